What follows belongs to an exercise in optimizing a design on an open flow for small area, a short achievable clock period and few clock cycles; a production flow would make more cautious choices. At most, simulation tests tie the RTL to the original design; equivalence was not proved. The runs stand in the order in which they began. Some may have run side by side, so a run need not build on the results above it, and the first need not be the original design. Some runs may be left out. An edit can pass the tests and still lose a function that they never use. For runs 2, 3, 6 to 8, 15 to 18 and 25, only the layout was checked, not whether the RTL still works.

===== design/flow/config.mk =====
export PLATFORM = sky130hd
export DESIGN_NAME = krnl_acc
export DESIGN_NICKNAME = krnl_acc
export VERILOG_FILES = /design/flow/design.v
export SDC_FILE = /design/flow/constraint.sdc
export NUM_CORES = 4
export LEC_CHECK = 0
export CAP_MARGIN = 20
export CORE_MARGIN = 2
export CORE_UTILIZATION = 40
export SLEW_MARGIN = 20

===== design/flow/constraint.sdc =====
create_clock -name core_clock -period 9.0 [get_ports {ap_clk}]
set_input_delay 1.8000 -clock core_clock [delete_from_list [all_inputs] [get_ports {ap_clk}]]
set_output_delay 1.8000 -clock core_clock [all_outputs]
set_load 0.01 [all_outputs]

===== design/flow/design.v =====
`default_nettype none
package acc_pkg;
  localparam int LANES  = 4;
  localparam int LANE_W = 16;
  localparam int ACC_W  = 32;
  localparam int DATA_W = LANES * LANE_W;
endpackage
`default_nettype wire
`default_nettype none
`timescale 1ns/1ns
module acc_ctrl (
  input  logic        ap_clk,
  input  logic        ap_rst_n,
  input  logic        ap_start,
  input  logic [31:0] cfg,
  input  logic        ifm_valid,
  input  logic        wgt_valid,
  input  logic        ofm_ready,
  output logic        ap_idle,
  output logic        ap_done,
  output logic        take,        
  output logic        fresh,       
  output logic        ofm_valid
);
  logic        busy;        
  logic        in_act;      
  logic        done_q;
  logic        out_q;       
  logic        last_in;     
  logic [15:0] ci_q;        
  logic [15:0] pc;          
  logic [15:0] wc;          
  logic start_acc;
  logic word_end;
  logic emit;
  assign start_acc = ap_start && !busy;
  assign take      = in_act && ifm_valid && wgt_valid && (!out_q || ofm_ready);
  assign word_end  = (pc == 16'd0);
  assign emit      = out_q && ofm_ready;
  always_ff @(posedge ap_clk) begin
    if (!ap_rst_n) begin
      busy    <= 1'b0;
      in_act  <= 1'b0;
      done_q  <= 1'b0;
      out_q   <= 1'b0;
      fresh   <= 1'b1;
    end else begin
      done_q <= 1'b0;
      if (start_acc) begin
        busy   <= 1'b1;
        in_act <= 1'b1;
        fresh  <= 1'b1;
      end
      if (take) begin
        fresh <= word_end;
        if (word_end && last_in) in_act <= 1'b0;
      end
      if (take && word_end) begin
        out_q <= 1'b1;
      end else if (emit) begin
        out_q <= 1'b0;
      end
      if (emit && !in_act && !(take && word_end)) begin
        busy   <= 1'b0;
        done_q <= 1'b1;
      end
    end
  end
  always_ff @(posedge ap_clk) begin
    if (start_acc) begin
      ci_q    <= cfg[31:16];
      pc      <= cfg[31:16] - 16'd1;
      wc      <= cfg[15:0] - 16'd1;
      last_in <= (cfg[15:0] == 16'd1);
    end else if (take) begin
      if (word_end) begin
        pc      <= ci_q - 16'd1;
        wc      <= wc - 16'd1;
        last_in <= (wc == 16'd1);
      end else begin
        pc <= pc - 16'd1;
      end
    end
  end
  assign ap_idle   = !busy;
  assign ap_done   = done_q;
  assign ofm_valid = out_q;
endmodule
`default_nettype wire
`default_nettype none
`timescale 1ns/1ns
module mac_engine (
  input  logic          ap_clk,
  input  logic          take,
  input  logic          fresh,
  input  logic [63:0]   ifm_data,
  input  logic [63:0]   wgt_data,
  output logic [127:0]  ofm_data
);
  logic [3:0][31:0] acc;
  logic [63:0]      a;
  logic [63:0]      b;
  always_comb begin
    for (int i = 0; i < 8; i++) begin
      a[i*8 +: 8] = ifm_data[(7-i)*8 +: 8];
      b[i*8 +: 8] = wgt_data[(7-i)*8 +: 8];
    end
  end
  always_ff @(posedge ap_clk) begin
    if (take) begin
      for (int l = 0; l < 4; l++) begin
        acc[l] <= (fresh ? 32'd0 : acc[l]) + 32'(a[l*16 +: 16]) * 32'(b[l*16 +: 16]);
      end
    end
  end
  always_comb begin
    for (int l = 0; l < 4; l++) begin
      for (int i = 0; i < 4; i++) begin
        ofm_data[l*32 + i*8 +: 8] = acc[l][(3-i)*8 +: 8];
      end
    end
  end
endmodule
`default_nettype wire
`default_nettype none
`timescale 1ns/1ns
module krnl_acc (
  input  logic               ap_clk,
  input  logic               ap_rst_n,
  input  logic               ap_start,
  input  logic [31:0]        cfg,
  output logic               ap_idle,
  output logic               ap_done,
  input  logic               ifm_valid,
  output logic               ifm_ready,
  input  logic [63:0]        ifm_data,
  input  logic               wgt_valid,
  output logic               wgt_ready,
  input  logic [63:0]        wgt_data,
  output logic               ofm_valid,
  input  logic               ofm_ready,
  output logic [127:0]       ofm_data
);
  logic take;
  logic fresh;
  acc_ctrl i_acc_ctrl (
    .ap_clk    (ap_clk),
    .ap_rst_n  (ap_rst_n),
    .ap_start  (ap_start),
    .cfg       (cfg),
    .ifm_valid (ifm_valid),
    .wgt_valid (wgt_valid),
    .ofm_ready (ofm_ready),
    .ap_idle   (ap_idle),
    .ap_done   (ap_done),
    .take      (take),
    .fresh     (fresh),
    .ofm_valid (ofm_valid)
  );
  mac_engine i_mac_engine (
    .ap_clk   (ap_clk),
    .take     (take),
    .fresh    (fresh),
    .ifm_data (ifm_data),
    .wgt_data (wgt_data),
    .ofm_data (ofm_data)
  );
  assign ifm_ready = take;
  assign wgt_ready = take;
endmodule
`default_nettype wire

===== design/flow/run.sh =====
#!/bin/bash
# synth_recipe.tcl (not shown) runs the flow's synth.tcl, then flattens the netlist and writes it again
# the make line also repeats each setting of config.mk as NAME=value (left out here)
make -C /OpenROAD-flow-scripts/flow DESIGN_CONFIG=/design/flow/config.mk WORK_HOME=/design/flow/orfs CLKGATE_MAP_FILE= SYNTH_SCRIPT=/design/flow/synth_recipe.tcl finish

==> results.yml, run 1 <==
outcome:
  status: "no timing/DRC/antenna violations"
logic_synthesis:
  netlist_instances: 4876
  synthArstFlopShare_pct: 0
  postSynthAreaPerCell_um2: 9.18
  synth_enable_flop_cells: 177
  ys_seq_area_share_pct: 12.1
  ys_types: 69
  mappedNetlistArea_um2: 44800
  ys.warnings.count: 2
  synth_flop_cell: "edfxtp_1"
  synth_seq_cells: 182
sta:
  rsz0062_at_grt: "false"
  setup_viol: 0
  max_slew_margin_pct: 33.7
  clock_skew_ps: 33.2
  max_freq_ghz: 0.122
  fin_tns_setup_ps: 0
  min_period_over_period_pct: 91.1
  fin_ws_ps: 801
  finalHoldViolCount: 0
  worst_pin_slew_ps: 986
  slew_viol_final: 0
  fin_crit_ps: 8200
layout:
  fillers: 10835
  layout_commonest_cell: "inv_1"
  syn_to_final_growth_pct: 13.3
  drive_gt1_share_pct: 3.72
  stdcell_area_um2: 50700
  final_util_pct: 45.8
  num_antenna_cells: 0
  finalNetCount: 6638
  final_cell_mix: "inv_1 (1,240), fa_1 (900), nand2_1 (636)"
routing:
  drt.antenna.violating_nets: 0
  wire_per_inst_um: 17.5
  first_iter_violations: 1462
  dr.pass1.iters: 5
  vias: 32556
  route.detailed.drc: 0
  drt-total-wl_um: 116000
  viasPerCell: 4.88
floorplanning:
  die_area_um2: 115000
  initial_core_util_pct: 40.4
  core-area_um2: 111000
  ios: 299
  die_y_um: 339
  rows: 122
  die_x_um: 339
clock_network:
  root_buffer: "clkbuf_16"
  cts_inserted_buffers: 17
  cts.sinks: 182
  cts_tree: "built"
  clock_latency_ps: 540
  ctsHoldBuffers: 0
  cts_resized: 0
  clockBufferDepth: 2
  ctsHtreeMaxLevel: 4
  cts_setup_buffers: 0
  clkTransAtPathRegs_ps: 90
setup_path:
  crit_required_ps: 9270
  start_kind: "input pin"
  r2r_slack_ps: 2990
  startpoint: "wgt_data[63]"
  crit_type: "in2reg"
  timing.rr.start: "i_acc_ctrl.fresh"
  end_kind: "flop"
  worstPathArrival_ps: 8470
  cp_max_fo: 16
min_path:
  hold_class: "reg2reg"
  hold_start: "i_acc_ctrl.last_in"
grt:
  grt_pass1_vias: 35527
  grt_pass1_wl_um: 192000
  grt_use_total_pct: 21.2
  grt_max_degree: 77
  antenna_found_initial: 0
  grt_overflow_total: 0
placement:
  hpwlAfterDp_um: 96800
  place_area_um2: 50100
  routabilityCongestion: 0.887
  pre_cts_ws_ps: 326
  io_buffers: 298
flow_run:
  maxCapViolCount: 0
==> stage by stage <==
stage | cells | hold slack (ps)
6_report | 6672 | 476
5_1_grt | 6672 | 523
4_1_cts | 6672 | 477
3_5_place_dp | 6640 | 451
3_3_place_gp | 6640 | 453
2_1_floorplan | 4876 | 407
==> registers in the layout, summed over array words and instances (netlist names), 16 cells and up <==
signal            count
i_acc_ctrl.pc        16
i_mac_engine.acc    128
i_acc_ctrl.ci_q      16
i_acc_ctrl.wc        16
==> logic make-up after synthesis <==
kind of cell / share of synthesized area (%)
AO/OA/AOI/OAI: 5.02
XOR/XNOR: 2.89
adder cells (fa/ha/maj): 51.4
buffers and inverters: 11.8
flip-flops: 12.1
multiplexers: 0.115
AND/OR/NAND/NOR: 16.7
==> synthesized netlist by cell type, drive strengths merged, types with 9 or more instances <==
cell type  count  area [um2]
and3          16         105
a31oi         12        90.1
edfxtp       177        5320
o211ai        10        75.1
xnor2        107         937
o21a          19         143
xor2          41         359
nand4         12        75.1
nor2          96         363
clkbuf       158         593
nor3          27         135
nand2        637        2390
a21o          51         383
nor4          14        87.6
nand2b        92         576
o21ai         69         345
ha           401        5020
a21oi        111         559
nor2b         68         425
nand3         34         170
and2         466        2920
inv         1242        4660
o21bai         9        67.6
fa           900       18000
==> worst paths after layout <==
kind,end,cells past startpoint
max,i_mac_engine.acc[30],22
min,i_acc_ctrl.in_act,1
max reg2reg,i_mac_engine.acc[93],18
min reg2reg,i_acc_ctrl.in_act,1
==> area by class of cell <==
| class | instances | area [um2] | area share, % |
|---|---|---|---|
| Clock buffer | 17 | 425 | 0.839 |
| Clock inverter | 15 | 193 | 0.380 |
| Inverter | 1242 | 4670 | 9.20 |
| Multi-Input combinational cell | 3290 | 34100 | 67.2 |
| Sequential cell | 182 | 5420 | 10.7 |
| Tap cell | 1488 | 1860 | 3.67 |
| Timing Repair Buffer | 438 | 4060 | 8.00 |
==> critical path, cell delays in order <==
cell and delay, ps:
clkdlybuf4s50_1 970, nand2_1 180, fa_1 580, inv_1 50, fa_1 500, inv_1 70
fa_1 530, inv_1 50, fa_1 450, fa_1 490, inv_1 50, fa_1 470
inv_1 50, ha_1 320, o21a_1 210, o21a_1 190, a221oi_1 270, o21ai_1 240
a21oi_1 220, o211ai_1 250, a211oi_1 400, xnor2_1 120
==> routing by layer <==
layer / vias up / routed length, um / share of wire (%) / track usage, %
li1: 15098 / - / - / -
met1: 16556 / 49800 / 43 / 27.9
met2: 773 / 56300 / 48 / 35.4
met3: 129 / 7550 / 6.5 / 4.72
met4: 0 / 2800 / 2.4 / 5.65
met5: - / 0 / 0 / 0
Testbench counts, summed over its fixed seeds: cycles 10,645.
Power of run 1 is not shown: the default activity estimate is doubtful for this run.
==> run 2: changes to the inputs <==
--- a/design/flow/design.v
+++ b/design/flow/design.v
@@ -21,3 +21,4 @@
   output logic        take,        
-  output logic        fresh,       
+  output logic        adv,         
+  output logic        p_first,     
   output logic        ofm_valid
@@ -28,2 +29,7 @@
   logic        out_q;       
+  logic        o_last;      
+  logic        p_v;         
+  logic        p_last;      
+  logic        p_jlast;     
+  logic        fresh;       
   logic        last_in;     
@@ -36,5 +42,6 @@
   assign start_acc = ap_start && !busy;
-  assign take      = in_act && ifm_valid && wgt_valid && (!out_q || ofm_ready);
-  assign word_end  = (pc == 16'd0);
   assign emit      = out_q && ofm_ready;
+  assign adv       = p_v && (!out_q || ofm_ready);
+  assign take      = in_act && ifm_valid && wgt_valid && (!p_v || adv);
+  assign word_end  = (pc == 16'd0);
   always_ff @(posedge ap_clk) begin
@@ -45,2 +52,3 @@
       out_q   <= 1'b0;
+      p_v     <= 1'b0;
       fresh   <= 1'b1;
@@ -57,3 +65,8 @@
       end
-      if (take && word_end) begin
+      if (take) begin
+        p_v <= 1'b1;
+      end else if (adv) begin
+        p_v <= 1'b0;
+      end
+      if (adv && p_last) begin
         out_q <= 1'b1;
@@ -62,3 +75,3 @@
       end
-      if (emit && !in_act && !(take && word_end)) begin
+      if (emit && o_last) begin
         busy   <= 1'b0;
@@ -69,2 +82,12 @@
   always_ff @(posedge ap_clk) begin
+    if (take) begin
+      p_first <= fresh;
+      p_last  <= word_end;
+      p_jlast <= last_in;
+    end
+    if (adv && p_last) begin
+      o_last <= p_jlast;
+    end
+  end
+  always_ff @(posedge ap_clk) begin
     if (start_acc) begin
@@ -90,2 +113,927 @@
 `default_nettype none
+module mac_lane (
+  input  logic [15:0] a,
+  input  logic [15:0] b,
+  input  logic [31:0] s_in,
+  input  logic [31:0] c_in,
+  output logic [31:0] s_out,
+  output logic [31:0] c_out
+);
+  logic [255:0] pp;
+  logic hs0;
+  logic hc0;
+  logic fs0;
+  logic fc0;
+  logic hs1;
+  logic hc1;
+  logic fs1;
+  logic fc1;
+  logic fs2;
+  logic fc2;
+  logic hs2;
+  logic hc2;
+  logic fs3;
+  logic fc3;
+  logic fs4;
+  logic fc4;
+  logic fs5;
+  logic fc5;
+  logic hs3;
+  logic hc3;
+  logic fs6;
+  logic fc6;
+  logic fs7;
+  logic fc7;
+  logic fs8;
+  logic fc8;
+  logic fs9;
+  logic fc9;
+  logic hs4;
+  logic hc4;
+  logic fs10;
+  logic fc10;
+  logic fs11;
+  logic fc11;
+  logic fs12;
+  logic fc12;
+  logic fs13;
+  logic fc13;
+  logic hs5;
+  logic hc5;
+  logic fs14;
+  logic fc14;
+  logic fs15;
+  logic fc15;
+  logic fs16;
+  logic fc16;
+  logic fs17;
+  logic fc17;
+  logic fs18;
+  logic fc18;
+  logic fs19;
+  logic fc19;
+  logic fs20;
+  logic fc20;
+  logic fs21;
+  logic fc21;
+  logic fs22;
+  logic fc22;
+  logic fs23;
+  logic fc23;
+  logic hs6;
+  logic hc6;
+  logic fs24;
+  logic fc24;
+  logic hs7;
+  logic hc7;
+  logic fs25;
+  logic fc25;
+  logic fs26;
+  logic fc26;
+  logic hs8;
+  logic hc8;
+  logic fs27;
+  logic fc27;
+  logic fs28;
+  logic fc28;
+  logic fs29;
+  logic fc29;
+  logic hs9;
+  logic hc9;
+  logic fs30;
+  logic fc30;
+  logic fs31;
+  logic fc31;
+  logic fs32;
+  logic fc32;
+  logic fs33;
+  logic fc33;
+  logic fs34;
+  logic fc34;
+  logic fs35;
+  logic fc35;
+  logic fs36;
+  logic fc36;
+  logic fs37;
+  logic fc37;
+  logic fs38;
+  logic fc38;
+  logic fs39;
+  logic fc39;
+  logic fs40;
+  logic fc40;
+  logic fs41;
+  logic fc41;
+  logic fs42;
+  logic fc42;
+  logic fs43;
+  logic fc43;
+  logic fs44;
+  logic fc44;
+  logic fs45;
+  logic fc45;
+  logic fs46;
+  logic fc46;
+  logic fs47;
+  logic fc47;
+  logic fs48;
+  logic fc48;
+  logic fs49;
+  logic fc49;
+  logic fs50;
+  logic fc50;
+  logic fs51;
+  logic fc51;
+  logic fs52;
+  logic fc52;
+  logic fs53;
+  logic fc53;
+  logic fs54;
+  logic fc54;
+  logic fs55;
+  logic fc55;
+  logic fs56;
+  logic fc56;
+  logic fs57;
+  logic fc57;
+  logic fs58;
+  logic fc58;
+  logic fs59;
+  logic fc59;
+  logic fs60;
+  logic fc60;
+  logic fs61;
+  logic fc61;
+  logic fs62;
+  logic fc62;
+  logic fs63;
+  logic fc63;
+  logic fs64;
+  logic fc64;
+  logic fs65;
+  logic fc65;
+  logic fs66;
+  logic fc66;
+  logic fs67;
+  logic fc67;
+  logic fs68;
+  logic fc68;
+  logic fs69;
+  logic fc69;
+  logic fs70;
+  logic fc70;
+  logic fs71;
+  logic fc71;
+  logic fs72;
+  logic fc72;
+  logic fs73;
+  logic fc73;
+  logic fs74;
+  logic fc74;
+  logic fs75;
+  logic fc75;
+  logic fs76;
+  logic fc76;
+  logic fs77;
+  logic fc77;
+  logic fs78;
+  logic fc78;
+  logic fs79;
+  logic fc79;
+  logic hs10;
+  logic hc10;
+  logic fs80;
+  logic fc80;
+  logic hs11;
+  logic hc11;
+  logic fs81;
+  logic fc81;
+  logic fs82;
+  logic fc82;
+  logic hs12;
+  logic hc12;
+  logic fs83;
+  logic fc83;
+  logic fs84;
+  logic fc84;
+  logic fs85;
+  logic fc85;
+  logic fs86;
+  logic fc86;
+  logic fs87;
+  logic fc87;
+  logic fs88;
+  logic fc88;
+  logic fs89;
+  logic fc89;
+  logic fs90;
+  logic fc90;
+  logic fs91;
+  logic fc91;
+  logic fs92;
+  logic fc92;
+  logic fs93;
+  logic fc93;
+  logic fs94;
+  logic fc94;
+  logic fs95;
+  logic fc95;
+  logic fs96;
+  logic fc96;
+  logic fs97;
+  logic fc97;
+  logic fs98;
+  logic fc98;
+  logic fs99;
+  logic fc99;
+  logic fs100;
+  logic fc100;
+  logic fs101;
+  logic fc101;
+  logic fs102;
+  logic fc102;
+  logic fs103;
+  logic fc103;
+  logic fs104;
+  logic fc104;
+  logic fs105;
+  logic fc105;
+  logic fs106;
+  logic fc106;
+  logic fs107;
+  logic fc107;
+  logic fs108;
+  logic fc108;
+  logic fs109;
+  logic fc109;
+  logic fs110;
+  logic fc110;
+  logic fs111;
+  logic fc111;
+  logic fs112;
+  logic fc112;
+  logic fs113;
+  logic fc113;
+  logic fs114;
+  logic fc114;
+  logic fs115;
+  logic fc115;
+  logic fs116;
+  logic fc116;
+  logic fs117;
+  logic fc117;
+  logic fs118;
+  logic fc118;
+  logic fs119;
+  logic fc119;
+  logic fs120;
+  logic fc120;
+  logic fs121;
+  logic fc121;
+  logic fs122;
+  logic fc122;
+  logic fs123;
+  logic fc123;
+  logic fs124;
+  logic fc124;
+  logic fs125;
+  logic fc125;
+  logic fs126;
+  logic fc126;
+  logic fs127;
+  logic fc127;
+  logic fs128;
+  logic fc128;
+  logic fs129;
+  logic fc129;
+  logic fs130;
+  logic fc130;
+  logic fs131;
+  logic fc131;
+  logic fs132;
+  logic fc132;
+  logic fs133;
+  logic fc133;
+  logic fs134;
+  logic fc134;
+  logic fs135;
+  logic fc135;
+  logic fs136;
+  logic fc136;
+  logic fs137;
+  logic fc137;
+  logic fs138;
+  logic fc138;
+  logic fs139;
+  logic fc139;
+  logic fs140;
+  logic fc140;
+  logic fs141;
+  logic fc141;
+  logic fs142;
+  logic fc142;
+  logic hs13;
+  logic hc13;
+  logic fs143;
+  logic fc143;
+  logic hs14;
+  logic hc14;
+  logic fs144;
+  logic fc144;
+  logic fs145;
+  logic fc145;
+  logic fs146;
+  logic fc146;
+  logic fs147;
+  logic fc147;
+  logic fs148;
+  logic fc148;
+  logic fs149;
+  logic fc149;
+  logic fs150;
+  logic fc150;
+  logic fs151;
+  logic fc151;
+  logic fs152;
+  logic fc152;
+  logic fs153;
+  logic fc153;
+  logic fs154;
+  logic fc154;
+  logic fs155;
+  logic fc155;
+  logic fs156;
+  logic fc156;
+  logic fs157;
+  logic fc157;
+  logic fs158;
+  logic fc158;
+  logic fs159;
+  logic fc159;
+  logic fs160;
+  logic fc160;
+  logic fs161;
+  logic fc161;
+  logic fs162;
+  logic fc162;
+  logic fs163;
+  logic fc163;
+  logic fs164;
+  logic fc164;
+  logic fs165;
+  logic fc165;
+  logic fs166;
+  logic fc166;
+  logic fs167;
+  logic fc167;
+  logic fs168;
+  logic fc168;
+  logic fs169;
+  logic fc169;
+  logic fs170;
+  logic fc170;
+  logic fs171;
+  logic fc171;
+  logic fs172;
+  logic fc172;
+  logic fs173;
+  logic fc173;
+  logic fs174;
+  logic fc174;
+  logic fs175;
+  logic fc175;
+  logic fs176;
+  logic fc176;
+  logic fs177;
+  logic fc177;
+  logic fs178;
+  logic fc178;
+  logic fs179;
+  logic fc179;
+  logic fs180;
+  logic fc180;
+  logic fs181;
+  logic fc181;
+  logic fs182;
+  logic fc182;
+  logic fs183;
+  logic fc183;
+  logic fs184;
+  logic fc184;
+  logic fs185;
+  logic fc185;
+  logic fs186;
+  logic fc186;
+  logic fs187;
+  logic fc187;
+  logic fs188;
+  logic fc188;
+  logic fs189;
+  logic fc189;
+  logic fs190;
+  logic fc190;
+  logic fs191;
+  logic fc191;
+  logic fs192;
+  logic fc192;
+  logic fs193;
+  logic fc193;
+  logic fs194;
+  logic fc194;
+  logic hs15;
+  logic hc15;
+  logic fs195;
+  logic fc195;
+  logic fs196;
+  logic fc196;
+  logic fs197;
+  logic fc197;
+  logic fs198;
+  logic fc198;
+  logic fs199;
+  logic fc199;
+  logic fs200;
+  logic fc200;
+  logic fs201;
+  logic fc201;
+  logic fs202;
+  logic fc202;
+  logic fs203;
+  logic fc203;
+  logic fs204;
+  logic fc204;
+  logic fs205;
+  logic fc205;
+  logic fs206;
+  logic fc206;
+  logic fs207;
+  logic fc207;
+  logic fs208;
+  logic fc208;
+  logic fs209;
+  logic fc209;
+  logic fs210;
+  logic fc210;
+  logic fs211;
+  logic fc211;
+  logic fs212;
+  logic fc212;
+  logic fs213;
+  logic fc213;
+  logic fs214;
+  logic fc214;
+  logic fs215;
+  logic fc215;
+  logic fs216;
+  logic fc216;
+  logic fs217;
+  logic fc217;
+  logic fs218;
+  logic fc218;
+  logic fs219;
+  logic fc219;
+  logic fs220;
+  logic fc220;
+  logic fs221;
+  logic fc221;
+  logic fs222;
+  logic fc222;
+  logic fs223;
+  logic fc223;
+  logic hs16;
+  logic hc16;
+  logic fs224;
+  logic fc224;
+  logic fs225;
+  logic fc225;
+  logic fs226;
+  logic fc226;
+  logic fs227;
+  logic fc227;
+  logic fs228;
+  logic fc228;
+  logic fs229;
+  logic fc229;
+  logic fs230;
+  logic fc230;
+  logic fs231;
+  logic fc231;
+  logic fs232;
+  logic fc232;
+  logic fs233;
+  logic fc233;
+  logic fs234;
+  logic fc234;
+  logic fs235;
+  logic fc235;
+  logic fs236;
+  logic fc236;
+  logic fs237;
+  logic fc237;
+  logic fs238;
+  logic fc238;
+  logic fs239;
+  logic fc239;
+  logic fs240;
+  logic fc240;
+  logic fs241;
+  logic fc241;
+  logic fs242;
+  logic fc242;
+  logic fs243;
+  logic fc243;
+  logic fs244;
+  logic fc244;
+  logic fs245;
+  logic fc245;
+  logic fs246;
+  logic fc246;
+  logic fs247;
+  logic fc247;
+  logic fs248;
+  logic fc248;
+  logic fs249;
+  logic fc249;
+  logic fs250;
+  logic fc250;
+  logic fs251;
+  logic fc251;
+  logic fs252;
+  logic fc252;
+  logic fs253;
+  logic fc253;
+  logic fs254;
+  always_comb begin
+    for (int i = 0; i < 16; i++) begin
+      for (int j = 0; j < 16; j++) begin
+        pp[i*16+j] = ~(a[i] & b[j]);
+      end
+    end
+  end
+  assign hs0 = ~(s_in[11] ^ c_in[11]);
+  assign hc0 = s_in[11] | c_in[11];
+  mac_fa u_fa0 (.a(s_in[12]), .b(c_in[12]), .c(pp[12]), .s(fs0), .co(fc0));
+  assign hs1 = ~(pp[27] ^ pp[42]);
+  assign hc1 = pp[27] | pp[42];
+  mac_fa u_fa1 (.a(s_in[13]), .b(c_in[13]), .c(pp[13]), .s(fs1), .co(fc1));
+  mac_fa u_fa2 (.a(pp[28]), .b(pp[43]), .c(pp[58]), .s(fs2), .co(fc2));
+  assign hs2 = ~(pp[73] ^ pp[88]);
+  assign hc2 = pp[73] | pp[88];
+  mac_fa u_fa3 (.a(s_in[14]), .b(c_in[14]), .c(pp[14]), .s(fs3), .co(fc3));
+  mac_fa u_fa4 (.a(pp[29]), .b(pp[44]), .c(pp[59]), .s(fs4), .co(fc4));
+  mac_fa u_fa5 (.a(pp[74]), .b(pp[89]), .c(pp[104]), .s(fs5), .co(fc5));
+  assign hs3 = ~(pp[119] ^ pp[134]);
+  assign hc3 = pp[119] | pp[134];
+  mac_fa u_fa6 (.a(s_in[15]), .b(c_in[15]), .c(pp[15]), .s(fs6), .co(fc6));
+  mac_fa u_fa7 (.a(pp[30]), .b(pp[45]), .c(pp[60]), .s(fs7), .co(fc7));
+  mac_fa u_fa8 (.a(pp[75]), .b(pp[90]), .c(pp[105]), .s(fs8), .co(fc8));
+  mac_fa u_fa9 (.a(pp[120]), .b(pp[135]), .c(pp[150]), .s(fs9), .co(fc9));
+  assign hs4 = ~(pp[165] ^ pp[180]);
+  assign hc4 = pp[165] | pp[180];
+  mac_fa u_fa10 (.a(s_in[16]), .b(c_in[16]), .c(pp[31]), .s(fs10), .co(fc10));
+  mac_fa u_fa11 (.a(pp[46]), .b(pp[61]), .c(pp[76]), .s(fs11), .co(fc11));
+  mac_fa u_fa12 (.a(pp[91]), .b(pp[106]), .c(pp[121]), .s(fs12), .co(fc12));
+  mac_fa u_fa13 (.a(pp[136]), .b(pp[151]), .c(pp[166]), .s(fs13), .co(fc13));
+  assign hs5 = ~(pp[181] ^ pp[196]);
+  assign hc5 = pp[181] | pp[196];
+  mac_fa u_fa14 (.a(s_in[17]), .b(c_in[17]), .c(pp[47]), .s(fs14), .co(fc14));
+  mac_fa u_fa15 (.a(pp[62]), .b(pp[77]), .c(pp[92]), .s(fs15), .co(fc15));
+  mac_fa u_fa16 (.a(pp[107]), .b(pp[122]), .c(pp[137]), .s(fs16), .co(fc16));
+  mac_fa u_fa17 (.a(pp[152]), .b(pp[167]), .c(pp[182]), .s(fs17), .co(fc17));
+  mac_fa u_fa18 (.a(s_in[18]), .b(c_in[18]), .c(pp[63]), .s(fs18), .co(fc18));
+  mac_fa u_fa19 (.a(pp[78]), .b(pp[93]), .c(pp[108]), .s(fs19), .co(fc19));
+  mac_fa u_fa20 (.a(pp[123]), .b(pp[138]), .c(pp[153]), .s(fs20), .co(fc20));
+  mac_fa u_fa21 (.a(s_in[19]), .b(c_in[19]), .c(pp[79]), .s(fs21), .co(fc21));
+  mac_fa u_fa22 (.a(pp[94]), .b(pp[109]), .c(pp[124]), .s(fs22), .co(fc22));
+  mac_fa u_fa23 (.a(s_in[20]), .b(c_in[20]), .c(pp[95]), .s(fs23), .co(fc23));
+  assign hs6 = ~(s_in[7] ^ c_in[7]);
+  assign hc6 = s_in[7] | c_in[7];
+  mac_fa u_fa24 (.a(s_in[8]), .b(c_in[8]), .c(pp[8]), .s(fs24), .co(fc24));
+  assign hs7 = ~(pp[23] ^ pp[38]);
+  assign hc7 = pp[23] | pp[38];
+  mac_fa u_fa25 (.a(s_in[9]), .b(c_in[9]), .c(pp[9]), .s(fs25), .co(fc25));
+  mac_fa u_fa26 (.a(pp[24]), .b(pp[39]), .c(pp[54]), .s(fs26), .co(fc26));
+  assign hs8 = ~(pp[69] ^ pp[84]);
+  assign hc8 = pp[69] | pp[84];
+  mac_fa u_fa27 (.a(s_in[10]), .b(c_in[10]), .c(pp[10]), .s(fs27), .co(fc27));
+  mac_fa u_fa28 (.a(pp[25]), .b(pp[40]), .c(pp[55]), .s(fs28), .co(fc28));
+  mac_fa u_fa29 (.a(pp[70]), .b(pp[85]), .c(pp[100]), .s(fs29), .co(fc29));
+  assign hs9 = ~(pp[115] ^ pp[130]);
+  assign hc9 = pp[115] | pp[130];
+  mac_fa u_fa30 (.a(hs0), .b(pp[11]), .c(pp[26]), .s(fs30), .co(fc30));
+  mac_fa u_fa31 (.a(pp[41]), .b(pp[56]), .c(pp[71]), .s(fs31), .co(fc31));
+  mac_fa u_fa32 (.a(pp[86]), .b(pp[101]), .c(pp[116]), .s(fs32), .co(fc32));
+  mac_fa u_fa33 (.a(pp[131]), .b(pp[146]), .c(pp[161]), .s(fs33), .co(fc33));
+  mac_fa u_fa34 (.a(hc0), .b(pp[57]), .c(pp[72]), .s(fs34), .co(fc34));
+  mac_fa u_fa35 (.a(pp[87]), .b(pp[102]), .c(pp[117]), .s(fs35), .co(fc35));
+  mac_fa u_fa36 (.a(pp[132]), .b(pp[147]), .c(pp[162]), .s(fs36), .co(fc36));
+  mac_fa u_fa37 (.a(pp[177]), .b(pp[192]), .c(hs1), .s(fs37), .co(fc37));
+  mac_fa u_fa38 (.a(pp[103]), .b(pp[118]), .c(pp[133]), .s(fs38), .co(fc38));
+  mac_fa u_fa39 (.a(pp[148]), .b(pp[163]), .c(pp[178]), .s(fs39), .co(fc39));
+  mac_fa u_fa40 (.a(pp[193]), .b(pp[208]), .c(hc1), .s(fs40), .co(fc40));
+  mac_fa u_fa41 (.a(hs2), .b(fc0), .c(fs1), .s(fs41), .co(fc41));
+  mac_fa u_fa42 (.a(pp[149]), .b(pp[164]), .c(pp[179]), .s(fs42), .co(fc42));
+  mac_fa u_fa43 (.a(pp[194]), .b(pp[209]), .c(pp[224]), .s(fs43), .co(fc43));
+  mac_fa u_fa44 (.a(hc2), .b(hs3), .c(fc1), .s(fs44), .co(fc44));
+  mac_fa u_fa45 (.a(fc2), .b(fs3), .c(fs4), .s(fs45), .co(fc45));
+  mac_fa u_fa46 (.a(pp[195]), .b(pp[210]), .c(pp[225]), .s(fs46), .co(fc46));
+  mac_fa u_fa47 (.a(pp[240]), .b(hc3), .c(hs4), .s(fs47), .co(fc47));
+  mac_fa u_fa48 (.a(fc3), .b(fc4), .c(fc5), .s(fs48), .co(fc48));
+  mac_fa u_fa49 (.a(fs6), .b(fs7), .c(fs8), .s(fs49), .co(fc49));
+  mac_fa u_fa50 (.a(pp[211]), .b(pp[226]), .c(pp[241]), .s(fs50), .co(fc50));
+  mac_fa u_fa51 (.a(hc4), .b(hs5), .c(fc6), .s(fs51), .co(fc51));
+  mac_fa u_fa52 (.a(fc7), .b(fc8), .c(fc9), .s(fs52), .co(fc52));
+  mac_fa u_fa53 (.a(fs10), .b(fs11), .c(fs12), .s(fs53), .co(fc53));
+  mac_fa u_fa54 (.a(pp[197]), .b(pp[212]), .c(pp[227]), .s(fs54), .co(fc54));
+  mac_fa u_fa55 (.a(pp[242]), .b(hc5), .c(fc10), .s(fs55), .co(fc55));
+  mac_fa u_fa56 (.a(fc11), .b(fc12), .c(fc13), .s(fs56), .co(fc56));
+  mac_fa u_fa57 (.a(fs14), .b(fs15), .c(fs16), .s(fs57), .co(fc57));
+  mac_fa u_fa58 (.a(pp[168]), .b(pp[183]), .c(pp[198]), .s(fs58), .co(fc58));
+  mac_fa u_fa59 (.a(pp[213]), .b(pp[228]), .c(pp[243]), .s(fs59), .co(fc59));
+  mac_fa u_fa60 (.a(fc14), .b(fc15), .c(fc16), .s(fs60), .co(fc60));
+  mac_fa u_fa61 (.a(fc17), .b(fs18), .c(fs19), .s(fs61), .co(fc61));
+  mac_fa u_fa62 (.a(pp[139]), .b(pp[154]), .c(pp[169]), .s(fs62), .co(fc62));
+  mac_fa u_fa63 (.a(pp[184]), .b(pp[199]), .c(pp[214]), .s(fs63), .co(fc63));
+  mac_fa u_fa64 (.a(pp[229]), .b(pp[244]), .c(fc18), .s(fs64), .co(fc64));
+  mac_fa u_fa65 (.a(fc19), .b(fc20), .c(fs21), .s(fs65), .co(fc65));
+  mac_fa u_fa66 (.a(pp[110]), .b(pp[125]), .c(pp[140]), .s(fs66), .co(fc66));
+  mac_fa u_fa67 (.a(pp[155]), .b(pp[170]), .c(pp[185]), .s(fs67), .co(fc67));
+  mac_fa u_fa68 (.a(pp[200]), .b(pp[215]), .c(pp[230]), .s(fs68), .co(fc68));
+  mac_fa u_fa69 (.a(pp[245]), .b(fc21), .c(fc22), .s(fs69), .co(fc69));
+  mac_fa u_fa70 (.a(s_in[21]), .b(c_in[21]), .c(pp[111]), .s(fs70), .co(fc70));
+  mac_fa u_fa71 (.a(pp[126]), .b(pp[141]), .c(pp[156]), .s(fs71), .co(fc71));
+  mac_fa u_fa72 (.a(pp[171]), .b(pp[186]), .c(pp[201]), .s(fs72), .co(fc72));
+  mac_fa u_fa73 (.a(pp[216]), .b(pp[231]), .c(pp[246]), .s(fs73), .co(fc73));
+  mac_fa u_fa74 (.a(s_in[22]), .b(c_in[22]), .c(pp[127]), .s(fs74), .co(fc74));
+  mac_fa u_fa75 (.a(pp[142]), .b(pp[157]), .c(pp[172]), .s(fs75), .co(fc75));
+  mac_fa u_fa76 (.a(pp[187]), .b(pp[202]), .c(pp[217]), .s(fs76), .co(fc76));
+  mac_fa u_fa77 (.a(s_in[23]), .b(c_in[23]), .c(pp[143]), .s(fs77), .co(fc77));
+  mac_fa u_fa78 (.a(pp[158]), .b(pp[173]), .c(pp[188]), .s(fs78), .co(fc78));
+  mac_fa u_fa79 (.a(s_in[24]), .b(c_in[24]), .c(pp[159]), .s(fs79), .co(fc79));
+  assign hs10 = ~(s_in[4] ^ c_in[4]);
+  assign hc10 = s_in[4] | c_in[4];
+  mac_fa u_fa80 (.a(s_in[5]), .b(c_in[5]), .c(pp[5]), .s(fs80), .co(fc80));
+  assign hs11 = ~(pp[20] ^ pp[35]);
+  assign hc11 = pp[20] | pp[35];
+  mac_fa u_fa81 (.a(s_in[6]), .b(c_in[6]), .c(pp[6]), .s(fs81), .co(fc81));
+  mac_fa u_fa82 (.a(pp[21]), .b(pp[36]), .c(pp[51]), .s(fs82), .co(fc82));
+  assign hs12 = ~(pp[66] ^ pp[81]);
+  assign hc12 = pp[66] | pp[81];
+  mac_fa u_fa83 (.a(hs6), .b(pp[7]), .c(pp[22]), .s(fs83), .co(fc83));
+  mac_fa u_fa84 (.a(pp[37]), .b(pp[52]), .c(pp[67]), .s(fs84), .co(fc84));
+  mac_fa u_fa85 (.a(pp[82]), .b(pp[97]), .c(pp[112]), .s(fs85), .co(fc85));
+  mac_fa u_fa86 (.a(hc6), .b(pp[53]), .c(pp[68]), .s(fs86), .co(fc86));
+  mac_fa u_fa87 (.a(pp[83]), .b(pp[98]), .c(pp[113]), .s(fs87), .co(fc87));
+  mac_fa u_fa88 (.a(pp[128]), .b(hs7), .c(fs24), .s(fs88), .co(fc88));
+  mac_fa u_fa89 (.a(pp[99]), .b(pp[114]), .c(pp[129]), .s(fs89), .co(fc89));
+  mac_fa u_fa90 (.a(pp[144]), .b(hc7), .c(hs8), .s(fs90), .co(fc90));
+  mac_fa u_fa91 (.a(fc24), .b(fs25), .c(fs26), .s(fs91), .co(fc91));
+  mac_fa u_fa92 (.a(pp[145]), .b(pp[160]), .c(hc8), .s(fs92), .co(fc92));
+  mac_fa u_fa93 (.a(hs9), .b(fc25), .c(fc26), .s(fs93), .co(fc93));
+  mac_fa u_fa94 (.a(fs27), .b(fs28), .c(fs29), .s(fs94), .co(fc94));
+  mac_fa u_fa95 (.a(pp[176]), .b(hc9), .c(fc27), .s(fs95), .co(fc95));
+  mac_fa u_fa96 (.a(fc28), .b(fc29), .c(fs30), .s(fs96), .co(fc96));
+  mac_fa u_fa97 (.a(fs31), .b(fs32), .c(fs33), .s(fs97), .co(fc97));
+  mac_fa u_fa98 (.a(fc30), .b(fc31), .c(fc32), .s(fs98), .co(fc98));
+  mac_fa u_fa99 (.a(fc33), .b(fs34), .c(fs35), .s(fs99), .co(fc99));
+  mac_fa u_fa100 (.a(fs36), .b(fs0), .c(fs37), .s(fs100), .co(fc100));
+  mac_fa u_fa101 (.a(fc34), .b(fc35), .c(fc36), .s(fs101), .co(fc101));
+  mac_fa u_fa102 (.a(fs38), .b(fs39), .c(fs2), .s(fs102), .co(fc102));
+  mac_fa u_fa103 (.a(fs40), .b(fc37), .c(fs41), .s(fs103), .co(fc103));
+  mac_fa u_fa104 (.a(fc38), .b(fc39), .c(fs42), .s(fs104), .co(fc104));
+  mac_fa u_fa105 (.a(fs43), .b(fs5), .c(fc40), .s(fs105), .co(fc105));
+  mac_fa u_fa106 (.a(fc41), .b(fs44), .c(fs45), .s(fs106), .co(fc106));
+  mac_fa u_fa107 (.a(fc42), .b(fc43), .c(fs46), .s(fs107), .co(fc107));
+  mac_fa u_fa108 (.a(fs9), .b(fs47), .c(fc44), .s(fs108), .co(fc108));
+  mac_fa u_fa109 (.a(fc45), .b(fs48), .c(fs49), .s(fs109), .co(fc109));
+  mac_fa u_fa110 (.a(fc46), .b(fs50), .c(fs13), .s(fs110), .co(fc110));
+  mac_fa u_fa111 (.a(fc47), .b(fc48), .c(fc49), .s(fs111), .co(fc111));
+  mac_fa u_fa112 (.a(fs51), .b(fs52), .c(fs53), .s(fs112), .co(fc112));
+  mac_fa u_fa113 (.a(fc50), .b(fs54), .c(fs17), .s(fs113), .co(fc113));
+  mac_fa u_fa114 (.a(fc51), .b(fc52), .c(fc53), .s(fs114), .co(fc114));
+  mac_fa u_fa115 (.a(fs55), .b(fs56), .c(fs57), .s(fs115), .co(fc115));
+  mac_fa u_fa116 (.a(fc54), .b(fs58), .c(fs59), .s(fs116), .co(fc116));
+  mac_fa u_fa117 (.a(fs20), .b(fc55), .c(fc56), .s(fs117), .co(fc117));
+  mac_fa u_fa118 (.a(fc57), .b(fs60), .c(fs61), .s(fs118), .co(fc118));
+  mac_fa u_fa119 (.a(fc58), .b(fc59), .c(fs62), .s(fs119), .co(fc119));
+  mac_fa u_fa120 (.a(fs63), .b(fs22), .c(fc60), .s(fs120), .co(fc120));
+  mac_fa u_fa121 (.a(fc61), .b(fs64), .c(fs65), .s(fs121), .co(fc121));
+  mac_fa u_fa122 (.a(fc62), .b(fc63), .c(fs66), .s(fs122), .co(fc122));
+  mac_fa u_fa123 (.a(fs67), .b(fs68), .c(fs23), .s(fs123), .co(fc123));
+  mac_fa u_fa124 (.a(fc64), .b(fc65), .c(fs69), .s(fs124), .co(fc124));
+  mac_fa u_fa125 (.a(fc66), .b(fc67), .c(fc68), .s(fs125), .co(fc125));
+  mac_fa u_fa126 (.a(fc23), .b(fs70), .c(fs71), .s(fs126), .co(fc126));
+  mac_fa u_fa127 (.a(fs72), .b(fs73), .c(fc69), .s(fs127), .co(fc127));
+  mac_fa u_fa128 (.a(pp[232]), .b(pp[247]), .c(fc70), .s(fs128), .co(fc128));
+  mac_fa u_fa129 (.a(fc71), .b(fc72), .c(fc73), .s(fs129), .co(fc129));
+  mac_fa u_fa130 (.a(fs74), .b(fs75), .c(fs76), .s(fs130), .co(fc130));
+  mac_fa u_fa131 (.a(pp[203]), .b(pp[218]), .c(pp[233]), .s(fs131), .co(fc131));
+  mac_fa u_fa132 (.a(pp[248]), .b(fc74), .c(fc75), .s(fs132), .co(fc132));
+  mac_fa u_fa133 (.a(fc76), .b(fs77), .c(fs78), .s(fs133), .co(fc133));
+  mac_fa u_fa134 (.a(pp[174]), .b(pp[189]), .c(pp[204]), .s(fs134), .co(fc134));
+  mac_fa u_fa135 (.a(pp[219]), .b(pp[234]), .c(pp[249]), .s(fs135), .co(fc135));
+  mac_fa u_fa136 (.a(fc77), .b(fc78), .c(fs79), .s(fs136), .co(fc136));
+  mac_fa u_fa137 (.a(s_in[25]), .b(c_in[25]), .c(pp[175]), .s(fs137), .co(fc137));
+  mac_fa u_fa138 (.a(pp[190]), .b(pp[205]), .c(pp[220]), .s(fs138), .co(fc138));
+  mac_fa u_fa139 (.a(pp[235]), .b(pp[250]), .c(fc79), .s(fs139), .co(fc139));
+  mac_fa u_fa140 (.a(s_in[26]), .b(c_in[26]), .c(pp[191]), .s(fs140), .co(fc140));
+  mac_fa u_fa141 (.a(pp[206]), .b(pp[221]), .c(pp[236]), .s(fs141), .co(fc141));
+  mac_fa u_fa142 (.a(s_in[27]), .b(c_in[27]), .c(pp[207]), .s(fs142), .co(fc142));
+  assign hs13 = ~(s_in[2] ^ c_in[2]);
+  assign hc13 = s_in[2] | c_in[2];
+  mac_fa u_fa143 (.a(s_in[3]), .b(c_in[3]), .c(pp[3]), .s(fs143), .co(fc143));
+  assign hs14 = ~(pp[18] ^ pp[33]);
+  assign hc14 = pp[18] | pp[33];
+  mac_fa u_fa144 (.a(hs10), .b(pp[4]), .c(pp[19]), .s(fs144), .co(fc144));
+  mac_fa u_fa145 (.a(pp[34]), .b(pp[49]), .c(pp[64]), .s(fs145), .co(fc145));
+  mac_fa u_fa146 (.a(hc10), .b(pp[50]), .c(pp[65]), .s(fs146), .co(fc146));
+  mac_fa u_fa147 (.a(pp[80]), .b(hs11), .c(fs80), .s(fs147), .co(fc147));
+  mac_fa u_fa148 (.a(pp[96]), .b(hc11), .c(hs12), .s(fs148), .co(fc148));
+  mac_fa u_fa149 (.a(fc80), .b(fs81), .c(fs82), .s(fs149), .co(fc149));
+  mac_fa u_fa150 (.a(hc12), .b(fc81), .c(fc82), .s(fs150), .co(fc150));
+  mac_fa u_fa151 (.a(fs83), .b(fs84), .c(fs85), .s(fs151), .co(fc151));
+  mac_fa u_fa152 (.a(fc83), .b(fc84), .c(fc85), .s(fs152), .co(fc152));
+  mac_fa u_fa153 (.a(fs86), .b(fs87), .c(fs88), .s(fs153), .co(fc153));
+  mac_fa u_fa154 (.a(fc86), .b(fc87), .c(fs89), .s(fs154), .co(fc154));
+  mac_fa u_fa155 (.a(fs90), .b(fc88), .c(fs91), .s(fs155), .co(fc155));
+  mac_fa u_fa156 (.a(fc89), .b(fs92), .c(fc90), .s(fs156), .co(fc156));
+  mac_fa u_fa157 (.a(fc91), .b(fs93), .c(fs94), .s(fs157), .co(fc157));
+  mac_fa u_fa158 (.a(fc92), .b(fc93), .c(fc94), .s(fs158), .co(fc158));
+  mac_fa u_fa159 (.a(fs95), .b(fs96), .c(fs97), .s(fs159), .co(fc159));
+  mac_fa u_fa160 (.a(fc95), .b(fc96), .c(fc97), .s(fs160), .co(fc160));
+  mac_fa u_fa161 (.a(fs98), .b(fs99), .c(fs100), .s(fs161), .co(fc161));
+  mac_fa u_fa162 (.a(fc98), .b(fc99), .c(fs101), .s(fs162), .co(fc162));
+  mac_fa u_fa163 (.a(fs102), .b(fc100), .c(fs103), .s(fs163), .co(fc163));
+  mac_fa u_fa164 (.a(fc101), .b(fc102), .c(fs104), .s(fs164), .co(fc164));
+  mac_fa u_fa165 (.a(fs105), .b(fc103), .c(fs106), .s(fs165), .co(fc165));
+  mac_fa u_fa166 (.a(fc104), .b(fs107), .c(fc105), .s(fs166), .co(fc166));
+  mac_fa u_fa167 (.a(fs108), .b(fc106), .c(fs109), .s(fs167), .co(fc167));
+  mac_fa u_fa168 (.a(fc107), .b(fs110), .c(fc108), .s(fs168), .co(fc168));
+  mac_fa u_fa169 (.a(fc109), .b(fs111), .c(fs112), .s(fs169), .co(fc169));
+  mac_fa u_fa170 (.a(fc110), .b(fs113), .c(fc111), .s(fs170), .co(fc170));
+  mac_fa u_fa171 (.a(fc112), .b(fs114), .c(fs115), .s(fs171), .co(fc171));
+  mac_fa u_fa172 (.a(fc113), .b(fs116), .c(fc114), .s(fs172), .co(fc172));
+  mac_fa u_fa173 (.a(fs117), .b(fc115), .c(fs118), .s(fs173), .co(fc173));
+  mac_fa u_fa174 (.a(fc116), .b(fs119), .c(fc117), .s(fs174), .co(fc174));
+  mac_fa u_fa175 (.a(fs120), .b(fc118), .c(fs121), .s(fs175), .co(fc175));
+  mac_fa u_fa176 (.a(fc119), .b(fs122), .c(fs123), .s(fs176), .co(fc176));
+  mac_fa u_fa177 (.a(fc120), .b(fc121), .c(fs124), .s(fs177), .co(fc177));
+  mac_fa u_fa178 (.a(fc122), .b(fc123), .c(fs125), .s(fs178), .co(fc178));
+  mac_fa u_fa179 (.a(fs126), .b(fc124), .c(fs127), .s(fs179), .co(fc179));
+  mac_fa u_fa180 (.a(fc125), .b(fc126), .c(fs128), .s(fs180), .co(fc180));
+  mac_fa u_fa181 (.a(fs129), .b(fs130), .c(fc127), .s(fs181), .co(fc181));
+  mac_fa u_fa182 (.a(fs131), .b(fc128), .c(fc129), .s(fs182), .co(fc182));
+  mac_fa u_fa183 (.a(fc130), .b(fs132), .c(fs133), .s(fs183), .co(fc183));
+  mac_fa u_fa184 (.a(fc131), .b(fs134), .c(fs135), .s(fs184), .co(fc184));
+  mac_fa u_fa185 (.a(fc132), .b(fc133), .c(fs136), .s(fs185), .co(fc185));
+  mac_fa u_fa186 (.a(fc134), .b(fc135), .c(fs137), .s(fs186), .co(fc186));
+  mac_fa u_fa187 (.a(fs138), .b(fc136), .c(fs139), .s(fs187), .co(fc187));
+  mac_fa u_fa188 (.a(pp[251]), .b(fc137), .c(fc138), .s(fs188), .co(fc188));
+  mac_fa u_fa189 (.a(fs140), .b(fs141), .c(fc139), .s(fs189), .co(fc189));
+  mac_fa u_fa190 (.a(pp[222]), .b(pp[237]), .c(pp[252]), .s(fs190), .co(fc190));
+  mac_fa u_fa191 (.a(fc140), .b(fc141), .c(fs142), .s(fs191), .co(fc191));
+  mac_fa u_fa192 (.a(s_in[28]), .b(c_in[28]), .c(pp[223]), .s(fs192), .co(fc192));
+  mac_fa u_fa193 (.a(pp[238]), .b(pp[253]), .c(fc142), .s(fs193), .co(fc193));
+  mac_fa u_fa194 (.a(s_in[29]), .b(c_in[29]), .c(pp[239]), .s(fs194), .co(fc194));
+  assign hs15 = ~(s_in[1] ^ c_in[1]);
+  assign hc15 = s_in[1] | c_in[1];
+  mac_fa u_fa195 (.a(hs13), .b(pp[2]), .c(pp[17]), .s(fs195), .co(fc195));
+  mac_fa u_fa196 (.a(hc13), .b(pp[48]), .c(hs14), .s(fs196), .co(fc196));
+  mac_fa u_fa197 (.a(hc14), .b(fc143), .c(fs144), .s(fs197), .co(fc197));
+  mac_fa u_fa198 (.a(fc144), .b(fc145), .c(fs146), .s(fs198), .co(fc198));
+  mac_fa u_fa199 (.a(fc146), .b(fs148), .c(fc147), .s(fs199), .co(fc199));
+  mac_fa u_fa200 (.a(fc148), .b(fc149), .c(fs150), .s(fs200), .co(fc200));
+  mac_fa u_fa201 (.a(fc150), .b(fc151), .c(fs152), .s(fs201), .co(fc201));
+  mac_fa u_fa202 (.a(fc152), .b(fs154), .c(fc153), .s(fs202), .co(fc202));
+  mac_fa u_fa203 (.a(fc154), .b(fs156), .c(fc155), .s(fs203), .co(fc203));
+  mac_fa u_fa204 (.a(fc156), .b(fc157), .c(fs158), .s(fs204), .co(fc204));
+  mac_fa u_fa205 (.a(fc158), .b(fc159), .c(fs160), .s(fs205), .co(fc205));
+  mac_fa u_fa206 (.a(fc160), .b(fs162), .c(fc161), .s(fs206), .co(fc206));
+  mac_fa u_fa207 (.a(fc162), .b(fs164), .c(fc163), .s(fs207), .co(fc207));
+  mac_fa u_fa208 (.a(fc164), .b(fs166), .c(fc165), .s(fs208), .co(fc208));
+  mac_fa u_fa209 (.a(fc166), .b(fs168), .c(fc167), .s(fs209), .co(fc209));
+  mac_fa u_fa210 (.a(fc168), .b(fs170), .c(fc169), .s(fs210), .co(fc210));
+  mac_fa u_fa211 (.a(fc170), .b(fs172), .c(fc171), .s(fs211), .co(fc211));
+  mac_fa u_fa212 (.a(fc172), .b(fs174), .c(fc173), .s(fs212), .co(fc212));
+  mac_fa u_fa213 (.a(fs176), .b(fc174), .c(fc175), .s(fs213), .co(fc213));
+  mac_fa u_fa214 (.a(fc176), .b(fs178), .c(fc177), .s(fs214), .co(fc214));
+  mac_fa u_fa215 (.a(fc178), .b(fs180), .c(fc179), .s(fs215), .co(fc215));
+  mac_fa u_fa216 (.a(fc180), .b(fs182), .c(fs183), .s(fs216), .co(fc216));
+  mac_fa u_fa217 (.a(fs184), .b(fc182), .c(fc183), .s(fs217), .co(fc217));
+  mac_fa u_fa218 (.a(fc184), .b(fs186), .c(fc185), .s(fs218), .co(fc218));
+  mac_fa u_fa219 (.a(fc186), .b(fs188), .c(fc187), .s(fs219), .co(fc219));
+  mac_fa u_fa220 (.a(fs190), .b(fc188), .c(fs191), .s(fs220), .co(fc220));
+  mac_fa u_fa221 (.a(fc190), .b(fs192), .c(fc191), .s(fs221), .co(fc221));
+  mac_fa u_fa222 (.a(pp[254]), .b(fc192), .c(fs194), .s(fs222), .co(fc222));
+  mac_fa u_fa223 (.a(s_in[30]), .b(c_in[30]), .c(pp[255]), .s(fs223), .co(fc223));
+  assign hs16 = ~(s_in[0] ^ c_in[0]);
+  assign hc16 = s_in[0] | c_in[0];
+  mac_fa u_fa224 (.a(hs15), .b(pp[1]), .c(pp[16]), .s(fs224), .co(fc224));
+  mac_fa u_fa225 (.a(hc15), .b(pp[32]), .c(fs195), .s(fs225), .co(fc225));
+  mac_fa u_fa226 (.a(fc195), .b(fs143), .c(fs196), .s(fs226), .co(fc226));
+  mac_fa u_fa227 (.a(fs145), .b(fc196), .c(fs197), .s(fs227), .co(fc227));
+  mac_fa u_fa228 (.a(fc197), .b(fs198), .c(fs147), .s(fs228), .co(fc228));
+  mac_fa u_fa229 (.a(fc198), .b(fs149), .c(fs199), .s(fs229), .co(fc229));
+  mac_fa u_fa230 (.a(fs151), .b(fc199), .c(fs200), .s(fs230), .co(fc230));
+  mac_fa u_fa231 (.a(fc200), .b(fs201), .c(fs153), .s(fs231), .co(fc231));
+  mac_fa u_fa232 (.a(fc201), .b(fs155), .c(fs202), .s(fs232), .co(fc232));
+  mac_fa u_fa233 (.a(fs157), .b(fc202), .c(fs203), .s(fs233), .co(fc233));
+  mac_fa u_fa234 (.a(fs159), .b(fc203), .c(fs204), .s(fs234), .co(fc234));
+  mac_fa u_fa235 (.a(fs161), .b(fc204), .c(fs205), .s(fs235), .co(fc235));
+  mac_fa u_fa236 (.a(fc205), .b(fs163), .c(fs206), .s(fs236), .co(fc236));
+  mac_fa u_fa237 (.a(fs165), .b(fc206), .c(fs207), .s(fs237), .co(fc237));
+  mac_fa u_fa238 (.a(fs167), .b(fc207), .c(fs208), .s(fs238), .co(fc238));
+  mac_fa u_fa239 (.a(fs169), .b(fc208), .c(fs209), .s(fs239), .co(fc239));
+  mac_fa u_fa240 (.a(fs171), .b(fc209), .c(fs210), .s(fs240), .co(fc240));
+  mac_fa u_fa241 (.a(fs173), .b(fc210), .c(fs211), .s(fs241), .co(fc241));
+  mac_fa u_fa242 (.a(fs175), .b(fc211), .c(fs212), .s(fs242), .co(fc242));
+  mac_fa u_fa243 (.a(fs177), .b(fc212), .c(fs213), .s(fs243), .co(fc243));
+  mac_fa u_fa244 (.a(fs179), .b(fc213), .c(fs214), .s(fs244), .co(fc244));
+  mac_fa u_fa245 (.a(fs181), .b(fs215), .c(fc214), .s(fs245), .co(fc245));
+  mac_fa u_fa246 (.a(fc181), .b(fs216), .c(fc215), .s(fs246), .co(fc246));
+  mac_fa u_fa247 (.a(fs185), .b(fc216), .c(fs217), .s(fs247), .co(fc247));
+  mac_fa u_fa248 (.a(fs187), .b(fc217), .c(fs218), .s(fs248), .co(fc248));
+  mac_fa u_fa249 (.a(fs189), .b(fc218), .c(fs219), .s(fs249), .co(fc249));
+  mac_fa u_fa250 (.a(fc189), .b(fs220), .c(fc219), .s(fs250), .co(fc250));
+  mac_fa u_fa251 (.a(fs193), .b(fc220), .c(fs221), .s(fs251), .co(fc251));
+  mac_fa u_fa252 (.a(fc193), .b(fs222), .c(fc221), .s(fs252), .co(fc252));
+  mac_fa u_fa253 (.a(fc194), .b(fs223), .c(fc222), .s(fs253), .co(fc253));
+  assign fs254 = s_in[31] ^ c_in[31] ^ fc223;
+  assign s_out[0] = hs16;
+  assign c_out[0] = pp[0];
+  assign s_out[1] = hc16;
+  assign c_out[1] = fs224;
+  assign s_out[2] = fc224;
+  assign c_out[2] = fs225;
+  assign s_out[3] = fc225;
+  assign c_out[3] = fs226;
+  assign s_out[4] = fc226;
+  assign c_out[4] = fs227;
+  assign s_out[5] = fc227;
+  assign c_out[5] = fs228;
+  assign s_out[6] = fc228;
+  assign c_out[6] = fs229;
+  assign s_out[7] = fc229;
+  assign c_out[7] = fs230;
+  assign s_out[8] = fc230;
+  assign c_out[8] = fs231;
+  assign s_out[9] = fc231;
+  assign c_out[9] = fs232;
+  assign s_out[10] = fc232;
+  assign c_out[10] = fs233;
+  assign s_out[11] = fc233;
+  assign c_out[11] = fs234;
+  assign s_out[12] = fc234;
+  assign c_out[12] = fs235;
+  assign s_out[13] = fc235;
+  assign c_out[13] = fs236;
+  assign s_out[14] = fc236;
+  assign c_out[14] = fs237;
+  assign s_out[15] = fc237;
+  assign c_out[15] = fs238;
+  assign s_out[16] = fc238;
+  assign c_out[16] = fs239;
+  assign s_out[17] = fc239;
+  assign c_out[17] = fs240;
+  assign s_out[18] = fc240;
+  assign c_out[18] = fs241;
+  assign s_out[19] = fc241;
+  assign c_out[19] = fs242;
+  assign s_out[20] = fc242;
+  assign c_out[20] = fs243;
+  assign s_out[21] = fc243;
+  assign c_out[21] = fs244;
+  assign s_out[22] = fc244;
+  assign c_out[22] = fs245;
+  assign s_out[23] = fc245;
+  assign c_out[23] = fs246;
+  assign s_out[24] = fc246;
+  assign c_out[24] = fs247;
+  assign s_out[25] = fc247;
+  assign c_out[25] = fs248;
+  assign s_out[26] = fc248;
+  assign c_out[26] = fs249;
+  assign s_out[27] = fc249;
+  assign c_out[27] = fs250;
+  assign s_out[28] = fc250;
+  assign c_out[28] = fs251;
+  assign s_out[29] = fc251;
+  assign c_out[29] = fs252;
+  assign s_out[30] = fc252;
+  assign c_out[30] = fs253;
+  assign s_out[31] = fc253;
+  assign c_out[31] = fs254;
+endmodule
+module mac_fa (
+  input  logic a,
+  input  logic b,
+  input  logic c,
+  output logic s,
+  output logic co
+);
+  assign s  = a ^ b ^ c;
+  assign co = (a & b) | (a & c) | (b & c);
+endmodule
+`default_nettype wire
+`default_nettype none
 `timescale 1ns/1ns
@@ -94,3 +1042,4 @@
   input  logic          take,
-  input  logic          fresh,
+  input  logic          adv,
+  input  logic          p_first,
   input  logic [63:0]   ifm_data,
@@ -99,15 +1048,16 @@
 );
-  logic [3:0][31:0] acc;
-  logic [63:0]      a;
-  logic [63:0]      b;
-  always_comb begin
-    for (int i = 0; i < 8; i++) begin
-      a[i*8 +: 8] = ifm_data[(7-i)*8 +: 8];
-      b[i*8 +: 8] = wgt_data[(7-i)*8 +: 8];
-    end
-  end
+  logic [63:0]      a_q;     
+  logic [63:0]      b_q;
+  logic [3:0][31:0] s_q;
+  logic [3:0][31:0] c_q;
+  logic [3:0][31:0] s_in;
+  logic [3:0][31:0] c_in;
+  logic [3:0][31:0] s_nx;
+  logic [3:0][31:0] c_nx;
+  logic [3:0][31:0] sum;
   always_ff @(posedge ap_clk) begin
     if (take) begin
-      for (int l = 0; l < 4; l++) begin
-        acc[l] <= (fresh ? 32'd0 : acc[l]) + 32'(a[l*16 +: 16]) * 32'(b[l*16 +: 16]);
+      for (int i = 0; i < 8; i++) begin
+        a_q[i*8 +: 8] <= ifm_data[(7-i)*8 +: 8];
+        b_q[i*8 +: 8] <= wgt_data[(7-i)*8 +: 8];
       end
@@ -115,2 +1065,21 @@
   end
+  for (genvar l = 0; l < 4; l++) begin : g_lane
+    assign s_in[l] = s_q[l] | {32{p_first}};
+    assign c_in[l] = c_q[l] | {32{p_first}};
+    mac_lane i_mac_lane (
+      .a     (a_q[l*16 +: 16]),
+      .b     (b_q[l*16 +: 16]),
+      .s_in  (s_in[l]),
+      .c_in  (c_in[l]),
+      .s_out (s_nx[l]),
+      .c_out (c_nx[l])
+    );
+    assign sum[l] = ~(s_q[l] + c_q[l] + 32'd1);
+  end
+  always_ff @(posedge ap_clk) begin
+    if (adv) begin
+      s_q <= s_nx;
+      c_q <= c_nx;
+    end
+  end
   always_comb begin
@@ -118,3 +1087,3 @@
       for (int i = 0; i < 4; i++) begin
-        ofm_data[l*32 + i*8 +: 8] = acc[l][(3-i)*8 +: 8];
+        ofm_data[l*32 + i*8 +: 8] = sum[l][(3-i)*8 +: 8];
       end
@@ -144,3 +1113,4 @@
   logic take;
-  logic fresh;
+  logic adv;
+  logic p_first;
   acc_ctrl i_acc_ctrl (
@@ -156,3 +1126,4 @@
     .take      (take),
-    .fresh     (fresh),
+    .adv       (adv),
+    .p_first   (p_first),
     .ofm_valid (ofm_valid)
@@ -162,3 +1133,4 @@
     .take     (take),
-    .fresh    (fresh),
+    .adv      (adv),
+    .p_first  (p_first),
     .ifm_data (ifm_data),
--- a/design/flow/config.mk
+++ b/design/flow/config.mk
@@ -10,2 +10,4 @@
 export CORE_UTILIZATION = 40
+export SETUP_SLACK_MARGIN = 4.5
 export SLEW_MARGIN = 20
+export SYNTH_HIERARCHICAL = 1
==> run 2 against run 1 <==
Net effect:
- wire length is 28% higher
- still clean
- count of clock-buffer cells in the layout rose by 49
- first-iteration DRC count increased by 94%
==> results.yml, run 2 <==
sta:
  rsz0062_at_grt: "true"
  setup_viol: 0
  fin_tns_setup_ps: 0
  fin_crit_ps: 5600
  finalHoldViolCount: 0
  clock_skew_ps: 56.2
  slew_viol_final: 0
  worst_pin_slew_ps: 1060
  whs_ps: 425
  min_period_over_period_pct: 62.2
  max_freq_ghz: 0.179
  max_slew_margin_pct: 29.2
placement:
  routabilityCongestion: 0.908
  hpwlAfterDp_um: 104000
  place_inst: 6276
  io_buffers: 298
grt:
  grt_pass1_vias: 38074
  grt_max_degree: 181
  grt_pass1_wl_um: 229000
  antenna_found_initial: 15
  grt_use_total_pct: 22.0
  grt_overflow_total: 0
outcome:
  status: "no timing/DRC/antenna violations"
routing:
  wire_per_inst_um: 22.7
  first_iter_violations: 2833
  drt-total-wl_um: 149000
  viasPerCell: 5.35
  vias: 35183
  drt.antenna.violating_nets: 0
  dr.pass1.iters: 5
  route.detailed.drc: 0
logic_synthesis:
  ys_top_cells_by_count: "nand2_1 (1,062), fa_1 (1,020), edfxtp_1 (437), buf_4 (354), or2_2 (259)"
  ys_types: 87
  synth_enable_flop_cells: 437
  mappedNetlistArea_um2: 52700
  synth_seq_cells: 443
  postSynthAreaPerCell_um2: 11.2
  yosysTopAreaCell: "fa_1"
  ys_seq_area_share_pct: 25.1
  synthMostInstantiatedCell: "nand2_1"
  ys.warnings.count: 9
  netlist.area_leader.share_pct: 38.7
  netlist_instances: 4688
  synthTopCellsByArea: "fa_1 (39%), edfxtp_1 (25%), nand2_1 (7.6%)"
  synthArstFlopShare_pct: 0
  synth_flop_cell: "edfxtp_1"
setup_path:
  cp_max_fo: 2
  rr_worst_depth: 7
  crit_required_ps: 7200
  crit_type: "reg2out"
  start_kind: "flop"
  end_kind: "output port"
  worstPathArrival_ps: 3800
clock_network:
  clockBufferDepth: 3
  root_buffer: "clkbuf_16"
  ctsHoldBuffers: 0
  clkTransAtPathRegs_ps: 60
  cts_tree: "built"
  cts_inserted_buffers: 58
  ctsHtreeMaxLevel: 2
  clock_latency_ps: 700
  cts.sinks: 443
layout:
  drive_gt1_share_pct: 22.1
  layout_commonest_cell: "nand2_1"
  syn_to_final_growth_pct: 15.7
  reg_top3: "i_mac_engine.c_q (128), i_mac_engine.s_q (128)"
  fin_cells: 6575
  final_cell_mix: "nand2_1 (1,043), fa_1 (1,016), edfxtp_1 (437)"
  finalNetCount: 6153
  fillers: 11891
floorplanning:
  die_x_um: 367
  initial_core_util_pct: 40.2
  ios: 299
  die_area_um2: 135000
  core-area_um2: 131000
  die_y_um: 367
  rows: 133
min_path:
  min_path_cells: 0
  hold_class: "reg2reg"
flow_run:
  maxCapViolCount: 0
-- run 2: cell types whose count changed after synthesis, moves of 120 or more --
cell and change:
and2_1 -369, or2_2 +255, nand2_1 +426, fa_1 +120, inv_1 -1005, edfxtp_1 +260
buf_4 +353, ha_1 -200
-- run 2: layer usage --
metal  vias up  wire (um)  global-route usage (%)
met5         -        100                       0
met4        18       3330                    5.27
met3       228      12800                    5.62
met2      1382      68800                    34.5
met1     18492      63900                    30.7
li1      15063          -                       -
-- run 2: logic make-up (layout without fill, tap and decap cells) --
group                    after synthesis  in the layout  synth area share [%]
adder cells (fa/ha/maj)             1221           1221                  43.5
multiplexers                           8              8                 0.154
XOR/XNOR                             151            151                  2.62
AND/OR/NAND/NOR                     1688           1688                  14.6
buffers and inverters                740            868                  8.39
other                                  0              4                     0
flip-flops                           443            443                  25.1
AO/OA/AOI/OAI                        437            437                  5.61
-- run 2: path summary, 6_finish.rpt --
check / slack (ps) / end / from
max: 3400 / ofm_data[70] / i_mac_engine.c_q[64]
min: 430 / i_acc_ctrl.o_last / i_acc_ctrl.p_jlast
max reg2reg: 4580 / i_mac_engine.c_q[114] / i_mac_engine.a_q[54]
min reg2reg: 430 / i_acc_ctrl.o_last / i_acc_ctrl.p_jlast
-- run 2: worst max-delay path, cell delays in order (launching register included) --
cell,delay (ps)
edfxtp_1,390
inv_2,100
ha_4,130
inv_2,30
fa_2,360
a21oi_4,180
o21ai_4,90
a211oi_4,360
nor3_4,80
nor4_4,250
buf_4,170
a31oi_4,130
a221oi_2,330
xor2_2,330
buf_2,210
-- run 2: repair_timing --
action	4_1_cts	5_1_grt
gates cloned	1	1
endpoints found under the setup margin	126	155
setup buffers	111	72
pin swaps	167	149
resized for setup	848	252
-- run 2: cell type report --
type | count | area [um2] | share of cell area [%]
Timing Repair inverter | 1 | 5.00 | 0.00821
Multi-Input combinational cell | 3505 | 37900 | 62.2
Timing Repair Buffer | 519 | 4620 | 7.58
Tap cell | 1755 | 2200 | 3.60
Antenna cell | 4 | 10.0 | 0.0164
Inverter | 238 | 897 | 1.47
Clock buffer | 66 | 1500 | 2.46
Sequential cell | 443 | 13200 | 21.7
Clock inverter | 44 | 566 | 0.927
-- run 2: modules after synthesis (local to each module, per instance) --
| module | flip-flops and latches | cells inside | times used | area (um2) |
|---|---|---|---|---|
| mac_engine | 384 | 1640 | 1 | 20100 |
| acc_ctrl | 59 | 319 | 1 | 3330 |
| mac_lane | 0 | 428 | 4 | 2240 |
| mac_fa | 0 | 1 | 1016 | 20.0 |
| krnl_acc | 0 | 1 | 1 | 7.51 |
-- run 2: metrics by stage --
step	instance area [um2]	utilization, %	worst slack (ps)
final	61000	46.5	3400
after global routing	61000	46.5	3180
after CTS	59400	45.3	3340
after detailed placement	54700	41.7	2840
after global placement	54700	41.7	2840
after floorplan	52800	-	2740
Power of run 2 is not shown: the default activity estimate is doubtful for this run.
==> run 3: changes to the inputs <==
--- a/design/flow/config.mk
+++ b/design/flow/config.mk
@@ -7,5 +7,6 @@
 export LEC_CHECK = 0
+export ABC_CLOCK_PERIOD_IN_PS = 4300
 export CAP_MARGIN = 20
 export CORE_MARGIN = 2
-export CORE_UTILIZATION = 40
+export CORE_UTILIZATION = 60
 export SETUP_SLACK_MARGIN = 4.5
==> run 3 against run 2 <==
Net effect:
- still clean
- critical path depth shrank 2
- via count grew 1.6%
- flip-flop and latch count is the same
- utilization grew 23 points
- fmax grew 2.7%
- area after synthesis is the same
- clock skew shrank 33 ps
- global-route usage grew 11 points
- die area shrank 33%
- critical path type unchanged
==> results.yml, run 3 <==
min_path:
  hold_class: "reg2reg"
  hold_start: "i_acc_ctrl.p_jlast"
  min_path_cells: 0
grt:
  grt_pass1_vias: 38749
  antenna_found_initial: 7
  grt_pass1_wl_um: 227000
  grt_overflow_total: 0
  grt_max_degree: 148
  grt_use_total_pct: 33.2
layout:
  stdcell_area_um2: 60000
  drive_gt1_share_pct: 21.6
  finalNetCount: 6180
  ff_latch_area_um2: 13200
  reg_top3: "i_mac_engine.c_q (128), i_mac_engine.s_q (128)"
  final_cell_mix: "nand2_1 (1,052), fa_1 (1,016), edfxtp_1 (437)"
  syn_to_final_growth_pct: 13.8
  fillers: 6425
  multiInputGateArea_um2: 37700
  layout_commonest_cell: "nand2_1"
sta:
  whs_ps: 430
  fin_ws_ps: 3550
  max_slew_margin_pct: 31.8
  fin_tns_setup_ps: 0
  finalHoldViolCount: 0
  clock_skew_ps: 23.6
  max_freq_ghz: 0.183
  fin_crit_ps: 5450
  rsz0062_at_grt: "true"
  slew_viol_final: 0
  worst_pin_slew_ps: 1020
  min_period_over_period_pct: 60.6
  setup_viol: 0
logic_synthesis:
  ys_top_cells_by_count: "nand2_1 (1,062), fa_1 (1,020), edfxtp_1 (437), buf_4 (354), or2_2 (259)"
  netlist.area_leader.share_pct: 38.7
  synthArstFlopShare_pct: 0
  synth_flop_cell: "edfxtp_1"
  ys_types: 87
  mappedNetlistArea_um2: 52700
  netlist_instances: 4688
  postSynthAreaPerCell_um2: 11.2
  yosysTopAreaCell: "fa_1"
  synthTopCellsByArea: "fa_1 (39%), edfxtp_1 (25%), nand2_1 (7.6%)"
  synthMostInstantiatedCell: "nand2_1"
  ys_seq_area_share_pct: 25.1
  ys.warnings.count: 9
  synth_seq_cells: 443
  synth_enable_flop_cells: 437
clock_network:
  root_buffer: "clkbuf_16"
  clkTransAtPathRegs_ps: 60
  ctsHtreeMaxLevel: 2
  cts.sinks: 443
  cts_tree: "built"
  clockBufferDepth: 3
  clock_latency_ps: 650
  cts_inserted_buffers: 57
  ctsHoldBuffers: 0
placement:
  routabilityCongestion: 0.915
  pre_cts_ws_ps: 3400
  io_buffers: 298
  place_area_um2: 54000
  hpwlAfterDp_um: 102000
setup_path:
  cp_top_family: "compound AO/OA/AOI/OAI gates"
  critical_path.max_stage_delay_ps: 460
  rr_worst_depth: 9
  crit_required_ps: 7200
  cpMostUsedCell: "buf_6"
  crit_type: "reg2out"
  timing.critical_path.buf_inv: 4
  crit_chain: "ha_1 -> o2111ai_2 -> a31o_2 -> buf_6 -> a211o_1 -> a21oi_4 -> buf_6 -> o31a_1 -> buf_6 -> nor4_4 -> a311oi_2 -> buf_2"
  end_kind: "output port"
  crit_cells: 12
  startpoint: "i_mac_engine.c_q[68]"
  slowest_stage: "ha_1"
  start_kind: "flop"
  timing.rr.start: "i_acc_ctrl.p_first"
  worstPathArrival_ps: 3650
  cp_max_fo: 5
floorplanning:
  ios: 299
  rows: 108
  initial_core_util_pct: 60.7
  core-area_um2: 86900
  die_x_um: 300
  die_y_um: 300
  die_area_um2: 90300
routing:
  route.detailed.drc: 0
  wire_per_inst_um: 24.7
  drt.antenna.violating_nets: 0
  viasPerCell: 5.97
  dr.pass1.iters: 5
  vias: 35758
  drt-total-wl_um: 148000
  first_iter_violations: 3301
outcome:
  status: "no timing/DRC/antenna violations"
flow_run:
  maxCapViolCount: 0
[run 3: changes by cell type in the layout (fill, tap and decap cells not counted), sizes merged]
cell,previous run,this run
buf,327,354
bufinv,11,6
diode,4,1
clkdlybuf4s50,176,178
clkinvlp,11,9
bufbuf,0,1
clkdlybuf4s15,1,2
clkinv,23,22
inv,238,237
[run 3: final timing paths]
check,end,slack [ps]
min,i_acc_ctrl.o_last,430
max reg2reg,i_mac_engine.c_q[48],4590
min reg2reg,i_acc_ctrl.o_last,430
max,ofm_data[73],3550
[run 3: cell type report]
type	instances	area share [%]
flip-flops and latches	443	22.1
multi-input cells	3505	62.9
inverters	238	1.50
well taps	1155	2.41
clock buffers	68	2.52
clock inverters	36	0.573
repair buffers	548	8.07
diodes	1	0.00417
[run 3: logic make-up (layout without fill, tap and decap cells)]
| logic type | after synthesis | count (layout) | share of synthesized area, % |
|---|---|---|---|
| DFF | 443 | 443 | 25.1 |
| adders and majority gates | 1221 | 1221 | 43.5 |
| muxes | 8 | 8 | 0.154 |
| and+or+nand+nor | 1688 | 1688 | 14.6 |
| xor gates and xnor gates | 151 | 151 | 2.62 |
| AOI/OAI and AO/OA | 437 | 437 | 5.61 |
| other | 0 | 1 | 0 |
| buffers and inverters | 740 | 890 | 8.39 |
[run 3: stage by stage]
stage,util (%),cells
4_1_cts,67.2,5905
6_report,69.1,5994
3_3_place_gp,62.1,5680
5_1_grt,69.1,5994
2_1_floorplan,-,4688
3_5_place_dp,62.1,5680
[run 3: what timing repair did]
item | in CTS | in global routing
setup buffers | 120 | 85
pin swaps | 183 | 152
cloned | 1 | 3
endpoints found under the setup margin | 176 | 128
gates resized for setup | 845 | 184
[run 3: per-layer routing]
| metal | up-vias | global-route usage [%] | routed length (um) |
|---|---|---|---|
| met5 | - | 0 | 46 |
| met2 | 1668 | 53.3 | 71400 |
| met1 | 18676 | 46.0 | 58500 |
| met3 | 300 | 6.62 | 13100 |
| met4 | 6 | 10.4 | 5160 |
| li1 | 15108 | - | - |
[run 3: Yosys stat by module, one instance, submodules excluded]
| module | area, um2 | copies in the design | flops+latches | cells |
|---|---|---|---|---|
| mac_fa | 20.0 | 1016 | 0 | 1 |
| mac_engine | 20100 | 1 | 384 | 1640 |
| mac_lane | 2240 | 4 | 0 | 428 |
| acc_ctrl | 3330 | 1 | 59 | 319 |
| krnl_acc | 7.51 | 1 | 0 | 1 |
[run 3: worst reg2reg max path, delay by kind of cell, from the launching register on]
family,cells,cell delay (ps)
buffers and inverters,2,400
AND/OR/NAND/NOR,1,340
adder cells (fa/ha/maj),6,2990
flip-flops,1,430
Power of run 3 is not shown: the default activity estimate is doubtful for this run.
==> run 4: changes to the inputs <==
==> design/flow/design.v (replaced) <==
`default_nettype none
package acc_pkg;
  localparam int LANES  = 4;
  localparam int LANE_W = 16;
  localparam int ACC_W  = 32;
  localparam int DATA_W = LANES * LANE_W;
endpackage
`default_nettype wire
`default_nettype none
`timescale 1ns/1ns
module acc_ctrl (
  input  logic        ap_clk,
  input  logic        ap_rst_n,
  input  logic        ap_start,
  input  logic [31:0] cfg,
  input  logic        ifm_valid,
  input  logic        wgt_valid,
  input  logic        ofm_ready,
  output logic        ap_idle,
  output logic        ap_done,
  output logic        take,        
  output logic        adv,         
  output logic        p_first,     
  output logic        adv_out,     
  output logic        ofm_valid
);
  logic        busy;        
  logic        in_act;      
  logic        done_q;
  logic        cs_fin;      
  logic        cs_last;     
  logic        out_q;       
  logic        o_last;      
  logic        p_v;         
  logic        p_last;      
  logic        p_jlast;     
  logic        fresh;       
  logic [15:0] ci_q;        
  logic [15:0] pc;          
  logic [15:0] wc;          
  logic [15:0] pc_cur;      
  logic [15:0] pc_dec;
  logic [15:0] wc_dec;
  logic        last_in;     
  logic start_acc;
  logic word_end;
  logic emit;
  assign start_acc = ap_start && !busy;
  assign emit      = out_q && ofm_ready;
  assign adv_out   = cs_fin && (!out_q || ofm_ready);
  assign adv       = p_v && (!cs_fin || adv_out);
  assign take      = in_act && ifm_valid && wgt_valid && (!p_v || adv);
  assign pc_cur    = fresh ? ci_q : pc;
  assign word_end  = (pc_cur == 16'd1);
  assign last_in   = (wc == 16'd1);
  always_comb begin
    logic bp;
    logic bw;
    bp = 1'b1;
    bw = 1'b1;
    for (int i = 0; i < 16; i++) begin
      pc_dec[i] = pc_cur[i] ^ bp;
      wc_dec[i] = wc[i] ^ bw;
      bp = bp & ~pc_cur[i];
      bw = bw & ~wc[i];
    end
  end
  always_ff @(posedge ap_clk) begin
    if (!ap_rst_n) begin
      busy    <= 1'b0;
      in_act  <= 1'b0;
      done_q  <= 1'b0;
      out_q   <= 1'b0;
      p_v     <= 1'b0;
      cs_fin  <= 1'b0;
      fresh   <= 1'b1;
    end else begin
      done_q <= 1'b0;
      if (start_acc) begin
        busy   <= 1'b1;
        in_act <= 1'b1;
        fresh  <= 1'b1;
      end
      if (take) begin
        fresh <= word_end;
        if (word_end && last_in) in_act <= 1'b0;
      end
      if (take) begin
        p_v <= 1'b1;
      end else if (adv) begin
        p_v <= 1'b0;
      end
      if (adv) begin
        cs_fin <= p_last;
      end else if (adv_out) begin
        cs_fin <= 1'b0;
      end
      if (adv_out) begin
        out_q <= 1'b1;
      end else if (emit) begin
        out_q <= 1'b0;
      end
      if (emit && o_last) begin
        busy   <= 1'b0;
        done_q <= 1'b1;
      end
    end
  end
  always_ff @(posedge ap_clk) begin
    if (take) begin
      p_first <= fresh;
      p_last  <= word_end;
      p_jlast <= last_in;
    end
    if (adv) begin
      cs_last <= p_jlast;
    end
    if (adv_out) begin
      o_last <= cs_last;
    end
  end
  always_ff @(posedge ap_clk) begin
    if (start_acc) begin
      ci_q <= cfg[31:16];
    end
    if (take) begin
      pc <= pc_dec;
    end
    if (start_acc) begin
      wc <= cfg[15:0];
    end else if (take && word_end) begin
      wc <= wc_dec;
    end
  end
  assign ap_idle   = !busy;
  assign ap_done   = done_q;
  assign ofm_valid = out_q;
endmodule
`default_nettype wire
`default_nettype none
module mac_lane (
  input  logic [15:0] a,
  input  logic [15:0] b,
  input  logic [31:0] s_in,
  input  logic [31:0] c_in,
  output logic [31:0] s_out,
  output logic [31:0] c_out
);
  logic [255:0] pp;
  logic hs0;
  logic hc0;
  logic fs0;
  logic fc0;
  logic hs1;
  logic hc1;
  logic fs1;
  logic fc1;
  logic fs2;
  logic fc2;
  logic hs2;
  logic hc2;
  logic fs3;
  logic fc3;
  logic fs4;
  logic fc4;
  logic fs5;
  logic fc5;
  logic hs3;
  logic hc3;
  logic fs6;
  logic fc6;
  logic fs7;
  logic fc7;
  logic fs8;
  logic fc8;
  logic fs9;
  logic fc9;
  logic hs4;
  logic hc4;
  logic fs10;
  logic fc10;
  logic fs11;
  logic fc11;
  logic fs12;
  logic fc12;
  logic fs13;
  logic fc13;
  logic hs5;
  logic hc5;
  logic fs14;
  logic fc14;
  logic fs15;
  logic fc15;
  logic fs16;
  logic fc16;
  logic fs17;
  logic fc17;
  logic fs18;
  logic fc18;
  logic fs19;
  logic fc19;
  logic fs20;
  logic fc20;
  logic fs21;
  logic fc21;
  logic fs22;
  logic fc22;
  logic fs23;
  logic fc23;
  logic hs6;
  logic hc6;
  logic fs24;
  logic fc24;
  logic hs7;
  logic hc7;
  logic fs25;
  logic fc25;
  logic fs26;
  logic fc26;
  logic hs8;
  logic hc8;
  logic fs27;
  logic fc27;
  logic fs28;
  logic fc28;
  logic fs29;
  logic fc29;
  logic hs9;
  logic hc9;
  logic fs30;
  logic fc30;
  logic fs31;
  logic fc31;
  logic fs32;
  logic fc32;
  logic fs33;
  logic fc33;
  logic fs34;
  logic fc34;
  logic fs35;
  logic fc35;
  logic fs36;
  logic fc36;
  logic fs37;
  logic fc37;
  logic fs38;
  logic fc38;
  logic fs39;
  logic fc39;
  logic fs40;
  logic fc40;
  logic fs41;
  logic fc41;
  logic fs42;
  logic fc42;
  logic fs43;
  logic fc43;
  logic fs44;
  logic fc44;
  logic fs45;
  logic fc45;
  logic fs46;
  logic fc46;
  logic fs47;
  logic fc47;
  logic fs48;
  logic fc48;
  logic fs49;
  logic fc49;
  logic fs50;
  logic fc50;
  logic fs51;
  logic fc51;
  logic fs52;
  logic fc52;
  logic fs53;
  logic fc53;
  logic fs54;
  logic fc54;
  logic fs55;
  logic fc55;
  logic fs56;
  logic fc56;
  logic fs57;
  logic fc57;
  logic fs58;
  logic fc58;
  logic fs59;
  logic fc59;
  logic fs60;
  logic fc60;
  logic fs61;
  logic fc61;
  logic fs62;
  logic fc62;
  logic fs63;
  logic fc63;
  logic fs64;
  logic fc64;
  logic fs65;
  logic fc65;
  logic fs66;
  logic fc66;
  logic fs67;
  logic fc67;
  logic fs68;
  logic fc68;
  logic fs69;
  logic fc69;
  logic fs70;
  logic fc70;
  logic fs71;
  logic fc71;
  logic fs72;
  logic fc72;
  logic fs73;
  logic fc73;
  logic fs74;
  logic fc74;
  logic fs75;
  logic fc75;
  logic fs76;
  logic fc76;
  logic fs77;
  logic fc77;
  logic fs78;
  logic fc78;
  logic fs79;
  logic fc79;
  logic hs10;
  logic hc10;
  logic fs80;
  logic fc80;
  logic hs11;
  logic hc11;
  logic fs81;
  logic fc81;
  logic fs82;
  logic fc82;
  logic hs12;
  logic hc12;
  logic fs83;
  logic fc83;
  logic fs84;
  logic fc84;
  logic fs85;
  logic fc85;
  logic fs86;
  logic fc86;
  logic fs87;
  logic fc87;
  logic fs88;
  logic fc88;
  logic fs89;
  logic fc89;
  logic fs90;
  logic fc90;
  logic fs91;
  logic fc91;
  logic fs92;
  logic fc92;
  logic fs93;
  logic fc93;
  logic fs94;
  logic fc94;
  logic fs95;
  logic fc95;
  logic fs96;
  logic fc96;
  logic fs97;
  logic fc97;
  logic fs98;
  logic fc98;
  logic fs99;
  logic fc99;
  logic fs100;
  logic fc100;
  logic fs101;
  logic fc101;
  logic fs102;
  logic fc102;
  logic fs103;
  logic fc103;
  logic fs104;
  logic fc104;
  logic fs105;
  logic fc105;
  logic fs106;
  logic fc106;
  logic fs107;
  logic fc107;
  logic fs108;
  logic fc108;
  logic fs109;
  logic fc109;
  logic fs110;
  logic fc110;
  logic fs111;
  logic fc111;
  logic fs112;
  logic fc112;
  logic fs113;
  logic fc113;
  logic fs114;
  logic fc114;
  logic fs115;
  logic fc115;
  logic fs116;
  logic fc116;
  logic fs117;
  logic fc117;
  logic fs118;
  logic fc118;
  logic fs119;
  logic fc119;
  logic fs120;
  logic fc120;
  logic fs121;
  logic fc121;
  logic fs122;
  logic fc122;
  logic fs123;
  logic fc123;
  logic fs124;
  logic fc124;
  logic fs125;
  logic fc125;
  logic fs126;
  logic fc126;
  logic fs127;
  logic fc127;
  logic fs128;
  logic fc128;
  logic fs129;
  logic fc129;
  logic fs130;
  logic fc130;
  logic fs131;
  logic fc131;
  logic fs132;
  logic fc132;
  logic fs133;
  logic fc133;
  logic fs134;
  logic fc134;
  logic fs135;
  logic fc135;
  logic fs136;
  logic fc136;
  logic fs137;
  logic fc137;
  logic fs138;
  logic fc138;
  logic fs139;
  logic fc139;
  logic fs140;
  logic fc140;
  logic fs141;
  logic fc141;
  logic fs142;
  logic fc142;
  logic hs13;
  logic hc13;
  logic fs143;
  logic fc143;
  logic hs14;
  logic hc14;
  logic fs144;
  logic fc144;
  logic fs145;
  logic fc145;
  logic fs146;
  logic fc146;
  logic fs147;
  logic fc147;
  logic fs148;
  logic fc148;
  logic fs149;
  logic fc149;
  logic fs150;
  logic fc150;
  logic fs151;
  logic fc151;
  logic fs152;
  logic fc152;
  logic fs153;
  logic fc153;
  logic fs154;
  logic fc154;
  logic fs155;
  logic fc155;
  logic fs156;
  logic fc156;
  logic fs157;
  logic fc157;
  logic fs158;
  logic fc158;
  logic fs159;
  logic fc159;
  logic fs160;
  logic fc160;
  logic fs161;
  logic fc161;
  logic fs162;
  logic fc162;
  logic fs163;
  logic fc163;
  logic fs164;
  logic fc164;
  logic fs165;
  logic fc165;
  logic fs166;
  logic fc166;
  logic fs167;
  logic fc167;
  logic fs168;
  logic fc168;
  logic fs169;
  logic fc169;
  logic fs170;
  logic fc170;
  logic fs171;
  logic fc171;
  logic fs172;
  logic fc172;
  logic fs173;
  logic fc173;
  logic fs174;
  logic fc174;
  logic fs175;
  logic fc175;
  logic fs176;
  logic fc176;
  logic fs177;
  logic fc177;
  logic fs178;
  logic fc178;
  logic fs179;
  logic fc179;
  logic fs180;
  logic fc180;
  logic fs181;
  logic fc181;
  logic fs182;
  logic fc182;
  logic fs183;
  logic fc183;
  logic fs184;
  logic fc184;
  logic fs185;
  logic fc185;
  logic fs186;
  logic fc186;
  logic fs187;
  logic fc187;
  logic fs188;
  logic fc188;
  logic fs189;
  logic fc189;
  logic fs190;
  logic fc190;
  logic fs191;
  logic fc191;
  logic fs192;
  logic fc192;
  logic fs193;
  logic fc193;
  logic fs194;
  logic fc194;
  logic hs15;
  logic hc15;
  logic fs195;
  logic fc195;
  logic fs196;
  logic fc196;
  logic fs197;
  logic fc197;
  logic fs198;
  logic fc198;
  logic fs199;
  logic fc199;
  logic fs200;
  logic fc200;
  logic fs201;
  logic fc201;
  logic fs202;
  logic fc202;
  logic fs203;
  logic fc203;
  logic fs204;
  logic fc204;
  logic fs205;
  logic fc205;
  logic fs206;
  logic fc206;
  logic fs207;
  logic fc207;
  logic fs208;
  logic fc208;
  logic fs209;
  logic fc209;
  logic fs210;
  logic fc210;
  logic fs211;
  logic fc211;
  logic fs212;
  logic fc212;
  logic fs213;
  logic fc213;
  logic fs214;
  logic fc214;
  logic fs215;
  logic fc215;
  logic fs216;
  logic fc216;
  logic fs217;
  logic fc217;
  logic fs218;
  logic fc218;
  logic fs219;
  logic fc219;
  logic fs220;
  logic fc220;
  logic fs221;
  logic fc221;
  logic fs222;
  logic fc222;
  logic fs223;
  logic fc223;
  logic hs16;
  logic hc16;
  logic fs224;
  logic fc224;
  logic fs225;
  logic fc225;
  logic fs226;
  logic fc226;
  logic fs227;
  logic fc227;
  logic fs228;
  logic fc228;
  logic fs229;
  logic fc229;
  logic fs230;
  logic fc230;
  logic fs231;
  logic fc231;
  logic fs232;
  logic fc232;
  logic fs233;
  logic fc233;
  logic fs234;
  logic fc234;
  logic fs235;
  logic fc235;
  logic fs236;
  logic fc236;
  logic fs237;
  logic fc237;
  logic fs238;
  logic fc238;
  logic fs239;
  logic fc239;
  logic fs240;
  logic fc240;
  logic fs241;
  logic fc241;
  logic fs242;
  logic fc242;
  logic fs243;
  logic fc243;
  logic fs244;
  logic fc244;
  logic fs245;
  logic fc245;
  logic fs246;
  logic fc246;
  logic fs247;
  logic fc247;
  logic fs248;
  logic fc248;
  logic fs249;
  logic fc249;
  logic fs250;
  logic fc250;
  logic fs251;
  logic fc251;
  logic fs252;
  logic fc252;
  logic fs253;
  logic fc253;
  logic fs254;
  always_comb begin
    for (int i = 0; i < 16; i++) begin
      for (int j = 0; j < 16; j++) begin
        pp[i*16+j] = ~(a[i] & b[j]);
      end
    end
  end
  assign hs0 = ~(pp[11] ^ pp[26]);
  assign hc0 = pp[11] | pp[26];
  mac_fa u_fa0 (.a(pp[12]), .b(pp[27]), .c(pp[42]), .s(fs0), .co(fc0));
  assign hs1 = ~(pp[57] ^ pp[72]);
  assign hc1 = pp[57] | pp[72];
  mac_fa u_fa1 (.a(pp[13]), .b(pp[28]), .c(pp[43]), .s(fs1), .co(fc1));
  mac_fa u_fa2 (.a(pp[58]), .b(pp[73]), .c(pp[88]), .s(fs2), .co(fc2));
  assign hs2 = ~(pp[103] ^ pp[118]);
  assign hc2 = pp[103] | pp[118];
  mac_fa u_fa3 (.a(pp[14]), .b(pp[29]), .c(pp[44]), .s(fs3), .co(fc3));
  mac_fa u_fa4 (.a(pp[59]), .b(pp[74]), .c(pp[89]), .s(fs4), .co(fc4));
  mac_fa u_fa5 (.a(pp[104]), .b(pp[119]), .c(pp[134]), .s(fs5), .co(fc5));
  assign hs3 = ~(pp[149] ^ pp[164]);
  assign hc3 = pp[149] | pp[164];
  mac_fa u_fa6 (.a(pp[15]), .b(pp[30]), .c(pp[45]), .s(fs6), .co(fc6));
  mac_fa u_fa7 (.a(pp[60]), .b(pp[75]), .c(pp[90]), .s(fs7), .co(fc7));
  mac_fa u_fa8 (.a(pp[105]), .b(pp[120]), .c(pp[135]), .s(fs8), .co(fc8));
  mac_fa u_fa9 (.a(pp[150]), .b(pp[165]), .c(pp[180]), .s(fs9), .co(fc9));
  assign hs4 = ~(pp[195] ^ pp[210]);
  assign hc4 = pp[195] | pp[210];
  mac_fa u_fa10 (.a(pp[31]), .b(pp[46]), .c(pp[61]), .s(fs10), .co(fc10));
  mac_fa u_fa11 (.a(pp[76]), .b(pp[91]), .c(pp[106]), .s(fs11), .co(fc11));
  mac_fa u_fa12 (.a(pp[121]), .b(pp[136]), .c(pp[151]), .s(fs12), .co(fc12));
  mac_fa u_fa13 (.a(pp[166]), .b(pp[181]), .c(pp[196]), .s(fs13), .co(fc13));
  assign hs5 = ~(pp[211] ^ pp[226]);
  assign hc5 = pp[211] | pp[226];
  mac_fa u_fa14 (.a(pp[47]), .b(pp[62]), .c(pp[77]), .s(fs14), .co(fc14));
  mac_fa u_fa15 (.a(pp[92]), .b(pp[107]), .c(pp[122]), .s(fs15), .co(fc15));
  mac_fa u_fa16 (.a(pp[137]), .b(pp[152]), .c(pp[167]), .s(fs16), .co(fc16));
  mac_fa u_fa17 (.a(pp[182]), .b(pp[197]), .c(pp[212]), .s(fs17), .co(fc17));
  mac_fa u_fa18 (.a(pp[63]), .b(pp[78]), .c(pp[93]), .s(fs18), .co(fc18));
  mac_fa u_fa19 (.a(pp[108]), .b(pp[123]), .c(pp[138]), .s(fs19), .co(fc19));
  mac_fa u_fa20 (.a(pp[153]), .b(pp[168]), .c(pp[183]), .s(fs20), .co(fc20));
  mac_fa u_fa21 (.a(pp[79]), .b(pp[94]), .c(pp[109]), .s(fs21), .co(fc21));
  mac_fa u_fa22 (.a(pp[124]), .b(pp[139]), .c(pp[154]), .s(fs22), .co(fc22));
  mac_fa u_fa23 (.a(pp[95]), .b(pp[110]), .c(pp[125]), .s(fs23), .co(fc23));
  assign hs6 = ~(pp[7] ^ pp[22]);
  assign hc6 = pp[7] | pp[22];
  mac_fa u_fa24 (.a(pp[8]), .b(pp[23]), .c(pp[38]), .s(fs24), .co(fc24));
  assign hs7 = ~(pp[53] ^ pp[68]);
  assign hc7 = pp[53] | pp[68];
  mac_fa u_fa25 (.a(pp[9]), .b(pp[24]), .c(pp[39]), .s(fs25), .co(fc25));
  mac_fa u_fa26 (.a(pp[54]), .b(pp[69]), .c(pp[84]), .s(fs26), .co(fc26));
  assign hs8 = ~(pp[99] ^ pp[114]);
  assign hc8 = pp[99] | pp[114];
  mac_fa u_fa27 (.a(pp[10]), .b(pp[25]), .c(pp[40]), .s(fs27), .co(fc27));
  mac_fa u_fa28 (.a(pp[55]), .b(pp[70]), .c(pp[85]), .s(fs28), .co(fc28));
  mac_fa u_fa29 (.a(pp[100]), .b(pp[115]), .c(pp[130]), .s(fs29), .co(fc29));
  assign hs9 = ~(pp[145] ^ pp[160]);
  assign hc9 = pp[145] | pp[160];
  mac_fa u_fa30 (.a(pp[41]), .b(pp[56]), .c(pp[71]), .s(fs30), .co(fc30));
  mac_fa u_fa31 (.a(pp[86]), .b(pp[101]), .c(pp[116]), .s(fs31), .co(fc31));
  mac_fa u_fa32 (.a(pp[131]), .b(pp[146]), .c(pp[161]), .s(fs32), .co(fc32));
  mac_fa u_fa33 (.a(pp[176]), .b(hs0), .c(s_in[11]), .s(fs33), .co(fc33));
  mac_fa u_fa34 (.a(pp[87]), .b(pp[102]), .c(pp[117]), .s(fs34), .co(fc34));
  mac_fa u_fa35 (.a(pp[132]), .b(pp[147]), .c(pp[162]), .s(fs35), .co(fc35));
  mac_fa u_fa36 (.a(pp[177]), .b(pp[192]), .c(hc0), .s(fs36), .co(fc36));
  mac_fa u_fa37 (.a(hs1), .b(fs0), .c(s_in[12]), .s(fs37), .co(fc37));
  mac_fa u_fa38 (.a(pp[133]), .b(pp[148]), .c(pp[163]), .s(fs38), .co(fc38));
  mac_fa u_fa39 (.a(pp[178]), .b(pp[193]), .c(pp[208]), .s(fs39), .co(fc39));
  mac_fa u_fa40 (.a(hc1), .b(hs2), .c(fc0), .s(fs40), .co(fc40));
  mac_fa u_fa41 (.a(fs1), .b(fs2), .c(s_in[13]), .s(fs41), .co(fc41));
  mac_fa u_fa42 (.a(pp[179]), .b(pp[194]), .c(pp[209]), .s(fs42), .co(fc42));
  mac_fa u_fa43 (.a(pp[224]), .b(hc2), .c(hs3), .s(fs43), .co(fc43));
  mac_fa u_fa44 (.a(fc1), .b(fc2), .c(fs3), .s(fs44), .co(fc44));
  mac_fa u_fa45 (.a(fs4), .b(fs5), .c(s_in[14]), .s(fs45), .co(fc45));
  mac_fa u_fa46 (.a(pp[225]), .b(pp[240]), .c(hc3), .s(fs46), .co(fc46));
  mac_fa u_fa47 (.a(hs4), .b(fc3), .c(fc4), .s(fs47), .co(fc47));
  mac_fa u_fa48 (.a(fc5), .b(fs6), .c(fs7), .s(fs48), .co(fc48));
  mac_fa u_fa49 (.a(fs8), .b(fs9), .c(s_in[15]), .s(fs49), .co(fc49));
  mac_fa u_fa50 (.a(pp[241]), .b(hc4), .c(hs5), .s(fs50), .co(fc50));
  mac_fa u_fa51 (.a(fc6), .b(fc7), .c(fc8), .s(fs51), .co(fc51));
  mac_fa u_fa52 (.a(fc9), .b(fs10), .c(fs11), .s(fs52), .co(fc52));
  mac_fa u_fa53 (.a(fs12), .b(fs13), .c(s_in[16]), .s(fs53), .co(fc53));
  mac_fa u_fa54 (.a(pp[227]), .b(pp[242]), .c(hc5), .s(fs54), .co(fc54));
  mac_fa u_fa55 (.a(fc10), .b(fc11), .c(fc12), .s(fs55), .co(fc55));
  mac_fa u_fa56 (.a(fc13), .b(fs14), .c(fs15), .s(fs56), .co(fc56));
  mac_fa u_fa57 (.a(fs16), .b(fs17), .c(s_in[17]), .s(fs57), .co(fc57));
  mac_fa u_fa58 (.a(pp[198]), .b(pp[213]), .c(pp[228]), .s(fs58), .co(fc58));
  mac_fa u_fa59 (.a(pp[243]), .b(fc14), .c(fc15), .s(fs59), .co(fc59));
  mac_fa u_fa60 (.a(fc16), .b(fc17), .c(fs18), .s(fs60), .co(fc60));
  mac_fa u_fa61 (.a(fs19), .b(fs20), .c(s_in[18]), .s(fs61), .co(fc61));
  mac_fa u_fa62 (.a(pp[169]), .b(pp[184]), .c(pp[199]), .s(fs62), .co(fc62));
  mac_fa u_fa63 (.a(pp[214]), .b(pp[229]), .c(pp[244]), .s(fs63), .co(fc63));
  mac_fa u_fa64 (.a(fc18), .b(fc19), .c(fc20), .s(fs64), .co(fc64));
  mac_fa u_fa65 (.a(fs21), .b(fs22), .c(s_in[19]), .s(fs65), .co(fc65));
  mac_fa u_fa66 (.a(pp[140]), .b(pp[155]), .c(pp[170]), .s(fs66), .co(fc66));
  mac_fa u_fa67 (.a(pp[185]), .b(pp[200]), .c(pp[215]), .s(fs67), .co(fc67));
  mac_fa u_fa68 (.a(pp[230]), .b(pp[245]), .c(fc21), .s(fs68), .co(fc68));
  mac_fa u_fa69 (.a(fc22), .b(fs23), .c(s_in[20]), .s(fs69), .co(fc69));
  mac_fa u_fa70 (.a(pp[111]), .b(pp[126]), .c(pp[141]), .s(fs70), .co(fc70));
  mac_fa u_fa71 (.a(pp[156]), .b(pp[171]), .c(pp[186]), .s(fs71), .co(fc71));
  mac_fa u_fa72 (.a(pp[201]), .b(pp[216]), .c(pp[231]), .s(fs72), .co(fc72));
  mac_fa u_fa73 (.a(pp[246]), .b(fc23), .c(s_in[21]), .s(fs73), .co(fc73));
  mac_fa u_fa74 (.a(pp[127]), .b(pp[142]), .c(pp[157]), .s(fs74), .co(fc74));
  mac_fa u_fa75 (.a(pp[172]), .b(pp[187]), .c(pp[202]), .s(fs75), .co(fc75));
  mac_fa u_fa76 (.a(pp[217]), .b(pp[232]), .c(pp[247]), .s(fs76), .co(fc76));
  mac_fa u_fa77 (.a(pp[143]), .b(pp[158]), .c(pp[173]), .s(fs77), .co(fc77));
  mac_fa u_fa78 (.a(pp[188]), .b(pp[203]), .c(pp[218]), .s(fs78), .co(fc78));
  mac_fa u_fa79 (.a(pp[159]), .b(pp[174]), .c(pp[189]), .s(fs79), .co(fc79));
  assign hs10 = ~(pp[4] ^ pp[19]);
  assign hc10 = pp[4] | pp[19];
  mac_fa u_fa80 (.a(pp[5]), .b(pp[20]), .c(pp[35]), .s(fs80), .co(fc80));
  assign hs11 = ~(pp[50] ^ pp[65]);
  assign hc11 = pp[50] | pp[65];
  mac_fa u_fa81 (.a(pp[6]), .b(pp[21]), .c(pp[36]), .s(fs81), .co(fc81));
  mac_fa u_fa82 (.a(pp[51]), .b(pp[66]), .c(pp[81]), .s(fs82), .co(fc82));
  assign hs12 = ~(pp[96] ^ s_in[6]);
  assign hc12 = pp[96] | s_in[6];
  mac_fa u_fa83 (.a(pp[37]), .b(pp[52]), .c(pp[67]), .s(fs83), .co(fc83));
  mac_fa u_fa84 (.a(pp[82]), .b(pp[97]), .c(pp[112]), .s(fs84), .co(fc84));
  mac_fa u_fa85 (.a(hs6), .b(s_in[7]), .c(c_in[7]), .s(fs85), .co(fc85));
  mac_fa u_fa86 (.a(pp[83]), .b(pp[98]), .c(pp[113]), .s(fs86), .co(fc86));
  mac_fa u_fa87 (.a(pp[128]), .b(hc6), .c(hs7), .s(fs87), .co(fc87));
  mac_fa u_fa88 (.a(fs24), .b(s_in[8]), .c(c_in[8]), .s(fs88), .co(fc88));
  mac_fa u_fa89 (.a(pp[129]), .b(pp[144]), .c(hc7), .s(fs89), .co(fc89));
  mac_fa u_fa90 (.a(hs8), .b(fc24), .c(fs25), .s(fs90), .co(fc90));
  mac_fa u_fa91 (.a(fs26), .b(s_in[9]), .c(c_in[9]), .s(fs91), .co(fc91));
  mac_fa u_fa92 (.a(hc8), .b(hs9), .c(fc25), .s(fs92), .co(fc92));
  mac_fa u_fa93 (.a(fc26), .b(fs27), .c(fs28), .s(fs93), .co(fc93));
  mac_fa u_fa94 (.a(fs29), .b(s_in[10]), .c(c_in[10]), .s(fs94), .co(fc94));
  mac_fa u_fa95 (.a(hc9), .b(fc27), .c(fc28), .s(fs95), .co(fc95));
  mac_fa u_fa96 (.a(fc29), .b(fs30), .c(fs31), .s(fs96), .co(fc96));
  mac_fa u_fa97 (.a(fs32), .b(c_in[11]), .c(fs33), .s(fs97), .co(fc97));
  mac_fa u_fa98 (.a(fc30), .b(fc31), .c(fc32), .s(fs98), .co(fc98));
  mac_fa u_fa99 (.a(fs34), .b(fs35), .c(c_in[12]), .s(fs99), .co(fc99));
  mac_fa u_fa100 (.a(fs36), .b(fc33), .c(fs37), .s(fs100), .co(fc100));
  mac_fa u_fa101 (.a(fc34), .b(fc35), .c(fs38), .s(fs101), .co(fc101));
  mac_fa u_fa102 (.a(fs39), .b(c_in[13]), .c(fc36), .s(fs102), .co(fc102));
  mac_fa u_fa103 (.a(fs40), .b(fc37), .c(fs41), .s(fs103), .co(fc103));
  mac_fa u_fa104 (.a(fc38), .b(fc39), .c(fs42), .s(fs104), .co(fc104));
  mac_fa u_fa105 (.a(c_in[14]), .b(fs43), .c(fc40), .s(fs105), .co(fc105));
  mac_fa u_fa106 (.a(fs44), .b(fc41), .c(fs45), .s(fs106), .co(fc106));
  mac_fa u_fa107 (.a(fc42), .b(c_in[15]), .c(fs46), .s(fs107), .co(fc107));
  mac_fa u_fa108 (.a(fc43), .b(fs47), .c(fc44), .s(fs108), .co(fc108));
  mac_fa u_fa109 (.a(fs48), .b(fc45), .c(fs49), .s(fs109), .co(fc109));
  mac_fa u_fa110 (.a(c_in[16]), .b(fc46), .c(fs50), .s(fs110), .co(fc110));
  mac_fa u_fa111 (.a(fc47), .b(fs51), .c(fc48), .s(fs111), .co(fc111));
  mac_fa u_fa112 (.a(fs52), .b(fc49), .c(fs53), .s(fs112), .co(fc112));
  mac_fa u_fa113 (.a(c_in[17]), .b(fs54), .c(fc50), .s(fs113), .co(fc113));
  mac_fa u_fa114 (.a(fc51), .b(fs55), .c(fc52), .s(fs114), .co(fc114));
  mac_fa u_fa115 (.a(fs56), .b(fc53), .c(fs57), .s(fs115), .co(fc115));
  mac_fa u_fa116 (.a(fs58), .b(c_in[18]), .c(fc54), .s(fs116), .co(fc116));
  mac_fa u_fa117 (.a(fc55), .b(fs59), .c(fc56), .s(fs117), .co(fc117));
  mac_fa u_fa118 (.a(fs60), .b(fc57), .c(fs61), .s(fs118), .co(fc118));
  mac_fa u_fa119 (.a(fc58), .b(fs62), .c(fs63), .s(fs119), .co(fc119));
  mac_fa u_fa120 (.a(c_in[19]), .b(fc59), .c(fs64), .s(fs120), .co(fc120));
  mac_fa u_fa121 (.a(fc60), .b(fc61), .c(fs65), .s(fs121), .co(fc121));
  mac_fa u_fa122 (.a(fc62), .b(fc63), .c(fs66), .s(fs122), .co(fc122));
  mac_fa u_fa123 (.a(fs67), .b(c_in[20]), .c(fc64), .s(fs123), .co(fc123));
  mac_fa u_fa124 (.a(fs68), .b(fc65), .c(fs69), .s(fs124), .co(fc124));
  mac_fa u_fa125 (.a(fc66), .b(fc67), .c(fs70), .s(fs125), .co(fc125));
  mac_fa u_fa126 (.a(fs71), .b(fs72), .c(c_in[21]), .s(fs126), .co(fc126));
  mac_fa u_fa127 (.a(fc68), .b(fc69), .c(fs73), .s(fs127), .co(fc127));
  mac_fa u_fa128 (.a(fc70), .b(fc71), .c(fc72), .s(fs128), .co(fc128));
  mac_fa u_fa129 (.a(fs74), .b(fs75), .c(fs76), .s(fs129), .co(fc129));
  mac_fa u_fa130 (.a(s_in[22]), .b(c_in[22]), .c(fc73), .s(fs130), .co(fc130));
  mac_fa u_fa131 (.a(pp[233]), .b(pp[248]), .c(fc74), .s(fs131), .co(fc131));
  mac_fa u_fa132 (.a(fc75), .b(fc76), .c(fs77), .s(fs132), .co(fc132));
  mac_fa u_fa133 (.a(fs78), .b(s_in[23]), .c(c_in[23]), .s(fs133), .co(fc133));
  mac_fa u_fa134 (.a(pp[204]), .b(pp[219]), .c(pp[234]), .s(fs134), .co(fc134));
  mac_fa u_fa135 (.a(pp[249]), .b(fc77), .c(fc78), .s(fs135), .co(fc135));
  mac_fa u_fa136 (.a(fs79), .b(s_in[24]), .c(c_in[24]), .s(fs136), .co(fc136));
  mac_fa u_fa137 (.a(pp[175]), .b(pp[190]), .c(pp[205]), .s(fs137), .co(fc137));
  mac_fa u_fa138 (.a(pp[220]), .b(pp[235]), .c(pp[250]), .s(fs138), .co(fc138));
  mac_fa u_fa139 (.a(fc79), .b(s_in[25]), .c(c_in[25]), .s(fs139), .co(fc139));
  mac_fa u_fa140 (.a(pp[191]), .b(pp[206]), .c(pp[221]), .s(fs140), .co(fc140));
  mac_fa u_fa141 (.a(pp[236]), .b(pp[251]), .c(s_in[26]), .s(fs141), .co(fc141));
  mac_fa u_fa142 (.a(pp[207]), .b(pp[222]), .c(pp[237]), .s(fs142), .co(fc142));
  assign hs13 = ~(pp[2] ^ pp[17]);
  assign hc13 = pp[2] | pp[17];
  mac_fa u_fa143 (.a(pp[3]), .b(pp[18]), .c(pp[33]), .s(fs143), .co(fc143));
  assign hs14 = ~(pp[48] ^ s_in[3]);
  assign hc14 = pp[48] | s_in[3];
  mac_fa u_fa144 (.a(pp[34]), .b(pp[49]), .c(pp[64]), .s(fs144), .co(fc144));
  mac_fa u_fa145 (.a(hs10), .b(s_in[4]), .c(c_in[4]), .s(fs145), .co(fc145));
  mac_fa u_fa146 (.a(pp[80]), .b(hc10), .c(hs11), .s(fs146), .co(fc146));
  mac_fa u_fa147 (.a(fs80), .b(s_in[5]), .c(c_in[5]), .s(fs147), .co(fc147));
  mac_fa u_fa148 (.a(hc11), .b(fc80), .c(fs81), .s(fs148), .co(fc148));
  mac_fa u_fa149 (.a(fs82), .b(c_in[6]), .c(hs12), .s(fs149), .co(fc149));
  mac_fa u_fa150 (.a(fc81), .b(fc82), .c(fs83), .s(fs150), .co(fc150));
  mac_fa u_fa151 (.a(fs84), .b(hc12), .c(fs85), .s(fs151), .co(fc151));
  mac_fa u_fa152 (.a(fc83), .b(fc84), .c(fs86), .s(fs152), .co(fc152));
  mac_fa u_fa153 (.a(fs87), .b(fc85), .c(fs88), .s(fs153), .co(fc153));
  mac_fa u_fa154 (.a(fc86), .b(fs89), .c(fc87), .s(fs154), .co(fc154));
  mac_fa u_fa155 (.a(fs90), .b(fc88), .c(fs91), .s(fs155), .co(fc155));
  mac_fa u_fa156 (.a(fc89), .b(fs92), .c(fc90), .s(fs156), .co(fc156));
  mac_fa u_fa157 (.a(fs93), .b(fc91), .c(fs94), .s(fs157), .co(fc157));
  mac_fa u_fa158 (.a(fc92), .b(fs95), .c(fc93), .s(fs158), .co(fc158));
  mac_fa u_fa159 (.a(fs96), .b(fc94), .c(fs97), .s(fs159), .co(fc159));
  mac_fa u_fa160 (.a(fc95), .b(fs98), .c(fc96), .s(fs160), .co(fc160));
  mac_fa u_fa161 (.a(fs99), .b(fc97), .c(fs100), .s(fs161), .co(fc161));
  mac_fa u_fa162 (.a(fc98), .b(fs101), .c(fc99), .s(fs162), .co(fc162));
  mac_fa u_fa163 (.a(fs102), .b(fc100), .c(fs103), .s(fs163), .co(fc163));
  mac_fa u_fa164 (.a(fc101), .b(fs104), .c(fc102), .s(fs164), .co(fc164));
  mac_fa u_fa165 (.a(fs105), .b(fc103), .c(fs106), .s(fs165), .co(fc165));
  mac_fa u_fa166 (.a(fc104), .b(fs107), .c(fc105), .s(fs166), .co(fc166));
  mac_fa u_fa167 (.a(fs108), .b(fc106), .c(fs109), .s(fs167), .co(fc167));
  mac_fa u_fa168 (.a(fc107), .b(fs110), .c(fc108), .s(fs168), .co(fc168));
  mac_fa u_fa169 (.a(fs111), .b(fc109), .c(fs112), .s(fs169), .co(fc169));
  mac_fa u_fa170 (.a(fs113), .b(fc110), .c(fc111), .s(fs170), .co(fc170));
  mac_fa u_fa171 (.a(fs114), .b(fc112), .c(fs115), .s(fs171), .co(fc171));
  mac_fa u_fa172 (.a(fs116), .b(fc113), .c(fc114), .s(fs172), .co(fc172));
  mac_fa u_fa173 (.a(fs117), .b(fc115), .c(fs118), .s(fs173), .co(fc173));
  mac_fa u_fa174 (.a(fs119), .b(fc116), .c(fc117), .s(fs174), .co(fc174));
  mac_fa u_fa175 (.a(fs120), .b(fc118), .c(fs121), .s(fs175), .co(fc175));
  mac_fa u_fa176 (.a(fc119), .b(fs122), .c(fs123), .s(fs176), .co(fc176));
  mac_fa u_fa177 (.a(fc120), .b(fc121), .c(fs124), .s(fs177), .co(fc177));
  mac_fa u_fa178 (.a(fc122), .b(fs125), .c(fs126), .s(fs178), .co(fc178));
  mac_fa u_fa179 (.a(fc123), .b(fc124), .c(fs127), .s(fs179), .co(fc179));
  mac_fa u_fa180 (.a(fs128), .b(fc125), .c(fs129), .s(fs180), .co(fc180));
  mac_fa u_fa181 (.a(fc126), .b(fc127), .c(fs130), .s(fs181), .co(fc181));
  mac_fa u_fa182 (.a(fc128), .b(fs131), .c(fc129), .s(fs182), .co(fc182));
  mac_fa u_fa183 (.a(fs132), .b(fs133), .c(fc130), .s(fs183), .co(fc183));
  mac_fa u_fa184 (.a(fs134), .b(fc131), .c(fs135), .s(fs184), .co(fc184));
  mac_fa u_fa185 (.a(fc132), .b(fc133), .c(fs136), .s(fs185), .co(fc185));
  mac_fa u_fa186 (.a(fc134), .b(fs137), .c(fs138), .s(fs186), .co(fc186));
  mac_fa u_fa187 (.a(fc135), .b(fc136), .c(fs139), .s(fs187), .co(fc187));
  mac_fa u_fa188 (.a(fc137), .b(fc138), .c(fs140), .s(fs188), .co(fc188));
  mac_fa u_fa189 (.a(c_in[26]), .b(fc139), .c(fs141), .s(fs189), .co(fc189));
  mac_fa u_fa190 (.a(pp[252]), .b(fc140), .c(fs142), .s(fs190), .co(fc190));
  mac_fa u_fa191 (.a(s_in[27]), .b(c_in[27]), .c(fc141), .s(fs191), .co(fc191));
  mac_fa u_fa192 (.a(pp[223]), .b(pp[238]), .c(pp[253]), .s(fs192), .co(fc192));
  mac_fa u_fa193 (.a(fc142), .b(s_in[28]), .c(c_in[28]), .s(fs193), .co(fc193));
  mac_fa u_fa194 (.a(pp[239]), .b(pp[254]), .c(s_in[29]), .s(fs194), .co(fc194));
  assign hs15 = ~(pp[1] ^ pp[16]);
  assign hc15 = pp[1] | pp[16];
  mac_fa u_fa195 (.a(pp[32]), .b(hs13), .c(s_in[2]), .s(fs195), .co(fc195));
  mac_fa u_fa196 (.a(hc13), .b(fs143), .c(c_in[3]), .s(fs196), .co(fc196));
  mac_fa u_fa197 (.a(fc143), .b(fs144), .c(hc14), .s(fs197), .co(fc197));
  mac_fa u_fa198 (.a(fc144), .b(fs146), .c(fc145), .s(fs198), .co(fc198));
  mac_fa u_fa199 (.a(fc146), .b(fs148), .c(fc147), .s(fs199), .co(fc199));
  mac_fa u_fa200 (.a(fc148), .b(fs150), .c(fc149), .s(fs200), .co(fc200));
  mac_fa u_fa201 (.a(fc150), .b(fs152), .c(fc151), .s(fs201), .co(fc201));
  mac_fa u_fa202 (.a(fc152), .b(fs154), .c(fc153), .s(fs202), .co(fc202));
  mac_fa u_fa203 (.a(fc154), .b(fs156), .c(fc155), .s(fs203), .co(fc203));
  mac_fa u_fa204 (.a(fc156), .b(fs158), .c(fc157), .s(fs204), .co(fc204));
  mac_fa u_fa205 (.a(fc158), .b(fs160), .c(fc159), .s(fs205), .co(fc205));
  mac_fa u_fa206 (.a(fc160), .b(fs162), .c(fc161), .s(fs206), .co(fc206));
  mac_fa u_fa207 (.a(fc162), .b(fs164), .c(fc163), .s(fs207), .co(fc207));
  mac_fa u_fa208 (.a(fc164), .b(fs166), .c(fc165), .s(fs208), .co(fc208));
  mac_fa u_fa209 (.a(fc166), .b(fs168), .c(fc167), .s(fs209), .co(fc209));
  mac_fa u_fa210 (.a(fc168), .b(fs170), .c(fc169), .s(fs210), .co(fc210));
  mac_fa u_fa211 (.a(fc170), .b(fs172), .c(fc171), .s(fs211), .co(fc211));
  mac_fa u_fa212 (.a(fc172), .b(fs174), .c(fc173), .s(fs212), .co(fc212));
  mac_fa u_fa213 (.a(fc174), .b(fs176), .c(fc175), .s(fs213), .co(fc213));
  mac_fa u_fa214 (.a(fs178), .b(fc176), .c(fc177), .s(fs214), .co(fc214));
  mac_fa u_fa215 (.a(fs180), .b(fc178), .c(fc179), .s(fs215), .co(fc215));
  mac_fa u_fa216 (.a(fc180), .b(fs182), .c(fc181), .s(fs216), .co(fc216));
  mac_fa u_fa217 (.a(fc182), .b(fs184), .c(fs185), .s(fs217), .co(fc217));
  mac_fa u_fa218 (.a(fs186), .b(fc184), .c(fc185), .s(fs218), .co(fc218));
  mac_fa u_fa219 (.a(fc186), .b(fs188), .c(fc187), .s(fs219), .co(fc219));
  mac_fa u_fa220 (.a(fc188), .b(fs190), .c(fc189), .s(fs220), .co(fc220));
  mac_fa u_fa221 (.a(fs192), .b(fc190), .c(fs193), .s(fs221), .co(fc221));
  mac_fa u_fa222 (.a(fc192), .b(c_in[29]), .c(fc193), .s(fs222), .co(fc222));
  mac_fa u_fa223 (.a(pp[255]), .b(s_in[30]), .c(c_in[30]), .s(fs223), .co(fc223));
  assign hs16 = ~(pp[0] ^ s_in[0]);
  assign hc16 = pp[0] | s_in[0];
  mac_fa u_fa224 (.a(hs15), .b(s_in[1]), .c(c_in[1]), .s(fs224), .co(fc224));
  mac_fa u_fa225 (.a(hc15), .b(c_in[2]), .c(fs195), .s(fs225), .co(fc225));
  mac_fa u_fa226 (.a(hs14), .b(fc195), .c(fs196), .s(fs226), .co(fc226));
  mac_fa u_fa227 (.a(fc196), .b(fs145), .c(fs197), .s(fs227), .co(fc227));
  mac_fa u_fa228 (.a(fs147), .b(fc197), .c(fs198), .s(fs228), .co(fc228));
  mac_fa u_fa229 (.a(fs149), .b(fc198), .c(fs199), .s(fs229), .co(fc229));
  mac_fa u_fa230 (.a(fc199), .b(fs151), .c(fs200), .s(fs230), .co(fc230));
  mac_fa u_fa231 (.a(fs153), .b(fc200), .c(fs201), .s(fs231), .co(fc231));
  mac_fa u_fa232 (.a(fs155), .b(fc201), .c(fs202), .s(fs232), .co(fc232));
  mac_fa u_fa233 (.a(fs157), .b(fc202), .c(fs203), .s(fs233), .co(fc233));
  mac_fa u_fa234 (.a(fc203), .b(fs204), .c(fs159), .s(fs234), .co(fc234));
  mac_fa u_fa235 (.a(fc204), .b(fs161), .c(fs205), .s(fs235), .co(fc235));
  mac_fa u_fa236 (.a(fs163), .b(fc205), .c(fs206), .s(fs236), .co(fc236));
  mac_fa u_fa237 (.a(fs165), .b(fc206), .c(fs207), .s(fs237), .co(fc237));
  mac_fa u_fa238 (.a(fs167), .b(fc207), .c(fs208), .s(fs238), .co(fc238));
  mac_fa u_fa239 (.a(fs169), .b(fc208), .c(fs209), .s(fs239), .co(fc239));
  mac_fa u_fa240 (.a(fs171), .b(fc209), .c(fs210), .s(fs240), .co(fc240));
  mac_fa u_fa241 (.a(fs173), .b(fc210), .c(fs211), .s(fs241), .co(fc241));
  mac_fa u_fa242 (.a(fs175), .b(fc211), .c(fs212), .s(fs242), .co(fc242));
  mac_fa u_fa243 (.a(fs177), .b(fc212), .c(fs213), .s(fs243), .co(fc243));
  mac_fa u_fa244 (.a(fs179), .b(fc213), .c(fs214), .s(fs244), .co(fc244));
  mac_fa u_fa245 (.a(fs181), .b(fc214), .c(fs215), .s(fs245), .co(fc245));
  mac_fa u_fa246 (.a(fs183), .b(fc215), .c(fs216), .s(fs246), .co(fc246));
  mac_fa u_fa247 (.a(fc183), .b(fs217), .c(fc216), .s(fs247), .co(fc247));
  mac_fa u_fa248 (.a(fs187), .b(fc217), .c(fs218), .s(fs248), .co(fc248));
  mac_fa u_fa249 (.a(fs189), .b(fc218), .c(fs219), .s(fs249), .co(fc249));
  mac_fa u_fa250 (.a(fs191), .b(fc219), .c(fs220), .s(fs250), .co(fc250));
  mac_fa u_fa251 (.a(fc191), .b(fs221), .c(fc220), .s(fs251), .co(fc251));
  mac_fa u_fa252 (.a(fs194), .b(fc221), .c(fs222), .s(fs252), .co(fc252));
  mac_fa u_fa253 (.a(fc194), .b(fs223), .c(fc222), .s(fs253), .co(fc253));
  assign fs254 = s_in[31] ^ c_in[31] ^ fc223;
  assign s_out[0] = hs16;
  assign c_out[0] = c_in[0];
  assign s_out[1] = hc16;
  assign c_out[1] = fs224;
  assign s_out[2] = fc224;
  assign c_out[2] = fs225;
  assign s_out[3] = fc225;
  assign c_out[3] = fs226;
  assign s_out[4] = fc226;
  assign c_out[4] = fs227;
  assign s_out[5] = fc227;
  assign c_out[5] = fs228;
  assign s_out[6] = fc228;
  assign c_out[6] = fs229;
  assign s_out[7] = fc229;
  assign c_out[7] = fs230;
  assign s_out[8] = fc230;
  assign c_out[8] = fs231;
  assign s_out[9] = fc231;
  assign c_out[9] = fs232;
  assign s_out[10] = fc232;
  assign c_out[10] = fs233;
  assign s_out[11] = fc233;
  assign c_out[11] = fs234;
  assign s_out[12] = fc234;
  assign c_out[12] = fs235;
  assign s_out[13] = fc235;
  assign c_out[13] = fs236;
  assign s_out[14] = fc236;
  assign c_out[14] = fs237;
  assign s_out[15] = fc237;
  assign c_out[15] = fs238;
  assign s_out[16] = fc238;
  assign c_out[16] = fs239;
  assign s_out[17] = fc239;
  assign c_out[17] = fs240;
  assign s_out[18] = fc240;
  assign c_out[18] = fs241;
  assign s_out[19] = fc241;
  assign c_out[19] = fs242;
  assign s_out[20] = fc242;
  assign c_out[20] = fs243;
  assign s_out[21] = fc243;
  assign c_out[21] = fs244;
  assign s_out[22] = fc244;
  assign c_out[22] = fs245;
  assign s_out[23] = fc245;
  assign c_out[23] = fs246;
  assign s_out[24] = fc246;
  assign c_out[24] = fs247;
  assign s_out[25] = fc247;
  assign c_out[25] = fs248;
  assign s_out[26] = fc248;
  assign c_out[26] = fs249;
  assign s_out[27] = fc249;
  assign c_out[27] = fs250;
  assign s_out[28] = fc250;
  assign c_out[28] = fs251;
  assign s_out[29] = fc251;
  assign c_out[29] = fs252;
  assign s_out[30] = fc252;
  assign c_out[30] = fs253;
  assign s_out[31] = fc253;
  assign c_out[31] = fs254;
endmodule
module mac_fa (
  input  logic a,
  input  logic b,
  input  logic c,
  output logic s,
  output logic co
);
  assign s  = a ^ b ^ c;
  assign co = (a & b) | (a & c) | (b & c);
endmodule
`default_nettype wire
`default_nettype none
`timescale 1ns/1ns
module mac_engine (
  input  logic          ap_clk,
  input  logic          take,
  input  logic          adv,
  input  logic          p_first,
  input  logic          adv_out,
  input  logic [63:0]   ifm_data,
  input  logic [63:0]   wgt_data,
  output logic [127:0]  ofm_data
);
  logic [63:0]      a_q;     
  logic [63:0]      b_q;
  logic [3:0][31:0] s_q;
  logic [3:0][31:0] c_q;
  logic [3:0][31:0] s_in;
  logic [3:0][31:0] c_in;
  logic [3:0][31:0] s_nx;
  logic [3:0][31:0] c_nx;
  logic [3:0][31:0] sum;
  logic [127:0]     o_q;     
  always_ff @(posedge ap_clk) begin
    if (take) begin
      for (int i = 0; i < 8; i++) begin
        a_q[i*8 +: 8] <= ifm_data[(7-i)*8 +: 8];
        b_q[i*8 +: 8] <= wgt_data[(7-i)*8 +: 8];
      end
    end
  end
  for (genvar l = 0; l < 4; l++) begin : g_lane
    assign s_in[l] = s_q[l] | {32{p_first}};
    assign c_in[l] = c_q[l] | {32{p_first}};
    mac_lane i_mac_lane (
      .a     (a_q[l*16 +: 16]),
      .b     (b_q[l*16 +: 16]),
      .s_in  (s_in[l]),
      .c_in  (c_in[l]),
      .s_out (s_nx[l]),
      .c_out (c_nx[l])
    );
    assign sum[l] = ~(s_q[l] + c_q[l] + 32'd1);
  end
  always_ff @(posedge ap_clk) begin
    if (adv) begin
      s_q <= s_nx;
      c_q <= c_nx;
    end
  end
  always_ff @(posedge ap_clk) begin
    if (adv_out) begin
      for (int l = 0; l < 4; l++) begin
        for (int i = 0; i < 4; i++) begin
          o_q[l*32 + i*8 +: 8] <= sum[l][(3-i)*8 +: 8];
        end
      end
    end
  end
  assign ofm_data = o_q;
endmodule
`default_nettype wire
`default_nettype none
`timescale 1ns/1ns
module krnl_acc (
  input  logic               ap_clk,
  input  logic               ap_rst_n,
  input  logic               ap_start,
  input  logic [31:0]        cfg,
  output logic               ap_idle,
  output logic               ap_done,
  input  logic               ifm_valid,
  output logic               ifm_ready,
  input  logic [63:0]        ifm_data,
  input  logic               wgt_valid,
  output logic               wgt_ready,
  input  logic [63:0]        wgt_data,
  output logic               ofm_valid,
  input  logic               ofm_ready,
  output logic [127:0]       ofm_data
);
  logic take;
  logic adv;
  logic p_first;
  logic adv_out;
  acc_ctrl i_acc_ctrl (
    .ap_clk    (ap_clk),
    .ap_rst_n  (ap_rst_n),
    .ap_start  (ap_start),
    .cfg       (cfg),
    .ifm_valid (ifm_valid),
    .wgt_valid (wgt_valid),
    .ofm_ready (ofm_ready),
    .ap_idle   (ap_idle),
    .ap_done   (ap_done),
    .take      (take),
    .adv       (adv),
    .p_first   (p_first),
    .adv_out   (adv_out),
    .ofm_valid (ofm_valid)
  );
  mac_engine i_mac_engine (
    .ap_clk   (ap_clk),
    .take     (take),
    .adv      (adv),
    .p_first  (p_first),
    .adv_out  (adv_out),
    .ifm_data (ifm_data),
    .wgt_data (wgt_data),
    .ofm_data (ofm_data)
  );
  assign ifm_ready = take;
  assign wgt_ready = take;
endmodule
`default_nettype wire
--- a/design/flow/config.mk
+++ b/design/flow/config.mk
@@ -7,7 +7,7 @@
 export LEC_CHECK = 0
-export ABC_CLOCK_PERIOD_IN_PS = 4300
+export ABC_CLOCK_PERIOD_IN_PS = 4000
 export CAP_MARGIN = 20
 export CORE_MARGIN = 2
-export CORE_UTILIZATION = 60
-export SETUP_SLACK_MARGIN = 4.5
+export CORE_UTILIZATION = 70
+export SETUP_SLACK_MARGIN = 4.9
 export SLEW_MARGIN = 20
==> run 4 against run 3 <==
Net effect:
- still clean
- cell count fell by 0.30%
- global-route usage rose by 1.7 points
- fmax rose by 27%
- design area rose by 3.2%
- synthesized cell count fell by 0.53%
- utilization rose by 9.4 points
- clock skew rose by 1.7 ps
- area after synthesis rose by 6.1%
- register-to-register slack improved by 430 ps
==> results.yml, run 4 <==
outcome:
  status: "no timing/DRC/antenna violations"
setup_path:
  end_kind: "output port"
  timing.critical_path.buf_inv: 3
  r2r_end: "i_mac_engine.c_q[112]"
  slowest_stage: "nor2b_4"
  cp_max_fo: 3
  timing.rr.start: "i_mac_engine.a_q[62]"
  r2r_slack_ps: 5020
  crit_type: "in2out"
  start_kind: "input pin"
  crit_chain: "buf_8 -> nor2b_4 -> a31oi_4 -> buf_12 -> buf_6"
  rr_worst_depth: 8
  crit_required_ps: 7200
  critical_path.max_stage_delay_ps: 160
  worstPathArrival_ps: 2480
  cp_top_family: "buffers and inverters"
sta:
  rsz0062_at_grt: "true"
  clock_skew_ps: 25.3
  max_freq_ghz: 0.234
  min_period_over_period_pct: 47.5
  fin_crit_ps: 4280
  fin_tns_setup_ps: 0
  worst_pin_slew_ps: 1120
  slew_viol_final: 0
  max_slew_margin_pct: 25.5
  setup_viol: 0
  finalHoldViolCount: 0
  whs_ps: 417
routing:
  viasPerCell: 6.06
  first_iter_violations: 3212
  drt.antenna.violating_nets: 0
  route.detailed.drc: 0
  dr.pass1.iters: 6
  vias: 36227
  drt-total-wl_um: 139000
  wire_per_inst_um: 23.2
logic_synthesis:
  synth_seq_cells: 572
  ys_top_cells_by_count: "fa_1 (1,020), nand2_1 (1,003), edfxtp_1 (565), buf_4 (345), or2_2 (258)"
  synthMostInstantiatedCell: "fa_1"
  synthArstFlopShare_pct: 0
  mappedNetlistArea_um2: 55900
  synth_enable_flop_cells: 565
  ys.warnings.count: 9
  netlist_instances: 4663
  synthMuxAreaShare_pct: 0.322
  synth_compound_area_share_pct: 4.73
  synthTopCellsByArea: "fa_1 (37%), edfxtp_1 (30%), nand2_1 (6.7%)"
  ys_types: 79
  yosys.area_share.simple_pct: 13.2
  ys_seq_area_share_pct: 30.6
  yosysTopAreaCell: "fa_1"
  synth_xor_area_share_pct: 1.96
  netlist.area_leader.share_pct: 36.5
  postSynthAreaPerCell_um2: 12.0
  synth_comb_area_leader: "adder cells"
  synth_adder_area_share_pct: 41.6
  synth_flop_cell: "edfxtp_1"
placement:
  io_buffers: 298
  hpwlAfterDp_um: 93900
  routabilityCongestion: 0.898
layout:
  reg_top3: "i_mac_engine.c_q (128), i_mac_engine.o_q (128), i_mac_engine.s_q (128)"
  final_cell_mix: "fa_1 (1,020), nand2_1 (1,003), edfxtp_1 (565)"
  finalNetCount: 6281
  ff_latch_area_um2: 17100
  drive_gt1_share_pct: 14.4
  num_antenna_cells: 0
  layout_commonest_cell: "fa_1"
  fillers: 4889
  syn_to_final_growth_pct: 10.8
  multiInputGateArea_um2: 34600
min_path:
  hold_start: "i_acc_ctrl.p_jlast"
  hold_class: "reg2reg"
  min_to: "i_acc_ctrl.cs_last"
  min_path_cells: 0
clock_network:
  clkTransAtPathRegs_ps: 60
  cts_inserted_buffers: 70
  cts_tree: "built"
  root_buffer: "clkbuf_16"
  cts.sinks: 572
  clock_latency_ps: 640
  ctsHtreeMaxLevel: 3
  clockBufferDepth: 3
floorplanning:
  initial_core_util_pct: 70.8
  rows: 103
  ios: 299
  die_area_um2: 82200
  die_x_um: 287
  die_y_um: 287
  core-area_um2: 79000
grt:
  grt_pass1_vias: 39006
  grt_max_degree: 141
  grt_overflow_total: 0
  antenna_found_initial: 3
  grt_use_total_pct: 34.9
  grt_pass1_wl_um: 217000
flow_run:
  maxCapViolCount: 0
-- run 4: cell types whose count changed in the layout (fill, tap and decap cells not counted), moves of 25 or more --
cell and delta:
a21oi_1 +34, a21oi_2 -25, and2_1 +34, buf_12 +31
buf_2 -85, buf_4 +97, buf_6 -73, clkdlybuf4s50_1 +115
edfxtp_1 +128, ha_1 +92, ha_4 -56, nand2_1 -49
-- run 4: what timing repair did --
| action | CTS | global route |
|---|---|---|
| cloned | 2 | 0 |
| endpoints found under the hold margin | 0 | 0 |
| hold buffers | 0 | 0 |
| setup endpoints to repair | 118 | 53 |
| gates resized for setup | 31 | 1 |
| setup buffers | 256 | 47 |
| pin swaps | 2 | 1 |
-- run 4: stage by stage --
step | cells | instance area, um2 | setup WS [ps] | util (%)
6_report | 5976 | 62000 | 4720 | 78.4
5_1_grt | 5976 | 62000 | 4710 | 78.4
4_1_cts | 5928 | 61600 | 4770 | 77.9
3_5_place_dp | 5541 | 57000 | 3480 | 72.1
3_3_place_gp | 5541 | 57000 | 3480 | 72.1
2_1_floorplan | 4663 | 56000 | 2300 | -
-- run 4: how the worst max path moves through the flow --
stage / slack (ps) / startpoint / cells after the start / end
6_report: 4720 / ofm_ready / 5 / ifm_ready
5_1_grt: 4710 / ofm_ready / 5 / ifm_ready
2_1_floorplan: 2300 / wgt_valid / 3 / wgt_ready
3_3_place_gp: 3480 / ofm_ready / 5 / ifm_ready
3_5_place_dp: 3480 / ofm_ready / 5 / ifm_ready
4_1_cts: 4770 / ofm_ready / 5 / ifm_ready
-- run 4: Yosys stat by module (local to each module, per instance) --
module | cells | area (um2) | flip-flops and latches
mac_engine | 1768 | 24000 | 512
acc_ctrl | 214 | 2810 | 60
mac_lane | 416 | 2200 | 0
mac_fa | 1 | 20.0 | 0
krnl_acc | 1 | 7.51 | 0
-- run 4: cell families (layout without fill, tap and decap cells) --
group	after synthesis	after routing
compound gates	396	396
xor+xnor	118	118
fa+ha+maj	1246	1246
buf+inv	710	973
flops	572	572
mux	18	18
simple gates	1603	1603
-- run 4: layer usage --
metal / up-vias / global-route usage [%] / share of wire (%)
met5: - / 0 / 0.019
met4: 4 / 12.7 / 3.8
met3: 408 / 7.36 / 9.8
met2: 1956 / 56.7 / 48
met1: 18503 / 47.1 / 38
li1: 15356 / - / -
-- run 4: cell type report --
type / count / area share [%]
Clock inverter: 38 / 0.388
Timing Repair Buffer: 620 / 9.67
Sequential cell: 572 / 27.6
Inverter: 224 / 1.36
Clock buffer: 91 / 3.02
Multi-Input combinational cell: 3381 / 55.8
Tap cell: 1050 / 2.12
-- run 4: worst register-to-register path: cells and delay by family (launching register included) --
family | cells | cell delay, ps
buffers and inverters | 1 | 40
AND/OR/NAND/NOR | 1 | 320
adder cells (fa/ha/maj) | 6 | 2680
flip-flops | 1 | 700
Testbench counts for the RTL of run 4, summed over its fixed seeds: cycles 11,029.
Power of run 4 is not shown: the default activity estimate is doubtful for this run.
==> run 5: changes to the inputs <==
--- a/design/flow/config.mk
+++ b/design/flow/config.mk
@@ -7,7 +7,7 @@
 export LEC_CHECK = 0
-export ABC_CLOCK_PERIOD_IN_PS = 4000
+export ABC_CLOCK_PERIOD_IN_PS = 4300
 export CAP_MARGIN = 20
 export CORE_MARGIN = 2
-export CORE_UTILIZATION = 70
-export SETUP_SLACK_MARGIN = 4.9
+export CORE_UTILIZATION = 60
+export SETUP_SLACK_MARGIN = 4.6
 export SLEW_MARGIN = 20
==> run 5 against run 4 <==
Net effect:
- still clean on timing, DRC and antenna
- via count fell by 5.6%
- count of clock-buffer cells in the layout down 16
- synthesized cell count stayed put
- design area down 3.2%
- highest routed layer unchanged
==> results.yml, run 5 <==
outcome:
  status: "no timing/DRC/antenna violations"
routing:
  wire_per_inst_um: 23.0
  drt.antenna.violating_nets: 0
  viasPerCell: 5.80
  vias: 34208
  first_iter_violations: 2468
  dr.pass1.iters: 5
  drt-total-wl_um: 136000
  route.detailed.drc: 0
sta:
  max_slew_margin_pct: 32.6
  fin_crit_ps: 4360
  clock_skew_ps: 36.5
  max_freq_ghz: 0.229
  worst_pin_slew_ps: 1010
  finalHoldViolCount: 0
  slew_viol_final: 0
  rsz0062_at_grt: "true"
  fin_tns_setup_ps: 0
  setup_viol: 0
  min_period_over_period_pct: 48.5
logic_synthesis:
  synth_enable_flop_cells: 565
  synth_flop_cell: "edfxtp_1"
  synth_seq_cells: 572
  mappedNetlistArea_um2: 55900
  netlist.area_leader.share_pct: 36.5
  synthArstFlopShare_pct: 0
  synthTopCellsByArea: "fa_1 (37%), edfxtp_1 (30%), nand2_1 (6.7%)"
  postSynthAreaPerCell_um2: 12.0
  yosysTopAreaCell: "fa_1"
  ys_types: 79
  netlist_instances: 4663
  ys.warnings.count: 9
  ys_top_cells_by_count: "fa_1 (1,020), nand2_1 (1,003), edfxtp_1 (565), buf_4 (345), or2_2 (258)"
  synthMostInstantiatedCell: "fa_1"
  ys_seq_area_share_pct: 30.6
grt:
  grt_pass1_wl_um: 213000
  grt_max_degree: 137
  grt_overflow_total: 0
  grt_use_total_pct: 29.5
  antenna_found_initial: 2
  grt_pass1_vias: 37108
layout:
  finalNetCount: 6017
  syn_to_final_growth_pct: 7.25
  final_util_pct: 65.1
  ff_latch_area_um2: 17100
  reg_top3: "i_mac_engine.c_q (128), i_mac_engine.o_q (128), i_mac_engine.s_q (128)"
  final_cell_mix: "fa_1 (1,020), nand2_1 (1,003), edfxtp_1 (565)"
  fillers: 7163
  layout_commonest_cell: "fa_1"
  num_antenna_cells: 0
  drive_gt1_share_pct: 9.94
  multiInputGateArea_um2: 34600
clock_network:
  cts_inserted_buffers: 72
  cts.sinks: 572
  root_buffer: "clkbuf_16"
  cts_tree: "built"
  ctsHtreeMaxLevel: 3
  clockBufferDepth: 3
  ctsHoldBuffers: 0
  clock_latency_ps: 660
  clkTransAtPathRegs_ps: 60
min_path:
  min_path_cells: 0
  min_to: "i_acc_ctrl.o_last"
  hold_start: "i_acc_ctrl.cs_last"
  hold_class: "reg2reg"
floorplanning:
  die_x_um: 309
  die_y_um: 309
  die_area_um2: 95700
  ios: 299
  rows: 111
  initial_core_util_pct: 60.7
  core-area_um2: 92100
placement:
  io_buffers: 298
  hpwlAfterDp_um: 99200
  routabilityCongestion: 0.891
setup_path:
  end_kind: "flop"
  worstPathArrival_ps: 4720
  r2r_slack_ps: 4640
  cp_max_fo: 16
  r2r_end: "i_mac_engine.c_q[50]"
  timing.rr.start: "i_mac_engine.a_q[24]"
  crit_required_ps: 9350
  start_kind: "flop"
  rr_worst_depth: 7
  crit_type: "reg2reg"
flow_run:
  maxCapViolCount: 0
## run 5: cell types whose count changed in the layout (fill, tap and decap cells not counted), moves of 4 or more
cell | previous run | this run
buf_4 | 279 | 44
buf_12 | 39 | 9
clkbuf_1 | 19 | 3
clkinvlp_4 | 4 | 11
bufinv_16 | 1 | 7
clkinv_1 | 17 | 12
clkinv_2 | 11 | 7
clkinv_8 | 1 | 5
## run 5: how the worst max path moves through the flow
stage | from | slack (ps) | end | depth (start not counted)
CTS | ifm_valid | 4640 | ifm_ready | 5
global route | i_mac_engine.a_q[20] | 4560 | i_mac_engine.c_q[50] | 7
floorplan | wgt_valid | 2300 | wgt_ready | 3
detailed placement | ofm_ready | 3870 | ifm_ready | 4
global placement | ofm_ready | 3880 | ifm_ready | 4
finish | i_mac_engine.a_q[24] | 4640 | i_mac_engine.c_q[50] | 7
## run 5: modules after synthesis (local to each module, per instance)
module,flip-flops and latches,area [um2],copies in the design
mac_engine,512,24000,1
acc_ctrl,60,2810,1
mac_lane,0,2200,4
mac_fa,0,20.0,1016
krnl_acc,0,7.51,1
## run 5: kinds of logic (layout without fill, tap and decap cells)
logic type,after synthesis,count (layout),share of synthesized area (%)
XOR/XNOR,118,118,1.96
AO/OA/AOI/OAI,396,396,4.73
multiplexers,18,18,0.322
buffers and inverters,710,706,7.65
flip-flops,572,572,30.6
adder cells (fa/ha/maj),1246,1246,41.6
AND/OR/NAND/NOR,1603,1603,13.2
## run 5: worst max-delay path, cell delays in order (launching register included)
cell	delay, ps
edfxtp_1	860
nand2_1	180
fa_1	540
fa_1	620
fa_1	450
fa_1	420
fa_1	520
fa_1	450
## run 5: per-stage QoR
step | instances | cell area, um2 | hold slack [ps] | setup slack [ps]
after global placement | 5740 | 57300 | 401 | 3880
after floorplan | 4663 | 56000 | 400 | 2300
after detailed placement | 5740 | 57300 | 426 | 3870
after CTS | 5871 | 59700 | 434 | 4640
after global routing | 5902 | 60000 | 444 | 4560
final | 5902 | 60000 | 430 | 4640
## run 5: final cells by class
cell class / count / area share (%)
flip-flops and latches: 572 / 28.5
repair buffers: 354 / 5.87
multi-input cells: 3381 / 57.7
well taps: 1243 / 2.59
clock inverters: 53 / 0.930
inverters: 224 / 1.40
clock buffers: 75 / 3.02
## run 5: what timing repair did
action / in CTS / in global routing
pin swaps: 1 / 0
setup endpoints to repair: 2 / 15
setup buffers: 3 / 31
gates resized for setup: 18 / 1
## run 5: per-layer routing
layer	global-route usage [%]	routed length [um]	up-vias
met5	0	9	-
met1	41.4	57400	17832
li1	-	-	14810
met2	46.9	64000	1330
met4	8.40	3720	2
met3	6.31	10700	234
Power of run 5 is not shown: the default activity estimate is doubtful for this run.
==> run 6: changes to the inputs <==
==> design/flow/design.v (replaced) <==
`default_nettype none
package acc_pkg;
  localparam int LANES  = 4;
  localparam int LANE_W = 16;
  localparam int ACC_W  = 32;
  localparam int DATA_W = LANES * LANE_W;
endpackage
`default_nettype wire
`default_nettype none
`timescale 1ns/1ns
module acc_ctrl (
  input  logic        ap_clk,
  input  logic        ap_rst_n,
  input  logic        ap_start,
  input  logic [31:0] cfg,
  input  logic        ifm_valid,
  input  logic        wgt_valid,
  input  logic        ofm_ready,
  output logic        ap_idle,
  output logic        ap_done,
  output logic        take,        
  output logic        adv,         
  output logic        clr,         
  output logic        adv_out,     
  output logic        ofm_valid
);
  logic        busy;        
  logic        in_act;      
  logic        done_q;
  logic        p_v;         
  logic        p_first;     
  logic        p_last;      
  logic        p_jlast;     
  logic        cs_fin;      
  logic        cs_last;     
  logic        out_q;       
  logic        o_last;      
  logic        fresh;       
  logic [15:0] ci_q;        
  logic [15:0] pc;          
  logic [15:0] wc;          
  logic [15:0] pc_cur;      
  logic [15:0] pc_dec;
  logic [15:0] wc_dec;
  logic        last_in;     
  logic start_acc;
  logic word_end;
  logic emit;
  logic p_v_nx;
  logic p_first_nx;
  logic cs_fin_nx;
  logic out_q_nx;
  assign start_acc = ap_start && !busy;
  assign emit      = out_q && ofm_ready;
  assign adv_out   = cs_fin && (!out_q || ofm_ready);
  assign take      = in_act && ifm_valid && wgt_valid && (!p_v || adv);
  assign p_v_nx     = take ? 1'b1 : (adv ? 1'b0 : p_v);
  assign p_first_nx = take ? fresh : p_first;
  assign cs_fin_nx  = adv ? p_last : (adv_out ? 1'b0 : cs_fin);
  assign out_q_nx   = adv_out ? 1'b1 : (emit ? 1'b0 : out_q);
  assign pc_cur    = fresh ? ci_q : pc;
  assign word_end  = (pc_cur == 16'd1);
  assign last_in   = (wc == 16'd1);
  always_comb begin
    logic bp;
    logic bw;
    bp = 1'b1;
    bw = 1'b1;
    for (int i = 0; i < 16; i++) begin
      pc_dec[i] = pc_cur[i] ^ bp;
      wc_dec[i] = wc[i] ^ bw;
      bp = bp & ~pc_cur[i];
      bw = bw & ~wc[i];
    end
  end
  always_ff @(posedge ap_clk) begin
    if (!ap_rst_n) begin
      busy    <= 1'b0;
      in_act  <= 1'b0;
      done_q  <= 1'b0;
      p_v     <= 1'b0;
      cs_fin  <= 1'b0;
      out_q   <= 1'b0;
      adv     <= 1'b0;
      clr     <= 1'b0;
      fresh   <= 1'b1;
    end else begin
      done_q <= 1'b0;
      if (start_acc) begin
        busy   <= 1'b1;
        in_act <= 1'b1;
        fresh  <= 1'b1;
      end
      if (take) begin
        fresh <= word_end;
        if (word_end && last_in) in_act <= 1'b0;
      end
      p_v    <= p_v_nx;
      cs_fin <= cs_fin_nx;
      out_q  <= out_q_nx;
      adv    <= p_v_nx && !(cs_fin_nx && out_q_nx);
      clr    <= p_v_nx && !(cs_fin_nx && out_q_nx) && p_first_nx;
      if (emit && o_last) begin
        busy   <= 1'b0;
        done_q <= 1'b1;
      end
    end
  end
  always_ff @(posedge ap_clk) begin
    if (take) begin
      p_first <= fresh;
      p_last  <= word_end;
      p_jlast <= last_in;
    end
    if (adv) begin
      cs_last <= p_jlast;
    end
    if (adv_out) begin
      o_last <= cs_last;
    end
  end
  always_ff @(posedge ap_clk) begin
    if (start_acc) begin
      ci_q <= cfg[31:16];
    end
    if (take) begin
      pc <= pc_dec;
    end
    if (start_acc) begin
      wc <= cfg[15:0];
    end else if (take && word_end) begin
      wc <= wc_dec;
    end
  end
  assign ap_idle   = !busy;
  assign ap_done   = done_q;
  assign ofm_valid = out_q;
endmodule
`default_nettype wire
`default_nettype none
module mac_lane (
  input  logic [15:0] a,
  input  logic [15:0] b,
  input  logic [31:0] s_in,
  input  logic [31:0] c_in,
  output logic [31:0] s_out,
  output logic [31:0] c_out
);
  logic [255:0] pp;
  logic hs0;
  logic hc0;
  logic fs0;
  logic fc0;
  logic hs1;
  logic hc1;
  logic fs1;
  logic fc1;
  logic fs2;
  logic fc2;
  logic hs2;
  logic hc2;
  logic fs3;
  logic fc3;
  logic fs4;
  logic fc4;
  logic fs5;
  logic fc5;
  logic hs3;
  logic hc3;
  logic fs6;
  logic fc6;
  logic fs7;
  logic fc7;
  logic fs8;
  logic fc8;
  logic fs9;
  logic fc9;
  logic hs4;
  logic hc4;
  logic fs10;
  logic fc10;
  logic fs11;
  logic fc11;
  logic fs12;
  logic fc12;
  logic fs13;
  logic fc13;
  logic hs5;
  logic hc5;
  logic fs14;
  logic fc14;
  logic fs15;
  logic fc15;
  logic fs16;
  logic fc16;
  logic fs17;
  logic fc17;
  logic fs18;
  logic fc18;
  logic fs19;
  logic fc19;
  logic fs20;
  logic fc20;
  logic fs21;
  logic fc21;
  logic fs22;
  logic fc22;
  logic fs23;
  logic fc23;
  logic hs6;
  logic hc6;
  logic fs24;
  logic fc24;
  logic hs7;
  logic hc7;
  logic fs25;
  logic fc25;
  logic fs26;
  logic fc26;
  logic hs8;
  logic hc8;
  logic fs27;
  logic fc27;
  logic fs28;
  logic fc28;
  logic fs29;
  logic fc29;
  logic hs9;
  logic hc9;
  logic fs30;
  logic fc30;
  logic fs31;
  logic fc31;
  logic fs32;
  logic fc32;
  logic fs33;
  logic fc33;
  logic fs34;
  logic fc34;
  logic fs35;
  logic fc35;
  logic fs36;
  logic fc36;
  logic fs37;
  logic fc37;
  logic fs38;
  logic fc38;
  logic fs39;
  logic fc39;
  logic fs40;
  logic fc40;
  logic fs41;
  logic fc41;
  logic fs42;
  logic fc42;
  logic fs43;
  logic fc43;
  logic fs44;
  logic fc44;
  logic fs45;
  logic fc45;
  logic fs46;
  logic fc46;
  logic fs47;
  logic fc47;
  logic fs48;
  logic fc48;
  logic fs49;
  logic fc49;
  logic fs50;
  logic fc50;
  logic fs51;
  logic fc51;
  logic fs52;
  logic fc52;
  logic fs53;
  logic fc53;
  logic fs54;
  logic fc54;
  logic fs55;
  logic fc55;
  logic fs56;
  logic fc56;
  logic fs57;
  logic fc57;
  logic fs58;
  logic fc58;
  logic fs59;
  logic fc59;
  logic fs60;
  logic fc60;
  logic fs61;
  logic fc61;
  logic fs62;
  logic fc62;
  logic fs63;
  logic fc63;
  logic fs64;
  logic fc64;
  logic fs65;
  logic fc65;
  logic fs66;
  logic fc66;
  logic fs67;
  logic fc67;
  logic fs68;
  logic fc68;
  logic fs69;
  logic fc69;
  logic fs70;
  logic fc70;
  logic fs71;
  logic fc71;
  logic fs72;
  logic fc72;
  logic fs73;
  logic fc73;
  logic fs74;
  logic fc74;
  logic fs75;
  logic fc75;
  logic fs76;
  logic fc76;
  logic fs77;
  logic fc77;
  logic fs78;
  logic fc78;
  logic fs79;
  logic fc79;
  logic hs10;
  logic hc10;
  logic fs80;
  logic fc80;
  logic hs11;
  logic hc11;
  logic fs81;
  logic fc81;
  logic fs82;
  logic fc82;
  logic hs12;
  logic hc12;
  logic fs83;
  logic fc83;
  logic fs84;
  logic fc84;
  logic fs85;
  logic fc85;
  logic fs86;
  logic fc86;
  logic fs87;
  logic fc87;
  logic fs88;
  logic fc88;
  logic fs89;
  logic fc89;
  logic fs90;
  logic fc90;
  logic fs91;
  logic fc91;
  logic fs92;
  logic fc92;
  logic fs93;
  logic fc93;
  logic fs94;
  logic fc94;
  logic fs95;
  logic fc95;
  logic fs96;
  logic fc96;
  logic fs97;
  logic fc97;
  logic fs98;
  logic fc98;
  logic fs99;
  logic fc99;
  logic fs100;
  logic fc100;
  logic fs101;
  logic fc101;
  logic fs102;
  logic fc102;
  logic fs103;
  logic fc103;
  logic fs104;
  logic fc104;
  logic fs105;
  logic fc105;
  logic fs106;
  logic fc106;
  logic fs107;
  logic fc107;
  logic fs108;
  logic fc108;
  logic fs109;
  logic fc109;
  logic fs110;
  logic fc110;
  logic fs111;
  logic fc111;
  logic fs112;
  logic fc112;
  logic fs113;
  logic fc113;
  logic fs114;
  logic fc114;
  logic fs115;
  logic fc115;
  logic fs116;
  logic fc116;
  logic fs117;
  logic fc117;
  logic fs118;
  logic fc118;
  logic fs119;
  logic fc119;
  logic fs120;
  logic fc120;
  logic fs121;
  logic fc121;
  logic fs122;
  logic fc122;
  logic fs123;
  logic fc123;
  logic fs124;
  logic fc124;
  logic fs125;
  logic fc125;
  logic fs126;
  logic fc126;
  logic fs127;
  logic fc127;
  logic fs128;
  logic fc128;
  logic fs129;
  logic fc129;
  logic fs130;
  logic fc130;
  logic fs131;
  logic fc131;
  logic fs132;
  logic fc132;
  logic fs133;
  logic fc133;
  logic fs134;
  logic fc134;
  logic fs135;
  logic fc135;
  logic fs136;
  logic fc136;
  logic fs137;
  logic fc137;
  logic fs138;
  logic fc138;
  logic fs139;
  logic fc139;
  logic fs140;
  logic fc140;
  logic fs141;
  logic fc141;
  logic fs142;
  logic fc142;
  logic hs13;
  logic hc13;
  logic fs143;
  logic fc143;
  logic hs14;
  logic hc14;
  logic fs144;
  logic fc144;
  logic fs145;
  logic fc145;
  logic fs146;
  logic fc146;
  logic fs147;
  logic fc147;
  logic fs148;
  logic fc148;
  logic fs149;
  logic fc149;
  logic fs150;
  logic fc150;
  logic fs151;
  logic fc151;
  logic fs152;
  logic fc152;
  logic fs153;
  logic fc153;
  logic fs154;
  logic fc154;
  logic fs155;
  logic fc155;
  logic fs156;
  logic fc156;
  logic fs157;
  logic fc157;
  logic fs158;
  logic fc158;
  logic fs159;
  logic fc159;
  logic fs160;
  logic fc160;
  logic fs161;
  logic fc161;
  logic fs162;
  logic fc162;
  logic fs163;
  logic fc163;
  logic fs164;
  logic fc164;
  logic fs165;
  logic fc165;
  logic fs166;
  logic fc166;
  logic fs167;
  logic fc167;
  logic fs168;
  logic fc168;
  logic fs169;
  logic fc169;
  logic fs170;
  logic fc170;
  logic fs171;
  logic fc171;
  logic fs172;
  logic fc172;
  logic fs173;
  logic fc173;
  logic fs174;
  logic fc174;
  logic fs175;
  logic fc175;
  logic fs176;
  logic fc176;
  logic fs177;
  logic fc177;
  logic fs178;
  logic fc178;
  logic fs179;
  logic fc179;
  logic fs180;
  logic fc180;
  logic fs181;
  logic fc181;
  logic fs182;
  logic fc182;
  logic fs183;
  logic fc183;
  logic fs184;
  logic fc184;
  logic fs185;
  logic fc185;
  logic fs186;
  logic fc186;
  logic fs187;
  logic fc187;
  logic fs188;
  logic fc188;
  logic fs189;
  logic fc189;
  logic fs190;
  logic fc190;
  logic fs191;
  logic fc191;
  logic fs192;
  logic fc192;
  logic fs193;
  logic fc193;
  logic fs194;
  logic fc194;
  logic hs15;
  logic hc15;
  logic fs195;
  logic fc195;
  logic fs196;
  logic fc196;
  logic fs197;
  logic fc197;
  logic fs198;
  logic fc198;
  logic fs199;
  logic fc199;
  logic fs200;
  logic fc200;
  logic fs201;
  logic fc201;
  logic fs202;
  logic fc202;
  logic fs203;
  logic fc203;
  logic fs204;
  logic fc204;
  logic fs205;
  logic fc205;
  logic fs206;
  logic fc206;
  logic fs207;
  logic fc207;
  logic fs208;
  logic fc208;
  logic fs209;
  logic fc209;
  logic fs210;
  logic fc210;
  logic fs211;
  logic fc211;
  logic fs212;
  logic fc212;
  logic fs213;
  logic fc213;
  logic fs214;
  logic fc214;
  logic fs215;
  logic fc215;
  logic fs216;
  logic fc216;
  logic fs217;
  logic fc217;
  logic fs218;
  logic fc218;
  logic fs219;
  logic fc219;
  logic fs220;
  logic fc220;
  logic fs221;
  logic fc221;
  logic fs222;
  logic fc222;
  logic fs223;
  logic fc223;
  logic hs16;
  logic hc16;
  logic fs224;
  logic fc224;
  logic fs225;
  logic fc225;
  logic fs226;
  logic fc226;
  logic fs227;
  logic fc227;
  logic fs228;
  logic fc228;
  logic fs229;
  logic fc229;
  logic fs230;
  logic fc230;
  logic fs231;
  logic fc231;
  logic fs232;
  logic fc232;
  logic fs233;
  logic fc233;
  logic fs234;
  logic fc234;
  logic fs235;
  logic fc235;
  logic fs236;
  logic fc236;
  logic fs237;
  logic fc237;
  logic fs238;
  logic fc238;
  logic fs239;
  logic fc239;
  logic fs240;
  logic fc240;
  logic fs241;
  logic fc241;
  logic fs242;
  logic fc242;
  logic fs243;
  logic fc243;
  logic fs244;
  logic fc244;
  logic fs245;
  logic fc245;
  logic fs246;
  logic fc246;
  logic fs247;
  logic fc247;
  logic fs248;
  logic fc248;
  logic fs249;
  logic fc249;
  logic fs250;
  logic fc250;
  logic fs251;
  logic fc251;
  logic fs252;
  logic fc252;
  logic fs253;
  logic fc253;
  logic fs254;
  always_comb begin
    for (int i = 0; i < 16; i++) begin
      for (int j = 0; j < 16; j++) begin
        pp[i*16+j] = ~(a[i] & b[j]);
      end
    end
  end
  assign hs0 = ~(s_in[11] ^ c_in[11]);
  assign hc0 = s_in[11] | c_in[11];
  mac_fa u_fa0 (.a(s_in[12]), .b(c_in[12]), .c(pp[12]), .s(fs0), .co(fc0));
  assign hs1 = ~(pp[27] ^ pp[42]);
  assign hc1 = pp[27] | pp[42];
  mac_fa u_fa1 (.a(s_in[13]), .b(c_in[13]), .c(pp[13]), .s(fs1), .co(fc1));
  mac_fa u_fa2 (.a(pp[28]), .b(pp[43]), .c(pp[58]), .s(fs2), .co(fc2));
  assign hs2 = ~(pp[73] ^ pp[88]);
  assign hc2 = pp[73] | pp[88];
  mac_fa u_fa3 (.a(s_in[14]), .b(c_in[14]), .c(pp[14]), .s(fs3), .co(fc3));
  mac_fa u_fa4 (.a(pp[29]), .b(pp[44]), .c(pp[59]), .s(fs4), .co(fc4));
  mac_fa u_fa5 (.a(pp[74]), .b(pp[89]), .c(pp[104]), .s(fs5), .co(fc5));
  assign hs3 = ~(pp[119] ^ pp[134]);
  assign hc3 = pp[119] | pp[134];
  mac_fa u_fa6 (.a(s_in[15]), .b(c_in[15]), .c(pp[15]), .s(fs6), .co(fc6));
  mac_fa u_fa7 (.a(pp[30]), .b(pp[45]), .c(pp[60]), .s(fs7), .co(fc7));
  mac_fa u_fa8 (.a(pp[75]), .b(pp[90]), .c(pp[105]), .s(fs8), .co(fc8));
  mac_fa u_fa9 (.a(pp[120]), .b(pp[135]), .c(pp[150]), .s(fs9), .co(fc9));
  assign hs4 = ~(pp[165] ^ pp[180]);
  assign hc4 = pp[165] | pp[180];
  mac_fa u_fa10 (.a(s_in[16]), .b(c_in[16]), .c(pp[31]), .s(fs10), .co(fc10));
  mac_fa u_fa11 (.a(pp[46]), .b(pp[61]), .c(pp[76]), .s(fs11), .co(fc11));
  mac_fa u_fa12 (.a(pp[91]), .b(pp[106]), .c(pp[121]), .s(fs12), .co(fc12));
  mac_fa u_fa13 (.a(pp[136]), .b(pp[151]), .c(pp[166]), .s(fs13), .co(fc13));
  assign hs5 = ~(pp[181] ^ pp[196]);
  assign hc5 = pp[181] | pp[196];
  mac_fa u_fa14 (.a(s_in[17]), .b(c_in[17]), .c(pp[47]), .s(fs14), .co(fc14));
  mac_fa u_fa15 (.a(pp[62]), .b(pp[77]), .c(pp[92]), .s(fs15), .co(fc15));
  mac_fa u_fa16 (.a(pp[107]), .b(pp[122]), .c(pp[137]), .s(fs16), .co(fc16));
  mac_fa u_fa17 (.a(pp[152]), .b(pp[167]), .c(pp[182]), .s(fs17), .co(fc17));
  mac_fa u_fa18 (.a(s_in[18]), .b(c_in[18]), .c(pp[63]), .s(fs18), .co(fc18));
  mac_fa u_fa19 (.a(pp[78]), .b(pp[93]), .c(pp[108]), .s(fs19), .co(fc19));
  mac_fa u_fa20 (.a(pp[123]), .b(pp[138]), .c(pp[153]), .s(fs20), .co(fc20));
  mac_fa u_fa21 (.a(s_in[19]), .b(c_in[19]), .c(pp[79]), .s(fs21), .co(fc21));
  mac_fa u_fa22 (.a(pp[94]), .b(pp[109]), .c(pp[124]), .s(fs22), .co(fc22));
  mac_fa u_fa23 (.a(s_in[20]), .b(c_in[20]), .c(pp[95]), .s(fs23), .co(fc23));
  assign hs6 = ~(s_in[7] ^ c_in[7]);
  assign hc6 = s_in[7] | c_in[7];
  mac_fa u_fa24 (.a(s_in[8]), .b(c_in[8]), .c(pp[8]), .s(fs24), .co(fc24));
  assign hs7 = ~(pp[23] ^ pp[38]);
  assign hc7 = pp[23] | pp[38];
  mac_fa u_fa25 (.a(s_in[9]), .b(c_in[9]), .c(pp[9]), .s(fs25), .co(fc25));
  mac_fa u_fa26 (.a(pp[24]), .b(pp[39]), .c(pp[54]), .s(fs26), .co(fc26));
  assign hs8 = ~(pp[69] ^ pp[84]);
  assign hc8 = pp[69] | pp[84];
  mac_fa u_fa27 (.a(s_in[10]), .b(c_in[10]), .c(pp[10]), .s(fs27), .co(fc27));
  mac_fa u_fa28 (.a(pp[25]), .b(pp[40]), .c(pp[55]), .s(fs28), .co(fc28));
  mac_fa u_fa29 (.a(pp[70]), .b(pp[85]), .c(pp[100]), .s(fs29), .co(fc29));
  assign hs9 = ~(pp[115] ^ pp[130]);
  assign hc9 = pp[115] | pp[130];
  mac_fa u_fa30 (.a(pp[11]), .b(pp[26]), .c(pp[41]), .s(fs30), .co(fc30));
  mac_fa u_fa31 (.a(pp[56]), .b(pp[71]), .c(pp[86]), .s(fs31), .co(fc31));
  mac_fa u_fa32 (.a(pp[101]), .b(pp[116]), .c(pp[131]), .s(fs32), .co(fc32));
  mac_fa u_fa33 (.a(pp[146]), .b(pp[161]), .c(pp[176]), .s(fs33), .co(fc33));
  mac_fa u_fa34 (.a(hc0), .b(pp[57]), .c(pp[72]), .s(fs34), .co(fc34));
  mac_fa u_fa35 (.a(pp[87]), .b(pp[102]), .c(pp[117]), .s(fs35), .co(fc35));
  mac_fa u_fa36 (.a(pp[132]), .b(pp[147]), .c(pp[162]), .s(fs36), .co(fc36));
  mac_fa u_fa37 (.a(pp[177]), .b(pp[192]), .c(hs1), .s(fs37), .co(fc37));
  mac_fa u_fa38 (.a(pp[103]), .b(pp[118]), .c(pp[133]), .s(fs38), .co(fc38));
  mac_fa u_fa39 (.a(pp[148]), .b(pp[163]), .c(pp[178]), .s(fs39), .co(fc39));
  mac_fa u_fa40 (.a(pp[193]), .b(pp[208]), .c(hc1), .s(fs40), .co(fc40));
  mac_fa u_fa41 (.a(hs2), .b(fc0), .c(fs1), .s(fs41), .co(fc41));
  mac_fa u_fa42 (.a(pp[149]), .b(pp[164]), .c(pp[179]), .s(fs42), .co(fc42));
  mac_fa u_fa43 (.a(pp[194]), .b(pp[209]), .c(pp[224]), .s(fs43), .co(fc43));
  mac_fa u_fa44 (.a(hc2), .b(hs3), .c(fc1), .s(fs44), .co(fc44));
  mac_fa u_fa45 (.a(fc2), .b(fs3), .c(fs4), .s(fs45), .co(fc45));
  mac_fa u_fa46 (.a(pp[195]), .b(pp[210]), .c(pp[225]), .s(fs46), .co(fc46));
  mac_fa u_fa47 (.a(pp[240]), .b(hc3), .c(hs4), .s(fs47), .co(fc47));
  mac_fa u_fa48 (.a(fc3), .b(fc4), .c(fc5), .s(fs48), .co(fc48));
  mac_fa u_fa49 (.a(fs6), .b(fs7), .c(fs8), .s(fs49), .co(fc49));
  mac_fa u_fa50 (.a(pp[211]), .b(pp[226]), .c(pp[241]), .s(fs50), .co(fc50));
  mac_fa u_fa51 (.a(hc4), .b(hs5), .c(fc6), .s(fs51), .co(fc51));
  mac_fa u_fa52 (.a(fc7), .b(fc8), .c(fc9), .s(fs52), .co(fc52));
  mac_fa u_fa53 (.a(fs10), .b(fs11), .c(fs12), .s(fs53), .co(fc53));
  mac_fa u_fa54 (.a(pp[197]), .b(pp[212]), .c(pp[227]), .s(fs54), .co(fc54));
  mac_fa u_fa55 (.a(pp[242]), .b(hc5), .c(fc10), .s(fs55), .co(fc55));
  mac_fa u_fa56 (.a(fc11), .b(fc12), .c(fc13), .s(fs56), .co(fc56));
  mac_fa u_fa57 (.a(fs14), .b(fs15), .c(fs16), .s(fs57), .co(fc57));
  mac_fa u_fa58 (.a(pp[168]), .b(pp[183]), .c(pp[198]), .s(fs58), .co(fc58));
  mac_fa u_fa59 (.a(pp[213]), .b(pp[228]), .c(pp[243]), .s(fs59), .co(fc59));
  mac_fa u_fa60 (.a(fc14), .b(fc15), .c(fc16), .s(fs60), .co(fc60));
  mac_fa u_fa61 (.a(fc17), .b(fs18), .c(fs19), .s(fs61), .co(fc61));
  mac_fa u_fa62 (.a(pp[139]), .b(pp[154]), .c(pp[169]), .s(fs62), .co(fc62));
  mac_fa u_fa63 (.a(pp[184]), .b(pp[199]), .c(pp[214]), .s(fs63), .co(fc63));
  mac_fa u_fa64 (.a(pp[229]), .b(pp[244]), .c(fc18), .s(fs64), .co(fc64));
  mac_fa u_fa65 (.a(fc19), .b(fc20), .c(fs21), .s(fs65), .co(fc65));
  mac_fa u_fa66 (.a(pp[110]), .b(pp[125]), .c(pp[140]), .s(fs66), .co(fc66));
  mac_fa u_fa67 (.a(pp[155]), .b(pp[170]), .c(pp[185]), .s(fs67), .co(fc67));
  mac_fa u_fa68 (.a(pp[200]), .b(pp[215]), .c(pp[230]), .s(fs68), .co(fc68));
  mac_fa u_fa69 (.a(pp[245]), .b(fc21), .c(fc22), .s(fs69), .co(fc69));
  mac_fa u_fa70 (.a(s_in[21]), .b(c_in[21]), .c(pp[111]), .s(fs70), .co(fc70));
  mac_fa u_fa71 (.a(pp[126]), .b(pp[141]), .c(pp[156]), .s(fs71), .co(fc71));
  mac_fa u_fa72 (.a(pp[171]), .b(pp[186]), .c(pp[201]), .s(fs72), .co(fc72));
  mac_fa u_fa73 (.a(pp[216]), .b(pp[231]), .c(pp[246]), .s(fs73), .co(fc73));
  mac_fa u_fa74 (.a(s_in[22]), .b(c_in[22]), .c(pp[127]), .s(fs74), .co(fc74));
  mac_fa u_fa75 (.a(pp[142]), .b(pp[157]), .c(pp[172]), .s(fs75), .co(fc75));
  mac_fa u_fa76 (.a(pp[187]), .b(pp[202]), .c(pp[217]), .s(fs76), .co(fc76));
  mac_fa u_fa77 (.a(s_in[23]), .b(c_in[23]), .c(pp[143]), .s(fs77), .co(fc77));
  mac_fa u_fa78 (.a(pp[158]), .b(pp[173]), .c(pp[188]), .s(fs78), .co(fc78));
  mac_fa u_fa79 (.a(s_in[24]), .b(c_in[24]), .c(pp[159]), .s(fs79), .co(fc79));
  assign hs10 = ~(s_in[4] ^ c_in[4]);
  assign hc10 = s_in[4] | c_in[4];
  mac_fa u_fa80 (.a(s_in[5]), .b(c_in[5]), .c(pp[5]), .s(fs80), .co(fc80));
  assign hs11 = ~(pp[20] ^ pp[35]);
  assign hc11 = pp[20] | pp[35];
  mac_fa u_fa81 (.a(s_in[6]), .b(c_in[6]), .c(pp[6]), .s(fs81), .co(fc81));
  mac_fa u_fa82 (.a(pp[21]), .b(pp[36]), .c(pp[51]), .s(fs82), .co(fc82));
  assign hs12 = ~(pp[66] ^ pp[81]);
  assign hc12 = pp[66] | pp[81];
  mac_fa u_fa83 (.a(pp[7]), .b(pp[22]), .c(pp[37]), .s(fs83), .co(fc83));
  mac_fa u_fa84 (.a(pp[52]), .b(pp[67]), .c(pp[82]), .s(fs84), .co(fc84));
  mac_fa u_fa85 (.a(pp[97]), .b(pp[112]), .c(hs6), .s(fs85), .co(fc85));
  mac_fa u_fa86 (.a(hc6), .b(pp[53]), .c(pp[68]), .s(fs86), .co(fc86));
  mac_fa u_fa87 (.a(pp[83]), .b(pp[98]), .c(pp[113]), .s(fs87), .co(fc87));
  mac_fa u_fa88 (.a(pp[128]), .b(hs7), .c(fs24), .s(fs88), .co(fc88));
  mac_fa u_fa89 (.a(pp[99]), .b(pp[114]), .c(pp[129]), .s(fs89), .co(fc89));
  mac_fa u_fa90 (.a(pp[144]), .b(hc7), .c(hs8), .s(fs90), .co(fc90));
  mac_fa u_fa91 (.a(fc24), .b(fs25), .c(fs26), .s(fs91), .co(fc91));
  mac_fa u_fa92 (.a(pp[145]), .b(pp[160]), .c(hc8), .s(fs92), .co(fc92));
  mac_fa u_fa93 (.a(hs9), .b(fc25), .c(fc26), .s(fs93), .co(fc93));
  mac_fa u_fa94 (.a(fs27), .b(fs28), .c(fs29), .s(fs94), .co(fc94));
  mac_fa u_fa95 (.a(hs0), .b(hc9), .c(fc27), .s(fs95), .co(fc95));
  mac_fa u_fa96 (.a(fc28), .b(fc29), .c(fs30), .s(fs96), .co(fc96));
  mac_fa u_fa97 (.a(fs31), .b(fs32), .c(fs33), .s(fs97), .co(fc97));
  mac_fa u_fa98 (.a(fc30), .b(fc31), .c(fc32), .s(fs98), .co(fc98));
  mac_fa u_fa99 (.a(fc33), .b(fs34), .c(fs35), .s(fs99), .co(fc99));
  mac_fa u_fa100 (.a(fs36), .b(fs0), .c(fs37), .s(fs100), .co(fc100));
  mac_fa u_fa101 (.a(fc34), .b(fc35), .c(fc36), .s(fs101), .co(fc101));
  mac_fa u_fa102 (.a(fs38), .b(fs39), .c(fs2), .s(fs102), .co(fc102));
  mac_fa u_fa103 (.a(fs40), .b(fc37), .c(fs41), .s(fs103), .co(fc103));
  mac_fa u_fa104 (.a(fc38), .b(fc39), .c(fs42), .s(fs104), .co(fc104));
  mac_fa u_fa105 (.a(fs43), .b(fs5), .c(fc40), .s(fs105), .co(fc105));
  mac_fa u_fa106 (.a(fc41), .b(fs44), .c(fs45), .s(fs106), .co(fc106));
  mac_fa u_fa107 (.a(fc42), .b(fc43), .c(fs46), .s(fs107), .co(fc107));
  mac_fa u_fa108 (.a(fs9), .b(fs47), .c(fc44), .s(fs108), .co(fc108));
  mac_fa u_fa109 (.a(fc45), .b(fs48), .c(fs49), .s(fs109), .co(fc109));
  mac_fa u_fa110 (.a(fc46), .b(fs50), .c(fs13), .s(fs110), .co(fc110));
  mac_fa u_fa111 (.a(fc47), .b(fc48), .c(fc49), .s(fs111), .co(fc111));
  mac_fa u_fa112 (.a(fs51), .b(fs52), .c(fs53), .s(fs112), .co(fc112));
  mac_fa u_fa113 (.a(fc50), .b(fs54), .c(fs17), .s(fs113), .co(fc113));
  mac_fa u_fa114 (.a(fc51), .b(fc52), .c(fc53), .s(fs114), .co(fc114));
  mac_fa u_fa115 (.a(fs55), .b(fs56), .c(fs57), .s(fs115), .co(fc115));
  mac_fa u_fa116 (.a(fc54), .b(fs58), .c(fs59), .s(fs116), .co(fc116));
  mac_fa u_fa117 (.a(fs20), .b(fc55), .c(fc56), .s(fs117), .co(fc117));
  mac_fa u_fa118 (.a(fc57), .b(fs60), .c(fs61), .s(fs118), .co(fc118));
  mac_fa u_fa119 (.a(fc58), .b(fc59), .c(fs62), .s(fs119), .co(fc119));
  mac_fa u_fa120 (.a(fs63), .b(fs22), .c(fc60), .s(fs120), .co(fc120));
  mac_fa u_fa121 (.a(fc61), .b(fs64), .c(fs65), .s(fs121), .co(fc121));
  mac_fa u_fa122 (.a(fc62), .b(fc63), .c(fs66), .s(fs122), .co(fc122));
  mac_fa u_fa123 (.a(fs67), .b(fs68), .c(fs23), .s(fs123), .co(fc123));
  mac_fa u_fa124 (.a(fc64), .b(fc65), .c(fs69), .s(fs124), .co(fc124));
  mac_fa u_fa125 (.a(fc66), .b(fc67), .c(fc68), .s(fs125), .co(fc125));
  mac_fa u_fa126 (.a(fc23), .b(fs70), .c(fs71), .s(fs126), .co(fc126));
  mac_fa u_fa127 (.a(fs72), .b(fs73), .c(fc69), .s(fs127), .co(fc127));
  mac_fa u_fa128 (.a(pp[232]), .b(pp[247]), .c(fc70), .s(fs128), .co(fc128));
  mac_fa u_fa129 (.a(fc71), .b(fc72), .c(fc73), .s(fs129), .co(fc129));
  mac_fa u_fa130 (.a(fs74), .b(fs75), .c(fs76), .s(fs130), .co(fc130));
  mac_fa u_fa131 (.a(pp[203]), .b(pp[218]), .c(pp[233]), .s(fs131), .co(fc131));
  mac_fa u_fa132 (.a(pp[248]), .b(fc74), .c(fc75), .s(fs132), .co(fc132));
  mac_fa u_fa133 (.a(fc76), .b(fs77), .c(fs78), .s(fs133), .co(fc133));
  mac_fa u_fa134 (.a(pp[174]), .b(pp[189]), .c(pp[204]), .s(fs134), .co(fc134));
  mac_fa u_fa135 (.a(pp[219]), .b(pp[234]), .c(pp[249]), .s(fs135), .co(fc135));
  mac_fa u_fa136 (.a(fc77), .b(fc78), .c(fs79), .s(fs136), .co(fc136));
  mac_fa u_fa137 (.a(s_in[25]), .b(c_in[25]), .c(pp[175]), .s(fs137), .co(fc137));
  mac_fa u_fa138 (.a(pp[190]), .b(pp[205]), .c(pp[220]), .s(fs138), .co(fc138));
  mac_fa u_fa139 (.a(pp[235]), .b(pp[250]), .c(fc79), .s(fs139), .co(fc139));
  mac_fa u_fa140 (.a(s_in[26]), .b(c_in[26]), .c(pp[191]), .s(fs140), .co(fc140));
  mac_fa u_fa141 (.a(pp[206]), .b(pp[221]), .c(pp[236]), .s(fs141), .co(fc141));
  mac_fa u_fa142 (.a(s_in[27]), .b(c_in[27]), .c(pp[207]), .s(fs142), .co(fc142));
  assign hs13 = ~(s_in[2] ^ c_in[2]);
  assign hc13 = s_in[2] | c_in[2];
  mac_fa u_fa143 (.a(s_in[3]), .b(c_in[3]), .c(pp[3]), .s(fs143), .co(fc143));
  assign hs14 = ~(pp[18] ^ pp[33]);
  assign hc14 = pp[18] | pp[33];
  mac_fa u_fa144 (.a(pp[4]), .b(pp[19]), .c(pp[34]), .s(fs144), .co(fc144));
  mac_fa u_fa145 (.a(pp[49]), .b(pp[64]), .c(hs10), .s(fs145), .co(fc145));
  mac_fa u_fa146 (.a(hc10), .b(pp[50]), .c(pp[65]), .s(fs146), .co(fc146));
  mac_fa u_fa147 (.a(pp[80]), .b(hs11), .c(fs80), .s(fs147), .co(fc147));
  mac_fa u_fa148 (.a(pp[96]), .b(hc11), .c(hs12), .s(fs148), .co(fc148));
  mac_fa u_fa149 (.a(fc80), .b(fs81), .c(fs82), .s(fs149), .co(fc149));
  mac_fa u_fa150 (.a(hc12), .b(fc81), .c(fc82), .s(fs150), .co(fc150));
  mac_fa u_fa151 (.a(fs83), .b(fs84), .c(fs85), .s(fs151), .co(fc151));
  mac_fa u_fa152 (.a(fc83), .b(fc84), .c(fs86), .s(fs152), .co(fc152));
  mac_fa u_fa153 (.a(fs87), .b(fc85), .c(fs88), .s(fs153), .co(fc153));
  mac_fa u_fa154 (.a(fc86), .b(fc87), .c(fs89), .s(fs154), .co(fc154));
  mac_fa u_fa155 (.a(fs90), .b(fc88), .c(fs91), .s(fs155), .co(fc155));
  mac_fa u_fa156 (.a(fc89), .b(fs92), .c(fc90), .s(fs156), .co(fc156));
  mac_fa u_fa157 (.a(fc91), .b(fs93), .c(fs94), .s(fs157), .co(fc157));
  mac_fa u_fa158 (.a(fc92), .b(fc93), .c(fc94), .s(fs158), .co(fc158));
  mac_fa u_fa159 (.a(fs95), .b(fs96), .c(fs97), .s(fs159), .co(fc159));
  mac_fa u_fa160 (.a(fc95), .b(fc96), .c(fc97), .s(fs160), .co(fc160));
  mac_fa u_fa161 (.a(fs98), .b(fs99), .c(fs100), .s(fs161), .co(fc161));
  mac_fa u_fa162 (.a(fc98), .b(fc99), .c(fs101), .s(fs162), .co(fc162));
  mac_fa u_fa163 (.a(fs102), .b(fc100), .c(fs103), .s(fs163), .co(fc163));
  mac_fa u_fa164 (.a(fc101), .b(fc102), .c(fs104), .s(fs164), .co(fc164));
  mac_fa u_fa165 (.a(fs105), .b(fc103), .c(fs106), .s(fs165), .co(fc165));
  mac_fa u_fa166 (.a(fc104), .b(fs107), .c(fc105), .s(fs166), .co(fc166));
  mac_fa u_fa167 (.a(fs108), .b(fc106), .c(fs109), .s(fs167), .co(fc167));
  mac_fa u_fa168 (.a(fc107), .b(fs110), .c(fc108), .s(fs168), .co(fc168));
  mac_fa u_fa169 (.a(fc109), .b(fs111), .c(fs112), .s(fs169), .co(fc169));
  mac_fa u_fa170 (.a(fc110), .b(fs113), .c(fc111), .s(fs170), .co(fc170));
  mac_fa u_fa171 (.a(fc112), .b(fs114), .c(fs115), .s(fs171), .co(fc171));
  mac_fa u_fa172 (.a(fc113), .b(fs116), .c(fc114), .s(fs172), .co(fc172));
  mac_fa u_fa173 (.a(fs117), .b(fc115), .c(fs118), .s(fs173), .co(fc173));
  mac_fa u_fa174 (.a(fc116), .b(fs119), .c(fc117), .s(fs174), .co(fc174));
  mac_fa u_fa175 (.a(fs120), .b(fc118), .c(fs121), .s(fs175), .co(fc175));
  mac_fa u_fa176 (.a(fc119), .b(fs122), .c(fs123), .s(fs176), .co(fc176));
  mac_fa u_fa177 (.a(fc120), .b(fc121), .c(fs124), .s(fs177), .co(fc177));
  mac_fa u_fa178 (.a(fc122), .b(fc123), .c(fs125), .s(fs178), .co(fc178));
  mac_fa u_fa179 (.a(fs126), .b(fc124), .c(fs127), .s(fs179), .co(fc179));
  mac_fa u_fa180 (.a(fc125), .b(fc126), .c(fs128), .s(fs180), .co(fc180));
  mac_fa u_fa181 (.a(fs129), .b(fs130), .c(fc127), .s(fs181), .co(fc181));
  mac_fa u_fa182 (.a(fs131), .b(fc128), .c(fc129), .s(fs182), .co(fc182));
  mac_fa u_fa183 (.a(fc130), .b(fs132), .c(fs133), .s(fs183), .co(fc183));
  mac_fa u_fa184 (.a(fc131), .b(fs134), .c(fs135), .s(fs184), .co(fc184));
  mac_fa u_fa185 (.a(fc132), .b(fc133), .c(fs136), .s(fs185), .co(fc185));
  mac_fa u_fa186 (.a(fc134), .b(fc135), .c(fs137), .s(fs186), .co(fc186));
  mac_fa u_fa187 (.a(fs138), .b(fc136), .c(fs139), .s(fs187), .co(fc187));
  mac_fa u_fa188 (.a(pp[251]), .b(fc137), .c(fc138), .s(fs188), .co(fc188));
  mac_fa u_fa189 (.a(fs140), .b(fs141), .c(fc139), .s(fs189), .co(fc189));
  mac_fa u_fa190 (.a(pp[222]), .b(pp[237]), .c(pp[252]), .s(fs190), .co(fc190));
  mac_fa u_fa191 (.a(fc140), .b(fc141), .c(fs142), .s(fs191), .co(fc191));
  mac_fa u_fa192 (.a(s_in[28]), .b(c_in[28]), .c(pp[223]), .s(fs192), .co(fc192));
  mac_fa u_fa193 (.a(pp[238]), .b(pp[253]), .c(fc142), .s(fs193), .co(fc193));
  mac_fa u_fa194 (.a(s_in[29]), .b(c_in[29]), .c(pp[239]), .s(fs194), .co(fc194));
  assign hs15 = ~(s_in[1] ^ c_in[1]);
  assign hc15 = s_in[1] | c_in[1];
  mac_fa u_fa195 (.a(pp[2]), .b(pp[17]), .c(pp[32]), .s(fs195), .co(fc195));
  mac_fa u_fa196 (.a(hc13), .b(pp[48]), .c(hs14), .s(fs196), .co(fc196));
  mac_fa u_fa197 (.a(hc14), .b(fc143), .c(fs144), .s(fs197), .co(fc197));
  mac_fa u_fa198 (.a(fc144), .b(fs146), .c(fc145), .s(fs198), .co(fc198));
  mac_fa u_fa199 (.a(fc146), .b(fs148), .c(fc147), .s(fs199), .co(fc199));
  mac_fa u_fa200 (.a(fc148), .b(fc149), .c(fs150), .s(fs200), .co(fc200));
  mac_fa u_fa201 (.a(fc150), .b(fs152), .c(fc151), .s(fs201), .co(fc201));
  mac_fa u_fa202 (.a(fc152), .b(fs154), .c(fc153), .s(fs202), .co(fc202));
  mac_fa u_fa203 (.a(fc154), .b(fs156), .c(fc155), .s(fs203), .co(fc203));
  mac_fa u_fa204 (.a(fc156), .b(fc157), .c(fs158), .s(fs204), .co(fc204));
  mac_fa u_fa205 (.a(fc158), .b(fc159), .c(fs160), .s(fs205), .co(fc205));
  mac_fa u_fa206 (.a(fc160), .b(fs162), .c(fc161), .s(fs206), .co(fc206));
  mac_fa u_fa207 (.a(fc162), .b(fs164), .c(fc163), .s(fs207), .co(fc207));
  mac_fa u_fa208 (.a(fc164), .b(fs166), .c(fc165), .s(fs208), .co(fc208));
  mac_fa u_fa209 (.a(fc166), .b(fs168), .c(fc167), .s(fs209), .co(fc209));
  mac_fa u_fa210 (.a(fc168), .b(fs170), .c(fc169), .s(fs210), .co(fc210));
  mac_fa u_fa211 (.a(fc170), .b(fs172), .c(fc171), .s(fs211), .co(fc211));
  mac_fa u_fa212 (.a(fc172), .b(fs174), .c(fc173), .s(fs212), .co(fc212));
  mac_fa u_fa213 (.a(fs176), .b(fc174), .c(fc175), .s(fs213), .co(fc213));
  mac_fa u_fa214 (.a(fc176), .b(fs178), .c(fc177), .s(fs214), .co(fc214));
  mac_fa u_fa215 (.a(fc178), .b(fs180), .c(fc179), .s(fs215), .co(fc215));
  mac_fa u_fa216 (.a(fc180), .b(fs182), .c(fs183), .s(fs216), .co(fc216));
  mac_fa u_fa217 (.a(fs184), .b(fc182), .c(fc183), .s(fs217), .co(fc217));
  mac_fa u_fa218 (.a(fc184), .b(fs186), .c(fc185), .s(fs218), .co(fc218));
  mac_fa u_fa219 (.a(fc186), .b(fs188), .c(fc187), .s(fs219), .co(fc219));
  mac_fa u_fa220 (.a(fs190), .b(fc188), .c(fs191), .s(fs220), .co(fc220));
  mac_fa u_fa221 (.a(fc190), .b(fs192), .c(fc191), .s(fs221), .co(fc221));
  mac_fa u_fa222 (.a(pp[254]), .b(fc192), .c(fs194), .s(fs222), .co(fc222));
  mac_fa u_fa223 (.a(s_in[30]), .b(c_in[30]), .c(pp[255]), .s(fs223), .co(fc223));
  assign hs16 = ~(s_in[0] ^ c_in[0]);
  assign hc16 = s_in[0] | c_in[0];
  mac_fa u_fa224 (.a(pp[1]), .b(pp[16]), .c(hs15), .s(fs224), .co(fc224));
  mac_fa u_fa225 (.a(hc15), .b(hs13), .c(fs195), .s(fs225), .co(fc225));
  mac_fa u_fa226 (.a(fc195), .b(fs143), .c(fs196), .s(fs226), .co(fc226));
  mac_fa u_fa227 (.a(fs145), .b(fc196), .c(fs197), .s(fs227), .co(fc227));
  mac_fa u_fa228 (.a(fc197), .b(fs147), .c(fs198), .s(fs228), .co(fc228));
  mac_fa u_fa229 (.a(fc198), .b(fs149), .c(fs199), .s(fs229), .co(fc229));
  mac_fa u_fa230 (.a(fs151), .b(fc199), .c(fs200), .s(fs230), .co(fc230));
  mac_fa u_fa231 (.a(fc200), .b(fs153), .c(fs201), .s(fs231), .co(fc231));
  mac_fa u_fa232 (.a(fc201), .b(fs155), .c(fs202), .s(fs232), .co(fc232));
  mac_fa u_fa233 (.a(fs157), .b(fc202), .c(fs203), .s(fs233), .co(fc233));
  mac_fa u_fa234 (.a(fs159), .b(fc203), .c(fs204), .s(fs234), .co(fc234));
  mac_fa u_fa235 (.a(fs161), .b(fc204), .c(fs205), .s(fs235), .co(fc235));
  mac_fa u_fa236 (.a(fc205), .b(fs163), .c(fs206), .s(fs236), .co(fc236));
  mac_fa u_fa237 (.a(fs165), .b(fc206), .c(fs207), .s(fs237), .co(fc237));
  mac_fa u_fa238 (.a(fs167), .b(fc207), .c(fs208), .s(fs238), .co(fc238));
  mac_fa u_fa239 (.a(fs169), .b(fc208), .c(fs209), .s(fs239), .co(fc239));
  mac_fa u_fa240 (.a(fs171), .b(fc209), .c(fs210), .s(fs240), .co(fc240));
  mac_fa u_fa241 (.a(fs173), .b(fc210), .c(fs211), .s(fs241), .co(fc241));
  mac_fa u_fa242 (.a(fs175), .b(fc211), .c(fs212), .s(fs242), .co(fc242));
  mac_fa u_fa243 (.a(fs177), .b(fc212), .c(fs213), .s(fs243), .co(fc243));
  mac_fa u_fa244 (.a(fs179), .b(fc213), .c(fs214), .s(fs244), .co(fc244));
  mac_fa u_fa245 (.a(fs181), .b(fc214), .c(fs215), .s(fs245), .co(fc245));
  mac_fa u_fa246 (.a(fc181), .b(fs216), .c(fc215), .s(fs246), .co(fc246));
  mac_fa u_fa247 (.a(fs185), .b(fc216), .c(fs217), .s(fs247), .co(fc247));
  mac_fa u_fa248 (.a(fs187), .b(fc217), .c(fs218), .s(fs248), .co(fc248));
  mac_fa u_fa249 (.a(fs189), .b(fc218), .c(fs219), .s(fs249), .co(fc249));
  mac_fa u_fa250 (.a(fc189), .b(fs220), .c(fc219), .s(fs250), .co(fc250));
  mac_fa u_fa251 (.a(fs193), .b(fc220), .c(fs221), .s(fs251), .co(fc251));
  mac_fa u_fa252 (.a(fc193), .b(fs222), .c(fc221), .s(fs252), .co(fc252));
  mac_fa u_fa253 (.a(fc194), .b(fs223), .c(fc222), .s(fs253), .co(fc253));
  assign fs254 = s_in[31] ^ c_in[31] ^ fc223;
  assign s_out[0] = hs16;
  assign c_out[0] = pp[0];
  assign s_out[1] = hc16;
  assign c_out[1] = fs224;
  assign s_out[2] = fc224;
  assign c_out[2] = fs225;
  assign s_out[3] = fc225;
  assign c_out[3] = fs226;
  assign s_out[4] = fc226;
  assign c_out[4] = fs227;
  assign s_out[5] = fc227;
  assign c_out[5] = fs228;
  assign s_out[6] = fc228;
  assign c_out[6] = fs229;
  assign s_out[7] = fc229;
  assign c_out[7] = fs230;
  assign s_out[8] = fc230;
  assign c_out[8] = fs231;
  assign s_out[9] = fc231;
  assign c_out[9] = fs232;
  assign s_out[10] = fc232;
  assign c_out[10] = fs233;
  assign s_out[11] = fc233;
  assign c_out[11] = fs234;
  assign s_out[12] = fc234;
  assign c_out[12] = fs235;
  assign s_out[13] = fc235;
  assign c_out[13] = fs236;
  assign s_out[14] = fc236;
  assign c_out[14] = fs237;
  assign s_out[15] = fc237;
  assign c_out[15] = fs238;
  assign s_out[16] = fc238;
  assign c_out[16] = fs239;
  assign s_out[17] = fc239;
  assign c_out[17] = fs240;
  assign s_out[18] = fc240;
  assign c_out[18] = fs241;
  assign s_out[19] = fc241;
  assign c_out[19] = fs242;
  assign s_out[20] = fc242;
  assign c_out[20] = fs243;
  assign s_out[21] = fc243;
  assign c_out[21] = fs244;
  assign s_out[22] = fc244;
  assign c_out[22] = fs245;
  assign s_out[23] = fc245;
  assign c_out[23] = fs246;
  assign s_out[24] = fc246;
  assign c_out[24] = fs247;
  assign s_out[25] = fc247;
  assign c_out[25] = fs248;
  assign s_out[26] = fc248;
  assign c_out[26] = fs249;
  assign s_out[27] = fc249;
  assign c_out[27] = fs250;
  assign s_out[28] = fc250;
  assign c_out[28] = fs251;
  assign s_out[29] = fc251;
  assign c_out[29] = fs252;
  assign s_out[30] = fc252;
  assign c_out[30] = fs253;
  assign s_out[31] = fc253;
  assign c_out[31] = fs254;
endmodule
module mac_fa (
  input  logic a,
  input  logic b,
  input  logic c,
  output logic s,
  output logic co
);
  assign s  = a ^ b ^ c;
  assign co = (a & b) | (a & c) | (b & c);
endmodule
`default_nettype wire
`default_nettype none
`timescale 1ns/1ns
module mac_engine (
  input  logic          ap_clk,
  input  logic          take,
  input  logic          adv,
  input  logic          clr,
  input  logic          adv_out,
  input  logic [63:0]   ifm_data,
  input  logic [63:0]   wgt_data,
  output logic [127:0]  ofm_data
);
  logic [63:0]      a_q;     
  logic [63:0]      b_q;
  logic [3:0][31:0] s_q;
  logic [3:0][31:0] c_q;
  logic [3:0][31:0] s_in;
  logic [3:0][31:0] c_in;
  logic [3:0][31:0] s_nx;
  logic [3:0][31:0] c_nx;
  logic [3:0][31:0] sum;
  logic [127:0]     o_q;     
  always_ff @(posedge ap_clk) begin
    if (take) begin
      for (int i = 0; i < 8; i++) begin
        a_q[i*8 +: 8] <= ifm_data[(7-i)*8 +: 8];
        b_q[i*8 +: 8] <= wgt_data[(7-i)*8 +: 8];
      end
    end
  end
  for (genvar l = 0; l < 4; l++) begin : g_lane
    assign s_in[l] = s_q[l] | {32{clr}};
    assign c_in[l] = c_q[l] | {32{clr}};
    mac_lane i_mac_lane (
      .a     (a_q[l*16 +: 16] & {16{adv}}),
      .b     (b_q[l*16 +: 16]),
      .s_in  (s_in[l]),
      .c_in  (c_in[l]),
      .s_out (s_nx[l]),
      .c_out (c_nx[l])
    );
    assign sum[l] = ~(s_q[l] + c_q[l] + 32'd1);
  end
  always_ff @(posedge ap_clk) begin
    s_q <= s_nx;
    c_q <= c_nx;
  end
  always_ff @(posedge ap_clk) begin
    if (adv_out) begin
      for (int l = 0; l < 4; l++) begin
        for (int i = 0; i < 4; i++) begin
          o_q[l*32 + i*8 +: 8] <= sum[l][(3-i)*8 +: 8];
        end
      end
    end
  end
  assign ofm_data = o_q;
endmodule
`default_nettype wire
`default_nettype none
`timescale 1ns/1ns
module krnl_acc (
  input  logic               ap_clk,
  input  logic               ap_rst_n,
  input  logic               ap_start,
  input  logic [31:0]        cfg,
  output logic               ap_idle,
  output logic               ap_done,
  input  logic               ifm_valid,
  output logic               ifm_ready,
  input  logic [63:0]        ifm_data,
  input  logic               wgt_valid,
  output logic               wgt_ready,
  input  logic [63:0]        wgt_data,
  output logic               ofm_valid,
  input  logic               ofm_ready,
  output logic [127:0]       ofm_data
);
  logic take;
  logic adv;
  logic clr;
  logic adv_out;
  acc_ctrl i_acc_ctrl (
    .ap_clk    (ap_clk),
    .ap_rst_n  (ap_rst_n),
    .ap_start  (ap_start),
    .cfg       (cfg),
    .ifm_valid (ifm_valid),
    .wgt_valid (wgt_valid),
    .ofm_ready (ofm_ready),
    .ap_idle   (ap_idle),
    .ap_done   (ap_done),
    .take      (take),
    .adv       (adv),
    .clr       (clr),
    .adv_out   (adv_out),
    .ofm_valid (ofm_valid)
  );
  mac_engine i_mac_engine (
    .ap_clk   (ap_clk),
    .take     (take),
    .adv      (adv),
    .clr      (clr),
    .adv_out  (adv_out),
    .ifm_data (ifm_data),
    .wgt_data (wgt_data),
    .ofm_data (ofm_data)
  );
  assign ifm_ready = take;
  assign wgt_ready = take;
endmodule
`default_nettype wire
--- a/design/flow/config.mk
+++ b/design/flow/config.mk
@@ -11,3 +11,3 @@
 export CORE_UTILIZATION = 60
-export SETUP_SLACK_MARGIN = 4.6
+export SETUP_SLACK_MARGIN = 4.7
 export SLEW_MARGIN = 20
==> run 6 against run 5 <==
Net effect:
- still clean on timing, DRC and antenna
- via count shrank 0.84%
- worst setup slack gained 110 ps
- worst hold slack lost 3.5 ps
- cell count grew 1.1%
- largest cell class unchanged
==> results.yml, run 6 <==
logic_synthesis:
  ys_top_cells_by_count: "nand2_1 (1,037), fa_1 (1,020), buf_4 (353), edfxtp_1 (308), dfxtp_1 (266)"
  ys_types: 79
  yosysTopAreaCell: "fa_1"
  synth_flop_cell: "edfxtp_1"
  synth_seq_cells: 574
  synth_enable_flop_cells: 308
  synthMostInstantiatedCell: "nand2_1"
  netlist.area_leader.share_pct: 37.8
  postSynthAreaPerCell_um2: 11.2
  synthTopCellsByArea: "fa_1 (38%), edfxtp_1 (17%), dfxtp_1 (9.9%)"
  netlist_instances: 4811
  synthArstFlopShare_pct: 0
  ys.warnings.count: 9
  mappedNetlistArea_um2: 54000
  ys_seq_area_share_pct: 27.0
clock_network:
  cts_tree: "built"
  cts_inserted_buffers: 71
  ctsHoldBuffers: 0
  clockBufferDepth: 3
  ctsHtreeMaxLevel: 3
  root_buffer: "clkbuf_16"
  clkTransAtPathRegs_ps: 60
  cts.sinks: 574
  clock_latency_ps: 650
outcome:
  status: "no timing/DRC/antenna violations"
sta:
  worst_pin_slew_ps: 959
  fin_crit_ps: 4250
  max_slew_margin_pct: 36.1
  finalHoldViolCount: 0
  min_period_over_period_pct: 47.2
  max_freq_ghz: 0.235
  clock_skew_ps: 21.3
  fin_tns_setup_ps: 0
  rsz0062_at_grt: "false"
  slew_viol_final: 0
  whs_ps: 427
  setup_viol: 0
setup_path:
  endpoint: "ifm_ready"
  slowest_stage: "a21oi_4"
  end_kind: "output port"
  r2r_end: "i_mac_engine.c_q[19]"
  cp_top_family: "buffers and inverters"
  worstPathArrival_ps: 2450
  start_kind: "input pin"
  crit_type: "in2out"
  crit_cells: 5
  crit_required_ps: 7200
  crit_chain: "buf_2 -> nand3_4 -> a21oi_4 -> buf_12 -> buf_6"
  timing.critical_path.buf_inv: 3
  cp_max_fo: 3
  startpoint: "ifm_valid"
  critical_path.max_stage_delay_ps: 170
  r2r_slack_ps: 4780
  timing.rr.start: "i_acc_ctrl.adv"
  rr_worst_depth: 10
layout:
  final_cell_mix: "nand2_1 (1,037), fa_1 (1,020), edfxtp_1 (308)"
  layout_commonest_cell: "nand2_1"
  syn_to_final_growth_pct: 7.46
  fillers: 7075
  ff_latch_area_um2: 14600
  drive_gt1_share_pct: 10.7
  reg_top3: "i_mac_engine.c_q (128), i_mac_engine.o_q (128), i_mac_engine.s_q (128)"
  finalNetCount: 6143
  multiInputGateArea_um2: 35000
routing:
  viasPerCell: 5.69
  route.detailed.drc: 0
  drt.antenna.violating_nets: 0
  first_iter_violations: 2685
  wire_per_inst_um: 22.6
  drt-total-wl_um: 135000
  vias: 33921
  dr.pass1.iters: 5
floorplanning:
  die_y_um: 304
  die_area_um2: 92400
  initial_core_util_pct: 60.3
  die_x_um: 304
  ios: 299
  core-area_um2: 89600
  rows: 110
grt:
  antenna_found_initial: 5
  grt_use_total_pct: 30.0
  grt_max_degree: 98
  grt_pass1_vias: 36991
  grt_pass1_wl_um: 213000
  grt_overflow_total: 0
placement:
  routabilityCongestion: 0.898
  hpwlAfterDp_um: 96500
  io_buffers: 298
min_path:
  hold_class: "reg2reg"
flow_run:
  maxCapViolCount: 0
-- run 6: repair_timing --
action | 4_1_cts | 5_1_grt
setup endpoints to repair | 137 | 54
resized for setup | 84 | 30
setup buffers | 8 | 19
pin swaps | 0 | 7
cloned | 3 | 2
-- run 6: worst min-delay path by stage --
stage	cells after the start	slack (ps)	startpoint	to
after floorplan	0	400	i_acc_ctrl.p_jlast	i_acc_ctrl.cs_last
after global placement	0	400	i_acc_ctrl.p_jlast	i_acc_ctrl.cs_last
after detailed placement	0	410	i_acc_ctrl.cs_last	i_acc_ctrl.o_last
after CTS	0	420	i_acc_ctrl.cs_last	i_acc_ctrl.o_last
after global routing	0	420	i_acc_ctrl.cs_last	i_acc_ctrl.o_last
final	0	430	i_acc_ctrl.p_jlast	i_acc_ctrl.cs_last
-- run 6: layout make-up --
class / instances / area share (%)
flip-flops and latches: 574 / 25.1
repair buffers: 359 / 6.38
well taps: 1176 / 2.54
clock buffers: 89 / 3.27
diodes: 1 / 0.00431
inverters: 259 / 1.68
clock inverters: 40 / 0.651
multi-input cells: 3466 / 60.3
-- run 6: worst reg2reg max path, stage by stage, from the launching register on --
cell and delay (ps):
dfxtp_4 370, buf_12 140, buf_4 130, and2_2 430, nand2_1 130, fa_1 490, fa_1 580, fa_1 450
fa_1 400, fa_1 550, fa_1 420
-- run 6: routing by layer --
| metal | part of all wire (%) | track usage, % | vias to the layer above |
|---|---|---|---|
| met5 | 0.0081 | 0 | - |
| met4 | 2.1 | 7.66 | 2 |
| met3 | 8.2 | 5.99 | 170 |
| met2 | 48 | 48.7 | 1334 |
| met1 | 42 | 41.8 | 17527 |
| li1 | - | - | 14888 |
-- run 6: logic make-up (layout without fill, tap and decap cells) --
| kind of cell | count (synthesis) | in the layout | share of synthesized area, % |
|---|---|---|---|
| compound gates | 398 | 398 | 4.79 |
| xor+xnor | 118 | 118 | 2.03 |
| fa+ha+maj | 1246 | 1246 | 43.1 |
| buf+inv | 771 | 747 | 8.39 |
| flops | 574 | 574 | 27.0 |
| mux | 18 | 18 | 0.343 |
| other cells | 0 | 1 | 0 |
| simple gates | 1686 | 1686 | 14.4 |
-- run 6: modules after synthesis (local to each module, per instance) --
| module | cells inside | area (um2) |
|---|---|---|
| mac_engine | 1862 | 21800 |
| acc_ctrl | 220 | 2890 |
| mac_lane | 428 | 2240 |
| mac_fa | 1 | 20.0 |
| krnl_acc | 1 | 7.51 |
-- run 6: through the flow --
stage	util [%]	worst slack, ps	cell area (um2)	instances
final	64.7	4750	58000	5964
after global routing	64.7	4700	58000	5964
after CTS	64.4	4690	57700	5941
after detailed placement	61.5	3250	55100	5801
after global placement	61.5	3280	55100	5801
after floorplan	-	2450	54000	4811
Power of run 6 is not shown: the default activity estimate is doubtful for this run.
==> run 7: changes to the inputs <==
--- a/design/flow/design.v
+++ b/design/flow/design.v
@@ -29,4 +29,2 @@
   logic        done_q;
-  logic        p_v;         
-  logic        p_first;     
   logic        p_last;      
@@ -48,4 +46,2 @@
   logic emit;
-  logic p_v_nx;
-  logic p_first_nx;
   logic cs_fin_nx;
@@ -55,7 +51,5 @@
   assign adv_out   = cs_fin && (!out_q || ofm_ready);
-  assign take      = in_act && ifm_valid && wgt_valid && (!p_v || adv);
-  assign p_v_nx     = take ? 1'b1 : (adv ? 1'b0 : p_v);
-  assign p_first_nx = take ? fresh : p_first;
-  assign cs_fin_nx  = adv ? p_last : (adv_out ? 1'b0 : cs_fin);
-  assign out_q_nx   = adv_out ? 1'b1 : (emit ? 1'b0 : out_q);
+  assign cs_fin_nx = adv ? p_last : (adv_out ? 1'b0 : cs_fin);
+  assign out_q_nx  = adv_out ? 1'b1 : (emit ? 1'b0 : out_q);
+  assign take      = in_act && ifm_valid && wgt_valid && !(cs_fin_nx && out_q_nx);
   assign pc_cur    = fresh ? ci_q : pc;
@@ -80,3 +74,2 @@
       done_q  <= 1'b0;
-      p_v     <= 1'b0;
       cs_fin  <= 1'b0;
@@ -97,7 +90,6 @@
       end
-      p_v    <= p_v_nx;
       cs_fin <= cs_fin_nx;
       out_q  <= out_q_nx;
-      adv    <= p_v_nx && !(cs_fin_nx && out_q_nx);
-      clr    <= p_v_nx && !(cs_fin_nx && out_q_nx) && p_first_nx;
+      adv    <= take;
+      clr    <= take && fresh;
       if (emit && o_last) begin
@@ -110,3 +102,2 @@
     if (take) begin
-      p_first <= fresh;
       p_last  <= word_end;
@@ -1068,3 +1059,2 @@
   input  logic          ap_clk,
-  input  logic          take,
   input  logic          adv,
@@ -1087,7 +1077,5 @@
   always_ff @(posedge ap_clk) begin
-    if (take) begin
-      for (int i = 0; i < 8; i++) begin
-        a_q[i*8 +: 8] <= ifm_data[(7-i)*8 +: 8];
-        b_q[i*8 +: 8] <= wgt_data[(7-i)*8 +: 8];
-      end
+    for (int i = 0; i < 8; i++) begin
+      a_q[i*8 +: 8] <= ifm_data[(7-i)*8 +: 8];
+      b_q[i*8 +: 8] <= wgt_data[(7-i)*8 +: 8];
     end
@@ -1164,3 +1152,2 @@
     .ap_clk   (ap_clk),
-    .take     (take),
     .adv      (adv),
--- a/design/flow/config.mk
+++ b/design/flow/config.mk
@@ -7,3 +7,3 @@
 export LEC_CHECK = 0
-export ABC_CLOCK_PERIOD_IN_PS = 4300
+export ABC_CLOCK_PERIOD_IN_PS = 4000
 export CAP_MARGIN = 20
@@ -11,3 +11,3 @@
 export CORE_UTILIZATION = 60
-export SETUP_SLACK_MARGIN = 4.7
+export SETUP_SLACK_MARGIN = 4.9
 export SLEW_MARGIN = 20
==> run 7 against run 6 <==
Net effect:
- fmax shrank 0.50%
- register-to-register slack improved by 130 ps
- global-route usage grew 0.51 points
- worst setup slack lost 21 ps
- design area shrank 0.31%
- area after synthesis down 2.4%
- critical path type unchanged
- synthesized cell count fell by 0.10%
- via count up 0.42%
- utilization is 1.8 points higher
- still clean
- cell count rose by 1.1%
- non-clock buffer count is 94 higher
- critical endpoint unchanged
- critical path depth is the same
==> results.yml, run 7 <==
clock_network:
  clkTransAtPathRegs_ps: 60
  clock_latency_ps: 630
  clockBufferDepth: 3
  cts_inserted_buffers: 70
  cts.sinks: 572
  root_buffer: "clkbuf_16"
  ctsHoldBuffers: 0
  ctsHtreeMaxLevel: 3
  cts_tree: "built"
grt:
  grt_max_degree: 66
  grt_pass1_wl_um: 210000
  grt_use_total_pct: 30.5
  grt_overflow_total: 0
  grt_pass1_vias: 36853
  antenna_found_initial: 4
setup_path:
  startpoint: "ifm_valid"
  cpMostUsedCell: "buf_6"
  crit_type: "in2out"
  start_kind: "input pin"
  timing.rr.start: "i_acc_ctrl.adv"
  slowest_stage: "a221oi_4"
  r2r_end: "i_mac_engine.c_q[18]"
  worstPathArrival_ps: 2470
  cp_top_family: "buffers and inverters"
  timing.critical_path.buf_inv: 3
  cp_max_fo: 3
  endpoint: "ifm_ready"
  critical_path.max_stage_delay_ps: 270
  crit_cells: 5
  r2r_slack_ps: 4910
  rr_worst_depth: 10
  crit_chain: "buf_6 -> nand3_4 -> a221oi_4 -> buf_12 -> buf_6"
  end_kind: "output port"
  crit_required_ps: 7200
logic_synthesis:
  ys_top_cells_by_count: "nand2_1 (1,036), fa_1 (1,020), dfxtp_1 (392), buf_4 (353), inv_1 (259)"
  mappedNetlistArea_um2: 52700
  synthMostInstantiatedCell: "nand2_1"
  synthTopCellsByArea: "fa_1 (39%), dfxtp_1 (15%), edfxtp_1 (10%)"
  ys.warnings.count: 9
  postSynthAreaPerCell_um2: 11.0
  synthArstFlopShare_pct: 0
  synth_seq_cells: 572
  synth_enable_flop_cells: 180
  netlist_instances: 4806
  synth_flop_cell: "dfxtp_1"
  netlist.area_leader.share_pct: 38.8
  ys_types: 79
  yosysTopAreaCell: "fa_1"
  ys_seq_area_share_pct: 25.2
sta:
  finalHoldViolCount: 0
  slew_viol_final: 0
  rsz0062_at_grt: "true"
  min_period_over_period_pct: 47.4
  setup_viol: 0
  max_freq_ghz: 0.234
  fin_tns_setup_ps: 0
  max_slew_margin_pct: 35.0
  fin_crit_ps: 4270
  clock_skew_ps: 17.3
  worst_pin_slew_ps: 974
placement:
  place_area_um2: 53700
  routabilityCongestion: 0.895
  hpwlAfterDp_um: 95100
  io_buffers: 298
floorplanning:
  die_area_um2: 90200
  rows: 108
  die_x_um: 300
  ios: 299
  initial_core_util_pct: 60.6
  die_y_um: 300
  core-area_um2: 86900
routing:
  dr.pass1.iters: 8
  route.detailed.drc: 0
  viasPerCell: 5.65
  wire_per_inst_um: 22.3
  first_iter_violations: 2622
  drt-total-wl_um: 134000
  drt.antenna.violating_nets: 0
  vias: 34062
layout:
  stdcell_area_um2: 57800
  syn_to_final_growth_pct: 9.80
  final_cell_mix: "nand2_1 (1,035), fa_1 (982), dfxtp_1 (374)"
  drive_gt1_share_pct: 13.8
  reg_top3: "i_mac_engine.c_q (128), i_mac_engine.o_q (128), i_mac_engine.s_q (128)"
  finalNetCount: 6234
  layout_commonest_cell: "nand2_1"
flow_run:
  maxCapViolCount: 0
min_path:
  hold_class: "reg2reg"
outcome:
  status: "no timing/DRC/antenna violations"
[run 7: changes by cell type after synthesis, sizes merged, moves of 2 or more]
cell,change
o21a,+2
nor2b,-2
dfxtp,+126
a21boi,-2
edfxtp,-128
[run 7: stage by stage]
stage	hold WS [ps]	util (%)	setup slack, ps	cells
3_3_place_gp	413	61.9	3620	5772
3_5_place_dp	421	61.9	3600	5772
4_1_cts	438	65.6	4730	5965
5_1_grt	448	66.6	4700	6030
6_report	433	66.6	4730	6032
2_1_floorplan	400	-	4340	4806
[run 7: timing repair]
item	4_1_cts	5_1_grt
pin swaps	33	46
cloned	5	8
setup buffers	64	56
resized for setup	162	83
setup endpoints to repair	160	68
[run 7: modules after synthesis (local to each module, per instance)]
module / cells inside / flops+latches / copies in the design
acc_ctrl: 215 / 60 / 1
mac_lane: 428 / 0 / 4
mac_fa: 1 / 0 / 1016
mac_engine: 1862 / 512 / 1
krnl_acc: 1 / 0 / 1
[run 7: worst min path at each step]
stage                                   from            endpoint  slack (ps)  depth (start not counted)
after detailed placement  i_acc_ctrl.cs_last   i_acc_ctrl.o_last         420                          0
final                     i_acc_ctrl.cs_last   i_acc_ctrl.o_last         430                          0
after CTS                 i_acc_ctrl.cs_last   i_acc_ctrl.o_last         440                          0
after global routing      i_acc_ctrl.p_jlast  i_acc_ctrl.cs_last         450                          0
after floorplan           i_acc_ctrl.p_jlast  i_acc_ctrl.cs_last         400                          0
after global placement    i_acc_ctrl.cs_last   i_acc_ctrl.o_last         410                          0
[run 7: layer usage]
| layer | track usage [%] | share of wire, % | vias up |
|---|---|---|---|
| met5 | 0 | 0 | - |
| met4 | 8.10 | 2.9 | 0 |
| met3 | 6.13 | 8.1 | 254 |
| met2 | 49.2 | 47 | 1417 |
| met1 | 42.5 | 42 | 17445 |
| li1 | - | - | 14946 |
[run 7: cell families after synthesis]
logic type	count (synthesis)	share of synthesized area, %
AND/OR/NAND/NOR	1684	14.7
adder cells (fa/ha/maj)	1246	44.1
buffers and inverters	771	8.60
flip-flops	572	25.2
AO/OA/AOI/OAI	397	4.93
XOR/XNOR	118	2.08
multiplexers	18	0.352
[run 7: cell type report]
cell class                 instances  area [um2]
timing repair buffer             453        4650
multi-input combinational       3466       35200
clock inverter                    36         359
inverter                         259         972
antenna                            3        7.51
tap                             1155        1450
sequential                       572       13300
fill                            6850       29100
clock buffer                      88        1920
Power of run 7 is not shown: the default activity estimate is doubtful for this run.
==> run 8: changes to the inputs <==
--- a/design/flow/config.mk
+++ b/design/flow/config.mk
@@ -7,3 +7,3 @@
 export LEC_CHECK = 0
-export ABC_CLOCK_PERIOD_IN_PS = 4000
+export ABC_CLOCK_PERIOD_IN_PS = 4300
 export CAP_MARGIN = 20
@@ -11,3 +11,3 @@
 export CORE_UTILIZATION = 60
-export SETUP_SLACK_MARGIN = 4.9
+export SETUP_SLACK_MARGIN = 4.7
 export SLEW_MARGIN = 20
==> run 8 against run 7 <==
Net effect:
- utilization fell by 0.81 points
- flip-flop and latch count did not move
- register-to-register slack got worse by 130 ps
- global-route usage fell by 0.50 points
- critical path type unchanged
- worst hold slack got worse by 6.7 ps
==> results.yml, run 8 <==
clock_network:
  cts_tree: "built"
  clock_latency_ps: 650
  ctsHtreeMaxLevel: 3
  cts_inserted_buffers: 72
  root_buffer: "clkbuf_16"
  clockBufferDepth: 3
  cts.sinks: 572
  clkTransAtPathRegs_ps: 50
  ctsHoldBuffers: 0
setup_path:
  start_kind: "input pin"
  rr_worst_depth: 11
  worstPathArrival_ps: 2500
  cp_max_fo: 4
  end_kind: "output port"
  endpoint: "ifm_ready"
  r2r_end: "i_mac_engine.c_q[115]"
  crit_required_ps: 7200
  crit_type: "in2out"
  r2r_slack_ps: 4780
  timing.rr.start: "i_acc_ctrl.adv"
  startpoint: "ofm_ready"
routing:
  drt-total-wl_um: 131000
  route.detailed.drc: 0
  dr.pass1.iters: 7
  wire_per_inst_um: 21.9
  first_iter_violations: 2209
  vias: 33534
  drt.antenna.violating_nets: 0
  viasPerCell: 5.61
placement:
  hpwlAfterDp_um: 94400
  routabilityCongestion: 0.918
  io_buffers: 298
layout:
  syn_to_final_growth_pct: 8.46
  num_antenna_cells: 0
  final_util_pct: 65.7
  drive_gt1_share_pct: 11.5
  reg_top3: "i_mac_engine.c_q (128), i_mac_engine.o_q (128), i_mac_engine.s_q (128)"
  layout_commonest_cell: "nand2_1"
  final_cell_mix: "nand2_1 (1,036), fa_1 (1,020), dfxtp_1 (390)"
  finalNetCount: 6177
floorplanning:
  ios: 299
  core-area_um2: 86900
  die_y_um: 300
  die_x_um: 300
  die_area_um2: 90200
  initial_core_util_pct: 60.6
  rows: 108
sta:
  max_freq_ghz: 0.232
  min_period_over_period_pct: 47.8
  fin_tns_setup_ps: 0
  worst_pin_slew_ps: 932
  whs_ps: 426
  clock_skew_ps: 26.8
  finalHoldViolCount: 0
  fin_crit_ps: 4300
  rsz0062_at_grt: "true"
  setup_viol: 0
  max_slew_margin_pct: 37.8
  slew_viol_final: 0
outcome:
  status: "no timing/DRC/antenna violations"
logic_synthesis:
  yosysTopAreaCell: "fa_1"
  synthTopCellsByArea: "fa_1 (39%), dfxtp_1 (15%), edfxtp_1 (10%)"
  netlist_instances: 4806
  ys_types: 79
  synth_enable_flop_cells: 180
  synth_flop_cell: "dfxtp_1"
  synthMostInstantiatedCell: "nand2_1"
  ys_seq_area_share_pct: 25.2
  netlist.area_leader.share_pct: 38.8
  postSynthAreaPerCell_um2: 11.0
  synthArstFlopShare_pct: 0
  ys.warnings.count: 9
  ys_top_cells_by_count: "nand2_1 (1,036), fa_1 (1,020), dfxtp_1 (392), buf_4 (353), inv_1 (259)"
  mappedNetlistArea_um2: 52700
  synth_seq_cells: 572
grt:
  grt_pass1_vias: 36563
  grt_pass1_wl_um: 207000
  grt_overflow_total: 0
  grt_use_total_pct: 30.0
  antenna_found_initial: 2
  grt_max_degree: 97
flow_run:
  maxCapViolCount: 0
min_path:
  hold_class: "reg2reg"
## run 8: cell types whose count changed in the layout (fill, tap and decap cells not counted), sizes merged
cell	change
clkinv	-2
bufinv	+2
bufbuf	+1
buf	-55
and2	-2
inv	+1
diode	-3
clkinvlp	+1
clkbuf	+4
## run 8: area by class of cell
class	instances	area, um2
clock buffer	95	2010
clock inverter	38	417
fill	6931	29800
inverter	259	972
multi-input combinational	3464	35000
sequential	572	13300
tap	1155	1450
timing repair buffer	396	3980
## run 8: per-layer routing
layer  wire length (um)  GRT usage (%)  up-vias
met5                  9              0        -
met4               3470           8.90        2
met2              61300           47.5     1314
met1              55400           42.0    17169
li1                   -              -    14832
met3              10800           6.24      217
## run 8: how the worst min path moves through the flow
stage	from	end	cells past startpoint	slack, ps
finish	i_acc_ctrl.p_jlast	i_acc_ctrl.cs_last	0	430
global route	i_acc_ctrl.p_jlast	i_acc_ctrl.cs_last	0	440
CTS	i_acc_ctrl.p_jlast	i_acc_ctrl.cs_last	0	430
detailed placement	i_acc_ctrl.cs_last	i_acc_ctrl.o_last	0	410
global placement	i_acc_ctrl.p_jlast	i_acc_ctrl.cs_last	0	410
floorplan	i_acc_ctrl.p_jlast	i_acc_ctrl.cs_last	0	400
## run 8: modules after synthesis (local to each module, per instance)
| module | cells inside | flip-flops and latches |
|---|---|---|
| mac_lane | 428 | 0 |
| acc_ctrl | 215 | 60 |
| mac_fa | 1 | 0 |
| krnl_acc | 1 | 0 |
| mac_engine | 1862 | 512 |
## run 8: cells by family after synthesis
logic type	after synthesis	share of synthesized area, %
simple gates	1684	14.7
fa+ha+maj	1246	44.1
buf+inv	771	8.60
compound gates	397	4.93
flops	572	25.2
xor+xnor	118	2.08
mux	18	0.352
## run 8: repair_timing
item / 4_1_cts / 5_1_grt
setup buffers: 9 / 65
gates cloned: 3 / 3
resized for setup: 111 / 29
pin swaps: 2 / 24
setup endpoints to repair: 136 / 47
## run 8: critical path, cell delays in order
cell	delay [ps]
buf_8	80
nor2b_4	40
a221oi_4	230
buf_4	160
buf_12	100
buf_6	90
## run 8: metrics by stage
step	setup WS (ps)	cells	area (um2)
after floorplan	4340	4806	52700
after global placement	3610	5766	53700
after detailed placement	3590	5766	53700
after CTS	4610	5911	56500
after global routing	4640	5979	57100
final	4700	5979	57100
Power of run 8 is not shown: the default activity estimate is doubtful for this run.
==> run 9: changes to the inputs <==
--- a/design/flow/design.v
+++ b/design/flow/design.v
@@ -21,3 +21,2 @@
   output logic        take,        
-  output logic        adv,         
   output logic        clr,         
@@ -27,2 +26,3 @@
   logic        busy;        
+  logic        adv;         
   logic        in_act;      
@@ -47,2 +47,3 @@
   logic cs_fin_nx;
+  logic may_block;
   logic out_q_nx;
@@ -53,3 +54,4 @@
   assign out_q_nx  = adv_out ? 1'b1 : (emit ? 1'b0 : out_q);
-  assign take      = in_act && ifm_valid && wgt_valid && !(cs_fin_nx && out_q_nx);
+  assign may_block = (adv && p_last && (cs_fin || out_q)) || (cs_fin && out_q);
+  assign take      = in_act && ifm_valid && wgt_valid && !may_block;
   assign pc_cur    = fresh ? ci_q : pc;
@@ -690,124 +692,124 @@
   end
-  assign hs0 = ~(s_in[11] ^ c_in[11]);
-  assign hc0 = s_in[11] | c_in[11];
-  mac_fa u_fa0 (.a(s_in[12]), .b(c_in[12]), .c(pp[12]), .s(fs0), .co(fc0));
-  assign hs1 = ~(pp[27] ^ pp[42]);
-  assign hc1 = pp[27] | pp[42];
-  mac_fa u_fa1 (.a(s_in[13]), .b(c_in[13]), .c(pp[13]), .s(fs1), .co(fc1));
-  mac_fa u_fa2 (.a(pp[28]), .b(pp[43]), .c(pp[58]), .s(fs2), .co(fc2));
-  assign hs2 = ~(pp[73] ^ pp[88]);
-  assign hc2 = pp[73] | pp[88];
-  mac_fa u_fa3 (.a(s_in[14]), .b(c_in[14]), .c(pp[14]), .s(fs3), .co(fc3));
-  mac_fa u_fa4 (.a(pp[29]), .b(pp[44]), .c(pp[59]), .s(fs4), .co(fc4));
-  mac_fa u_fa5 (.a(pp[74]), .b(pp[89]), .c(pp[104]), .s(fs5), .co(fc5));
-  assign hs3 = ~(pp[119] ^ pp[134]);
-  assign hc3 = pp[119] | pp[134];
-  mac_fa u_fa6 (.a(s_in[15]), .b(c_in[15]), .c(pp[15]), .s(fs6), .co(fc6));
-  mac_fa u_fa7 (.a(pp[30]), .b(pp[45]), .c(pp[60]), .s(fs7), .co(fc7));
-  mac_fa u_fa8 (.a(pp[75]), .b(pp[90]), .c(pp[105]), .s(fs8), .co(fc8));
-  mac_fa u_fa9 (.a(pp[120]), .b(pp[135]), .c(pp[150]), .s(fs9), .co(fc9));
-  assign hs4 = ~(pp[165] ^ pp[180]);
-  assign hc4 = pp[165] | pp[180];
-  mac_fa u_fa10 (.a(s_in[16]), .b(c_in[16]), .c(pp[31]), .s(fs10), .co(fc10));
-  mac_fa u_fa11 (.a(pp[46]), .b(pp[61]), .c(pp[76]), .s(fs11), .co(fc11));
-  mac_fa u_fa12 (.a(pp[91]), .b(pp[106]), .c(pp[121]), .s(fs12), .co(fc12));
-  mac_fa u_fa13 (.a(pp[136]), .b(pp[151]), .c(pp[166]), .s(fs13), .co(fc13));
-  assign hs5 = ~(pp[181] ^ pp[196]);
-  assign hc5 = pp[181] | pp[196];
-  mac_fa u_fa14 (.a(s_in[17]), .b(c_in[17]), .c(pp[47]), .s(fs14), .co(fc14));
-  mac_fa u_fa15 (.a(pp[62]), .b(pp[77]), .c(pp[92]), .s(fs15), .co(fc15));
-  mac_fa u_fa16 (.a(pp[107]), .b(pp[122]), .c(pp[137]), .s(fs16), .co(fc16));
-  mac_fa u_fa17 (.a(pp[152]), .b(pp[167]), .c(pp[182]), .s(fs17), .co(fc17));
-  mac_fa u_fa18 (.a(s_in[18]), .b(c_in[18]), .c(pp[63]), .s(fs18), .co(fc18));
-  mac_fa u_fa19 (.a(pp[78]), .b(pp[93]), .c(pp[108]), .s(fs19), .co(fc19));
-  mac_fa u_fa20 (.a(pp[123]), .b(pp[138]), .c(pp[153]), .s(fs20), .co(fc20));
-  mac_fa u_fa21 (.a(s_in[19]), .b(c_in[19]), .c(pp[79]), .s(fs21), .co(fc21));
-  mac_fa u_fa22 (.a(pp[94]), .b(pp[109]), .c(pp[124]), .s(fs22), .co(fc22));
-  mac_fa u_fa23 (.a(s_in[20]), .b(c_in[20]), .c(pp[95]), .s(fs23), .co(fc23));
-  assign hs6 = ~(s_in[7] ^ c_in[7]);
-  assign hc6 = s_in[7] | c_in[7];
-  mac_fa u_fa24 (.a(s_in[8]), .b(c_in[8]), .c(pp[8]), .s(fs24), .co(fc24));
-  assign hs7 = ~(pp[23] ^ pp[38]);
-  assign hc7 = pp[23] | pp[38];
-  mac_fa u_fa25 (.a(s_in[9]), .b(c_in[9]), .c(pp[9]), .s(fs25), .co(fc25));
-  mac_fa u_fa26 (.a(pp[24]), .b(pp[39]), .c(pp[54]), .s(fs26), .co(fc26));
-  assign hs8 = ~(pp[69] ^ pp[84]);
-  assign hc8 = pp[69] | pp[84];
-  mac_fa u_fa27 (.a(s_in[10]), .b(c_in[10]), .c(pp[10]), .s(fs27), .co(fc27));
-  mac_fa u_fa28 (.a(pp[25]), .b(pp[40]), .c(pp[55]), .s(fs28), .co(fc28));
-  mac_fa u_fa29 (.a(pp[70]), .b(pp[85]), .c(pp[100]), .s(fs29), .co(fc29));
-  assign hs9 = ~(pp[115] ^ pp[130]);
-  assign hc9 = pp[115] | pp[130];
-  mac_fa u_fa30 (.a(pp[11]), .b(pp[26]), .c(pp[41]), .s(fs30), .co(fc30));
-  mac_fa u_fa31 (.a(pp[56]), .b(pp[71]), .c(pp[86]), .s(fs31), .co(fc31));
-  mac_fa u_fa32 (.a(pp[101]), .b(pp[116]), .c(pp[131]), .s(fs32), .co(fc32));
-  mac_fa u_fa33 (.a(pp[146]), .b(pp[161]), .c(pp[176]), .s(fs33), .co(fc33));
-  mac_fa u_fa34 (.a(hc0), .b(pp[57]), .c(pp[72]), .s(fs34), .co(fc34));
-  mac_fa u_fa35 (.a(pp[87]), .b(pp[102]), .c(pp[117]), .s(fs35), .co(fc35));
-  mac_fa u_fa36 (.a(pp[132]), .b(pp[147]), .c(pp[162]), .s(fs36), .co(fc36));
-  mac_fa u_fa37 (.a(pp[177]), .b(pp[192]), .c(hs1), .s(fs37), .co(fc37));
-  mac_fa u_fa38 (.a(pp[103]), .b(pp[118]), .c(pp[133]), .s(fs38), .co(fc38));
-  mac_fa u_fa39 (.a(pp[148]), .b(pp[163]), .c(pp[178]), .s(fs39), .co(fc39));
-  mac_fa u_fa40 (.a(pp[193]), .b(pp[208]), .c(hc1), .s(fs40), .co(fc40));
-  mac_fa u_fa41 (.a(hs2), .b(fc0), .c(fs1), .s(fs41), .co(fc41));
-  mac_fa u_fa42 (.a(pp[149]), .b(pp[164]), .c(pp[179]), .s(fs42), .co(fc42));
-  mac_fa u_fa43 (.a(pp[194]), .b(pp[209]), .c(pp[224]), .s(fs43), .co(fc43));
-  mac_fa u_fa44 (.a(hc2), .b(hs3), .c(fc1), .s(fs44), .co(fc44));
+  assign hs0 = ~(pp[11] ^ pp[26]);
+  assign hc0 = pp[11] | pp[26];
+  mac_fa u_fa0 (.a(pp[12]), .b(pp[27]), .c(pp[42]), .s(fs0), .co(fc0));
+  assign hs1 = ~(pp[57] ^ pp[72]);
+  assign hc1 = pp[57] | pp[72];
+  mac_fa u_fa1 (.a(pp[13]), .b(pp[28]), .c(pp[43]), .s(fs1), .co(fc1));
+  mac_fa u_fa2 (.a(pp[58]), .b(pp[73]), .c(pp[88]), .s(fs2), .co(fc2));
+  assign hs2 = ~(pp[103] ^ pp[118]);
+  assign hc2 = pp[103] | pp[118];
+  mac_fa u_fa3 (.a(pp[14]), .b(pp[29]), .c(pp[44]), .s(fs3), .co(fc3));
+  mac_fa u_fa4 (.a(pp[59]), .b(pp[74]), .c(pp[89]), .s(fs4), .co(fc4));
+  mac_fa u_fa5 (.a(pp[104]), .b(pp[119]), .c(pp[134]), .s(fs5), .co(fc5));
+  assign hs3 = ~(pp[149] ^ pp[164]);
+  assign hc3 = pp[149] | pp[164];
+  mac_fa u_fa6 (.a(pp[15]), .b(pp[30]), .c(pp[45]), .s(fs6), .co(fc6));
+  mac_fa u_fa7 (.a(pp[60]), .b(pp[75]), .c(pp[90]), .s(fs7), .co(fc7));
+  mac_fa u_fa8 (.a(pp[105]), .b(pp[120]), .c(pp[135]), .s(fs8), .co(fc8));
+  mac_fa u_fa9 (.a(pp[150]), .b(pp[165]), .c(pp[180]), .s(fs9), .co(fc9));
+  assign hs4 = ~(pp[195] ^ pp[210]);
+  assign hc4 = pp[195] | pp[210];
+  mac_fa u_fa10 (.a(pp[31]), .b(pp[46]), .c(pp[61]), .s(fs10), .co(fc10));
+  mac_fa u_fa11 (.a(pp[76]), .b(pp[91]), .c(pp[106]), .s(fs11), .co(fc11));
+  mac_fa u_fa12 (.a(pp[121]), .b(pp[136]), .c(pp[151]), .s(fs12), .co(fc12));
+  mac_fa u_fa13 (.a(pp[166]), .b(pp[181]), .c(pp[196]), .s(fs13), .co(fc13));
+  assign hs5 = ~(pp[211] ^ pp[226]);
+  assign hc5 = pp[211] | pp[226];
+  mac_fa u_fa14 (.a(pp[47]), .b(pp[62]), .c(pp[77]), .s(fs14), .co(fc14));
+  mac_fa u_fa15 (.a(pp[92]), .b(pp[107]), .c(pp[122]), .s(fs15), .co(fc15));
+  mac_fa u_fa16 (.a(pp[137]), .b(pp[152]), .c(pp[167]), .s(fs16), .co(fc16));
+  mac_fa u_fa17 (.a(pp[182]), .b(pp[197]), .c(pp[212]), .s(fs17), .co(fc17));
+  mac_fa u_fa18 (.a(pp[63]), .b(pp[78]), .c(pp[93]), .s(fs18), .co(fc18));
+  mac_fa u_fa19 (.a(pp[108]), .b(pp[123]), .c(pp[138]), .s(fs19), .co(fc19));
+  mac_fa u_fa20 (.a(pp[153]), .b(pp[168]), .c(pp[183]), .s(fs20), .co(fc20));
+  mac_fa u_fa21 (.a(pp[79]), .b(pp[94]), .c(pp[109]), .s(fs21), .co(fc21));
+  mac_fa u_fa22 (.a(pp[124]), .b(pp[139]), .c(pp[154]), .s(fs22), .co(fc22));
+  mac_fa u_fa23 (.a(pp[95]), .b(pp[110]), .c(pp[125]), .s(fs23), .co(fc23));
+  assign hs6 = ~(pp[7] ^ pp[22]);
+  assign hc6 = pp[7] | pp[22];
+  mac_fa u_fa24 (.a(pp[8]), .b(pp[23]), .c(pp[38]), .s(fs24), .co(fc24));
+  assign hs7 = ~(pp[53] ^ pp[68]);
+  assign hc7 = pp[53] | pp[68];
+  mac_fa u_fa25 (.a(pp[9]), .b(pp[24]), .c(pp[39]), .s(fs25), .co(fc25));
+  mac_fa u_fa26 (.a(pp[54]), .b(pp[69]), .c(pp[84]), .s(fs26), .co(fc26));
+  assign hs8 = ~(pp[99] ^ pp[114]);
+  assign hc8 = pp[99] | pp[114];
+  mac_fa u_fa27 (.a(pp[10]), .b(pp[25]), .c(pp[40]), .s(fs27), .co(fc27));
+  mac_fa u_fa28 (.a(pp[55]), .b(pp[70]), .c(pp[85]), .s(fs28), .co(fc28));
+  mac_fa u_fa29 (.a(pp[100]), .b(pp[115]), .c(pp[130]), .s(fs29), .co(fc29));
+  assign hs9 = ~(pp[145] ^ pp[160]);
+  assign hc9 = pp[145] | pp[160];
+  mac_fa u_fa30 (.a(pp[41]), .b(pp[56]), .c(pp[71]), .s(fs30), .co(fc30));
+  mac_fa u_fa31 (.a(pp[86]), .b(pp[101]), .c(pp[116]), .s(fs31), .co(fc31));
+  mac_fa u_fa32 (.a(pp[131]), .b(pp[146]), .c(pp[161]), .s(fs32), .co(fc32));
+  mac_fa u_fa33 (.a(pp[176]), .b(hs0), .c(s_in[11]), .s(fs33), .co(fc33));
+  mac_fa u_fa34 (.a(pp[87]), .b(pp[102]), .c(pp[117]), .s(fs34), .co(fc34));
+  mac_fa u_fa35 (.a(pp[132]), .b(pp[147]), .c(pp[162]), .s(fs35), .co(fc35));
+  mac_fa u_fa36 (.a(pp[177]), .b(pp[192]), .c(hc0), .s(fs36), .co(fc36));
+  mac_fa u_fa37 (.a(hs1), .b(s_in[12]), .c(c_in[12]), .s(fs37), .co(fc37));
+  mac_fa u_fa38 (.a(pp[133]), .b(pp[148]), .c(pp[163]), .s(fs38), .co(fc38));
+  mac_fa u_fa39 (.a(pp[178]), .b(pp[193]), .c(pp[208]), .s(fs39), .co(fc39));
+  mac_fa u_fa40 (.a(hc1), .b(hs2), .c(s_in[13]), .s(fs40), .co(fc40));
+  mac_fa u_fa41 (.a(c_in[13]), .b(fc0), .c(fs1), .s(fs41), .co(fc41));
+  mac_fa u_fa42 (.a(pp[179]), .b(pp[194]), .c(pp[209]), .s(fs42), .co(fc42));
+  mac_fa u_fa43 (.a(pp[224]), .b(hc2), .c(hs3), .s(fs43), .co(fc43));
+  mac_fa u_fa44 (.a(s_in[14]), .b(c_in[14]), .c(fc1), .s(fs44), .co(fc44));
   mac_fa u_fa45 (.a(fc2), .b(fs3), .c(fs4), .s(fs45), .co(fc45));
-  mac_fa u_fa46 (.a(pp[195]), .b(pp[210]), .c(pp[225]), .s(fs46), .co(fc46));
-  mac_fa u_fa47 (.a(pp[240]), .b(hc3), .c(hs4), .s(fs47), .co(fc47));
+  mac_fa u_fa46 (.a(pp[225]), .b(pp[240]), .c(hc3), .s(fs46), .co(fc46));
+  mac_fa u_fa47 (.a(hs4), .b(s_in[15]), .c(c_in[15]), .s(fs47), .co(fc47));
   mac_fa u_fa48 (.a(fc3), .b(fc4), .c(fc5), .s(fs48), .co(fc48));
   mac_fa u_fa49 (.a(fs6), .b(fs7), .c(fs8), .s(fs49), .co(fc49));
-  mac_fa u_fa50 (.a(pp[211]), .b(pp[226]), .c(pp[241]), .s(fs50), .co(fc50));
-  mac_fa u_fa51 (.a(hc4), .b(hs5), .c(fc6), .s(fs51), .co(fc51));
+  mac_fa u_fa50 (.a(pp[241]), .b(hc4), .c(hs5), .s(fs50), .co(fc50));
+  mac_fa u_fa51 (.a(s_in[16]), .b(c_in[16]), .c(fc6), .s(fs51), .co(fc51));
   mac_fa u_fa52 (.a(fc7), .b(fc8), .c(fc9), .s(fs52), .co(fc52));
   mac_fa u_fa53 (.a(fs10), .b(fs11), .c(fs12), .s(fs53), .co(fc53));
-  mac_fa u_fa54 (.a(pp[197]), .b(pp[212]), .c(pp[227]), .s(fs54), .co(fc54));
-  mac_fa u_fa55 (.a(pp[242]), .b(hc5), .c(fc10), .s(fs55), .co(fc55));
+  mac_fa u_fa54 (.a(pp[227]), .b(pp[242]), .c(hc5), .s(fs54), .co(fc54));
+  mac_fa u_fa55 (.a(s_in[17]), .b(c_in[17]), .c(fc10), .s(fs55), .co(fc55));
   mac_fa u_fa56 (.a(fc11), .b(fc12), .c(fc13), .s(fs56), .co(fc56));
   mac_fa u_fa57 (.a(fs14), .b(fs15), .c(fs16), .s(fs57), .co(fc57));
-  mac_fa u_fa58 (.a(pp[168]), .b(pp[183]), .c(pp[198]), .s(fs58), .co(fc58));
-  mac_fa u_fa59 (.a(pp[213]), .b(pp[228]), .c(pp[243]), .s(fs59), .co(fc59));
+  mac_fa u_fa58 (.a(pp[198]), .b(pp[213]), .c(pp[228]), .s(fs58), .co(fc58));
+  mac_fa u_fa59 (.a(pp[243]), .b(s_in[18]), .c(c_in[18]), .s(fs59), .co(fc59));
   mac_fa u_fa60 (.a(fc14), .b(fc15), .c(fc16), .s(fs60), .co(fc60));
   mac_fa u_fa61 (.a(fc17), .b(fs18), .c(fs19), .s(fs61), .co(fc61));
-  mac_fa u_fa62 (.a(pp[139]), .b(pp[154]), .c(pp[169]), .s(fs62), .co(fc62));
-  mac_fa u_fa63 (.a(pp[184]), .b(pp[199]), .c(pp[214]), .s(fs63), .co(fc63));
-  mac_fa u_fa64 (.a(pp[229]), .b(pp[244]), .c(fc18), .s(fs64), .co(fc64));
+  mac_fa u_fa62 (.a(pp[169]), .b(pp[184]), .c(pp[199]), .s(fs62), .co(fc62));
+  mac_fa u_fa63 (.a(pp[214]), .b(pp[229]), .c(pp[244]), .s(fs63), .co(fc63));
+  mac_fa u_fa64 (.a(s_in[19]), .b(c_in[19]), .c(fc18), .s(fs64), .co(fc64));
   mac_fa u_fa65 (.a(fc19), .b(fc20), .c(fs21), .s(fs65), .co(fc65));
-  mac_fa u_fa66 (.a(pp[110]), .b(pp[125]), .c(pp[140]), .s(fs66), .co(fc66));
-  mac_fa u_fa67 (.a(pp[155]), .b(pp[170]), .c(pp[185]), .s(fs67), .co(fc67));
-  mac_fa u_fa68 (.a(pp[200]), .b(pp[215]), .c(pp[230]), .s(fs68), .co(fc68));
-  mac_fa u_fa69 (.a(pp[245]), .b(fc21), .c(fc22), .s(fs69), .co(fc69));
-  mac_fa u_fa70 (.a(s_in[21]), .b(c_in[21]), .c(pp[111]), .s(fs70), .co(fc70));
-  mac_fa u_fa71 (.a(pp[126]), .b(pp[141]), .c(pp[156]), .s(fs71), .co(fc71));
-  mac_fa u_fa72 (.a(pp[171]), .b(pp[186]), .c(pp[201]), .s(fs72), .co(fc72));
-  mac_fa u_fa73 (.a(pp[216]), .b(pp[231]), .c(pp[246]), .s(fs73), .co(fc73));
-  mac_fa u_fa74 (.a(s_in[22]), .b(c_in[22]), .c(pp[127]), .s(fs74), .co(fc74));
-  mac_fa u_fa75 (.a(pp[142]), .b(pp[157]), .c(pp[172]), .s(fs75), .co(fc75));
-  mac_fa u_fa76 (.a(pp[187]), .b(pp[202]), .c(pp[217]), .s(fs76), .co(fc76));
-  mac_fa u_fa77 (.a(s_in[23]), .b(c_in[23]), .c(pp[143]), .s(fs77), .co(fc77));
-  mac_fa u_fa78 (.a(pp[158]), .b(pp[173]), .c(pp[188]), .s(fs78), .co(fc78));
-  mac_fa u_fa79 (.a(s_in[24]), .b(c_in[24]), .c(pp[159]), .s(fs79), .co(fc79));
-  assign hs10 = ~(s_in[4] ^ c_in[4]);
-  assign hc10 = s_in[4] | c_in[4];
-  mac_fa u_fa80 (.a(s_in[5]), .b(c_in[5]), .c(pp[5]), .s(fs80), .co(fc80));
-  assign hs11 = ~(pp[20] ^ pp[35]);
-  assign hc11 = pp[20] | pp[35];
-  mac_fa u_fa81 (.a(s_in[6]), .b(c_in[6]), .c(pp[6]), .s(fs81), .co(fc81));
-  mac_fa u_fa82 (.a(pp[21]), .b(pp[36]), .c(pp[51]), .s(fs82), .co(fc82));
-  assign hs12 = ~(pp[66] ^ pp[81]);
-  assign hc12 = pp[66] | pp[81];
-  mac_fa u_fa83 (.a(pp[7]), .b(pp[22]), .c(pp[37]), .s(fs83), .co(fc83));
-  mac_fa u_fa84 (.a(pp[52]), .b(pp[67]), .c(pp[82]), .s(fs84), .co(fc84));
-  mac_fa u_fa85 (.a(pp[97]), .b(pp[112]), .c(hs6), .s(fs85), .co(fc85));
-  mac_fa u_fa86 (.a(hc6), .b(pp[53]), .c(pp[68]), .s(fs86), .co(fc86));
-  mac_fa u_fa87 (.a(pp[83]), .b(pp[98]), .c(pp[113]), .s(fs87), .co(fc87));
-  mac_fa u_fa88 (.a(pp[128]), .b(hs7), .c(fs24), .s(fs88), .co(fc88));
-  mac_fa u_fa89 (.a(pp[99]), .b(pp[114]), .c(pp[129]), .s(fs89), .co(fc89));
-  mac_fa u_fa90 (.a(pp[144]), .b(hc7), .c(hs8), .s(fs90), .co(fc90));
+  mac_fa u_fa66 (.a(pp[140]), .b(pp[155]), .c(pp[170]), .s(fs66), .co(fc66));
+  mac_fa u_fa67 (.a(pp[185]), .b(pp[200]), .c(pp[215]), .s(fs67), .co(fc67));
+  mac_fa u_fa68 (.a(pp[230]), .b(pp[245]), .c(s_in[20]), .s(fs68), .co(fc68));
+  mac_fa u_fa69 (.a(c_in[20]), .b(fc21), .c(fc22), .s(fs69), .co(fc69));
+  mac_fa u_fa70 (.a(pp[111]), .b(pp[126]), .c(pp[141]), .s(fs70), .co(fc70));
+  mac_fa u_fa71 (.a(pp[156]), .b(pp[171]), .c(pp[186]), .s(fs71), .co(fc71));
+  mac_fa u_fa72 (.a(pp[201]), .b(pp[216]), .c(pp[231]), .s(fs72), .co(fc72));
+  mac_fa u_fa73 (.a(pp[246]), .b(s_in[21]), .c(c_in[21]), .s(fs73), .co(fc73));
+  mac_fa u_fa74 (.a(pp[127]), .b(pp[142]), .c(pp[157]), .s(fs74), .co(fc74));
+  mac_fa u_fa75 (.a(pp[172]), .b(pp[187]), .c(pp[202]), .s(fs75), .co(fc75));
+  mac_fa u_fa76 (.a(pp[217]), .b(pp[232]), .c(pp[247]), .s(fs76), .co(fc76));
+  mac_fa u_fa77 (.a(pp[143]), .b(pp[158]), .c(pp[173]), .s(fs77), .co(fc77));
+  mac_fa u_fa78 (.a(pp[188]), .b(pp[203]), .c(pp[218]), .s(fs78), .co(fc78));
+  mac_fa u_fa79 (.a(pp[159]), .b(pp[174]), .c(pp[189]), .s(fs79), .co(fc79));
+  assign hs10 = ~(pp[4] ^ pp[19]);
+  assign hc10 = pp[4] | pp[19];
+  mac_fa u_fa80 (.a(pp[5]), .b(pp[20]), .c(pp[35]), .s(fs80), .co(fc80));
+  assign hs11 = ~(pp[50] ^ pp[65]);
+  assign hc11 = pp[50] | pp[65];
+  mac_fa u_fa81 (.a(pp[6]), .b(pp[21]), .c(pp[36]), .s(fs81), .co(fc81));
+  mac_fa u_fa82 (.a(pp[51]), .b(pp[66]), .c(pp[81]), .s(fs82), .co(fc82));
+  assign hs12 = ~(pp[96] ^ s_in[6]);
+  assign hc12 = pp[96] | s_in[6];
+  mac_fa u_fa83 (.a(pp[37]), .b(pp[52]), .c(pp[67]), .s(fs83), .co(fc83));
+  mac_fa u_fa84 (.a(pp[82]), .b(pp[97]), .c(pp[112]), .s(fs84), .co(fc84));
+  mac_fa u_fa85 (.a(hs6), .b(s_in[7]), .c(c_in[7]), .s(fs85), .co(fc85));
+  mac_fa u_fa86 (.a(pp[83]), .b(pp[98]), .c(pp[113]), .s(fs86), .co(fc86));
+  mac_fa u_fa87 (.a(pp[128]), .b(hc6), .c(hs7), .s(fs87), .co(fc87));
+  mac_fa u_fa88 (.a(s_in[8]), .b(c_in[8]), .c(fs24), .s(fs88), .co(fc88));
+  mac_fa u_fa89 (.a(pp[129]), .b(pp[144]), .c(hc7), .s(fs89), .co(fc89));
+  mac_fa u_fa90 (.a(hs8), .b(s_in[9]), .c(c_in[9]), .s(fs90), .co(fc90));
   mac_fa u_fa91 (.a(fc24), .b(fs25), .c(fs26), .s(fs91), .co(fc91));
-  mac_fa u_fa92 (.a(pp[145]), .b(pp[160]), .c(hc8), .s(fs92), .co(fc92));
-  mac_fa u_fa93 (.a(hs9), .b(fc25), .c(fc26), .s(fs93), .co(fc93));
+  mac_fa u_fa92 (.a(hc8), .b(hs9), .c(s_in[10]), .s(fs92), .co(fc92));
+  mac_fa u_fa93 (.a(c_in[10]), .b(fc25), .c(fc26), .s(fs93), .co(fc93));
   mac_fa u_fa94 (.a(fs27), .b(fs28), .c(fs29), .s(fs94), .co(fc94));
-  mac_fa u_fa95 (.a(hs0), .b(hc9), .c(fc27), .s(fs95), .co(fc95));
+  mac_fa u_fa95 (.a(hc9), .b(c_in[11]), .c(fc27), .s(fs95), .co(fc95));
   mac_fa u_fa96 (.a(fc28), .b(fc29), .c(fs30), .s(fs96), .co(fc96));
@@ -815,64 +817,64 @@
   mac_fa u_fa98 (.a(fc30), .b(fc31), .c(fc32), .s(fs98), .co(fc98));
-  mac_fa u_fa99 (.a(fc33), .b(fs34), .c(fs35), .s(fs99), .co(fc99));
-  mac_fa u_fa100 (.a(fs36), .b(fs0), .c(fs37), .s(fs100), .co(fc100));
-  mac_fa u_fa101 (.a(fc34), .b(fc35), .c(fc36), .s(fs101), .co(fc101));
-  mac_fa u_fa102 (.a(fs38), .b(fs39), .c(fs2), .s(fs102), .co(fc102));
-  mac_fa u_fa103 (.a(fs40), .b(fc37), .c(fs41), .s(fs103), .co(fc103));
+  mac_fa u_fa99 (.a(fs34), .b(fs35), .c(fs0), .s(fs99), .co(fc99));
+  mac_fa u_fa100 (.a(fs36), .b(fc33), .c(fs37), .s(fs100), .co(fc100));
+  mac_fa u_fa101 (.a(fc34), .b(fc35), .c(fs38), .s(fs101), .co(fc101));
+  mac_fa u_fa102 (.a(fs39), .b(fs2), .c(fc36), .s(fs102), .co(fc102));
+  mac_fa u_fa103 (.a(fc37), .b(fs40), .c(fs41), .s(fs103), .co(fc103));
   mac_fa u_fa104 (.a(fc38), .b(fc39), .c(fs42), .s(fs104), .co(fc104));
-  mac_fa u_fa105 (.a(fs43), .b(fs5), .c(fc40), .s(fs105), .co(fc105));
+  mac_fa u_fa105 (.a(fs5), .b(fc40), .c(fs43), .s(fs105), .co(fc105));
   mac_fa u_fa106 (.a(fc41), .b(fs44), .c(fs45), .s(fs106), .co(fc106));
-  mac_fa u_fa107 (.a(fc42), .b(fc43), .c(fs46), .s(fs107), .co(fc107));
-  mac_fa u_fa108 (.a(fs9), .b(fs47), .c(fc44), .s(fs108), .co(fc108));
+  mac_fa u_fa107 (.a(fc42), .b(fs9), .c(fs46), .s(fs107), .co(fc107));
+  mac_fa u_fa108 (.a(fc43), .b(fs47), .c(fc44), .s(fs108), .co(fc108));
   mac_fa u_fa109 (.a(fc45), .b(fs48), .c(fs49), .s(fs109), .co(fc109));
-  mac_fa u_fa110 (.a(fc46), .b(fs50), .c(fs13), .s(fs110), .co(fc110));
-  mac_fa u_fa111 (.a(fc47), .b(fc48), .c(fc49), .s(fs111), .co(fc111));
+  mac_fa u_fa110 (.a(fs13), .b(fc46), .c(fc47), .s(fs110), .co(fc110));
+  mac_fa u_fa111 (.a(fs50), .b(fc48), .c(fc49), .s(fs111), .co(fc111));
   mac_fa u_fa112 (.a(fs51), .b(fs52), .c(fs53), .s(fs112), .co(fc112));
-  mac_fa u_fa113 (.a(fc50), .b(fs54), .c(fs17), .s(fs113), .co(fc113));
+  mac_fa u_fa113 (.a(fs17), .b(fs54), .c(fc50), .s(fs113), .co(fc113));
   mac_fa u_fa114 (.a(fc51), .b(fc52), .c(fc53), .s(fs114), .co(fc114));
   mac_fa u_fa115 (.a(fs55), .b(fs56), .c(fs57), .s(fs115), .co(fc115));
-  mac_fa u_fa116 (.a(fc54), .b(fs58), .c(fs59), .s(fs116), .co(fc116));
-  mac_fa u_fa117 (.a(fs20), .b(fc55), .c(fc56), .s(fs117), .co(fc117));
+  mac_fa u_fa116 (.a(fs58), .b(fs20), .c(fc54), .s(fs116), .co(fc116));
+  mac_fa u_fa117 (.a(fs59), .b(fc55), .c(fc56), .s(fs117), .co(fc117));
   mac_fa u_fa118 (.a(fc57), .b(fs60), .c(fs61), .s(fs118), .co(fc118));
-  mac_fa u_fa119 (.a(fc58), .b(fc59), .c(fs62), .s(fs119), .co(fc119));
-  mac_fa u_fa120 (.a(fs63), .b(fs22), .c(fc60), .s(fs120), .co(fc120));
+  mac_fa u_fa119 (.a(fc58), .b(fs62), .c(fs63), .s(fs119), .co(fc119));
+  mac_fa u_fa120 (.a(fs22), .b(fc59), .c(fc60), .s(fs120), .co(fc120));
   mac_fa u_fa121 (.a(fc61), .b(fs64), .c(fs65), .s(fs121), .co(fc121));
   mac_fa u_fa122 (.a(fc62), .b(fc63), .c(fs66), .s(fs122), .co(fc122));
-  mac_fa u_fa123 (.a(fs67), .b(fs68), .c(fs23), .s(fs123), .co(fc123));
+  mac_fa u_fa123 (.a(fs67), .b(fs23), .c(fs68), .s(fs123), .co(fc123));
   mac_fa u_fa124 (.a(fc64), .b(fc65), .c(fs69), .s(fs124), .co(fc124));
-  mac_fa u_fa125 (.a(fc66), .b(fc67), .c(fc68), .s(fs125), .co(fc125));
-  mac_fa u_fa126 (.a(fc23), .b(fs70), .c(fs71), .s(fs126), .co(fc126));
-  mac_fa u_fa127 (.a(fs72), .b(fs73), .c(fc69), .s(fs127), .co(fc127));
-  mac_fa u_fa128 (.a(pp[232]), .b(pp[247]), .c(fc70), .s(fs128), .co(fc128));
-  mac_fa u_fa129 (.a(fc71), .b(fc72), .c(fc73), .s(fs129), .co(fc129));
-  mac_fa u_fa130 (.a(fs74), .b(fs75), .c(fs76), .s(fs130), .co(fc130));
-  mac_fa u_fa131 (.a(pp[203]), .b(pp[218]), .c(pp[233]), .s(fs131), .co(fc131));
-  mac_fa u_fa132 (.a(pp[248]), .b(fc74), .c(fc75), .s(fs132), .co(fc132));
+  mac_fa u_fa125 (.a(fc66), .b(fc67), .c(fc23), .s(fs125), .co(fc125));
+  mac_fa u_fa126 (.a(fs70), .b(fs71), .c(fs72), .s(fs126), .co(fc126));
+  mac_fa u_fa127 (.a(fc68), .b(fs73), .c(fc69), .s(fs127), .co(fc127));
+  mac_fa u_fa128 (.a(s_in[22]), .b(c_in[22]), .c(fc70), .s(fs128), .co(fc128));
+  mac_fa u_fa129 (.a(fc71), .b(fc72), .c(fs74), .s(fs129), .co(fc129));
+  mac_fa u_fa130 (.a(fs75), .b(fs76), .c(fc73), .s(fs130), .co(fc130));
+  mac_fa u_fa131 (.a(pp[233]), .b(pp[248]), .c(s_in[23]), .s(fs131), .co(fc131));
+  mac_fa u_fa132 (.a(c_in[23]), .b(fc74), .c(fc75), .s(fs132), .co(fc132));
   mac_fa u_fa133 (.a(fc76), .b(fs77), .c(fs78), .s(fs133), .co(fc133));
-  mac_fa u_fa134 (.a(pp[174]), .b(pp[189]), .c(pp[204]), .s(fs134), .co(fc134));
-  mac_fa u_fa135 (.a(pp[219]), .b(pp[234]), .c(pp[249]), .s(fs135), .co(fc135));
+  mac_fa u_fa134 (.a(pp[204]), .b(pp[219]), .c(pp[234]), .s(fs134), .co(fc134));
+  mac_fa u_fa135 (.a(pp[249]), .b(s_in[24]), .c(c_in[24]), .s(fs135), .co(fc135));
   mac_fa u_fa136 (.a(fc77), .b(fc78), .c(fs79), .s(fs136), .co(fc136));
-  mac_fa u_fa137 (.a(s_in[25]), .b(c_in[25]), .c(pp[175]), .s(fs137), .co(fc137));
-  mac_fa u_fa138 (.a(pp[190]), .b(pp[205]), .c(pp[220]), .s(fs138), .co(fc138));
-  mac_fa u_fa139 (.a(pp[235]), .b(pp[250]), .c(fc79), .s(fs139), .co(fc139));
-  mac_fa u_fa140 (.a(s_in[26]), .b(c_in[26]), .c(pp[191]), .s(fs140), .co(fc140));
-  mac_fa u_fa141 (.a(pp[206]), .b(pp[221]), .c(pp[236]), .s(fs141), .co(fc141));
-  mac_fa u_fa142 (.a(s_in[27]), .b(c_in[27]), .c(pp[207]), .s(fs142), .co(fc142));
-  assign hs13 = ~(s_in[2] ^ c_in[2]);
-  assign hc13 = s_in[2] | c_in[2];
-  mac_fa u_fa143 (.a(s_in[3]), .b(c_in[3]), .c(pp[3]), .s(fs143), .co(fc143));
-  assign hs14 = ~(pp[18] ^ pp[33]);
-  assign hc14 = pp[18] | pp[33];
-  mac_fa u_fa144 (.a(pp[4]), .b(pp[19]), .c(pp[34]), .s(fs144), .co(fc144));
-  mac_fa u_fa145 (.a(pp[49]), .b(pp[64]), .c(hs10), .s(fs145), .co(fc145));
-  mac_fa u_fa146 (.a(hc10), .b(pp[50]), .c(pp[65]), .s(fs146), .co(fc146));
-  mac_fa u_fa147 (.a(pp[80]), .b(hs11), .c(fs80), .s(fs147), .co(fc147));
-  mac_fa u_fa148 (.a(pp[96]), .b(hc11), .c(hs12), .s(fs148), .co(fc148));
-  mac_fa u_fa149 (.a(fc80), .b(fs81), .c(fs82), .s(fs149), .co(fc149));
-  mac_fa u_fa150 (.a(hc12), .b(fc81), .c(fc82), .s(fs150), .co(fc150));
-  mac_fa u_fa151 (.a(fs83), .b(fs84), .c(fs85), .s(fs151), .co(fc151));
+  mac_fa u_fa137 (.a(pp[175]), .b(pp[190]), .c(pp[205]), .s(fs137), .co(fc137));
+  mac_fa u_fa138 (.a(pp[220]), .b(pp[235]), .c(pp[250]), .s(fs138), .co(fc138));
+  mac_fa u_fa139 (.a(s_in[25]), .b(c_in[25]), .c(fc79), .s(fs139), .co(fc139));
+  mac_fa u_fa140 (.a(pp[191]), .b(pp[206]), .c(pp[221]), .s(fs140), .co(fc140));
+  mac_fa u_fa141 (.a(pp[236]), .b(pp[251]), .c(s_in[26]), .s(fs141), .co(fc141));
+  mac_fa u_fa142 (.a(pp[207]), .b(pp[222]), .c(pp[237]), .s(fs142), .co(fc142));
+  assign hs13 = ~(pp[2] ^ pp[17]);
+  assign hc13 = pp[2] | pp[17];
+  mac_fa u_fa143 (.a(pp[3]), .b(pp[18]), .c(pp[33]), .s(fs143), .co(fc143));
+  assign hs14 = ~(pp[48] ^ s_in[3]);
+  assign hc14 = pp[48] | s_in[3];
+  mac_fa u_fa144 (.a(pp[34]), .b(pp[49]), .c(pp[64]), .s(fs144), .co(fc144));
+  mac_fa u_fa145 (.a(hs10), .b(s_in[4]), .c(c_in[4]), .s(fs145), .co(fc145));
+  mac_fa u_fa146 (.a(pp[80]), .b(hc10), .c(hs11), .s(fs146), .co(fc146));
+  mac_fa u_fa147 (.a(s_in[5]), .b(c_in[5]), .c(fs80), .s(fs147), .co(fc147));
+  mac_fa u_fa148 (.a(hc11), .b(c_in[6]), .c(fc80), .s(fs148), .co(fc148));
+  mac_fa u_fa149 (.a(fs81), .b(fs82), .c(hs12), .s(fs149), .co(fc149));
+  mac_fa u_fa150 (.a(fc81), .b(fc82), .c(fs83), .s(fs150), .co(fc150));
+  mac_fa u_fa151 (.a(fs84), .b(hc12), .c(fs85), .s(fs151), .co(fc151));
   mac_fa u_fa152 (.a(fc83), .b(fc84), .c(fs86), .s(fs152), .co(fc152));
-  mac_fa u_fa153 (.a(fs87), .b(fc85), .c(fs88), .s(fs153), .co(fc153));
-  mac_fa u_fa154 (.a(fc86), .b(fc87), .c(fs89), .s(fs154), .co(fc154));
+  mac_fa u_fa153 (.a(fc85), .b(fs87), .c(fs88), .s(fs153), .co(fc153));
+  mac_fa u_fa154 (.a(fc86), .b(fs89), .c(fc87), .s(fs154), .co(fc154));
   mac_fa u_fa155 (.a(fs90), .b(fc88), .c(fs91), .s(fs155), .co(fc155));
-  mac_fa u_fa156 (.a(fc89), .b(fs92), .c(fc90), .s(fs156), .co(fc156));
+  mac_fa u_fa156 (.a(fc89), .b(fc90), .c(fs92), .s(fs156), .co(fc156));
   mac_fa u_fa157 (.a(fc91), .b(fs93), .c(fs94), .s(fs157), .co(fc157));
@@ -880,7 +882,7 @@
   mac_fa u_fa159 (.a(fs95), .b(fs96), .c(fs97), .s(fs159), .co(fc159));
-  mac_fa u_fa160 (.a(fc95), .b(fc96), .c(fc97), .s(fs160), .co(fc160));
-  mac_fa u_fa161 (.a(fs98), .b(fs99), .c(fs100), .s(fs161), .co(fc161));
+  mac_fa u_fa160 (.a(fc95), .b(fc96), .c(fs98), .s(fs160), .co(fc160));
+  mac_fa u_fa161 (.a(fs99), .b(fc97), .c(fs100), .s(fs161), .co(fc161));
   mac_fa u_fa162 (.a(fc98), .b(fc99), .c(fs101), .s(fs162), .co(fc162));
   mac_fa u_fa163 (.a(fs102), .b(fc100), .c(fs103), .s(fs163), .co(fc163));
-  mac_fa u_fa164 (.a(fc101), .b(fc102), .c(fs104), .s(fs164), .co(fc164));
+  mac_fa u_fa164 (.a(fc101), .b(fs104), .c(fc102), .s(fs164), .co(fc164));
   mac_fa u_fa165 (.a(fs105), .b(fc103), .c(fs106), .s(fs165), .co(fc165));
@@ -892,10 +894,10 @@
   mac_fa u_fa171 (.a(fc112), .b(fs114), .c(fs115), .s(fs171), .co(fc171));
-  mac_fa u_fa172 (.a(fc113), .b(fs116), .c(fc114), .s(fs172), .co(fc172));
+  mac_fa u_fa172 (.a(fs116), .b(fc113), .c(fc114), .s(fs172), .co(fc172));
   mac_fa u_fa173 (.a(fs117), .b(fc115), .c(fs118), .s(fs173), .co(fc173));
-  mac_fa u_fa174 (.a(fc116), .b(fs119), .c(fc117), .s(fs174), .co(fc174));
+  mac_fa u_fa174 (.a(fs119), .b(fc116), .c(fc117), .s(fs174), .co(fc174));
   mac_fa u_fa175 (.a(fs120), .b(fc118), .c(fs121), .s(fs175), .co(fc175));
-  mac_fa u_fa176 (.a(fc119), .b(fs122), .c(fs123), .s(fs176), .co(fc176));
-  mac_fa u_fa177 (.a(fc120), .b(fc121), .c(fs124), .s(fs177), .co(fc177));
-  mac_fa u_fa178 (.a(fc122), .b(fc123), .c(fs125), .s(fs178), .co(fc178));
-  mac_fa u_fa179 (.a(fs126), .b(fc124), .c(fs127), .s(fs179), .co(fc179));
+  mac_fa u_fa176 (.a(fc119), .b(fs122), .c(fc120), .s(fs176), .co(fc176));
+  mac_fa u_fa177 (.a(fs123), .b(fc121), .c(fs124), .s(fs177), .co(fc177));
+  mac_fa u_fa178 (.a(fc122), .b(fs125), .c(fs126), .s(fs178), .co(fc178));
+  mac_fa u_fa179 (.a(fc123), .b(fc124), .c(fs127), .s(fs179), .co(fc179));
   mac_fa u_fa180 (.a(fc125), .b(fc126), .c(fs128), .s(fs180), .co(fc180));
@@ -903,22 +905,22 @@
   mac_fa u_fa182 (.a(fs131), .b(fc128), .c(fc129), .s(fs182), .co(fc182));
-  mac_fa u_fa183 (.a(fc130), .b(fs132), .c(fs133), .s(fs183), .co(fc183));
-  mac_fa u_fa184 (.a(fc131), .b(fs134), .c(fs135), .s(fs184), .co(fc184));
+  mac_fa u_fa183 (.a(fs132), .b(fs133), .c(fc130), .s(fs183), .co(fc183));
+  mac_fa u_fa184 (.a(fs134), .b(fc131), .c(fs135), .s(fs184), .co(fc184));
   mac_fa u_fa185 (.a(fc132), .b(fc133), .c(fs136), .s(fs185), .co(fc185));
-  mac_fa u_fa186 (.a(fc134), .b(fc135), .c(fs137), .s(fs186), .co(fc186));
-  mac_fa u_fa187 (.a(fs138), .b(fc136), .c(fs139), .s(fs187), .co(fc187));
-  mac_fa u_fa188 (.a(pp[251]), .b(fc137), .c(fc138), .s(fs188), .co(fc188));
+  mac_fa u_fa186 (.a(fc134), .b(fs137), .c(fs138), .s(fs186), .co(fc186));
+  mac_fa u_fa187 (.a(fc135), .b(fc136), .c(fs139), .s(fs187), .co(fc187));
+  mac_fa u_fa188 (.a(c_in[26]), .b(fc137), .c(fc138), .s(fs188), .co(fc188));
   mac_fa u_fa189 (.a(fs140), .b(fs141), .c(fc139), .s(fs189), .co(fc189));
-  mac_fa u_fa190 (.a(pp[222]), .b(pp[237]), .c(pp[252]), .s(fs190), .co(fc190));
-  mac_fa u_fa191 (.a(fc140), .b(fc141), .c(fs142), .s(fs191), .co(fc191));
-  mac_fa u_fa192 (.a(s_in[28]), .b(c_in[28]), .c(pp[223]), .s(fs192), .co(fc192));
-  mac_fa u_fa193 (.a(pp[238]), .b(pp[253]), .c(fc142), .s(fs193), .co(fc193));
-  mac_fa u_fa194 (.a(s_in[29]), .b(c_in[29]), .c(pp[239]), .s(fs194), .co(fc194));
-  assign hs15 = ~(s_in[1] ^ c_in[1]);
-  assign hc15 = s_in[1] | c_in[1];
-  mac_fa u_fa195 (.a(pp[2]), .b(pp[17]), .c(pp[32]), .s(fs195), .co(fc195));
-  mac_fa u_fa196 (.a(hc13), .b(pp[48]), .c(hs14), .s(fs196), .co(fc196));
-  mac_fa u_fa197 (.a(hc14), .b(fc143), .c(fs144), .s(fs197), .co(fc197));
-  mac_fa u_fa198 (.a(fc144), .b(fs146), .c(fc145), .s(fs198), .co(fc198));
-  mac_fa u_fa199 (.a(fc146), .b(fs148), .c(fc147), .s(fs199), .co(fc199));
-  mac_fa u_fa200 (.a(fc148), .b(fc149), .c(fs150), .s(fs200), .co(fc200));
+  mac_fa u_fa190 (.a(pp[252]), .b(s_in[27]), .c(c_in[27]), .s(fs190), .co(fc190));
+  mac_fa u_fa191 (.a(fc140), .b(fs142), .c(fc141), .s(fs191), .co(fc191));
+  mac_fa u_fa192 (.a(pp[223]), .b(pp[238]), .c(pp[253]), .s(fs192), .co(fc192));
+  mac_fa u_fa193 (.a(s_in[28]), .b(c_in[28]), .c(fc142), .s(fs193), .co(fc193));
+  mac_fa u_fa194 (.a(pp[239]), .b(pp[254]), .c(s_in[29]), .s(fs194), .co(fc194));
+  assign hs15 = ~(pp[1] ^ pp[16]);
+  assign hc15 = pp[1] | pp[16];
+  mac_fa u_fa195 (.a(pp[32]), .b(hs13), .c(s_in[2]), .s(fs195), .co(fc195));
+  mac_fa u_fa196 (.a(hc13), .b(c_in[3]), .c(fs143), .s(fs196), .co(fc196));
+  mac_fa u_fa197 (.a(fc143), .b(fs144), .c(hc14), .s(fs197), .co(fc197));
+  mac_fa u_fa198 (.a(fc144), .b(fc145), .c(fs146), .s(fs198), .co(fc198));
+  mac_fa u_fa199 (.a(fc146), .b(fc147), .c(fs148), .s(fs199), .co(fc199));
+  mac_fa u_fa200 (.a(fc148), .b(fs150), .c(fc149), .s(fs200), .co(fc200));
   mac_fa u_fa201 (.a(fc150), .b(fs152), .c(fc151), .s(fs201), .co(fc201));
@@ -927,3 +929,3 @@
   mac_fa u_fa204 (.a(fc156), .b(fc157), .c(fs158), .s(fs204), .co(fc204));
-  mac_fa u_fa205 (.a(fc158), .b(fc159), .c(fs160), .s(fs205), .co(fc205));
+  mac_fa u_fa205 (.a(fc158), .b(fs160), .c(fc159), .s(fs205), .co(fc205));
   mac_fa u_fa206 (.a(fc160), .b(fs162), .c(fc161), .s(fs206), .co(fc206));
@@ -935,24 +937,24 @@
   mac_fa u_fa212 (.a(fc172), .b(fs174), .c(fc173), .s(fs212), .co(fc212));
-  mac_fa u_fa213 (.a(fs176), .b(fc174), .c(fc175), .s(fs213), .co(fc213));
-  mac_fa u_fa214 (.a(fc176), .b(fs178), .c(fc177), .s(fs214), .co(fc214));
+  mac_fa u_fa213 (.a(fc174), .b(fs176), .c(fc175), .s(fs213), .co(fc213));
+  mac_fa u_fa214 (.a(fs178), .b(fc176), .c(fc177), .s(fs214), .co(fc214));
   mac_fa u_fa215 (.a(fc178), .b(fs180), .c(fc179), .s(fs215), .co(fc215));
   mac_fa u_fa216 (.a(fc180), .b(fs182), .c(fs183), .s(fs216), .co(fc216));
-  mac_fa u_fa217 (.a(fs184), .b(fc182), .c(fc183), .s(fs217), .co(fc217));
-  mac_fa u_fa218 (.a(fc184), .b(fs186), .c(fc185), .s(fs218), .co(fc218));
+  mac_fa u_fa217 (.a(fs184), .b(fc182), .c(fs185), .s(fs217), .co(fc217));
+  mac_fa u_fa218 (.a(fs186), .b(fc184), .c(fc185), .s(fs218), .co(fc218));
   mac_fa u_fa219 (.a(fc186), .b(fs188), .c(fc187), .s(fs219), .co(fc219));
   mac_fa u_fa220 (.a(fs190), .b(fc188), .c(fs191), .s(fs220), .co(fc220));
-  mac_fa u_fa221 (.a(fc190), .b(fs192), .c(fc191), .s(fs221), .co(fc221));
-  mac_fa u_fa222 (.a(pp[254]), .b(fc192), .c(fs194), .s(fs222), .co(fc222));
-  mac_fa u_fa223 (.a(s_in[30]), .b(c_in[30]), .c(pp[255]), .s(fs223), .co(fc223));
-  assign hs16 = ~(s_in[0] ^ c_in[0]);
-  assign hc16 = s_in[0] | c_in[0];
-  mac_fa u_fa224 (.a(pp[1]), .b(pp[16]), .c(hs15), .s(fs224), .co(fc224));
-  mac_fa u_fa225 (.a(hc15), .b(hs13), .c(fs195), .s(fs225), .co(fc225));
-  mac_fa u_fa226 (.a(fc195), .b(fs143), .c(fs196), .s(fs226), .co(fc226));
+  mac_fa u_fa221 (.a(fs192), .b(fc190), .c(fs193), .s(fs221), .co(fc221));
+  mac_fa u_fa222 (.a(c_in[29]), .b(fc192), .c(fs194), .s(fs222), .co(fc222));
+  mac_fa u_fa223 (.a(pp[255]), .b(s_in[30]), .c(c_in[30]), .s(fs223), .co(fc223));
+  assign hs16 = ~(pp[0] ^ s_in[0]);
+  assign hc16 = pp[0] | s_in[0];
+  mac_fa u_fa224 (.a(hs15), .b(s_in[1]), .c(c_in[1]), .s(fs224), .co(fc224));
+  mac_fa u_fa225 (.a(hc15), .b(c_in[2]), .c(fs195), .s(fs225), .co(fc225));
+  mac_fa u_fa226 (.a(hs14), .b(fc195), .c(fs196), .s(fs226), .co(fc226));
   mac_fa u_fa227 (.a(fs145), .b(fc196), .c(fs197), .s(fs227), .co(fc227));
-  mac_fa u_fa228 (.a(fc197), .b(fs147), .c(fs198), .s(fs228), .co(fc228));
-  mac_fa u_fa229 (.a(fc198), .b(fs149), .c(fs199), .s(fs229), .co(fc229));
+  mac_fa u_fa228 (.a(fs147), .b(fc197), .c(fs198), .s(fs228), .co(fc228));
+  mac_fa u_fa229 (.a(fs149), .b(fc198), .c(fs199), .s(fs229), .co(fc229));
   mac_fa u_fa230 (.a(fs151), .b(fc199), .c(fs200), .s(fs230), .co(fc230));
-  mac_fa u_fa231 (.a(fc200), .b(fs153), .c(fs201), .s(fs231), .co(fc231));
-  mac_fa u_fa232 (.a(fc201), .b(fs155), .c(fs202), .s(fs232), .co(fc232));
+  mac_fa u_fa231 (.a(fs153), .b(fc200), .c(fs201), .s(fs231), .co(fc231));
+  mac_fa u_fa232 (.a(fs155), .b(fc201), .c(fs202), .s(fs232), .co(fc232));
   mac_fa u_fa233 (.a(fs157), .b(fc202), .c(fs203), .s(fs233), .co(fc233));
@@ -960,3 +962,3 @@
   mac_fa u_fa235 (.a(fs161), .b(fc204), .c(fs205), .s(fs235), .co(fc235));
-  mac_fa u_fa236 (.a(fc205), .b(fs163), .c(fs206), .s(fs236), .co(fc236));
+  mac_fa u_fa236 (.a(fs163), .b(fc205), .c(fs206), .s(fs236), .co(fc236));
   mac_fa u_fa237 (.a(fs165), .b(fc206), .c(fs207), .s(fs237), .co(fc237));
@@ -971,3 +973,3 @@
   mac_fa u_fa246 (.a(fc181), .b(fs216), .c(fc215), .s(fs246), .co(fc246));
-  mac_fa u_fa247 (.a(fs185), .b(fc216), .c(fs217), .s(fs247), .co(fc247));
+  mac_fa u_fa247 (.a(fc183), .b(fs217), .c(fc216), .s(fs247), .co(fc247));
   mac_fa u_fa248 (.a(fs187), .b(fc217), .c(fs218), .s(fs248), .co(fc248));
@@ -975,3 +977,3 @@
   mac_fa u_fa250 (.a(fc189), .b(fs220), .c(fc219), .s(fs250), .co(fc250));
-  mac_fa u_fa251 (.a(fs193), .b(fc220), .c(fs221), .s(fs251), .co(fc251));
+  mac_fa u_fa251 (.a(fc191), .b(fs221), .c(fc220), .s(fs251), .co(fc251));
   mac_fa u_fa252 (.a(fc193), .b(fs222), .c(fc221), .s(fs252), .co(fc252));
@@ -980,3 +982,3 @@
   assign s_out[0] = hs16;
-  assign c_out[0] = pp[0];
+  assign c_out[0] = c_in[0];
   assign s_out[1] = hc16;
@@ -1059,3 +1061,3 @@
   input  logic          ap_clk,
-  input  logic          adv,
+  input  logic          take,
   input  logic          clr,
@@ -1078,3 +1080,3 @@
     for (int i = 0; i < 8; i++) begin
-      a_q[i*8 +: 8] <= ifm_data[(7-i)*8 +: 8];
+      a_q[i*8 +: 8] <= ifm_data[(7-i)*8 +: 8] & {8{take}};
       b_q[i*8 +: 8] <= wgt_data[(7-i)*8 +: 8];
@@ -1086,3 +1088,3 @@
     mac_lane i_mac_lane (
-      .a     (a_q[l*16 +: 16] & {16{adv}}),
+      .a     (a_q[l*16 +: 16]),
       .b     (b_q[l*16 +: 16]),
@@ -1131,3 +1133,2 @@
   logic take;
-  logic adv;
   logic clr;
@@ -1145,3 +1146,2 @@
     .take      (take),
-    .adv       (adv),
     .clr       (clr),
@@ -1152,3 +1152,3 @@
     .ap_clk   (ap_clk),
-    .adv      (adv),
+    .take     (take),
     .clr      (clr),
--- a/design/flow/config.mk
+++ b/design/flow/config.mk
@@ -7,3 +7,3 @@
 export LEC_CHECK = 0
-export ABC_CLOCK_PERIOD_IN_PS = 4300
+export ABC_CLOCK_PERIOD_IN_PS = 4200
 export CAP_MARGIN = 20
@@ -11,3 +11,3 @@
 export CORE_UTILIZATION = 60
-export SETUP_SLACK_MARGIN = 4.7
+export SETUP_SLACK_MARGIN = 4.8
 export SLEW_MARGIN = 20
==> run 9 against run 8 <==
Net effect:
- still clean on timing, DRC and antenna
- wire length down 0.55%
- fmax is 3.2% higher
- non-clock buffer count shrank 77
- synthesized cell count shrank 1.5%
- largest cell class unchanged
==> results.yml, run 9 <==
outcome:
  status: "no timing/DRC/antenna violations"
routing:
  drt.antenna.violating_nets: 0
  dr.pass1.iters: 5
  first_iter_violations: 2300
  route.detailed.drc: 0
  drt-total-wl_um: 130000
  wire_per_inst_um: 22.3
  vias: 33237
  viasPerCell: 5.68
floorplanning:
  die_x_um: 300
  core-area_um2: 86800
  die_y_um: 300
  rows: 108
  die_area_um2: 89900
  initial_core_util_pct: 60.6
  ios: 299
logic_synthesis:
  synth_seq_cells: 572
  synth_flop_cell: "dfxtp_1"
  postSynthAreaPerCell_um2: 11.1
  ys.warnings.count: 9
  synth_enable_flop_cells: 180
  netlist_instances: 4734
  mappedNetlistArea_um2: 52500
  ys_seq_area_share_pct: 25.2
  netlist.area_leader.share_pct: 38.9
  yosysTopAreaCell: "fa_1"
  synthTopCellsByArea: "fa_1 (39%), dfxtp_1 (15%), edfxtp_1 (10%)"
  ys_types: 81
  synthMostInstantiatedCell: "fa_1"
  synthArstFlopShare_pct: 0
  ys_top_cells_by_count: "fa_1 (1,020), nand2_1 (1,001), dfxtp_1 (392), buf_4 (345), or2_2 (258)"
sta:
  fin_tns_setup_ps: 0
  max_slew_margin_pct: 32.1
  setup_viol: 0
  slew_viol_final: 0
  rsz0062_at_grt: "true"
  whs_ps: 426
  clock_skew_ps: 19.0
  finalHoldViolCount: 0
  fin_ws_ps: 4830
  min_period_over_period_pct: 46.3
  max_freq_ghz: 0.240
  worst_pin_slew_ps: 1020
  fin_crit_ps: 4170
clock_network:
  cts_tree: "built"
  cts.sinks: 572
  clock_latency_ps: 640
  ctsHoldBuffers: 0
  clockBufferDepth: 3
  ctsHtreeMaxLevel: 3
  clkTransAtPathRegs_ps: 60
  root_buffer: "clkbuf_16"
  cts_inserted_buffers: 71
grt:
  grt_overflow_total: 0
  grt_pass1_wl_um: 206000
  grt_pass1_vias: 36209
  antenna_found_initial: 0
  grt_use_total_pct: 30.0
  grt_max_degree: 88
min_path:
  min_path_cells: 0
  hold_class: "reg2reg"
setup_path:
  worstPathArrival_ps: 2370
  crit_type: "in2out"
  cp_max_fo: 4
  start_kind: "input pin"
  end_kind: "output port"
  crit_required_ps: 7200
  rr_worst_depth: 7
layout:
  syn_to_final_growth_pct: 6.81
  final_cell_mix: "fa_1 (1,020), nand2_1 (1,001), dfxtp_1 (372)"
  drive_gt1_share_pct: 9.25
  reg_top3: "i_mac_engine.c_q (128), i_mac_engine.o_q (128), i_mac_engine.s_q (128)"
  layout_commonest_cell: "fa_1"
  finalNetCount: 6046
placement:
  routabilityCongestion: 0.882
  pre_cts_ws_ps: 4110
  io_buffers: 298
  hpwlAfterDp_um: 96200
flow_run:
  maxCapViolCount: 0
-- run 9: cell type report --
type                            count  area, um2
Multi-Input combinational cell   3444      35000
Fill cell                        6925      30600
Sequential cell                   572      13300
Timing Repair Buffer              319       3160
Clock buffer                      103       2030
Tap cell                         1155       1450
Inverter                          226        852
Clock inverter                     29        357
Antenna cell                        1       2.50
-- run 9: what timing repair did --
action                     CTS  global route
pin swaps                    1             0
setup buffers                2             1
setup endpoints to repair   37            38
resized for setup           14            21
-- run 9: through the flow --
stage	std cells	util, %	instance area [um2]
after detailed placement	5713	61.8	53600
after global placement	5713	61.8	53600
after CTS	5847	64.6	56100
after global routing	5848	64.7	56100
after floorplan	4734	-	52500
final	5849	64.7	56100
-- run 9: path summary, 6_finish.rpt --
path | startpoint | endpoint | slack, ps
worst max-delay path | ifm_valid | ifm_ready | 4830
worst min-delay path | i_acc_ctrl.p_jlast | i_acc_ctrl.cs_last | 430
worst max register to register | i_mac_engine.b_q[61] | i_mac_engine.c_q[112] | 4850
worst min register to register | i_acc_ctrl.p_jlast | i_acc_ctrl.cs_last | 430
-- run 9: Yosys stat by module (local to each module, per instance) --
module      copies in the design  cells  area [um2]  flip-flops and latches
mac_engine                     1   1839       20500                     512
acc_ctrl                       1    214        2830                      60
mac_lane                       4    416        2200                       0
mac_fa                      1016      1        20.0                       0
krnl_acc                       1      1        7.51                       0
-- run 9: metal layers --
layer	share of wire [%]	GRT usage, %	vias up
li1	-	-	14577
met1	43	41.8	17224
met2	48	48.6	1220
met3	7.3	6.02	216
met4	2.2	8.01	0
met5	0	0	-
-- run 9: cell families after synthesis --
kind of cell               share of synthesized area (%)
AOI/OAI and AO/OA                                   5.09
buffers and inverters                               8.20
xor gates and xnor gates                            2.08
adders and majority gates                           44.3
DFF                                                 25.2
and+or+nand+nor                                     14.8
muxes                                              0.350
-- run 9: critical path, cell delays in order --
cell and delay [ps]:
clkdlybuf4s15_1 160, o2111a_2 280, buf_6 120
Testbench counts for the RTL of run 9, summed over its fixed seeds: cycles 11,072.
Power of run 9 is not shown: the default activity estimate is doubtful for this run.
==> run 10: changes to the inputs <==
--- a/design/flow/config.mk
+++ b/design/flow/config.mk
@@ -7,3 +7,3 @@
 export LEC_CHECK = 0
-export ABC_CLOCK_PERIOD_IN_PS = 4200
+export ABC_CLOCK_PERIOD_IN_PS = 4000
 export CAP_MARGIN = 20
@@ -11,3 +11,3 @@
 export CORE_UTILIZATION = 60
-export SETUP_SLACK_MARGIN = 4.8
+export SETUP_SLACK_MARGIN = 5.0
 export SLEW_MARGIN = 20
==> run 10 against run 9 <==
Net effect:
- largest cell class unchanged
- clock skew is 6.8 ps higher
- flip-flop and latch count stayed put
- fmax is 0.88% higher
- synthesized cell count stayed put
- still clean
- global-route usage is 0.34 points higher
- die area stayed put
==> results.yml, run 10 <==
outcome:
  status: "no timing/DRC/antenna violations"
routing:
  first_iter_violations: 2311
  vias: 33152
  wire_per_inst_um: 22.4
  viasPerCell: 5.66
  drt-total-wl_um: 131000
  route.detailed.drc: 0
  dr.pass1.iters: 6
  drt.antenna.violating_nets: 0
layout:
  drive_gt1_share_pct: 11.0
  layout_commonest_cell: "fa_1"
  finalNetCount: 6053
  num_antenna_cells: 0
  reg_top3: "i_mac_engine.c_q (128), i_mac_engine.o_q (128), i_mac_engine.s_q (128)"
  final_cell_mix: "fa_1 (1,020), nand2_1 (1,001), dfxtp_1 (306)"
  syn_to_final_growth_pct: 7.07
logic_synthesis:
  synthArstFlopShare_pct: 0
  mappedNetlistArea_um2: 52500
  postSynthAreaPerCell_um2: 11.1
  synthMostInstantiatedCell: "fa_1"
  ys.warnings.count: 9
  netlist.area_leader.share_pct: 38.9
  synth_enable_flop_cells: 180
  ys_top_cells_by_count: "fa_1 (1,020), nand2_1 (1,001), dfxtp_1 (392), buf_4 (345), or2_2 (258)"
  ys_types: 81
  ys_seq_area_share_pct: 25.2
  netlist_instances: 4734
  synth_seq_cells: 572
  synthTopCellsByArea: "fa_1 (39%), dfxtp_1 (15%), edfxtp_1 (10%)"
  yosysTopAreaCell: "fa_1"
  synth_flop_cell: "dfxtp_1"
setup_path:
  crit_type: "in2out"
  start_kind: "input pin"
  cp_top_family: "buffers and inverters"
  crit_chain: "buf_6 -> o2111a_2 -> clkbuf_16 -> buf_6"
  slowest_stage: "o2111a_2"
  r2r_end: "i_mac_engine.c_q[19]"
  rr_worst_depth: 7
  cpMostUsedCell: "buf_6"
  cp_max_fo: 3
  timing.rr.start: "i_mac_engine.b_q[4]"
  crit_required_ps: 7200
  end_kind: "output port"
  timing.critical_path.buf_inv: 3
  worstPathArrival_ps: 2330
  r2r_slack_ps: 5070
  critical_path.max_stage_delay_ps: 230
sta:
  finalHoldViolCount: 0
  clock_skew_ps: 25.7
  fin_crit_ps: 4130
  slew_viol_final: 0
  fin_tns_setup_ps: 0
  max_slew_margin_pct: 36.4
  setup_viol: 0
  min_period_over_period_pct: 45.9
  max_freq_ghz: 0.242
  rsz0062_at_grt: "true"
  worst_pin_slew_ps: 945
clock_network:
  ctsHoldBuffers: 0
  ctsHtreeMaxLevel: 3
  cts_tree: "built"
  cts.sinks: 572
  cts_inserted_buffers: 70
  clkTransAtPathRegs_ps: 60
  clock_latency_ps: 650
  clockBufferDepth: 3
  root_buffer: "clkbuf_16"
min_path:
  min_path_cells: 0
  hold_class: "reg2reg"
  hold_start: "i_acc_ctrl.cs_last"
  min_to: "i_acc_ctrl.o_last"
floorplanning:
  die_y_um: 300
  core-area_um2: 86800
  rows: 108
  die_x_um: 300
  initial_core_util_pct: 60.6
  ios: 299
  die_area_um2: 89900
grt:
  grt_pass1_vias: 36662
  grt_overflow_total: 0
  antenna_found_initial: 5
  grt_max_degree: 168
  grt_use_total_pct: 30.4
  grt_pass1_wl_um: 208000
placement:
  hpwlAfterDp_um: 95900
  io_buffers: 298
  routabilityCongestion: 0.880
flow_run:
  maxCapViolCount: 0
## run 10: changes by cell type in the layout (fill, tap and decap cells not counted), sizes merged
cell,change
clkdlybuf4s15,-2
clkbuf,-9
bufbuf,+3
buf,+6
bufinv,-5
diode,-1
clkinvlp,-1
inv,+3
clkinv,+11
## run 10: per-stage QoR
step	area [um2]	hold WS, ps	util [%]	setup slack [ps]	cells
after floorplan	52600	400	-	4730	4734
after global placement	53700	415	61.9	3170	5717
after detailed placement	53700	409	61.9	3200	5718
after CTS	56200	435	64.8	4870	5854
after global routing	56200	435	64.8	4840	5854
final	56200	431	64.8	4870	5854
## run 10: worst register-to-register path, stage by stage, from the launching register on
cell	delay (ps)
dfxtp_1	860
nand2_1	170
fa_1	440
fa_1	580
fa_1	440
fa_1	400
fa_1	510
fa_1	400
## run 10: modules after synthesis (local to each module, per instance)
module / flip-flops and latches / cells inside / times used
acc_ctrl: 60 / 214 / 1
mac_lane: 0 / 416 / 4
mac_engine: 512 / 1839 / 1
krnl_acc: 0 / 1 / 1
mac_fa: 0 / 1 / 1016
## run 10: area by class of cell
cell class | instances | area (um2)
multi-input cells | 3444 | 35000
fillers | 6833 | 30500
flip-flops and latches | 572 | 13400
repair buffers | 327 | 3330
clock buffers | 93 | 1950
well taps | 1155 | 1450
inverters | 226 | 852
clock inverters | 37 | 323
## run 10: what timing repair did
| item | 4_1_cts | 5_1_grt |
|---|---|---|
| pin swaps | 1 | 1 |
| gates cloned | 3 | 0 |
| setup buffers | 3 | 0 |
| endpoints found under the setup margin | 52 | 79 |
| resized for setup | 66 | 43 |
## run 10: worst max path at each step
stage	cells after the start	from	end	slack (ps)
3_3_place_gp	4	wgt_valid	ifm_ready	3170
6_report	4	wgt_valid	ifm_ready	4870
4_1_cts	4	ifm_valid	wgt_ready	4870
3_5_place_dp	4	wgt_valid	ifm_ready	3200
5_1_grt	4	wgt_valid	wgt_ready	4840
2_1_floorplan	2	wgt_valid	wgt_ready	4730
## run 10: cells by family (layout without fill, tap and decap cells)
| logic type | count (synthesis) | after routing | synth area share, % |
|---|---|---|---|
| compound gates | 397 | 397 | 5.09 |
| xor+xnor | 118 | 118 | 2.08 |
| fa+ha+maj | 1246 | 1246 | 44.3 |
| buf+inv | 718 | 683 | 8.20 |
| flops | 572 | 572 | 25.2 |
| mux | 18 | 18 | 0.350 |
| simple gates | 1665 | 1665 | 14.8 |
## run 10: metal layers
layer | vias to the layer above | part of all wire, % | GRT usage (%)
met3 | 229 | 8.3 | 6.76
li1 | 14573 | - | -
met1 | 16982 | 41 | 41.5
met4 | 4 | 2.9 | 9.23
met2 | 1364 | 47 | 49.0
met5 | - | 0.024 | 0
Power of run 10 is not shown: the default activity estimate is doubtful for this run.
==> run 11: changes to the inputs <==
--- a/design/flow/config.mk
+++ b/design/flow/config.mk
@@ -11,2 +11,4 @@
 export CORE_UTILIZATION = 60
+export CTS_CLUSTER_DIAMETER = 60
+export CTS_CLUSTER_SIZE = 40
 export SETUP_SLACK_MARGIN = 5.0
==> run 11 against run 10 <==
Net effect:
- still clean on timing, DRC and antenna
- die area unchanged
- utilization is 0.15 points lower
- cell count is 0.32% lower
- non-clock buffer count up 1
- first-iteration DRC count increased by 4.5%
- wire length is 0.32% lower
- flip-flop and latch count is the same
- clock skew increased by 4.2 ps
- synthesized cell count unchanged
- design area down 0.24%
- count of clock-buffer cells in the layout decreased by 31
- sequential share of layout area rose by 0.063 points
- critical path type unchanged
- largest cell class unchanged
==> results.yml, run 11 <==
logic_synthesis:
  mappedNetlistArea_um2: 52500
  ys.warnings.count: 9
  ys_types: 81
  postSynthAreaPerCell_um2: 11.1
  synthTopCellsByArea: "fa_1 (39%), dfxtp_1 (15%), edfxtp_1 (10%)"
  synth_seq_cells: 572
  ys_seq_area_share_pct: 25.2
  synthMostInstantiatedCell: "fa_1"
  ys_top_cells_by_count: "fa_1 (1,020), nand2_1 (1,001), dfxtp_1 (392), buf_4 (345), or2_2 (258)"
  synth_enable_flop_cells: 180
  synthArstFlopShare_pct: 0
  netlist_instances: 4734
  netlist.area_leader.share_pct: 38.9
  synth_flop_cell: "dfxtp_1"
  yosysTopAreaCell: "fa_1"
setup_path:
  end_kind: "output port"
  critical_path.max_stage_delay_ps: 230
  timing.rr.start: "i_mac_engine.b_q[4]"
  crit_type: "in2out"
  crit_chain: "buf_6 -> o2111a_2 -> clkbuf_16 -> buf_6"
  cp_max_fo: 3
  worstPathArrival_ps: 2330
  crit_required_ps: 7200
  slowest_stage: "o2111a_2"
  cpMostUsedCell: "buf_6"
  start_kind: "input pin"
  r2r_slack_ps: 5080
  startpoint: "wgt_valid"
floorplanning:
  core-area_um2: 86800
  ios: 299
  die_x_um: 300
  rows: 108
  die_y_um: 300
  die_area_um2: 89900
  initial_core_util_pct: 60.6
sta:
  slew_viol_final: 0
  clock_skew_ps: 29.9
  max_slew_margin_pct: 38.5
  max_freq_ghz: 0.242
  fin_ws_ps: 4870
  min_period_over_period_pct: 45.9
  fin_tns_setup_ps: 0
  worst_pin_slew_ps: 914
  fin_crit_ps: 4130
  setup_viol: 0
  rsz0062_at_grt: "true"
  finalHoldViolCount: 0
routing:
  vias: 33168
  route.detailed.drc: 0
  wire_per_inst_um: 22.4
  drt-total-wl_um: 131000
  viasPerCell: 5.68
  dr.pass1.iters: 6
  first_iter_violations: 2414
  drt.antenna.violating_nets: 0
grt:
  grt_max_degree: 168
  grt_use_total_pct: 30.1
  antenna_found_initial: 4
  grt_pass1_vias: 36446
  grt_overflow_total: 0
  grt_pass1_wl_um: 207000
clock_network:
  clkTransAtPathRegs_ps: 70
  clock_latency_ps: 670
  cts_inserted_buffers: 58
  clockBufferDepth: 3
  cts.sinks: 572
  ctsHtreeMaxLevel: 2
  root_buffer: "clkbuf_16"
  cts_tree: "built"
layout:
  finalNetCount: 6042
  reg_top3: "i_mac_engine.c_q (128), i_mac_engine.o_q (128), i_mac_engine.s_q (128)"
  syn_to_final_growth_pct: 6.82
  final_cell_mix: "fa_1 (1,020), nand2_1 (1,001), dfxtp_1 (303)"
  layout_commonest_cell: "fa_1"
  drive_gt1_share_pct: 11.1
  fillers: 6836
outcome:
  status: "no timing/DRC/antenna violations"
placement:
  pre_cts_ws_ps: 3200
  hpwlAfterDp_um: 95900
  routabilityCongestion: 0.880
  io_buffers: 298
flow_run:
  maxCapViolCount: 0
min_path:
  hold_class: "reg2reg"
  hold_start: "i_acc_ctrl.p_jlast"
run 11: cell counts after synthesis:
No cell type changed its count.
run 11: area by class of cell:
cell class / count / area (um2) / share of cell area (%)
sequential: 572 / 13400 / 23.8
clock inverter: 47 / 637 / 1.13
antenna: 1 / 2.50 / 0.00446
inverter: 226 / 852 / 1.52
multi-input combinational: 3444 / 35000 / 62.3
tap: 1155 / 1450 / 2.58
timing repair buffer: 328 / 3340 / 5.95
clock buffer: 62 / 1490 / 2.65
run 11: worst max-delay path: cells and delay by family:
family | cells | cell delay (ps)
buffers and inverters | 3 | 300
AO/OA/AOI/OAI | 1 | 230
run 11: per-module statistics from Yosys, one instance, submodules excluded:
module / cells / flip-flops and latches
mac_engine: 1839 / 512
krnl_acc: 1 / 0
acc_ctrl: 214 / 60
mac_lane: 416 / 0
mac_fa: 1 / 0
run 11: through the flow:
stage	instance area (um2)	util (%)	hold WS, ps	std cells
after floorplan	52600	-	400	4734
after global placement	53700	61.9	415	5717
after detailed placement	53700	61.9	409	5718
after CTS	56100	64.6	440	5834
after global routing	56100	64.7	439	5834
final	56100	64.7	436	5835
run 11: worst paths after layout:
check / endpoint / depth (start not counted)
worst max-delay path: ifm_ready / 4
worst min-delay path: i_acc_ctrl.cs_last / 0
worst max register to register: i_mac_engine.c_q[19] / 7
worst min register to register: i_acc_ctrl.cs_last / 0
run 11: per-layer routing:
metal	track usage, %	routed length [um]
met3	6.76	11000
met5	0	0
met1	41.5	54400
met4	7.96	3410
met2	48.8	61800
run 11: logic make-up after synthesis:
| group | after synthesis | share of synthesized area (%) |
|---|---|---|
| compound gates | 397 | 5.09 |
| xor+xnor | 118 | 2.08 |
| fa+ha+maj | 1246 | 44.3 |
| buf+inv | 718 | 8.20 |
| flops | 572 | 25.2 |
| mux | 18 | 0.350 |
| simple gates | 1665 | 14.8 |
run 11: timing repair:
action | CTS | global route
cloned | 3 | 0
pin swaps | 1 | 1
setup endpoints to repair | 62 | 80
hold buffers | 0 | 0
setup buffers | 4 | 0
resized for setup | 78 | 34
Power of run 11 is not shown: the default activity estimate is doubtful for this run.
==> run 12: changes to the inputs <==
--- a/design/flow/config.mk
+++ b/design/flow/config.mk
@@ -10,5 +10,3 @@
 export CORE_MARGIN = 2
-export CORE_UTILIZATION = 60
-export CTS_CLUSTER_DIAMETER = 60
-export CTS_CLUSTER_SIZE = 40
+export CORE_UTILIZATION = 75
 export SETUP_SLACK_MARGIN = 5.0
==> run 12 against run 11 <==
Net effect:
- area after synthesis stayed put
- utilization is 15 points higher
- clock skew is 2.3 ps higher
- count of clock-buffer cells in the layout is 22 higher
- design area is 0.64% lower
- largest cell class unchanged
- critical path type unchanged
- sequential share of layout area is 0.17 points higher
- synthesized cell count stayed put
- first-iteration DRC count is 19% higher
- non-clock buffer count is 16 lower
- still clean on timing, DRC and antenna
==> results.yml, run 12 <==
grt:
  grt_overflow_total: 0
  grt_pass1_wl_um: 200000
  grt_pass1_vias: 36931
  grt_max_degree: 107
  grt_use_total_pct: 36.5
  antenna_found_initial: 1
setup_path:
  worstPathArrival_ps: 2210
  cp_top_family: "compound AO/OA/AOI/OAI gates"
  r2r_end: "i_mac_engine.c_q[80]"
  timing.rr.start: "i_mac_engine.b_q[35]"
  crit_required_ps: 7200
  critical_path.max_stage_delay_ps: 230
  end_kind: "output port"
  cpMostUsedCell: "buf_6"
  slowest_stage: "o2111a_2"
  rr_worst_depth: 8
  timing.critical_path.buf_inv: 2
  crit_type: "in2out"
  start_kind: "input pin"
  crit_chain: "buf_6 -> o2111a_2 -> buf_6"
  cp_max_fo: 3
  r2r_slack_ps: 5050
clock_network:
  ctsHtreeMaxLevel: 3
  cts_inserted_buffers: 67
  cts_tree: "built"
  clockBufferDepth: 3
  clock_latency_ps: 620
  cts.sinks: 572
  ctsHoldBuffers: 0
  root_buffer: "clkbuf_16"
  clkTransAtPathRegs_ps: 60
logic_synthesis:
  ys_top_cells_by_count: "fa_1 (1,020), nand2_1 (1,001), dfxtp_1 (392), buf_4 (345), or2_2 (258)"
  synthMostInstantiatedCell: "fa_1"
  synth_compound_area_share_pct: 5.09
  ys_types: 81
  synthMuxAreaShare_pct: 0.350
  synth_comb_area_leader: "adder cells"
  yosysTopAreaCell: "fa_1"
  ys_seq_area_share_pct: 25.2
  synth_xor_area_share_pct: 2.08
  synth_flop_cell: "dfxtp_1"
  mappedNetlistArea_um2: 52500
  netlist_instances: 4734
  synth_adder_area_share_pct: 44.3
  ys.warnings.count: 9
  synthTopCellsByArea: "fa_1 (39%), dfxtp_1 (15%), edfxtp_1 (10%)"
  yosys.area_share.simple_pct: 14.8
  synth_seq_cells: 572
  synth_enable_flop_cells: 180
  synthArstFlopShare_pct: 0
  postSynthAreaPerCell_um2: 11.1
  netlist.area_leader.share_pct: 38.9
routing:
  route.detailed.drc: 0
  first_iter_violations: 2873
  dr.pass1.iters: 9
  wire_per_inst_um: 22.7
  drt-total-wl_um: 127000
  routed.top_layer: "met5"
  vias: 34547
  wl_met1_um: 48000
  viasPerCell: 6.15
  drt.antenna.violating_nets: 0
  met3_length_um: 13700
  wl_met2_um: 60300
min_path:
  hold_start: "i_acc_ctrl.p_jlast"
  min_to: "i_acc_ctrl.cs_last"
  hold_class: "reg2reg"
  min_path_cells: 0
floorplanning:
  ios: 299
  die_y_um: 269
  rows: 97
  die_area_um2: 72200
  initial_core_util_pct: 75.4
  die_x_um: 269
  core-area_um2: 69700
sta:
  min_period_over_period_pct: 44.5
  max_slew_margin_pct: 33.9
  clock_skew_ps: 32.2
  slew_viol_final: 0
  setup_viol: 0
  fin_tns_setup_ps: 0
  rsz0062_at_grt: "true"
  max_freq_ghz: 0.250
  worst_pin_slew_ps: 991
  fin_crit_ps: 4010
  finalHoldViolCount: 0
layout:
  layout_commonest_cell: "fa_1"
  final_cell_mix: "fa_1 (1,020), nand2_1 (1,001), dfxtp_1 (296)"
  finalNetCount: 6035
  reg_top3: "i_mac_engine.c_q (128), i_mac_engine.o_q (128), i_mac_engine.s_q (128)"
  fin_cells: 5617
  syn_to_final_growth_pct: 6.14
  drive_gt1_share_pct: 10.8
  num_antenna_cells: 0
outcome:
  status: "no timing/DRC/antenna violations"
placement:
  place_inst: 5491
  routabilityCongestion: 0.933
  hpwlAfterDp_um: 91100
  io_buffers: 298
flow_run:
  maxCapViolCount: 0
==> run 12: cell count changes in the layout (fill, tap and decap cells not counted), sizes merged <==
cell / delta
clkbuf: +21
inv: -20
buf: -12
bufinv: +6
clkinv: +4
bufbuf: -3
clkinvlp: +2
diode: -1
==> run 12: worst reg2reg max path: stages (launching register included) <==
cell and delay (ps):
dfxtp_1 890, and2_1 260, ha_1 240, inv_1 110
fa_1 440, fa_1 520, fa_1 460, fa_1 520
fa_1 410
==> run 12: worst max-delay path by stage <==
stage | start | end | slack, ps | cells past startpoint
after floorplan | wgt_valid | wgt_ready | 4730 | 2
after global placement | wgt_valid | wgt_ready | 4190 | 3
after detailed placement | wgt_valid | ifm_ready | 4190 | 3
after CTS | ifm_valid | wgt_ready | 4990 | 3
after global routing | wgt_valid | wgt_ready | 4980 | 3
final | wgt_valid | wgt_ready | 4990 | 3
==> run 12: layout make-up <==
cell class / count / area, um2
clock inverters: 39 / 404
clock buffers: 84 / 1820
fillers: 4397 / 13900
flip-flops and latches: 572 / 13400
multi-input cells: 3444 / 35000
inverters: 226 / 852
well taps: 940 / 1180
repair buffers: 312 / 3140
==> run 12: repair_timing <==
| item | 4_1_cts | 5_1_grt |
|---|---|---|
| endpoints found under the setup margin | 84 | 151 |
| gates resized for setup | 66 | 57 |
| setup buffers | 2 | 1 |
| pin swaps | 1 | 1 |
==> run 12: logic make-up (layout without fill, tap and decap cells) <==
family | count (synthesis) | after routing
AOI/OAI and AO/OA | 397 | 397
xor gates and xnor gates | 118 | 118
adders and majority gates | 1246 | 1246
buffers and inverters | 718 | 661
DFF | 572 | 572
muxes | 18 | 18
and+or+nand+nor | 1665 | 1665
==> run 12: per-module statistics from Yosys (local to each module, per instance) <==
module      flops+latches  times used  cells  cell area (um2)
acc_ctrl               60           1    214             2830
krnl_acc                0           1      1             7.51
mac_engine            512           1   1839            20500
mac_lane                0           4    416             2200
mac_fa                  0        1016      1             20.0
==> run 12: per-layer routing <==
metal	track usage, %	up-vias
met5	0.203	-
met4	16.1	2
met3	8.41	437
met2	57.7	2119
met1	49.0	17440
li1	-	14549
==> run 12: stage by stage <==
step	hold slack (ps)	util [%]	worst slack, ps	area [um2]
final	423	80.0	4990	55800
after global placement	409	76.6	4190	53300
after floorplan	400	-	4730	52600
after global routing	431	80.0	4980	55800
after CTS	426	79.9	4990	55700
after detailed placement	411	76.6	4190	53300
Power of run 12 is not shown: the default activity estimate is doubtful for this run.
==> run 13: changes to the inputs <==
--- a/design/flow/config.mk
+++ b/design/flow/config.mk
@@ -10,3 +10,3 @@
 export CORE_MARGIN = 2
-export CORE_UTILIZATION = 75
+export CORE_UTILIZATION = 85
 export SETUP_SLACK_MARGIN = 5.0
==> run 13 against run 12 <==
Net effect:
- still clean
- synthesized cell count unchanged
- flip-flop and latch count did not move
- fmax down 5.2%
- cell count shrank 2.6%
- critical path type unchanged
- critical endpoint unchanged
==> results.yml, run 13 <==
logic_synthesis:
  synthArstFlopShare_pct: 0
  synth_enable_flop_cells: 180
  ys_top_cells_by_count: "fa_1 (1,020), nand2_1 (1,001), dfxtp_1 (392), buf_4 (345), or2_2 (258)"
  postSynthAreaPerCell_um2: 11.1
  netlist.area_leader.share_pct: 38.9
  synthTopCellsByArea: "fa_1 (39%), dfxtp_1 (15%), edfxtp_1 (10%)"
  synth_seq_cells: 572
  ys.warnings.count: 9
  synth_compound_area_share_pct: 5.09
  yosys.area_share.simple_pct: 14.8
  ys_types: 81
  synthMostInstantiatedCell: "fa_1"
  synth_xor_area_share_pct: 2.08
  synth_flop_cell: "dfxtp_1"
  ys_seq_area_share_pct: 25.2
  yosysTopAreaCell: "fa_1"
  synth_comb_area_leader: "adder cells"
  netlist_instances: 4734
  synth_adder_area_share_pct: 44.3
  mappedNetlistArea_um2: 52500
  synthMuxAreaShare_pct: 0.350
sta:
  rsz0062_at_grt: "true"
  min_period_over_period_pct: 46.9
  slew_viol_final: 0
  max_freq_ghz: 0.237
  worst_pin_slew_ps: 914
  finalHoldViolCount: 0
  max_slew_margin_pct: 39.0
  fin_crit_ps: 4220
  setup_viol: 0
  fin_tns_setup_ps: 0
  clock_skew_ps: 37.5
layout:
  reg_top3: "i_mac_engine.c_q (128), i_mac_engine.o_q (128), i_mac_engine.s_q (128)"
  drive_gt1_share_pct: 11.1
  finalNetCount: 6038
  fillers: 2422
  layout_commonest_cell: "fa_1"
  syn_to_final_growth_pct: 6.11
  num_antenna_cells: 0
  fin_cells: 5469
  final_cell_mix: "fa_1 (1,020), nand2_1 (1,001), clkdlybuf4s50_1 (294)"
  final_util_pct: 90.8
setup_path:
  slowest_stage: "o2111a_2"
  cp_top_family: "buffers and inverters"
  start_kind: "input pin"
  crit_type: "in2out"
  critical_path.max_stage_delay_ps: 170
  crit_required_ps: 7200
  worstPathArrival_ps: 2420
  cpMostUsedCell: "buf_6"
  timing.critical_path.buf_inv: 4
  end_kind: "output port"
  cp_max_fo: 2
  crit_chain: "buf_6 -> o2111a_2 -> buf_6 -> buf_16 -> buf_6"
clock_network:
  clock_latency_ps: 660
  cts_tree: "built"
  cts_inserted_buffers: 61
  ctsHtreeMaxLevel: 2
  clockBufferDepth: 3
  clkTransAtPathRegs_ps: 60
  ctsHoldBuffers: 0
  cts.sinks: 572
  root_buffer: "clkbuf_16"
floorplanning:
  initial_core_util_pct: 85.6
  ios: 299
  rows: 91
  die_x_um: 253
  die_y_um: 253
  core-area_um2: 61400
  die_area_um2: 63800
routing:
  drt.antenna.violating_nets: 0
  viasPerCell: 6.82
  wire_per_inst_um: 26.7
  route.detailed.drc: 0
  first_iter_violations: 4457
  dr.pass1.iters: 9
  drt-total-wl_um: 146000
  vias: 37306
grt:
  grt_use_total_pct: 45.9
  grt_pass1_vias: 40675
  antenna_found_initial: 0
  grt_overflow_total: 0
  grt_max_degree: 235
  grt_pass1_wl_um: 221000
placement:
  hpwlAfterDp_um: 94700
  place_inst: 5338
  io_buffers: 298
  routabilityCongestion: 0.961
min_path:
  hold_class: "reg2reg"
outcome:
  status: "no timing/DRC/antenna violations"
flow_run:
  maxCapViolCount: 0
[run 13: cell types whose count changed in the layout (fill, tap and decap cells not counted), sizes merged]
cell      change
inv           -7
buf           +4
bufbuf        +3
clkinv        -3
clkinvlp      +3
bufinv        +2
[run 13: logic make-up (layout without fill, tap and decap cells)]
group | count (synthesis) | in the layout
XOR/XNOR | 118 | 118
multiplexers | 18 | 18
flip-flops | 572 | 572
AND/OR/NAND/NOR | 1665 | 1665
AO/OA/AOI/OAI | 397 | 397
adder cells (fa/ha/maj) | 1246 | 1246
buffers and inverters | 718 | 663
[run 13: layout make-up]
class | count | area [um2] | share of cell area (%)
Multi-Input combinational cell | 3444 | 35000 | 62.8
Inverter | 226 | 848 | 1.52
Clock inverter | 34 | 399 | 0.716
Clock buffer | 82 | 1760 | 3.16
Timing Repair Buffer | 321 | 3350 | 6.01
Tap cell | 790 | 988 | 1.77
Sequential cell | 572 | 13400 | 24.0
[run 13: worst paths after layout]
| check | start | to | slack, ps | cells after the start |
|---|---|---|---|---|
| max | wgt_valid | wgt_ready | 4780 | 5 |
| min | i_mac_engine.c_q[32] | i_mac_engine.c_q[32] | 460 | 1 |
| max reg2reg | i_mac_engine.a_q[42] | i_mac_engine.c_q[83] | 4960 | 7 |
| min reg2reg | i_mac_engine.c_q[32] | i_mac_engine.c_q[32] | 460 | 1 |
[run 13: routing by layer]
metal  global-route usage [%]  vias to the layer above  wire, um
li1                         -                    14551         -
met1                     56.5                    18265     47500
met2                     73.6                     3517     68400
met3                     12.6                      973     19700
met4                     26.9                        0     10300
met5                        0                        -         0
[run 13: through the flow]
| stage | setup slack [ps] | hold slack (ps) | area (um2) |
|---|---|---|---|
| final | 4780 | 456 | 55700 |
| after global routing | 4780 | 484 | 55700 |
| after floorplan | 4730 | 400 | 52600 |
| after CTS | 4800 | 451 | 55500 |
| after global placement | 3310 | 407 | 53100 |
| after detailed placement | 3220 | 422 | 53100 |
[run 13: timing repair]
| item | CTS | global route |
|---|---|---|
| pin swaps | 1 | 2 |
| cloned | 3 | 2 |
| setup endpoints to repair | 53 | 59 |
| setup buffers | 5 | 4 |
| resized for setup | 70 | 66 |
| hold endpoints to repair | 0 | 0 |
[run 13: Yosys stat by module (local to each module, per instance)]
| module | copies in the design | cells inside |
|---|---|---|
| mac_engine | 1 | 1839 |
| acc_ctrl | 1 | 214 |
| mac_lane | 4 | 416 |
| mac_fa | 1016 | 1 |
| krnl_acc | 1 | 1 |
Power of run 13 is not shown: the default activity estimate is doubtful for this run.
==> run 14: changes to the inputs <==
==> design/flow/flow/run.sh (new file) <==
#!/bin/bash
# The standard layout (standard.sh, standard synthesis unchanged), with
# the port buffers inserted as sky130_fd_sc_hd__buf_1, the smallest plain
# buffer, instead of the delay buffer buffer_ports picks by default. Every
# port still gets its buffer. The make output goes to standard.log; each
# tool's own log is under orfs/logs/.
set -euo pipefail
export BUFFER_PORTS_ARGS="-buffer_cell sky130_fd_sc_hd__buf_1"
bash standard.sh > standard.log 2>&1
==> design/flow/standard.sh (new file) <==
#!/bin/bash
# synth_recipe.tcl (not shown) runs the flow's synth.tcl, then flattens the netlist and writes it again
# the make line also repeats each setting of config.mk as NAME=value (left out here)
make -C /OpenROAD-flow-scripts/flow DESIGN_CONFIG=/design/flow/config.mk WORK_HOME=/design/flow/orfs CLKGATE_MAP_FILE= SYNTH_SCRIPT=/design/flow/synth_recipe.tcl "${@:-finish}"
--- a/design/flow/config.mk
+++ b/design/flow/config.mk
@@ -10,3 +10,3 @@
 export CORE_MARGIN = 2
-export CORE_UTILIZATION = 85
+export CORE_UTILIZATION = 75
 export SETUP_SLACK_MARGIN = 5.0
removed: design/flow/run.sh
==> run 14 against run 13 <==
Net effect:
- synthesized cell count did not move
- sequential share of layout area up 0.64 points
- critical path depth stayed put
- critical path type unchanged
- critical endpoint unchanged
==> results.yml, run 14 <==
floorplanning:
  die_x_um: 269
  initial_core_util_pct: 75.4
  die_area_um2: 72200
  ios: 299
  rows: 97
  die_y_um: 269
  core-area_um2: 69700
flow_run:
  maxCapViolCount: 0
layout:
  layout_commonest_cell: "fa_1"
  finalNetCount: 6050
  fillers: 4576
  reg_top3: "i_mac_engine.c_q (128), i_mac_engine.o_q (128), i_mac_engine.s_q (128)"
  fin_cells: 5634
  final_util_pct: 77.8
  final_cell_mix: "fa_1 (1,020), nand2_1 (1,001), dfxtp_1 (299)"
  syn_to_final_growth_pct: 3.24
  drive_gt1_share_pct: 11.2
  num_antenna_cells: 0
  stdcell_area_um2: 54200
setup_path:
  critical_path.max_stage_delay_ps: 190
  crit_type: "in2out"
  cp_top_family: "buffers and inverters"
  cpMostUsedCell: "buf_12"
  rr_worst_depth: 7
  end_kind: "output port"
  crit_cells: 5
  cp_max_fo: 2
  crit_chain: "buf_8 -> o2111a_2 -> buf_12 -> buf_12 -> buf_6"
  worstPathArrival_ps: 2440
  timing.critical_path.buf_inv: 4
  slowest_stage: "o2111a_2"
  crit_required_ps: 7200
  start_kind: "input pin"
clock_network:
  clock_latency_ps: 630
  ctsHtreeMaxLevel: 3
  ctsHoldBuffers: 0
  clockBufferDepth: 3
  cts.sinks: 572
  root_buffer: "clkbuf_16"
  cts_tree: "built"
  clkTransAtPathRegs_ps: 60
  cts_inserted_buffers: 68
sta:
  rsz0062_at_grt: "true"
  worst_pin_slew_ps: 992
  max_freq_ghz: 0.236
  fin_crit_ps: 4240
  min_period_over_period_pct: 47.1
  max_slew_margin_pct: 33.9
  slew_viol_final: 0
  fin_tns_setup_ps: 0
  setup_viol: 0
  clock_skew_ps: 27.6
  finalHoldViolCount: 0
grt:
  grt_pass1_vias: 36606
  grt_max_degree: 185
  grt_use_total_pct: 36.7
  grt_pass1_wl_um: 201000
  grt_overflow_total: 0
  antenna_found_initial: 4
logic_synthesis:
  synthMostInstantiatedCell: "fa_1"
  synth_seq_cells: 572
  ys_types: 81
  postSynthAreaPerCell_um2: 11.1
  netlist_instances: 4734
  ys_seq_area_share_pct: 25.2
  mappedNetlistArea_um2: 52500
  synthTopCellsByArea: "fa_1 (39%), dfxtp_1 (15%), edfxtp_1 (10%)"
  synth_flop_cell: "dfxtp_1"
  yosysTopAreaCell: "fa_1"
  synthArstFlopShare_pct: 0
  synth_enable_flop_cells: 180
  netlist.area_leader.share_pct: 38.9
  ys_top_cells_by_count: "fa_1 (1,020), nand2_1 (1,001), dfxtp_1 (392), buf_4 (345), or2_2 (258)"
  ys.warnings.count: 9
min_path:
  hold_class: "reg2reg"
  min_path_cells: 0
placement:
  io_buffers: 298
  hpwlAfterDp_um: 89900
  place_area_um2: 51500
  place_inst: 5493
  routabilityCongestion: 0.931
routing:
  viasPerCell: 6.10
  vias: 34344
  drt-total-wl_um: 128000
  route.detailed.drc: 0
  dr.pass1.iters: 5
  drt.antenna.violating_nets: 0
  wire_per_inst_um: 22.7
  first_iter_violations: 2944
outcome:
  status: "no timing/DRC/antenna violations"
[run 14: cell counts after synthesis]
Identical to the previous run, type by type.
[run 14: cell type report]
type | instances | area [um2] | share of cell area (%)
clock buffer | 82 | 1830 | 3.37
timing repair buffer | 324 | 1480 | 2.74
tap | 940 | 1180 | 2.17
multi-input combinational | 3446 | 35000 | 64.6
sequential | 572 | 13400 | 24.7
clock inverter | 44 | 512 | 0.944
inverter | 226 | 848 | 1.56
[run 14: logic make-up after synthesis]
kind of cell               Yosys count  share of synthesized area (%)
DFF                                572                           25.2
and+or+nand+nor                   1665                           14.8
AOI/OAI and AO/OA                  397                           5.09
xor gates and xnor gates           118                           2.08
adders and majority gates         1246                           44.3
buffers and inverters              718                           8.20
muxes                               18                          0.350
[run 14: modules after synthesis, one instance, submodules excluded]
module | area [um2] | times used | flip-flops and latches | cells
acc_ctrl | 2830 | 1 | 60 | 214
krnl_acc | 7.51 | 1 | 0 | 1
mac_engine | 20500 | 1 | 512 | 1839
mac_fa | 20.0 | 1016 | 0 | 1
mac_lane | 2200 | 4 | 0 | 416
[run 14: worst paths after layout]
path	startpoint	end	slack [ps]
worst max-delay path	wgt_valid	wgt_ready	4760
worst min-delay path	i_acc_ctrl.cs_last	i_acc_ctrl.o_last	420
worst max register to register	i_mac_engine.a_q[26]	i_mac_engine.c_q[52]	5090
worst min register to register	i_acc_ctrl.cs_last	i_acc_ctrl.o_last	420
[run 14: stage by stage]
step / hold slack (ps) / worst slack [ps]
floorplan: 400 / 4730
global placement: 406 / 3700
detailed placement: 414 / 3680
CTS: 419 / 4770
global route: 433 / 4750
finish: 418 / 4760
[run 14: per-layer routing]
metal  global-route usage [%]  vias to the layer above  wire, um
met2                     57.2                     1939     60000
met5                        0                        -        33
met1                     50.0                    17443     48800
met4                     14.9                        6      5060
li1                         -                    14604         -
met3                     9.30                      352     13800
[run 14: what timing repair did]
item | CTS | global route
endpoints found under the setup margin | 80 | 68
cloned | 4 | 1
setup buffers | 9 | 1
pin swaps | 1 | 1
gates resized for setup | 53 | 58
Power of run 14 is not shown: the default activity estimate is doubtful for this run.
==> run 15: changes to the inputs <==
--- a/design/flow/design.v
+++ b/design/flow/design.v
@@ -21,2 +21,3 @@
   output logic        take,        
+  output logic        take_a,      
   output logic        clr,         
@@ -48,2 +49,3 @@
   logic may_block;
+  logic can_take;
   logic out_q_nx;
@@ -55,3 +57,4 @@
   assign may_block = (adv && p_last && (cs_fin || out_q)) || (cs_fin && out_q);
-  assign take      = in_act && ifm_valid && wgt_valid && !may_block;
+  assign can_take  = in_act && !may_block;
+  assign take      = can_take && ifm_valid && wgt_valid;
   assign pc_cur    = fresh ? ci_q : pc;
@@ -127,2 +130,3 @@
   end
+  assign take_a    = can_take && ifm_valid;
   assign ap_idle   = !busy;
@@ -1061,3 +1065,4 @@
   input  logic          ap_clk,
-  input  logic          take,
+  input  logic          take_a,      
+  input  logic          wgt_valid,
   input  logic          clr,
@@ -1080,4 +1085,4 @@
     for (int i = 0; i < 8; i++) begin
-      a_q[i*8 +: 8] <= ifm_data[(7-i)*8 +: 8] & {8{take}};
-      b_q[i*8 +: 8] <= wgt_data[(7-i)*8 +: 8];
+      a_q[i*8 +: 8] <= ifm_data[(7-i)*8 +: 8] & {8{take_a}};
+      b_q[i*8 +: 8] <= wgt_data[(7-i)*8 +: 8] & {8{wgt_valid}};
     end
@@ -1133,2 +1138,3 @@
   logic take;
+  logic take_a;
   logic clr;
@@ -1146,2 +1152,3 @@
     .take      (take),
+    .take_a    (take_a),
     .clr       (clr),
@@ -1152,3 +1159,4 @@
     .ap_clk   (ap_clk),
-    .take     (take),
+    .take_a   (take_a),
+    .wgt_valid(wgt_valid),
     .clr      (clr),
--- a/design/flow/config.mk
+++ b/design/flow/config.mk
@@ -11,2 +11,3 @@
 export CORE_UTILIZATION = 75
+export CTS_BUF_LIST = sky130_fd_sc_hd__clkbuf_8 sky130_fd_sc_hd__clkbuf_4
 export SETUP_SLACK_MARGIN = 5.0
==> run 15 against run 14 <==
Net effect:
- worst hold slack gained 16 ps
- worst setup slack gained 73 ps
- clock skew grew 8.9 ps
- area after synthesis grew 0.83%
- non-clock buffer count shrank 5
- critical endpoint unchanged
- largest cell class unchanged
- highest routed layer is now met4
==> results.yml, run 15 <==
outcome:
  status: "no timing/DRC/antenna violations"
sta:
  slew_viol_final: 0
  clock_skew_ps: 36.5
  fin_crit_ps: 4170
  finalHoldViolCount: 0
  min_period_over_period_pct: 46.3
  setup_viol: 0
  max_slew_margin_pct: 37.0
  rsz0062_at_grt: "true"
  max_freq_ghz: 0.240
  worst_pin_slew_ps: 936
  fin_tns_setup_ps: 0
  whs_ps: 434
logic_synthesis:
  synthMuxAreaShare_pct: 0.347
  synth_enable_flop_cells: 180
  ys_seq_area_share_pct: 25.0
  synth_seq_cells: 572
  synth_xor_area_share_pct: 2.06
  yosys.area_share.simple_pct: 15.4
  ys.warnings.count: 9
  yosysTopAreaCell: "fa_1"
  synthMostInstantiatedCell: "fa_1"
  synth_adder_area_share_pct: 43.9
  ys_types: 83
  synth_comb_area_leader: "adder cells"
  synth_compound_area_share_pct: 5.06
  ys_top_cells_by_count: "fa_1 (1,020), nand2_1 (1,000), dfxtp_1 (392), buf_4 (345)"
  netlist.area_leader.share_pct: 38.5
  postSynthAreaPerCell_um2: 11.0
  mappedNetlistArea_um2: 53000
  netlist_instances: 4806
  synthArstFlopShare_pct: 0
  synthTopCellsByArea: "fa_1 (39%), dfxtp_1 (15%), edfxtp_1 (10%)"
  synth_flop_cell: "dfxtp_1"
setup_path:
  endpoint: "wgt_ready"
  start_kind: "input pin"
  end_kind: "output port"
  crit_required_ps: 7200
  startpoint: "wgt_valid"
  cp_max_fo: 4
  crit_type: "in2out"
  r2r_slack_ps: 4980
  timing.rr.start: "i_mac_engine.b_q[52]"
  worstPathArrival_ps: 2370
  r2r_end: "i_mac_engine.c_q[114]"
  rr_worst_depth: 7
routing:
  first_iter_violations: 2816
  wire_per_inst_um: 22.5
  dr.pass1.iters: 6
  drt-total-wl_um: 130000
  route.detailed.drc: 0
  vias: 35085
  drt.antenna.violating_nets: 0
  viasPerCell: 6.10
layout:
  drive_gt1_share_pct: 12.1
  final_util_pct: 77.7
  syn_to_final_growth_pct: 2.75
  final_cell_mix: "fa_1 (1,020), nand2_1 (1,000), dfxtp_1 (294), buf_1 (294)"
  finalNetCount: 6140
  reg_top3: "i_mac_engine.c_q (128), i_mac_engine.o_q (128), i_mac_engine.s_q (128)"
  layout_commonest_cell: "fa_1"
grt:
  grt_overflow_total: 0
  grt_pass1_wl_um: 204000
  antenna_found_initial: 4
  grt_pass1_vias: 37232
  grt_max_degree: 164
  grt_use_total_pct: 36.5
min_path:
  hold_class: "reg2reg"
floorplanning:
  ios: 299
  core-area_um2: 70000
  rows: 97
  die_y_um: 270
  die_x_um: 270
  initial_core_util_pct: 75.6
  die_area_um2: 72800
placement:
  routabilityCongestion: 0.952
  io_buffers: 298
  hpwlAfterDp_um: 92200
clock_network:
  clockBufferDepth: 3
  clkTransAtPathRegs_ps: 60
  clock_latency_ps: 730
  cts_inserted_buffers: 99
  cts.sinks: 572
  ctsHoldBuffers: 0
  cts_tree: "built"
  root_buffer: "clkbuf_8"
  ctsHtreeMaxLevel: 3
flow_run:
  maxCapViolCount: 0
[run 15: final cells by class]
class                   instances  area [um2]
diodes                          3        7.51
inverters                     226         848
fillers                      4665       15600
flip-flops and latches        572       13400
multi-input cells            3510       35400
clock buffers                 143        1770
clock inverters                43         417
well taps                     940        1180
repair buffers                319        1420
[run 15: logic make-up (layout without fill, tap and decap cells)]
group,Yosys count,in the layout
buf+inv,725,731
fa+ha+maj,1246,1246
flops,572,572
xor+xnor,118,118
other cells,0,3
mux,18,18
simple gates,1729,1729
compound gates,398,399
[run 15: timing repair]
action / in CTS / in global routing
hold endpoints to repair: 0 / 0
pin swaps: 1 / 0
cloned: 3 / 1
resized for setup: 70 / 40
endpoints found under the setup margin: 46 / 52
setup buffers: 5 / 2
[run 15: metal layers]
layer	part of all wire (%)	vias to the layer above	global-route usage, %
met1	40	17793	50.8
met4	3.5	0	13.2
met5	0	-	0
met3	10	365	9.06
li1	-	14877	-
met2	46	2050	56.9
[run 15: critical path: stages]
cell and delay, ps:
clkbuf_16 110, buf_12 90, o2111a_2 250, buf_6 120
[run 15: Yosys stat by module (local to each module, per instance)]
module      area, um2  cells inside
krnl_acc         7.51             1
mac_engine      21000          1910
mac_fa           20.0             1
mac_lane         2200           416
acc_ctrl         2840           215
[run 15: worst min path at each step]
stage                             from            endpoint  cells past startpoint
floorplan           i_acc_ctrl.p_jlast  i_acc_ctrl.cs_last                      0
global placement    i_acc_ctrl.p_jlast  i_acc_ctrl.cs_last                      0
detailed placement  i_acc_ctrl.cs_last   i_acc_ctrl.o_last                      0
CTS                 i_acc_ctrl.cs_last   i_acc_ctrl.o_last                      0
global route        i_acc_ctrl.cs_last   i_acc_ctrl.o_last                      0
finish              i_acc_ctrl.p_jlast  i_acc_ctrl.cs_last                      0
[run 15: metrics by stage]
stage	cells	area, um2	worst slack (ps)
6_report	5756	54400	4830
5_1_grt	5755	54400	4810
4_1_cts	5750	54300	4810
3_5_place_dp	5556	51900	3690
3_3_place_gp	5556	51900	3720
2_1_floorplan	4806	53000	4750
Power of run 15 is not shown: the default activity estimate is doubtful for this run.
==> run 16: changes to the inputs <==
--- a/design/flow/config.mk
+++ b/design/flow/config.mk
@@ -11,3 +11,2 @@
 export CORE_UTILIZATION = 75
-export CTS_BUF_LIST = sky130_fd_sc_hd__clkbuf_8 sky130_fd_sc_hd__clkbuf_4
 export SETUP_SLACK_MARGIN = 5.0
==> run 16 against run 15 <==
Net effect:
- sequential share of layout area is essentially flat
- clock skew down 17 ps
- non-clock buffer count down 3
- global-route usage barely moved
- utilization about the same
- die area stayed put
- first-iteration DRC count decreased by 0.18%
- fmax down 0.36%
- design area hardly changed
==> results.yml, run 16 <==
logic_synthesis:
  synthTopCellsByArea: "fa_1 (39%), dfxtp_1 (15%), edfxtp_1 (10%)"
  synthArstFlopShare_pct: 0
  ys.warnings.count: 9
  netlist.area_leader.share_pct: 38.5
  ys_seq_area_share_pct: 25.0
  mappedNetlistArea_um2: 53000
  synth_enable_flop_cells: 180
  netlist_instances: 4806
  yosysTopAreaCell: "fa_1"
  synthMostInstantiatedCell: "fa_1"
  ys_types: 83
  synth_flop_cell: "dfxtp_1"
  synth_seq_cells: 572
  ys_top_cells_by_count: "fa_1 (1,020), nand2_1 (1,000), dfxtp_1 (392), buf_4 (345)"
  postSynthAreaPerCell_um2: 11.0
sta:
  min_period_over_period_pct: 46.5
  slew_viol_final: 0
  rsz0062_at_grt: "true"
  clock_skew_ps: 19.6
  worst_pin_slew_ps: 942
  max_freq_ghz: 0.239
  fin_crit_ps: 4180
  setup_viol: 0
  fin_tns_setup_ps: 0
  max_slew_margin_pct: 37.1
  finalHoldViolCount: 0
routing:
  viasPerCell: 6.10
  met3_length_um: 13000
  wire_per_inst_um: 22.7
  dr.pass1.iters: 6
  wl_met1_um: 50800
  drt-total-wl_um: 129000
  first_iter_violations: 2811
  drt.antenna.violating_nets: 0
  wl_met2_um: 60800
  routed.top_layer: "met5"
  vias: 34683
  route.detailed.drc: 0
grt:
  antenna_found_initial: 4
  grt_use_total_pct: 36.5
  grt_overflow_total: 0
  grt_pass1_vias: 37144
  grt_max_degree: 164
  grt_pass1_wl_um: 204000
outcome:
  status: "no timing/DRC/antenna violations"
setup_path:
  crit_required_ps: 7200
  crit_type: "in2out"
  worstPathArrival_ps: 2380
  cp_max_fo: 4
  end_kind: "output port"
  start_kind: "input pin"
clock_network:
  cts_tree: "built"
  root_buffer: "clkbuf_16"
  ctsHoldBuffers: 0
  cts.sinks: 572
  ctsHtreeMaxLevel: 3
  clock_latency_ps: 610
  cts_inserted_buffers: 66
  clkTransAtPathRegs_ps: 60
  clockBufferDepth: 3
floorplanning:
  initial_core_util_pct: 75.6
  die_x_um: 270
  die_y_um: 270
  ios: 299
  rows: 97
  die_area_um2: 72800
  core-area_um2: 70000
min_path:
  hold_class: "reg2reg"
flow_run:
  maxCapViolCount: 0
layout:
  drive_gt1_share_pct: 10.9
  finalNetCount: 6104
  syn_to_final_growth_pct: 2.81
  reg_top3: "i_mac_engine.c_q (128), i_mac_engine.o_q (128), i_mac_engine.s_q (128)"
  layout_commonest_cell: "fa_1"
  final_cell_mix: "fa_1 (1,020), nand2_1 (1,000), dfxtp_1 (294), buf_1 (294)"
placement:
  io_buffers: 298
  hpwlAfterDp_um: 92200
  routabilityCongestion: 0.952
## run 16: cell count changes in the layout (fill, tap and decap cells not counted), moves of 4 or more
cell	before	now
clkbuf_8	112	2
clkbuf_16	2	72
clkbuf_4	31	0
clkinv_1	20	10
clkinvlp_4	2	8
clkbuf_1	0	5
clkinv_4	0	4
## run 16: final cells by class
cell class / count / area [um2]
multi-input combinational: 3510 / 35400
fill: 4682 / 15600
sequential: 572 / 13400
clock buffer: 78 / 1820
timing repair buffer: 316 / 1380
tap: 940 / 1180
inverter: 226 / 848
clock inverter: 42 / 443
antenna: 1 / 2.50
## run 16: per-module statistics from Yosys, one instance, submodules excluded
module | flip-flops and latches | cell area [um2] | cells
acc_ctrl | 60 | 2840 | 215
krnl_acc | 0 | 7.51 | 1
mac_engine | 512 | 21000 | 1910
mac_fa | 0 | 20.0 | 1
mac_lane | 0 | 2200 | 416
## run 16: repair_timing
action,4_1_cts,5_1_grt
gates resized for setup,69,41
pin swaps,1,1
setup buffers,3,2
cloned,3,0
setup endpoints to repair,50,53
## run 16: stage by stage
stage                     instance area [um2]  utilization, %  setup WS, ps  hold slack, ps  cells
after global routing                    54500            77.8          4800             440   5685
after global placement                  51900            74.1          3720             417   5556
after detailed placement                51900            74.1          3690             408   5556
after CTS                               54400            77.7          4810             431   5682
final                                   54500            77.8          4820             425   5685
after floorplan                         53000               -          4750             400   4806
## run 16: worst max-delay path, cell delays in order
cell	delay, ps
clkbuf_16	110
buf_12	90
o2111a_2	260
buf_6	120
## run 16: routing by layer
layer / vias up / track usage, %
met2: 1932 / 57.5
met5: - / 0
met4: 4 / 12.7
li1: 14765 / -
met3: 327 / 9.38
met1: 17655 / 50.2
## run 16: logic make-up after synthesis
logic type | after synthesis | synth area share (%)
compound gates | 398 | 5.06
xor+xnor | 118 | 2.06
fa+ha+maj | 1246 | 43.9
buf+inv | 725 | 8.18
flops | 572 | 25.0
mux | 18 | 0.347
simple gates | 1729 | 15.4
## run 16: path summary, 6_finish.rpt
path,cells past startpoint,start,slack (ps),end
max reg2reg,7,i_mac_engine.b_q[5],5080,i_mac_engine.c_q[18]
min reg2reg,0,i_acc_ctrl.cs_last,430,i_acc_ctrl.o_last
max,4,wgt_valid,4820,wgt_ready
min,0,i_acc_ctrl.cs_last,430,i_acc_ctrl.o_last
Power of run 16 is not shown: the default activity estimate is doubtful for this run.
==> run 17: changes to the inputs <==
--- a/design/flow/design.v
+++ b/design/flow/design.v
@@ -21,3 +21,3 @@
   output logic        take,        
-  output logic        take_a,      
+  output logic        ready,       
   output logic        clr,         
@@ -49,3 +49,7 @@
   logic may_block;
+  logic may_block_nx;
   logic can_take;
+  logic can_take_q;
+  logic in_act_nx;
+  logic p_last_nx;
   logic out_q_nx;
@@ -58,3 +62,7 @@
   assign can_take  = in_act && !may_block;
+  assign ready     = can_take_q && ifm_valid && wgt_valid;
   assign take      = can_take && ifm_valid && wgt_valid;
+  assign in_act_nx    = start_acc ? 1'b1 : ((take && word_end && last_in) ? 1'b0 : in_act);
+  assign p_last_nx    = take ? word_end : p_last;
+  assign may_block_nx = (take && p_last_nx && (cs_fin_nx || out_q_nx)) || (cs_fin_nx && out_q_nx);
   assign pc_cur    = fresh ? ci_q : pc;
@@ -84,7 +92,9 @@
       fresh   <= 1'b1;
+      can_take_q <= 1'b0;
     end else begin
+      can_take_q <= in_act_nx && !may_block_nx;
       done_q <= 1'b0;
+      in_act <= in_act_nx;
       if (start_acc) begin
         busy   <= 1'b1;
-        in_act <= 1'b1;
         fresh  <= 1'b1;
@@ -93,3 +103,2 @@
         fresh <= word_end;
-        if (word_end && last_in) in_act <= 1'b0;
       end
@@ -106,4 +115,4 @@
   always_ff @(posedge ap_clk) begin
+    p_last <= p_last_nx;
     if (take) begin
-      p_last  <= word_end;
       p_jlast <= last_in;
@@ -130,3 +139,2 @@
   end
-  assign take_a    = can_take && ifm_valid;
   assign ap_idle   = !busy;
@@ -1065,4 +1073,3 @@
   input  logic          ap_clk,
-  input  logic          take_a,      
-  input  logic          wgt_valid,
+  input  logic          take,
   input  logic          clr,
@@ -1085,4 +1092,4 @@
     for (int i = 0; i < 8; i++) begin
-      a_q[i*8 +: 8] <= ifm_data[(7-i)*8 +: 8] & {8{take_a}};
-      b_q[i*8 +: 8] <= wgt_data[(7-i)*8 +: 8] & {8{wgt_valid}};
+      a_q[i*8 +: 8] <= ifm_data[(7-i)*8 +: 8] & {8{take}};
+      b_q[i*8 +: 8] <= wgt_data[(7-i)*8 +: 8];
     end
@@ -1138,3 +1145,3 @@
   logic take;
-  logic take_a;
+  logic ready;
   logic clr;
@@ -1152,3 +1159,3 @@
     .take      (take),
-    .take_a    (take_a),
+    .ready     (ready),
     .clr       (clr),
@@ -1159,4 +1166,3 @@
     .ap_clk   (ap_clk),
-    .take_a   (take_a),
-    .wgt_valid(wgt_valid),
+    .take     (take),
     .clr      (clr),
@@ -1167,4 +1173,4 @@
   );
-  assign ifm_ready = take;
-  assign wgt_ready = take;
+  assign ifm_ready = ready;
+  assign wgt_ready = ready;
 endmodule
--- a/design/flow/flow/run.sh
+++ b/design/flow/flow/run.sh
@@ -5,5 +5,6 @@
 # port still gets its buffer. The make output goes to standard.log; each
-# tool's own log is under orfs/logs/.
+# tool's own log is under orfs/logs/
+# Timing repair aims 5.3 ns above zero slack (a 3.7 ns period)..
 set -euo pipefail
 export BUFFER_PORTS_ARGS="-buffer_cell sky130_fd_sc_hd__buf_1"
-bash standard.sh > standard.log 2>&1
+bash standard.sh SETUP_SLACK_MARGIN=5.3 finish > standard.log 2>&1
==> run 17 against run 16 <==
Net effect:
- critical endpoint is now ifm_ready
- sequential share of layout area rose by 0.33 points
- register-to-register slack improved by 260 ps
- synthesized cell count fell by 1.2%
- global-route usage fell by 0.32 points
- wire length fell by 1.5%
==> results.yml, run 17 <==
grt:
  grt_use_total_pct: 36.2
  antenna_found_initial: 0
  grt_pass1_wl_um: 199000
  grt_pass1_vias: 36840
  grt_overflow_total: 0
  grt_max_degree: 82
logic_synthesis:
  ys_top_cells_by_count: "fa_1 (1,020), nand2_1 (1,003), dfxtp_1 (394), buf_4 (345), or2_2 (258)"
  netlist_instances: 4746
  ys_types: 86
  mappedNetlistArea_um2: 52600
  synth_flop_cell: "dfxtp_1"
  synth_xor_area_share_pct: 2.08
  synthTopCellsByArea: "fa_1 (39%), dfxtp_1 (15%), edfxtp_1 (10%)"
  ys.warnings.count: 9
  synthArstFlopShare_pct: 0
  postSynthAreaPerCell_um2: 11.1
  synth_compound_area_share_pct: 5.03
  netlist.area_leader.share_pct: 38.8
  ys_seq_area_share_pct: 25.2
  synth_comb_area_leader: "adder cells"
  synth_seq_cells: 573
  synthMostInstantiatedCell: "fa_1"
  yosys.area_share.simple_pct: 14.9
  synth_enable_flop_cells: 179
  yosysTopAreaCell: "fa_1"
  synthMuxAreaShare_pct: 0.343
  synth_adder_area_share_pct: 44.2
sta:
  max_freq_ghz: 0.251
  setup_viol: 0
  min_period_over_period_pct: 44.3
  max_slew_margin_pct: 31.7
  finalHoldViolCount: 0
  fin_crit_ps: 3990
  rsz0062_at_grt: "true"
  clock_skew_ps: 19.3
  slew_viol_final: 0
  worst_pin_slew_ps: 1030
  fin_tns_setup_ps: 0
  whs_ps: 424
min_path:
  hold_class: "reg2reg"
  hold_start: "i_acc_ctrl.cs_last"
  min_path_cells: 0
setup_path:
  slowest_stage: "and3_4"
  worstPathArrival_ps: 2190
  timing.rr.start: "i_mac_engine.a_q[1]"
  start_kind: "input pin"
  crit_type: "in2out"
  startpoint: "ifm_valid"
  end_kind: "output port"
  timing.critical_path.buf_inv: 2
  crit_cells: 3
  critical_path.max_stage_delay_ps: 200
  rr_worst_depth: 8
  cp_top_family: "simple AND/OR/NAND/NOR gates"
  crit_required_ps: 7200
  crit_chain: "buf_1 -> and3_4 -> buf_6"
  cp_max_fo: 2
clock_network:
  clockBufferDepth: 3
  cts_inserted_buffers: 67
  cts_tree: "built"
  clkTransAtPathRegs_ps: 50
  ctsHtreeMaxLevel: 3
  cts.sinks: 573
  ctsHoldBuffers: 0
  root_buffer: "clkbuf_16"
  clock_latency_ps: 630
layout:
  ff_latch_area_um2: 13600
  syn_to_final_growth_pct: 4.25
  multiInputGateArea_um2: 35000
  finalNetCount: 6091
  fin_cells: 5674
  final_cell_mix: "fa_1 (1,019), nand2_1 (1,003), buf_1 (296)"
  fillers: 4522
  final_util_pct: 78.6
  reg_top3: "i_mac_engine.c_q (128), i_mac_engine.o_q (128), i_mac_engine.s_q (128)"
  drive_gt1_share_pct: 12.3
  layout_commonest_cell: "fa_1"
placement:
  routabilityCongestion: 0.931
  hpwlAfterDp_um: 91200
  io_buffers: 298
  place_inst: 5504
routing:
  drt.antenna.violating_nets: 0
  vias: 34408
  dr.pass1.iters: 7
  drt-total-wl_um: 127000
  route.detailed.drc: 0
  viasPerCell: 6.06
  first_iter_violations: 2778
  wire_per_inst_um: 22.4
floorplanning:
  rows: 97
  core-area_um2: 69800
  die_area_um2: 72300
  initial_core_util_pct: 75.4
  die_y_um: 269
  die_x_um: 269
  ios: 299
outcome:
  status: "no timing/DRC/antenna violations"
flow_run:
  maxCapViolCount: 0
-- run 17: changes by cell type after synthesis, sizes merged, moves of 2 or more --
| cell | change |
|---|---|
| and2 | -63 |
| clkbuf | -6 |
| a21oi | -3 |
| nand2 | +3 |
| and3 | +2 |
| dfxtp | +2 |
| nor2 | +2 |
| nor4 | +2 |
| o211ai | +2 |
| o21ai | +2 |
-- run 17: cells by family (layout without fill, tap and decap cells) --
group / after synthesis / count (layout)
compound gates: 395 / 395
flops: 573 / 573
buf+inv: 719 / 706
other cells: 0 / 1
mux: 18 / 18
simple gates: 1677 / 1677
xor+xnor: 118 / 118
fa+ha+maj: 1246 / 1246
-- run 17: repair_timing --
action / 4_1_cts / 5_1_grt
gates cloned: 1 / 2
pin swaps: 0 / 2
setup endpoints to repair: 113 / 61
setup buffers: 2 / 41
resized for setup: 141 / 98
-- run 17: area by class of cell --
cell class,count,share of cell area (%)
multi-input combinational,3454,63.9
inverter,226,1.55
antenna,1,0.00456
clock inverter,32,0.710
clock buffer,91,3.48
timing repair buffer,357,3.29
tap,940,2.15
sequential,573,24.9
-- run 17: metrics by stage --
| stage | instance area (um2) | setup WS (ps) |
|---|---|---|
| detailed placement | 51600 | 4740 |
| CTS | 54200 | 5030 |
| global route | 54800 | 4990 |
| floorplan | 52600 | 4830 |
| finish | 54800 | 5010 |
| global placement | 51600 | 4800 |
-- run 17: final timing paths --
kind / end / slack [ps]
min: i_acc_ctrl.o_last / 420
min reg2reg: i_acc_ctrl.o_last / 420
max reg2reg: i_mac_engine.c_q[17] / 5340
max: ifm_ready / 5010
-- run 17: worst register-to-register path: cells and delay by family (launching register included) --
family / cells / cell delay (ps)
flip-flops: 1 / 400
AND/OR/NAND/NOR: 1 / 120
buffers and inverters: 1 / 190
adder cells (fa/ha/maj): 6 / 2830
-- run 17: metal layers --
layer | track usage, % | vias up | wire length [um]
li1 | - | 14682 | -
met1 | 49.5 | 17388 | 49700
met2 | 56.3 | 1968 | 59300
met3 | 9.74 | 370 | 13100
met4 | 13.9 | 0 | 5030
met5 | 0 | - | 0
-- run 17: modules after synthesis (local to each module, per instance) --
module | times used | area, um2 | flip-flops and latches | cells
acc_ctrl | 1 | 2890 | 61 | 226
mac_fa | 1016 | 20.0 | 0 | 1
mac_engine | 1 | 20500 | 512 | 1839
krnl_acc | 1 | 7.51 | 0 | 1
mac_lane | 4 | 2200 | 0 | 416
Power of run 17 is not shown: the default activity estimate is doubtful for this run.
==> run 18: changes to the inputs <==
==> design/flow/flow/run.sh (replaced) <==
#!/bin/bash
# The standard layout (standard.sh, standard synthesis unchanged), with
# the port buffers inserted as sky130_fd_sc_hd__buf_1, the smallest plain
# buffer, instead of the delay buffer buffer_ports picks by default. Every
# port still gets its buffer. The make output goes to standard.log; each
# tool's own log is under orfs/logs/.
set -euo pipefail
export BUFFER_PORTS_ARGS="-buffer_cell sky130_fd_sc_hd__buf_1"
bash standard.sh > standard.log 2>&1
==> run 18 against run 17 <==
Net effect:
- clock skew grew 16 ps
- fmax shrank 0.56%
- worst hold slack got worse by 3.6 ps
- flip-flop and latch count stayed put
- critical path type is now reg2reg
- global-route usage down 0.53 points
- utilization down 1.1 points
- via count down 0.87%
- die area did not move
- wire length decreased by 1.7%
- area after synthesis unchanged
- cell count decreased by 0.78%
==> results.yml, run 18 <==
logic_synthesis:
  netlist.area_leader.share_pct: 38.8
  synth_enable_flop_cells: 179
  ys_top_cells_by_count: "fa_1 (1,020), nand2_1 (1,003), dfxtp_1 (394), buf_4 (345), or2_2 (258)"
  ys_types: 86
  mappedNetlistArea_um2: 52600
  ys_seq_area_share_pct: 25.2
  synth_flop_cell: "dfxtp_1"
  synthMostInstantiatedCell: "fa_1"
  postSynthAreaPerCell_um2: 11.1
  ys.warnings.count: 9
  synthTopCellsByArea: "fa_1 (39%), dfxtp_1 (15%), edfxtp_1 (10%)"
  synthArstFlopShare_pct: 0
  netlist_instances: 4746
  yosysTopAreaCell: "fa_1"
  synth_seq_cells: 573
sta:
  setup_viol: 0
  max_slew_margin_pct: 35.7
  slew_viol_final: 0
  clock_skew_ps: 34.9
  fin_crit_ps: 4010
  rsz0062_at_grt: "true"
  min_period_over_period_pct: 44.5
  fin_tns_setup_ps: 0
  finalHoldViolCount: 0
  worst_pin_slew_ps: 964
  max_freq_ghz: 0.249
layout:
  reg_top3: "i_mac_engine.c_q (128), i_mac_engine.o_q (128), i_mac_engine.s_q (128)"
  final_cell_mix: "fa_1 (1,020), nand2_1 (1,003), dfxtp_1 (305)"
  drive_gt1_share_pct: 10.9
  num_antenna_cells: 0
  finalNetCount: 6050
  layout_commonest_cell: "fa_1"
  syn_to_final_growth_pct: 2.75
setup_path:
  rr_worst_depth: 7
  start_kind: "flop"
  r2r_end: "i_mac_engine.c_q[54]"
  cp_max_fo: 16
  startpoint: "i_mac_engine.a_q[25]"
  r2r_slack_ps: 4990
  end_kind: "flop"
  crit_type: "reg2reg"
  crit_required_ps: 9500
  worstPathArrival_ps: 4500
  endpoint: "i_mac_engine.c_q[54]"
  timing.rr.start: "i_mac_engine.a_q[25]"
routing:
  route.detailed.drc: 0
  wire_per_inst_um: 22.2
  drt-total-wl_um: 125000
  vias: 34108
  viasPerCell: 6.06
  drt.antenna.violating_nets: 0
  first_iter_violations: 2937
  dr.pass1.iters: 6
grt:
  grt_max_degree: 86
  grt_pass1_vias: 36194
  grt_pass1_wl_um: 196000
  grt_overflow_total: 0
  antenna_found_initial: 0
  grt_use_total_pct: 35.7
min_path:
  hold_class: "reg2reg"
  hold_start: "i_acc_ctrl.p_jlast"
clock_network:
  clkTransAtPathRegs_ps: 60
  cts_inserted_buffers: 67
  clock_latency_ps: 630
  cts_tree: "built"
  cts.sinks: 573
  ctsHoldBuffers: 0
  clockBufferDepth: 3
  root_buffer: "clkbuf_16"
  ctsHtreeMaxLevel: 3
floorplanning:
  die_area_um2: 72300
  core-area_um2: 69800
  die_x_um: 269
  ios: 299
  initial_core_util_pct: 75.4
  die_y_um: 269
  rows: 97
outcome:
  status: "no timing/DRC/antenna violations"
placement:
  hpwlAfterDp_um: 91100
  io_buffers: 298
  routabilityCongestion: 0.927
flow_run:
  maxCapViolCount: 0
## run 18: per-module statistics from Yosys (local to each module, per instance)
module	times used	cell area [um2]
mac_engine	1	20500
krnl_acc	1	7.51
mac_fa	1016	20.0
acc_ctrl	1	2890
mac_lane	4	2200
## run 18: critical path: stages, from the launching register on
cell and delay, ps:
dfxtp_1 830, nand2_1 220, fa_1 510, fa_1 450
fa_1 450, fa_1 460, fa_1 550, fa_1 410
## run 18: area by class of cell
cell class                      count  area, um2
Tap cell                          940       1180
Clock buffer                       81       1850
Sequential cell                   573      13400
Timing Repair Buffer              316       1300
Inverter                          226        848
Multi-Input combinational cell   3454      35000
Fill cell                        4625      15700
Clock inverter                     40        443
## run 18: metal layers
| layer | wire (um) | up-vias | global-route usage [%] |
|---|---|---|---|
| li1 | - | 14578 | - |
| met1 | 49600 | 17258 | 49.2 |
| met2 | 58300 | 1918 | 56.3 |
| met3 | 12200 | 354 | 7.83 |
| met4 | 4850 | 0 | 13.7 |
| met5 | 0 | - | 0 |
## run 18: kinds of logic after synthesis
| kind of cell | after synthesis | synth area share (%) |
|---|---|---|
| simple gates | 1677 | 14.9 |
| fa+ha+maj | 1246 | 44.2 |
| buf+inv | 719 | 8.20 |
| flops | 573 | 25.2 |
| compound gates | 395 | 5.03 |
| xor+xnor | 118 | 2.08 |
| mux | 18 | 0.343 |
## run 18: repair_timing
item / in CTS / in global routing
pin swaps: 0 / 1
cloned: 0 / 0
gates resized for setup: 39 / 62
endpoints found under the setup margin: 51 / 118
setup buffers: 0 / 1
## run 18: how the worst min path moves through the flow
stage | to | slack (ps) | cells after the start
2_1_floorplan | i_acc_ctrl.cs_last | 400 | 0
3_3_place_gp | i_acc_ctrl.cs_last | 410 | 0
3_5_place_dp | i_acc_ctrl.cs_last | 410 | 0
4_1_cts | i_acc_ctrl.cs_last | 420 | 0
5_1_grt | i_acc_ctrl.cs_last | 430 | 0
6_report | i_acc_ctrl.cs_last | 420 | 0
## run 18: per-stage QoR
step                hold slack (ps)  worst slack [ps]  util, %  cell area (um2)  instances
floorplan                       400              4830        -            52600       4746
global placement                407              4590     73.9            51600       5508
detailed placement              408              4550     73.9            51600       5508
CTS                             423              4960     77.3            53900       5629
global route                    429              4990     77.4            54000       5630
finish                          420              4990     77.4            54000       5630
Power of run 18 is not shown: the default activity estimate is doubtful for this run.
==> run 19: changes to the inputs <==
--- a/design/flow/design.v
+++ b/design/flow/design.v
@@ -62,4 +62,4 @@
   assign can_take  = in_act && !may_block;
-  assign ready     = can_take_q && ifm_valid && wgt_valid;
-  assign take      = can_take && ifm_valid && wgt_valid;
+  assign ready     = can_take && ifm_valid && wgt_valid;
+  assign take      = can_take_q && ifm_valid && wgt_valid;
   assign in_act_nx    = start_acc ? 1'b1 : ((take && word_end && last_in) ? 1'b0 : in_act);
==> design/flow/flow/run.sh (replaced) <==
#!/bin/bash
# The standard layout (standard.sh, standard synthesis unchanged), with
# two changes to how cells are chosen:
# - the port buffers are inserted as sky130_fd_sc_hd__buf_1, the smallest
#   plain buffer, instead of the delay buffer buffer_ports picks by
#   default; every port still gets its buffer;
# - clock tree synthesis runs with ORFS's usual arguments plus
#   -dont_use_dummy_load, so it adds no dummy load cells to the clock tree.
# The make output goes to standard.log; each tool's own log is under orfs/logs/.
set -euo pipefail
export BUFFER_PORTS_ARGS="-buffer_cell sky130_fd_sc_hd__buf_1"
export CTS_ARGS="-sink_clustering_enable -repair_clock_nets -dont_use_dummy_load"
bash standard.sh > standard.log 2>&1
==> run 19 against run 18 <==
Net effect:
- flip-flop and latch count is the same
- utilization shrank 0.96 points
- critical path depth shrank 3
- critical path type is now in2out
- worst setup slack gained 1.7 ps
- synthesized cell count is essentially flat
- clock skew grew 10 ps
- wire length shrank 0.58%
- sequential share of layout area grew 0.33 points
- critical endpoint is now wgt_ready
- worst hold slack gained 1.2 ps
==> results.yml, run 19 <==
routing:
  drt-total-wl_um: 124000
  drt.antenna.violating_nets: 0
  route.detailed.drc: 0
  viasPerCell: 6.08
  dr.pass1.iters: 6
  wire_per_inst_um: 22.3
  first_iter_violations: 2726
  vias: 33873
min_path:
  min_path_cells: 0
  hold_class: "reg2reg"
  hold_start: "i_acc_ctrl.cs_last"
  min_to: "i_acc_ctrl.o_last"
clock_network:
  cts_tree: "built"
  clockBufferDepth: 3
  ctsHtreeMaxLevel: 3
  cts_inserted_buffers: 66
  clock_latency_ps: 620
  clkTransAtPathRegs_ps: 50
  cts.sinks: 573
  root_buffer: "clkbuf_16"
layout:
  final_cell_mix: "fa_1 (1,020), nand2_1 (1,002), dfxtp_1 (300)"
  layout_commonest_cell: "fa_1"
  final_util_pct: 76.5
  drive_gt1_share_pct: 10.1
  syn_to_final_growth_pct: 1.48
  num_antenna_cells: 0
  fin_cells: 5569
  finalNetCount: 6043
  reg_top3: "i_mac_engine.c_q (128), i_mac_engine.o_q (128), i_mac_engine.s_q (128)"
floorplanning:
  rows: 97
  die_area_um2: 72300
  initial_core_util_pct: 75.4
  die_y_um: 269
  ios: 299
  core-area_um2: 69800
  die_x_um: 269
sta:
  max_freq_ghz: 0.250
  rsz0062_at_grt: "true"
  min_period_over_period_pct: 44.5
  fin_crit_ps: 4010
  clock_skew_ps: 45.3
  setup_viol: 0
  worst_pin_slew_ps: 956
  fin_tns_setup_ps: 0
  slew_viol_final: 0
  max_slew_margin_pct: 35.8
  finalHoldViolCount: 0
setup_path:
  critical_path.max_stage_delay_ps: 140
  crit_chain: "buf_6 -> nand3_4 -> nor2_4 -> buf_2"
  r2r_end: "i_mac_engine.c_q[82]"
  end_kind: "output port"
  slowest_stage: "buf_2"
  start_kind: "input pin"
  timing.rr.start: "i_mac_engine.b_q[39]"
  worstPathArrival_ps: 2210
  crit_type: "in2out"
  rr_worst_depth: 7
  crit_required_ps: 7200
  cp_max_fo: 2
  r2r_slack_ps: 5060
placement:
  io_buffers: 298
  routabilityCongestion: 0.918
  place_inst: 5501
  hpwlAfterDp_um: 90800
flow_run:
  maxCapViolCount: 0
grt:
  antenna_found_initial: 1
  grt_use_total_pct: 35.8
  grt_max_degree: 130
  grt_pass1_wl_um: 197000
  grt_overflow_total: 0
  grt_pass1_vias: 36121
logic_synthesis:
  ys_types: 84
  ys.warnings.count: 9
  synthMostInstantiatedCell: "fa_1"
  synth_enable_flop_cells: 179
  ys_top_cells_by_count: "fa_1 (1,020), nand2_1 (1,002), dfxtp_1 (394), buf_4 (345), or2_2 (258)"
  synthTopCellsByArea: "fa_1 (39%), dfxtp_1 (15%), edfxtp_1 (10%)"
  mappedNetlistArea_um2: 52600
  ys_seq_area_share_pct: 25.2
  yosysTopAreaCell: "fa_1"
  netlist_instances: 4748
  synth_flop_cell: "dfxtp_1"
  postSynthAreaPerCell_um2: 11.1
  netlist.area_leader.share_pct: 38.8
  synthArstFlopShare_pct: 0
  synth_seq_cells: 573
outcome:
  status: "no timing/DRC/antenna violations"
-- run 19: worst max-delay path, delay by kind of cell --
kind	cells	cell delay, ps
AND/OR/NAND/NOR	2	190
buffers and inverters	2	220
-- run 19: cell families after synthesis --
group	after synthesis	share of synthesized area (%)
DFF	573	25.2
muxes	18	0.343
adders and majority gates	1247	44.2
and+or+nand+nor	1678	14.9
buffers and inverters	718	8.18
xor gates and xnor gates	118	2.08
AOI/OAI and AO/OA	396	5.02
-- run 19: metal layers --
layer	vias to the layer above	track usage [%]	wire [um]
li1	14514	-	-
met1	17212	49.1	49600
met2	1841	56.7	58100
met3	306	8.88	12400
met4	0	12.4	4140
met5	-	0	0
-- run 19: per-module statistics from Yosys (local to each module, per instance) --
module | copies in the design | area [um2]
acc_ctrl | 1 | 2890
mac_engine | 1 | 20500
mac_fa | 1016 | 20.0
mac_lane | 4 | 2200
krnl_acc | 1 | 7.51
-- run 19: final cells by class --
| cell class | count | area [um2] |
|---|---|---|
| clock buffers | 66 | 1650 |
| fillers | 4654 | 16400 |
| inverters | 225 | 845 |
| multi-input cells | 3457 | 35100 |
| flip-flops and latches | 573 | 13400 |
| well taps | 940 | 1180 |
| repair buffers | 308 | 1250 |
-- run 19: metrics by stage --
stage	hold WS, ps	area [um2]	worst slack [ps]
2_1_floorplan	400	52600	4830
3_3_place_gp	408	51500	4710
3_5_place_dp	411	51500	4620
4_1_cts	424	53300	4990
5_1_grt	438	53400	4970
6_report	422	53400	4990
-- run 19: worst max-delay path by stage --
stage	start	to	slack [ps]
after floorplan	ofm_ready	i_acc_ctrl.o_last	4830
after global placement	i_acc_ctrl.clr	i_mac_engine.c_q[19]	4710
after detailed placement	i_acc_ctrl.clr	i_mac_engine.c_q[50]	4620
after CTS	wgt_valid	wgt_ready	4990
after global routing	ifm_valid	wgt_ready	4970
final	ifm_valid	wgt_ready	4990
-- run 19: what timing repair did --
item	in CTS	in global routing
pin swaps	0	2
gates cloned	0	0
setup endpoints to repair	70	68
hold buffers	0	0
setup buffers	2	0
resized for setup	43	65
Testbench counts for the RTL of run 19, summed over its fixed seeds: cycles 11,072.
Power of run 19 is not shown: the default activity estimate is doubtful for this run.
==> run 20: changes to the inputs <==
==> design/flow/flow/run.sh (replaced) <==
#!/bin/bash
# The standard layout (standard.sh, standard synthesis unchanged), with
# the port buffers inserted as sky130_fd_sc_hd__buf_1, the smallest plain
# buffer, instead of the delay buffer buffer_ports picks by default. Every
# port still gets its buffer. The make output goes to standard.log; each
# tool's own log is under orfs/logs/.
set -euo pipefail
export BUFFER_PORTS_ARGS="-buffer_cell sky130_fd_sc_hd__buf_1"
bash standard.sh > standard.log 2>&1
==> run 20 against run 19 <==
Net effect:
- still clean
- design area grew 1.3%
- non-clock buffer count is the same
- die area is the same
- register-to-register slack is essentially flat
- utilization grew 0.96 points
- worst hold slack gained 2.8 ps
- count of clock-buffer cells in the layout grew 20
- highest routed layer unchanged
==> results.yml, run 20 <==
outcome:
  status: "no timing/DRC/antenna violations"
grt:
  grt_overflow_total: 0
  met1_usage_pct: 49.6
  grt_use_total_pct: 36.0
  use_met2_pct: 56.8
  grtUsageMet3_pct: 8.22
  grt_pass1_vias: 36446
  busiest_layer: "met2"
  grt_max_degree: 130
  antenna_found_initial: 1
  grt_pass1_wl_um: 198000
clock_network:
  clkTransAtPathRegs_ps: 60
  cts_tree: "built"
  ctsHoldBuffers: 0
  clockBufferDepth: 3
  cts_inserted_buffers: 66
  clock_latency_ps: 630
  root_buffer: "clkbuf_16"
  ctsHtreeMaxLevel: 3
  cts.sinks: 573
logic_synthesis:
  ys.warnings.count: 9
  synth_flop_cell: "dfxtp_1"
  netlist_instances: 4748
  postSynthAreaPerCell_um2: 11.1
  synthMostInstantiatedCell: "fa_1"
  synthTopCellsByArea: "fa_1 (39%), dfxtp_1 (15%), edfxtp_1 (10%)"
  yosysTopAreaCell: "fa_1"
  synth_enable_flop_cells: 179
  ys_seq_area_share_pct: 25.2
  mappedNetlistArea_um2: 52600
  ys_types: 84
  netlist.area_leader.share_pct: 38.8
  synthArstFlopShare_pct: 0
  ys_top_cells_by_count: "fa_1 (1,020), nand2_1 (1,002), dfxtp_1 (394), buf_4 (345), or2_2 (258)"
  synth_seq_cells: 573
setup_path:
  critical_path.max_stage_delay_ps: 140
  end_kind: "output port"
  crit_type: "in2out"
  crit_chain: "buf_8 -> nand3_4 -> nor2_4 -> buf_6"
  worstPathArrival_ps: 2210
  start_kind: "input pin"
  slowest_stage: "nor2_4"
  crit_required_ps: 7200
  cp_max_fo: 2
layout:
  syn_to_final_growth_pct: 2.75
  final_cell_mix: "fa_1 (1,020), nand2_1 (1,002), dfxtp_1 (300)"
  multiInputGateArea_um2: 35100
  fillers: 4547
  final_util_pct: 77.4
  layout_commonest_cell: "fa_1"
  drive_gt1_share_pct: 10.9
  finalNetCount: 6043
  ff_latch_area_um2: 13400
  stdcell_area_um2: 54000
  num_antenna_cells: 0
  reg_top3: "i_mac_engine.c_q (128), i_mac_engine.o_q (128), i_mac_engine.s_q (128)"
routing:
  route.detailed.drc: 0
  viasPerCell: 6.09
  dr.pass1.iters: 6
  wire_per_inst_um: 22.2
  drt-total-wl_um: 125000
  drt.antenna.violating_nets: 0
  vias: 34231
  first_iter_violations: 2870
placement:
  routabilityCongestion: 0.918
  hpwlAfterDp_um: 90800
  io_buffers: 298
  place_area_um2: 51500
sta:
  clock_skew_ps: 25.8
  setup_viol: 0
  slew_viol_final: 0
  fin_tns_setup_ps: 0
  rsz0062_at_grt: "true"
  max_slew_margin_pct: 36.1
  finalHoldViolCount: 0
  min_period_over_period_pct: 44.5
  max_freq_ghz: 0.250
  fin_crit_ps: 4010
  worst_pin_slew_ps: 959
floorplanning:
  die_x_um: 269
  initial_core_util_pct: 75.4
  die_y_um: 269
  die_area_um2: 72300
  rows: 97
  core-area_um2: 69800
  ios: 299
flow_run:
  maxCapViolCount: 0
min_path:
  hold_class: "reg2reg"
==> run 20: cell counts after synthesis <==
Identical to the previous run, type by type.
==> run 20: logic make-up (layout without fill, tap and decap cells) <==
kind of cell | Yosys count | after routing | synth area share [%]
flops | 573 | 573 | 25.2
xor+xnor | 118 | 118 | 2.08
compound gates | 396 | 396 | 5.02
fa+ha+maj | 1247 | 1247 | 44.2
mux | 18 | 18 | 0.343
simple gates | 1678 | 1678 | 14.9
buf+inv | 718 | 654 | 8.18
==> run 20: what timing repair did <==
item | 4_1_cts | 5_1_grt
pin swaps | 0 | 2
cloned | 0 | 0
setup buffers | 2 | 0
setup endpoints to repair | 70 | 70
gates resized for setup | 47 | 65
==> run 20: cell type report <==
cell class / instances / area share, %
multi-input combinational: 3457 / 64.9
sequential: 573 / 24.8
clock buffer: 86 / 3.67
timing repair buffer: 308 / 2.34
tap: 940 / 2.18
inverter: 225 / 1.56
clock inverter: 35 / 0.602
==> run 20: routing by layer <==
metal / wire length [um] / vias to the layer above
met1: 49100 / 17333
met5: 0 / -
met3: 12800 / 360
li1: - / 14566
met4: 4680 / 0
met2: 58300 / 1972
==> run 20: stage by stage <==
step / worst slack [ps] / instances / hold WS, ps
5_1_grt: 4960 / 5624 / 439
3_5_place_dp: 4620 / 5501 / 411
3_3_place_gp: 4710 / 5501 / 408
6_report: 4990 / 5624 / 424
2_1_floorplan: 4830 / 4748 / 400
4_1_cts: 4990 / 5624 / 425
==> run 20: per-module statistics from Yosys (local to each module, per instance) <==
module | cells | times used | flip-flops and latches | cell area (um2)
mac_engine | 1839 | 1 | 512 | 20500
acc_ctrl | 228 | 1 | 61 | 2890
mac_fa | 1 | 1016 | 0 | 20.0
mac_lane | 416 | 4 | 0 | 2200
krnl_acc | 1 | 1 | 0 | 7.51
==> run 20: critical path: cells and delay by family <==
kind | cells | cell delay (ps)
buffers and inverters | 2 | 200
and+or+nand+nor | 2 | 210
==> run 20: path summary, 6_finish.rpt <==
path | startpoint | end | slack (ps) | cells after the start
worst min-delay path | i_acc_ctrl.p_jlast | i_acc_ctrl.cs_last | 420 | 0
worst min register to register | i_acc_ctrl.p_jlast | i_acc_ctrl.cs_last | 420 | 0
worst max-delay path | ifm_valid | wgt_ready | 4990 | 4
worst max register to register | i_mac_engine.b_q[53] | i_mac_engine.c_q[115] | 5070 | 7
Power of run 20 is not shown: the default activity estimate is doubtful for this run.
==> run 21: changes to the inputs <==
==> design/flow/flow/run.sh (replaced) <==
#!/bin/bash
# The standard layout (standard.sh, standard synthesis unchanged), with
# two changes to how cells are chosen:
# - the port buffers are inserted as sky130_fd_sc_hd__buf_1, the smallest
#   plain buffer, instead of the delay buffer buffer_ports picks by
#   default; every port still gets its buffer;
# - clock tree synthesis runs with ORFS's usual arguments plus
#   -dont_use_dummy_load, so it adds no dummy load cells to the clock tree.
# The make output goes to standard.log; each tool's own log is under orfs/logs/.
set -euo pipefail
export BUFFER_PORTS_ARGS="-buffer_cell sky130_fd_sc_hd__buf_1"
export CTS_ARGS="-sink_clustering_enable -repair_clock_nets -dont_use_dummy_load"
bash standard.sh > standard.log 2>&1
--- a/design/flow/config.mk
+++ b/design/flow/config.mk
@@ -10,3 +10,4 @@
 export CORE_MARGIN = 2
-export CORE_UTILIZATION = 75
+export CORE_UTILIZATION = 80
+export PLACE_DENSITY = 0.75
 export SETUP_SLACK_MARGIN = 5.0
==> run 21 against run 20 <==
Net effect:
- synthesized cell count unchanged
- design area is 1.7% lower
- utilization rose by 4.7 points
- count of clock-buffer cells in the layout fell by 25
- non-clock buffer count is 3 higher
- clock skew rose by 3.7 ps
==> results.yml, run 21 <==
setup_path:
  timing.rr.start: "i_mac_engine.b_q[21]"
  slowest_stage: "buf_2"
  rr_worst_depth: 7
  critical_path.max_stage_delay_ps: 130
  worstPathArrival_ps: 2210
  crit_required_ps: 7200
  r2r_end: "i_mac_engine.c_q[51]"
  crit_type: "in2out"
  start_kind: "input pin"
  crit_chain: "buf_1 -> nand3_1 -> nor2_2 -> buf_2"
  r2r_slack_ps: 5010
  end_kind: "output port"
  cp_max_fo: 2
routing:
  viasPerCell: 6.34
  wire_per_inst_um: 23.4
  vias: 34738
  first_iter_violations: 3485
  route.detailed.drc: 0
  dr.pass1.iters: 8
  drt-total-wl_um: 128000
  drt.antenna.violating_nets: 0
sta:
  finalHoldViolCount: 0
  slew_viol_final: 0
  setup_viol: 0
  worst_pin_slew_ps: 957
  min_period_over_period_pct: 44.5
  max_freq_ghz: 0.250
  max_slew_margin_pct: 36.2
  fin_crit_ps: 4010
  fin_tns_setup_ps: 0
  rsz0062_at_grt: "true"
  clock_skew_ps: 29.5
logic_synthesis:
  synthMostInstantiatedCell: "fa_1"
  netlist_instances: 4748
  synth_enable_flop_cells: 179
  synthTopCellsByArea: "fa_1 (39%), dfxtp_1 (15%), edfxtp_1 (10%)"
  ys.warnings.count: 9
  ys_top_cells_by_count: "fa_1 (1,020), nand2_1 (1,002), dfxtp_1 (394), buf_4 (345), or2_2 (258)"
  synth_seq_cells: 573
  synth_flop_cell: "dfxtp_1"
  ys_seq_area_share_pct: 25.2
  postSynthAreaPerCell_um2: 11.1
  ys_types: 84
  yosysTopAreaCell: "fa_1"
  synthArstFlopShare_pct: 0
  mappedNetlistArea_um2: 52600
  netlist.area_leader.share_pct: 38.8
clock_network:
  cts_inserted_buffers: 61
  cts_tree: "built"
  ctsHoldBuffers: 0
  clock_latency_ps: 640
  clockBufferDepth: 3
  cts.sinks: 573
  ctsHtreeMaxLevel: 2
  root_buffer: "clkbuf_16"
  clkTransAtPathRegs_ps: 50
layout:
  ff_latch_area_um2: 13400
  drive_gt1_share_pct: 10.0
  finalNetCount: 6041
  reg_top3: "i_mac_engine.c_q (128), i_mac_engine.o_q (128), i_mac_engine.s_q (128)"
  syn_to_final_growth_pct: 1.03
  fillers: 3825
  multiInputGateArea_um2: 35000
  final_cell_mix: "fa_1 (1,020), nand2_1 (1,002), dfxtp_1 (300)"
  num_antenna_cells: 0
  layout_commonest_cell: "fa_1"
floorplanning:
  core-area_um2: 64700
  ios: 299
  die_y_um: 260
  die_x_um: 260
  initial_core_util_pct: 81.3
  die_area_um2: 67800
  rows: 93
min_path:
  min_path_cells: 0
  min_to: "i_acc_ctrl.o_last"
  hold_start: "i_acc_ctrl.cs_last"
  hold_class: "reg2reg"
grt:
  antenna_found_initial: 2
  grt_use_total_pct: 39.0
  grt_max_degree: 103
  grt_pass1_vias: 37530
  grt_pass1_wl_um: 202000
  grt_overflow_total: 0
placement:
  routabilityCongestion: 0.962
  io_buffers: 298
  hpwlAfterDp_um: 92000
flow_run:
  maxCapViolCount: 0
outcome:
  status: "no timing/DRC/antenna violations"
## run 21: how the worst max path moves through the flow
stage                                     from              endpoint  slack (ps)  depth (start not counted)
after floorplan                      ofm_ready     i_acc_ctrl.o_last        4830                          2
after global placement          i_acc_ctrl.clr  i_mac_engine.c_q[51]        4560                          7
after detailed placement        i_acc_ctrl.clr  i_mac_engine.c_q[51]        4420                          7
after CTS                 i_mac_engine.a_q[23]  i_mac_engine.c_q[51]        4940                          7
after global routing                 wgt_valid             wgt_ready        4930                          4
final                                wgt_valid             ifm_ready        4990                          4
## run 21: stage by stage
| step | util (%) | setup slack (ps) | hold WS (ps) | area (um2) | cells |
|---|---|---|---|---|---|
| 4_1_cts | 82.0 | 4940 | 426 | 53000 | 5481 |
| 3_3_place_gp | 79.5 | 4560 | 406 | 51400 | 5419 |
| 2_1_floorplan | - | 4830 | 400 | 52600 | 4748 |
| 3_5_place_dp | 79.5 | 4420 | 413 | 51400 | 5419 |
| 5_1_grt | 82.1 | 4930 | 441 | 53100 | 5482 |
| 6_report | 82.1 | 4990 | 423 | 53100 | 5482 |
## run 21: routing by layer
layer | part of all wire, % | up-vias | track usage, % | routed length, um
met5 | 0.010 | - | 0 | 13
met4 | 4.7 | 2 | 16.8 | 6050
met3 | 11 | 475 | 9.16 | 14000
met2 | 47 | 2312 | 61.6 | 60000
met1 | 38 | 17443 | 52.9 | 48100
li1 | - | 14506 | - | -
## run 21: kinds of logic (layout without fill, tap and decap cells)
logic type                 count (synthesis)  after routing  share of synthesized area (%)
DFF                                      573            573                           25.2
xor gates and xnor gates                 118            118                           2.08
adders and majority gates               1247           1247                           44.2
AOI/OAI and AO/OA                        396            396                           5.02
and+or+nand+nor                         1678           1678                           14.9
muxes                                     18             18                          0.343
buffers and inverters                    718            597                           8.18
## run 21: repair_timing
item                                    4_1_cts  5_1_grt
gates cloned                                  0        0
pin swaps                                     0        0
gates resized for setup                      44       57
endpoints found under the setup margin       95       66
setup buffers                                 1        1
## run 21: final cells by class
cell class	instances	share of cell area, %
Timing Repair Buffer	311	2.37
Clock buffer	61	2.87
Inverter	225	1.59
Multi-Input combinational cell	3457	66.0
Sequential cell	573	25.2
Tap cell	855	2.01
## run 21: worst max-delay path: cells and delay by family
family	cells	cell delay, ps
buf+inv	2	220
simple gates	2	180
## run 21: per-module statistics from Yosys (local to each module, per instance)
module      flops+latches  copies in the design  cell area, um2
mac_engine            512                     1           20500
acc_ctrl               61                     1            2890
mac_lane                0                     4            2200
mac_fa                  0                  1016            20.0
krnl_acc                0                     1            7.51
Power of run 21 is not shown: the default activity estimate is doubtful for this run.
==> run 22: changes to the inputs <==
--- a/design/flow/config.mk
+++ b/design/flow/config.mk
@@ -10,4 +10,3 @@
 export CORE_MARGIN = 2
-export CORE_UTILIZATION = 80
-export PLACE_DENSITY = 0.75
+export CORE_UTILIZATION = 70
 export SETUP_SLACK_MARGIN = 5.0
==> run 22 against run 21 <==
Net effect:
- still clean
- flip-flop and latch count did not move
- design area grew 0.68%
- non-clock buffer count up 4
- worst setup slack improved by 13 ps
- register-to-register slack gained 50 ps
- synthesized cell count unchanged
==> results.yml, run 22 <==
routing:
  drt.antenna.violating_nets: 0
  vias: 33830
  first_iter_violations: 2449
  drt-total-wl_um: 125000
  route.detailed.drc: 0
  viasPerCell: 6.03
  wire_per_inst_um: 22.3
  dr.pass1.iters: 8
placement:
  routabilityCongestion: 0.952
  hpwlAfterDp_um: 92900
  io_buffers: 298
logic_synthesis:
  ys_top_cells_by_count: "fa_1 (1,020), nand2_1 (1,002), dfxtp_1 (394), buf_4 (345), or2_2 (258)"
  mappedNetlistArea_um2: 52600
  synth_seq_cells: 573
  synthTopCellsByArea: "fa_1 (39%), dfxtp_1 (15%), edfxtp_1 (10%)"
  synth_flop_cell: "dfxtp_1"
  synth_enable_flop_cells: 179
  yosysTopAreaCell: "fa_1"
  synthMostInstantiatedCell: "fa_1"
  netlist.area_leader.share_pct: 38.8
  netlist_instances: 4748
  ys_seq_area_share_pct: 25.2
  postSynthAreaPerCell_um2: 11.1
  ys.warnings.count: 9
  ys_types: 84
  synthArstFlopShare_pct: 0
min_path:
  hold_class: "reg2reg"
grt:
  grt_pass1_wl_um: 201000
  grt_use_total_pct: 33.7
  grt_max_degree: 84
  grt_pass1_vias: 36222
  grt_overflow_total: 0
  antenna_found_initial: 2
setup_path:
  end_kind: "output port"
  cp_max_fo: 2
  start_kind: "input pin"
  crit_type: "in2out"
  worstPathArrival_ps: 2190
  crit_required_ps: 7200
sta:
  fin_tns_setup_ps: 0
  min_period_over_period_pct: 44.4
  clock_skew_ps: 65.6
  rsz0062_at_grt: "true"
  worst_pin_slew_ps: 1010
  max_freq_ghz: 0.250
  setup_viol: 0
  fin_crit_ps: 3990
  max_slew_margin_pct: 32.4
  finalHoldViolCount: 0
  slew_viol_final: 0
floorplanning:
  core-area_um2: 74400
  die_area_um2: 77300
  die_y_um: 278
  initial_core_util_pct: 70.6
  ios: 299
  die_x_um: 278
  rows: 100
clock_network:
  cts.sinks: 573
  clockBufferDepth: 3
  clock_latency_ps: 630
  cts_inserted_buffers: 67
  clkTransAtPathRegs_ps: 60
  root_buffer: "clkbuf_16"
  cts_tree: "built"
  ctsHtreeMaxLevel: 3
layout:
  ff_latch_area_um2: 13400
  layout_commonest_cell: "fa_1"
  finalNetCount: 6051
  final_cell_mix: "fa_1 (1,020), nand2_1 (1,002), dfxtp_1 (300)"
  fillers: 5473
  drive_gt1_share_pct: 10.2
  multiInputGateArea_um2: 35100
  syn_to_final_growth_pct: 1.72
  reg_top3: "i_mac_engine.c_q (128), i_mac_engine.o_q (128), i_mac_engine.s_q (128)"
outcome:
  status: "no timing/DRC/antenna violations"
flow_run:
  maxCapViolCount: 0
[run 22: final cells by class]
cell class | count | area share (%)
multi-input cells | 3457 | 65.5
flip-flops and latches | 573 | 25.0
clock buffers | 67 | 3.13
repair buffers | 315 | 2.45
well taps | 969 | 2.27
inverters | 225 | 1.58
diodes | 2 | 0.00936
[run 22: timing repair]
action	4_1_cts	5_1_grt
hold buffers	0	0
hold endpoints to repair	0	0
endpoints found under the setup margin	61	59
pin swaps	0	2
setup buffers	1	0
resized for setup	42	70
[run 22: kinds of logic (layout without fill, tap and decap cells)]
family / after synthesis / count (layout) / share of synthesized area (%)
other: 0 / 2 / 0
AOI/OAI and AO/OA: 396 / 396 / 5.02
xor gates and xnor gates: 118 / 118 / 2.08
muxes: 18 / 18 / 0.343
DFF: 573 / 573 / 25.2
buffers and inverters: 718 / 607 / 8.18
and+or+nand+nor: 1678 / 1678 / 14.9
adders and majority gates: 1247 / 1247 / 44.2
[run 22: path summary, 6_finish.rpt]
path | start | cells past startpoint | endpoint | slack, ps
worst max register to register | i_mac_engine.b_q[4] | 7 | i_mac_engine.c_q[18] | 5060
worst min register to register | i_acc_ctrl.cs_last | 0 | i_acc_ctrl.o_last | 420
worst max-delay path | ifm_valid | 4 | ifm_ready | 5010
worst min-delay path | i_acc_ctrl.cs_last | 0 | i_acc_ctrl.o_last | 420
[run 22: critical path, cell delays in order]
cell and delay (ps):
buf_8 80, nand3_4 70, nor2_4 130, buf_6 120
[run 22: modules after synthesis (local to each module, per instance)]
| module | copies in the design | cells |
|---|---|---|
| mac_fa | 1016 | 1 |
| krnl_acc | 1 | 1 |
| mac_engine | 1 | 1839 |
| mac_lane | 4 | 416 |
| acc_ctrl | 1 | 228 |
[run 22: routing by layer]
layer	share of wire, %	track usage (%)
met5	0	0
met4	3.7	11.8
met2	46	52.5
met1	41	47.2
met3	9.1	7.56
[run 22: metrics by stage]
| stage | setup slack (ps) | cell area, um2 | util, % | hold WS [ps] | cells |
|---|---|---|---|---|---|
| floorplan | 4830 | 52600 | - | 400 | 4748 |
| global placement | 4860 | 51600 | 69.3 | 409 | 5538 |
| detailed placement | 4770 | 51600 | 69.3 | 412 | 5538 |
| CTS | 4960 | 53400 | 71.7 | 426 | 5606 |
| global route | 4970 | 53500 | 71.9 | 440 | 5607 |
| finish | 5010 | 53500 | 71.9 | 423 | 5608 |
Power of run 22 is not shown: the default activity estimate is doubtful for this run.
==> run 23: changes to the inputs <==
==> design/flow/run.sh (new file) <==
#!/bin/bash
# synth_recipe.tcl (not shown) runs the flow's synth.tcl, then flattens the netlist and writes it again
# the make line also repeats each setting of config.mk as NAME=value (left out here)
make -C /OpenROAD-flow-scripts/flow DESIGN_CONFIG=/design/flow/config.mk WORK_HOME=/design/flow/orfs CLKGATE_MAP_FILE= SYNTH_SCRIPT=/design/flow/synth_recipe.tcl finish
--- a/design/flow/config.mk
+++ b/design/flow/config.mk
@@ -10,3 +10,3 @@
 export CORE_MARGIN = 2
-export CORE_UTILIZATION = 70
+export CORE_UTILIZATION = 75
 export SETUP_SLACK_MARGIN = 5.0
removed: design/flow/flow/run.sh
removed: design/flow/standard.sh
==> run 23 against run 22 <==
Net effect:
- die area decreased by 6.6%
- worst hold slack got worse by 4.4 ps
- utilization increased by 8.0 points
- critical endpoint is now wgt_ready
==> results.yml, run 23 <==
logic_synthesis:
  synth_seq_cells: 573
  ys_types: 84
  synth_adder_area_share_pct: 44.2
  postSynthAreaPerCell_um2: 11.1
  yosysTopAreaCell: "fa_1"
  synth_xor_area_share_pct: 2.08
  ys_seq_area_share_pct: 25.2
  synthTopCellsByArea: "fa_1 (39%), dfxtp_1 (15%), edfxtp_1 (10%)"
  synth_compound_area_share_pct: 5.02
  synth_enable_flop_cells: 179
  synth_comb_area_leader: "adder cells"
  ys_top_cells_by_count: "fa_1 (1,020), nand2_1 (1,002), dfxtp_1 (394), buf_4 (345), or2_2 (258)"
  netlist_instances: 4748
  mappedNetlistArea_um2: 52600
  synthArstFlopShare_pct: 0
  ys.warnings.count: 9
  netlist.area_leader.share_pct: 38.8
  synth_flop_cell: "dfxtp_1"
  yosys.area_share.simple_pct: 14.9
  synthMostInstantiatedCell: "fa_1"
  synthMuxAreaShare_pct: 0.343
layout:
  multiInputGateArea_um2: 35100
  reg_top3: "i_mac_engine.c_q (128), i_mac_engine.o_q (128), i_mac_engine.s_q (128)"
  finalNetCount: 6046
  final_cell_mix: "fa_1 (1,020), nand2_1 (1,002), dfxtp_1 (301)"
  layout_commonest_cell: "fa_1"
  num_antenna_cells: 0
  drive_gt1_share_pct: 10.8
  ff_latch_area_um2: 13400
  fillers: 4330
  syn_to_final_growth_pct: 6.01
sta:
  max_slew_margin_pct: 30.6
  fin_tns_setup_ps: 0
  finalHoldViolCount: 0
  clock_skew_ps: 21.0
  worst_pin_slew_ps: 1040
  fin_ws_ps: 5030
  max_freq_ghz: 0.252
  fin_crit_ps: 3970
  min_period_over_period_pct: 44.1
  rsz0062_at_grt: "true"
  setup_viol: 0
  slew_viol_final: 0
floorplanning:
  die_x_um: 269
  die_y_um: 269
  ios: 299
  initial_core_util_pct: 75.4
  core-area_um2: 69800
  die_area_um2: 72300
  rows: 97
grt:
  grt_overflow_total: 0
  grt_pass1_wl_um: 198000
  grt_pass1_vias: 36892
  antenna_found_initial: 0
  grt_max_degree: 84
  grt_use_total_pct: 36.0
routing:
  dr.pass1.iters: 6
  drt-total-wl_um: 126000
  wire_per_inst_um: 22.3
  vias: 34235
  route.detailed.drc: 0
  viasPerCell: 6.08
  drt.antenna.violating_nets: 0
  first_iter_violations: 2787
clock_network:
  root_buffer: "clkbuf_16"
  cts_inserted_buffers: 66
  clock_latency_ps: 630
  cts_tree: "built"
  clockBufferDepth: 3
  cts.sinks: 573
  ctsHtreeMaxLevel: 3
  clkTransAtPathRegs_ps: 60
min_path:
  hold_start: "i_acc_ctrl.p_jlast"
  hold_class: "reg2reg"
setup_path:
  critical_path.max_stage_delay_ps: 140
  timing.rr.start: "i_mac_engine.b_q[37]"
  timing.critical_path.buf_inv: 2
  crit_required_ps: 7200
  end_kind: "output port"
  slowest_stage: "buf_2"
  start_kind: "input pin"
  crit_chain: "buf_6 -> nand3_4 -> nor2_2 -> buf_2"
  cp_top_family: "buffers and inverters"
  worstPathArrival_ps: 2170
  startpoint: "ifm_valid"
  crit_type: "in2out"
  cp_max_fo: 2
placement:
  hpwlAfterDp_um: 91500
  io_buffers: 298
  routabilityCongestion: 0.938
  pre_cts_ws_ps: 4140
flow_run:
  maxCapViolCount: 0
outcome:
  status: "no timing/DRC/antenna violations"
[run 23: cell counts after synthesis]
No cell type changed its count.
[run 23: metal layers]
layer	global-route usage [%]	wire length [um]	vias up
met5	0	0	-
met4	13.5	4730	0
met3	10.1	13400	397
met2	56.9	59200	1949
met1	48.3	48200	17293
li1	-	-	14596
[run 23: repair_timing]
item	CTS	global route
setup buffers	1	0
hold buffers	0	0
resized for setup	66	54
endpoints found under the setup margin	50	65
pin swaps	2	1
[run 23: per-module statistics from Yosys (local to each module, per instance)]
module | times used | cells
acc_ctrl | 1 | 228
krnl_acc | 1 | 1
mac_engine | 1 | 1839
mac_fa | 1016 | 1
mac_lane | 4 | 416
[run 23: final timing paths]
path         slack [ps]                   end  cells past startpoint
max                5030             wgt_ready                      4
min                 420    i_acc_ctrl.cs_last                      0
max reg2reg        5080  i_mac_engine.c_q[82]                      7
min reg2reg         420    i_acc_ctrl.cs_last                      0
[run 23: kinds of logic (layout without fill, tap and decap cells)]
| kind of cell | Yosys count | in the layout |
|---|---|---|
| compound gates | 396 | 396 |
| xor+xnor | 118 | 118 |
| fa+ha+maj | 1247 | 1247 |
| buf+inv | 718 | 657 |
| flops | 573 | 573 |
| mux | 18 | 18 |
| simple gates | 1678 | 1678 |
[run 23: final cells by class]
type | instances | share of cell area, %
inverter | 225 | 1.51
tap | 940 | 2.11
clock buffer | 84 | 3.19
sequential | 573 | 24.0
clock inverter | 37 | 0.754
timing repair buffer | 311 | 5.55
multi-input combinational | 3457 | 62.9
[run 23: metrics by stage]
stage / hold WS, ps / instance area, um2 / utilization, % / std cells
6_report: 419 / 55800 / 79.9 / 5627
5_1_grt: 408 / 55800 / 79.9 / 5627
4_1_cts: 410 / 55700 / 79.8 / 5627
3_5_place_dp: 407 / 53400 / 76.5 / 5505
3_3_place_gp: 405 / 53400 / 76.5 / 5505
2_1_floorplan: 400 / 52600 / - / 4748
[run 23: worst reg2reg max path, delay by kind of cell, from the launching register on]
kind	cells	cell delay, ps
adder cells (fa/ha/maj)	6	2800
flip-flops	1	810
AND/OR/NAND/NOR	1	180
Power of run 23 is not shown: the default activity estimate is doubtful for this run.
==> run 24: changes to the inputs <==
==> design/flow/flow/run.sh (new file) <==
#!/bin/bash
# The standard layout (standard.sh, standard synthesis unchanged), with
# two changes to how cells are chosen:
# - the port buffers are inserted as sky130_fd_sc_hd__buf_1, the smallest
#   plain buffer, instead of the delay buffer buffer_ports picks by
#   default; every port still gets its buffer;
# - clock tree synthesis runs with ORFS's usual arguments plus
#   -dont_use_dummy_load, so it adds no dummy load cells to the clock tree,
#   and with sink clusters of up to 30 registers within 80 um.
# The make output goes to standard.log; each tool's own log is under orfs/logs/.
set -euo pipefail
export BUFFER_PORTS_ARGS="-buffer_cell sky130_fd_sc_hd__buf_1"
export CTS_ARGS="-sink_clustering_enable -repair_clock_nets -dont_use_dummy_load -sink_clustering_size 30 -sink_clustering_max_diameter 80"
bash standard.sh > standard.log 2>&1
==> design/flow/standard.sh (new file) <==
#!/bin/bash
# synth_recipe.tcl (not shown) runs the flow's synth.tcl, then flattens the netlist and writes it again
# the make line also repeats each setting of config.mk as NAME=value (left out here)
make -C /OpenROAD-flow-scripts/flow DESIGN_CONFIG=/design/flow/config.mk WORK_HOME=/design/flow/orfs CLKGATE_MAP_FILE= SYNTH_SCRIPT=/design/flow/synth_recipe.tcl "${@:-finish}"
removed: design/flow/run.sh
==> run 24 against run 23 <==
Net effect:
- worst hold slack gained 15 ps
- sequential share of layout area increased by 1.4 points
- flip-flop and latch count is the same
- clock skew is 44 ps higher
- non-clock buffer count fell by 2
- count of clock-buffer cells in the layout is 49 lower
- fmax decreased by 0.97%
- wire length down 1.4%
- largest cell class unchanged
==> results.yml, run 24 <==
min_path:
  hold_start: "i_acc_ctrl.cs_last"
  hold_class: "reg2reg"
sta:
  slew_viol_final: 0
  finalHoldViolCount: 0
  fin_ws_ps: 4990
  max_freq_ghz: 0.249
  fin_crit_ps: 4010
  rsz0062_at_grt: "true"
  fin_tns_setup_ps: 0
  clock_skew_ps: 65.4
  worst_pin_slew_ps: 962
  max_slew_margin_pct: 35.3
  min_period_over_period_pct: 44.5
  setup_viol: 0
layout:
  finalNetCount: 6013
  layout_commonest_cell: "fa_1"
  num_antenna_cells: 0
  final_util_pct: 75.4
  final_cell_mix: "fa_1 (1,020), nand2_1 (1,002), dfxtp_1 (298)"
  drive_gt1_share_pct: 9.55
  syn_to_final_growth_pct: 0.0832
  reg_top3: "i_mac_engine.c_q (128), i_mac_engine.o_q (128), i_mac_engine.s_q (128)"
routing:
  dr.pass1.iters: 8
  drt.antenna.violating_nets: 0
  wire_per_inst_um: 22.4
  viasPerCell: 6.11
  first_iter_violations: 2645
  drt-total-wl_um: 124000
  route.detailed.drc: 0
  vias: 33816
grt:
  grt_use_total_pct: 35.4
  grt_pass1_wl_um: 195000
  grt_pass1_vias: 35781
  grt_overflow_total: 0
  antenna_found_initial: 1
  grt_max_degree: 130
clock_network:
  clkTransAtPathRegs_ps: 100
  ctsHtreeMaxLevel: 2
  cts.sinks: 573
  cts_inserted_buffers: 35
  root_buffer: "clkbuf_16"
  cts_tree: "built"
  clock_latency_ps: 610
  clockBufferDepth: 3
logic_synthesis:
  synth_xor_area_share_pct: 2.08
  ys_types: 84
  synth_comb_area_leader: "adder cells"
  synthTopCellsByArea: "fa_1 (39%), dfxtp_1 (15%), edfxtp_1 (10%)"
  yosysTopAreaCell: "fa_1"
  synth_compound_area_share_pct: 5.02
  netlist.area_leader.share_pct: 38.8
  postSynthAreaPerCell_um2: 11.1
  synth_seq_cells: 573
  ys_top_cells_by_count: "fa_1 (1,020), nand2_1 (1,002), dfxtp_1 (394), buf_4 (345), or2_2 (258)"
  synthMuxAreaShare_pct: 0.343
  synth_enable_flop_cells: 179
  synthArstFlopShare_pct: 0
  synthMostInstantiatedCell: "fa_1"
  mappedNetlistArea_um2: 52600
  synth_flop_cell: "dfxtp_1"
  ys.warnings.count: 9
  netlist_instances: 4748
  ys_seq_area_share_pct: 25.2
  synth_adder_area_share_pct: 44.2
  yosys.area_share.simple_pct: 14.9
setup_path:
  startpoint: "ifm_valid"
  crit_type: "in2out"
  slowest_stage: "nor2_4"
  rr_worst_depth: 7
  crit_required_ps: 7200
  timing.critical_path.buf_inv: 2
  timing.rr.start: "i_mac_engine.a_q[12]"
  cp_top_family: "simple AND/OR/NAND/NOR gates"
  critical_path.max_stage_delay_ps: 140
  start_kind: "input pin"
  r2r_end: "i_mac_engine.c_q[20]"
  crit_chain: "buf_8 -> nand3_4 -> nor2_4 -> buf_6"
  cp_max_fo: 2
  end_kind: "output port"
  r2r_slack_ps: 5070
  worstPathArrival_ps: 2210
  endpoint: "wgt_ready"
  crit_cells: 4
placement:
  io_buffers: 298
  routabilityCongestion: 0.918
  hpwlAfterDp_um: 90800
  pre_cts_ws_ps: 4620
floorplanning:
  die_area_um2: 72300
  initial_core_util_pct: 75.4
  rows: 97
  ios: 299
  die_x_um: 269
  die_y_um: 269
  core-area_um2: 69800
outcome:
  status: "no timing/DRC/antenna violations"
flow_run:
  maxCapViolCount: 0
[run 24: cell count changes in the layout (fill, tap and decap cells not counted), sizes merged]
cell           before  now
buf                17  309
bufinv              7    0
clkbuf             84   35
clkdlybuf4s50     294    0
clkinv             17    1
clkinvlp            7    0
inv               231  224
[run 24: worst min-delay path by stage]
stage | end | slack [ps] | depth (start not counted)
finish | i_acc_ctrl.o_last | 430 | 0
global route | i_acc_ctrl.cs_last | 450 | 0
CTS | i_acc_ctrl.cs_last | 440 | 0
detailed placement | i_acc_ctrl.cs_last | 410 | 0
global placement | i_acc_ctrl.o_last | 410 | 0
floorplan | i_acc_ctrl.cs_last | 400 | 0
[run 24: per-stage QoR]
stage / std cells / hold slack [ps] / instance area, um2
after floorplan: 4748 / 400 / 52600
after global placement: 5501 / 408 / 51500
after detailed placement: 5501 / 411 / 51500
after CTS: 5538 / 436 / 52500
after global routing: 5539 / 452 / 52600
final: 5539 / 434 / 52600
[run 24: per-layer routing]
metal / global-route usage [%] / wire length (um) / share of wire [%] / vias up
met4: 11.7 / 4450 / 3.6 / 0
met3: 7.55 / 12500 / 10 / 318
met1: 49.3 / 49100 / 40 / 17207
met5: 0 / 0 / 0 / -
li1: - / - / - / 14443
met2: 56.2 / 57700 / 47 / 1848
[run 24: final cells by class]
type                            count  area (um2)
Fill cell                        4775       17200
Inverter                          225         845
Clock buffer                       35         876
Multi-Input combinational cell   3457       35100
Timing Repair Buffer              309        1290
Tap cell                          940        1180
Sequential cell                   573       13400
[run 24: repair_timing]
action                                 in CTS  in global routing
endpoints found under the hold margin       0                  0
gates cloned                                0                  0
setup endpoints to repair                  77                 67
pin swaps                                   0                  2
resized for setup                          52                 62
setup buffers                               2                  1
hold buffers                                0                  0
[run 24: modules after synthesis (local to each module, per instance)]
| module | cells inside | times used | area (um2) | flops+latches |
|---|---|---|---|---|
| acc_ctrl | 228 | 1 | 2890 | 61 |
| mac_lane | 416 | 4 | 2200 | 0 |
| mac_engine | 1839 | 1 | 20500 | 512 |
| mac_fa | 1 | 1016 | 20.0 | 0 |
| krnl_acc | 1 | 1 | 7.51 | 0 |
[run 24: kinds of logic (layout without fill, tap and decap cells)]
family,after synthesis,after routing
simple gates,1678,1678
fa+ha+maj,1247,1247
buf+inv,718,569
flops,573,573
compound gates,396,396
xor+xnor,118,118
mux,18,18
Power of run 24 is not shown: the default activity estimate is doubtful for this run.
==> run 25: changes to the inputs <==
--- a/design/flow/design.v
+++ b/design/flow/design.v
@@ -704,11 +704,8 @@
   end
-  assign hs0 = ~(pp[11] ^ pp[26]);
-  assign hc0 = pp[11] | pp[26];
+  mac_fa u_ha0 (.a(pp[11]), .b(pp[26]), .c(1'b1), .s(hs0), .co(hc0));
   mac_fa u_fa0 (.a(pp[12]), .b(pp[27]), .c(pp[42]), .s(fs0), .co(fc0));
-  assign hs1 = ~(pp[57] ^ pp[72]);
-  assign hc1 = pp[57] | pp[72];
+  mac_fa u_ha1 (.a(pp[57]), .b(pp[72]), .c(1'b1), .s(hs1), .co(hc1));
   mac_fa u_fa1 (.a(pp[13]), .b(pp[28]), .c(pp[43]), .s(fs1), .co(fc1));
   mac_fa u_fa2 (.a(pp[58]), .b(pp[73]), .c(pp[88]), .s(fs2), .co(fc2));
-  assign hs2 = ~(pp[103] ^ pp[118]);
-  assign hc2 = pp[103] | pp[118];
+  mac_fa u_ha2 (.a(pp[103]), .b(pp[118]), .c(1'b1), .s(hs2), .co(hc2));
   mac_fa u_fa3 (.a(pp[14]), .b(pp[29]), .c(pp[44]), .s(fs3), .co(fc3));
@@ -716,4 +713,3 @@
   mac_fa u_fa5 (.a(pp[104]), .b(pp[119]), .c(pp[134]), .s(fs5), .co(fc5));
-  assign hs3 = ~(pp[149] ^ pp[164]);
-  assign hc3 = pp[149] | pp[164];
+  mac_fa u_ha3 (.a(pp[149]), .b(pp[164]), .c(1'b1), .s(hs3), .co(hc3));
   mac_fa u_fa6 (.a(pp[15]), .b(pp[30]), .c(pp[45]), .s(fs6), .co(fc6));
@@ -722,4 +718,3 @@
   mac_fa u_fa9 (.a(pp[150]), .b(pp[165]), .c(pp[180]), .s(fs9), .co(fc9));
-  assign hs4 = ~(pp[195] ^ pp[210]);
-  assign hc4 = pp[195] | pp[210];
+  mac_fa u_ha4 (.a(pp[195]), .b(pp[210]), .c(1'b1), .s(hs4), .co(hc4));
   mac_fa u_fa10 (.a(pp[31]), .b(pp[46]), .c(pp[61]), .s(fs10), .co(fc10));
@@ -728,4 +723,3 @@
   mac_fa u_fa13 (.a(pp[166]), .b(pp[181]), .c(pp[196]), .s(fs13), .co(fc13));
-  assign hs5 = ~(pp[211] ^ pp[226]);
-  assign hc5 = pp[211] | pp[226];
+  mac_fa u_ha5 (.a(pp[211]), .b(pp[226]), .c(1'b1), .s(hs5), .co(hc5));
   mac_fa u_fa14 (.a(pp[47]), .b(pp[62]), .c(pp[77]), .s(fs14), .co(fc14));
@@ -740,11 +734,8 @@
   mac_fa u_fa23 (.a(pp[95]), .b(pp[110]), .c(pp[125]), .s(fs23), .co(fc23));
-  assign hs6 = ~(pp[7] ^ pp[22]);
-  assign hc6 = pp[7] | pp[22];
+  mac_fa u_ha6 (.a(pp[7]), .b(pp[22]), .c(1'b1), .s(hs6), .co(hc6));
   mac_fa u_fa24 (.a(pp[8]), .b(pp[23]), .c(pp[38]), .s(fs24), .co(fc24));
-  assign hs7 = ~(pp[53] ^ pp[68]);
-  assign hc7 = pp[53] | pp[68];
+  mac_fa u_ha7 (.a(pp[53]), .b(pp[68]), .c(1'b1), .s(hs7), .co(hc7));
   mac_fa u_fa25 (.a(pp[9]), .b(pp[24]), .c(pp[39]), .s(fs25), .co(fc25));
   mac_fa u_fa26 (.a(pp[54]), .b(pp[69]), .c(pp[84]), .s(fs26), .co(fc26));
-  assign hs8 = ~(pp[99] ^ pp[114]);
-  assign hc8 = pp[99] | pp[114];
+  mac_fa u_ha8 (.a(pp[99]), .b(pp[114]), .c(1'b1), .s(hs8), .co(hc8));
   mac_fa u_fa27 (.a(pp[10]), .b(pp[25]), .c(pp[40]), .s(fs27), .co(fc27));
@@ -752,4 +743,3 @@
   mac_fa u_fa29 (.a(pp[100]), .b(pp[115]), .c(pp[130]), .s(fs29), .co(fc29));
-  assign hs9 = ~(pp[145] ^ pp[160]);
-  assign hc9 = pp[145] | pp[160];
+  mac_fa u_ha9 (.a(pp[145]), .b(pp[160]), .c(1'b1), .s(hs9), .co(hc9));
   mac_fa u_fa30 (.a(pp[41]), .b(pp[56]), .c(pp[71]), .s(fs30), .co(fc30));
@@ -757,26 +747,26 @@
   mac_fa u_fa32 (.a(pp[131]), .b(pp[146]), .c(pp[161]), .s(fs32), .co(fc32));
-  mac_fa u_fa33 (.a(pp[176]), .b(hs0), .c(s_in[11]), .s(fs33), .co(fc33));
+  mac_fa u_fa33 (.a(pp[176]), .b(s_in[11]), .c(c_in[11]), .s(fs33), .co(fc33));
   mac_fa u_fa34 (.a(pp[87]), .b(pp[102]), .c(pp[117]), .s(fs34), .co(fc34));
   mac_fa u_fa35 (.a(pp[132]), .b(pp[147]), .c(pp[162]), .s(fs35), .co(fc35));
-  mac_fa u_fa36 (.a(pp[177]), .b(pp[192]), .c(hc0), .s(fs36), .co(fc36));
-  mac_fa u_fa37 (.a(hs1), .b(s_in[12]), .c(c_in[12]), .s(fs37), .co(fc37));
+  mac_fa u_fa36 (.a(pp[177]), .b(pp[192]), .c(s_in[12]), .s(fs36), .co(fc36));
+  mac_fa u_fa37 (.a(c_in[12]), .b(hc0), .c(fs0), .s(fs37), .co(fc37));
   mac_fa u_fa38 (.a(pp[133]), .b(pp[148]), .c(pp[163]), .s(fs38), .co(fc38));
   mac_fa u_fa39 (.a(pp[178]), .b(pp[193]), .c(pp[208]), .s(fs39), .co(fc39));
-  mac_fa u_fa40 (.a(hc1), .b(hs2), .c(s_in[13]), .s(fs40), .co(fc40));
-  mac_fa u_fa41 (.a(c_in[13]), .b(fc0), .c(fs1), .s(fs41), .co(fc41));
+  mac_fa u_fa40 (.a(s_in[13]), .b(c_in[13]), .c(fc0), .s(fs40), .co(fc40));
+  mac_fa u_fa41 (.a(hc1), .b(fs1), .c(fs2), .s(fs41), .co(fc41));
   mac_fa u_fa42 (.a(pp[179]), .b(pp[194]), .c(pp[209]), .s(fs42), .co(fc42));
-  mac_fa u_fa43 (.a(pp[224]), .b(hc2), .c(hs3), .s(fs43), .co(fc43));
-  mac_fa u_fa44 (.a(s_in[14]), .b(c_in[14]), .c(fc1), .s(fs44), .co(fc44));
-  mac_fa u_fa45 (.a(fc2), .b(fs3), .c(fs4), .s(fs45), .co(fc45));
-  mac_fa u_fa46 (.a(pp[225]), .b(pp[240]), .c(hc3), .s(fs46), .co(fc46));
-  mac_fa u_fa47 (.a(hs4), .b(s_in[15]), .c(c_in[15]), .s(fs47), .co(fc47));
-  mac_fa u_fa48 (.a(fc3), .b(fc4), .c(fc5), .s(fs48), .co(fc48));
-  mac_fa u_fa49 (.a(fs6), .b(fs7), .c(fs8), .s(fs49), .co(fc49));
-  mac_fa u_fa50 (.a(pp[241]), .b(hc4), .c(hs5), .s(fs50), .co(fc50));
-  mac_fa u_fa51 (.a(s_in[16]), .b(c_in[16]), .c(fc6), .s(fs51), .co(fc51));
-  mac_fa u_fa52 (.a(fc7), .b(fc8), .c(fc9), .s(fs52), .co(fc52));
-  mac_fa u_fa53 (.a(fs10), .b(fs11), .c(fs12), .s(fs53), .co(fc53));
-  mac_fa u_fa54 (.a(pp[227]), .b(pp[242]), .c(hc5), .s(fs54), .co(fc54));
-  mac_fa u_fa55 (.a(s_in[17]), .b(c_in[17]), .c(fc10), .s(fs55), .co(fc55));
-  mac_fa u_fa56 (.a(fc11), .b(fc12), .c(fc13), .s(fs56), .co(fc56));
+  mac_fa u_fa43 (.a(pp[224]), .b(s_in[14]), .c(c_in[14]), .s(fs43), .co(fc43));
+  mac_fa u_fa44 (.a(fc1), .b(fc2), .c(hc2), .s(fs44), .co(fc44));
+  mac_fa u_fa45 (.a(fs3), .b(fs4), .c(fs5), .s(fs45), .co(fc45));
+  mac_fa u_fa46 (.a(pp[225]), .b(pp[240]), .c(s_in[15]), .s(fs46), .co(fc46));
+  mac_fa u_fa47 (.a(c_in[15]), .b(fc3), .c(fc4), .s(fs47), .co(fc47));
+  mac_fa u_fa48 (.a(fc5), .b(hc3), .c(fs6), .s(fs48), .co(fc48));
+  mac_fa u_fa49 (.a(fs7), .b(fs8), .c(fs9), .s(fs49), .co(fc49));
+  mac_fa u_fa50 (.a(pp[241]), .b(s_in[16]), .c(c_in[16]), .s(fs50), .co(fc50));
+  mac_fa u_fa51 (.a(fc6), .b(fc7), .c(fc8), .s(fs51), .co(fc51));
+  mac_fa u_fa52 (.a(fc9), .b(hc4), .c(fs10), .s(fs52), .co(fc52));
+  mac_fa u_fa53 (.a(fs11), .b(fs12), .c(fs13), .s(fs53), .co(fc53));
+  mac_fa u_fa54 (.a(pp[227]), .b(pp[242]), .c(s_in[17]), .s(fs54), .co(fc54));
+  mac_fa u_fa55 (.a(c_in[17]), .b(fc10), .c(fc11), .s(fs55), .co(fc55));
+  mac_fa u_fa56 (.a(fc12), .b(fc13), .c(hc5), .s(fs56), .co(fc56));
   mac_fa u_fa57 (.a(fs14), .b(fs15), .c(fs16), .s(fs57), .co(fc57));
@@ -804,42 +794,39 @@
   mac_fa u_fa79 (.a(pp[159]), .b(pp[174]), .c(pp[189]), .s(fs79), .co(fc79));
-  assign hs10 = ~(pp[4] ^ pp[19]);
-  assign hc10 = pp[4] | pp[19];
+  mac_fa u_ha10 (.a(pp[4]), .b(pp[19]), .c(1'b1), .s(hs10), .co(hc10));
   mac_fa u_fa80 (.a(pp[5]), .b(pp[20]), .c(pp[35]), .s(fs80), .co(fc80));
-  assign hs11 = ~(pp[50] ^ pp[65]);
-  assign hc11 = pp[50] | pp[65];
+  mac_fa u_ha11 (.a(pp[50]), .b(pp[65]), .c(1'b1), .s(hs11), .co(hc11));
   mac_fa u_fa81 (.a(pp[6]), .b(pp[21]), .c(pp[36]), .s(fs81), .co(fc81));
   mac_fa u_fa82 (.a(pp[51]), .b(pp[66]), .c(pp[81]), .s(fs82), .co(fc82));
-  assign hs12 = ~(pp[96] ^ s_in[6]);
-  assign hc12 = pp[96] | s_in[6];
+  mac_fa u_ha12 (.a(pp[96]), .b(s_in[6]), .c(1'b1), .s(hs12), .co(hc12));
   mac_fa u_fa83 (.a(pp[37]), .b(pp[52]), .c(pp[67]), .s(fs83), .co(fc83));
   mac_fa u_fa84 (.a(pp[82]), .b(pp[97]), .c(pp[112]), .s(fs84), .co(fc84));
-  mac_fa u_fa85 (.a(hs6), .b(s_in[7]), .c(c_in[7]), .s(fs85), .co(fc85));
+  mac_fa u_fa85 (.a(s_in[7]), .b(c_in[7]), .c(hs6), .s(fs85), .co(fc85));
   mac_fa u_fa86 (.a(pp[83]), .b(pp[98]), .c(pp[113]), .s(fs86), .co(fc86));
-  mac_fa u_fa87 (.a(pp[128]), .b(hc6), .c(hs7), .s(fs87), .co(fc87));
-  mac_fa u_fa88 (.a(s_in[8]), .b(c_in[8]), .c(fs24), .s(fs88), .co(fc88));
-  mac_fa u_fa89 (.a(pp[129]), .b(pp[144]), .c(hc7), .s(fs89), .co(fc89));
-  mac_fa u_fa90 (.a(hs8), .b(s_in[9]), .c(c_in[9]), .s(fs90), .co(fc90));
-  mac_fa u_fa91 (.a(fc24), .b(fs25), .c(fs26), .s(fs91), .co(fc91));
-  mac_fa u_fa92 (.a(hc8), .b(hs9), .c(s_in[10]), .s(fs92), .co(fc92));
-  mac_fa u_fa93 (.a(c_in[10]), .b(fc25), .c(fc26), .s(fs93), .co(fc93));
-  mac_fa u_fa94 (.a(fs27), .b(fs28), .c(fs29), .s(fs94), .co(fc94));
-  mac_fa u_fa95 (.a(hc9), .b(c_in[11]), .c(fc27), .s(fs95), .co(fc95));
-  mac_fa u_fa96 (.a(fc28), .b(fc29), .c(fs30), .s(fs96), .co(fc96));
-  mac_fa u_fa97 (.a(fs31), .b(fs32), .c(fs33), .s(fs97), .co(fc97));
+  mac_fa u_fa87 (.a(pp[128]), .b(s_in[8]), .c(c_in[8]), .s(fs87), .co(fc87));
+  mac_fa u_fa88 (.a(hc6), .b(fs24), .c(hs7), .s(fs88), .co(fc88));
+  mac_fa u_fa89 (.a(pp[129]), .b(pp[144]), .c(s_in[9]), .s(fs89), .co(fc89));
+  mac_fa u_fa90 (.a(c_in[9]), .b(fc24), .c(hc7), .s(fs90), .co(fc90));
+  mac_fa u_fa91 (.a(fs25), .b(fs26), .c(hs8), .s(fs91), .co(fc91));
+  mac_fa u_fa92 (.a(s_in[10]), .b(c_in[10]), .c(fc25), .s(fs92), .co(fc92));
+  mac_fa u_fa93 (.a(fc26), .b(hc8), .c(fs27), .s(fs93), .co(fc93));
+  mac_fa u_fa94 (.a(fs28), .b(fs29), .c(hs9), .s(fs94), .co(fc94));
+  mac_fa u_fa95 (.a(fc27), .b(fc28), .c(fc29), .s(fs95), .co(fc95));
+  mac_fa u_fa96 (.a(hc9), .b(fs30), .c(fs31), .s(fs96), .co(fc96));
+  mac_fa u_fa97 (.a(fs32), .b(hs0), .c(fs33), .s(fs97), .co(fc97));
   mac_fa u_fa98 (.a(fc30), .b(fc31), .c(fc32), .s(fs98), .co(fc98));
-  mac_fa u_fa99 (.a(fs34), .b(fs35), .c(fs0), .s(fs99), .co(fc99));
-  mac_fa u_fa100 (.a(fs36), .b(fc33), .c(fs37), .s(fs100), .co(fc100));
+  mac_fa u_fa99 (.a(fs34), .b(fs35), .c(hs1), .s(fs99), .co(fc99));
+  mac_fa u_fa100 (.a(fc33), .b(fs36), .c(fs37), .s(fs100), .co(fc100));
   mac_fa u_fa101 (.a(fc34), .b(fc35), .c(fs38), .s(fs101), .co(fc101));
-  mac_fa u_fa102 (.a(fs39), .b(fs2), .c(fc36), .s(fs102), .co(fc102));
+  mac_fa u_fa102 (.a(fs39), .b(hs2), .c(fc36), .s(fs102), .co(fc102));
   mac_fa u_fa103 (.a(fc37), .b(fs40), .c(fs41), .s(fs103), .co(fc103));
   mac_fa u_fa104 (.a(fc38), .b(fc39), .c(fs42), .s(fs104), .co(fc104));
-  mac_fa u_fa105 (.a(fs5), .b(fc40), .c(fs43), .s(fs105), .co(fc105));
+  mac_fa u_fa105 (.a(hs3), .b(fs43), .c(fc40), .s(fs105), .co(fc105));
   mac_fa u_fa106 (.a(fc41), .b(fs44), .c(fs45), .s(fs106), .co(fc106));
-  mac_fa u_fa107 (.a(fc42), .b(fs9), .c(fs46), .s(fs107), .co(fc107));
-  mac_fa u_fa108 (.a(fc43), .b(fs47), .c(fc44), .s(fs108), .co(fc108));
-  mac_fa u_fa109 (.a(fc45), .b(fs48), .c(fs49), .s(fs109), .co(fc109));
-  mac_fa u_fa110 (.a(fs13), .b(fc46), .c(fc47), .s(fs110), .co(fc110));
-  mac_fa u_fa111 (.a(fs50), .b(fc48), .c(fc49), .s(fs111), .co(fc111));
+  mac_fa u_fa107 (.a(fc42), .b(hs4), .c(fc43), .s(fs107), .co(fc107));
+  mac_fa u_fa108 (.a(fs46), .b(fc44), .c(fc45), .s(fs108), .co(fc108));
+  mac_fa u_fa109 (.a(fs47), .b(fs48), .c(fs49), .s(fs109), .co(fc109));
+  mac_fa u_fa110 (.a(hs5), .b(fc46), .c(fs50), .s(fs110), .co(fc110));
+  mac_fa u_fa111 (.a(fc47), .b(fc48), .c(fc49), .s(fs111), .co(fc111));
   mac_fa u_fa112 (.a(fs51), .b(fs52), .c(fs53), .s(fs112), .co(fc112));
-  mac_fa u_fa113 (.a(fs17), .b(fs54), .c(fc50), .s(fs113), .co(fc113));
+  mac_fa u_fa113 (.a(fs17), .b(fc50), .c(fs54), .s(fs113), .co(fc113));
   mac_fa u_fa114 (.a(fc51), .b(fc52), .c(fc53), .s(fs114), .co(fc114));
@@ -873,12 +860,10 @@
   mac_fa u_fa142 (.a(pp[207]), .b(pp[222]), .c(pp[237]), .s(fs142), .co(fc142));
-  assign hs13 = ~(pp[2] ^ pp[17]);
-  assign hc13 = pp[2] | pp[17];
+  mac_fa u_ha13 (.a(pp[2]), .b(pp[17]), .c(1'b1), .s(hs13), .co(hc13));
   mac_fa u_fa143 (.a(pp[3]), .b(pp[18]), .c(pp[33]), .s(fs143), .co(fc143));
-  assign hs14 = ~(pp[48] ^ s_in[3]);
-  assign hc14 = pp[48] | s_in[3];
+  mac_fa u_ha14 (.a(pp[48]), .b(s_in[3]), .c(1'b1), .s(hs14), .co(hc14));
   mac_fa u_fa144 (.a(pp[34]), .b(pp[49]), .c(pp[64]), .s(fs144), .co(fc144));
-  mac_fa u_fa145 (.a(hs10), .b(s_in[4]), .c(c_in[4]), .s(fs145), .co(fc145));
-  mac_fa u_fa146 (.a(pp[80]), .b(hc10), .c(hs11), .s(fs146), .co(fc146));
-  mac_fa u_fa147 (.a(s_in[5]), .b(c_in[5]), .c(fs80), .s(fs147), .co(fc147));
-  mac_fa u_fa148 (.a(hc11), .b(c_in[6]), .c(fc80), .s(fs148), .co(fc148));
+  mac_fa u_fa145 (.a(s_in[4]), .b(c_in[4]), .c(hs10), .s(fs145), .co(fc145));
+  mac_fa u_fa146 (.a(pp[80]), .b(s_in[5]), .c(c_in[5]), .s(fs146), .co(fc146));
+  mac_fa u_fa147 (.a(hc10), .b(fs80), .c(hs11), .s(fs147), .co(fc147));
+  mac_fa u_fa148 (.a(c_in[6]), .b(fc80), .c(hc11), .s(fs148), .co(fc148));
   mac_fa u_fa149 (.a(fs81), .b(fs82), .c(hs12), .s(fs149), .co(fc149));
@@ -887,7 +872,7 @@
   mac_fa u_fa152 (.a(fc83), .b(fc84), .c(fs86), .s(fs152), .co(fc152));
-  mac_fa u_fa153 (.a(fc85), .b(fs87), .c(fs88), .s(fs153), .co(fc153));
-  mac_fa u_fa154 (.a(fc86), .b(fs89), .c(fc87), .s(fs154), .co(fc154));
-  mac_fa u_fa155 (.a(fs90), .b(fc88), .c(fs91), .s(fs155), .co(fc155));
-  mac_fa u_fa156 (.a(fc89), .b(fc90), .c(fs92), .s(fs156), .co(fc156));
-  mac_fa u_fa157 (.a(fc91), .b(fs93), .c(fs94), .s(fs157), .co(fc157));
+  mac_fa u_fa153 (.a(fs87), .b(fc85), .c(fs88), .s(fs153), .co(fc153));
+  mac_fa u_fa154 (.a(fc86), .b(fc87), .c(fs89), .s(fs154), .co(fc154));
+  mac_fa u_fa155 (.a(fc88), .b(fs90), .c(fs91), .s(fs155), .co(fc155));
+  mac_fa u_fa156 (.a(fc89), .b(fc90), .c(fc91), .s(fs156), .co(fc156));
+  mac_fa u_fa157 (.a(fs92), .b(fs93), .c(fs94), .s(fs157), .co(fc157));
   mac_fa u_fa158 (.a(fc92), .b(fc93), .c(fc94), .s(fs158), .co(fc158));
@@ -901,3 +886,3 @@
   mac_fa u_fa166 (.a(fc104), .b(fs107), .c(fc105), .s(fs166), .co(fc166));
-  mac_fa u_fa167 (.a(fs108), .b(fc106), .c(fs109), .s(fs167), .co(fc167));
+  mac_fa u_fa167 (.a(fc106), .b(fs108), .c(fs109), .s(fs167), .co(fc167));
   mac_fa u_fa168 (.a(fc107), .b(fs110), .c(fc108), .s(fs168), .co(fc168));
@@ -929,8 +914,7 @@
   mac_fa u_fa194 (.a(pp[239]), .b(pp[254]), .c(s_in[29]), .s(fs194), .co(fc194));
-  assign hs15 = ~(pp[1] ^ pp[16]);
-  assign hc15 = pp[1] | pp[16];
-  mac_fa u_fa195 (.a(pp[32]), .b(hs13), .c(s_in[2]), .s(fs195), .co(fc195));
-  mac_fa u_fa196 (.a(hc13), .b(c_in[3]), .c(fs143), .s(fs196), .co(fc196));
+  mac_fa u_ha15 (.a(pp[1]), .b(pp[16]), .c(1'b1), .s(hs15), .co(hc15));
+  mac_fa u_fa195 (.a(pp[32]), .b(s_in[2]), .c(c_in[2]), .s(fs195), .co(fc195));
+  mac_fa u_fa196 (.a(c_in[3]), .b(hc13), .c(fs143), .s(fs196), .co(fc196));
   mac_fa u_fa197 (.a(fc143), .b(fs144), .c(hc14), .s(fs197), .co(fc197));
-  mac_fa u_fa198 (.a(fc144), .b(fc145), .c(fs146), .s(fs198), .co(fc198));
+  mac_fa u_fa198 (.a(fc144), .b(fs146), .c(fc145), .s(fs198), .co(fc198));
   mac_fa u_fa199 (.a(fc146), .b(fc147), .c(fs148), .s(fs199), .co(fc199));
@@ -939,3 +923,3 @@
   mac_fa u_fa202 (.a(fc152), .b(fs154), .c(fc153), .s(fs202), .co(fc202));
-  mac_fa u_fa203 (.a(fc154), .b(fs156), .c(fc155), .s(fs203), .co(fc203));
+  mac_fa u_fa203 (.a(fc154), .b(fc155), .c(fs156), .s(fs203), .co(fc203));
   mac_fa u_fa204 (.a(fc156), .b(fc157), .c(fs158), .s(fs204), .co(fc204));
@@ -960,11 +944,10 @@
   mac_fa u_fa223 (.a(pp[255]), .b(s_in[30]), .c(c_in[30]), .s(fs223), .co(fc223));
-  assign hs16 = ~(pp[0] ^ s_in[0]);
-  assign hc16 = pp[0] | s_in[0];
-  mac_fa u_fa224 (.a(hs15), .b(s_in[1]), .c(c_in[1]), .s(fs224), .co(fc224));
-  mac_fa u_fa225 (.a(hc15), .b(c_in[2]), .c(fs195), .s(fs225), .co(fc225));
-  mac_fa u_fa226 (.a(hs14), .b(fc195), .c(fs196), .s(fs226), .co(fc226));
-  mac_fa u_fa227 (.a(fs145), .b(fc196), .c(fs197), .s(fs227), .co(fc227));
+  mac_fa u_ha16 (.a(pp[0]), .b(s_in[0]), .c(1'b1), .s(hs16), .co(hc16));
+  mac_fa u_fa224 (.a(s_in[1]), .b(c_in[1]), .c(hs15), .s(fs224), .co(fc224));
+  mac_fa u_fa225 (.a(hc15), .b(hs13), .c(fs195), .s(fs225), .co(fc225));
+  mac_fa u_fa226 (.a(fc195), .b(hs14), .c(fs196), .s(fs226), .co(fc226));
+  mac_fa u_fa227 (.a(fc196), .b(fs145), .c(fs197), .s(fs227), .co(fc227));
   mac_fa u_fa228 (.a(fs147), .b(fc197), .c(fs198), .s(fs228), .co(fc228));
   mac_fa u_fa229 (.a(fs149), .b(fc198), .c(fs199), .s(fs229), .co(fc229));
-  mac_fa u_fa230 (.a(fs151), .b(fc199), .c(fs200), .s(fs230), .co(fc230));
+  mac_fa u_fa230 (.a(fc199), .b(fs151), .c(fs200), .s(fs230), .co(fc230));
   mac_fa u_fa231 (.a(fs153), .b(fc200), .c(fs201), .s(fs231), .co(fc231));
@@ -973,3 +956,3 @@
   mac_fa u_fa234 (.a(fs159), .b(fc203), .c(fs204), .s(fs234), .co(fc234));
-  mac_fa u_fa235 (.a(fs161), .b(fc204), .c(fs205), .s(fs235), .co(fc235));
+  mac_fa u_fa235 (.a(fc204), .b(fs161), .c(fs205), .s(fs235), .co(fc235));
   mac_fa u_fa236 (.a(fs163), .b(fc205), .c(fs206), .s(fs236), .co(fc236));
==> run 25 against run 24 <==
Net effect:
- worst setup slack worse by 3.7 ps
- via count fell by 1.6%
- area after synthesis grew 0.76%
- fmax is essentially flat
- critical path depth stayed put
- global-route usage is 0.060 points lower
- count of clock-buffer cells in the layout grew 3
- design area rose by 0.18%
- cell count down 1.0%
- sequential share of layout area about the same
- utilization down 0.13 points
- largest cell class unchanged
- highest routed layer unchanged
==> results.yml, run 25 <==
outcome:
  status: "no timing/DRC/antenna violations"
layout:
  layout_commonest_cell: "nand2_1"
  num_antenna_cells: 0
  reg_top3: "i_mac_engine.c_q (128), i_mac_engine.o_q (128), i_mac_engine.s_q (128)"
  drive_gt1_share_pct: 10.5
  final_cell_mix: "nand2_1 (1,119), fa_1 (1,088), buf_1 (295)"
  fillers: 4826
  stdcell_area_um2: 52700
  multiInputGateArea_um2: 35600
  finalNetCount: 5957
  syn_to_final_growth_pct: -0.498
  ff_latch_area_um2: 13400
setup_path:
  startpoint: "ifm_valid"
  rr_worst_depth: 7
  cp_max_fo: 2
  r2r_slack_ps: 5090
  crit_chain: "buf_1 -> nand3_1 -> nor2_2 -> buf_2"
  worstPathArrival_ps: 2210
  crit_type: "in2out"
  start_kind: "input pin"
  endpoint: "ifm_ready"
  slowest_stage: "buf_2"
  r2r_end: "i_mac_engine.c_q[18]"
  end_kind: "output port"
  critical_path.max_stage_delay_ps: 140
  timing.rr.start: "i_mac_engine.b_q[2]"
  crit_required_ps: 7200
logic_synthesis:
  ys.warnings.count: 9
  netlist_instances: 4699
  synthMostInstantiatedCell: "nand2_1"
  ys_types: 94
  ys_top_cells_by_count: "nand2_1 (1,119), fa_1 (1,088), dfxtp_1 (394), buf_4 (309), or2_2 (259)"
  synth_enable_flop_cells: 179
  ys_seq_area_share_pct: 25.0
  synth_flop_cell: "dfxtp_1"
  netlist.area_leader.share_pct: 41.1
  synthArstFlopShare_pct: 0
  synth_seq_cells: 573
  yosysTopAreaCell: "fa_1"
  synthTopCellsByArea: "fa_1 (41%), dfxtp_1 (15%), edfxtp_1 (10%)"
  mappedNetlistArea_um2: 53000
  postSynthAreaPerCell_um2: 11.3
flow_run:
  maxCapViolCount: 0
sta:
  min_period_over_period_pct: 44.6
  slew_viol_final: 0
  fin_ws_ps: 4990
  rsz0062_at_grt: "true"
  setup_viol: 0
  max_slew_margin_pct: 38.2
  max_freq_ghz: 0.249
  fin_crit_ps: 4010
  finalHoldViolCount: 0
  clock_skew_ps: 69.4
  fin_tns_setup_ps: 0
  worst_pin_slew_ps: 927
  whs_ps: 393
placement:
  routabilityCongestion: 0.940
  io_buffers: 298
  pre_cts_ws_ps: 4430
  hpwlAfterDp_um: 90100
  place_area_um2: 51600
clock_network:
  cts_inserted_buffers: 38
  cts.sinks: 573
  clkTransAtPathRegs_ps: 110
  clockBufferDepth: 3
  ctsHoldBuffers: 0
  root_buffer: "clkbuf_16"
  cts_tree: "built"
  ctsHtreeMaxLevel: 2
  clock_latency_ps: 610
routing:
  drt-total-wl_um: 122000
  wire_per_inst_um: 22.2
  route.detailed.drc: 0
  vias: 33275
  viasPerCell: 6.07
  first_iter_violations: 2808
  dr.pass1.iters: 6
  drt.antenna.violating_nets: 0
grt:
  grt_max_degree: 104
  grt_overflow_total: 0
  grt_pass1_wl_um: 199000
  antenna_found_initial: 0
  grt_use_total_pct: 35.3
  grt_pass1_vias: 36906
floorplanning:
  ios: 299
  die_x_um: 270
  die_y_um: 270
  initial_core_util_pct: 75.7
  rows: 97
  die_area_um2: 72800
  core-area_um2: 70000
min_path:
  hold_class: "reg2reg"
  hold_start: "i_acc_ctrl.p_jlast"
  min_path_cells: 0
## run 25: kinds of logic after synthesis
| kind of cell | count (synthesis) | synth area share [%] |
|---|---|---|
| AOI/OAI and AO/OA | 417 | 5.19 |
| xor gates and xnor gates | 126 | 2.20 |
| adders and majority gates | 1247 | 44.9 |
| buffers and inverters | 649 | 8.24 |
| DFF | 573 | 25.0 |
| muxes | 17 | 0.321 |
| other | 4 | 0.0283 |
| and+or+nand+nor | 1666 | 14.1 |
## run 25: worst max-delay path: cells and delay by family
kind | cells | cell delay (ps)
buf+inv | 2 | 230
simple gates | 2 | 180
## run 25: cell type report
| type | count | share of cell area [%] |
|---|---|---|
| Tap cell | 940 | 2.23 |
| Sequential cell | 573 | 25.4 |
| Inverter | 70 | 0.498 |
| Timing Repair Buffer | 321 | 2.51 |
| Clock buffer | 38 | 1.80 |
| Multi-Input combinational cell | 3541 | 67.6 |
## run 25: per-module statistics from Yosys, one instance, submodules excluded
module	cell area (um2)	cells	flops+latches	times used
acc_ctrl	2890	228	61	1
krnl_acc	7.51	1	0	1
mac_engine	20600	1842	512	1
mac_fa	20.0	1	0	1084
mac_lane	1950	386	0	4
## run 25: per-layer routing
metal	vias up	routed length, um	global-route usage [%]
met3	302	11000	6.79
met5	-	0	0
li1	14181	-	-
met2	1723	57800	56.7
met4	0	4820	12.9
met1	17069	48000	48.9
## run 25: worst min-delay path by stage
stage | slack [ps] | endpoint
4_1_cts | 400 | i_acc_ctrl.cs_last
3_5_place_dp | 410 | i_acc_ctrl.cs_last
3_3_place_gp | 400 | i_acc_ctrl.cs_last
5_1_grt | 410 | i_acc_ctrl.cs_last
6_report | 390 | i_acc_ctrl.cs_last
2_1_floorplan | 400 | i_acc_ctrl.cs_last
## run 25: what timing repair did
item | 4_1_cts | 5_1_grt
setup buffers | 2 | 0
hold endpoints to repair | 0 | 0
pin swaps | 0 | 0
resized for setup | 70 | 39
setup endpoints to repair | 95 | 59
## run 25: per-stage QoR
stage | cells | util [%]
floorplan | 4763 | -
global placement | 5443 | 73.7
detailed placement | 5443 | 73.7
CTS | 5483 | 75.2
global route | 5483 | 75.3
finish | 5483 | 75.3
Power of run 25 is not shown: the default activity estimate is doubtful for this run.

afterwards: timing with drivers on the ports:
In the flow no input, the clock included, has a driving cell. The finished layouts below were timed again as built, in two steps.
Step 1 assumes that a clkbuf_16 drives the clock port and a buf_2 every other input.
Step 2 times the ports against the registers' clock, not the clock port: input delays grow and output delays shrink by t, the midpoint of the rising clock arrivals with the driver on.
Slacks: ideal ports / drivers / drivers and shift; pairs: ideal ports / drivers.
run	t (ns)	setup WS [ns]	worst setup path at the end
run 1	0.593	0.801 / 0.847 / 0.253	input to register
run 2	0.750	3.402 / 3.321 / 4.070	input to register
run 3	0.717	3.547 / 3.470 / 4.032	input to register
run 4	0.690	4.723 / 4.685 / 4.568	input to register
run 5	0.717	4.638 / 4.618 / 4.379	input to register
run 6	0.708	4.753 / 4.729 / 4.423	input to register
run 7	0.688	4.731 / 4.689 / 4.689	input to output
run 8	0.704	4.698 / 4.649 / 4.649	input to output
run 9	0.704	4.832 / 4.810 / 4.619	input to register
run 10	0.706	4.868 / 4.829 / 4.612	input to register
run 11	0.724	4.868 / 4.829 / 4.604	input to register
run 12	0.675	4.994 / 4.956 / 4.636	input to register
run 13	0.717	4.777 / 4.728 / 4.728	input to output
run 14	0.691	4.757 / 4.714 / 4.714	input to output
run 15	0.782	4.830 / 4.777 / 4.705	input to register
run 16	0.672	4.815 / 4.759 / 4.742	input to register
run 17	0.690	5.013 / 4.990 / 4.849	input to register
run 18	0.684	4.991 / 4.971 / 4.735	input to register
run 19	0.666	4.993 / 4.949 / 4.949	input to output
run 20	0.685	4.993 / 4.939 / 4.939	input to output
run 21	0.694	4.994 / 4.967 / 4.967	input to output
run 22	0.667	5.007 / 4.958 / 4.756	input to register
run 23	0.684	5.029 / 4.983 / 4.601	input to register
run 24	0.648	4.991 / 4.935 / 4.935	input to output
run 25	0.647	4.987 / 4.960 / 4.665	input to register
After both steps setup and hold are still met in every run listed. For run 1, which loses most, drivers alone change the setup slack by +0.046 ns; drivers and shift together by -0.548 ns.
